This is an optimization exercise on Yosys and OpenROAD, whose aim is small area, a short achievable clock period and few clock cycles, not a production implementation.
Where RTL was checked, it was by simulation tests only, not by an equivalence proof against the original.
Order is by start time. A run may have started before the one above it ended, and the first run may already hold edits.
Not every run is shown, and edits may drop behaviour that the tests do not exercise.
Only the layout flow was run in run 2; the RTL was not checked for function there.
Power and IR drop assume default switching activity.

==> design.v <==
package sp_pkg;
	typedef logic [9-1:0] residue_t;
	typedef logic [18-1:0] product_t;
	typedef struct packed {
		logic inv_en;
		logic sort_en;
	} sp_mode_t;
	typedef struct packed {
		logic     valid;
		residue_t data;
	} series_beat_t;
endpackage
`timescale 1ns/100ps
module mod509_reduce
(
	input  sp_pkg::product_t value,
	output sp_pkg::residue_t residue
);
	localparam int FOLD_W = 9 + 2;
	localparam logic [FOLD_W-1:0] MOD_X1 = FOLD_W'(509);
	localparam logic [FOLD_W-1:0] MOD_X2 = FOLD_W'(2 * 509);
	localparam logic [FOLD_W-1:0] MOD_X3 = FOLD_W'(3 * 509);
	localparam logic [FOLD_W-1:0] MOD_X4 = FOLD_W'(4 * 509);
	logic [9-1:0] hi_part;
	logic [FOLD_W-1:0] folded;
	logic [FOLD_W-1:0] trimmed;
	assign hi_part = value[18-1:9];
	assign folded = FOLD_W'(value[9-1:0]) + FOLD_W'(hi_part) + {1'b0, hi_part, 1'b0};
	always_comb begin
		if (folded >= MOD_X4)
			trimmed = folded - MOD_X4;
		else if (folded >= MOD_X3)
			trimmed = folded - MOD_X3;
		else if (folded >= MOD_X2)
			trimmed = folded - MOD_X2;
		else if (folded >= MOD_X1)
			trimmed = folded - MOD_X1;
		else
			trimmed = folded;
	end
	assign residue = trimmed[9-1:0];
endmodule
`timescale 1ns/100ps
module mod_inverse
(
	input  logic         clk,
	input  logic         rst_n,
	input  sp_pkg::series_beat_t in_beat,
	output sp_pkg::series_beat_t out_beat
);
	localparam logic [1:0] ST_COLLECT = 2'd0;
	localparam logic [1:0] ST_COMPUTE = 2'd1;
	localparam logic [1:0] ST_EMIT    = 2'd2;
	localparam int BIT_W = $clog2(9);
	localparam logic [2:0] LAST_IDX = 3'(6 - 1);
	localparam logic [BIT_W-1:0] TOP_BIT = BIT_W'(9 - 1);
	localparam logic [9-1:0] INV_EXP = 9'd507;
	logic [1:0] state;
	logic [2:0] idx;
	logic [BIT_W-1:0] bit_cnt;
	logic mul_phase;
	logic elem_done;
	logic emit;
	sp_pkg::residue_t elem [0:6-1];
	sp_pkg::residue_t acc;
	sp_pkg::residue_t mul_op;
	sp_pkg::residue_t prod_mod;
	sp_pkg::residue_t acc_next;
	sp_pkg::product_t prod;
	assign mul_op = mul_phase ? elem[idx] : acc;
	assign prod = sp_pkg::product_t'(acc) * sp_pkg::product_t'(mul_op);
	mod509_reduce reduce_inst (
		.value   (prod),
		.residue (prod_mod)
	);
	assign acc_next = (!mul_phase || INV_EXP[bit_cnt]) ? prod_mod : acc;
	assign elem_done = mul_phase && (bit_cnt == '0);
	always_ff @(posedge clk or negedge rst_n) begin
		if (!rst_n) begin
			state <= ST_COLLECT;
			idx <= '0;
			bit_cnt <= TOP_BIT;
			mul_phase <= 1'b0;
		end else begin
			case (state)
				ST_COLLECT: begin
					if (in_beat.valid) begin
						idx <= (idx == LAST_IDX) ? '0 : idx + 3'd1;
						if (idx == LAST_IDX)
							state <= ST_COMPUTE;
					end
				end
				ST_COMPUTE: begin
					mul_phase <= !mul_phase;
					if (mul_phase)
						bit_cnt <= bit_cnt - BIT_W'(1);
					if (elem_done) begin
						bit_cnt <= TOP_BIT;
						idx <= (idx == LAST_IDX) ? '0 : idx + 3'd1;
						if (idx == LAST_IDX)
							state <= ST_EMIT;
					end
				end
				ST_EMIT: begin
					idx <= (idx == LAST_IDX) ? '0 : idx + 3'd1;
					if (idx == LAST_IDX)
						state <= ST_COLLECT;
				end
				default: state <= ST_COLLECT;
			endcase
		end
	end
	always_ff @(posedge clk) begin
		if (state == ST_COLLECT && in_beat.valid)
			elem[idx] <= in_beat.data;
		else if (state == ST_COMPUTE && elem_done)
			elem[idx] <= acc_next;
		if (state != ST_COMPUTE || elem_done)
			acc <= 9'(1);
		else
			acc <= acc_next;
	end
	assign emit = (state == ST_EMIT);
	assign out_beat = {emit, (emit ? elem[idx] : sp_pkg::residue_t'(0))};
endmodule
`timescale 1ns/100ps
module series_sorter
(
	input  logic         clk,
	input  logic         rst_n,
	input  sp_pkg::series_beat_t in_beat,
	output sp_pkg::series_beat_t out_beat
);
	localparam logic [1:0] ST_FILL   = 2'd0;
	localparam logic [1:0] ST_SETTLE = 2'd1;
	localparam logic [1:0] ST_DRAIN  = 2'd2;
	localparam logic [2:0] LAST_CNT = 3'(6 - 1);
	logic [1:0] state;
	logic [2:0] cnt;
	logic [6-1:0] ge;
	logic drain;
	sp_pkg::residue_t ent [0:6-1];
	always_comb begin
		for (int i = 0; i < 6; i++)
			ge[i] = (in_beat.data >= ent[i]);
	end
	always_ff @(posedge clk or negedge rst_n) begin
		if (!rst_n) begin
			state <= ST_FILL;
			cnt <= '0;
		end else begin
			case (state)
				ST_FILL: begin
					if (in_beat.valid) begin
						cnt <= (cnt == LAST_CNT) ? '0 : cnt + 3'd1;
						if (cnt == LAST_CNT)
							state <= ST_SETTLE;
					end
				end
				ST_SETTLE: state <= ST_DRAIN;
				ST_DRAIN: begin
					cnt <= (cnt == LAST_CNT) ? '0 : cnt + 3'd1;
					if (cnt == LAST_CNT)
						state <= ST_FILL;
				end
				default: state <= ST_FILL;
			endcase
		end
	end
	always_ff @(posedge clk or negedge rst_n) begin
		if (!rst_n) begin
			for (int i = 0; i < 6; i++)
				ent[i] <= '0;
		end else if (state == ST_FILL && in_beat.valid) begin
			if (ge[0])
				ent[0] <= in_beat.data;
			for (int i = 1; i < 6; i++) begin
				if (ge[i])
					ent[i] <= ge[i-1] ? ent[i-1] : in_beat.data;
			end
		end else if (drain) begin
			for (int i = 0; i < 6 - 1; i++)
				ent[i] <= (cnt == LAST_CNT) ? '0 : ent[i+1];
			ent[6-1] <= '0;
		end
	end
	assign drain = (state == ST_DRAIN);
	assign out_beat = {drain, (drain ? ent[0] : sp_pkg::residue_t'(0))};
endmodule
`timescale 1ns/100ps
module sp_top
(
	input  logic         clk,
	input  logic         rst_n,
	input  sp_pkg::series_beat_t in_beat,
	input  sp_pkg::sp_mode_t     in_mode,
	output sp_pkg::series_beat_t out_beat
);
	localparam logic [2:0] ST_COLLECT   = 3'd0;
	localparam logic [2:0] ST_FEED_INV  = 3'd1;
	localparam logic [2:0] ST_WAIT_INV  = 3'd2;
	localparam logic [2:0] ST_FEED_SORT = 3'd3;
	localparam logic [2:0] ST_WAIT_SORT = 3'd4;
	localparam logic [2:0] ST_EMIT      = 3'd5;
	localparam logic [2:0] LAST_POS = 3'(6 - 1);
	logic [2:0] state;
	logic [2:0] state_next;
	logic [2:0] pos;
	sp_pkg::sp_mode_t mode_r;
	logic step;
	logic last;
	logic add_en;
	logic buf_wr;
	logic inv_feed;
	logic sort_feed;
	logic emit;
	sp_pkg::residue_t add_val;
	sp_pkg::residue_t sum_mod;
	sp_pkg::product_t sum_value;
	sp_pkg::residue_t series_buf [0:6-1];
	logic [11-1:0] acc [0:6-1];
	sp_pkg::series_beat_t inv_in;
	sp_pkg::series_beat_t inv_out;
	sp_pkg::series_beat_t sort_in;
	sp_pkg::series_beat_t sort_out;
	always_comb begin
		step = 1'b0;
		add_en = 1'b0;
		buf_wr = 1'b0;
		add_val = '0;
		case (state)
			ST_COLLECT: begin
				step = in_beat.valid;
				add_en = in_beat.valid;
				buf_wr = in_beat.valid;
				add_val = in_beat.data;
			end
			ST_FEED_INV: begin
				step = 1'b1;
				add_en = !mode_r.inv_en;
				add_val = series_buf[pos];
			end
			ST_WAIT_INV: begin
				step = inv_out.valid;
				add_en = inv_out.valid;
				buf_wr = inv_out.valid;
				add_val = inv_out.data;
			end
			ST_FEED_SORT: begin
				step = 1'b1;
				add_en = !mode_r.sort_en;
				add_val = series_buf[pos];
			end
			ST_WAIT_SORT: begin
				step = sort_out.valid;
				add_en = sort_out.valid;
				buf_wr = sort_out.valid;
				add_val = sort_out.data;
			end
			ST_EMIT: step = 1'b1;
			default: step = 1'b0;
		endcase
	end
	assign last = step && (pos == LAST_POS);
	always_comb begin
		state_next = state;
		if (last) begin
			case (state)
				ST_COLLECT:   state_next = ST_FEED_INV;
				ST_FEED_INV:  state_next = mode_r.inv_en ? ST_WAIT_INV : ST_FEED_SORT;
				ST_WAIT_INV:  state_next = ST_FEED_SORT;
				ST_FEED_SORT: state_next = mode_r.sort_en ? ST_WAIT_SORT : ST_EMIT;
				ST_WAIT_SORT: state_next = ST_EMIT;
				default:      state_next = ST_COLLECT;
			endcase
		end
	end
	always_ff @(posedge clk or negedge rst_n) begin
		if (!rst_n) begin
			state <= ST_COLLECT;
			pos <= '0;
			mode_r <= '0;
		end else begin
			state <= state_next;
			if (step)
				pos <= last ? '0 : pos + 3'd1;
			if (state == ST_COLLECT && in_beat.valid && pos == '0)
				mode_r <= in_mode;
		end
	end
	always_ff @(posedge clk or negedge rst_n) begin
		if (!rst_n) begin
			for (int i = 0; i < 6; i++)
				acc[i] <= '0;
		end else if (state == ST_EMIT && last) begin
			for (int i = 0; i < 6; i++)
				acc[i] <= '0;
		end else if (add_en) begin
			acc[pos] <= acc[pos] + 11'(add_val);
		end
	end
	always_ff @(posedge clk) begin
		if (buf_wr)
			series_buf[pos] <= add_val;
	end
	assign inv_feed = (state == ST_FEED_INV) && mode_r.inv_en;
	assign sort_feed = (state == ST_FEED_SORT) && mode_r.sort_en;
	assign inv_in = {inv_feed, (inv_feed ? series_buf[pos] : sp_pkg::residue_t'(0))};
	assign sort_in = {sort_feed, (sort_feed ? series_buf[pos] : sp_pkg::residue_t'(0))};
	mod_inverse inv_inst (
		.clk      (clk),
		.rst_n    (rst_n),
		.in_beat  (inv_in),
		.out_beat (inv_out)
	);
	series_sorter sort_inst (
		.clk      (clk),
		.rst_n    (rst_n),
		.in_beat  (sort_in),
		.out_beat (sort_out)
	);
	assign sum_value = sp_pkg::product_t'(acc[pos]);
	mod509_reduce sum_reduce_inst (
		.value   (sum_value),
		.residue (sum_mod)
	);
	assign emit = (state == ST_EMIT);
	assign out_beat = {emit, (emit ? sum_mod : sp_pkg::residue_t'(0))};
endmodule
==> run.sh <==
#!/bin/bash
# synth_recipe.tcl (not shown) runs the flow's synth.tcl, then flattens the netlist and writes it again
# the make line also repeats each setting of config.mk as NAME=value (left out here)
make -C /OpenROAD-flow-scripts/flow DESIGN_CONFIG=/design/flow/config.mk WORK_HOME=/design/flow/orfs CLKGATE_MAP_FILE= SYNTH_SCRIPT=/design/flow/synth_recipe.tcl finish
==> config.mk <==
export PLATFORM = sky130hd
export DESIGN_NAME = sp_top
export DESIGN_NICKNAME = sp_top
export VERILOG_FILES = /design/flow/design.v
export SDC_FILE = /design/flow/constraint.sdc
export NUM_CORES = 4
export LEC_CHECK = 0
export CAP_MARGIN = 20
export CORE_MARGIN = 2
export CORE_UTILIZATION = 40
export SLEW_MARGIN = 20
==> constraint.sdc <==
create_clock -name core_clock -period 10.0 [get_ports {clk}]
set_input_delay 2.0000 -clock core_clock [delete_from_list [all_inputs] [get_ports {clk}]]
set_output_delay 2.0000 -clock core_clock [all_outputs]
set_load 0.01 [all_outputs]
==> out/qor.yml, run 1 <==
start_kind: "register"
synthFlopType: "dfrtp_1"
max_freq_mhz: 106
maxCapViolCount: 0
grt_max_degree: 73
required_ps: 10270
hpwl_um: 35800
ant_nets: 0
yosys.area_share.adder_pct: 16.2
multi_input_area_um2: 10600
cts-root-buf: "clkbuf_16"
r2r_cells: 34
yosysMostFrequentCell: "nand2_1"
yosys.area_share.simple_pct: 13.8
netlist.area_leader.share_pct: 19.3
synth_edf_count: 108
min_period_ps: 9460
finalHoldViolCount: 0
synthMuxAreaShare_pct: 10.2
critPathMostFrequentCell: "fa_1"
design_area_um2: 20800
top_usage_layer: "met2"
worstPathArrival_ps: 9730
htreeDepth: 1
synth_compound_area_share_pct: 14.0
fp.dieW_um: 219
io_pins: 24
yosysSeqAreaShare_pct: 38.0
worst-path-max-fanout: 19
routed_wl_um: 48000
dp.cells: 2481
clk_pin_slew_ps: 60
io_buffer_count: 23
drtPass1Iterations: 6
gr-total-overflow: 0
slowest_stage: "fa_1"
antenna_cells: 0
clock_latency_ps: 560
drcViolationCount: 0
synth_nets: 2073
gp_congestion: 0.891
yosysWarnings: 6
antenna_found_initial: 0
slew_viol_final: 0
rows: 78
cts_sinks: 260
use_met2_pct: 32.6
ys_ff_latch: 260
synthXorXnorAreaFrac_pct: 2.47
grt_pass1_vias: 14200
rsz0062_at_grt: "false"
finalClockSkew_ps: 25.9
globalRouteMet1Util_pct: 29.6
fin_ws_ps: 541
synth_area_leaders: "dfrtp_1 (19%), edfxtp_1 (18%), ha_1 (9.5%)"
timing.final.crit_share_pct: 94.6
setup_viol: 0
cts_tree: "done"
ff_latch_area_um2: 7010
slowest_delay_ps: 550
fin_cells: 2534
synthTopCellsByCount: "nand2_1 (204), inv_1 (176), nor2_1 (143), dfrtp_1 (142), ha_1 (140)"
drive_above_1_share_pct: 14.0
die-area_um2: 47800
drt_iter0_markers: 1055
async_reset_ff_share_pct: 55.0
synth.largest_area_cell: "dfrtp_1"
synth_cells: 1857
cts_buffers: 29
fillers: 4252
status: "complete, no violations"
path_class: "register to register"
postCtsHoldBufs: 0
hold_depth: 2
dpl_cell_area_um2: 19700
drt-vias-per-instance: 5.49
place_ws_ps: 261
die_h_um: 219
cts_buffer_depth: 3
hp-class: "register to register"
avgSynthCellArea_um2: 9.92
grtUsageMet3_pct: 2.78
final.setup.tns_ps: 0
area_delta_synth_final_pct: 13.0
slew_headroom_pct: 25.8
grt_first_pass_wirelength_um: 78300
vias: 13900
fin_nets: 2129
start_util_pct: 40.6
core_um2: 45400
yosysUniqueCellTypes: 82
grt_usage_pct: 20.6
netlist_area_um2: 18400
endpoint_kind: "register"
wl_per_cell_um: 18.9
synth_comb_area_leader: "adder cells"
worstMarginPinSlew_ps: 1110
-- kinds of logic (layout without fill, tap and decap cells) --
family	count (synthesis)	count (layout)
mux	160	160
xor+xnor	51	51
compound gates	386	386
simple gates	546	546
buf+inv	252	329
fa+ha+maj	202	202
flops	260	260
-- timing repair --
action / in CTS / in global routing
resized for setup: 0 / 20
setup buffers: 0 / 1
endpoints found under the setup margin: 0 / 63
-- routing by layer --
metal / wire [um] / vias to the layer above
met5: 0 / -
met4: 920 / 0
met3: 2260 / 63
met2: 22000 / 327
met1: 22800 / 6886
li1: - / 6645
-- sequential cells by signal, indices dropped and copies added, names as in the netlist --
register,cells
inv_inst.mul_phase,1
inv_inst.bit_cnt,4
series_buf,54
inv_inst.idx,3
inv_inst.elem,54
state,3
inv_inst.state,2
sort_inst.ent,54
sort_inst.cnt,3
pos,3
acc,66
mode_r,2
sort_inst.state,2
inv_inst.acc,9
-- path summary, 6_finish.rpt --
check | start | end | slack [ps]
worst max-delay path | inv_inst.idx[1]$_DFFE_PN0P_ | inv_inst.elem[4][1]$_DFFE_PP_ | 540
worst min-delay path | acc[5][0]$_DFFE_PN0P_ | acc[5][0]$_DFFE_PN0P_ | 480
worst max register to register | inv_inst.idx[1]$_DFFE_PN0P_ | inv_inst.elem[4][1]$_DFFE_PP_ | 540
worst min register to register | acc[5][0]$_DFFE_PN0P_ | acc[5][0]$_DFFE_PN0P_ | 480
max in group asynchronous | rst_n | acc[4][5]$_DFFE_PN0P_ | 7080
min in group asynchronous | rst_n | inv_inst.bit_cnt[2]$_DFFE_PN0P_ | 1460
-- critical path, delay by kind of cell (launching register included) --
kind                       cells  cell delay [ps]
adders and majority gates      7             3170
xor gates and xnor gates       1              200
and+or+nand+nor                4             1100
DFF                            1              480
buffers and inverters          6              680
AOI/OAI and AO/OA             14             2650
muxes                          2              840
-- final cells by class --
class                   count  share of cell area [%]
multi-input cells        1345                    50.9
well taps                 600                    3.61
clock buffers              38                    3.85
repair buffers            100                    3.95
clock inverters            14                   0.854
flip-flops and latches    260                    33.7
inverters                 177                    3.19
-- through the flow --
stage                     hold WS, ps  utilization (%)
after floorplan                   449                -
after global placement            462             43.5
after detailed placement          471             43.5
after CTS                         484             45.6
after global routing              515             45.9
final                             479             45.9
-- cells in the final DEF (no fill, tap or decap), drive strengths merged, types with 23 or more instances in the layout --
cell type and count:
nand2 204, inv 177, nor2 143, dfrtp 142, ha 140, edfxtp 108, o21ai 105, mux2 78
buf 78, a21oi 68, mux2i 67, fa 62, and2 53, a31oi 41, clkbuf 38, xnor2 36
a21o 33, nand3 29, nor3 23
Testbench counts, summed over its fixed seeds: cycles 52,310.
Power of run 1 is not shown: default switching activity piles up to over one toggle a cycle in this logic, so the estimate is an artifact.
==> inputs of run 2 (changes only) <==
==> design.v (replaced) <==
package sp_pkg;
	typedef logic [9-1:0] residue_t;
	typedef logic [18-1:0] product_t;
	typedef struct packed {
		logic inv_en;
		logic sort_en;
	} sp_mode_t;
	typedef struct packed {
		logic     valid;
		residue_t data;
	} series_beat_t;
endpackage
`timescale 1ns/100ps
module mod509_reduce
(
	input  logic [10:0] t,
	output logic [8:0]  r
);
	logic [8:0] lo;
	logic [8:0] lo_m3;
	logic [8:0] lo_p3;
	logic c2;
	logic b2;
	logic wrap;
	assign lo = t[8:0];
	assign c2 = lo[1] | lo[0];
	assign lo_p3[0] = ~lo[0];
	assign lo_p3[1] = ~(lo[1] ^ lo[0]);
	assign b2 = ~(lo[1] & lo[0]);
	assign lo_m3[0] = ~lo[0];
	assign lo_m3[1] = lo[1] ^ lo[0];
	always_comb begin
		for (int i = 2; i < 9; i++) begin
			logic [8:0] m;
			m = ((9'h1 << i) - 9'h1) & ~9'h3;
			lo_p3[i] = lo[i] ^ (c2 && (&(lo | ~m)));
			lo_m3[i] = lo[i] ^ (b2 && !(|(lo & m)));
		end
	end
	assign wrap = (&lo[8:2]) & (lo[1] | lo[0]);
	always_comb begin
		case (t[10:9])
			2'd0:    r = lo_m3;
			2'd1:    r = wrap ? lo_p3 : lo;
			default: r = lo_p3;
		endcase
	end
endmodule
module fast_add #(parameter int W = 10)
(
	input  logic [W-1:0] a,
	input  logic [W-1:0] b,
	output logic [W:0]   s
);
	localparam int L = $clog2(W);
	logic [W-1:0] p;
	logic [W-1:0] g [0:L];
	logic [W-1:0] pp [0:L];
	assign p = a ^ b;
	assign g[0] = a & b;
	assign pp[0] = p;
	generate
		for (genvar l = 0; l < L; l++) begin : lvl
			for (genvar i = 0; i < W; i++) begin : bit_i
				if (((i >> l) & 1) == 1) begin : comb
					localparam int J = ((i >> l) << l) - 1;
					assign g[l+1][i] = g[l][i] | (pp[l][i] & g[l][J]);
					assign pp[l+1][i] = pp[l][i] & pp[l][J];
				end else begin : pass
					assign g[l+1][i] = g[l][i];
					assign pp[l+1][i] = pp[l][i];
				end
			end
		end
	endgenerate
	assign s[0] = p[0];
	generate
		for (genvar i = 1; i < W; i++) begin : sum_i
			assign s[i] = p[i] ^ g[L][i-1];
		end
	endgenerate
	assign s[W] = g[L][W-1];
endmodule
module fast_gt #(parameter int W = 9)
(
	input  logic [W-1:0] a,
	input  logic [W-1:0] b,
	output logic         gt
);
	localparam int L = $clog2(W);
	localparam int N = 1 << L;
	logic [N-1:0] g [0:L];
	logic [N-1:0] e [0:L];
	always_comb begin
		g[0] = '0;
		e[0] = '1;
		g[0][W-1:0] = a & ~b;
		e[0][W-1:0] = ~(a ^ b);
		for (int l = 0; l < L; l++) begin
			g[l+1] = '0;
			e[l+1] = '0;
			for (int i = 0; i < (N >> (l + 1)); i++) begin
				g[l+1][i] = g[l][2*i+1] | (e[l][2*i+1] & g[l][2*i]);
				e[l+1][i] = e[l][2*i+1] & e[l][2*i];
			end
		end
	end
	assign gt = g[L][0];
endmodule
`timescale 1ns/100ps
module mod_inverse
(
	input  logic [8:0] u,
	output logic [8:0] v
);
	logic [7:0] idx;
	logic [8:0] t;
	assign idx = u[7:0] ^ {8{u[8]}};
	inv_table tab_inst (
		.i7(idx[7]), .i6(idx[6]), .i5(idx[5]), .i4(idx[4]),
		.i3(idx[3]), .i2(idx[2]), .i1(idx[1]), .i0(idx[0]),
		.t8(t[8]), .t7(t[7]), .t6(t[6]), .t5(t[5]), .t4(t[4]),
		.t3(t[3]), .t2(t[2]), .t1(t[1]), .t0(t[0])
	);
	assign v = t ^ {9{u[8]}};
endmodule
module inv_table ( 
    i7, i6, i5, i4, i3, i2, i1, i0,
    t8, t7, t6, t5, t4, t3, t2, t1, t0  );
  input  i7, i6, i5, i4, i3, i2, i1, i0;
  output t8, t7, t6, t5, t4, t3, t2, t1, t0;
  wire new_n18, new_n19, new_n20, new_n21, new_n22, new_n23, new_n24,
    new_n25, new_n26, new_n27, new_n28, new_n29, new_n30, new_n31, new_n32,
    new_n33, new_n34, new_n35, new_n36, new_n37, new_n38, new_n39, new_n40,
    new_n41, new_n42, new_n43, new_n44, new_n45, new_n46, new_n47, new_n48,
    new_n49, new_n50, new_n51, new_n52, new_n53, new_n54, new_n55, new_n56,
    new_n57, new_n58, new_n59, new_n60, new_n61, new_n62, new_n63, new_n64,
    new_n65, new_n66, new_n67, new_n68, new_n69, new_n70, new_n71, new_n72,
    new_n73, new_n74, new_n75, new_n76, new_n77, new_n78, new_n79, new_n80,
    new_n81, new_n82, new_n83, new_n84, new_n85, new_n86, new_n87, new_n88,
    new_n89, new_n90, new_n91, new_n92, new_n93, new_n94, new_n95, new_n96,
    new_n97, new_n98, new_n99, new_n100, new_n101, new_n102, new_n103,
    new_n104, new_n105, new_n106, new_n107, new_n108, new_n109, new_n110,
    new_n111, new_n112, new_n113, new_n114, new_n115, new_n116, new_n117,
    new_n118, new_n119, new_n120, new_n121, new_n122, new_n123, new_n124,
    new_n125, new_n126, new_n127, new_n128, new_n129, new_n130, new_n131,
    new_n132, new_n133, new_n134, new_n135, new_n136, new_n137, new_n138,
    new_n139, new_n140, new_n141, new_n142, new_n143, new_n144, new_n145,
    new_n146, new_n147, new_n148, new_n149, new_n150, new_n151, new_n152,
    new_n153, new_n154, new_n155, new_n156, new_n157, new_n158, new_n159,
    new_n160, new_n161, new_n162, new_n163, new_n164, new_n165, new_n166,
    new_n167, new_n168, new_n170, new_n171, new_n172, new_n173, new_n174,
    new_n175, new_n176, new_n177, new_n178, new_n179, new_n180, new_n181,
    new_n182, new_n183, new_n184, new_n185, new_n186, new_n187, new_n188,
    new_n189, new_n190, new_n191, new_n192, new_n193, new_n194, new_n195,
    new_n196, new_n197, new_n198, new_n199, new_n200, new_n201, new_n202,
    new_n203, new_n204, new_n205, new_n206, new_n207, new_n208, new_n209,
    new_n210, new_n211, new_n212, new_n213, new_n214, new_n215, new_n216,
    new_n217, new_n218, new_n219, new_n220, new_n221, new_n222, new_n223,
    new_n224, new_n225, new_n226, new_n227, new_n228, new_n229, new_n230,
    new_n231, new_n232, new_n233, new_n234, new_n235, new_n236, new_n237,
    new_n238, new_n239, new_n240, new_n241, new_n242, new_n243, new_n244,
    new_n245, new_n246, new_n247, new_n248, new_n249, new_n250, new_n251,
    new_n252, new_n253, new_n254, new_n255, new_n256, new_n257, new_n258,
    new_n259, new_n260, new_n261, new_n262, new_n263, new_n264, new_n265,
    new_n266, new_n267, new_n268, new_n269, new_n270, new_n271, new_n272,
    new_n273, new_n274, new_n275, new_n276, new_n277, new_n279, new_n280,
    new_n281, new_n282, new_n283, new_n284, new_n285, new_n286, new_n287,
    new_n288, new_n289, new_n290, new_n291, new_n292, new_n293, new_n294,
    new_n295, new_n296, new_n297, new_n298, new_n299, new_n300, new_n301,
    new_n302, new_n303, new_n304, new_n305, new_n306, new_n307, new_n308,
    new_n309, new_n310, new_n311, new_n312, new_n313, new_n314, new_n315,
    new_n316, new_n317, new_n318, new_n319, new_n320, new_n321, new_n322,
    new_n323, new_n324, new_n325, new_n326, new_n327, new_n328, new_n329,
    new_n330, new_n331, new_n332, new_n333, new_n334, new_n335, new_n336,
    new_n337, new_n338, new_n339, new_n340, new_n341, new_n342, new_n343,
    new_n344, new_n345, new_n346, new_n347, new_n348, new_n349, new_n350,
    new_n351, new_n352, new_n353, new_n354, new_n355, new_n356, new_n357,
    new_n358, new_n359, new_n360, new_n361, new_n362, new_n363, new_n364,
    new_n365, new_n366, new_n367, new_n368, new_n369, new_n370, new_n371,
    new_n372, new_n373, new_n374, new_n375, new_n376, new_n377, new_n378,
    new_n379, new_n380, new_n381, new_n382, new_n383, new_n384, new_n385,
    new_n386, new_n387, new_n388, new_n389, new_n390, new_n391, new_n392,
    new_n393, new_n394, new_n395, new_n397, new_n398, new_n399, new_n400,
    new_n401, new_n402, new_n403, new_n404, new_n405, new_n406, new_n407,
    new_n408, new_n409, new_n410, new_n411, new_n412, new_n413, new_n414,
    new_n415, new_n416, new_n417, new_n418, new_n419, new_n420, new_n421,
    new_n422, new_n423, new_n424, new_n425, new_n426, new_n427, new_n428,
    new_n429, new_n430, new_n431, new_n432, new_n433, new_n434, new_n435,
    new_n436, new_n437, new_n438, new_n439, new_n440, new_n441, new_n442,
    new_n443, new_n444, new_n445, new_n446, new_n447, new_n448, new_n449,
    new_n450, new_n451, new_n452, new_n453, new_n454, new_n455, new_n456,
    new_n457, new_n458, new_n459, new_n460, new_n461, new_n462, new_n463,
    new_n464, new_n465, new_n466, new_n467, new_n468, new_n469, new_n470,
    new_n471, new_n472, new_n473, new_n474, new_n475, new_n476, new_n477,
    new_n478, new_n479, new_n480, new_n481, new_n482, new_n483, new_n484,
    new_n485, new_n486, new_n487, new_n488, new_n489, new_n490, new_n491,
    new_n492, new_n493, new_n494, new_n495, new_n496, new_n498, new_n499,
    new_n500, new_n501, new_n502, new_n503, new_n504, new_n505, new_n506,
    new_n507, new_n508, new_n509, new_n510, new_n511, new_n512, new_n513,
    new_n514, new_n515, new_n516, new_n517, new_n518, new_n519, new_n520,
    new_n521, new_n522, new_n523, new_n524, new_n525, new_n526, new_n527,
    new_n528, new_n529, new_n530, new_n531, new_n532, new_n533, new_n534,
    new_n535, new_n536, new_n537, new_n538, new_n539, new_n540, new_n541,
    new_n542, new_n543, new_n544, new_n545, new_n546, new_n547, new_n548,
    new_n549, new_n550, new_n551, new_n552, new_n553, new_n554, new_n555,
    new_n556, new_n557, new_n558, new_n559, new_n560, new_n561, new_n562,
    new_n563, new_n564, new_n565, new_n566, new_n567, new_n568, new_n570,
    new_n571, new_n572, new_n573, new_n574, new_n575, new_n576, new_n577,
    new_n578, new_n579, new_n580, new_n581, new_n582, new_n583, new_n584,
    new_n585, new_n586, new_n587, new_n588, new_n589, new_n590, new_n591,
    new_n592, new_n593, new_n594, new_n595, new_n596, new_n597, new_n598,
    new_n599, new_n600, new_n601, new_n602, new_n603, new_n604, new_n605,
    new_n606, new_n607, new_n608, new_n609, new_n610, new_n611, new_n612,
    new_n613, new_n614, new_n615, new_n616, new_n617, new_n618, new_n619,
    new_n620, new_n621, new_n622, new_n623, new_n624, new_n625, new_n626,
    new_n627, new_n628, new_n629, new_n630, new_n631, new_n632, new_n633,
    new_n634, new_n635, new_n636, new_n637, new_n638, new_n639, new_n640,
    new_n641, new_n642, new_n643, new_n644, new_n645, new_n646, new_n647,
    new_n648, new_n649, new_n650, new_n651, new_n652, new_n653, new_n654,
    new_n655, new_n656, new_n658, new_n659, new_n660, new_n661, new_n662,
    new_n663, new_n664, new_n665, new_n666, new_n667, new_n668, new_n669,
    new_n670, new_n671, new_n672, new_n673, new_n674, new_n675, new_n676,
    new_n677, new_n678, new_n679, new_n680, new_n681, new_n682, new_n683,
    new_n684, new_n685, new_n686, new_n687, new_n688, new_n689, new_n690,
    new_n691, new_n692, new_n693, new_n694, new_n695, new_n696, new_n697,
    new_n698, new_n699, new_n700, new_n701, new_n702, new_n703, new_n704,
    new_n705, new_n706, new_n707, new_n708, new_n709, new_n710, new_n711,
    new_n712, new_n713, new_n714, new_n715, new_n716, new_n717, new_n718,
    new_n719, new_n720, new_n721, new_n722, new_n723, new_n724, new_n725,
    new_n726, new_n727, new_n728, new_n729, new_n730, new_n731, new_n732,
    new_n733, new_n734, new_n735, new_n736, new_n737, new_n738, new_n739,
    new_n741, new_n742, new_n743, new_n744, new_n745, new_n746, new_n747,
    new_n748, new_n749, new_n750, new_n751, new_n752, new_n753, new_n754,
    new_n755, new_n756, new_n757, new_n758, new_n759, new_n760, new_n761,
    new_n762, new_n763, new_n764, new_n765, new_n766, new_n767, new_n768,
    new_n769, new_n770, new_n771, new_n772, new_n773, new_n774, new_n775,
    new_n776, new_n777, new_n778, new_n779, new_n780, new_n781, new_n782,
    new_n783, new_n784, new_n785, new_n786, new_n787, new_n788, new_n789,
    new_n790, new_n791, new_n792, new_n793, new_n794, new_n795, new_n796,
    new_n797, new_n798, new_n799, new_n800, new_n801, new_n802, new_n803,
    new_n804, new_n805, new_n806, new_n807, new_n808, new_n809, new_n810,
    new_n811, new_n813, new_n814, new_n815, new_n816, new_n817, new_n818,
    new_n819, new_n820, new_n821, new_n822, new_n823, new_n824, new_n825,
    new_n826, new_n827, new_n828, new_n829, new_n830, new_n831, new_n832,
    new_n833, new_n834, new_n835, new_n836, new_n837, new_n838, new_n839,
    new_n840, new_n841, new_n842, new_n843, new_n844, new_n845, new_n846,
    new_n847, new_n848, new_n849, new_n850, new_n851, new_n852, new_n853,
    new_n854, new_n855, new_n856, new_n857, new_n858, new_n859, new_n860,
    new_n861, new_n862, new_n863, new_n864, new_n865, new_n866, new_n867,
    new_n868, new_n869, new_n870, new_n871, new_n872, new_n873, new_n874;
  assign new_n18 = i5 & i4;
  assign new_n19 = i3 & ~i2;
  assign new_n20 = ~i0 & new_n19;
  assign new_n21 = new_n18 & new_n20;
  assign new_n22 = ~i5 & i4;
  assign new_n23 = ~i2 & i0;
  assign new_n24 = ~i1 & new_n23;
  assign new_n25 = new_n22 & new_n24;
  assign new_n26 = i4 & i2;
  assign new_n27 = i5 & ~i1;
  assign new_n28 = i3 & new_n27;
  assign new_n29 = new_n26 & new_n28;
  assign new_n30 = ~i5 & i0;
  assign new_n31 = ~i1 & ~i0;
  assign new_n32 = ~new_n30 & ~new_n31;
  assign new_n33 = i3 & i2;
  assign new_n34 = ~i4 & new_n33;
  assign new_n35 = ~new_n32 & new_n34;
  assign new_n36 = ~new_n29 & ~new_n35;
  assign new_n37 = ~new_n25 & new_n36;
  assign new_n38 = i5 & ~i0;
  assign new_n39 = ~new_n30 & ~new_n38;
  assign new_n40 = ~i5 & i1;
  assign new_n41 = ~new_n27 & ~new_n40;
  assign new_n42 = ~i3 & i2;
  assign new_n43 = new_n41 & new_n42;
  assign new_n44 = ~new_n39 & new_n43;
  assign new_n45 = ~i5 & ~i0;
  assign new_n46 = new_n19 & new_n45;
  assign new_n47 = ~i4 & new_n46;
  assign new_n48 = ~i7 & ~i6;
  assign new_n49 = ~new_n47 & new_n48;
  assign new_n50 = ~new_n44 & new_n49;
  assign new_n51 = new_n37 & new_n50;
  assign new_n52 = i6 & i2;
  assign new_n53 = i4 & ~new_n41;
  assign new_n54 = i3 & i1;
  assign new_n55 = i0 & new_n54;
  assign new_n56 = ~i4 & i0;
  assign new_n57 = ~i5 & i3;
  assign new_n58 = new_n56 & new_n57;
  assign new_n59 = ~i4 & ~i3;
  assign new_n60 = new_n45 & new_n59;
  assign new_n61 = ~new_n58 & ~new_n60;
  assign new_n62 = ~new_n55 & new_n61;
  assign new_n63 = ~new_n53 & new_n62;
  assign new_n64 = new_n52 & ~new_n63;
  assign new_n65 = ~i6 & ~i5;
  assign new_n66 = i2 & ~i0;
  assign new_n67 = new_n65 & new_n66;
  assign new_n68 = i7 & ~new_n67;
  assign new_n69 = i7 & ~i6;
  assign new_n70 = new_n42 & new_n69;
  assign new_n71 = ~new_n68 & ~new_n70;
  assign new_n72 = i2 & i0;
  assign new_n73 = ~i4 & ~new_n72;
  assign new_n74 = i6 & ~i0;
  assign new_n75 = ~i6 & i0;
  assign new_n76 = ~new_n74 & ~new_n75;
  assign new_n77 = new_n27 & ~new_n76;
  assign new_n78 = ~new_n73 & new_n77;
  assign new_n79 = ~new_n71 & ~new_n78;
  assign new_n80 = ~new_n56 & ~new_n65;
  assign new_n81 = ~i2 & ~i1;
  assign new_n82 = i5 & i0;
  assign new_n83 = ~i3 & ~i0;
  assign new_n84 = ~new_n82 & ~new_n83;
  assign new_n85 = new_n81 & new_n84;
  assign new_n86 = new_n80 & new_n85;
  assign new_n87 = i2 & ~i1;
  assign new_n88 = new_n83 & ~new_n87;
  assign new_n89 = ~i4 & i2;
  assign new_n90 = ~i6 & ~i4;
  assign new_n91 = ~new_n40 & new_n90;
  assign new_n92 = ~new_n89 & ~new_n91;
  assign new_n93 = new_n88 & ~new_n92;
  assign new_n94 = ~new_n86 & ~new_n93;
  assign new_n95 = new_n79 & new_n94;
  assign new_n96 = ~i5 & ~i4;
  assign new_n97 = ~i0 & new_n54;
  assign new_n98 = ~i2 & ~i0;
  assign new_n99 = ~i3 & i1;
  assign new_n100 = ~new_n72 & new_n99;
  assign new_n101 = ~new_n98 & new_n100;
  assign new_n102 = ~new_n97 & ~new_n101;
  assign new_n103 = new_n96 & ~new_n102;
  assign new_n104 = i4 & ~i0;
  assign new_n105 = ~i3 & ~i2;
  assign new_n106 = ~i6 & ~new_n27;
  assign new_n107 = new_n105 & new_n106;
  assign new_n108 = new_n104 & new_n107;
  assign new_n109 = ~i3 & new_n72;
  assign new_n110 = new_n26 & ~new_n40;
  assign new_n111 = new_n109 & new_n110;
  assign new_n112 = ~new_n108 & ~new_n111;
  assign new_n113 = ~new_n103 & new_n112;
  assign new_n114 = new_n95 & new_n113;
  assign new_n115 = ~new_n64 & new_n114;
  assign new_n116 = ~new_n51 & ~new_n115;
  assign new_n117 = ~new_n21 & ~new_n116;
  assign new_n118 = i3 & new_n31;
  assign new_n119 = i5 & i1;
  assign new_n120 = new_n23 & new_n119;
  assign new_n121 = ~new_n118 & ~new_n120;
  assign new_n122 = ~i4 & ~new_n121;
  assign new_n123 = ~i1 & i0;
  assign new_n124 = new_n96 & new_n123;
  assign new_n125 = new_n18 & new_n83;
  assign new_n126 = ~i7 & i6;
  assign new_n127 = ~new_n125 & new_n126;
  assign new_n128 = ~new_n124 & new_n127;
  assign new_n129 = new_n33 & new_n38;
  assign new_n130 = i1 & new_n129;
  assign new_n131 = i4 & ~i1;
  assign new_n132 = i2 & new_n131;
  assign new_n133 = ~i3 & i0;
  assign new_n134 = new_n132 & new_n133;
  assign new_n135 = ~new_n130 & ~new_n134;
  assign new_n136 = new_n128 & new_n135;
  assign new_n137 = ~new_n122 & new_n136;
  assign new_n138 = ~new_n117 & ~new_n137;
  assign new_n139 = ~i7 & ~i2;
  assign new_n140 = new_n76 & new_n131;
  assign new_n141 = i6 & new_n45;
  assign new_n142 = new_n56 & new_n119;
  assign new_n143 = ~new_n141 & ~new_n142;
  assign new_n144 = ~new_n140 & new_n143;
  assign new_n145 = i3 & ~new_n144;
  assign new_n146 = ~i3 & ~i1;
  assign new_n147 = new_n80 & new_n146;
  assign new_n148 = new_n144 & new_n147;
  assign new_n149 = ~new_n145 & ~new_n148;
  assign new_n150 = new_n139 & ~new_n149;
  assign new_n151 = ~i3 & new_n23;
  assign new_n152 = new_n90 & new_n151;
  assign new_n153 = i6 & ~new_n42;
  assign new_n154 = ~new_n19 & ~new_n153;
  assign new_n155 = i4 & i0;
  assign new_n156 = ~new_n154 & new_n155;
  assign new_n157 = ~new_n152 & ~new_n156;
  assign new_n158 = new_n40 & ~new_n157;
  assign new_n159 = i6 & ~i5;
  assign new_n160 = new_n93 & new_n159;
  assign new_n161 = i2 & new_n31;
  assign new_n162 = i6 & i4;
  assign new_n163 = ~i5 & new_n87;
  assign new_n164 = new_n162 & ~new_n163;
  assign new_n165 = new_n161 & new_n164;
  assign new_n166 = ~new_n160 & ~new_n165;
  assign new_n167 = ~new_n158 & new_n166;
  assign new_n168 = ~new_n150 & new_n167;
  assign t8 = new_n138 | ~new_n168;
  assign new_n170 = new_n23 & ~new_n40;
  assign new_n171 = i1 & new_n45;
  assign new_n172 = i2 & new_n171;
  assign new_n173 = ~new_n170 & ~new_n172;
  assign new_n174 = i6 & ~new_n173;
  assign new_n175 = ~i2 & ~new_n174;
  assign new_n176 = ~i4 & ~i1;
  assign new_n177 = ~new_n141 & new_n176;
  assign new_n178 = ~new_n175 & new_n177;
  assign new_n179 = ~i6 & i1;
  assign new_n180 = new_n23 & new_n179;
  assign new_n181 = ~i5 & ~new_n180;
  assign new_n182 = i0 & new_n87;
  assign new_n183 = ~new_n75 & ~new_n182;
  assign new_n184 = ~new_n181 & ~new_n183;
  assign new_n185 = new_n40 & new_n52;
  assign new_n186 = i6 & ~i1;
  assign new_n187 = new_n30 & new_n186;
  assign new_n188 = i4 & i1;
  assign new_n189 = i0 & new_n188;
  assign new_n190 = ~new_n187 & ~new_n189;
  assign new_n191 = ~new_n185 & new_n190;
  assign new_n192 = i6 & ~i2;
  assign new_n193 = ~new_n45 & ~new_n104;
  assign new_n194 = new_n192 & ~new_n193;
  assign new_n195 = new_n45 & new_n81;
  assign new_n196 = ~i7 & ~new_n195;
  assign new_n197 = ~new_n194 & new_n196;
  assign new_n198 = new_n191 & new_n197;
  assign new_n199 = ~new_n184 & new_n198;
  assign new_n200 = ~new_n178 & new_n199;
  assign new_n201 = ~new_n89 & ~new_n131;
  assign new_n202 = i0 & ~new_n201;
  assign new_n203 = new_n74 & new_n176;
  assign new_n204 = ~new_n202 & ~new_n203;
  assign new_n205 = i5 & ~new_n204;
  assign new_n206 = i5 & ~i4;
  assign new_n207 = ~new_n82 & new_n192;
  assign new_n208 = ~new_n206 & new_n207;
  assign new_n209 = ~new_n53 & new_n208;
  assign new_n210 = new_n68 & ~new_n182;
  assign new_n211 = i6 & i5;
  assign new_n212 = new_n132 & ~new_n211;
  assign new_n213 = i0 & ~new_n96;
  assign new_n214 = new_n179 & new_n213;
  assign new_n215 = ~new_n212 & ~new_n214;
  assign new_n216 = new_n210 & new_n215;
  assign new_n217 = ~new_n209 & new_n216;
  assign new_n218 = ~new_n205 & new_n217;
  assign new_n219 = new_n162 & new_n195;
  assign new_n220 = ~i6 & i2;
  assign new_n221 = new_n119 & new_n220;
  assign new_n222 = i3 & ~new_n221;
  assign new_n223 = ~new_n219 & new_n222;
  assign new_n224 = ~new_n218 & new_n223;
  assign new_n225 = ~new_n200 & new_n224;
  assign new_n226 = i7 & ~i2;
  assign new_n227 = ~i6 & ~new_n119;
  assign new_n228 = new_n104 & new_n227;
  assign new_n229 = new_n226 & ~new_n228;
  assign new_n230 = new_n27 & ~new_n104;
  assign new_n231 = new_n69 & new_n230;
  assign new_n232 = i7 & i6;
  assign new_n233 = new_n41 & new_n232;
  assign new_n234 = ~new_n231 & ~new_n233;
  assign new_n235 = ~new_n229 & new_n234;
  assign new_n236 = new_n23 & ~new_n131;
  assign new_n237 = ~new_n90 & ~new_n162;
  assign new_n238 = ~new_n176 & new_n237;
  assign new_n239 = i5 & new_n238;
  assign new_n240 = new_n236 & ~new_n239;
  assign new_n241 = new_n30 & new_n162;
  assign new_n242 = ~new_n203 & ~new_n241;
  assign new_n243 = ~new_n240 & new_n242;
  assign new_n244 = ~new_n235 & new_n243;
  assign new_n245 = i6 & ~i4;
  assign new_n246 = new_n27 & new_n139;
  assign new_n247 = ~new_n172 & ~new_n246;
  assign new_n248 = new_n245 & ~new_n247;
  assign new_n249 = ~i7 & i4;
  assign new_n250 = new_n119 & new_n249;
  assign new_n251 = new_n65 & new_n87;
  assign new_n252 = ~new_n250 & ~new_n251;
  assign new_n253 = ~new_n75 & ~new_n252;
  assign new_n254 = ~i6 & ~i3;
  assign new_n255 = new_n22 & new_n72;
  assign new_n256 = ~i3 & ~new_n255;
  assign new_n257 = ~new_n254 & ~new_n256;
  assign new_n258 = new_n53 & new_n75;
  assign new_n259 = ~new_n257 & ~new_n258;
  assign new_n260 = ~new_n253 & new_n259;
  assign new_n261 = ~new_n248 & new_n260;
  assign new_n262 = ~new_n244 & new_n261;
  assign new_n263 = ~new_n225 & ~new_n262;
  assign new_n264 = new_n69 & new_n132;
  assign new_n265 = new_n139 & new_n176;
  assign new_n266 = ~new_n264 & ~new_n265;
  assign new_n267 = new_n39 & ~new_n76;
  assign new_n268 = ~new_n266 & new_n267;
  assign new_n269 = i2 & new_n38;
  assign new_n270 = i1 & i0;
  assign new_n271 = new_n226 & ~new_n270;
  assign new_n272 = ~new_n269 & ~new_n271;
  assign new_n273 = ~i7 & ~i4;
  assign new_n274 = ~new_n96 & ~new_n273;
  assign new_n275 = ~i6 & ~new_n274;
  assign new_n276 = ~new_n272 & new_n275;
  assign new_n277 = ~new_n268 & ~new_n276;
  assign t7 = new_n263 | ~new_n277;
  assign new_n279 = ~new_n28 & ~new_n44;
  assign new_n280 = new_n32 & ~new_n279;
  assign new_n281 = ~new_n42 & ~new_n280;
  assign new_n282 = i3 & ~i1;
  assign new_n283 = i5 & new_n23;
  assign new_n284 = new_n282 & new_n283;
  assign new_n285 = new_n83 & new_n87;
  assign new_n286 = ~new_n46 & ~new_n97;
  assign new_n287 = ~new_n285 & new_n286;
  assign new_n288 = ~new_n284 & new_n287;
  assign new_n289 = ~new_n281 & new_n288;
  assign new_n290 = ~new_n24 & ~new_n66;
  assign new_n291 = new_n57 & ~new_n290;
  assign new_n292 = ~i0 & new_n119;
  assign new_n293 = ~i3 & new_n292;
  assign new_n294 = ~new_n86 & ~new_n293;
  assign new_n295 = ~new_n291 & new_n294;
  assign new_n296 = ~new_n289 & new_n295;
  assign new_n297 = ~i7 & new_n90;
  assign new_n298 = ~new_n296 & new_n297;
  assign new_n299 = i3 & new_n72;
  assign new_n300 = ~new_n20 & ~new_n299;
  assign new_n301 = new_n69 & ~new_n300;
  assign new_n302 = new_n119 & new_n301;
  assign new_n303 = i7 & i4;
  assign new_n304 = new_n151 & new_n303;
  assign new_n305 = i7 & ~i4;
  assign new_n306 = new_n182 & new_n305;
  assign new_n307 = ~new_n304 & ~new_n306;
  assign new_n308 = new_n176 & new_n226;
  assign new_n309 = ~i0 & new_n308;
  assign new_n310 = i2 & new_n273;
  assign new_n311 = ~i0 & ~new_n146;
  assign new_n312 = new_n310 & new_n311;
  assign new_n313 = ~new_n309 & ~new_n312;
  assign new_n314 = new_n307 & new_n313;
  assign new_n315 = new_n249 & ~new_n300;
  assign new_n316 = new_n236 & ~new_n308;
  assign new_n317 = ~i7 & new_n54;
  assign new_n318 = ~new_n66 & new_n188;
  assign new_n319 = ~new_n317 & ~new_n318;
  assign new_n320 = ~new_n316 & new_n319;
  assign new_n321 = ~new_n315 & new_n320;
  assign new_n322 = new_n314 & new_n321;
  assign new_n323 = new_n211 & ~new_n322;
  assign new_n324 = ~new_n302 & ~new_n323;
  assign new_n325 = new_n119 & new_n211;
  assign new_n326 = new_n304 & new_n325;
  assign new_n327 = ~new_n324 & ~new_n326;
  assign new_n328 = ~new_n20 & ~new_n151;
  assign new_n329 = ~i4 & ~new_n328;
  assign new_n330 = new_n87 & ~new_n303;
  assign new_n331 = ~i0 & new_n273;
  assign new_n332 = new_n81 & ~new_n331;
  assign new_n333 = ~new_n330 & ~new_n332;
  assign new_n334 = ~new_n329 & ~new_n333;
  assign new_n335 = new_n159 & ~new_n334;
  assign new_n336 = ~i7 & ~new_n22;
  assign new_n337 = new_n42 & new_n74;
  assign new_n338 = ~new_n336 & new_n337;
  assign new_n339 = ~new_n335 & ~new_n338;
  assign new_n340 = i7 & i2;
  assign new_n341 = ~new_n33 & ~new_n105;
  assign new_n342 = i0 & new_n341;
  assign new_n343 = i1 & new_n342;
  assign new_n344 = ~new_n97 & ~new_n343;
  assign new_n345 = new_n340 & ~new_n344;
  assign new_n346 = ~new_n56 & ~new_n104;
  assign new_n347 = ~new_n31 & ~new_n346;
  assign new_n348 = new_n100 & ~new_n303;
  assign new_n349 = new_n347 & new_n348;
  assign new_n350 = ~i2 & i1;
  assign new_n351 = ~new_n249 & ~new_n305;
  assign new_n352 = ~i0 & new_n351;
  assign new_n353 = new_n350 & new_n352;
  assign new_n354 = new_n33 & new_n189;
  assign new_n355 = ~new_n353 & ~new_n354;
  assign new_n356 = ~new_n349 & new_n355;
  assign new_n357 = ~new_n345 & new_n356;
  assign new_n358 = ~new_n339 & new_n357;
  assign new_n359 = i1 & ~i0;
  assign new_n360 = new_n105 & new_n359;
  assign new_n361 = new_n303 & ~new_n360;
  assign new_n362 = ~new_n285 & new_n361;
  assign new_n363 = ~new_n27 & new_n109;
  assign new_n364 = i3 & new_n195;
  assign new_n365 = ~new_n363 & ~new_n364;
  assign new_n366 = new_n362 & new_n365;
  assign new_n367 = ~i5 & new_n151;
  assign new_n368 = ~i6 & i5;
  assign new_n369 = ~i1 & ~new_n368;
  assign new_n370 = new_n23 & ~new_n369;
  assign new_n371 = ~i6 & new_n99;
  assign new_n372 = new_n66 & new_n371;
  assign new_n373 = ~new_n370 & ~new_n372;
  assign new_n374 = ~new_n367 & new_n373;
  assign new_n375 = new_n27 & new_n88;
  assign new_n376 = new_n82 & new_n99;
  assign new_n377 = ~i7 & ~new_n376;
  assign new_n378 = ~new_n375 & new_n377;
  assign new_n379 = new_n20 & new_n227;
  assign new_n380 = new_n57 & new_n182;
  assign new_n381 = ~new_n379 & ~new_n380;
  assign new_n382 = new_n378 & new_n381;
  assign new_n383 = new_n374 & new_n382;
  assign new_n384 = ~new_n366 & ~new_n383;
  assign new_n385 = ~new_n130 & ~new_n384;
  assign new_n386 = i1 & new_n57;
  assign new_n387 = ~i4 & ~new_n195;
  assign new_n388 = ~new_n386 & new_n387;
  assign new_n389 = ~new_n375 & new_n388;
  assign new_n390 = ~new_n280 & new_n389;
  assign new_n391 = ~new_n232 & ~new_n273;
  assign new_n392 = ~new_n390 & new_n391;
  assign new_n393 = ~new_n385 & new_n392;
  assign new_n394 = ~new_n358 & ~new_n393;
  assign new_n395 = ~new_n327 & new_n394;
  assign t6 = new_n298 | ~new_n395;
  assign new_n397 = ~i3 & new_n75;
  assign new_n398 = new_n81 & new_n397;
  assign new_n399 = ~i7 & ~i3;
  assign new_n400 = new_n123 & new_n399;
  assign new_n401 = ~new_n398 & new_n400;
  assign new_n402 = ~new_n89 & ~new_n341;
  assign new_n403 = i6 & i1;
  assign new_n404 = new_n66 & new_n403;
  assign new_n405 = ~new_n402 & new_n404;
  assign new_n406 = new_n270 & new_n273;
  assign new_n407 = ~new_n192 & ~new_n406;
  assign new_n408 = new_n317 & ~new_n407;
  assign new_n409 = ~new_n405 & ~new_n408;
  assign new_n410 = ~new_n401 & new_n409;
  assign new_n411 = new_n48 & ~new_n341;
  assign new_n412 = ~new_n303 & ~new_n411;
  assign new_n413 = new_n311 & ~new_n412;
  assign new_n414 = i4 & ~i2;
  assign new_n415 = new_n75 & new_n282;
  assign new_n416 = ~new_n371 & ~new_n415;
  assign new_n417 = new_n414 & ~new_n416;
  assign new_n418 = new_n176 & new_n254;
  assign new_n419 = ~new_n186 & ~new_n303;
  assign new_n420 = new_n98 & ~new_n162;
  assign new_n421 = ~new_n419 & new_n420;
  assign new_n422 = ~new_n418 & ~new_n421;
  assign new_n423 = ~new_n417 & new_n422;
  assign new_n424 = ~new_n413 & new_n423;
  assign new_n425 = new_n410 & new_n424;
  assign new_n426 = new_n45 & ~new_n226;
  assign new_n427 = new_n105 & new_n426;
  assign new_n428 = ~i7 & i2;
  assign new_n429 = new_n58 & new_n428;
  assign new_n430 = ~new_n427 & ~new_n429;
  assign new_n431 = new_n425 & ~new_n430;
  assign new_n432 = new_n301 & new_n350;
  assign new_n433 = i1 & ~new_n254;
  assign new_n434 = new_n154 & new_n433;
  assign new_n435 = ~i6 & i4;
  assign new_n436 = i2 & new_n435;
  assign new_n437 = i7 & new_n82;
  assign new_n438 = ~new_n436 & new_n437;
  assign new_n439 = ~i4 & new_n19;
  assign new_n440 = new_n105 & ~new_n403;
  assign new_n441 = ~new_n439 & ~new_n440;
  assign new_n442 = new_n438 & new_n441;
  assign new_n443 = ~new_n434 & new_n442;
  assign new_n444 = ~new_n432 & ~new_n443;
  assign new_n445 = ~new_n431 & new_n444;
  assign new_n446 = ~new_n23 & ~new_n38;
  assign new_n447 = new_n303 & new_n446;
  assign new_n448 = ~i2 & new_n305;
  assign new_n449 = ~new_n310 & ~new_n448;
  assign new_n450 = ~new_n447 & new_n449;
  assign new_n451 = new_n254 & ~new_n450;
  assign new_n452 = new_n30 & new_n301;
  assign new_n453 = new_n20 & new_n90;
  assign new_n454 = ~new_n179 & ~new_n453;
  assign new_n455 = ~new_n452 & new_n454;
  assign new_n456 = ~new_n451 & new_n455;
  assign new_n457 = new_n22 & ~new_n340;
  assign new_n458 = new_n341 & new_n457;
  assign new_n459 = new_n45 & new_n89;
  assign new_n460 = i1 & ~new_n459;
  assign new_n461 = ~new_n458 & new_n460;
  assign new_n462 = new_n58 & ~new_n428;
  assign new_n463 = ~new_n87 & new_n303;
  assign new_n464 = ~new_n318 & new_n463;
  assign new_n465 = ~new_n462 & ~new_n464;
  assign new_n466 = new_n461 & new_n465;
  assign new_n467 = ~new_n456 & ~new_n466;
  assign new_n468 = i5 & ~new_n425;
  assign new_n469 = ~new_n45 & ~new_n189;
  assign new_n470 = ~new_n351 & new_n469;
  assign new_n471 = new_n282 & new_n352;
  assign new_n472 = new_n161 & ~new_n249;
  assign new_n473 = ~new_n33 & ~new_n472;
  assign new_n474 = ~new_n471 & ~new_n473;
  assign new_n475 = ~new_n470 & new_n474;
  assign new_n476 = new_n99 & ~new_n193;
  assign new_n477 = i3 & new_n30;
  assign new_n478 = ~i1 & new_n477;
  assign new_n479 = ~new_n476 & ~new_n478;
  assign new_n480 = new_n139 & ~new_n479;
  assign new_n481 = i7 & ~new_n45;
  assign new_n482 = ~i7 & ~new_n30;
  assign new_n483 = ~i4 & ~i2;
  assign new_n484 = ~new_n146 & new_n483;
  assign new_n485 = ~new_n482 & new_n484;
  assign new_n486 = ~new_n481 & new_n485;
  assign new_n487 = ~new_n146 & ~new_n188;
  assign new_n488 = i7 & ~i5;
  assign new_n489 = ~new_n83 & new_n488;
  assign new_n490 = ~new_n487 & new_n489;
  assign new_n491 = ~new_n486 & ~new_n490;
  assign new_n492 = ~new_n480 & new_n491;
  assign new_n493 = ~new_n475 & new_n492;
  assign new_n494 = i6 & ~new_n493;
  assign new_n495 = ~new_n468 & ~new_n494;
  assign new_n496 = ~new_n467 & new_n495;
  assign t5 = ~new_n445 | ~new_n496;
  assign new_n498 = ~new_n33 & ~new_n344;
  assign new_n499 = ~i5 & new_n42;
  assign new_n500 = ~new_n285 & ~new_n299;
  assign new_n501 = ~new_n499 & new_n500;
  assign new_n502 = ~new_n498 & new_n501;
  assign new_n503 = ~i0 & new_n28;
  assign new_n504 = ~new_n72 & new_n146;
  assign new_n505 = new_n39 & new_n504;
  assign new_n506 = ~new_n503 & ~new_n505;
  assign new_n507 = new_n502 & new_n506;
  assign new_n508 = new_n245 & ~new_n507;
  assign new_n509 = ~i2 & new_n292;
  assign new_n510 = new_n164 & ~new_n505;
  assign new_n511 = ~new_n509 & new_n510;
  assign new_n512 = ~new_n343 & new_n511;
  assign new_n513 = ~new_n25 & ~new_n134;
  assign new_n514 = ~new_n503 & new_n513;
  assign new_n515 = ~i4 & new_n42;
  assign new_n516 = ~new_n54 & ~new_n515;
  assign new_n517 = new_n30 & ~new_n516;
  assign new_n518 = ~new_n27 & ~new_n104;
  assign new_n519 = ~new_n131 & ~new_n341;
  assign new_n520 = ~new_n518 & new_n519;
  assign new_n521 = ~i6 & ~new_n129;
  assign new_n522 = ~new_n120 & new_n521;
  assign new_n523 = ~new_n520 & new_n522;
  assign new_n524 = ~new_n517 & new_n523;
  assign new_n525 = new_n514 & new_n524;
  assign new_n526 = ~new_n512 & ~new_n525;
  assign new_n527 = ~new_n508 & new_n526;
  assign new_n528 = ~i7 & ~new_n527;
  assign new_n529 = new_n72 & new_n119;
  assign new_n530 = ~new_n30 & ~new_n292;
  assign new_n531 = ~i2 & ~new_n530;
  assign new_n532 = ~new_n529 & ~new_n531;
  assign new_n533 = i3 & ~new_n532;
  assign new_n534 = new_n19 & new_n65;
  assign new_n535 = ~new_n129 & ~new_n477;
  assign new_n536 = ~new_n534 & new_n535;
  assign new_n537 = ~i1 & ~new_n536;
  assign new_n538 = ~new_n179 & ~new_n186;
  assign new_n539 = new_n72 & ~new_n538;
  assign new_n540 = new_n192 & new_n359;
  assign new_n541 = new_n303 & ~new_n540;
  assign new_n542 = ~new_n398 & new_n541;
  assign new_n543 = ~new_n539 & new_n542;
  assign new_n544 = ~new_n141 & ~new_n171;
  assign new_n545 = ~new_n341 & ~new_n544;
  assign new_n546 = ~new_n100 & ~new_n118;
  assign new_n547 = new_n211 & ~new_n546;
  assign new_n548 = ~new_n545 & ~new_n547;
  assign new_n549 = new_n543 & new_n548;
  assign new_n550 = ~new_n537 & new_n549;
  assign new_n551 = ~new_n533 & new_n550;
  assign new_n552 = new_n107 & ~new_n123;
  assign new_n553 = ~new_n130 & new_n305;
  assign new_n554 = ~new_n476 & new_n553;
  assign new_n555 = ~new_n552 & new_n554;
  assign new_n556 = ~new_n174 & new_n555;
  assign new_n557 = ~new_n551 & ~new_n556;
  assign new_n558 = ~new_n528 & new_n557;
  assign new_n559 = new_n70 & ~new_n359;
  assign new_n560 = ~i4 & new_n185;
  assign new_n561 = ~new_n559 & ~new_n560;
  assign new_n562 = ~new_n39 & ~new_n561;
  assign new_n563 = new_n346 & new_n368;
  assign new_n564 = new_n31 & new_n232;
  assign new_n565 = ~new_n563 & ~new_n564;
  assign new_n566 = i3 & new_n201;
  assign new_n567 = ~new_n565 & new_n566;
  assign new_n568 = ~new_n562 & ~new_n567;
  assign t4 = new_n558 | ~new_n568;
  assign new_n570 = ~new_n126 & new_n402;
  assign new_n571 = ~new_n59 & ~new_n570;
  assign new_n572 = ~i5 & ~new_n226;
  assign new_n573 = i0 & ~new_n254;
  assign new_n574 = ~new_n310 & new_n573;
  assign new_n575 = ~new_n572 & new_n574;
  assign new_n576 = ~new_n571 & new_n575;
  assign new_n577 = new_n126 & ~new_n402;
  assign new_n578 = ~new_n155 & ~new_n299;
  assign new_n579 = new_n577 & ~new_n578;
  assign new_n580 = new_n340 & new_n368;
  assign new_n581 = new_n22 & new_n192;
  assign new_n582 = ~new_n580 & ~new_n581;
  assign new_n583 = ~i3 & ~new_n582;
  assign new_n584 = new_n69 & new_n458;
  assign new_n585 = i1 & ~new_n584;
  assign new_n586 = ~new_n583 & new_n585;
  assign new_n587 = ~new_n579 & new_n586;
  assign new_n588 = ~new_n576 & new_n587;
  assign new_n589 = i4 & ~new_n98;
  assign new_n590 = i6 & ~new_n589;
  assign new_n591 = ~new_n342 & new_n590;
  assign new_n592 = i4 & new_n342;
  assign new_n593 = ~new_n591 & ~new_n592;
  assign new_n594 = i7 & ~new_n593;
  assign new_n595 = ~new_n254 & new_n273;
  assign new_n596 = i0 & new_n515;
  assign new_n597 = ~new_n19 & ~new_n596;
  assign new_n598 = new_n595 & ~new_n597;
  assign new_n599 = new_n33 & ~new_n74;
  assign new_n600 = new_n249 & new_n599;
  assign new_n601 = i7 & i3;
  assign new_n602 = new_n75 & new_n601;
  assign new_n603 = i5 & ~new_n602;
  assign new_n604 = ~new_n600 & new_n603;
  assign new_n605 = ~new_n598 & new_n604;
  assign new_n606 = ~new_n594 & new_n605;
  assign new_n607 = i7 & new_n402;
  assign new_n608 = new_n65 & ~new_n299;
  assign new_n609 = ~new_n515 & new_n608;
  assign new_n610 = ~new_n607 & new_n609;
  assign new_n611 = ~new_n351 & ~new_n597;
  assign new_n612 = ~i2 & new_n303;
  assign new_n613 = i2 & ~new_n303;
  assign new_n614 = new_n83 & ~new_n613;
  assign new_n615 = ~new_n612 & new_n614;
  assign new_n616 = new_n159 & ~new_n304;
  assign new_n617 = ~new_n615 & new_n616;
  assign new_n618 = ~new_n611 & new_n617;
  assign new_n619 = ~new_n610 & ~new_n618;
  assign new_n620 = ~new_n606 & new_n619;
  assign new_n621 = new_n19 & ~new_n69;
  assign new_n622 = ~new_n577 & ~new_n621;
  assign new_n623 = new_n104 & ~new_n622;
  assign new_n624 = new_n249 & new_n397;
  assign new_n625 = ~i1 & ~new_n624;
  assign new_n626 = ~new_n623 & new_n625;
  assign new_n627 = ~new_n620 & new_n626;
  assign new_n628 = ~new_n588 & ~new_n627;
  assign new_n629 = i3 & new_n65;
  assign new_n630 = ~new_n226 & new_n629;
  assign new_n631 = new_n103 & new_n630;
  assign new_n632 = new_n206 & ~new_n595;
  assign new_n633 = ~new_n99 & ~new_n211;
  assign new_n634 = i6 & ~i3;
  assign new_n635 = new_n249 & ~new_n634;
  assign new_n636 = ~new_n633 & new_n635;
  assign new_n637 = ~new_n632 & ~new_n636;
  assign new_n638 = ~i2 & ~new_n637;
  assign new_n639 = new_n119 & new_n340;
  assign new_n640 = new_n40 & new_n428;
  assign new_n641 = ~new_n639 & ~new_n640;
  assign new_n642 = i3 & ~new_n641;
  assign new_n643 = new_n34 & new_n186;
  assign new_n644 = ~new_n642 & ~new_n643;
  assign new_n645 = ~new_n131 & new_n226;
  assign new_n646 = ~new_n245 & new_n645;
  assign new_n647 = new_n159 & new_n646;
  assign new_n648 = ~i7 & ~i5;
  assign new_n649 = new_n42 & ~new_n648;
  assign new_n650 = new_n238 & new_n649;
  assign new_n651 = ~new_n647 & ~new_n650;
  assign new_n652 = new_n644 & new_n651;
  assign new_n653 = ~new_n638 & new_n652;
  assign new_n654 = ~new_n631 & new_n653;
  assign new_n655 = ~i0 & ~new_n654;
  assign new_n656 = ~new_n452 & ~new_n655;
  assign t3 = new_n628 | ~new_n656;
  assign new_n658 = new_n66 & new_n126;
  assign new_n659 = i5 & ~new_n658;
  assign new_n660 = ~new_n264 & new_n659;
  assign new_n661 = new_n162 & new_n182;
  assign new_n662 = ~new_n646 & ~new_n661;
  assign new_n663 = new_n660 & new_n662;
  assign new_n664 = ~new_n123 & ~new_n179;
  assign new_n665 = i2 & ~new_n664;
  assign new_n666 = ~i2 & new_n664;
  assign new_n667 = new_n249 & ~new_n666;
  assign new_n668 = ~new_n665 & new_n667;
  assign new_n669 = ~new_n330 & ~new_n463;
  assign new_n670 = new_n52 & ~new_n669;
  assign new_n671 = ~new_n75 & ~new_n359;
  assign new_n672 = new_n463 & new_n671;
  assign new_n673 = ~new_n98 & new_n305;
  assign new_n674 = ~new_n671 & new_n673;
  assign new_n675 = ~i5 & ~new_n674;
  assign new_n676 = ~new_n672 & new_n675;
  assign new_n677 = ~new_n670 & new_n676;
  assign new_n678 = ~new_n668 & new_n677;
  assign new_n679 = ~new_n663 & ~new_n678;
  assign new_n680 = ~new_n23 & ~new_n81;
  assign new_n681 = new_n162 & new_n680;
  assign new_n682 = ~new_n192 & ~new_n220;
  assign new_n683 = new_n56 & ~new_n682;
  assign new_n684 = ~new_n292 & ~new_n683;
  assign new_n685 = ~new_n681 & new_n684;
  assign new_n686 = ~i7 & ~new_n685;
  assign new_n687 = ~i3 & ~new_n686;
  assign new_n688 = ~new_n679 & new_n687;
  assign new_n689 = new_n45 & new_n176;
  assign new_n690 = i1 & new_n39;
  assign new_n691 = i4 & ~new_n27;
  assign new_n692 = ~i0 & ~new_n691;
  assign new_n693 = ~new_n176 & ~new_n692;
  assign new_n694 = ~new_n690 & new_n693;
  assign new_n695 = ~i2 & ~new_n694;
  assign new_n696 = ~new_n689 & ~new_n695;
  assign new_n697 = new_n69 & ~new_n696;
  assign new_n698 = new_n230 & new_n303;
  assign new_n699 = new_n40 & new_n448;
  assign new_n700 = ~new_n698 & ~new_n699;
  assign new_n701 = ~i5 & new_n81;
  assign new_n702 = ~new_n673 & new_n701;
  assign new_n703 = new_n87 & ~new_n274;
  assign new_n704 = ~new_n702 & ~new_n703;
  assign new_n705 = new_n700 & new_n704;
  assign new_n706 = new_n119 & new_n414;
  assign new_n707 = new_n26 & new_n40;
  assign new_n708 = new_n23 & new_n249;
  assign new_n709 = ~new_n707 & ~new_n708;
  assign new_n710 = ~new_n706 & new_n709;
  assign new_n711 = i6 & ~new_n331;
  assign new_n712 = ~new_n464 & new_n711;
  assign new_n713 = new_n710 & new_n712;
  assign new_n714 = new_n705 & new_n713;
  assign new_n715 = ~new_n38 & ~new_n89;
  assign new_n716 = ~i7 & new_n72;
  assign new_n717 = new_n359 & new_n414;
  assign new_n718 = ~new_n716 & ~new_n717;
  assign new_n719 = new_n715 & new_n718;
  assign new_n720 = ~new_n124 & ~new_n226;
  assign new_n721 = ~new_n161 & new_n227;
  assign new_n722 = new_n720 & new_n721;
  assign new_n723 = new_n719 & new_n722;
  assign new_n724 = ~i7 & new_n87;
  assign new_n725 = new_n45 & new_n724;
  assign new_n726 = i3 & ~new_n725;
  assign new_n727 = new_n529 & ~new_n601;
  assign new_n728 = new_n161 & new_n273;
  assign new_n729 = ~new_n727 & ~new_n728;
  assign new_n730 = new_n726 & new_n729;
  assign new_n731 = ~new_n723 & new_n730;
  assign new_n732 = ~new_n714 & new_n731;
  assign new_n733 = ~new_n697 & new_n732;
  assign new_n734 = ~new_n688 & ~new_n733;
  assign new_n735 = ~new_n119 & ~new_n172;
  assign new_n736 = new_n76 & new_n273;
  assign new_n737 = ~new_n735 & new_n736;
  assign new_n738 = new_n347 & new_n580;
  assign new_n739 = ~new_n737 & ~new_n738;
  assign t2 = new_n734 | ~new_n739;
  assign new_n741 = ~new_n176 & new_n256;
  assign new_n742 = ~new_n48 & ~new_n283;
  assign new_n743 = i2 & ~new_n56;
  assign new_n744 = new_n119 & ~new_n743;
  assign new_n745 = ~new_n742 & ~new_n744;
  assign new_n746 = new_n741 & new_n745;
  assign new_n747 = new_n168 & new_n746;
  assign new_n748 = new_n82 & new_n149;
  assign new_n749 = ~new_n82 & ~new_n188;
  assign new_n750 = i2 & new_n48;
  assign new_n751 = ~new_n749 & new_n750;
  assign new_n752 = ~new_n748 & new_n751;
  assign new_n753 = new_n144 & new_n414;
  assign new_n754 = i7 & new_n292;
  assign new_n755 = ~new_n123 & ~new_n206;
  assign new_n756 = new_n340 & ~new_n755;
  assign new_n757 = new_n31 & new_n336;
  assign new_n758 = ~new_n756 & ~new_n757;
  assign new_n759 = ~new_n754 & new_n758;
  assign new_n760 = i7 & new_n45;
  assign new_n761 = i4 & new_n760;
  assign new_n762 = i6 & ~new_n761;
  assign new_n763 = new_n139 & new_n171;
  assign new_n764 = ~i7 & i5;
  assign new_n765 = new_n715 & new_n764;
  assign new_n766 = ~new_n763 & ~new_n765;
  assign new_n767 = new_n762 & new_n766;
  assign new_n768 = new_n759 & new_n767;
  assign new_n769 = ~new_n753 & new_n768;
  assign new_n770 = ~new_n110 & ~new_n195;
  assign new_n771 = i7 & ~new_n770;
  assign new_n772 = new_n206 & new_n359;
  assign new_n773 = ~i6 & ~new_n772;
  assign new_n774 = new_n270 & new_n488;
  assign new_n775 = ~new_n309 & ~new_n774;
  assign new_n776 = new_n773 & new_n775;
  assign new_n777 = ~new_n771 & new_n776;
  assign new_n778 = i3 & ~new_n777;
  assign new_n779 = ~new_n769 & new_n778;
  assign new_n780 = ~new_n201 & new_n437;
  assign new_n781 = new_n634 & ~new_n725;
  assign new_n782 = ~new_n780 & new_n781;
  assign new_n783 = ~new_n98 & ~new_n716;
  assign new_n784 = new_n40 & ~new_n783;
  assign new_n785 = ~new_n236 & ~new_n318;
  assign new_n786 = new_n482 & ~new_n785;
  assign new_n787 = ~new_n724 & ~new_n760;
  assign new_n788 = ~i4 & ~new_n787;
  assign new_n789 = ~new_n786 & ~new_n788;
  assign new_n790 = ~new_n784 & new_n789;
  assign new_n791 = new_n782 & new_n790;
  assign new_n792 = ~new_n82 & new_n303;
  assign new_n793 = ~new_n72 & new_n792;
  assign new_n794 = ~new_n305 & ~new_n793;
  assign new_n795 = ~i5 & new_n89;
  assign new_n796 = ~i3 & ~new_n123;
  assign new_n797 = ~new_n795 & new_n796;
  assign new_n798 = ~new_n414 & ~new_n797;
  assign new_n799 = ~new_n131 & new_n773;
  assign new_n800 = ~new_n798 & new_n799;
  assign new_n801 = ~new_n794 & new_n800;
  assign new_n802 = ~i5 & new_n146;
  assign new_n803 = ~new_n28 & ~new_n415;
  assign new_n804 = ~new_n802 & new_n803;
  assign new_n805 = new_n310 & ~new_n804;
  assign new_n806 = new_n172 & new_n305;
  assign new_n807 = ~new_n805 & ~new_n806;
  assign new_n808 = ~new_n801 & new_n807;
  assign new_n809 = ~new_n791 & new_n808;
  assign new_n810 = ~new_n779 & new_n809;
  assign new_n811 = ~new_n752 & new_n810;
  assign t1 = new_n747 | ~new_n811;
  assign new_n813 = new_n66 & ~new_n502;
  assign new_n814 = ~new_n39 & new_n399;
  assign new_n815 = i3 & new_n246;
  assign new_n816 = ~new_n814 & ~new_n815;
  assign new_n817 = ~new_n40 & ~new_n816;
  assign new_n818 = i7 & ~new_n38;
  assign new_n819 = ~new_n546 & new_n818;
  assign new_n820 = ~new_n399 & new_n529;
  assign new_n821 = i0 & ~new_n601;
  assign new_n822 = new_n87 & ~new_n821;
  assign new_n823 = ~new_n820 & ~new_n822;
  assign new_n824 = ~new_n819 & new_n823;
  assign new_n825 = ~new_n817 & new_n824;
  assign new_n826 = ~new_n813 & new_n825;
  assign new_n827 = new_n90 & ~new_n826;
  assign new_n828 = ~new_n31 & new_n303;
  assign new_n829 = ~new_n639 & ~new_n689;
  assign new_n830 = ~new_n828 & new_n829;
  assign new_n831 = ~new_n188 & ~new_n226;
  assign new_n832 = new_n30 & ~new_n831;
  assign new_n833 = ~i4 & new_n529;
  assign new_n834 = ~new_n308 & new_n634;
  assign new_n835 = ~new_n833 & new_n834;
  assign new_n836 = ~new_n832 & new_n835;
  assign new_n837 = new_n830 & new_n836;
  assign new_n838 = new_n96 & new_n186;
  assign new_n839 = ~new_n340 & new_n838;
  assign new_n840 = ~new_n647 & ~new_n839;
  assign new_n841 = ~new_n837 & new_n840;
  assign new_n842 = i4 & new_n757;
  assign new_n843 = ~new_n353 & ~new_n842;
  assign new_n844 = ~new_n841 & new_n843;
  assign new_n845 = ~new_n123 & ~new_n426;
  assign new_n846 = ~i7 & i3;
  assign new_n847 = ~new_n45 & new_n846;
  assign new_n848 = ~new_n42 & ~new_n847;
  assign new_n849 = ~new_n845 & new_n848;
  assign new_n850 = ~i0 & ~new_n340;
  assign new_n851 = ~new_n399 & ~new_n488;
  assign new_n852 = new_n850 & new_n851;
  assign new_n853 = i0 & new_n399;
  assign new_n854 = ~new_n163 & ~new_n853;
  assign new_n855 = ~new_n727 & new_n854;
  assign new_n856 = ~new_n852 & new_n855;
  assign new_n857 = ~new_n849 & new_n856;
  assign new_n858 = ~new_n158 & new_n857;
  assign new_n859 = new_n435 & ~new_n858;
  assign new_n860 = new_n82 & ~new_n351;
  assign new_n861 = ~new_n760 & ~new_n792;
  assign new_n862 = ~new_n860 & new_n861;
  assign new_n863 = new_n186 & ~new_n862;
  assign new_n864 = ~new_n406 & ~new_n863;
  assign new_n865 = new_n33 & ~new_n864;
  assign new_n866 = new_n249 & ~new_n288;
  assign new_n867 = new_n359 & new_n621;
  assign new_n868 = i3 & new_n706;
  assign new_n869 = ~new_n867 & ~new_n868;
  assign new_n870 = ~new_n764 & ~new_n869;
  assign new_n871 = ~new_n866 & ~new_n870;
  assign new_n872 = ~new_n865 & new_n871;
  assign new_n873 = ~new_n859 & new_n872;
  assign new_n874 = ~new_n844 & new_n873;
  assign t0 = new_n827 | ~new_n874;
endmodule
`timescale 1ns/100ps
module series_sorter
(
	input  logic       clk,
	input  logic       shift,    
	input  logic       drain,
	input  logic [2:0] count,    
	input  logic [8:0] din,
	output logic       head_max,  
	output logic [8:0] head      
);
	localparam int N = 5;
	logic [8:0] ent [0:N-1];
	logic [N-1:0] up;
	logic [N-1:0] gt;
	generate
		for (genvar i = 0; i < N; i++) begin : cmp
			fast_gt #(.W(9)) gt_inst (.a(ent[i]), .b(din), .gt(gt[i]));
			assign up[i] = drain || (3'(i) >= count) || gt[i];
		end
	endgenerate
	always_ff @(posedge clk) begin
		if (shift) begin
			if (up[0])
				ent[0] <= din;
			for (int i = 1; i < N; i++) begin
				if (up[i])
					ent[i] <= up[i-1] ? ent[i-1] : din;
			end
		end
	end
	assign head = ent[N-1];
	assign head_max = up[N-1];
endmodule
`timescale 1ns/100ps
module sp_top
(
	input  logic         clk,
	input  logic         rst_n,
	input  sp_pkg::series_beat_t in_beat,
	input  sp_pkg::sp_mode_t     in_mode,
	output sp_pkg::series_beat_t out_beat
);
	localparam logic [2:0] LAST = 3'(6 - 1);
	logic v1;
	logic [2:0] cnt1;
	logic [8:0] u1;
	sp_pkg::sp_mode_t mode_r;
	always_ff @(posedge clk or negedge rst_n) begin
		if (!rst_n) begin
			v1 <= 1'b0;
			cnt1 <= '0;
		end else begin
			v1 <= in_beat.valid;
			if (in_beat.valid)
				cnt1 <= (cnt1 == LAST) ? '0 : cnt1 + 3'd1;
		end
	end
	always_ff @(posedge clk) begin
		u1 <= in_beat.data + 9'd1;
		if (in_beat.valid && cnt1 == '0)
			mode_r <= in_mode;
	end
	logic v2;
	logic [8:0] u2;
	logic [8:0] w2;
	logic [8:0] inv1;
	mod_inverse inv_inst (
		.u (u1),
		.v (inv1)
	);
	always_ff @(posedge clk or negedge rst_n) begin
		if (!rst_n)
			v2 <= 1'b0;
		else
			v2 <= v1;
	end
	always_ff @(posedge clk) begin
		u2 <= u1;
		w2 <= mode_r.inv_en ? inv1 : u1;
	end
	logic [2:0] k3;
	logic dr;
	logic sort;
	logic sh;
	logic last_in;
	logic out_v;
	logic [8:0] out_d;
	logic [9:0] uw;
	logic [9:0] a [0:6-2];
	logic [9:0] a_head;
	logic [8:0] s_head;
	logic head_max;
	logic [9:0] pb;
	logic [9:0] qb;
	logic [10:0] t_a;
	logic [10:0] t_b;
	logic [10:0] t_sum;
	logic [8:0] r;
	assign sort = mode_r.sort_en;
	assign sh = dr || (sort && v2);
	assign last_in = sort && v2 && (k3 == LAST);
	assign uw = 10'(u2) + 10'(w2);
	series_sorter sort_inst (
		.clk      (clk),
		.shift    (sh),
		.drain    (dr),
		.count    (k3),
		.din      (w2),
		.head_max (head_max),
		.head     (s_head)
	);
	always_ff @(posedge clk) begin
		if (sh) begin
			a[0] <= uw;
			for (int i = 1; i < 6 - 1; i++)
				a[i] <= a[i-1];
		end
	end
	assign a_head = a[6-2];
	assign pb = sort ? a_head : 10'(u2);
	assign qb = sort ? 10'(w2) : {w2, 1'b0};
	fast_add #(.W(10)) add_a (.a(a_head), .b(10'(s_head)), .s(t_a));
	fast_add #(.W(10)) add_b (.a(pb), .b(qb), .s(t_b));
	assign t_sum = (sort && head_max) ? t_a : t_b;
	mod509_reduce red_inst (
		.t (t_sum),
		.r (r)
	);
	always_ff @(posedge clk or negedge rst_n) begin
		if (!rst_n) begin
			k3 <= '0;
			dr <= 1'b0;
			out_v <= 1'b0;
		end else begin
			out_v <= dr || (v2 && (!sort || k3 == LAST));
			if (dr) begin
				if (k3 == LAST) begin
					dr <= 1'b0;
					k3 <= '0;
				end else begin
					k3 <= k3 + 3'd1;
				end
			end else if (last_in) begin
				dr <= 1'b1;
				k3 <= 3'd1;
			end else if (sort && v2) begin
				k3 <= k3 + 3'd1;
			end
		end
	end
	always_ff @(posedge clk)
		out_d <= r;
	assign out_beat = {out_v, out_d};
endmodule
==> out/qor.yml, run 2 <==
status: "complete, no violations"
rows: 62
finalHoldViolCount: 0
io_pins: 24
cts_tree: "done"
antenna_found_initial: 0
max_freq_mhz: 200
gr-total-overflow: 0
antenna_cells: 0
setup_viol: 0
grt_pass1_vias: 10000
htreeDepth: 4
fillers: 2756
yosysSeqAreaShare_pct: 33.5
final.setup.tns_ps: 0
cts_buffers: 17
slew_viol_final: 0
p_seq_share_pct: 28.7
crit-reg2reg-capture: "out_d[4]$_DFF_P_"
ff_latch_area_um2: 3880
synthTopCellsByCount: "nand2_1 (110), ha_1 (106), edfxtp_1 (97), nor2_1 (84)"
grt_first_pass_wirelength_um: 59600
synth_nets: 1409
r2r_cells: 12
power_mw: 4.01
core_um2: 28600
multi_input_area_um2: 7190
design_area_um2: 12700
synth_edf_count: 97
yosysMostFrequentCell: "nand2_1"
cts_sinks: 143
r2r_start: "w2[4]$_DFF_P_"
clock_latency_ps: 430
ant_nets: 0
switching_share_pct: 43.9
drive_above_1_share_pct: 10.3
synth.largest_area_cell: "edfxtp_1"
gp_congestion: 1.05
die-area_um2: 30400
ys_ff_latch: 143
postCtsHoldBufs: 0
final_core_util_pct: 44.5
cts-root-buf: "clkbuf_16"
area_delta_synth_final_pct: 9.65
worst-path-max-fanout: 22
ir_drop_mv: 0.152
p_leak_nw: 4.84
synth_cells: 1280
grt_usage_pct: 25.3
yosysWarnings: 12
required_ps: 10310
worstPathArrival_ps: 5310
p_switching_mw: 1.76
reg_top3: "a (50), sort_inst.ent (45)"
clk_pin_slew_ps: 70
drtPass1Iterations: 9
vias: 10700
endpoint_kind: "register"
grt_max_degree: 56
r2r_slack_ps: 5000
hpwl_um: 26800
power.density_nw_per_um2: 315
routed_wl_um: 38700
drcViolationCount: 0
min_period_ps: 5000
avgSynthCellArea_um2: 9.07
maxCapViolCount: 0
path_class: "register to register"
largest_reg_flops: 50
fin_nets: 1381
drt_iter0_markers: 1385
synthFlopType: "edfxtp_1"
netlist.area_leader.share_pct: 25.1
intPower_mw: 2.25
wl_per_cell_um: 23.5
hp-class: "register to register"
layout_commonest_cell: "nand2_1"
combPwrFrac_pct: 56.2
netlist_area_um2: 11600
slew_headroom_pct: 24.1
fin_ws_ps: 5000
yosysUniqueCellTypes: 84
crit_start: "w2[4]$_DFF_P_"
worstMarginPinSlew_ps: 1130
final_cell_mix: "nand2_1 (110), ha_1 (106), edfxtp_1 (97)"
fp.dieW_um: 174
synth_area_leaders: "edfxtp_1 (25%), ha_1 (11%), dfxtp_1 (6.2%)"
io_buffer_count: 23
async_reset_ff_share_pct: 6.99
cts_buffer_depth: 2
regMostFlops: "a"
die_h_um: 174
critPathCapture: "out_d[4]$_DFF_P_"
dpl_cell_area_um2: 12200
rsz0062_at_grt: "false"
timing.final.crit_share_pct: 50.0
finalClockSkew_ps: 15.0
start_kind: "register"
post-cts-setup-buffers: 0
drt-vias-per-instance: 6.47
pwr-share-clk_pct: 15.2
start_util_pct: 40.5
cts_resized: 0
place_ws_ps: 5060
run 2: cell types whose count changed after synthesis, sizes merged, moves of 45 or more:
cell / previous run / this run
fa: 62 / 9
mux2i: 67 / 20
nor2: 143 / 85
dfrtp: 142 / 10
and2: 53 / 8
inv: 176 / 67
nand2: 204 / 110
run 2: worst min-delay path by stage:
stage | depth (start not counted) | slack (ps) | endpoint | start
floorplan | 0 | 330 | u2[2]$_DFF_P_ | u1[2]$_DFF_P_
global route | 0 | 370 | v2$_DFF_PN0_ | v1$_DFF_PN0_
global placement | 0 | 340 | v2$_DFF_PN0_ | v1$_DFF_PN0_
CTS | 0 | 350 | v2$_DFF_PN0_ | v1$_DFF_PN0_
detailed placement | 0 | 330 | v2$_DFF_PN0_ | v1$_DFF_PN0_
finish | 0 | 350 | v2$_DFF_PN0_ | v1$_DFF_PN0_
run 2: power groups by stage:
stage          Sequential [mW]  Clock (mW)  Combinational, mW
4_1_cts                   1.15       0.624               2.21
3_3_place_gp              1.15           0               2.18
6_report                  1.15       0.608               2.25
2_1_floorplan             1.09           0               1.65
3_5_place_dp              1.16           0               2.19
5_1_grt                   1.18       0.650               2.48
run 2: critical path, cell delays in order, from the launching register on:
cell      delay [ps]
dfxtp_1          530
inv_1            220
ha_1             340
o211ai_1          90
a22oi_1          330
a32o_1           830
mux2_2           440
ha_1             240
nor4_1           480
a32oi_1          310
or3b_1           580
and4_1           220
a211o_1          260
run 2: through the flow:
stage | hold slack, ps | cells
global route | 367 | 1649
global placement | 336 | 1617
CTS | 351 | 1649
detailed placement | 335 | 1617
finish | 350 | 1649
floorplan | 329 | 1280
run 2: cell families after synthesis:
logic type / after synthesis / share of synthesized area, %
multiplexers: 67 / 6.28
XOR/XNOR: 37 / 2.99
adder cells (fa/ha/maj): 115 / 13.0
flip-flops: 143 / 33.5
buffers and inverters: 156 / 5.27
AND/OR/NAND/NOR: 374 / 15.7
AO/OA/AOI/OAI: 388 / 23.3
run 2: area by class of cell:
class                   instances  area share [%]
multi-input cells             981            56.5
flip-flops and latches        143            30.5
well taps                     384            3.78
clock buffers                  18            3.37
repair buffers                 40            2.81
inverters                      69            2.03
clock inverters                14            1.02
run 2: per-layer routing:
| layer | vias up | GRT usage (%) | wire length [um] |
|---|---|---|---|
| li1 | 4821 | - | - |
| met1 | 4961 | 34.0 | 16100 |
| met2 | 721 | 37.1 | 16200 |
| met3 | 167 | 6.50 | 4200 |
| met4 | 0 | 13.6 | 2110 |
| met5 | - | 0.160 | 0 |
==> inputs of run 3 (changes only) <==
--- a/design.v
+++ b/design.v
@@ -108,22 +108,6 @@
 	assign gt = g[L][0];
 endmodule
 `timescale 1ns/100ps
-module mod_inverse
-(
-	input  logic [8:0] u,
-	output logic [8:0] v
-);
-	logic [7:0] idx;
-	logic [8:0] t;
-	assign idx = u[7:0] ^ {8{u[8]}};
-	inv_table tab_inst (
-		.i7(idx[7]), .i6(idx[6]), .i5(idx[5]), .i4(idx[4]),
-		.i3(idx[3]), .i2(idx[2]), .i1(idx[1]), .i0(idx[0]),
-		.t8(t[8]), .t7(t[7]), .t6(t[6]), .t5(t[5]), .t4(t[4]),
-		.t3(t[3]), .t2(t[2]), .t1(t[1]), .t0(t[0])
-	);
-	assign v = t ^ {9{u[8]}};
-endmodule
 module inv_table ( 
     i7, i6, i5, i4, i3, i2, i1, i0,
     t8, t7, t6, t5, t4, t3, t2, t1, t0  );
@@ -1154,7 +1138,10 @@
 	localparam logic [2:0] LAST = 3'(6 - 1);
 	logic v1;
 	logic [2:0] cnt1;
+	logic [7:0] idx1;
+	logic sgn1;
 	logic [8:0] u1;
+	logic [8:0] u_in;
 	sp_pkg::sp_mode_t mode_r;
 	always_ff @(posedge clk or negedge rst_n) begin
 		if (!rst_n) begin
@@ -1166,28 +1153,47 @@
 				cnt1 <= (cnt1 == LAST) ? '0 : cnt1 + 3'd1;
 		end
 	end
+	assign u_in = in_beat.data + 9'd1;
 	always_ff @(posedge clk) begin
-		u1 <= in_beat.data + 9'd1;
+		sgn1 <= u_in[8];
+		idx1 <= u_in[7:0] ^ {8{u_in[8]}};
 		if (in_beat.valid && cnt1 == '0)
 			mode_r <= in_mode;
 	end
 	logic v2;
+	logic idle;
+	logic from_in;
+	logic sort_nx;
+	logic [8:0] u_nx;
+	logic [8:0] w_nx;
 	logic [8:0] u2;
-	logic [8:0] w2;
+	logic [9:0] q2;
 	logic [8:0] inv1;
-	mod_inverse inv_inst (
-		.u (u1),
-		.v (inv1)
+	assign idle = (cnt1 == '0) && !v1;
+	assign from_in = idle || !mode_r.inv_en;
+	assign sort_nx = idle ? in_mode.sort_en : mode_r.sort_en;
+	logic [8:0] t1;
+	assign u1 = {sgn1, idx1 ^ {8{sgn1}}};
+	inv_table tab_inst (
+		.i7(idx1[7]), .i6(idx1[6]), .i5(idx1[5]), .i4(idx1[4]),
+		.i3(idx1[3]), .i2(idx1[2]), .i1(idx1[1]), .i0(idx1[0]),
+		.t8(t1[8]), .t7(t1[7]), .t6(t1[6]), .t5(t1[5]), .t4(t1[4]),
+		.t3(t1[3]), .t2(t1[2]), .t1(t1[1]), .t0(t1[0])
 	);
+	assign inv1 = t1 ^ {9{sgn1}};
+	assign u_nx = from_in ? u_in : u1;
+	assign w_nx = from_in ? u_in : inv1;
 	always_ff @(posedge clk or negedge rst_n) begin
 		if (!rst_n)
 			v2 <= 1'b0;
+		else if (idle)
+			v2 <= in_beat.valid && !in_mode.inv_en;
 		else
-			v2 <= v1;
+			v2 <= mode_r.inv_en ? v1 : in_beat.valid;
 	end
 	always_ff @(posedge clk) begin
-		u2 <= u1;
-		w2 <= mode_r.inv_en ? inv1 : u1;
+		u2 <= u_nx;
+		q2 <= sort_nx ? {1'b0, w_nx} : {w_nx, 1'b0};
 	end
 	logic [2:0] k3;
 	logic dr;
@@ -1198,45 +1204,48 @@
 	logic [8:0] out_d;
 	logic [9:0] uw;
 	logic [9:0] a [0:6-2];
-	logic [9:0] a_head;
 	logic [8:0] s_head;
 	logic head_max;
-	logic [9:0] pb;
-	logic [9:0] qb;
 	logic [10:0] t_a;
 	logic [10:0] t_b;
-	logic [10:0] t_sum;
+	logic [8:0] r_a;
+	logic [8:0] r_b;
 	logic [8:0] r;
 	assign sort = mode_r.sort_en;
 	assign sh = dr || (sort && v2);
 	assign last_in = sort && v2 && (k3 == LAST);
-	assign uw = 10'(u2) + 10'(w2);
+	assign uw = 10'(u2) + q2;
 	series_sorter sort_inst (
 		.clk      (clk),
 		.shift    (sh),
 		.drain    (dr),
 		.count    (k3),
-		.din      (w2),
+		.din      (q2[8:0]),
 		.head_max (head_max),
 		.head     (s_head)
 	);
 	always_ff @(posedge clk) begin
 		if (sh) begin
 			a[0] <= uw;
-			for (int i = 1; i < 6 - 1; i++)
+			for (int i = 1; i < 6 - 2; i++)
 				a[i] <= a[i-1];
 		end
+		if (sh)
+			a[6-2] <= a[6-3];
+		else if (!sort_nx)
+			a[6-2] <= 10'(u_nx);
 	end
-	assign a_head = a[6-2];
-	assign pb = sort ? a_head : 10'(u2);
-	assign qb = sort ? 10'(w2) : {w2, 1'b0};
-	fast_add #(.W(10)) add_a (.a(a_head), .b(10'(s_head)), .s(t_a));
-	fast_add #(.W(10)) add_b (.a(pb), .b(qb), .s(t_b));
-	assign t_sum = (sort && head_max) ? t_a : t_b;
-	mod509_reduce red_inst (
-		.t (t_sum),
-		.r (r)
+	fast_add #(.W(10)) add_a (.a(a[6-2]), .b(10'(s_head)), .s(t_a));
+	fast_add #(.W(10)) add_b (.a(a[6-2]), .b(q2), .s(t_b));
+	mod509_reduce red_a (
+		.t (t_a),
+		.r (r_a)
+	);
+	mod509_reduce red_b (
+		.t (t_b),
+		.r (r_b)
 	);
+	assign r = (sort && head_max) ? r_a : r_b;
 	always_ff @(posedge clk or negedge rst_n) begin
 		if (!rst_n) begin
 			k3 <= '0;
--- a/config.mk
+++ b/config.mk
@@ -8,4 +8,6 @@
 export CAP_MARGIN = 20
 export CORE_MARGIN = 2
 export CORE_UTILIZATION = 40
+export PLACE_DENSITY = 0.45
 export SLEW_MARGIN = 20
+export SYNTH_HIERARCHICAL = 1
==> out/qor.yml, run 3 <==
ant_nets: 0
layout_commonest_cell: "ha_1"
fin_nets: 1519
largest_reg_flops: 50
rsz0062_at_grt: "false"
synthTopCellsByCount: "ha_1 (121), nand2_1 (112), edfxtp_1 (97), inv_1 (96), a21oi_1 (92)"
timing.final.crit_share_pct: 41.3
worst-path-max-fanout: 12
drt-vias-per-instance: 6.26
cts_resized: 0
routed_wl_um: 43000
cts_buffer_depth: 2
core_um2: 30700
power_mw: 4.70
gp_congestion: 1.01
io_pins: 24
gr-total-overflow: 0
synth_cells: 1392
globalRouteMet1Util_pct: 35.2
worstPathArrival_ps: 4460
grtUsageMet3_pct: 5.20
clk_pin_slew_ps: 70
setup_viol: 0
vias: 11200
design_area_um2: 13500
path_delay_family: "adder cells"
power.density_nw_per_um2: 347
top_usage_layer: "met2"
drcViolationCount: 0
hp-class: "register to register"
path_buf_inv: 0
max_freq_mhz: 242
final.setup.tns_ps: 0
drive_above_1_share_pct: 10.5
cp_cell_sequence: "ha_1 -> fa_1 -> a211oi_1 -> o21a_2 -> o21ai_1 -> fa_1 -> xor2_1 -> nor2_1 -> or4b_1 -> o211ai_1 -> o21ai_2 -> mux2_2"
regMostFlops: "a"
worstMarginPinSlew_ps: 992
synthXorXnorAreaFrac_pct: 4.05
cts_tree: "done"
hpwl_um: 30500
use_met2_pct: 39.9
final_core_util_pct: 44.2
yosysWarnings: 19
synthMuxAreaShare_pct: 5.68
status: "complete, no violations"
cts_sinks: 144
synth.largest_area_cell: "edfxtp_1"
synthFlopType: "edfxtp_1"
cts_buffers: 17
post-cts-setup-buffers: 0
ys_ff_latch: 144
wl_per_cell_um: 24.1
synth_compound_area_share_pct: 22.1
grt_max_degree: 54
netlist_area_um2: 12500
endpoint_kind: "register"
htreeDepth: 4
dp.cells: 1752
synth_area_leaders: "edfxtp_1 (23%), ha_1 (12%), dfxtp_1 (5.9%)"
fp.dieW_um: 181
slowest_stage: "xor2_1"
yosysSeqAreaShare_pct: 31.2
drtPass1Iterations: 8
avgSynthCellArea_um2: 8.98
postCtsHoldBufs: 0
antenna_found_initial: 0
yosys.area_share.adder_pct: 13.5
finalClockSkew_ps: 11.6
clock_latency_ps: 440
slew_viol_final: 0
area_delta_synth_final_pct: 8.29
synth_comb_area_leader: "compound AO/OA/AOI/OAI gates"
fin_cells: 1786
path_class: "register to register"
required_ps: 10330
netlist.area_leader.share_pct: 23.3
slew_headroom_pct: 32.0
min_period_ps: 4130
synth_nets: 1536
die-area_um2: 32700
grt_first_pass_wirelength_um: 65700
yosysUniqueCellTypes: 99
yosys.area_share.simple_pct: 16.8
maxCapViolCount: 0
dpl_cell_area_um2: 13000
drt_iter0_markers: 1216
ir_drop_mv: 0.142
synth_edf_count: 97
async_reset_ff_share_pct: 6.94
cts-root-buf: "clkbuf_16"
io_buffer_count: 23
start_util_pct: 40.8
reg_top3: "a (50), sort_inst.ent (45), q2 (10)"
critPathMostFrequentCell: "fa_1"
yosysMostFrequentCell: "ha_1"
grt_usage_pct: 26.1
die_h_um: 181
final_cell_mix: "ha_1 (121), nand2_1 (112), edfxtp_1 (97)"
start_kind: "register"
p_leak_nw: 5.23
rows: 64
grt_pass1_vias: 10700
finalHoldViolCount: 0
slowest_delay_ps: 590
-- run 3: cell count changes in the layout (fill, tap and decap cells not counted), sizes merged, moves of 13 or more --
cell,previous run,this run
nor2b,8,21
ha,106,121
nand2b,9,24
a21oi,70,92
o21ai,74,96
inv,73,105
-- run 3: cell families after synthesis --
kind of cell             after synthesis
AO/OA/AOI/OAI                        410
AND/OR/NAND/NOR                      404
buffers and inverters                182
flip-flops                           144
adder cells (fa/ha/maj)              130
multiplexers                          64
XOR/XNOR                              57
other                                  1
-- run 3: stage by stage --
step / worst slack (ps) / hold WS, ps
floorplan: 6570 / 400
global placement: 5920 / 401
detailed placement: 5850 / 405
CTS: 5870 / 408
global route: 5570 / 411
finish: 5870 / 406
-- run 3: final timing paths --
check | from | endpoint | slack, ps | depth (start not counted)
max reg2reg | q2[0]$_SDFF_PN0_ | out_d[8]$_DFF_P_ | 5870 | 12
min | a[2][3]$_DFFE_PP_ | a[3][3]$_DFFE_PP_ | 410 | 0
max | q2[0]$_SDFF_PN0_ | out_d[8]$_DFF_P_ | 5870 | 12
max in group asynchronous | rst_n | v2$_DFF_PN0_ | 7760 | 1
min in group asynchronous | rst_n | cnt1[0]$_DFFE_PN0P_ | 1900 | 1
min reg2reg | a[2][3]$_DFFE_PP_ | a[3][3]$_DFFE_PP_ | 410 | 0
-- run 3: cell type report --
class / count / area (um2)
repair buffers: 45 / 395
flip-flops and latches: 144 / 3910
diodes: 2 / 5.00
multi-input cells: 1066 / 7770
well taps: 396 / 495
clock buffers: 19 / 433
inverters: 101 / 379
clock inverters: 13 / 151
fillers: 3092 / 17100
-- run 3: per-layer routing --
layer  vias up  wire (um)
met5         -          0
met3       130       3270
met4         0       2090
li1       5138          -
met2       540      19000
met1      5378      18600
-- run 3: power breakdown --
| part | internal [mW] | switching [mW] | leakage [nW] |
|---|---|---|---|
| clock | 0.372 | 0.269 | 0.279 |
| combinational | 1.18 | 1.73 | 3.60 |
| sequential | 0.940 | 0.206 | 1.35 |
| total | 2.50 | 2.21 | 5.23 |
-- run 3: modules after synthesis (local to each module, per instance), a selection --
module / area [um2] / copies in the design
series_sorter: 1880 / 1
inv_table: 3810 / 1
sp_top: 4030 / 1
mod509_reduce: 500 / 2
Testbench counts for the RTL of run 3, summed over its fixed seeds: cycles 6,624.
==> inputs of run 4 (changes only) <==
==> flow/run.sh (new file) <==
#!/bin/bash
set -o pipefail
export SETUP_SLACK_MARGIN=7
bash standard.sh > standard.log 2>&1
==> standard.sh (new file) <==
#!/bin/bash
# synth_recipe.tcl (not shown) runs the flow's synth.tcl, then flattens the netlist and writes it again
# the make line also repeats each setting of config.mk as NAME=value (left out here)
make -C /OpenROAD-flow-scripts/flow DESIGN_CONFIG=/design/flow/config.mk WORK_HOME=/design/flow/orfs CLKGATE_MAP_FILE= SYNTH_SCRIPT=/design/flow/synth_recipe.tcl "${@:-finish}"
removed: run.sh
==> out/qor.yml, run 4 <==
status: "complete, no violations"
start_util_pct: 40.8
ys_ff_latch: 144
cts_sinks: 144
async_reset_ff_share_pct: 6.94
drive_above_1_share_pct: 23.6
synthFlopType: "edfxtp_1"
path_class: "register to register"
avgSynthCellArea_um2: 8.98
final.setup.tns_ps: 0
largest_reg_flops: 50
whs_endpoint: "a[2][3]$_DFFE_PP_"
cp_cell_sequence: "ha_2 -> fa_2 -> a211oi_4 -> o21a_2 -> o21ai_2 -> fa_2 -> xor2_4 -> buf_6 -> or2_4 -> nor4_4 -> o21ai_1 -> o311a_1 -> mux2_2"
crit_start: "a[4][0]$_DFFE_PP_"
synthTopCellsByCount: "ha_1 (121), nand2_1 (112), edfxtp_1 (97), inv_1 (96), a21oi_1 (92)"
drtPass1Iterations: 6
synth_nets: 1536
postCtsHoldBufs: 0
cts-root-buf: "clkbuf_16"
antenna_cells: 0
synth.largest_area_cell: "edfxtp_1"
grt_max_degree: 81
antenna_found_initial: 0
routed_wl_um: 45900
drcViolationCount: 0
gp_congestion: 1.01
netlist.area_leader.share_pct: 23.3
rsz0062_at_grt: "true"
netlist_area_um2: 12500
r2r_slack_ps: 6660
setup_viol: 0
die_h_um: 181
yosysSeqAreaShare_pct: 31.2
clock_latency_ps: 440
synth_edf_count: 97
layout_commonest_cell: "nand2_1"
fp.dieW_um: 181
multi_input_area_um2: 8440
reg_top3: "a (50), sort_inst.ent (45), q2 (10)"
crit-reg2reg-capture: "out_d[7]$_DFF_P_"
critPathMostFrequentCell: "fa_2"
area_delta_synth_final_pct: 18.3
grt_usage_pct: 27.5
yosysMostFrequentCell: "ha_1"
io_pins: 24
rows: 64
htreeDepth: 4
place_ws_ps: 5840
final_cell_mix: "nand2_1 (110), ha_1 (99), edfxtp_1 (97)"
start_kind: "register"
fillers: 2944
fin_ws_ps: 6660
synth_area_leaders: "edfxtp_1 (23%), ha_1 (12%), dfxtp_1 (5.9%)"
timing.final.crit_share_pct: 33.4
endpoint_kind: "register"
regMostFlops: "a"
path_buf_inv: 1
p_leak_nw: 5.73
finalClockSkew_ps: 10.1
core_um2: 30700
worstPathArrival_ps: 3660
vias: 11700
cts_buffers: 17
dpl_cell_area_um2: 13100
min_period_ps: 3340
hp-class: "register to register"
cts_buffer_depth: 2
drt_iter0_markers: 1293
finalHoldViolCount: 0
hpwl_um: 30900
cts_tree: "done"
die-area_um2: 32700
io_buffer_count: 23
ant_nets: 0
grt_first_pass_wirelength_um: 69000
clk_pin_slew_ps: 70
yosysUniqueCellTypes: 99
drt-vias-per-instance: 6.32
hold_depth: 0
wl_per_cell_um: 24.8
worstMarginPinSlew_ps: 959
r2r_cells: 13
worst-path-max-fanout: 3
gr-total-overflow: 0
slowest_stage: "fa_2"
design_area_um2: 14800
slew_viol_final: 0
ir_drop_mv: 0.178
grt_pass1_vias: 11100
yosysWarnings: 19
fin_nets: 1583
hp-start: "a[1][3]$_DFFE_PP_"
slowest_delay_ps: 430
path_delay_family: "adder cells"
maxCapViolCount: 0
power.density_nw_per_um2: 367
synth_cells: 1392
r2r_start: "a[4][0]$_DFFE_PP_"
required_ps: 10320
max_freq_mhz: 300
slew_headroom_pct: 36.0
ff_latch_area_um2: 3930
==> run 4: worst max-delay path by stage <==
stage | cells past startpoint | slack, ps | to
2_1_floorplan | 7 | 6770 | a[4][8]$_DFFE_PP_
3_3_place_gp | 12 | 5950 | out_d[8]$_DFF_P_
3_5_place_dp | 11 | 5840 | out_d[8]$_DFF_P_
4_1_cts | 12 | 6680 | out_d[8]$_DFF_P_
5_1_grt | 13 | 6540 | out_d[8]$_DFF_P_
6_report | 13 | 6660 | out_d[7]$_DFF_P_
==> run 4: per-layer routing <==
layer / part of all wire, % / vias up / GRT usage (%)
met5: 0 / - / 0
met4: 4.4 / 0 / 11.4
met3: 9.1 / 152 / 6.55
met2: 44 / 646 / 42.3
met1: 42 / 5603 / 36.9
li1: - / 5275 / -
==> run 4: cells by family (layout without fill, tap and decap cells) <==
family	after synthesis	after routing	share of synthesized area (%)
DFF	144	144	31.2
muxes	64	64	5.68
other	1	1	0.0300
and+or+nand+nor	404	404	16.8
xor gates and xnor gates	57	57	4.05
adders and majority gates	130	130	13.5
AOI/OAI and AO/OA	410	410	22.1
buffers and inverters	182	242	6.64
==> run 4: per-stage QoR <==
stage	utilization [%]	power, mW	hold slack (ps)	instances
finish	48.2	5.43	419	1848
global route	48.2	5.82	423	1848
CTS	47.4	5.26	419	1835
detailed placement	42.6	4.17	405	1750
global placement	42.6	4.20	401	1750
floorplan	-	3.42	400	1392
==> run 4: area by class of cell <==
cell class | instances | area share (%)
Sequential cell | 144 | 26.6
Timing Repair Buffer | 109 | 6.46
Multi-Input combinational cell | 1066 | 57.0
Clock buffer | 17 | 2.88
Clock inverter | 15 | 0.956
Tap cell | 396 | 3.35
Inverter | 101 | 2.76
==> run 4: report_power, final <==
| group | switching, mW | internal (mW) | total [mW] |
|---|---|---|---|
| logic | 1.99 | 1.66 | 3.65 |
| clock network | 0.293 | 0.331 | 0.624 |
| registers | 0.214 | 0.944 | 1.16 |
| total | 2.49 | 2.94 | 5.43 |
==> run 4: per-module statistics from Yosys, one instance, submodules excluded, excerpt <==
| module | cell area, um2 | cells | copies in the design | flops+latches |
|---|---|---|---|---|
| inv_table | 3810 | 607 | 1 | 0 |
| mod509_reduce | 500 | 75 | 2 | 0 |
| series_sorter | 1880 | 96 | 1 | 45 |
| sp_top | 4030 | 308 | 1 | 99 |
==> run 4: worst reg2reg max path: stages, from the launching register on <==
cell and delay (ps):
edfxtp_1 410, ha_2 200, fa_2 430, a211oi_4 270
o21a_2 180, o21ai_2 60, fa_2 380, xor2_4 180
buf_6 130, or2_4 230, nor4_4 240, o21ai_1 100
o311a_1 130, mux2_2 280
==> run 4: what timing repair did <==
| item | 4_1_cts | 5_1_grt |
|---|---|---|
| setup endpoints to repair | 110 | 63 |
| setup buffers | 52 | 12 |
| pin swaps | 40 | 16 |
| hold endpoints to repair | 0 | 0 |
| cloned | 1 | 1 |
| gates resized for setup | 152 | 68 |
==> inputs of run 5 (changes only) <==
==> design.v (replaced) <==
package sp_pkg;
	typedef logic [9-1:0] residue_t;
	typedef logic [18-1:0] product_t;
	typedef struct packed {
		logic inv_en;
		logic sort_en;
	} sp_mode_t;
	typedef struct packed {
		logic     valid;
		residue_t data;
	} series_beat_t;
endpackage
`timescale 1ns/100ps
module mod509_reduce
(
	input  logic [10:0] t,
	output logic [8:0]  r
);
	logic [8:0] lo;
	logic [8:0] lo_m3;
	logic [8:0] lo_p3;
	logic c2;
	logic b2;
	logic wrap;
	assign lo = t[8:0];
	assign c2 = lo[1] | lo[0];
	assign lo_p3[0] = ~lo[0];
	assign lo_p3[1] = ~(lo[1] ^ lo[0]);
	assign b2 = ~(lo[1] & lo[0]);
	assign lo_m3[0] = ~lo[0];
	assign lo_m3[1] = lo[1] ^ lo[0];
	always_comb begin
		for (int i = 2; i < 9; i++) begin
			logic [8:0] m;
			m = ((9'h1 << i) - 9'h1) & ~9'h3;
			lo_p3[i] = lo[i] ^ (c2 && (&(lo | ~m)));
			lo_m3[i] = lo[i] ^ (b2 && !(|(lo & m)));
		end
	end
	assign wrap = (&lo[8:2]) & (lo[1] | lo[0]);
	always_comb begin
		case (t[10:9])
			2'd0:    r = lo_m3;
			2'd1:    r = wrap ? lo_p3 : lo;
			default: r = lo_p3;
		endcase
	end
endmodule
module fast_add #(parameter int W = 10)
(
	input  logic [W-1:0] a,
	input  logic [W-1:0] b,
	output logic [W:0]   s
);
	localparam int L = $clog2(W);
	logic [W-1:0] p;
	logic [W-1:0] g [0:L];
	logic [W-1:0] pp [0:L];
	assign p = a ^ b;
	assign g[0] = a & b;
	assign pp[0] = p;
	generate
		for (genvar l = 0; l < L; l++) begin : lvl
			for (genvar i = 0; i < W; i++) begin : bit_i
				if (((i >> l) & 1) == 1) begin : comb
					localparam int J = ((i >> l) << l) - 1;
					assign g[l+1][i] = g[l][i] | (pp[l][i] & g[l][J]);
					assign pp[l+1][i] = pp[l][i] & pp[l][J];
				end else begin : pass
					assign g[l+1][i] = g[l][i];
					assign pp[l+1][i] = pp[l][i];
				end
			end
		end
	endgenerate
	assign s[0] = p[0];
	generate
		for (genvar i = 1; i < W; i++) begin : sum_i
			assign s[i] = p[i] ^ g[L][i-1];
		end
	endgenerate
	assign s[W] = g[L][W-1];
endmodule
module fast_gt #(parameter int W = 9)
(
	input  logic [W-1:0] a,
	input  logic [W-1:0] b,
	output logic         gt
);
	localparam int L = $clog2(W);
	localparam int N = 1 << L;
	logic [N-1:0] g [0:L];
	logic [N-1:0] e [0:L];
	always_comb begin
		g[0] = '0;
		e[0] = '1;
		g[0][W-1:0] = a & ~b;
		e[0][W-1:0] = ~(a ^ b);
		for (int l = 0; l < L; l++) begin
			g[l+1] = '0;
			e[l+1] = '0;
			for (int i = 0; i < (N >> (l + 1)); i++) begin
				g[l+1][i] = g[l][2*i+1] | (e[l][2*i+1] & g[l][2*i]);
				e[l+1][i] = e[l][2*i+1] & e[l][2*i];
			end
		end
	end
	assign gt = g[L][0];
endmodule
`timescale 1ns/100ps
module inv_table ( 
    i7, i6, i5, i4, i3, i2, i1, i0,
    t8, t7, t6, t5, t4, t3, t2, t1, t0  );
  input  i7, i6, i5, i4, i3, i2, i1, i0;
  output t8, t7, t6, t5, t4, t3, t2, t1, t0;
  wire new_n18, new_n19, new_n20, new_n21, new_n22, new_n23, new_n24,
    new_n25, new_n26, new_n27, new_n28, new_n29, new_n30, new_n31, new_n32,
    new_n33, new_n34, new_n35, new_n36, new_n37, new_n38, new_n39, new_n40,
    new_n41, new_n42, new_n43, new_n44, new_n45, new_n46, new_n47, new_n48,
    new_n49, new_n50, new_n51, new_n52, new_n53, new_n54, new_n55, new_n56,
    new_n57, new_n58, new_n59, new_n60, new_n61, new_n62, new_n63, new_n64,
    new_n65, new_n66, new_n67, new_n68, new_n69, new_n70, new_n71, new_n72,
    new_n73, new_n74, new_n75, new_n76, new_n77, new_n78, new_n79, new_n80,
    new_n81, new_n82, new_n83, new_n84, new_n85, new_n86, new_n87, new_n88,
    new_n89, new_n90, new_n91, new_n92, new_n93, new_n94, new_n95, new_n96,
    new_n97, new_n98, new_n99, new_n100, new_n101, new_n102, new_n103,
    new_n104, new_n105, new_n106, new_n107, new_n108, new_n109, new_n110,
    new_n111, new_n112, new_n113, new_n114, new_n115, new_n116, new_n117,
    new_n118, new_n119, new_n120, new_n121, new_n122, new_n123, new_n124,
    new_n125, new_n126, new_n127, new_n128, new_n129, new_n130, new_n131,
    new_n132, new_n133, new_n134, new_n135, new_n136, new_n137, new_n138,
    new_n139, new_n140, new_n141, new_n142, new_n143, new_n144, new_n145,
    new_n146, new_n147, new_n148, new_n149, new_n150, new_n151, new_n152,
    new_n153, new_n154, new_n155, new_n156, new_n157, new_n158, new_n159,
    new_n160, new_n161, new_n162, new_n163, new_n164, new_n165, new_n166,
    new_n167, new_n168, new_n169, new_n170, new_n171, new_n172, new_n173,
    new_n174, new_n175, new_n177, new_n178, new_n179, new_n180, new_n181,
    new_n182, new_n183, new_n184, new_n185, new_n186, new_n187, new_n188,
    new_n189, new_n190, new_n191, new_n192, new_n193, new_n194, new_n195,
    new_n196, new_n197, new_n198, new_n199, new_n200, new_n201, new_n202,
    new_n203, new_n204, new_n205, new_n206, new_n207, new_n208, new_n209,
    new_n210, new_n211, new_n212, new_n213, new_n214, new_n215, new_n216,
    new_n217, new_n218, new_n219, new_n220, new_n221, new_n222, new_n223,
    new_n224, new_n225, new_n226, new_n227, new_n228, new_n229, new_n230,
    new_n231, new_n232, new_n233, new_n234, new_n235, new_n236, new_n237,
    new_n238, new_n239, new_n240, new_n241, new_n242, new_n243, new_n244,
    new_n245, new_n246, new_n247, new_n248, new_n249, new_n250, new_n251,
    new_n252, new_n253, new_n254, new_n255, new_n256, new_n257, new_n258,
    new_n259, new_n260, new_n261, new_n262, new_n263, new_n264, new_n265,
    new_n266, new_n267, new_n268, new_n269, new_n270, new_n271, new_n272,
    new_n273, new_n274, new_n276, new_n277, new_n278, new_n279, new_n280,
    new_n281, new_n282, new_n283, new_n284, new_n285, new_n286, new_n287,
    new_n288, new_n289, new_n290, new_n291, new_n292, new_n293, new_n294,
    new_n295, new_n296, new_n297, new_n298, new_n299, new_n300, new_n301,
    new_n302, new_n303, new_n304, new_n305, new_n306, new_n307, new_n308,
    new_n309, new_n310, new_n311, new_n312, new_n313, new_n314, new_n315,
    new_n316, new_n317, new_n318, new_n319, new_n320, new_n321, new_n322,
    new_n323, new_n324, new_n325, new_n326, new_n327, new_n328, new_n329,
    new_n330, new_n331, new_n332, new_n333, new_n334, new_n335, new_n336,
    new_n337, new_n338, new_n339, new_n340, new_n341, new_n342, new_n343,
    new_n344, new_n345, new_n346, new_n347, new_n348, new_n349, new_n350,
    new_n351, new_n352, new_n353, new_n354, new_n355, new_n356, new_n357,
    new_n358, new_n359, new_n360, new_n361, new_n362, new_n363, new_n364,
    new_n365, new_n366, new_n367, new_n368, new_n369, new_n370, new_n371,
    new_n372, new_n373, new_n374, new_n375, new_n376, new_n377, new_n378,
    new_n379, new_n380, new_n381, new_n382, new_n384, new_n385, new_n386,
    new_n387, new_n388, new_n389, new_n390, new_n391, new_n392, new_n393,
    new_n394, new_n395, new_n396, new_n397, new_n398, new_n399, new_n400,
    new_n401, new_n402, new_n403, new_n404, new_n405, new_n406, new_n407,
    new_n408, new_n409, new_n410, new_n411, new_n412, new_n413, new_n414,
    new_n415, new_n416, new_n417, new_n418, new_n419, new_n420, new_n421,
    new_n422, new_n423, new_n424, new_n425, new_n426, new_n427, new_n428,
    new_n429, new_n430, new_n431, new_n432, new_n433, new_n434, new_n435,
    new_n436, new_n437, new_n438, new_n439, new_n440, new_n441, new_n442,
    new_n443, new_n444, new_n445, new_n446, new_n447, new_n448, new_n449,
    new_n450, new_n451, new_n452, new_n453, new_n454, new_n455, new_n456,
    new_n457, new_n458, new_n459, new_n461, new_n462, new_n463, new_n464,
    new_n465, new_n466, new_n467, new_n468, new_n469, new_n470, new_n471,
    new_n472, new_n473, new_n474, new_n475, new_n476, new_n477, new_n478,
    new_n479, new_n480, new_n481, new_n482, new_n483, new_n484, new_n485,
    new_n486, new_n487, new_n488, new_n489, new_n490, new_n491, new_n492,
    new_n493, new_n494, new_n495, new_n496, new_n497, new_n498, new_n499,
    new_n500, new_n501, new_n502, new_n503, new_n504, new_n505, new_n506,
    new_n507, new_n508, new_n509, new_n510, new_n511, new_n512, new_n513,
    new_n514, new_n515, new_n516, new_n517, new_n518, new_n519, new_n520,
    new_n521, new_n522, new_n523, new_n524, new_n525, new_n526, new_n527,
    new_n528, new_n529, new_n530, new_n531, new_n532, new_n533, new_n534,
    new_n535, new_n536, new_n537, new_n538, new_n539, new_n540, new_n541,
    new_n543, new_n544, new_n545, new_n546, new_n547, new_n548, new_n549,
    new_n550, new_n551, new_n552, new_n553, new_n554, new_n555, new_n556,
    new_n557, new_n558, new_n559, new_n560, new_n561, new_n562, new_n563,
    new_n564, new_n565, new_n566, new_n567, new_n568, new_n569, new_n570,
    new_n571, new_n572, new_n573, new_n574, new_n575, new_n576, new_n577,
    new_n578, new_n579, new_n580, new_n581, new_n582, new_n583, new_n584,
    new_n585, new_n586, new_n587, new_n588, new_n589, new_n590, new_n591,
    new_n592, new_n593, new_n594, new_n595, new_n596, new_n597, new_n598,
    new_n599, new_n600, new_n601, new_n602, new_n603, new_n604, new_n605,
    new_n606, new_n607, new_n608, new_n609, new_n610, new_n611, new_n612,
    new_n613, new_n614, new_n615, new_n616, new_n617, new_n618, new_n619,
    new_n620, new_n621, new_n622, new_n623, new_n624, new_n625, new_n626,
    new_n628, new_n629, new_n630, new_n631, new_n632, new_n633, new_n634,
    new_n635, new_n636, new_n637, new_n638, new_n639, new_n640, new_n641,
    new_n642, new_n643, new_n644, new_n645, new_n646, new_n647, new_n648,
    new_n649, new_n650, new_n651, new_n652, new_n653, new_n654, new_n655,
    new_n656, new_n657, new_n658, new_n659, new_n660, new_n661, new_n662,
    new_n663, new_n664, new_n665, new_n666, new_n667, new_n668, new_n669,
    new_n670, new_n671, new_n672, new_n673, new_n674, new_n675, new_n676,
    new_n677, new_n678, new_n679, new_n680, new_n681, new_n682, new_n683,
    new_n684, new_n685, new_n686, new_n687, new_n688, new_n689, new_n690,
    new_n691, new_n692, new_n693, new_n694, new_n695, new_n697, new_n698,
    new_n699, new_n700, new_n701, new_n702, new_n703, new_n704, new_n705,
    new_n706, new_n707, new_n708, new_n709, new_n710, new_n711, new_n712,
    new_n713, new_n714, new_n715, new_n716, new_n717, new_n718, new_n719,
    new_n720, new_n721, new_n722, new_n723, new_n724, new_n725, new_n726,
    new_n727, new_n728, new_n729, new_n730, new_n731, new_n732, new_n733,
    new_n734, new_n735, new_n736, new_n737, new_n738, new_n739, new_n740,
    new_n741, new_n742, new_n743, new_n744, new_n745, new_n746, new_n747,
    new_n748, new_n749, new_n750, new_n751, new_n752, new_n753, new_n754,
    new_n755, new_n756, new_n757, new_n759, new_n760, new_n761, new_n762,
    new_n763, new_n764, new_n765, new_n766, new_n767, new_n768, new_n769,
    new_n770, new_n771, new_n772, new_n773, new_n774, new_n775, new_n776,
    new_n777, new_n778, new_n779, new_n780, new_n781, new_n782, new_n783,
    new_n784, new_n785, new_n786, new_n787, new_n788, new_n789, new_n790,
    new_n791, new_n792, new_n793, new_n794, new_n795, new_n796, new_n797,
    new_n798, new_n799, new_n800, new_n801, new_n802, new_n803, new_n804,
    new_n805, new_n806, new_n807, new_n808, new_n809, new_n810, new_n811,
    new_n812, new_n813, new_n814, new_n815;
  assign new_n18 = ~i4 & i3;
  assign new_n19 = ~i2 & i0;
  assign new_n20 = i2 & ~i0;
  assign new_n21 = ~new_n19 & ~new_n20;
  assign new_n22 = i5 & new_n21;
  assign new_n23 = i2 & i0;
  assign new_n24 = i2 & ~i1;
  assign new_n25 = ~new_n23 & ~new_n24;
  assign new_n26 = ~new_n22 & ~new_n25;
  assign new_n27 = new_n18 & new_n26;
  assign new_n28 = i4 & ~i2;
  assign new_n29 = ~i2 & ~i0;
  assign new_n30 = ~i3 & ~i1;
  assign new_n31 = ~new_n29 & new_n30;
  assign new_n32 = ~i5 & ~i1;
  assign new_n33 = i3 & new_n32;
  assign new_n34 = ~new_n31 & ~new_n33;
  assign new_n35 = new_n28 & ~new_n34;
  assign new_n36 = i4 & i2;
  assign new_n37 = i5 & ~i1;
  assign new_n38 = i3 & new_n37;
  assign new_n39 = new_n36 & new_n38;
  assign new_n40 = ~i7 & ~i6;
  assign new_n41 = ~new_n39 & new_n40;
  assign new_n42 = ~i5 & i2;
  assign new_n43 = ~i3 & i0;
  assign new_n44 = new_n42 & new_n43;
  assign new_n45 = ~i1 & new_n44;
  assign new_n46 = i5 & ~i0;
  assign new_n47 = ~i3 & i2;
  assign new_n48 = ~i1 & ~i0;
  assign new_n49 = new_n47 & ~new_n48;
  assign new_n50 = new_n46 & new_n49;
  assign new_n51 = ~new_n45 & ~new_n50;
  assign new_n52 = new_n41 & new_n51;
  assign new_n53 = ~new_n35 & new_n52;
  assign new_n54 = ~new_n27 & new_n53;
  assign new_n55 = i6 & ~i0;
  assign new_n56 = new_n21 & ~new_n55;
  assign new_n57 = new_n28 & new_n37;
  assign new_n58 = ~i4 & i2;
  assign new_n59 = ~i5 & i1;
  assign new_n60 = ~i3 & ~new_n59;
  assign new_n61 = ~new_n58 & new_n60;
  assign new_n62 = ~new_n57 & new_n61;
  assign new_n63 = new_n56 & new_n62;
  assign new_n64 = i5 & ~i2;
  assign new_n65 = new_n48 & new_n64;
  assign new_n66 = i2 & i1;
  assign new_n67 = i6 & i0;
  assign new_n68 = new_n66 & new_n67;
  assign new_n69 = ~new_n65 & ~new_n68;
  assign new_n70 = i3 & ~new_n69;
  assign new_n71 = ~i2 & new_n59;
  assign new_n72 = i6 & ~new_n71;
  assign new_n73 = ~i5 & ~i0;
  assign new_n74 = i3 & ~i2;
  assign new_n75 = new_n73 & new_n74;
  assign new_n76 = new_n72 & new_n75;
  assign new_n77 = ~i6 & new_n37;
  assign new_n78 = new_n23 & new_n77;
  assign new_n79 = ~new_n76 & ~new_n78;
  assign new_n80 = ~new_n70 & new_n79;
  assign new_n81 = ~new_n63 & new_n80;
  assign new_n82 = ~new_n37 & ~new_n59;
  assign new_n83 = new_n36 & ~new_n82;
  assign new_n84 = ~i3 & ~i0;
  assign new_n85 = i3 & i0;
  assign new_n86 = ~new_n84 & ~new_n85;
  assign new_n87 = new_n42 & new_n58;
  assign new_n88 = ~new_n86 & new_n87;
  assign new_n89 = i7 & i6;
  assign new_n90 = ~new_n88 & new_n89;
  assign new_n91 = ~new_n83 & new_n90;
  assign new_n92 = ~i5 & new_n28;
  assign new_n93 = new_n84 & new_n92;
  assign new_n94 = i7 & ~i6;
  assign new_n95 = i4 & i0;
  assign new_n96 = new_n37 & new_n95;
  assign new_n97 = new_n94 & ~new_n96;
  assign new_n98 = ~new_n93 & new_n97;
  assign new_n99 = ~new_n91 & ~new_n98;
  assign new_n100 = i3 & i1;
  assign new_n101 = ~i0 & new_n100;
  assign new_n102 = i3 & i2;
  assign new_n103 = ~i6 & new_n102;
  assign new_n104 = ~new_n101 & ~new_n103;
  assign new_n105 = ~new_n28 & new_n73;
  assign new_n106 = ~new_n104 & new_n105;
  assign new_n107 = ~i4 & ~i3;
  assign new_n108 = i1 & new_n20;
  assign new_n109 = new_n19 & new_n59;
  assign new_n110 = ~new_n108 & ~new_n109;
  assign new_n111 = new_n107 & ~new_n110;
  assign new_n112 = i4 & ~i0;
  assign new_n113 = i6 & new_n37;
  assign new_n114 = new_n112 & new_n113;
  assign new_n115 = ~new_n111 & ~new_n114;
  assign new_n116 = ~new_n106 & new_n115;
  assign new_n117 = ~new_n99 & new_n116;
  assign new_n118 = new_n81 & new_n117;
  assign new_n119 = ~new_n54 & ~new_n118;
  assign new_n120 = ~i5 & ~i2;
  assign new_n121 = ~i4 & new_n120;
  assign new_n122 = i6 & ~new_n121;
  assign new_n123 = ~i5 & new_n19;
  assign new_n124 = new_n122 & new_n123;
  assign new_n125 = new_n28 & new_n46;
  assign new_n126 = i3 & new_n125;
  assign new_n127 = ~new_n124 & ~new_n126;
  assign new_n128 = ~new_n119 & new_n127;
  assign new_n129 = i3 & new_n48;
  assign new_n130 = ~i7 & ~i4;
  assign new_n131 = i7 & i4;
  assign new_n132 = ~new_n130 & ~new_n131;
  assign new_n133 = new_n129 & ~new_n132;
  assign new_n134 = ~i7 & i6;
  assign new_n135 = ~new_n133 & new_n134;
  assign new_n136 = i0 & new_n32;
  assign new_n137 = new_n130 & new_n136;
  assign new_n138 = i5 & i1;
  assign new_n139 = ~i4 & ~i2;
  assign new_n140 = i0 & new_n139;
  assign new_n141 = new_n138 & new_n140;
  assign new_n142 = ~new_n137 & ~new_n141;
  assign new_n143 = new_n135 & new_n142;
  assign new_n144 = i4 & ~i3;
  assign new_n145 = ~i1 & i0;
  assign new_n146 = i2 & new_n145;
  assign new_n147 = ~new_n46 & ~new_n146;
  assign new_n148 = new_n144 & ~new_n147;
  assign new_n149 = ~i5 & ~new_n107;
  assign new_n150 = new_n20 & ~new_n60;
  assign new_n151 = ~new_n149 & new_n150;
  assign new_n152 = ~new_n148 & ~new_n151;
  assign new_n153 = new_n143 & new_n152;
  assign new_n154 = ~new_n128 & ~new_n153;
  assign new_n155 = ~i7 & ~i2;
  assign new_n156 = i0 & new_n59;
  assign new_n157 = ~new_n155 & ~new_n156;
  assign new_n158 = ~i6 & ~i3;
  assign new_n159 = new_n109 & ~new_n158;
  assign new_n160 = i6 & i3;
  assign new_n161 = ~new_n46 & ~new_n138;
  assign new_n162 = new_n160 & new_n161;
  assign new_n163 = ~new_n159 & ~new_n162;
  assign new_n164 = new_n111 & new_n163;
  assign new_n165 = i4 & ~new_n163;
  assign new_n166 = ~i4 & ~i0;
  assign new_n167 = new_n37 & new_n166;
  assign new_n168 = ~i3 & new_n167;
  assign new_n169 = i0 & new_n138;
  assign new_n170 = ~new_n73 & ~new_n169;
  assign new_n171 = new_n18 & ~new_n170;
  assign new_n172 = ~new_n168 & ~new_n171;
  assign new_n173 = ~new_n165 & new_n172;
  assign new_n174 = ~new_n164 & new_n173;
  assign new_n175 = ~new_n157 & ~new_n174;
  assign t8 = new_n154 | new_n175;
  assign new_n177 = new_n48 & new_n139;
  assign new_n178 = new_n134 & new_n177;
  assign new_n179 = i4 & ~new_n37;
  assign new_n180 = new_n23 & new_n179;
  assign new_n181 = new_n99 & ~new_n180;
  assign new_n182 = new_n32 & new_n36;
  assign new_n183 = i1 & i0;
  assign new_n184 = i4 & new_n48;
  assign new_n185 = ~new_n183 & ~new_n184;
  assign new_n186 = i2 & ~new_n59;
  assign new_n187 = ~new_n185 & new_n186;
  assign new_n188 = ~new_n182 & ~new_n187;
  assign new_n189 = ~new_n19 & new_n59;
  assign new_n190 = ~new_n136 & ~new_n189;
  assign new_n191 = new_n147 & new_n190;
  assign new_n192 = ~i6 & new_n191;
  assign new_n193 = new_n188 & new_n192;
  assign new_n194 = ~i2 & new_n73;
  assign new_n195 = ~new_n193 & ~new_n194;
  assign new_n196 = i4 & ~new_n195;
  assign new_n197 = ~i4 & ~new_n32;
  assign new_n198 = i6 & i2;
  assign new_n199 = ~new_n197 & new_n198;
  assign new_n200 = ~i2 & i1;
  assign new_n201 = ~i0 & new_n200;
  assign new_n202 = ~new_n199 & ~new_n201;
  assign new_n203 = i2 & ~new_n37;
  assign new_n204 = ~i6 & ~i4;
  assign new_n205 = ~new_n19 & new_n204;
  assign new_n206 = ~new_n203 & new_n205;
  assign new_n207 = i6 & i5;
  assign new_n208 = ~i4 & ~i1;
  assign new_n209 = i4 & i1;
  assign new_n210 = ~new_n208 & ~new_n209;
  assign new_n211 = new_n207 & new_n210;
  assign new_n212 = ~new_n206 & ~new_n211;
  assign new_n213 = new_n202 & new_n212;
  assign new_n214 = ~new_n196 & new_n213;
  assign new_n215 = ~new_n181 & ~new_n214;
  assign new_n216 = ~i6 & i0;
  assign new_n217 = ~i7 & ~new_n216;
  assign new_n218 = ~new_n107 & new_n138;
  assign new_n219 = new_n217 & new_n218;
  assign new_n220 = ~new_n89 & new_n139;
  assign new_n221 = new_n113 & new_n220;
  assign new_n222 = ~i3 & ~new_n221;
  assign new_n223 = ~new_n219 & new_n222;
  assign new_n224 = ~new_n215 & new_n223;
  assign new_n225 = new_n18 & new_n146;
  assign new_n226 = ~i7 & i4;
  assign new_n227 = ~new_n183 & new_n226;
  assign new_n228 = ~new_n22 & new_n227;
  assign new_n229 = ~i6 & i5;
  assign new_n230 = ~new_n24 & new_n229;
  assign new_n231 = ~new_n37 & new_n130;
  assign new_n232 = ~new_n230 & ~new_n231;
  assign new_n233 = ~new_n228 & new_n232;
  assign new_n234 = i6 & ~new_n190;
  assign new_n235 = ~new_n233 & ~new_n234;
  assign new_n236 = ~new_n193 & new_n235;
  assign new_n237 = new_n20 & ~new_n167;
  assign new_n238 = ~new_n138 & ~new_n237;
  assign new_n239 = ~i6 & ~new_n238;
  assign new_n240 = i1 & new_n125;
  assign new_n241 = ~new_n182 & ~new_n240;
  assign new_n242 = ~new_n121 & ~new_n167;
  assign new_n243 = i6 & ~new_n242;
  assign new_n244 = i6 & ~new_n145;
  assign new_n245 = i4 & ~new_n29;
  assign new_n246 = ~new_n244 & new_n245;
  assign new_n247 = i5 & ~i4;
  assign new_n248 = new_n23 & new_n247;
  assign new_n249 = i7 & ~new_n248;
  assign new_n250 = ~new_n246 & new_n249;
  assign new_n251 = ~new_n243 & new_n250;
  assign new_n252 = new_n241 & new_n251;
  assign new_n253 = ~new_n239 & new_n252;
  assign new_n254 = i3 & ~new_n253;
  assign new_n255 = ~new_n236 & new_n254;
  assign new_n256 = ~new_n225 & ~new_n255;
  assign new_n257 = ~new_n224 & new_n256;
  assign new_n258 = new_n19 & new_n94;
  assign new_n259 = new_n32 & new_n258;
  assign new_n260 = ~new_n21 & new_n247;
  assign new_n261 = new_n40 & ~new_n200;
  assign new_n262 = new_n260 & new_n261;
  assign new_n263 = ~new_n259 & ~new_n262;
  assign new_n264 = new_n24 & new_n131;
  assign new_n265 = ~new_n144 & ~new_n264;
  assign new_n266 = ~new_n82 & new_n216;
  assign new_n267 = ~new_n265 & new_n266;
  assign new_n268 = ~i6 & ~new_n32;
  assign new_n269 = new_n47 & new_n73;
  assign new_n270 = ~new_n268 & new_n269;
  assign new_n271 = ~new_n199 & new_n270;
  assign new_n272 = ~new_n267 & ~new_n271;
  assign new_n273 = new_n263 & new_n272;
  assign new_n274 = ~new_n257 & new_n273;
  assign t7 = new_n178 | ~new_n274;
  assign new_n276 = ~new_n20 & ~new_n100;
  assign new_n277 = ~i7 & ~new_n276;
  assign new_n278 = ~new_n19 & ~new_n277;
  assign new_n279 = new_n30 & new_n131;
  assign new_n280 = i1 & ~new_n144;
  assign new_n281 = ~new_n84 & new_n130;
  assign new_n282 = ~new_n280 & ~new_n281;
  assign new_n283 = ~new_n279 & new_n282;
  assign new_n284 = ~new_n278 & ~new_n283;
  assign new_n285 = i5 & ~new_n284;
  assign new_n286 = ~i5 & ~new_n264;
  assign new_n287 = new_n66 & new_n130;
  assign new_n288 = new_n18 & new_n183;
  assign new_n289 = ~new_n287 & ~new_n288;
  assign new_n290 = new_n286 & new_n289;
  assign new_n291 = ~i3 & i1;
  assign new_n292 = ~i7 & new_n23;
  assign new_n293 = new_n291 & new_n292;
  assign new_n294 = i7 & ~i3;
  assign new_n295 = new_n177 & ~new_n294;
  assign new_n296 = ~new_n293 & ~new_n295;
  assign new_n297 = new_n290 & new_n296;
  assign new_n298 = i7 & i2;
  assign new_n299 = ~i0 & ~new_n298;
  assign new_n300 = new_n132 & new_n280;
  assign new_n301 = new_n299 & new_n300;
  assign new_n302 = i0 & ~new_n18;
  assign new_n303 = ~i2 & ~new_n210;
  assign new_n304 = new_n302 & new_n303;
  assign new_n305 = ~new_n301 & ~new_n304;
  assign new_n306 = new_n297 & new_n305;
  assign new_n307 = ~new_n285 & ~new_n306;
  assign new_n308 = new_n183 & ~new_n307;
  assign new_n309 = ~i6 & ~new_n308;
  assign new_n310 = ~new_n132 & new_n302;
  assign new_n311 = i7 & ~i0;
  assign new_n312 = new_n18 & new_n311;
  assign new_n313 = ~new_n36 & ~new_n312;
  assign new_n314 = ~new_n310 & new_n313;
  assign new_n315 = new_n32 & ~new_n314;
  assign new_n316 = ~new_n298 & ~new_n315;
  assign new_n317 = new_n84 & ~new_n316;
  assign new_n318 = i7 & ~i4;
  assign new_n319 = new_n37 & new_n318;
  assign new_n320 = ~i7 & i5;
  assign new_n321 = ~new_n138 & ~new_n320;
  assign new_n322 = ~i3 & ~new_n138;
  assign new_n323 = i4 & ~new_n322;
  assign new_n324 = ~new_n321 & new_n323;
  assign new_n325 = ~new_n319 & ~new_n324;
  assign new_n326 = new_n21 & ~new_n325;
  assign new_n327 = ~new_n307 & ~new_n326;
  assign new_n328 = ~new_n317 & new_n327;
  assign new_n329 = ~new_n309 & ~new_n328;
  assign new_n330 = i5 & ~new_n24;
  assign new_n331 = ~new_n21 & new_n330;
  assign new_n332 = ~i7 & ~new_n75;
  assign new_n333 = ~new_n331 & new_n332;
  assign new_n334 = ~i6 & ~new_n333;
  assign new_n335 = ~i6 & new_n108;
  assign new_n336 = ~new_n123 & ~new_n335;
  assign new_n337 = ~i3 & ~new_n336;
  assign new_n338 = ~i5 & i3;
  assign new_n339 = new_n146 & new_n338;
  assign new_n340 = i0 & new_n200;
  assign new_n341 = ~new_n65 & ~new_n340;
  assign new_n342 = ~new_n339 & new_n341;
  assign new_n343 = ~new_n337 & new_n342;
  assign new_n344 = ~new_n334 & new_n343;
  assign new_n345 = ~new_n31 & ~new_n101;
  assign new_n346 = ~new_n194 & new_n345;
  assign new_n347 = i3 & ~new_n59;
  assign new_n348 = ~new_n346 & new_n347;
  assign new_n349 = ~new_n24 & ~new_n200;
  assign new_n350 = new_n84 & ~new_n349;
  assign new_n351 = ~new_n44 & new_n131;
  assign new_n352 = ~new_n350 & new_n351;
  assign new_n353 = ~new_n348 & new_n352;
  assign new_n354 = ~i2 & new_n48;
  assign new_n355 = ~new_n100 & ~new_n354;
  assign new_n356 = i7 & ~i5;
  assign new_n357 = ~new_n355 & new_n356;
  assign new_n358 = i7 & i0;
  assign new_n359 = new_n38 & new_n358;
  assign new_n360 = ~i4 & ~new_n50;
  assign new_n361 = ~new_n359 & new_n360;
  assign new_n362 = ~new_n357 & new_n361;
  assign new_n363 = ~new_n353 & ~new_n362;
  assign new_n364 = ~new_n344 & new_n363;
  assign new_n365 = new_n21 & new_n318;
  assign new_n366 = new_n229 & new_n365;
  assign new_n367 = i3 & ~new_n145;
  assign new_n368 = ~i2 & ~new_n367;
  assign new_n369 = new_n338 & new_n368;
  assign new_n370 = ~i3 & new_n138;
  assign new_n371 = i2 & new_n338;
  assign new_n372 = ~new_n370 & ~new_n371;
  assign new_n373 = ~i0 & ~new_n372;
  assign new_n374 = new_n21 & new_n38;
  assign new_n375 = ~new_n49 & ~new_n374;
  assign new_n376 = ~new_n373 & new_n375;
  assign new_n377 = ~new_n369 & new_n376;
  assign new_n378 = new_n366 & new_n377;
  assign new_n379 = ~i4 & new_n40;
  assign new_n380 = ~new_n377 & new_n379;
  assign new_n381 = ~new_n378 & ~new_n380;
  assign new_n382 = ~new_n364 & new_n381;
  assign t6 = new_n329 | ~new_n382;
  assign new_n384 = new_n247 & new_n298;
  assign new_n385 = new_n107 & ~new_n274;
  assign new_n386 = ~new_n384 & ~new_n385;
  assign new_n387 = ~new_n274 & new_n384;
  assign new_n388 = i0 & ~new_n387;
  assign new_n389 = ~new_n386 & new_n388;
  assign new_n390 = new_n20 & ~new_n226;
  assign new_n391 = new_n74 & ~new_n166;
  assign new_n392 = new_n47 & new_n226;
  assign new_n393 = ~new_n391 & ~new_n392;
  assign new_n394 = ~new_n390 & new_n393;
  assign new_n395 = new_n59 & ~new_n394;
  assign new_n396 = i3 & ~new_n209;
  assign new_n397 = new_n358 & new_n396;
  assign new_n398 = ~new_n279 & ~new_n397;
  assign new_n399 = new_n42 & ~new_n398;
  assign new_n400 = new_n42 & new_n130;
  assign new_n401 = ~new_n247 & ~new_n400;
  assign new_n402 = new_n30 & ~new_n401;
  assign new_n403 = ~new_n18 & ~new_n294;
  assign new_n404 = new_n354 & ~new_n403;
  assign new_n405 = ~i6 & ~new_n404;
  assign new_n406 = ~new_n402 & new_n405;
  assign new_n407 = ~new_n399 & new_n406;
  assign new_n408 = ~new_n395 & new_n407;
  assign new_n409 = i2 & ~new_n49;
  assign new_n410 = ~new_n133 & new_n409;
  assign new_n411 = new_n226 & ~new_n367;
  assign new_n412 = ~new_n365 & ~new_n411;
  assign new_n413 = new_n410 & new_n412;
  assign new_n414 = new_n325 & new_n413;
  assign new_n415 = ~i7 & new_n369;
  assign new_n416 = new_n136 & new_n294;
  assign new_n417 = i6 & ~new_n240;
  assign new_n418 = ~new_n416 & new_n417;
  assign new_n419 = ~new_n100 & ~new_n156;
  assign new_n420 = new_n131 & ~new_n419;
  assign new_n421 = i1 & ~new_n358;
  assign new_n422 = ~new_n129 & ~new_n421;
  assign new_n423 = ~i7 & ~i0;
  assign new_n424 = new_n121 & ~new_n423;
  assign new_n425 = ~new_n422 & new_n424;
  assign new_n426 = ~new_n420 & ~new_n425;
  assign new_n427 = new_n418 & new_n426;
  assign new_n428 = ~new_n415 & new_n427;
  assign new_n429 = ~new_n414 & new_n428;
  assign new_n430 = ~new_n408 & ~new_n429;
  assign new_n431 = new_n102 & new_n423;
  assign new_n432 = ~new_n368 & ~new_n431;
  assign new_n433 = ~i4 & ~new_n423;
  assign new_n434 = ~i6 & ~new_n433;
  assign new_n435 = ~new_n432 & new_n434;
  assign new_n436 = new_n47 & new_n55;
  assign new_n437 = ~new_n23 & new_n131;
  assign new_n438 = ~new_n436 & ~new_n437;
  assign new_n439 = ~new_n435 & new_n438;
  assign new_n440 = ~new_n30 & ~new_n439;
  assign new_n441 = ~i7 & new_n67;
  assign new_n442 = ~new_n130 & ~new_n146;
  assign new_n443 = ~new_n441 & new_n442;
  assign new_n444 = ~i6 & ~i0;
  assign new_n445 = ~new_n30 & ~new_n100;
  assign new_n446 = ~new_n444 & ~new_n445;
  assign new_n447 = ~new_n443 & new_n446;
  assign new_n448 = ~new_n177 & ~new_n447;
  assign new_n449 = ~new_n440 & new_n448;
  assign new_n450 = i5 & ~new_n449;
  assign new_n451 = new_n85 & new_n400;
  assign new_n452 = ~i5 & ~i3;
  assign new_n453 = ~new_n94 & ~new_n452;
  assign new_n454 = new_n29 & ~new_n294;
  assign new_n455 = ~new_n453 & new_n454;
  assign new_n456 = ~new_n451 & ~new_n455;
  assign new_n457 = new_n449 & ~new_n456;
  assign new_n458 = ~new_n450 & ~new_n457;
  assign new_n459 = ~new_n430 & new_n458;
  assign t5 = new_n389 | ~new_n459;
  assign new_n461 = ~i5 & ~new_n21;
  assign new_n462 = ~new_n349 & new_n461;
  assign new_n463 = ~i1 & new_n64;
  assign new_n464 = ~new_n462 & ~new_n463;
  assign new_n465 = new_n444 & ~new_n464;
  assign new_n466 = i3 & new_n331;
  assign new_n467 = i6 & new_n291;
  assign new_n468 = i0 & ~new_n64;
  assign new_n469 = new_n467 & new_n468;
  assign new_n470 = new_n30 & new_n46;
  assign new_n471 = i4 & ~new_n470;
  assign new_n472 = ~new_n78 & new_n471;
  assign new_n473 = ~new_n469 & new_n472;
  assign new_n474 = ~new_n466 & new_n473;
  assign new_n475 = ~new_n465 & new_n474;
  assign new_n476 = ~i2 & new_n30;
  assign new_n477 = new_n67 & new_n476;
  assign new_n478 = ~new_n269 & ~new_n477;
  assign new_n479 = ~new_n76 & new_n478;
  assign new_n480 = ~i5 & new_n100;
  assign new_n481 = new_n56 & new_n480;
  assign new_n482 = ~new_n46 & ~new_n48;
  assign new_n483 = ~new_n340 & new_n482;
  assign new_n484 = new_n158 & ~new_n483;
  assign new_n485 = ~new_n481 & ~new_n484;
  assign new_n486 = new_n479 & new_n485;
  assign new_n487 = new_n475 & ~new_n486;
  assign new_n488 = ~new_n194 & ~new_n200;
  assign new_n489 = new_n158 & ~new_n488;
  assign new_n490 = new_n59 & new_n84;
  assign new_n491 = ~new_n489 & ~new_n490;
  assign new_n492 = ~new_n475 & new_n491;
  assign new_n493 = i7 & ~new_n492;
  assign new_n494 = ~new_n487 & new_n493;
  assign new_n495 = ~new_n47 & ~new_n74;
  assign new_n496 = new_n208 & new_n495;
  assign new_n497 = ~new_n129 & ~new_n340;
  assign new_n498 = ~new_n496 & new_n497;
  assign new_n499 = i5 & ~new_n498;
  assign new_n500 = new_n21 & new_n144;
  assign new_n501 = ~new_n349 & new_n500;
  assign new_n502 = i0 & new_n480;
  assign new_n503 = new_n92 & new_n145;
  assign new_n504 = ~i6 & ~new_n503;
  assign new_n505 = ~new_n502 & new_n504;
  assign new_n506 = ~new_n501 & new_n505;
  assign new_n507 = ~new_n499 & new_n506;
  assign new_n508 = new_n108 & new_n247;
  assign new_n509 = i4 & new_n183;
  assign new_n510 = ~new_n495 & new_n509;
  assign new_n511 = i6 & ~new_n510;
  assign new_n512 = ~new_n508 & new_n511;
  assign new_n513 = new_n241 & new_n512;
  assign new_n514 = new_n21 & new_n37;
  assign new_n515 = ~new_n200 & ~new_n514;
  assign new_n516 = new_n107 & ~new_n515;
  assign new_n517 = ~new_n18 & ~new_n144;
  assign new_n518 = ~i1 & ~new_n517;
  assign new_n519 = new_n191 & new_n518;
  assign new_n520 = ~new_n516 & ~new_n519;
  assign new_n521 = new_n513 & new_n520;
  assign new_n522 = ~i7 & ~new_n521;
  assign new_n523 = ~new_n507 & new_n522;
  assign new_n524 = ~new_n101 & new_n186;
  assign new_n525 = ~i4 & ~new_n29;
  assign new_n526 = new_n72 & new_n525;
  assign new_n527 = ~new_n524 & new_n526;
  assign new_n528 = ~new_n73 & new_n158;
  assign new_n529 = new_n26 & new_n528;
  assign new_n530 = ~new_n527 & ~new_n529;
  assign new_n531 = ~new_n320 & ~new_n530;
  assign new_n532 = new_n492 & new_n531;
  assign new_n533 = ~new_n81 & new_n312;
  assign new_n534 = new_n247 & new_n444;
  assign new_n535 = ~i6 & ~new_n311;
  assign new_n536 = new_n245 & new_n535;
  assign new_n537 = ~new_n534 & ~new_n536;
  assign new_n538 = new_n100 & ~new_n537;
  assign new_n539 = ~new_n533 & ~new_n538;
  assign new_n540 = ~new_n532 & new_n539;
  assign new_n541 = ~new_n523 & new_n540;
  assign t4 = new_n494 | ~new_n541;
  assign new_n543 = new_n59 & new_n495;
  assign new_n544 = ~t8 & new_n543;
  assign new_n545 = ~new_n166 & ~new_n544;
  assign new_n546 = ~new_n94 & ~new_n423;
  assign new_n547 = ~i2 & ~new_n40;
  assign new_n548 = new_n59 & ~new_n107;
  assign new_n549 = ~new_n547 & new_n548;
  assign new_n550 = ~new_n546 & new_n549;
  assign new_n551 = new_n298 & new_n467;
  assign new_n552 = new_n24 & new_n160;
  assign new_n553 = i7 & new_n138;
  assign new_n554 = new_n64 & new_n158;
  assign new_n555 = ~new_n553 & ~new_n554;
  assign new_n556 = ~new_n552 & new_n555;
  assign new_n557 = ~new_n551 & new_n556;
  assign new_n558 = ~new_n550 & new_n557;
  assign new_n559 = ~new_n545 & ~new_n558;
  assign new_n560 = ~new_n20 & ~new_n67;
  assign new_n561 = new_n86 & new_n560;
  assign new_n562 = ~new_n436 & ~new_n561;
  assign new_n563 = new_n226 & ~new_n562;
  assign new_n564 = ~new_n36 & ~new_n139;
  assign new_n565 = new_n358 & new_n564;
  assign new_n566 = new_n23 & new_n226;
  assign new_n567 = ~new_n220 & ~new_n566;
  assign new_n568 = ~new_n565 & new_n567;
  assign new_n569 = i3 & ~new_n568;
  assign new_n570 = new_n47 & ~new_n204;
  assign new_n571 = new_n310 & new_n570;
  assign new_n572 = i2 & new_n536;
  assign new_n573 = ~new_n29 & ~new_n107;
  assign new_n574 = ~new_n23 & new_n89;
  assign new_n575 = ~new_n573 & new_n574;
  assign new_n576 = i5 & ~new_n575;
  assign new_n577 = ~new_n572 & new_n576;
  assign new_n578 = ~new_n571 & new_n577;
  assign new_n579 = ~new_n569 & new_n578;
  assign new_n580 = i6 & ~new_n43;
  assign new_n581 = ~new_n131 & new_n580;
  assign new_n582 = ~new_n281 & new_n581;
  assign new_n583 = i6 & ~new_n95;
  assign new_n584 = new_n294 & ~new_n583;
  assign new_n585 = new_n120 & ~new_n584;
  assign new_n586 = ~new_n582 & new_n585;
  assign new_n587 = i6 & ~new_n358;
  assign new_n588 = new_n107 & ~new_n587;
  assign new_n589 = ~i0 & ~new_n131;
  assign new_n590 = ~new_n43 & ~new_n160;
  assign new_n591 = ~new_n589 & new_n590;
  assign new_n592 = new_n42 & ~new_n591;
  assign new_n593 = ~new_n588 & new_n592;
  assign new_n594 = ~new_n586 & ~new_n593;
  assign new_n595 = ~new_n579 & new_n594;
  assign new_n596 = ~new_n563 & ~new_n595;
  assign new_n597 = ~i1 & ~new_n596;
  assign new_n598 = new_n288 & new_n292;
  assign new_n599 = ~new_n19 & ~new_n247;
  assign new_n600 = i7 & ~new_n599;
  assign new_n601 = ~new_n92 & ~new_n566;
  assign new_n602 = ~new_n260 & new_n601;
  assign new_n603 = ~new_n600 & new_n602;
  assign new_n604 = new_n291 & ~new_n603;
  assign new_n605 = ~new_n598 & ~new_n604;
  assign new_n606 = i6 & ~new_n605;
  assign new_n607 = i4 & i3;
  assign new_n608 = new_n158 & new_n298;
  assign new_n609 = ~new_n607 & ~new_n608;
  assign new_n610 = i5 & new_n66;
  assign new_n611 = ~new_n217 & new_n610;
  assign new_n612 = new_n134 & new_n340;
  assign new_n613 = new_n71 & new_n94;
  assign new_n614 = ~new_n612 & ~new_n613;
  assign new_n615 = ~new_n611 & new_n614;
  assign new_n616 = ~new_n609 & ~new_n615;
  assign new_n617 = ~new_n138 & ~new_n298;
  assign new_n618 = new_n158 & ~new_n617;
  assign new_n619 = ~new_n89 & ~new_n207;
  assign new_n620 = new_n74 & ~new_n619;
  assign new_n621 = ~new_n618 & ~new_n620;
  assign new_n622 = new_n112 & ~new_n553;
  assign new_n623 = ~new_n621 & new_n622;
  assign new_n624 = ~new_n616 & ~new_n623;
  assign new_n625 = ~new_n606 & new_n624;
  assign new_n626 = ~new_n597 & new_n625;
  assign t3 = new_n559 | ~new_n626;
  assign new_n628 = ~new_n46 & ~new_n58;
  assign new_n629 = i2 & ~new_n628;
  assign new_n630 = ~new_n462 & new_n629;
  assign new_n631 = new_n73 & new_n131;
  assign new_n632 = ~new_n320 & ~new_n631;
  assign new_n633 = new_n48 & ~new_n632;
  assign new_n634 = new_n138 & ~new_n423;
  assign new_n635 = ~new_n292 & ~new_n634;
  assign new_n636 = ~new_n137 & new_n635;
  assign new_n637 = new_n201 & new_n226;
  assign new_n638 = i7 & new_n19;
  assign new_n639 = ~new_n208 & new_n638;
  assign new_n640 = ~new_n637 & ~new_n639;
  assign new_n641 = new_n636 & new_n640;
  assign new_n642 = ~new_n633 & new_n641;
  assign new_n643 = ~new_n630 & new_n642;
  assign new_n644 = ~new_n122 & ~new_n643;
  assign new_n645 = ~new_n109 & ~new_n247;
  assign new_n646 = i7 & ~new_n645;
  assign new_n647 = ~i4 & i1;
  assign new_n648 = ~new_n299 & new_n647;
  assign new_n649 = i6 & ~new_n140;
  assign new_n650 = ~new_n648 & new_n649;
  assign new_n651 = new_n71 & new_n112;
  assign new_n652 = ~new_n200 & new_n320;
  assign new_n653 = new_n599 & new_n652;
  assign new_n654 = ~new_n651 & ~new_n653;
  assign new_n655 = new_n650 & new_n654;
  assign new_n656 = ~new_n646 & new_n655;
  assign new_n657 = new_n188 & new_n656;
  assign new_n658 = ~new_n644 & ~new_n657;
  assign new_n659 = i3 & ~new_n658;
  assign new_n660 = ~new_n311 & ~new_n441;
  assign new_n661 = new_n59 & ~new_n660;
  assign new_n662 = ~new_n59 & new_n423;
  assign new_n663 = new_n179 & ~new_n662;
  assign new_n664 = ~new_n661 & new_n663;
  assign new_n665 = ~i2 & ~new_n664;
  assign new_n666 = i6 & ~new_n210;
  assign new_n667 = ~i7 & new_n184;
  assign new_n668 = new_n311 & new_n647;
  assign new_n669 = new_n203 & ~new_n668;
  assign new_n670 = ~new_n667 & new_n669;
  assign new_n671 = ~new_n666 & new_n670;
  assign new_n672 = i5 & new_n298;
  assign new_n673 = ~new_n246 & new_n672;
  assign new_n674 = ~new_n55 & new_n320;
  assign new_n675 = ~new_n258 & ~new_n674;
  assign new_n676 = ~new_n673 & new_n675;
  assign new_n677 = ~new_n671 & new_n676;
  assign new_n678 = ~new_n665 & new_n677;
  assign new_n679 = i0 & ~new_n155;
  assign new_n680 = new_n204 & new_n679;
  assign new_n681 = new_n441 & ~new_n564;
  assign new_n682 = ~i3 & ~new_n681;
  assign new_n683 = ~new_n680 & new_n682;
  assign new_n684 = ~new_n678 & new_n683;
  assign new_n685 = ~new_n659 & ~new_n684;
  assign new_n686 = ~new_n138 & ~new_n166;
  assign new_n687 = ~new_n132 & new_n335;
  assign new_n688 = ~i7 & ~new_n158;
  assign new_n689 = ~new_n25 & new_n688;
  assign new_n690 = ~new_n258 & ~new_n689;
  assign new_n691 = ~new_n687 & new_n690;
  assign new_n692 = ~new_n686 & ~new_n691;
  assign new_n693 = new_n370 & new_n423;
  assign new_n694 = ~new_n366 & ~new_n693;
  assign new_n695 = ~new_n692 & new_n694;
  assign t2 = new_n685 | ~new_n695;
  assign new_n697 = i4 & ~new_n73;
  assign new_n698 = new_n24 & ~new_n697;
  assign new_n699 = i5 & new_n19;
  assign new_n700 = new_n134 & ~new_n699;
  assign new_n701 = ~new_n698 & new_n700;
  assign new_n702 = i5 & i0;
  assign new_n703 = ~new_n253 & new_n702;
  assign new_n704 = ~i5 & new_n166;
  assign new_n705 = new_n89 & ~new_n704;
  assign new_n706 = ~new_n703 & new_n705;
  assign new_n707 = ~new_n701 & ~new_n706;
  assign new_n708 = new_n21 & ~new_n247;
  assign new_n709 = new_n421 & new_n708;
  assign new_n710 = ~new_n707 & ~new_n709;
  assign new_n711 = new_n96 & new_n547;
  assign new_n712 = ~new_n92 & ~new_n108;
  assign new_n713 = ~new_n184 & ~new_n189;
  assign new_n714 = new_n712 & new_n713;
  assign new_n715 = new_n40 & ~new_n714;
  assign new_n716 = ~new_n711 & ~new_n715;
  assign new_n717 = ~new_n710 & new_n716;
  assign new_n718 = ~i3 & ~new_n717;
  assign new_n719 = new_n28 & ~new_n515;
  assign new_n720 = ~i0 & new_n71;
  assign new_n721 = ~i4 & new_n48;
  assign new_n722 = ~new_n37 & ~new_n721;
  assign new_n723 = ~new_n720 & new_n722;
  assign new_n724 = ~i7 & ~new_n723;
  assign new_n725 = new_n628 & ~new_n632;
  assign new_n726 = ~new_n145 & ~new_n247;
  assign new_n727 = new_n298 & ~new_n726;
  assign new_n728 = ~new_n725 & ~new_n727;
  assign new_n729 = ~new_n724 & new_n728;
  assign new_n730 = ~new_n719 & new_n729;
  assign new_n731 = ~new_n47 & ~new_n730;
  assign new_n732 = new_n226 & new_n268;
  assign new_n733 = ~new_n731 & new_n732;
  assign new_n734 = new_n160 & ~new_n730;
  assign new_n735 = ~new_n71 & ~new_n169;
  assign new_n736 = ~new_n18 & ~new_n218;
  assign new_n737 = ~new_n735 & new_n736;
  assign new_n738 = ~new_n185 & new_n338;
  assign new_n739 = ~new_n168 & ~new_n177;
  assign new_n740 = ~new_n738 & new_n739;
  assign new_n741 = ~new_n737 & new_n740;
  assign new_n742 = new_n94 & ~new_n741;
  assign new_n743 = i3 & ~new_n216;
  assign new_n744 = ~i1 & ~new_n743;
  assign new_n745 = ~new_n311 & ~new_n744;
  assign new_n746 = new_n66 & ~new_n607;
  assign new_n747 = ~new_n60 & new_n746;
  assign new_n748 = ~new_n218 & ~new_n400;
  assign new_n749 = ~new_n747 & new_n748;
  assign new_n750 = ~new_n745 & ~new_n749;
  assign new_n751 = ~new_n229 & ~new_n697;
  assign new_n752 = ~new_n104 & ~new_n132;
  assign new_n753 = ~new_n751 & new_n752;
  assign new_n754 = ~new_n750 & ~new_n753;
  assign new_n755 = ~new_n742 & new_n754;
  assign new_n756 = ~new_n734 & new_n755;
  assign new_n757 = ~new_n733 & new_n756;
  assign t1 = new_n718 | ~new_n757;
  assign new_n759 = new_n107 & ~new_n735;
  assign new_n760 = ~new_n57 & ~new_n125;
  assign new_n761 = ~new_n759 & new_n760;
  assign new_n762 = i7 & ~new_n761;
  assign new_n763 = ~new_n42 & ~new_n320;
  assign new_n764 = new_n517 & ~new_n763;
  assign new_n765 = ~i1 & new_n58;
  assign new_n766 = ~new_n764 & ~new_n765;
  assign new_n767 = ~i0 & ~new_n766;
  assign new_n768 = ~new_n132 & ~new_n294;
  assign new_n769 = new_n66 & new_n702;
  assign new_n770 = ~new_n768 & new_n769;
  assign new_n771 = ~i7 & ~new_n23;
  assign new_n772 = new_n38 & new_n771;
  assign new_n773 = ~i6 & ~new_n772;
  assign new_n774 = ~new_n770 & new_n773;
  assign new_n775 = ~new_n315 & new_n774;
  assign new_n776 = ~new_n767 & new_n775;
  assign new_n777 = ~new_n762 & new_n776;
  assign new_n778 = i4 & ~i1;
  assign new_n779 = ~i5 & ~new_n778;
  assign new_n780 = ~new_n153 & new_n779;
  assign new_n781 = ~new_n370 & ~new_n780;
  assign new_n782 = ~new_n298 & ~new_n781;
  assign new_n783 = ~new_n95 & new_n322;
  assign new_n784 = ~new_n782 & ~new_n783;
  assign new_n785 = new_n132 & ~new_n464;
  assign new_n786 = new_n130 & new_n201;
  assign new_n787 = ~i5 & i0;
  assign new_n788 = new_n131 & ~new_n787;
  assign new_n789 = ~new_n248 & ~new_n788;
  assign new_n790 = i1 & ~new_n789;
  assign new_n791 = ~new_n786 & ~new_n790;
  assign new_n792 = ~new_n785 & new_n791;
  assign new_n793 = ~new_n784 & new_n792;
  assign new_n794 = i6 & ~new_n793;
  assign new_n795 = ~new_n777 & ~new_n794;
  assign new_n796 = new_n338 & new_n786;
  assign new_n797 = ~new_n226 & ~new_n796;
  assign new_n798 = ~new_n113 & ~new_n158;
  assign new_n799 = i0 & ~new_n798;
  assign new_n800 = ~i6 & new_n71;
  assign new_n801 = new_n346 & ~new_n800;
  assign new_n802 = ~new_n799 & new_n801;
  assign new_n803 = ~new_n797 & ~new_n802;
  assign new_n804 = i7 & i3;
  assign new_n805 = ~new_n66 & new_n804;
  assign new_n806 = ~new_n444 & new_n805;
  assign new_n807 = ~new_n167 & new_n806;
  assign new_n808 = ~i2 & ~new_n209;
  assign new_n809 = ~new_n201 & new_n808;
  assign new_n810 = new_n67 & ~new_n247;
  assign new_n811 = ~new_n179 & new_n810;
  assign new_n812 = ~new_n809 & ~new_n811;
  assign new_n813 = new_n807 & new_n812;
  assign new_n814 = ~new_n598 & ~new_n813;
  assign new_n815 = ~new_n803 & new_n814;
  assign t0 = new_n795 | ~new_n815;
endmodule
`timescale 1ns/100ps
module series_sorter
(
	input  logic       clk,
	input  logic       shift,    
	input  logic       drain,
	input  logic [2:0] count,    
	input  logic [8:0] din,
	output logic       head_gt,   
	output logic [8:0] head      
);
	localparam int N = 5;
	logic [8:0] ent [0:N-1];
	logic [N-1:0] up;
	logic [N-1:0] gt;
	generate
		for (genvar i = 0; i < N; i++) begin : cmp
			fast_gt #(.W(9)) gt_inst (.a(ent[i]), .b(din), .gt(gt[i]));
			assign up[i] = drain || (3'(i) >= count) || gt[i];
		end
	endgenerate
	always_ff @(posedge clk) begin
		if (shift) begin
			if (up[0])
				ent[0] <= din;
			for (int i = 1; i < N; i++) begin
				if (up[i])
					ent[i] <= up[i-1] ? ent[i-1] : din;
			end
		end
	end
	assign head = ent[N-1];
	assign head_gt = gt[N-1];
endmodule
`timescale 1ns/100ps
module sp_top
(
	input  logic         clk,
	input  logic         rst_n,
	input  sp_pkg::series_beat_t in_beat,
	input  sp_pkg::sp_mode_t     in_mode,
	output sp_pkg::series_beat_t out_beat
);
	localparam logic [2:0] LAST = 3'(6 - 1);
	logic v1;
	logic [2:0] cnt1;
	logic [7:0] idx1;
	logic sgn1;
	logic [8:0] u1;
	logic [8:0] u_in;
	sp_pkg::sp_mode_t mode_r;
	always_ff @(posedge clk or negedge rst_n) begin
		if (!rst_n) begin
			v1 <= 1'b0;
			cnt1 <= '0;
		end else begin
			v1 <= in_beat.valid;
			if (in_beat.valid)
				cnt1 <= (cnt1 == LAST) ? '0 : cnt1 + 3'd1;
		end
	end
	assign u_in = in_beat.data + 9'd1;
	always_ff @(posedge clk) begin
		sgn1 <= u_in[8];
		idx1 <= u_in[7:0] ^ {8{u_in[8]}};
		if (in_beat.valid && cnt1 == '0)
			mode_r <= in_mode;
	end
	logic v2;
	logic idle;
	logic from_in;
	logic sort_nx;
	logic [8:0] u_nx;
	logic [8:0] w_nx;
	logic [8:0] u2;
	logic [9:0] q2;
	logic [8:0] inv1;
	assign idle = (cnt1 == '0) && !v1;
	assign from_in = idle || !mode_r.inv_en;
	assign sort_nx = idle ? in_mode.sort_en : mode_r.sort_en;
	logic [8:0] t1;
	assign u1 = {sgn1, idx1 ^ {8{sgn1}}};
	inv_table tab_inst (
		.i7(idx1[7]), .i6(idx1[6]), .i5(idx1[5]), .i4(idx1[4]),
		.i3(idx1[3]), .i2(idx1[2]), .i1(idx1[1]), .i0(idx1[0]),
		.t8(t1[8]), .t7(t1[7]), .t6(t1[6]), .t5(t1[5]), .t4(t1[4]),
		.t3(t1[3]), .t2(t1[2]), .t1(t1[1]), .t0(t1[0])
	);
	assign inv1 = t1 ^ {9{sgn1}};
	assign u_nx = from_in ? u_in : u1;
	assign w_nx = from_in ? u_in : inv1;
	always_ff @(posedge clk or negedge rst_n) begin
		if (!rst_n)
			v2 <= 1'b0;
		else if (idle)
			v2 <= in_beat.valid && !in_mode.inv_en;
		else
			v2 <= mode_r.inv_en ? v1 : in_beat.valid;
	end
	always_ff @(posedge clk) begin
		u2 <= u_nx;
		q2 <= sort_nx ? {1'b0, w_nx} : {w_nx, 1'b0};
	end
	logic [2:0] k3;
	logic dr;
	logic sort;
	logic sh;
	logic last_in;
	logic out_v;
	logic [8:0] out_d;
	logic [9:0] uw;
	logic [9:0] a [0:6-2];
	logic [8:0] s_head;
	logic head_gt;
	logic [10:0] t_a;
	logic [10:0] t_b;
	logic [10:0] t_sum;
	logic [8:0] r;
	assign sort = mode_r.sort_en;
	assign sh = dr || (sort && v2);
	assign last_in = sort && v2 && (k3 == LAST);
	assign uw = 10'(u2) + q2;
	series_sorter sort_inst (
		.clk      (clk),
		.shift    (sh),
		.drain    (dr),
		.count    (k3),
		.din      (q2[8:0]),
		.head_gt  (head_gt),
		.head     (s_head)
	);
	always_ff @(posedge clk) begin
		if (sh) begin
			a[0] <= uw;
			for (int i = 1; i < 6 - 2; i++)
				a[i] <= a[i-1];
		end
		if (sh)
			a[6-2] <= a[6-3];
		else if (!sort_nx)
			a[6-2] <= 10'(u_nx);
	end
	fast_add #(.W(10)) add_a (.a(a[6-2]), .b(10'(s_head)), .s(t_a));
	fast_add #(.W(10)) add_b (.a(a[6-2]), .b(q2), .s(t_b));
	assign t_sum = (sort && (dr || head_gt)) ? t_a : t_b;
	mod509_reduce red_inst (
		.t (t_sum),
		.r (r)
	);
	always_ff @(posedge clk or negedge rst_n) begin
		if (!rst_n) begin
			k3 <= '0;
			dr <= 1'b0;
			out_v <= 1'b0;
		end else begin
			out_v <= dr || (v2 && (!sort || k3 == LAST));
			if (dr) begin
				if (k3 == LAST) begin
					dr <= 1'b0;
					k3 <= '0;
				end else begin
					k3 <= k3 + 3'd1;
				end
			end else if (last_in) begin
				dr <= 1'b1;
				k3 <= 3'd1;
			end else if (sort && v2) begin
				k3 <= k3 + 3'd1;
			end
		end
	end
	always_ff @(posedge clk)
		out_d <= r;
	assign out_beat = {out_v, out_d};
endmodule
==> flow/run.sh (replaced) <==
#!/bin/bash
set -o pipefail
export SETUP_SLACK_MARGIN=6.7
bash standard.sh > standard.log 2>&1
==> out/qor.yml, run 5 <==
yosysUniqueCellTypes: 93
synth_compound_area_share_pct: 19.9
htreeDepth: 4
netlist.area_leader.share_pct: 25.3
synthTopCellsByCount: "ha_1 (112), nand2_1 (107), edfxtp_1 (97), inv_1 (87), a21oi_1 (80)"
intPower_mw: 2.71
p_leak_nw: 5.58
cts_buffers: 17
antenna_found_initial: 2
wl_per_cell_um: 24.8
slew_viol_final: 0
synthMuxAreaShare_pct: 6.20
p_switching_mw: 2.20
pwr-share-clk_pct: 13.6
finalClockSkew_ps: 23.1
ys_ff_latch: 144
area_delta_synth_final_pct: 21.5
layout_commonest_cell: "nand2_1"
switching_share_pct: 44.9
final.setup.tns_ps: 0
design_area_um2: 14000
rsz0062_at_grt: "true"
async_reset_ff_share_pct: 6.94
drtPass1Iterations: 6
core_um2: 28500
die_h_um: 174
yosys.area_share.adder_pct: 13.7
required_ps: 10320
synth_area_leaders: "edfxtp_1 (25%), ha_1 (12%), dfxtp_1 (6.4%)"
p_seq_share_pct: 22.7
finalHoldViolCount: 0
netlist_area_um2: 11500
grt_usage_pct: 27.1
grt_max_degree: 56
drt-vias-per-instance: 6.22
worst-path-max-fanout: 3
vias: 10700
cts-root-buf: "clkbuf_16"
yosysSeqAreaShare_pct: 33.9
timing.final.crit_share_pct: 33.2
cts_buffer_depth: 2
largest_reg_flops: 50
synth.largest_area_cell: "edfxtp_1"
endpoint_kind: "register"
routed_wl_um: 42700
fp.dieW_um: 174
path_class: "register to register"
gp_congestion: 0.982
power.density_nw_per_um2: 350
worstMarginPinSlew_ps: 1040
yosys.area_share.simple_pct: 16.1
io_pins: 24
hp-class: "register to register"
clock_latency_ps: 440
slew_headroom_pct: 30.5
synthFlopType: "edfxtp_1"
synth_edf_count: 97
power_mw: 4.91
yosysMostFrequentCell: "ha_1"
start_kind: "register"
status: "complete, no violations"
worstPathArrival_ps: 3630
gr-total-overflow: 0
setup_viol: 0
cts_sinks: 144
clk_pin_slew_ps: 90
rows: 62
dpl_cell_area_um2: 12100
fin_nets: 1461
max_freq_mhz: 301
synthXorXnorAreaFrac_pct: 4.17
antenna_cells: 0
reg_top3: "a (50), sort_inst.ent (45), q2 (10)"
synth_nets: 1388
cts_tree: "done"
synth_cells: 1253
hpwl_um: 28100
yosysWarnings: 19
ir_drop_mv: 0.148
grt_pass1_vias: 10200
synth_comb_area_leader: "compound AO/OA/AOI/OAI gates"
min_period_ps: 3320
drive_above_1_share_pct: 23.5
regMostFlops: "a"
final_cell_mix: "nand2_1 (106), edfxtp_1 (97), ha_1 (92)"
die-area_um2: 30200
start_util_pct: 40.4
io_buffer_count: 23
maxCapViolCount: 0
grt_first_pass_wirelength_um: 62400
combPwrFrac_pct: 63.7
drcViolationCount: 0
ant_nets: 0
drt_iter0_markers: 1218
avgSynthCellArea_um2: 9.20
run 5: per-stage QoR:
step	utilization, %	hold WS, ps	std cells	worst slack, ps
2_1_floorplan	-	400	1253	6720
3_3_place_gp	42.3	402	1604	5630
3_5_place_dp	42.3	406	1605	5880
4_1_cts	46.8	411	1684	6640
5_1_grt	49.1	416	1723	6570
6_report	49.1	407	1723	6680
run 5: power by group through the flow:
stage / combinational [mW] / sequential [mW] / clock [mW]
after global placement: 2.51 / 1.15 / 0
after detailed placement: 2.50 / 1.15 / 0
after global routing: 3.40 / 1.14 / 0.705
final: 3.13 / 1.11 / 0.668
after floorplan: 1.88 / 1.08 / 0
after CTS: 2.84 / 1.11 / 0.683
run 5: layout make-up:
cell class	instances	area, um2
inverters	90	360
clock buffers	17	425
clock inverters	15	183
flip-flops and latches	144	3940
repair buffers	129	1210
fillers	2734	14500
multi-input cells	944	7400
well taps	384	480
run 5: path summary, 6_finish.rpt:
path,endpoint,cells after the start,from,slack [ps]
max in group asynchronous,v2$_DFF_PN0_,1,rst_n,7740
worst min-delay path,a[3][1]$_DFFE_PP_,0,a[2][1]$_DFFE_PP_,410
worst min register to register,a[3][1]$_DFFE_PP_,0,a[2][1]$_DFFE_PP_,410
min in group asynchronous,k3[0]$_DFFE_PN0P_,1,rst_n,1900
worst max register to register,out_d[7]$_DFF_P_,10,a[4][0]$_DFFE_PP_,6680
worst max-delay path,out_d[7]$_DFF_P_,10,a[4][0]$_DFFE_PP_,6680
run 5: repair_timing:
action / 4_1_cts / 5_1_grt
hold buffers: 0 / 0
pin swaps: 21 / 21
setup buffers: 46 / 35
endpoints found under the setup margin: 40 / 25
cloned: 1 / 4
resized for setup: 102 / 83
endpoints found under the hold margin: 0 / 0
run 5: worst max-delay path: stages (launching register included):
cell and delay [ps]:
edfxtp_1 510, ha_2 240, fa_2 390, a21o_1 180, a21o_1 180, fa_1 430, mux2_4 290, or4_4 460
nor4_4 270, o21ai_1 110, o311a_1 140
run 5: Yosys stat by module (local to each module, per instance), excerpt:
| module | flops+latches | times used | cells | area [um2] |
|---|---|---|---|---|
| sp_top | 99 | 1 | 311 | 4060 |
| inv_table | 0 | 1 | 541 | 3320 |
| series_sorter | 45 | 1 | 95 | 1870 |
| mod509_reduce | 0 | 1 | 75 | 500 |
run 5: logic make-up after synthesis:
| kind of cell | after synthesis |
|---|---|
| adder cells (fa/ha/maj) | 121 |
| buffers and inverters | 165 |
| multiplexers | 64 |
| other | 1 |
| AND/OR/NAND/NOR | 364 |
| XOR/XNOR | 54 |
| AO/OA/AOI/OAI | 340 |
| flip-flops | 144 |
run 5: per-layer routing:
layer | GRT usage (%) | vias up | share of wire [%]
met2 | 41.4 | 630 | 43
met1 | 36.0 | 5105 | 42
met3 | 6.34 | 184 | 9.0
met4 | 13.4 | 2 | 5.5
li1 | - | 4794 | -
met5 | 0 | - | 0.030
Testbench counts for the RTL of run 5, summed over its fixed seeds: cycles 6,624.
==> inputs of run 6 (changes only) <==
==> flow/run.sh (replaced) <==
#!/bin/bash
# Layout: the standard flow (standard.sh) with two changes to how the
# layout is made; the SDC, so the clock period and I/O constraints, is
# the standard flow's own and unchanged.
#  1. Synthesis is the standard script except that the inverse table
#     (module inv_table) is mapped by ABC for area (flow/lut_area.script)
#     before the standard ABC call maps the rest. Registers are untouched.
#  2. ORFS's timing repair aims at slack beyond the design's period, so
#     that it sizes up the longest paths.
# Usage: bash flow/run.sh [make target]   (default finish)
set -euo pipefail
here=$(pwd)
target=${1:-finish}

# synthesis script: synth_recipe.tcl sourcing a copy of ORFS's synth.tcl
# with one extra ABC call for the table module
sed "/^ *log_cmd abc {\*}\$abc_args/i\\
  log_cmd abc -script $here/flow/lut_area.script {*}[lrange \$abc_args 2 end] inv_table" \
  "$FLOW_HOME/scripts/synth.tcl" > "$here/synth_lut.tcl"
grep -q "lut_area.script" "$here/synth_lut.tcl"
sed "s#\$::env(SCRIPTS_DIR)/synth.tcl#$here/synth_lut.tcl#" "$here/synth_recipe.tcl" > "$here/synth_recipe_lut.tcl"
grep -q "synth_lut.tcl" "$here/synth_recipe_lut.tcl"

# run the synth target with that script, then the standard flow on top
make_cmd=$(grep -m1 '^make -C' "$here/standard.sh" | sed -e "s#SYNTH_SCRIPT=[^ ]*#SYNTH_SCRIPT=$here/synth_recipe_lut.tcl#" -e 's#"\${@:-finish}"##')
eval "$make_cmd synth" > "$here/synth_lut.log" 2>&1

export SETUP_SLACK_MARGIN=6.7
bash "$here/standard.sh" "$target" > "$here/standard.log" 2>&1
==> flow/lut_area.script (new file) <==
strash
&get -n
&dch -f
&nf -R 1000
&put
==> out/qor.yml, run 6 <==
finalClockSkew_ps: 16.5
fin_ws_ps: 6710
drtPass1Iterations: 6
slew_viol_final: 0
gp_congestion: 1.05
async_reset_ff_share_pct: 6.94
design_area_um2: 13400
power.density_nw_per_um2: 348
grt_pass1_vias: 9934
yosysSeqAreaShare_pct: 35.5
grt_max_degree: 56
required_ps: 10320
synthXorXnorAreaFrac_pct: 4.37
worstPathArrival_ps: 3610
ant_nets: 0
fin_cells: 1619
synth_comb_area_leader: "compound AO/OA/AOI/OAI gates"
reg_top3: "a (50), sort_inst.ent (45), q2 (10)"
synth_cells: 1173
p_leak_nw: 5.31
die_h_um: 170
area_delta_synth_final_pct: 21.6
ys_ff_latch: 144
synth_compound_area_share_pct: 19.3
cts_buffer_depth: 2
synthTopCellsByCount: "nand2_1 (123), ha_1 (112), edfxtp_1 (97), nor2_1 (81)"
fin_nets: 1400
hpwl_um: 27400
grt_first_pass_wirelength_um: 59800
cts-root-buf: "clkbuf_16"
synth_area_leaders: "edfxtp_1 (26%), ha_1 (13%), dfxtp_1 (6.7%)"
synthFlopType: "edfxtp_1"
drive_above_1_share_pct: 21.3
core_um2: 27000
netlist_area_um2: 11000
max_freq_mhz: 304
power_mw: 4.65
min_period_ps: 3290
cts_buffers: 17
synth_edf_count: 97
yosysMostFrequentCell: "nand2_1"
regMostFlops: "a"
rows: 60
wl_per_cell_um: 24.5
postCtsHoldBufs: 0
vias: 10200
path_class: "register to register"
worstMarginPinSlew_ps: 1050
dpl_cell_area_um2: 11700
synth.largest_area_cell: "edfxtp_1"
hp-class: "register to register"
yosys.area_share.adder_pct: 14.4
drcViolationCount: 0
synth_nets: 1308
synthMuxAreaShare_pct: 6.11
drt-vias-per-instance: 6.30
rsz0062_at_grt: "true"
io_buffer_count: 23
yosysWarnings: 19
drt_iter0_markers: 1084
clk_pin_slew_ps: 70
start_kind: "register"
start_util_pct: 40.8
netlist.area_leader.share_pct: 26.5
cts_sinks: 144
avgSynthCellArea_um2: 9.38
worst-path-max-fanout: 12
largest_reg_flops: 50
timing.final.crit_share_pct: 32.9
routed_wl_um: 39600
antenna_cells: 0
fillers: 2592
grt_usage_pct: 27.4
place_ws_ps: 5500
finalHoldViolCount: 0
status: "complete, no violations"
die-area_um2: 28800
htreeDepth: 4
yosys.area_share.simple_pct: 16.4
layout_commonest_cell: "nand2_1"
gr-total-overflow: 0
io_pins: 24
fp.dieW_um: 170
final.setup.tns_ps: 0
slew_headroom_pct: 30.0
endpoint_kind: "register"
dp.cells: 1535
setup_viol: 0
final_cell_mix: "nand2_1 (119), edfxtp_1 (97), ha_1 (88)"
clock_latency_ps: 430
antenna_found_initial: 0
yosysUniqueCellTypes: 89
cts_tree: "done"
maxCapViolCount: 0
ir_drop_mv: 0.146
[run 6: path summary, 6_finish.rpt]
check	cells past startpoint	end	slack, ps	start
max	11	out_d[8]$_DFF_P_	6710	q2[0]$_SDFF_PN0_
min	0	a[3][2]$_DFFE_PP_	420	a[2][2]$_DFFE_PP_
max reg2reg	11	out_d[8]$_DFF_P_	6710	q2[0]$_SDFF_PN0_
min reg2reg	0	a[3][2]$_DFFE_PP_	420	a[2][2]$_DFFE_PP_
max in group asynchronous	1	k3[1]$_DFFE_PN0P_	7790	rst_n
min in group asynchronous	1	cnt1[1]$_DFFE_PN0P_	1890	rst_n
[run 6: what timing repair did]
item / 4_1_cts / 5_1_grt
hold endpoints to repair: 0 / 0
resized for setup: 98 / 82
setup endpoints to repair: 32 / 26
pin swaps: 13 / 25
cloned: 1 / 0
setup buffers: 24 / 27
[run 6: per-module statistics from Yosys, one instance, submodules excluded, a selection]
module	cell area, um2	flip-flops and latches	cells inside	copies in the design
series_sorter	1870	45	95	1
sp_top	4060	99	311	1
mod509_reduce	500	0	75	1
inv_table	2790	0	461	1
[run 6: worst max-delay path, stage by stage (launching register included)]
cell	delay, ps
dfxtp_1	310
buf_6	160
ha_1	200
fa_2	380
a21o_1	170
a21o_1	190
fa_1	450
mux2_4	310
or4_4	520
nor4_4	260
xnor2_1	170
o21ai_2	60
[run 6: per-layer routing]
metal | GRT usage (%) | share of wire, % | up-vias
li1 | - | - | 4589
met1 | 37.7 | 44 | 4883
met2 | 40.8 | 42 | 573
met3 | 7.00 | 9.3 | 152
met4 | 11.8 | 4.7 | 0
met5 | 0 | 0 | -
[run 6: power by group]
part | leakage (nW) | switching (mW) | total, mW | internal (mW)
Sequential | 1.35 | 0.175 | 1.13 | 0.954
Clock | 0.304 | 0.292 | 0.673 | 0.382
Combinational | 3.65 | 1.60 | 2.85 | 1.25
Total | 5.31 | 2.07 | 4.65 | 2.58
[run 6: metrics by stage]
stage               utilization [%]  hold slack (ps)
global placement               43.5              401
detailed placement             43.5              405
floorplan                         -              400
finish                         49.6              416
global route                   49.6              421
CTS                            47.7              419
[run 6: area by class of cell]
cell class / count / area (um2) / share of cell area (%)
Timing Repair Buffer: 89 / 850 / 6.35
Clock inverter: 15 / 193 / 1.44
Tap cell: 341 / 427 / 3.19
Multi-Input combinational cell: 925 / 7140 / 53.4
Clock buffer: 17 / 425 / 3.18
Sequential cell: 144 / 3950 / 29.5
Inverter: 88 / 390 / 2.92
[run 6: kinds of logic (layout without fill, tap and decap cells)]
logic type      Yosys count  after routing
xor+xnor                 54             54
other cells               1              1
buf+inv                 104            209
flops                   144            144
mux                      60             60
compound gates          321            321
simple gates            368            368
fa+ha+maj               121            121
==> inputs of run 7 (changes only) <==
==> design.v (replaced) <==
package sp_pkg;
	typedef logic [9-1:0] residue_t;
	typedef logic [18-1:0] product_t;
	typedef struct packed {
		logic inv_en;
		logic sort_en;
	} sp_mode_t;
	typedef struct packed {
		logic     valid;
		residue_t data;
	} series_beat_t;
endpackage
`timescale 1ns/100ps
module mod509_reduce
(
	input  logic [10:0] t,
	output logic [8:0]  r
);
	logic [8:0] lo;
	logic [8:0] lo_m3;
	logic [8:0] lo_p3;
	logic c2;
	logic b2;
	logic wrap;
	assign lo = t[8:0];
	assign c2 = lo[1] | lo[0];
	assign lo_p3[0] = ~lo[0];
	assign lo_p3[1] = ~(lo[1] ^ lo[0]);
	assign b2 = ~(lo[1] & lo[0]);
	assign lo_m3[0] = ~lo[0];
	assign lo_m3[1] = lo[1] ^ lo[0];
	always_comb begin
		for (int i = 2; i < 9; i++) begin
			logic [8:0] m;
			m = ((9'h1 << i) - 9'h1) & ~9'h3;
			lo_p3[i] = lo[i] ^ (c2 && (&(lo | ~m)));
			lo_m3[i] = lo[i] ^ (b2 && !(|(lo & m)));
		end
	end
	assign wrap = (&lo[8:2]) & (lo[1] | lo[0]);
	always_comb begin
		case (t[10:9])
			2'd0:    r = lo_m3;
			2'd1:    r = wrap ? lo_p3 : lo;
			default: r = lo_p3;
		endcase
	end
endmodule
module fast_add #(parameter int W = 10)
(
	input  logic [W-1:0] a,
	input  logic [W-1:0] b,
	output logic [W:0]   s
);
	localparam int L = $clog2(W);
	logic [W-1:0] p;
	logic [W-1:0] g [0:L];
	logic [W-1:0] pp [0:L];
	assign p = a ^ b;
	assign g[0] = a & b;
	assign pp[0] = p;
	generate
		for (genvar l = 0; l < L; l++) begin : lvl
			for (genvar i = 0; i < W; i++) begin : bit_i
				if (((i >> l) & 1) == 1) begin : comb
					localparam int J = ((i >> l) << l) - 1;
					assign g[l+1][i] = g[l][i] | (pp[l][i] & g[l][J]);
					assign pp[l+1][i] = pp[l][i] & pp[l][J];
				end else begin : pass
					assign g[l+1][i] = g[l][i];
					assign pp[l+1][i] = pp[l][i];
				end
			end
		end
	endgenerate
	assign s[0] = p[0];
	generate
		for (genvar i = 1; i < W; i++) begin : sum_i
			assign s[i] = p[i] ^ g[L][i-1];
		end
	endgenerate
	assign s[W] = g[L][W-1];
endmodule
module fast_gt #(parameter int W = 9)
(
	input  logic [W-1:0] a,
	input  logic [W-1:0] b,
	output logic         gt
);
	localparam int L = $clog2(W);
	localparam int N = 1 << L;
	logic [N-1:0] g [0:L];
	logic [N-1:0] e [0:L];
	always_comb begin
		g[0] = '0;
		e[0] = '1;
		g[0][W-1:0] = a & ~b;
		e[0][W-1:0] = ~(a ^ b);
		for (int l = 0; l < L; l++) begin
			g[l+1] = '0;
			e[l+1] = '0;
			for (int i = 0; i < (N >> (l + 1)); i++) begin
				g[l+1][i] = g[l][2*i+1] | (e[l][2*i+1] & g[l][2*i]);
				e[l+1][i] = e[l][2*i+1] & e[l][2*i];
			end
		end
	end
	assign gt = g[L][0];
endmodule
`timescale 1ns/100ps
module inv_table ( 
    i7, i6, i5, i4, i3, i2, i1, i0,
    t8, t7, t6, t5, t4, t3, t2, t1, t0  );
  input  i7, i6, i5, i4, i3, i2, i1, i0;
  output t8, t7, t6, t5, t4, t3, t2, t1, t0;
  wire new_n18, new_n19, new_n20, new_n21, new_n22, new_n23, new_n24,
    new_n25, new_n26, new_n27, new_n28, new_n29, new_n30, new_n31, new_n32,
    new_n33, new_n34, new_n35, new_n36, new_n37, new_n38, new_n39, new_n40,
    new_n41, new_n42, new_n43, new_n44, new_n45, new_n46, new_n47, new_n48,
    new_n49, new_n50, new_n51, new_n52, new_n53, new_n54, new_n55, new_n56,
    new_n57, new_n58, new_n59, new_n60, new_n61, new_n62, new_n63, new_n64,
    new_n65, new_n66, new_n67, new_n68, new_n69, new_n70, new_n71, new_n72,
    new_n73, new_n74, new_n75, new_n76, new_n77, new_n78, new_n79, new_n80,
    new_n81, new_n82, new_n83, new_n84, new_n85, new_n86, new_n87, new_n88,
    new_n89, new_n90, new_n91, new_n92, new_n93, new_n94, new_n95, new_n96,
    new_n97, new_n98, new_n99, new_n100, new_n101, new_n102, new_n103,
    new_n104, new_n105, new_n106, new_n107, new_n108, new_n109, new_n110,
    new_n111, new_n112, new_n113, new_n114, new_n115, new_n116, new_n117,
    new_n118, new_n119, new_n120, new_n121, new_n122, new_n123, new_n124,
    new_n125, new_n126, new_n127, new_n128, new_n129, new_n130, new_n131,
    new_n132, new_n133, new_n134, new_n135, new_n136, new_n137, new_n138,
    new_n139, new_n140, new_n141, new_n142, new_n143, new_n144, new_n145,
    new_n146, new_n147, new_n148, new_n149, new_n150, new_n151, new_n152,
    new_n153, new_n154, new_n155, new_n156, new_n157, new_n158, new_n159,
    new_n160, new_n161, new_n163, new_n164, new_n165, new_n166, new_n167,
    new_n168, new_n169, new_n170, new_n171, new_n172, new_n173, new_n174,
    new_n175, new_n176, new_n177, new_n178, new_n179, new_n180, new_n181,
    new_n182, new_n183, new_n184, new_n185, new_n186, new_n187, new_n188,
    new_n189, new_n190, new_n191, new_n192, new_n193, new_n194, new_n195,
    new_n196, new_n197, new_n198, new_n199, new_n200, new_n201, new_n202,
    new_n203, new_n204, new_n205, new_n206, new_n207, new_n208, new_n209,
    new_n210, new_n211, new_n212, new_n213, new_n214, new_n215, new_n216,
    new_n217, new_n218, new_n219, new_n220, new_n221, new_n222, new_n223,
    new_n224, new_n225, new_n226, new_n227, new_n228, new_n229, new_n230,
    new_n231, new_n232, new_n233, new_n234, new_n235, new_n236, new_n237,
    new_n238, new_n239, new_n240, new_n241, new_n242, new_n243, new_n244,
    new_n245, new_n246, new_n247, new_n248, new_n249, new_n250, new_n251,
    new_n252, new_n253, new_n254, new_n255, new_n256, new_n257, new_n258,
    new_n259, new_n260, new_n261, new_n262, new_n263, new_n264, new_n265,
    new_n267, new_n268, new_n269, new_n270, new_n271, new_n272, new_n273,
    new_n274, new_n275, new_n276, new_n277, new_n278, new_n279, new_n280,
    new_n281, new_n282, new_n283, new_n284, new_n285, new_n286, new_n287,
    new_n288, new_n289, new_n290, new_n291, new_n292, new_n293, new_n294,
    new_n295, new_n296, new_n297, new_n298, new_n299, new_n300, new_n301,
    new_n302, new_n303, new_n304, new_n305, new_n306, new_n307, new_n308,
    new_n309, new_n310, new_n311, new_n312, new_n313, new_n314, new_n315,
    new_n316, new_n317, new_n318, new_n319, new_n320, new_n321, new_n322,
    new_n323, new_n324, new_n325, new_n326, new_n327, new_n328, new_n329,
    new_n330, new_n331, new_n332, new_n333, new_n334, new_n335, new_n336,
    new_n337, new_n338, new_n339, new_n340, new_n341, new_n342, new_n343,
    new_n344, new_n345, new_n346, new_n347, new_n348, new_n349, new_n350,
    new_n351, new_n352, new_n353, new_n354, new_n355, new_n356, new_n357,
    new_n358, new_n360, new_n361, new_n362, new_n363, new_n364, new_n365,
    new_n366, new_n367, new_n368, new_n369, new_n370, new_n371, new_n372,
    new_n373, new_n374, new_n375, new_n376, new_n377, new_n378, new_n379,
    new_n380, new_n381, new_n382, new_n383, new_n384, new_n385, new_n386,
    new_n387, new_n388, new_n389, new_n390, new_n391, new_n392, new_n393,
    new_n394, new_n395, new_n396, new_n397, new_n398, new_n399, new_n400,
    new_n401, new_n402, new_n403, new_n404, new_n405, new_n406, new_n407,
    new_n408, new_n409, new_n410, new_n411, new_n412, new_n413, new_n414,
    new_n415, new_n416, new_n417, new_n418, new_n419, new_n420, new_n421,
    new_n422, new_n423, new_n424, new_n425, new_n426, new_n427, new_n428,
    new_n429, new_n430, new_n431, new_n432, new_n433, new_n434, new_n435,
    new_n436, new_n438, new_n439, new_n440, new_n441, new_n442, new_n443,
    new_n444, new_n445, new_n446, new_n447, new_n448, new_n449, new_n450,
    new_n451, new_n452, new_n453, new_n454, new_n455, new_n456, new_n457,
    new_n458, new_n459, new_n460, new_n461, new_n462, new_n463, new_n464,
    new_n465, new_n466, new_n467, new_n468, new_n469, new_n470, new_n471,
    new_n472, new_n473, new_n474, new_n475, new_n476, new_n477, new_n478,
    new_n479, new_n480, new_n481, new_n482, new_n483, new_n484, new_n485,
    new_n486, new_n487, new_n488, new_n489, new_n490, new_n491, new_n492,
    new_n493, new_n494, new_n495, new_n496, new_n497, new_n498, new_n499,
    new_n500, new_n501, new_n502, new_n503, new_n504, new_n505, new_n506,
    new_n507, new_n508, new_n509, new_n510, new_n511, new_n512, new_n513,
    new_n515, new_n516, new_n517, new_n518, new_n519, new_n520, new_n521,
    new_n522, new_n523, new_n524, new_n525, new_n526, new_n527, new_n528,
    new_n529, new_n530, new_n531, new_n532, new_n533, new_n534, new_n535,
    new_n536, new_n537, new_n538, new_n539, new_n540, new_n541, new_n542,
    new_n543, new_n544, new_n545, new_n546, new_n547, new_n548, new_n549,
    new_n550, new_n551, new_n552, new_n553, new_n554, new_n555, new_n556,
    new_n557, new_n558, new_n559, new_n560, new_n561, new_n562, new_n563,
    new_n564, new_n565, new_n566, new_n567, new_n568, new_n569, new_n570,
    new_n571, new_n572, new_n573, new_n574, new_n575, new_n576, new_n577,
    new_n578, new_n579, new_n580, new_n581, new_n582, new_n583, new_n584,
    new_n585, new_n586, new_n587, new_n588, new_n589, new_n590, new_n591,
    new_n592, new_n593, new_n595, new_n596, new_n597, new_n598, new_n599,
    new_n600, new_n601, new_n602, new_n603, new_n604, new_n605, new_n606,
    new_n607, new_n608, new_n609, new_n610, new_n611, new_n612, new_n613,
    new_n614, new_n615, new_n616, new_n617, new_n618, new_n619, new_n620,
    new_n621, new_n622, new_n623, new_n624, new_n625, new_n626, new_n627,
    new_n628, new_n629, new_n630, new_n631, new_n632, new_n633, new_n634,
    new_n635, new_n636, new_n637, new_n638, new_n639, new_n640, new_n641,
    new_n642, new_n643, new_n644, new_n645, new_n646, new_n647, new_n648,
    new_n649, new_n650, new_n651, new_n652, new_n653, new_n654, new_n655,
    new_n656, new_n657, new_n658, new_n659, new_n660, new_n661, new_n662,
    new_n663, new_n664, new_n665, new_n666, new_n668, new_n669, new_n670,
    new_n671, new_n672, new_n673, new_n674, new_n675, new_n676, new_n677,
    new_n678, new_n679, new_n680, new_n681, new_n682, new_n683, new_n684,
    new_n685, new_n686, new_n687, new_n688, new_n689, new_n690, new_n691,
    new_n692, new_n693, new_n694, new_n695, new_n696, new_n697, new_n698,
    new_n699, new_n700, new_n701, new_n702, new_n703, new_n704, new_n705,
    new_n706, new_n707, new_n708, new_n709, new_n710, new_n711, new_n712,
    new_n713, new_n714, new_n715, new_n716, new_n717, new_n718, new_n719,
    new_n721, new_n722, new_n723, new_n724, new_n725, new_n726, new_n727,
    new_n728, new_n729, new_n730, new_n731, new_n732, new_n733, new_n734,
    new_n735, new_n736, new_n737, new_n738, new_n739, new_n740, new_n741,
    new_n742, new_n743, new_n744, new_n745, new_n746, new_n747, new_n748,
    new_n749, new_n750, new_n751, new_n752, new_n753, new_n754, new_n755,
    new_n756, new_n757, new_n758, new_n759, new_n760, new_n761, new_n762,
    new_n763, new_n764, new_n765, new_n766, new_n767, new_n768, new_n769,
    new_n770, new_n771, new_n772, new_n773, new_n774;
  assign new_n18 = ~i7 & ~i6;
  assign new_n19 = i1 & ~i0;
  assign new_n20 = ~i3 & new_n19;
  assign new_n21 = i5 & i2;
  assign new_n22 = new_n20 & new_n21;
  assign new_n23 = new_n18 & ~new_n22;
  assign new_n24 = i4 & i2;
  assign new_n25 = ~i5 & new_n24;
  assign new_n26 = i3 & new_n25;
  assign new_n27 = ~i5 & i0;
  assign new_n28 = i1 & ~new_n27;
  assign new_n29 = ~i1 & i0;
  assign new_n30 = ~i3 & ~new_n29;
  assign new_n31 = ~new_n28 & ~new_n30;
  assign new_n32 = ~new_n26 & new_n31;
  assign new_n33 = ~i3 & i2;
  assign new_n34 = i3 & ~i2;
  assign new_n35 = ~new_n33 & ~new_n34;
  assign new_n36 = i5 & ~new_n35;
  assign new_n37 = i5 & i0;
  assign new_n38 = i2 & ~new_n37;
  assign new_n39 = ~i4 & ~new_n38;
  assign new_n40 = ~new_n36 & ~new_n39;
  assign new_n41 = new_n32 & new_n40;
  assign new_n42 = new_n23 & ~new_n41;
  assign new_n43 = ~i5 & i3;
  assign new_n44 = i5 & i4;
  assign new_n45 = ~new_n43 & ~new_n44;
  assign new_n46 = ~i6 & ~new_n45;
  assign new_n47 = ~i2 & new_n37;
  assign new_n48 = new_n46 & new_n47;
  assign new_n49 = ~i2 & ~i0;
  assign new_n50 = i6 & ~i3;
  assign new_n51 = ~new_n44 & new_n50;
  assign new_n52 = new_n49 & ~new_n51;
  assign new_n53 = ~new_n46 & new_n52;
  assign new_n54 = ~new_n48 & ~new_n53;
  assign new_n55 = i2 & i0;
  assign new_n56 = ~i6 & i5;
  assign new_n57 = new_n55 & new_n56;
  assign new_n58 = new_n54 & ~new_n57;
  assign new_n59 = ~i1 & ~new_n58;
  assign new_n60 = i6 & ~i4;
  assign new_n61 = ~i5 & new_n60;
  assign new_n62 = ~i3 & i0;
  assign new_n63 = ~new_n33 & ~new_n55;
  assign new_n64 = ~new_n62 & ~new_n63;
  assign new_n65 = new_n61 & new_n64;
  assign new_n66 = i7 & ~new_n65;
  assign new_n67 = i4 & ~new_n34;
  assign new_n68 = i5 & ~i1;
  assign new_n69 = ~i5 & i1;
  assign new_n70 = ~new_n68 & ~new_n69;
  assign new_n71 = i6 & i2;
  assign new_n72 = ~new_n70 & new_n71;
  assign new_n73 = ~i2 & i1;
  assign new_n74 = ~i6 & ~i0;
  assign new_n75 = new_n73 & new_n74;
  assign new_n76 = ~new_n72 & ~new_n75;
  assign new_n77 = new_n67 & ~new_n76;
  assign new_n78 = new_n66 & ~new_n77;
  assign new_n79 = ~i6 & ~new_n33;
  assign new_n80 = ~i5 & i2;
  assign new_n81 = ~i4 & ~i3;
  assign new_n82 = i5 & new_n81;
  assign new_n83 = ~new_n80 & ~new_n82;
  assign new_n84 = new_n79 & ~new_n83;
  assign new_n85 = ~new_n33 & ~new_n43;
  assign new_n86 = ~i4 & i1;
  assign new_n87 = ~new_n85 & new_n86;
  assign new_n88 = ~new_n84 & ~new_n87;
  assign new_n89 = ~i0 & ~new_n88;
  assign new_n90 = i4 & ~i1;
  assign new_n91 = ~i3 & new_n90;
  assign new_n92 = new_n55 & new_n91;
  assign new_n93 = ~i6 & i3;
  assign new_n94 = ~new_n81 & ~new_n93;
  assign new_n95 = i1 & i0;
  assign new_n96 = new_n21 & new_n95;
  assign new_n97 = new_n94 & new_n96;
  assign new_n98 = ~new_n92 & ~new_n97;
  assign new_n99 = ~new_n89 & new_n98;
  assign new_n100 = new_n78 & new_n99;
  assign new_n101 = ~new_n59 & new_n100;
  assign new_n102 = ~new_n42 & ~new_n101;
  assign new_n103 = i4 & ~i2;
  assign new_n104 = i5 & ~i0;
  assign new_n105 = i3 & new_n104;
  assign new_n106 = i6 & i4;
  assign new_n107 = new_n27 & new_n106;
  assign new_n108 = ~new_n105 & ~new_n107;
  assign new_n109 = new_n103 & ~new_n108;
  assign new_n110 = ~new_n102 & ~new_n109;
  assign new_n111 = ~i5 & ~i4;
  assign new_n112 = new_n19 & new_n33;
  assign new_n113 = ~new_n29 & ~new_n112;
  assign new_n114 = new_n111 & ~new_n113;
  assign new_n115 = ~new_n33 & ~new_n49;
  assign new_n116 = ~new_n103 & new_n115;
  assign new_n117 = i3 & i0;
  assign new_n118 = i5 & ~new_n117;
  assign new_n119 = ~i3 & ~new_n73;
  assign new_n120 = new_n118 & ~new_n119;
  assign new_n121 = new_n116 & new_n120;
  assign new_n122 = ~new_n92 & ~new_n121;
  assign new_n123 = ~new_n114 & new_n122;
  assign new_n124 = i4 & ~i0;
  assign new_n125 = i5 & ~i3;
  assign new_n126 = new_n124 & new_n125;
  assign new_n127 = ~i1 & ~i0;
  assign new_n128 = ~i4 & i3;
  assign new_n129 = new_n127 & new_n128;
  assign new_n130 = ~i7 & i6;
  assign new_n131 = ~new_n129 & new_n130;
  assign new_n132 = ~new_n126 & new_n131;
  assign new_n133 = new_n123 & new_n132;
  assign new_n134 = ~new_n110 & ~new_n133;
  assign new_n135 = ~i4 & ~i2;
  assign new_n136 = ~i3 & ~i1;
  assign new_n137 = i3 & i1;
  assign new_n138 = ~new_n136 & ~new_n137;
  assign new_n139 = ~i0 & new_n138;
  assign new_n140 = ~new_n28 & ~new_n139;
  assign new_n141 = ~new_n118 & ~new_n140;
  assign new_n142 = i3 & new_n141;
  assign new_n143 = new_n104 & new_n136;
  assign new_n144 = ~new_n142 & ~new_n143;
  assign new_n145 = ~i7 & ~new_n144;
  assign new_n146 = new_n135 & new_n145;
  assign new_n147 = ~i5 & new_n95;
  assign new_n148 = ~new_n33 & new_n147;
  assign new_n149 = ~i4 & ~new_n130;
  assign new_n150 = ~new_n43 & new_n149;
  assign new_n151 = new_n148 & new_n150;
  assign new_n152 = ~i5 & i4;
  assign new_n153 = i4 & new_n29;
  assign new_n154 = ~new_n152 & ~new_n153;
  assign new_n155 = ~new_n34 & ~new_n130;
  assign new_n156 = new_n34 & new_n130;
  assign new_n157 = ~new_n148 & ~new_n156;
  assign new_n158 = ~new_n155 & ~new_n157;
  assign new_n159 = ~new_n154 & new_n158;
  assign new_n160 = ~new_n151 & ~new_n159;
  assign new_n161 = ~new_n146 & new_n160;
  assign t8 = new_n134 | ~new_n161;
  assign new_n163 = ~i4 & ~i1;
  assign new_n164 = new_n49 & new_n163;
  assign new_n165 = new_n130 & new_n164;
  assign new_n166 = ~i5 & ~i1;
  assign new_n167 = ~i2 & new_n166;
  assign new_n168 = i3 & ~new_n167;
  assign new_n169 = i2 & ~i1;
  assign new_n170 = i5 & ~i4;
  assign new_n171 = ~i6 & i2;
  assign new_n172 = ~new_n170 & new_n171;
  assign new_n173 = new_n169 & ~new_n172;
  assign new_n174 = ~i2 & i0;
  assign new_n175 = i4 & new_n174;
  assign new_n176 = ~i6 & ~new_n175;
  assign new_n177 = ~new_n27 & ~new_n176;
  assign new_n178 = ~new_n173 & ~new_n177;
  assign new_n179 = new_n78 & ~new_n178;
  assign new_n180 = ~new_n107 & ~new_n179;
  assign new_n181 = ~new_n68 & ~new_n127;
  assign new_n182 = new_n60 & ~new_n181;
  assign new_n183 = ~new_n103 & ~new_n169;
  assign new_n184 = ~new_n68 & ~new_n183;
  assign new_n185 = new_n174 & new_n184;
  assign new_n186 = ~new_n182 & ~new_n185;
  assign new_n187 = ~new_n180 & new_n186;
  assign new_n188 = new_n47 & new_n163;
  assign new_n189 = i4 & i1;
  assign new_n190 = i5 & new_n189;
  assign new_n191 = ~i6 & i0;
  assign new_n192 = new_n190 & ~new_n191;
  assign new_n193 = ~new_n188 & ~new_n192;
  assign new_n194 = ~new_n78 & ~new_n193;
  assign new_n195 = ~i4 & i0;
  assign new_n196 = ~new_n124 & ~new_n195;
  assign new_n197 = i7 & ~i2;
  assign new_n198 = ~new_n147 & ~new_n197;
  assign new_n199 = new_n196 & ~new_n198;
  assign new_n200 = ~new_n49 & ~new_n55;
  assign new_n201 = ~i3 & ~i2;
  assign new_n202 = ~i7 & new_n201;
  assign new_n203 = new_n166 & ~new_n202;
  assign new_n204 = new_n200 & new_n203;
  assign new_n205 = ~new_n199 & ~new_n204;
  assign new_n206 = ~i6 & ~new_n205;
  assign new_n207 = ~new_n194 & ~new_n206;
  assign new_n208 = ~new_n187 & new_n207;
  assign new_n209 = ~new_n168 & ~new_n208;
  assign new_n210 = ~i4 & ~i0;
  assign new_n211 = ~i7 & i2;
  assign new_n212 = new_n210 & new_n211;
  assign new_n213 = ~i7 & i4;
  assign new_n214 = i3 & new_n213;
  assign new_n215 = new_n153 & ~new_n214;
  assign new_n216 = ~new_n212 & ~new_n215;
  assign new_n217 = new_n56 & ~new_n216;
  assign new_n218 = new_n208 & new_n217;
  assign new_n219 = ~new_n209 & ~new_n218;
  assign new_n220 = ~new_n111 & new_n196;
  assign new_n221 = ~new_n25 & ~new_n27;
  assign new_n222 = ~new_n220 & new_n221;
  assign new_n223 = ~i1 & ~new_n222;
  assign new_n224 = i4 & ~new_n49;
  assign new_n225 = ~new_n80 & ~new_n224;
  assign new_n226 = ~new_n61 & ~new_n190;
  assign new_n227 = new_n225 & ~new_n226;
  assign new_n228 = ~i4 & i2;
  assign new_n229 = i6 & ~new_n228;
  assign new_n230 = i2 & new_n74;
  assign new_n231 = i0 & ~new_n111;
  assign new_n232 = ~new_n230 & ~new_n231;
  assign new_n233 = ~new_n229 & ~new_n232;
  assign new_n234 = ~new_n227 & ~new_n233;
  assign new_n235 = ~new_n223 & new_n234;
  assign new_n236 = i7 & i3;
  assign new_n237 = ~i5 & ~i0;
  assign new_n238 = new_n86 & ~new_n237;
  assign new_n239 = ~new_n38 & new_n238;
  assign new_n240 = i5 & new_n90;
  assign new_n241 = new_n174 & new_n240;
  assign new_n242 = i1 & new_n170;
  assign new_n243 = ~i1 & new_n237;
  assign new_n244 = ~new_n242 & ~new_n243;
  assign new_n245 = ~new_n241 & new_n244;
  assign new_n246 = ~new_n239 & new_n245;
  assign new_n247 = new_n130 & ~new_n246;
  assign new_n248 = new_n56 & ~new_n90;
  assign new_n249 = ~new_n18 & ~new_n248;
  assign new_n250 = ~new_n73 & ~new_n169;
  assign new_n251 = ~i4 & ~new_n166;
  assign new_n252 = new_n250 & new_n251;
  assign new_n253 = new_n80 & new_n90;
  assign new_n254 = ~new_n19 & ~new_n104;
  assign new_n255 = ~new_n96 & new_n254;
  assign new_n256 = ~new_n253 & new_n255;
  assign new_n257 = ~new_n252 & new_n256;
  assign new_n258 = ~new_n249 & ~new_n257;
  assign new_n259 = ~new_n247 & ~new_n258;
  assign new_n260 = ~new_n123 & new_n259;
  assign new_n261 = ~new_n236 & ~new_n260;
  assign new_n262 = new_n235 & ~new_n261;
  assign new_n263 = i3 & ~new_n259;
  assign new_n264 = ~new_n262 & ~new_n263;
  assign new_n265 = new_n219 & new_n264;
  assign t7 = new_n165 | ~new_n265;
  assign new_n267 = i5 & ~new_n200;
  assign new_n268 = ~i2 & ~new_n219;
  assign new_n269 = ~new_n66 & new_n144;
  assign new_n270 = i0 & new_n166;
  assign new_n271 = ~new_n141 & ~new_n270;
  assign new_n272 = ~new_n269 & new_n271;
  assign new_n273 = ~new_n268 & new_n272;
  assign new_n274 = ~new_n267 & ~new_n273;
  assign new_n275 = ~i5 & ~new_n210;
  assign new_n276 = ~i2 & ~new_n81;
  assign new_n277 = new_n275 & new_n276;
  assign new_n278 = ~new_n274 & ~new_n277;
  assign new_n279 = ~new_n273 & new_n277;
  assign new_n280 = i7 & ~i0;
  assign new_n281 = ~i5 & new_n135;
  assign new_n282 = ~new_n280 & new_n281;
  assign new_n283 = i2 & new_n280;
  assign new_n284 = ~new_n124 & ~new_n283;
  assign new_n285 = ~new_n282 & new_n284;
  assign new_n286 = i1 & ~new_n285;
  assign new_n287 = ~new_n30 & new_n213;
  assign new_n288 = new_n166 & new_n228;
  assign new_n289 = i6 & ~new_n288;
  assign new_n290 = ~new_n287 & new_n289;
  assign new_n291 = ~new_n286 & new_n290;
  assign new_n292 = ~new_n279 & new_n291;
  assign new_n293 = ~new_n278 & new_n292;
  assign new_n294 = i4 & ~i3;
  assign new_n295 = i1 & new_n45;
  assign new_n296 = ~i1 & ~new_n56;
  assign new_n297 = new_n174 & new_n296;
  assign new_n298 = ~new_n295 & ~new_n297;
  assign new_n299 = ~new_n294 & ~new_n298;
  assign new_n300 = ~new_n125 & new_n299;
  assign new_n301 = ~new_n80 & ~new_n118;
  assign new_n302 = new_n163 & ~new_n301;
  assign new_n303 = ~new_n247 & ~new_n302;
  assign new_n304 = ~new_n300 & new_n303;
  assign new_n305 = ~new_n95 & ~new_n127;
  assign new_n306 = ~i3 & ~new_n305;
  assign new_n307 = new_n70 & ~new_n138;
  assign new_n308 = new_n24 & ~new_n307;
  assign new_n309 = ~new_n306 & new_n308;
  assign new_n310 = ~i1 & new_n43;
  assign new_n311 = ~new_n20 & new_n103;
  assign new_n312 = ~new_n310 & new_n311;
  assign new_n313 = i7 & ~new_n312;
  assign new_n314 = ~new_n309 & new_n313;
  assign new_n315 = ~new_n213 & ~new_n314;
  assign new_n316 = ~i6 & ~i2;
  assign new_n317 = new_n43 & new_n316;
  assign new_n318 = i7 & ~i6;
  assign new_n319 = ~new_n174 & ~new_n318;
  assign new_n320 = ~new_n317 & new_n319;
  assign new_n321 = ~new_n299 & ~new_n320;
  assign new_n322 = new_n19 & ~new_n43;
  assign new_n323 = new_n171 & new_n322;
  assign new_n324 = i5 & ~i2;
  assign new_n325 = ~new_n117 & ~new_n324;
  assign new_n326 = ~i1 & ~new_n57;
  assign new_n327 = ~new_n325 & new_n326;
  assign new_n328 = ~new_n323 & ~new_n327;
  assign new_n329 = ~new_n321 & new_n328;
  assign new_n330 = ~new_n315 & ~new_n329;
  assign new_n331 = new_n304 & new_n330;
  assign new_n332 = new_n50 & new_n283;
  assign new_n333 = ~new_n163 & ~new_n189;
  assign new_n334 = ~new_n60 & ~new_n127;
  assign new_n335 = ~i3 & ~new_n334;
  assign new_n336 = ~i6 & ~new_n335;
  assign new_n337 = ~new_n333 & ~new_n336;
  assign new_n338 = i1 & new_n93;
  assign new_n339 = i7 & ~new_n338;
  assign new_n340 = ~new_n337 & new_n339;
  assign new_n341 = i1 & ~new_n74;
  assign new_n342 = ~i6 & ~i4;
  assign new_n343 = ~new_n341 & ~new_n342;
  assign new_n344 = ~new_n237 & new_n338;
  assign new_n345 = ~new_n335 & ~new_n344;
  assign new_n346 = ~new_n343 & new_n345;
  assign new_n347 = ~i7 & ~new_n346;
  assign new_n348 = new_n43 & new_n200;
  assign new_n349 = ~new_n128 & ~new_n294;
  assign new_n350 = ~new_n117 & ~new_n201;
  assign new_n351 = new_n349 & new_n350;
  assign new_n352 = ~new_n348 & ~new_n351;
  assign new_n353 = ~i7 & ~new_n352;
  assign new_n354 = ~new_n267 & ~new_n353;
  assign new_n355 = ~new_n347 & ~new_n354;
  assign new_n356 = ~new_n340 & new_n355;
  assign new_n357 = ~new_n332 & ~new_n356;
  assign new_n358 = ~new_n331 & new_n357;
  assign t6 = new_n293 | ~new_n358;
  assign new_n360 = ~i0 & new_n202;
  assign new_n361 = ~i4 & new_n171;
  assign new_n362 = new_n117 & new_n361;
  assign new_n363 = ~new_n360 & ~new_n362;
  assign new_n364 = ~i7 & new_n33;
  assign new_n365 = new_n74 & new_n364;
  assign new_n366 = i7 & ~i4;
  assign new_n367 = ~new_n95 & new_n200;
  assign new_n368 = i3 & ~new_n197;
  assign new_n369 = ~new_n367 & new_n368;
  assign new_n370 = ~new_n130 & ~new_n195;
  assign new_n371 = ~new_n119 & new_n370;
  assign new_n372 = ~new_n369 & new_n371;
  assign new_n373 = ~new_n33 & new_n370;
  assign new_n374 = ~new_n124 & ~new_n138;
  assign new_n375 = ~new_n373 & new_n374;
  assign new_n376 = ~new_n112 & ~new_n375;
  assign new_n377 = ~new_n372 & new_n376;
  assign new_n378 = ~new_n366 & ~new_n377;
  assign new_n379 = ~new_n164 & ~new_n378;
  assign new_n380 = ~new_n365 & ~new_n379;
  assign new_n381 = ~new_n363 & ~new_n380;
  assign new_n382 = ~new_n116 & new_n130;
  assign new_n383 = ~i2 & new_n129;
  assign new_n384 = i1 & ~new_n149;
  assign new_n385 = ~new_n155 & new_n384;
  assign new_n386 = ~new_n383 & ~new_n385;
  assign new_n387 = ~new_n382 & ~new_n386;
  assign new_n388 = ~i5 & ~new_n387;
  assign new_n389 = ~new_n381 & new_n388;
  assign new_n390 = i7 & new_n21;
  assign new_n391 = new_n265 & new_n390;
  assign new_n392 = ~new_n268 & ~new_n391;
  assign new_n393 = new_n195 & ~new_n392;
  assign new_n394 = i5 & ~new_n380;
  assign new_n395 = ~new_n393 & new_n394;
  assign new_n396 = ~new_n389 & ~new_n395;
  assign new_n397 = ~new_n171 & new_n210;
  assign new_n398 = i7 & new_n93;
  assign new_n399 = new_n397 & new_n398;
  assign new_n400 = ~i3 & new_n225;
  assign new_n401 = ~new_n25 & ~new_n400;
  assign new_n402 = i7 & ~i1;
  assign new_n403 = ~new_n139 & new_n402;
  assign new_n404 = ~new_n401 & new_n403;
  assign new_n405 = ~new_n44 & ~new_n333;
  assign new_n406 = new_n364 & new_n405;
  assign new_n407 = new_n19 & new_n80;
  assign new_n408 = ~new_n213 & new_n407;
  assign new_n409 = ~i6 & ~new_n408;
  assign new_n410 = ~new_n406 & new_n409;
  assign new_n411 = ~new_n158 & new_n410;
  assign new_n412 = ~new_n404 & new_n411;
  assign new_n413 = i7 & ~i5;
  assign new_n414 = ~new_n119 & new_n210;
  assign new_n415 = i3 & ~new_n95;
  assign new_n416 = i2 & ~new_n189;
  assign new_n417 = ~new_n415 & new_n416;
  assign new_n418 = ~new_n62 & ~new_n417;
  assign new_n419 = ~new_n86 & ~new_n418;
  assign new_n420 = ~new_n414 & ~new_n419;
  assign new_n421 = new_n204 & new_n420;
  assign new_n422 = ~new_n413 & ~new_n421;
  assign new_n423 = i7 & new_n420;
  assign new_n424 = ~new_n422 & ~new_n423;
  assign new_n425 = ~new_n24 & ~new_n211;
  assign new_n426 = ~new_n62 & ~new_n213;
  assign new_n427 = ~new_n425 & new_n426;
  assign new_n428 = ~new_n139 & new_n427;
  assign new_n429 = i5 & ~new_n24;
  assign new_n430 = ~new_n135 & new_n429;
  assign new_n431 = new_n19 & new_n430;
  assign new_n432 = i6 & ~new_n431;
  assign new_n433 = ~new_n428 & new_n432;
  assign new_n434 = ~new_n424 & new_n433;
  assign new_n435 = ~new_n412 & ~new_n434;
  assign new_n436 = ~new_n399 & ~new_n435;
  assign t5 = new_n396 | ~new_n436;
  assign new_n438 = new_n181 & ~new_n191;
  assign new_n439 = ~new_n18 & ~new_n438;
  assign new_n440 = new_n54 & new_n439;
  assign new_n441 = ~new_n104 & ~new_n228;
  assign new_n442 = new_n68 & ~new_n441;
  assign new_n443 = ~i1 & ~new_n103;
  assign new_n444 = ~new_n24 & ~new_n27;
  assign new_n445 = ~new_n443 & ~new_n444;
  assign new_n446 = ~new_n442 & ~new_n445;
  assign new_n447 = i3 & ~new_n446;
  assign new_n448 = i7 & i0;
  assign new_n449 = i6 & ~new_n448;
  assign new_n450 = ~new_n47 & ~new_n449;
  assign new_n451 = i1 & ~new_n450;
  assign new_n452 = ~new_n124 & ~new_n170;
  assign new_n453 = new_n201 & ~new_n333;
  assign new_n454 = ~new_n452 & new_n453;
  assign new_n455 = ~new_n92 & ~new_n454;
  assign new_n456 = ~new_n451 & new_n455;
  assign new_n457 = ~new_n447 & new_n456;
  assign new_n458 = ~new_n440 & new_n457;
  assign new_n459 = new_n166 & ~new_n349;
  assign new_n460 = new_n130 & ~new_n459;
  assign new_n461 = ~new_n431 & new_n460;
  assign new_n462 = i0 & ~new_n35;
  assign new_n463 = ~new_n333 & new_n462;
  assign new_n464 = ~new_n104 & ~new_n333;
  assign new_n465 = new_n201 & ~new_n464;
  assign new_n466 = ~new_n463 & ~new_n465;
  assign new_n467 = new_n461 & new_n466;
  assign new_n468 = i2 & ~new_n137;
  assign new_n469 = i0 & ~new_n34;
  assign new_n470 = ~new_n468 & ~new_n469;
  assign new_n471 = i0 & new_n468;
  assign new_n472 = new_n413 & ~new_n471;
  assign new_n473 = ~new_n470 & new_n472;
  assign new_n474 = new_n106 & ~new_n200;
  assign new_n475 = ~new_n74 & ~new_n189;
  assign new_n476 = ~i3 & ~new_n316;
  assign new_n477 = ~new_n475 & new_n476;
  assign new_n478 = i7 & ~new_n152;
  assign new_n479 = ~new_n477 & new_n478;
  assign new_n480 = ~new_n474 & new_n479;
  assign new_n481 = ~new_n473 & ~new_n480;
  assign new_n482 = ~new_n467 & new_n481;
  assign new_n483 = ~new_n458 & new_n482;
  assign new_n484 = new_n38 & new_n333;
  assign new_n485 = ~new_n80 & new_n86;
  assign new_n486 = ~new_n47 & new_n485;
  assign new_n487 = new_n135 & ~new_n486;
  assign new_n488 = ~new_n484 & ~new_n487;
  assign new_n489 = ~i3 & ~i0;
  assign new_n490 = i6 & ~new_n489;
  assign new_n491 = ~new_n488 & new_n490;
  assign new_n492 = ~new_n163 & new_n250;
  assign new_n493 = ~i4 & ~new_n250;
  assign new_n494 = new_n105 & ~new_n493;
  assign new_n495 = ~new_n492 & new_n494;
  assign new_n496 = new_n62 & new_n361;
  assign new_n497 = i5 & ~new_n128;
  assign new_n498 = new_n322 & ~new_n497;
  assign new_n499 = ~new_n496 & ~new_n498;
  assign new_n500 = new_n111 & ~new_n499;
  assign new_n501 = ~new_n237 & ~new_n333;
  assign new_n502 = ~i6 & ~new_n124;
  assign new_n503 = new_n201 & new_n502;
  assign new_n504 = ~new_n501 & new_n503;
  assign new_n505 = ~new_n500 & ~new_n504;
  assign new_n506 = ~new_n495 & new_n505;
  assign new_n507 = ~new_n491 & new_n506;
  assign new_n508 = ~i5 & ~new_n30;
  assign new_n509 = ~i7 & ~new_n55;
  assign new_n510 = ~new_n508 & new_n509;
  assign new_n511 = ~new_n507 & ~new_n510;
  assign new_n512 = new_n220 & new_n338;
  assign new_n513 = ~new_n511 & ~new_n512;
  assign t4 = new_n483 | ~new_n513;
  assign new_n515 = ~new_n68 & ~new_n111;
  assign new_n516 = new_n280 & new_n515;
  assign new_n517 = ~new_n391 & ~new_n516;
  assign new_n518 = ~new_n71 & ~new_n93;
  assign new_n519 = ~new_n85 & new_n518;
  assign new_n520 = ~new_n517 & new_n519;
  assign new_n521 = ~new_n170 & ~new_n174;
  assign new_n522 = new_n50 & ~new_n521;
  assign new_n523 = ~new_n133 & new_n522;
  assign new_n524 = ~new_n50 & ~new_n398;
  assign new_n525 = new_n103 & ~new_n524;
  assign new_n526 = ~new_n44 & ~new_n525;
  assign new_n527 = ~new_n64 & ~new_n283;
  assign new_n528 = i6 & ~new_n236;
  assign new_n529 = ~new_n527 & ~new_n528;
  assign new_n530 = i5 & ~new_n156;
  assign new_n531 = ~new_n529 & new_n530;
  assign new_n532 = ~new_n526 & ~new_n531;
  assign new_n533 = ~new_n35 & new_n196;
  assign new_n534 = ~new_n33 & ~new_n196;
  assign new_n535 = ~new_n533 & ~new_n534;
  assign new_n536 = i0 & ~new_n135;
  assign new_n537 = ~new_n535 & new_n536;
  assign new_n538 = new_n130 & new_n537;
  assign new_n539 = i1 & ~new_n538;
  assign new_n540 = ~new_n532 & new_n539;
  assign new_n541 = ~new_n523 & new_n540;
  assign new_n542 = i7 & i4;
  assign new_n543 = new_n93 & ~new_n542;
  assign new_n544 = i4 & ~new_n79;
  assign new_n545 = ~new_n528 & new_n544;
  assign new_n546 = ~new_n543 & ~new_n545;
  assign new_n547 = ~i5 & ~new_n546;
  assign new_n548 = i7 & i5;
  assign new_n549 = ~new_n537 & new_n548;
  assign new_n550 = ~new_n547 & ~new_n549;
  assign new_n551 = ~new_n49 & new_n94;
  assign new_n552 = ~i6 & ~i3;
  assign new_n553 = ~new_n74 & ~new_n552;
  assign new_n554 = ~new_n33 & new_n553;
  assign new_n555 = ~new_n551 & new_n554;
  assign new_n556 = ~new_n550 & ~new_n555;
  assign new_n557 = i6 & new_n535;
  assign new_n558 = ~i5 & ~new_n552;
  assign new_n559 = i7 & ~new_n558;
  assign new_n560 = ~new_n172 & ~new_n559;
  assign new_n561 = ~new_n557 & new_n560;
  assign new_n562 = ~new_n152 & ~new_n236;
  assign new_n563 = i6 & ~i2;
  assign new_n564 = ~new_n542 & new_n563;
  assign new_n565 = ~new_n562 & new_n564;
  assign new_n566 = new_n128 & new_n324;
  assign new_n567 = ~new_n565 & ~new_n566;
  assign new_n568 = new_n561 & new_n567;
  assign new_n569 = ~new_n21 & new_n130;
  assign new_n570 = ~new_n237 & new_n569;
  assign new_n571 = ~new_n561 & new_n570;
  assign new_n572 = ~new_n568 & ~new_n571;
  assign new_n573 = ~new_n556 & new_n572;
  assign new_n574 = ~new_n49 & ~new_n552;
  assign new_n575 = new_n287 & ~new_n574;
  assign new_n576 = ~i1 & ~new_n575;
  assign new_n577 = ~new_n573 & new_n576;
  assign new_n578 = ~new_n541 & ~new_n577;
  assign new_n579 = ~new_n149 & t8;
  assign new_n580 = new_n89 & ~new_n236;
  assign new_n581 = ~new_n171 & new_n213;
  assign new_n582 = new_n171 & new_n236;
  assign new_n583 = ~new_n548 & ~new_n582;
  assign new_n584 = ~new_n581 & new_n583;
  assign new_n585 = ~new_n580 & new_n584;
  assign new_n586 = ~new_n80 & ~new_n210;
  assign new_n587 = new_n137 & ~new_n586;
  assign new_n588 = new_n20 & new_n316;
  assign new_n589 = ~new_n397 & ~new_n588;
  assign new_n590 = ~new_n587 & new_n589;
  assign new_n591 = ~new_n585 & ~new_n590;
  assign new_n592 = ~new_n579 & new_n591;
  assign new_n593 = ~new_n578 & ~new_n592;
  assign t3 = new_n520 | ~new_n593;
  assign new_n595 = ~new_n103 & ~new_n240;
  assign new_n596 = ~new_n259 & ~new_n595;
  assign new_n597 = ~new_n86 & ~new_n174;
  assign new_n598 = i7 & ~new_n597;
  assign new_n599 = ~i7 & new_n597;
  assign new_n600 = new_n305 & ~new_n599;
  assign new_n601 = ~new_n598 & new_n600;
  assign new_n602 = new_n56 & ~new_n601;
  assign new_n603 = ~new_n235 & new_n602;
  assign new_n604 = ~new_n170 & ~new_n484;
  assign new_n605 = i7 & ~new_n604;
  assign new_n606 = new_n44 & new_n211;
  assign new_n607 = new_n68 & new_n213;
  assign new_n608 = i6 & ~new_n607;
  assign new_n609 = ~new_n606 & new_n608;
  assign new_n610 = new_n152 & ~new_n250;
  assign new_n611 = i0 & new_n183;
  assign new_n612 = ~new_n610 & ~new_n611;
  assign new_n613 = new_n609 & new_n612;
  assign new_n614 = ~new_n605 & new_n613;
  assign new_n615 = i3 & ~new_n614;
  assign new_n616 = ~new_n603 & new_n615;
  assign new_n617 = new_n197 & new_n248;
  assign new_n618 = i6 & new_n86;
  assign new_n619 = new_n211 & ~new_n552;
  assign new_n620 = ~new_n305 & new_n619;
  assign new_n621 = ~new_n618 & new_n620;
  assign new_n622 = ~new_n617 & ~new_n621;
  assign new_n623 = ~new_n616 & new_n622;
  assign new_n624 = ~new_n596 & ~new_n623;
  assign new_n625 = new_n191 & new_n366;
  assign new_n626 = ~new_n624 & ~new_n625;
  assign new_n627 = ~new_n127 & new_n361;
  assign new_n628 = ~new_n19 & ~new_n163;
  assign new_n629 = ~new_n469 & new_n628;
  assign new_n630 = ~new_n627 & ~new_n629;
  assign new_n631 = new_n413 & ~new_n630;
  assign new_n632 = i1 & new_n107;
  assign new_n633 = ~new_n163 & ~new_n171;
  assign new_n634 = ~i7 & ~i5;
  assign new_n635 = i0 & new_n634;
  assign new_n636 = ~new_n633 & new_n635;
  assign new_n637 = ~new_n632 & ~new_n636;
  assign new_n638 = ~new_n631 & new_n637;
  assign new_n639 = ~new_n293 & ~new_n638;
  assign new_n640 = ~new_n626 & ~new_n639;
  assign new_n641 = ~i7 & new_n452;
  assign new_n642 = ~new_n390 & ~new_n641;
  assign new_n643 = new_n235 & ~new_n642;
  assign new_n644 = new_n80 & ~new_n95;
  assign new_n645 = ~new_n237 & ~new_n366;
  assign new_n646 = ~new_n644 & ~new_n645;
  assign new_n647 = ~i0 & ~new_n80;
  assign new_n648 = ~new_n502 & ~new_n647;
  assign new_n649 = ~new_n19 & ~new_n648;
  assign new_n650 = ~new_n646 & ~new_n649;
  assign new_n651 = ~i1 & ~new_n174;
  assign new_n652 = ~new_n634 & ~new_n651;
  assign new_n653 = ~i7 & new_n651;
  assign new_n654 = i4 & ~new_n653;
  assign new_n655 = ~new_n652 & new_n654;
  assign new_n656 = ~new_n650 & ~new_n655;
  assign new_n657 = i7 & new_n25;
  assign new_n658 = ~new_n430 & ~new_n657;
  assign new_n659 = ~i1 & ~new_n658;
  assign new_n660 = ~i6 & new_n80;
  assign new_n661 = new_n189 & new_n660;
  assign new_n662 = ~i3 & ~new_n661;
  assign new_n663 = ~new_n659 & new_n662;
  assign new_n664 = ~new_n656 & new_n663;
  assign new_n665 = ~new_n643 & new_n664;
  assign new_n666 = ~new_n496 & ~new_n665;
  assign t2 = new_n640 | ~new_n666;
  assign new_n668 = i1 & ~new_n441;
  assign new_n669 = ~i7 & ~new_n275;
  assign new_n670 = ~new_n668 & new_n669;
  assign new_n671 = ~i1 & ~new_n280;
  assign new_n672 = new_n103 & ~new_n671;
  assign new_n673 = new_n55 & new_n402;
  assign new_n674 = i3 & ~new_n673;
  assign new_n675 = ~new_n672 & new_n674;
  assign new_n676 = ~new_n670 & new_n675;
  assign new_n677 = new_n517 & new_n676;
  assign new_n678 = ~i7 & ~new_n24;
  assign new_n679 = ~new_n324 & new_n678;
  assign new_n680 = new_n70 & new_n679;
  assign new_n681 = new_n210 & new_n324;
  assign new_n682 = ~new_n548 & ~new_n681;
  assign new_n683 = new_n55 & ~new_n189;
  assign new_n684 = ~new_n682 & ~new_n683;
  assign new_n685 = new_n27 & ~new_n211;
  assign new_n686 = ~i3 & ~new_n112;
  assign new_n687 = ~new_n685 & new_n686;
  assign new_n688 = ~new_n684 & new_n687;
  assign new_n689 = ~new_n680 & new_n688;
  assign new_n690 = ~new_n677 & ~new_n689;
  assign new_n691 = new_n608 & ~new_n690;
  assign new_n692 = ~new_n29 & new_n43;
  assign new_n693 = ~new_n125 & new_n228;
  assign new_n694 = ~new_n692 & new_n693;
  assign new_n695 = new_n23 & ~new_n694;
  assign new_n696 = new_n170 & new_n306;
  assign new_n697 = i3 & ~new_n19;
  assign new_n698 = new_n24 & new_n697;
  assign new_n699 = ~new_n164 & new_n318;
  assign new_n700 = ~new_n148 & new_n699;
  assign new_n701 = ~new_n698 & new_n700;
  assign new_n702 = ~new_n696 & new_n701;
  assign new_n703 = ~new_n695 & ~new_n702;
  assign new_n704 = i1 & new_n38;
  assign new_n705 = ~new_n80 & ~new_n324;
  assign new_n706 = ~new_n127 & ~new_n705;
  assign new_n707 = ~i3 & ~new_n706;
  assign new_n708 = ~new_n704 & ~new_n707;
  assign new_n709 = new_n213 & ~new_n708;
  assign new_n710 = ~new_n498 & ~new_n709;
  assign new_n711 = ~new_n703 & new_n710;
  assign new_n712 = ~new_n691 & ~new_n711;
  assign new_n713 = new_n91 & ~new_n180;
  assign new_n714 = i4 & new_n34;
  assign new_n715 = ~new_n252 & ~new_n714;
  assign new_n716 = ~i5 & ~new_n715;
  assign new_n717 = ~new_n190 & ~new_n716;
  assign new_n718 = new_n280 & ~new_n717;
  assign new_n719 = ~new_n713 & ~new_n718;
  assign t1 = new_n712 | ~new_n719;
  assign new_n721 = new_n95 & new_n102;
  assign new_n722 = ~new_n166 & ~new_n214;
  assign new_n723 = ~new_n257 & ~new_n722;
  assign new_n724 = ~new_n34 & ~new_n80;
  assign new_n725 = ~new_n104 & new_n724;
  assign new_n726 = ~new_n243 & ~new_n725;
  assign new_n727 = ~i1 & new_n725;
  assign new_n728 = new_n366 & ~new_n727;
  assign new_n729 = ~new_n726 & new_n728;
  assign new_n730 = ~new_n174 & new_n325;
  assign new_n731 = ~new_n95 & new_n542;
  assign new_n732 = ~new_n730 & new_n731;
  assign new_n733 = ~new_n729 & ~new_n732;
  assign new_n734 = ~new_n723 & new_n733;
  assign new_n735 = ~new_n721 & new_n734;
  assign new_n736 = ~i6 & ~new_n735;
  assign new_n737 = new_n66 & new_n553;
  assign new_n738 = ~i4 & new_n145;
  assign new_n739 = ~new_n737 & ~new_n738;
  assign new_n740 = new_n168 & new_n184;
  assign new_n741 = new_n305 & new_n493;
  assign new_n742 = new_n67 & new_n127;
  assign new_n743 = ~new_n741 & ~new_n742;
  assign new_n744 = ~new_n740 & new_n743;
  assign new_n745 = ~new_n739 & ~new_n744;
  assign new_n746 = new_n402 & ~new_n705;
  assign new_n747 = new_n197 & new_n632;
  assign new_n748 = new_n130 & ~new_n166;
  assign new_n749 = new_n305 & new_n748;
  assign new_n750 = ~new_n60 & ~new_n749;
  assign new_n751 = ~new_n747 & new_n750;
  assign new_n752 = new_n128 & ~new_n166;
  assign new_n753 = ~new_n486 & ~new_n752;
  assign new_n754 = ~new_n751 & new_n753;
  assign new_n755 = new_n50 & new_n69;
  assign new_n756 = ~i6 & ~new_n137;
  assign new_n757 = new_n324 & new_n756;
  assign new_n758 = new_n418 & ~new_n757;
  assign new_n759 = ~new_n755 & ~new_n758;
  assign new_n760 = ~new_n128 & ~new_n210;
  assign new_n761 = ~new_n224 & new_n760;
  assign new_n762 = ~i7 & ~new_n761;
  assign new_n763 = new_n759 & new_n762;
  assign new_n764 = ~new_n754 & ~new_n763;
  assign new_n765 = ~new_n746 & ~new_n764;
  assign new_n766 = ~i5 & new_n349;
  assign new_n767 = ~new_n163 & ~new_n766;
  assign new_n768 = new_n230 & ~new_n767;
  assign new_n769 = new_n235 & new_n759;
  assign new_n770 = new_n634 & new_n761;
  assign new_n771 = ~new_n769 & new_n770;
  assign new_n772 = ~new_n768 & ~new_n771;
  assign new_n773 = ~new_n765 & new_n772;
  assign new_n774 = ~new_n745 & new_n773;
  assign t0 = new_n736 | ~new_n774;
endmodule
`timescale 1ns/100ps
module series_sorter
(
	input  logic       clk,
	input  logic       shift,    
	input  logic       drain,
	input  logic [2:0] count,    
	input  logic [8:0] din,
	output logic       head_gt,   
	output logic [8:0] head      
);
	localparam int N = 5;
	logic [8:0] ent [0:N-1];
	logic [N-1:0] up;
	logic [N-1:0] gt;
	generate
		for (genvar i = 0; i < N; i++) begin : cmp
			fast_gt #(.W(9)) gt_inst (.a(ent[i]), .b(din), .gt(gt[i]));
			assign up[i] = drain || (3'(i) >= count) || gt[i];
		end
	endgenerate
	always_ff @(posedge clk) begin
		if (shift) begin
			if (up[0])
				ent[0] <= din;
			for (int i = 1; i < N; i++) begin
				if (up[i])
					ent[i] <= up[i-1] ? ent[i-1] : din;
			end
		end
	end
	assign head = ent[N-1];
	assign head_gt = gt[N-1];
endmodule
`timescale 1ns/100ps
module sp_top
(
	input  logic         clk,
	input  logic         rst_n,
	input  sp_pkg::series_beat_t in_beat,
	input  sp_pkg::sp_mode_t     in_mode,
	output sp_pkg::series_beat_t out_beat
);
	localparam logic [2:0] LAST = 3'(6 - 1);
	logic v1;
	logic [2:0] cnt1;
	logic [7:0] idx1;
	logic sgn1;
	logic [8:0] u1;
	logic [8:0] u_in;
	sp_pkg::sp_mode_t mode_r;
	always_ff @(posedge clk or negedge rst_n) begin
		if (!rst_n) begin
			v1 <= 1'b0;
			cnt1 <= '0;
		end else begin
			v1 <= in_beat.valid;
			if (in_beat.valid)
				cnt1 <= (cnt1 == LAST) ? '0 : cnt1 + 3'd1;
		end
	end
	assign u_in = in_beat.data + 9'd1;
	always_ff @(posedge clk) begin
		sgn1 <= u_in[8];
		idx1 <= u_in[7:0] ^ {8{u_in[8]}};
		if (in_beat.valid && cnt1 == '0)
			mode_r <= in_mode;
	end
	logic v2;
	logic idle;
	logic from_in;
	logic sort_nx;
	logic [8:0] u_nx;
	logic [8:0] w_nx;
	logic [8:0] u2;
	logic [9:0] q2;
	logic [8:0] inv1;
	assign idle = (cnt1 == '0) && !v1;
	assign from_in = idle || !mode_r.inv_en;
	assign sort_nx = idle ? in_mode.sort_en : mode_r.sort_en;
	logic [8:0] t1;
	assign u1 = {sgn1, idx1 ^ {8{sgn1}}};
	inv_table tab_inst (
		.i7(idx1[7]), .i6(idx1[6]), .i5(idx1[5]), .i4(idx1[4]),
		.i3(idx1[3]), .i2(idx1[2]), .i1(idx1[1]), .i0(idx1[0]),
		.t8(t1[8]), .t7(t1[7]), .t6(t1[6]), .t5(t1[5]), .t4(t1[4]),
		.t3(t1[3]), .t2(t1[2]), .t1(t1[1]), .t0(t1[0])
	);
	assign inv1 = t1 ^ {9{sgn1}};
	assign u_nx = from_in ? u_in : u1;
	assign w_nx = from_in ? u_in : inv1;
	always_ff @(posedge clk or negedge rst_n) begin
		if (!rst_n)
			v2 <= 1'b0;
		else if (idle)
			v2 <= in_beat.valid && !in_mode.inv_en;
		else
			v2 <= mode_r.inv_en ? v1 : in_beat.valid;
	end
	always_ff @(posedge clk) begin
		u2 <= u_nx;
		q2 <= sort_nx ? {1'b0, w_nx} : {w_nx, 1'b0};
	end
	logic [2:0] k3;
	logic dr;
	logic sort;
	logic sh;
	logic last_in;
	logic out_v;
	logic [8:0] out_d;
	logic [9:0] uw;
	logic [9:0] a [0:6-2];
	logic [8:0] s_head;
	logic head_gt;
	logic [10:0] t_a;
	logic [10:0] t_b;
	logic [10:0] t_sum;
	logic [8:0] r;
	assign sort = mode_r.sort_en;
	assign sh = dr || (sort && v2);
	assign last_in = sort && v2 && (k3 == LAST);
	assign uw = 10'(u2) + q2;
	series_sorter sort_inst (
		.clk      (clk),
		.shift    (sh),
		.drain    (dr),
		.count    (k3),
		.din      (q2[8:0]),
		.head_gt  (head_gt),
		.head     (s_head)
	);
	always_ff @(posedge clk) begin
		if (sh) begin
			a[0] <= uw;
			for (int i = 1; i < 6 - 2; i++)
				a[i] <= a[i-1];
		end
		if (sh)
			a[6-2] <= a[6-3];
		else if (!sort_nx)
			a[6-2] <= 10'(u_nx);
	end
	fast_add #(.W(10)) add_a (.a(a[6-2]), .b(10'(s_head)), .s(t_a));
	fast_add #(.W(10)) add_b (.a(a[6-2]), .b(q2), .s(t_b));
	assign t_sum = (sort && (dr || head_gt)) ? t_a : t_b;
	mod509_reduce red_inst (
		.t (t_sum),
		.r (r)
	);
	always_ff @(posedge clk or negedge rst_n) begin
		if (!rst_n) begin
			k3 <= '0;
			dr <= 1'b0;
			out_v <= 1'b0;
		end else begin
			out_v <= dr || (v2 && (!sort || k3 == LAST));
			if (dr) begin
				if (k3 == LAST) begin
					dr <= 1'b0;
					k3 <= '0;
				end else begin
					k3 <= k3 + 3'd1;
				end
			end else if (last_in) begin
				dr <= 1'b1;
				k3 <= 3'd1;
			end else if (sort && v2) begin
				k3 <= k3 + 3'd1;
			end
		end
	end
	always_ff @(posedge clk)
		out_d <= r;
	assign out_beat = {out_v, out_d};
endmodule
--- a/config.mk
+++ b/config.mk
@@ -8,6 +8,7 @@
 export CAP_MARGIN = 20
 export CORE_MARGIN = 2
 export CORE_UTILIZATION = 40
+export CTS_BUF_LIST = sky130_fd_sc_hd__clkbuf_8
 export PLACE_DENSITY = 0.45
 export SLEW_MARGIN = 20
 export SYNTH_HIERARCHICAL = 1
==> out/qor.yml, run 7 <==
netlist.area_leader.share_pct: 26.9
reg_top3: "a (50), sort_inst.ent (45), q2 (10)"
ant_nets: 0
start_util_pct: 40.4
endpoint_kind: "register"
htreeDepth: 4
path_class: "register to register"
netlist_area_um2: 10800
core_um2: 26800
ir_drop_mv: 0.172
postCtsHoldBufs: 0
min_period_ps: 3290
start_kind: "register"
synthTopCellsByCount: "nand2_1 (109), ha_1 (104), edfxtp_1 (97), nor2_1 (96), a21oi_1 (84)"
r2r_slack_ps: 6710
setup_viol: 0
max_freq_mhz: 304
regMostFlops: "a"
rows: 60
synth.largest_area_cell: "edfxtp_1"
yosysMostFrequentCell: "nand2_1"
die-area_um2: 28400
final.setup.tns_ps: 0
slowest_delay_ps: 520
slew_viol_final: 0
fp.dieW_um: 169
grt_usage_pct: 28.9
rsz0062_at_grt: "true"
ys_ff_latch: 144
worstPathArrival_ps: 3650
grt_max_degree: 48
synthFlopType: "edfxtp_1"
synth_edf_count: 97
final_cell_mix: "nand2_1 (105), edfxtp_1 (97), ha_1 (83)"
critPathMostFrequentCell: "a21o_1"
layout_commonest_cell: "nand2_1"
antenna_found_initial: 0
wl_met2_um: 17800
slowest_stage: "edfxtp_1"
grt_first_pass_wirelength_um: 61400
area_delta_synth_final_pct: 24.8
drt_iter0_markers: 1215
drtPass1Iterations: 5
io_buffer_count: 23
place_ws_ps: 5720
maxCapViolCount: 0
async_reset_ff_share_pct: 6.94
drive_above_1_share_pct: 25.3
drt-vias-per-instance: 6.30
worst-path-max-fanout: 4
status: "complete, no violations"
cts_sinks: 144
cp_cell_sequence: "ha_2 -> fa_2 -> a21o_1 -> a21o_1 -> fa_1 -> mux2_4 -> or4_4 -> nor4_4 -> xnor2_1 -> o21ai_2"
slew_headroom_pct: 19.3
wl_met3_um: 3820
clock_latency_ps: 460
power.density_nw_per_um2: 357
routed_wl_um: 41800
wirelength_met1_um: 17600
finalClockSkew_ps: 30.3
clk_pin_slew_ps: 110
grt_pass1_vias: 9887
cts_tree: "done"
yosysWarnings: 19
synth_nets: 1291
yosysUniqueCellTypes: 92
cts-root-buf: "clkbuf_8"
cts_buffer_depth: 2
fin_ws_ps: 6710
p_leak_nw: 5.36
avgSynthCellArea_um2: 9.30
drcViolationCount: 0
synth_area_leaders: "edfxtp_1 (27%), ha_1 (12%), dfxtp_1 (6.8%)"
io_pins: 24
cts_buffers: 17
die_h_um: 169
hpwl_um: 27600
gr-total-overflow: 0
gp_congestion: 1.01
fin_nets: 1416
hp-class: "register to register"
finalHoldViolCount: 0
topRoutingLayerUsed: "met4"
timing.final.crit_share_pct: 32.9
required_ps: 10350
vias: 10400
worstMarginPinSlew_ps: 1200
wl_per_cell_um: 25.4
yosysSeqAreaShare_pct: 36.0
synth_cells: 1164
largest_reg_flops: 50
run 7: path summary, 6_finish.rpt:
kind	to	start	depth (start not counted)
min in group asynchronous	out_v$_DFF_PN0_	rst_n	1
worst max register to register	out_d[8]$_DFF_P_	a[4][0]$_DFFE_PP_	10
worst min register to register	a[2][5]$_DFFE_PP_	a[1][5]$_DFFE_PP_	0
worst min-delay path	a[2][5]$_DFFE_PP_	a[1][5]$_DFFE_PP_	0
max in group asynchronous	v1$_DFF_PN0_	rst_n	1
worst max-delay path	out_d[8]$_DFF_P_	a[4][0]$_DFFE_PP_	10
run 7: worst max-delay path, delay by kind of cell (launching register included):
| family | cells | cell delay, ps |
|---|---|---|
| AND/OR/NAND/NOR | 2 | 730 |
| adder cells (fa/ha/maj) | 3 | 1050 |
| flip-flops | 1 | 520 |
| AO/OA/AOI/OAI | 3 | 430 |
| multiplexers | 1 | 300 |
| XOR/XNOR | 1 | 170 |
run 7: cell type report:
| cell class | instances | area, um2 |
|---|---|---|
| antenna | 1 | 2.50 |
| clock buffer | 17 | 234 |
| clock inverter | 15 | 165 |
| fill | 2497 | 13300 |
| inverter | 93 | 424 |
| multi-input combinational | 911 | 7110 |
| sequential | 144 | 3960 |
| tap | 341 | 427 |
| timing repair buffer | 122 | 1190 |
run 7: metal layers:
layer | vias up | global-route usage (%)
met5 | - | 0
met3 | 193 | 6.13
li1 | 4611 | -
met2 | 655 | 44.0
met4 | 0 | 13.8
met1 | 4902 | 39.1
run 7: kinds of logic after synthesis:
| kind of cell | after synthesis | synth area share [%] |
|---|---|---|
| buffers and inverters | 109 | 4.14 |
| DFF | 144 | 36.0 |
| and+or+nand+nor | 346 | 15.4 |
| muxes | 58 | 6.01 |
| other | 1 | 0.0346 |
| AOI/OAI and AO/OA | 341 | 20.4 |
| xor gates and xnor gates | 52 | 4.27 |
| adders and majority gates | 113 | 13.7 |
run 7: metrics by stage:
stage | util (%) | cells | area (um2) | power (mW) | hold slack, ps
after floorplan | - | 1164 | 10900 | 3.03 | 400
after global routing | 50.4 | 1643 | 13500 | 5.17 | 404
final | 50.4 | 1644 | 13500 | 4.82 | 397
after detailed placement | 43.2 | 1526 | 11600 | 3.74 | 405
after global placement | 43.2 | 1526 | 11600 | 3.76 | 401
after CTS | 47.9 | 1609 | 12800 | 4.51 | 399
run 7: what timing repair did:
action,CTS,global route
setup buffers,49,31
setup endpoints to repair,44,22
pin swaps,27,40
resized for setup,129,90
gates cloned,2,3
run 7: per-module statistics from Yosys, one instance, submodules excluded, a selection:
| module | flops+latches | cells inside | cell area, um2 | times used |
|---|---|---|---|---|
| sp_top | 99 | 321 | 4100 | 1 |
| inv_table | 0 | 442 | 2580 | 1 |
| series_sorter | 45 | 95 | 1870 | 1 |
| mod509_reduce | 0 | 75 | 500 | 1 |
run 7: power by group:
| group | leakage (nW) | internal [mW] | switching [mW] |
|---|---|---|---|
| logic | 3.81 | 1.41 | 1.80 |
| clock network | 0.193 | 0.190 | 0.287 |
| registers | 1.35 | 0.959 | 0.174 |
| total | 5.36 | 2.56 | 2.26 |
Testbench counts for the RTL of run 7, summed over its fixed seeds: cycles 6,624.
==> inputs of run 8 (changes only) <==
--- a/config.mk
+++ b/config.mk
@@ -8,7 +8,6 @@
 export CAP_MARGIN = 20
 export CORE_MARGIN = 2
 export CORE_UTILIZATION = 40
-export CTS_BUF_LIST = sky130_fd_sc_hd__clkbuf_8
 export PLACE_DENSITY = 0.45
 export SLEW_MARGIN = 20
 export SYNTH_HIERARCHICAL = 1
==> out/qor.yml, run 8 <==
status: "complete, no violations"
drt_iter0_markers: 1088
finalHoldViolCount: 0
routed_wl_um: 41400
start_util_pct: 40.4
largest_reg_flops: 50
vias: 10300
clock_latency_ps: 430
drive_above_1_share_pct: 23.6
slowest_delay_ps: 500
antenna_found_initial: 1
maxCapViolCount: 0
synthTopCellsByCount: "nand2_1 (109), ha_1 (104), edfxtp_1 (97), nor2_1 (96), a21oi_1 (84)"
worstMarginPinSlew_ps: 1270
grt_usage_pct: 28.4
drcViolationCount: 0
drt-vias-per-instance: 6.30
worstPathArrival_ps: 3640
synth_cells: 1164
clk_pin_slew_ps: 80
slew_headroom_pct: 14.6
ir_drop_mv: 0.182
required_ps: 10310
combPwrFrac_pct: 62.9
cp_cell_sequence: "ha_2 -> fa_2 -> a211oi_4 -> o21a_2 -> o21ai_1 -> fa_1 -> xor2_1 -> mux2_4 -> or2_4 -> nor4_4 -> xnor2_1 -> o21ai_2"
fin_nets: 1403
cts_sinks: 144
ant_nets: 0
grt_pass1_vias: 9808
die-area_um2: 28400
worst-path-max-fanout: 6
cts_tree: "done"
slew_viol_final: 0
gp_congestion: 1.01
core_um2: 26800
switching_share_pct: 45.4
start_kind: "register"
fp.dieW_um: 169
reg_top3: "a (50), sort_inst.ent (45), q2 (10)"
async_reset_ff_share_pct: 6.94
final.setup.tns_ps: 0
grt_first_pass_wirelength_um: 60500
rsz0062_at_grt: "true"
rows: 60
setup_viol: 0
grt_max_degree: 48
ys_ff_latch: 144
path_class: "register to register"
final_cell_mix: "nand2_1 (104), edfxtp_1 (97), ha_1 (84)"
avgSynthCellArea_um2: 9.30
p_switching_mw: 2.20
max_freq_mhz: 301
cts-root-buf: "clkbuf_16"
area_delta_synth_final_pct: 24.6
slowest_stage: "edfxtp_1"
synth_edf_count: 97
yosysWarnings: 19
htreeDepth: 4
endpoint_kind: "register"
io_pins: 24
p_leak_nw: 5.37
hold_slack_ps: 405
power_mw: 4.84
intPower_mw: 2.64
synth_nets: 1291
layout_commonest_cell: "nand2_1"
netlist.area_leader.share_pct: 26.9
drtPass1Iterations: 6
min_period_ps: 3320
power.density_nw_per_um2: 359
yosysMostFrequentCell: "nand2_1"
pwr-share-clk_pct: 13.3
io_buffer_count: 23
path_delay_family: "adder cells"
synth.largest_area_cell: "edfxtp_1"
netlist_area_um2: 10800
p_seq_share_pct: 23.9
yosysUniqueCellTypes: 92
path_buf_inv: 0
hp-class: "register to register"
finalClockSkew_ps: 23.4
die_h_um: 169
synthFlopType: "edfxtp_1"
hpwl_um: 27600
cts_buffers: 17
cts_buffer_depth: 2
wl_per_cell_um: 25.4
timing.final.crit_share_pct: 33.2
synth_area_leaders: "edfxtp_1 (27%), ha_1 (12%), dfxtp_1 (6.8%)"
yosysSeqAreaShare_pct: 36.0
gr-total-overflow: 0
regMostFlops: "a"
-- run 8: changes by cell type in the layout (fill, tap and decap cells not counted), sizes merged --
cell           before  now
buf                94   82
bufbuf              2    1
clkbuf             21   22
clkdlybuf4s50       7   10
clkinv             16   17
dlygate4sd2        14    7
dlymetal6s2s        1    4
inv                88   87
-- run 8: cell type report --
type,instances,area [um2]
multi-input combinational,911,7000
sequential,144,3960
antenna,1,2.50
timing repair buffer,109,1100
clock inverter,15,165
fill,2514,13300
inverter,93,422
tap,341,427
clock buffer,17,425
-- run 8: power groups by stage --
stage	sequential, mW	combinational, mW	clock [mW]
floorplan	1.12	1.91	0
global placement	1.18	2.58	0
detailed placement	1.19	2.56	0
CTS	1.17	2.80	0.659
global route	1.18	3.33	0.681
finish	1.15	3.04	0.643
-- run 8: cells by family (layout without fill, tap and decap cells) --
family          count (synthesis)  in the layout  share of synthesized area [%]
flops                         144            144                           36.0
compound gates                341            341                           20.4
fa+ha+maj                     113            113                           13.7
simple gates                  346            346                           15.4
buf+inv                       109            234                           4.14
other cells                     1              2                         0.0346
mux                            58             58                           6.01
xor+xnor                       52             52                           4.27
-- run 8: final timing paths --
check                                    end               from  cells after the start  slack, ps
max                         out_d[8]$_DFF_P_  a[4][0]$_DFFE_PP_                     12       6680
min                        a[2][5]$_DFFE_PP_  a[1][5]$_DFFE_PP_                      0        400
max reg2reg                 out_d[8]$_DFF_P_  a[4][0]$_DFFE_PP_                     12       6680
min reg2reg                a[2][5]$_DFFE_PP_  a[1][5]$_DFFE_PP_                      0        400
max in group asynchronous       v1$_DFF_PN0_              rst_n                      1       7570
min in group asynchronous    out_v$_DFF_PN0_              rst_n                      1       1990
-- run 8: repair_timing --
action                     4_1_cts  5_1_grt
hold endpoints to repair         0        0
cloned                           1        4
setup endpoints to repair       39       27
setup buffers                   36       31
pin swaps                       23       34
gates resized for setup        119       82
hold buffers                     0        0
-- run 8: layer usage --
| metal | track usage (%) | wire, um |
|---|---|---|
| met1 | 38.0 | 17400 |
| met4 | 13.8 | 2300 |
| met2 | 43.6 | 17800 |
| met5 | 0 | 13 |
| met3 | 6.24 | 3890 |
-- run 8: per-stage QoR --
stage	cells	setup WS [ps]	util, %	area, um2
4_1_cts	1595	6640	48.1	12900
6_report	1631	6680	50.4	13500
5_1_grt	1630	6540	50.3	13500
3_3_place_gp	1526	5370	43.2	11600
3_5_place_dp	1526	5720	43.2	11600
2_1_floorplan	1164	6710	-	10900
-- run 8: per-module statistics from Yosys, one instance, submodules excluded, excerpt --
module	cell area, um2	copies in the design	flops+latches
sp_top	4100	1	99
inv_table	2580	1	0
series_sorter	1870	1	45
mod509_reduce	500	1	0
==> inputs of run 9 (changes only) <==
--- a/config.mk
+++ b/config.mk
@@ -7,7 +7,7 @@
 export LEC_CHECK = 0
 export CAP_MARGIN = 20
 export CORE_MARGIN = 2
-export CORE_UTILIZATION = 40
-export PLACE_DENSITY = 0.45
+export CORE_UTILIZATION = 50
+export PLACE_DENSITY = 0.6
 export SLEW_MARGIN = 20
 export SYNTH_HIERARCHICAL = 1
==> out/qor.yml, run 9 <==
drcViolationCount: 0
dp.cells: 1455
clock_latency_ps: 430
grt_max_degree: 60
final_cell_mix: "nand2_1 (105), edfxtp_1 (97), ha_1 (82)"
ir_drop_mv: 0.198
fin_nets: 1405
r2r_slack_ps: 6650
htreeDepth: 4
rows: 53
cts_sinks: 144
grt_first_pass_wirelength_um: 57300
rsz0062_at_grt: "true"
crit-reg2reg-capture: "q2[4]$_DFF_P_"
fillers: 1729
drive_above_1_share_pct: 23.9
use_met2_pct: 51.5
routed_wl_um: 38700
design_area_um2: 13400
place_ws_ps: 5560
area_delta_synth_final_pct: 24.1
regMostFlops: "a"
cts_buffer_depth: 2
drt-vias-per-instance: 6.64
final.setup.tns_ps: 0
ant_nets: 0
gr-total-overflow: 0
worstPathArrival_ps: 3640
power.density_nw_per_um2: 354
fp.dieW_um: 151
status: "complete, no violations"
r2r_cells: 14
required_ps: 10290
die_h_um: 151
synth.largest_area_cell: "edfxtp_1"
hold_slack_ps: 411
largest_reg_flops: 50
worst-path-max-fanout: 6
synth_edf_count: 97
avgSynthCellArea_um2: 9.30
max_freq_mhz: 298
synth_area_leaders: "edfxtp_1 (27%), ha_1 (12%), dfxtp_1 (6.8%)"
hp-start: "a[1][5]$_DFFE_PP_"
netlist.area_leader.share_pct: 26.9
p_leak_nw: 5.40
yosys.area_share.simple_pct: 15.4
finalClockSkew_ps: 14.5
min_period_ps: 3350
drt_iter0_markers: 1582
cts_buffers: 17
synthTopCellsByCount: "nand2_1 (109), ha_1 (104), edfxtp_1 (97), nor2_1 (96), a21oi_1 (84)"
yosys.area_share.adder_pct: 13.7
start_kind: "register"
endpoint_kind: "register"
worstMarginPinSlew_ps: 1050
globalRouteMet1Util_pct: 44.2
ys_ff_latch: 144
layout_commonest_cell: "nand2_1"
synthFlopType: "edfxtp_1"
synth_compound_area_share_pct: 20.4
hpwl_um: 24800
reg_top3: "a (50), sort_inst.ent (45), q2 (10)"
hp-class: "register to register"
yosysWarnings: 19
drtPass1Iterations: 13
path_class: "register to register"
antenna_found_initial: 0
final_core_util_pct: 63.6
vias: 10400
synth_cells: 1164
whs_endpoint: "a[2][5]$_DFFE_PP_"
antenna_cells: 0
slew_viol_final: 0
synthMuxAreaShare_pct: 6.01
cts_tree: "done"
fin_ws_ps: 6650
yosysUniqueCellTypes: 92
die-area_um2: 22900
hold_depth: 0
netlist_area_um2: 10800
yosysSeqAreaShare_pct: 36.0
io_pins: 24
synth_nets: 1291
r2r_start: "idx1[3]$_DFF_P_"
yosysMostFrequentCell: "nand2_1"
wl_per_cell_um: 24.7
fin_cells: 1566
synth_comb_area_leader: "compound AO/OA/AOI/OAI gates"
power_mw: 4.76
grt_usage_pct: 33.7
async_reset_ff_share_pct: 6.94
grtUsageMet3_pct: 9.04
timing.final.crit_share_pct: 33.5
postCtsHoldBufs: 0
setup_viol: 0
clk_pin_slew_ps: 70
synthXorXnorAreaFrac_pct: 4.27
dpl_cell_area_um2: 11500
grt_pass1_vias: 9718
core_um2: 21200
gp_congestion: 1.08
top_usage_layer: "met2"
maxCapViolCount: 0
start_util_pct: 51.2
finalHoldViolCount: 0
io_buffer_count: 23
cts-root-buf: "clkbuf_16"
slew_headroom_pct: 29.9
run 9: cell counts after synthesis:
Identical to the previous run, type by type.
run 9: logic make-up after synthesis:
kind of cell             Yosys count
AND/OR/NAND/NOR                  346
AO/OA/AOI/OAI                    341
flip-flops                       144
adder cells (fa/ha/maj)          113
buffers and inverters            109
multiplexers                      58
XOR/XNOR                          52
other                              1
run 9: where the power goes:
part           switching (mW)  internal (mW)  total (mW)  leakage, nW
sequential              0.161          0.962        1.12         1.35
clock                   0.279          0.350       0.630        0.282
combinational            1.67           1.33        3.00         3.76
run 9: layer usage:
metal	share of wire, %	routed length (um)
met5	0	0
met4	7.1	2760
met3	11	4230
met2	42	16400
met1	39	15300
run 9: critical path, cell delays in order (launching register included):
cell,delay [ps]
dfxtp_4,420
clkinv_8,90
buf_12,140
nor2_1,540
o21ai_0,240
a21oi_1,330
o32a_1,250
o21ai_0,130
o311ai_2,200
o21ai_0,180
nand2_1,90
o211ai_1,100
xor2_1,160
o21ai_1,230
mux2i_1,100
run 9: per-module statistics from Yosys (local to each module, per instance), a selection:
module | copies in the design | cells inside | area, um2
inv_table | 1 | 442 | 2580
mod509_reduce | 1 | 75 | 500
series_sorter | 1 | 95 | 1870
sp_top | 1 | 321 | 4100
run 9: worst max path at each step:
| stage | start | endpoint | slack (ps) | depth (start not counted) |
|---|---|---|---|---|
| floorplan | idx1[5]$_DFF_P_ | q2[3]$_DFF_P_ | 6710 | 18 |
| global placement | idx1[7]$_DFF_P_ | q2[6]$_DFF_P_ | 5680 | 15 |
| detailed placement | idx1[7]$_DFF_P_ | q2[3]$_DFF_P_ | 5560 | 15 |
| CTS | idx1[4]$_DFF_P_ | q2[3]$_DFF_P_ | 6690 | 17 |
| global route | idx1[3]$_DFF_P_ | q2[4]$_DFF_P_ | 6500 | 16 |
| finish | idx1[3]$_DFF_P_ | q2[4]$_DFF_P_ | 6650 | 14 |
run 9: cell type report:
type	instances	area [um2]	share of cell area, %
Clock inverter	15	146	1.09
Clock buffer	17	425	3.16
Tap cell	275	344	2.56
Inverter	93	448	3.33
Multi-Input combinational cell	911	7010	52.2
Sequential cell	144	3960	29.5
Timing Repair Buffer	111	1110	8.24
run 9: timing repair:
item | 4_1_cts | 5_1_grt
gates resized for setup | 111 | 85
pin swaps | 24 | 36
endpoints found under the hold margin | 0 | 0
endpoints found under the setup margin | 32 | 29
gates cloned | 2 | 2
setup buffers | 53 | 22
==> inputs of run 10 (changes only) <==
--- a/design.v
+++ b/design.v
@@ -46,12 +46,13 @@
 		endcase
 	end
 endmodule
-module fast_add #(parameter int W = 10)
+module fast_add
 (
-	input  logic [W-1:0] a,
-	input  logic [W-1:0] b,
-	output logic [W:0]   s
+	input  logic [9:0]  a,
+	input  logic [9:0]  b,
+	output logic [10:0] s
 );
+	localparam int W = 10;
 	localparam int L = $clog2(W);
 	logic [W-1:0] p;
 	logic [W-1:0] g [0:L];
@@ -1120,8 +1121,8 @@
 		else if (!sort_nx)
 			a[6-2] <= 10'(u_nx);
 	end
-	fast_add #(.W(10)) add_a (.a(a[6-2]), .b(10'(s_head)), .s(t_a));
-	fast_add #(.W(10)) add_b (.a(a[6-2]), .b(q2), .s(t_b));
+	fast_add add_a (.a(a[6-2]), .b(10'(s_head)), .s(t_a));
+	fast_add add_b (.a(a[6-2]), .b(q2), .s(t_b));
 	assign t_sum = (sort && (dr || head_gt)) ? t_a : t_b;
 	mod509_reduce red_inst (
 		.t (t_sum),
--- a/flow/run.sh
+++ b/flow/run.sh
@@ -15,7 +15,7 @@
 # synthesis script: synth_recipe.tcl sourcing a copy of ORFS's synth.tcl
 # with one extra ABC call for the table module
 sed "/^ *log_cmd abc {\*}\$abc_args/i\\
-  log_cmd abc -script $here/flow/lut_area.script {*}[lrange \$abc_args 2 end] inv_table" \
+  log_cmd abc -script $here/flow/lut_area.script {*}[lrange \$abc_args 2 end] inv_table fast_add" \
   "$FLOW_HOME/scripts/synth.tcl" > "$here/synth_lut.tcl"
 grep -q "lut_area.script" "$here/synth_lut.tcl"
 sed "s#\$::env(SCRIPTS_DIR)/synth.tcl#$here/synth_lut.tcl#" "$here/synth_recipe.tcl" > "$here/synth_recipe_lut.tcl"
--- a/config.mk
+++ b/config.mk
@@ -7,7 +7,7 @@
 export LEC_CHECK = 0
 export CAP_MARGIN = 20
 export CORE_MARGIN = 2
-export CORE_UTILIZATION = 50
-export PLACE_DENSITY = 0.6
+export CORE_UTILIZATION = 40
+export PLACE_DENSITY = 0.45
 export SLEW_MARGIN = 20
 export SYNTH_HIERARCHICAL = 1
==> out/qor.yml, run 10 <==
path_delay_family: "compound AO/OA/AOI/OAI gates"
r2r_start: "idx1[0]$_DFF_P_"
reg_top3: "a (50), sort_inst.ent (45), q2 (10)"
start_kind: "register"
hold_slack_ps: 415
maxCapViolCount: 0
yosysUniqueCellTypes: 88
clk_pin_slew_ps: 70
synthFlopType: "edfxtp_1"
postCtsHoldBufs: 0
wl_per_cell_um: 25.2
worstPathArrival_ps: 3660
synth_area_leaders: "edfxtp_1 (27%), ha_1 (12%), dfxtp_1 (6.9%)"
worst-path-max-fanout: 6
min_period_ps: 3380
fin_nets: 1393
whs_endpoint: "a[3][1]$_DFFE_PP_"
status: "complete, no violations"
fillers: 2428
grt_first_pass_wirelength_um: 60300
drtPass1Iterations: 5
drt-vias-per-instance: 6.28
drive_above_1_share_pct: 22.9
synthTopCellsByCount: "nand2_1 (113), ha_1 (104), edfxtp_1 (97), nor2_1 (96), a21oi_1 (88)"
area_delta_synth_final_pct: 23.3
yosysMostFrequentCell: "nand2_1"
final_core_util_pct: 50.4
path_buf_inv: 4
grt_max_degree: 60
critPathMostFrequentCell: "buf_4"
synth_nets: 1285
slowest_delay_ps: 370
topRoutingLayerUsed: "met4"
setup_viol: 0
power.density_nw_per_um2: 351
endpoint_kind: "register"
finalClockSkew_ps: 11.7
grt_usage_pct: 28.5
slowest_stage: "dfxtp_4"
routed_wl_um: 40700
yosysWarnings: 19
wl_met3_um: 3850
io_pins: 24
ys_ff_latch: 144
vias: 10100
synth_cells: 1158
required_ps: 10280
layout_commonest_cell: "nand2_1"
path_class: "register to register"
die_h_um: 168
rows: 59
power_mw: 4.64
gp_congestion: 1.07
die-area_um2: 28100
io_buffer_count: 23
r2r_slack_ps: 6620
drcViolationCount: 0
async_reset_ff_share_pct: 6.94
final.setup.tns_ps: 0
p_leak_nw: 5.28
timing.final.crit_share_pct: 33.8
synth.largest_area_cell: "edfxtp_1"
crit-reg2reg-capture: "q2[4]$_DFF_P_"
avgSynthCellArea_um2: 9.26
rsz0062_at_grt: "true"
slew_viol_final: 0
core_um2: 26200
fp.dieW_um: 168
grt_pass1_vias: 9703
hp-class: "register to register"
hold_depth: 0
clock_latency_ps: 430
htreeDepth: 4
cp_cell_sequence: "buf_12 -> buf_4 -> buf_4 -> buf_4 -> ha_1 -> nor2_1 -> a21oi_1 -> o211ai_1 -> a21oi_1 -> o32a_1 -> o21ai_0 -> o311ai_2 -> o21ai_0 -> nand2_1 -> o211ai_1 -> xor2_1 -> o21ai_1 -> mux2i_1"
gr-total-overflow: 0
drt_iter0_markers: 1259
start_util_pct: 40.9
finalHoldViolCount: 0
netlist_area_um2: 10700
wirelength_met1_um: 17000
wl_met2_um: 17600
ir_drop_mv: 0.145
worstMarginPinSlew_ps: 1040
yosysSeqAreaShare_pct: 36.4
regMostFlops: "a"
netlist.area_leader.share_pct: 27.2
max_freq_mhz: 296
cts-root-buf: "clkbuf_16"
final_cell_mix: "nand2_1 (106), edfxtp_1 (97), ha_1 (84)"
slew_headroom_pct: 30.4
cts_buffer_depth: 2
antenna_found_initial: 1
synth_edf_count: 97
cts_tree: "done"
hpwl_um: 27200
hp-start: "a[2][1]$_DFFE_PP_"
ant_nets: 0
cts_buffers: 17
largest_reg_flops: 50
r2r_cells: 18
cts_sinks: 144
## run 10: per-module statistics from Yosys (local to each module, per instance), excerpt
module | cells | flops+latches | cell area (um2) | copies in the design
mod509_reduce | 75 | 0 | 500 | 1
sp_top | 321 | 99 | 4100 | 1
fast_add | 40 | 0 | 344 | 2
inv_table | 442 | 0 | 2580 | 1
series_sorter | 95 | 45 | 1870 | 1
## run 10: metal layers
metal	track usage [%]	up-vias
li1	-	4532
met1	38.1	4795
met2	43.3	641
met3	6.85	181
met4	14.3	0
met5	0	-
## run 10: worst max-delay path by stage
| stage | cells after the start | slack, ps | from | end |
|---|---|---|---|---|
| 6_report | 18 | 6620 | idx1[0]$_DFF_P_ | q2[4]$_DFF_P_ |
| 5_1_grt | 20 | 6460 | idx1[0]$_DFF_P_ | q2[3]$_DFF_P_ |
| 4_1_cts | 20 | 6670 | idx1[0]$_DFF_P_ | q2[3]$_DFF_P_ |
| 3_5_place_dp | 7 | 5750 | in_beat[0] | a[4][6]$_DFFE_PP_ |
| 3_3_place_gp | 13 | 5700 | idx1[6]$_DFF_P_ | q2[1]$_DFF_P_ |
| 2_1_floorplan | 18 | 6670 | idx1[5]$_DFF_P_ | q2[3]$_DFF_P_ |
## run 10: through the flow
step | cells | instance area (um2) | setup WS (ps)
after detailed placement | 1515 | 11400 | 5750
after CTS | 1580 | 12700 | 6670
after floorplan | 1158 | 10800 | 6670
after global placement | 1515 | 11400 | 5700
after global routing | 1615 | 13200 | 6460
final | 1615 | 13200 | 6620
## run 10: cells by family after synthesis
group	after synthesis	synth area share, %
AO/OA/AOI/OAI	329	19.5
XOR/XNOR	54	4.48
adder cells (fa/ha/maj)	113	13.8
buffers and inverters	111	4.25
flip-flops	144	36.4
multiplexers	58	6.07
other	1	0.0350
AND/OR/NAND/NOR	348	15.5
## run 10: cell type report
| cell class | count | area [um2] | share of cell area [%] |
|---|---|---|---|
| Sequential cell | 144 | 3960 | 30.0 |
| Multi-Input combinational cell | 903 | 6810 | 51.5 |
| Clock inverter | 15 | 166 | 1.26 |
| Clock buffer | 17 | 425 | 3.22 |
| Timing Repair Buffer | 105 | 1010 | 7.68 |
| Inverter | 95 | 417 | 3.15 |
| Tap cell | 335 | 419 | 3.17 |
| Antenna cell | 1 | 2.50 | 0.0189 |
## run 10: power breakdown
part | internal [mW] | switching (mW)
Combinational | 1.22 | 1.63
Clock | 0.356 | 0.296
Sequential | 0.962 | 0.165
## run 10: repair_timing
action                                  CTS  global route
resized for setup                       103            79
setup buffers                            32            32
endpoints found under the setup margin   35            29
cloned                                    1             2
pin swaps                                15            32
Testbench counts for the RTL of run 10, summed over its fixed seeds: cycles 6,624.
--- run 11: outline of the changes from run 10 ---
design.v: 1156 -> 1203 lines; modules unchanged: 5
  inv_table: edited, 870 -> 917 lines, shown in part
==> module inv_table, changes in run 11, first 26 of 1675 lines <==
@@ -22,9 +22,9 @@
     new_n139, new_n140, new_n141, new_n142, new_n143, new_n144, new_n145,
     new_n146, new_n147, new_n148, new_n149, new_n150, new_n151, new_n152,
     new_n153, new_n154, new_n155, new_n156, new_n157, new_n158, new_n159,
-    new_n160, new_n161, new_n163, new_n164, new_n165, new_n166, new_n167,
-    new_n168, new_n169, new_n170, new_n171, new_n172, new_n173, new_n174,
-    new_n175, new_n176, new_n177, new_n178, new_n179, new_n180, new_n181,
+    new_n160, new_n161, new_n162, new_n163, new_n164, new_n165, new_n166,
+    new_n167, new_n168, new_n169, new_n170, new_n171, new_n172, new_n173,
+    new_n174, new_n175, new_n177, new_n178, new_n179, new_n180, new_n181,
     new_n182, new_n183, new_n184, new_n185, new_n186, new_n187, new_n188,
     new_n189, new_n190, new_n191, new_n192, new_n193, new_n194, new_n195,
     new_n196, new_n197, new_n198, new_n199, new_n200, new_n201, new_n202,
@@ -37,8 +37,8 @@
     new_n245, new_n246, new_n247, new_n248, new_n249, new_n250, new_n251,
     new_n252, new_n253, new_n254, new_n255, new_n256, new_n257, new_n258,
     new_n259, new_n260, new_n261, new_n262, new_n263, new_n264, new_n265,
-    new_n267, new_n268, new_n269, new_n270, new_n271, new_n272, new_n273,
-    new_n274, new_n275, new_n276, new_n277, new_n278, new_n279, new_n280,
+    new_n266, new_n267, new_n268, new_n269, new_n270, new_n271, new_n272,
+    new_n273, new_n274, new_n276, new_n277, new_n278, new_n279, new_n280,
     new_n281, new_n282, new_n283, new_n284, new_n285, new_n286, new_n287,
     new_n288, new_n289, new_n290, new_n291, new_n292, new_n293, new_n294,
     new_n295, new_n296, new_n297, new_n298, new_n299, new_n300, new_n301,
@@ -50,10 +50,10 @@
     new_n337, new_n338, new_n339, new_n340, new_n341, new_n342, new_n343,
--- a/flow/run.sh
+++ b/flow/run.sh
@@ -2,9 +2,10 @@
 # Layout: the standard flow (standard.sh) with two changes to how the
 # layout is made; the SDC, so the clock period and I/O constraints, is
 # the standard flow's own and unchanged.
-#  1. Synthesis is the standard script except that the inverse table
-#     (module inv_table) is mapped by ABC for area (flow/lut_area.script)
-#     before the standard ABC call maps the rest. Registers are untouched.
+#  1. Synthesis is the standard script except that the inverse table and
+#     the two output adders (modules inv_table, fast_add) are mapped by ABC
+#     for area (flow/lut_area.script) before the standard ABC call maps the
+#     rest. Registers are untouched.
 #  2. ORFS's timing repair aims at slack beyond the design's period, so
 #     that it sizes up the longest paths.
 # Usage: bash flow/run.sh [make target]   (default finish)
@@ -13,7 +14,7 @@
 target=${1:-finish}
 
 # synthesis script: synth_recipe.tcl sourcing a copy of ORFS's synth.tcl
-# with one extra ABC call for the table module
+# with one extra ABC call for those modules
 sed "/^ *log_cmd abc {\*}\$abc_args/i\\
   log_cmd abc -script $here/flow/lut_area.script {*}[lrange \$abc_args 2 end] inv_table fast_add" \
   "$FLOW_HOME/scripts/synth.tcl" > "$here/synth_lut.tcl"
==> out/qor.yml, run 11 <==
status: "complete, no violations"
endpoint_kind: "output port"
hp-class: "register to register"
gr-total-overflow: 0
yosysSeqAreaShare_pct: 35.8
combPwrFrac_pct: 61.3
maxCapViolCount: 0
grt_first_pass_wirelength_um: 60500
min_period_ps: 3260
p_seq_share_pct: 24.6
postCtsHoldBufs: 0
grt_max_degree: 57
htreeDepth: 4
hpwl_um: 28300
crit-reg2reg-capture: "q2[6]$_DFF_P_"
cts-root-buf: "clkbuf_16"
switching_share_pct: 45.0
area_delta_synth_final_pct: 22.4
layout_commonest_cell: "nand2_1"
slew_headroom_pct: 39.9
worst-path-max-fanout: 1
p_leak_nw: 5.25
clk_pin_slew_ps: 70
ir_drop_mv: 0.160
worstPathArrival_ps: 1260
synthFlopType: "edfxtp_1"
intPower_mw: 2.51
setup_viol: 0
required_ps: 8000
path_delay_family: "buffers and inverters"
synth_area_leaders: "edfxtp_1 (27%), ha_1 (13%), dfxtp_1 (6.8%)"
reg_top3: "a (50), sort_inst.ent (45), q2 (10)"
netlist_area_um2: 10900
fp.dieW_um: 169
core_um2: 26900
r2r_start: "idx1[2]$_DFF_P_"
slew_viol_final: 0
r2r_slack_ps: 6760
drive_above_1_share_pct: 22.1
yosysUniqueCellTypes: 84
io_pins: 24
io_buffer_count: 23
power.density_nw_per_um2: 342
gp_congestion: 1.08
yosysMostFrequentCell: "nand2_1"
slowest_stage: "clkdlybuf4s50_1"
synthTopCellsByCount: "nand2_1 (127), ha_1 (112), edfxtp_1 (97), nor2_1 (81), a21oi_1 (77)"
path_buf_inv: 1
synth_nets: 1302
slowest_delay_ps: 520
max_freq_mhz: 307
antenna_found_initial: 0
cts_buffers: 17
clock_latency_ps: 430
start_kind: "register"
fillers: 2553
drt-vias-per-instance: 6.31
grt_pass1_vias: 9779
hold_depth: 0
cts_sinks: 144
whs_endpoint: "a[2][6]$_DFFE_PP_"
synth.largest_area_cell: "edfxtp_1"
fin_cells: 1614
grt_usage_pct: 28.1
finalClockSkew_ps: 18.9
routed_wl_um: 40900
die-area_um2: 28600
r2r_cells: 18
vias: 10200
drtPass1Iterations: 8
final.setup.tns_ps: 0
ys_ff_latch: 144
fin_nets: 1394
ant_nets: 0
die_h_um: 169
regMostFlops: "a"
finalHoldViolCount: 0
timing.final.crit_share_pct: 32.6
cts_buffer_depth: 2
cts_tree: "done"
hp-start: "a[1][6]$_DFFE_PP_"
synth_edf_count: 97
largest_reg_flops: 50
avgSynthCellArea_um2: 9.33
async_reset_ff_share_pct: 6.94
rsz0062_at_grt: "true"
worstMarginPinSlew_ps: 901
drt_iter0_markers: 1398
dp.cells: 1531
p_switching_mw: 2.05
netlist.area_leader.share_pct: 26.7
cp_cell_sequence: "clkdlybuf4s50_1"
synth_cells: 1167
wl_per_cell_um: 25.4
start_util_pct: 40.5
rows: 60
final_cell_mix: "nand2_1 (120), edfxtp_1 (97), ha_1 (88)"
drcViolationCount: 0
pwr-share-clk_pct: 14.1
yosysWarnings: 19
path_class: "register to output port"
run 11: cell count changes in the layout (fill, tap and decap cells not counted), sizes merged, moves of 6 or more:
cell and change:
buf -18, nor2 -15, nand2 +14, a21oi -11, o21ai -10, clkinv -8
ha +8, nand3 +7, or3 +7, nor3 -6
run 11: cell type report:
type	instances	area (um2)	share of cell area, %
Clock inverter	14	151	1.14
Timing Repair Buffer	89	886	6.64
Tap cell	341	427	3.20
Inverter	90	395	2.96
Multi-Input combinational cell	917	7090	53.2
Antenna cell	1	2.50	0.0188
Clock buffer	18	429	3.22
Sequential cell	144	3960	29.7
run 11: per-layer routing:
layer,share of wire [%],up-vias,track usage (%)
met5,0,-,0
met4,6.3,0,13.8
met3,8.3,225,4.65
met2,45,652,45.4
met1,41,4755,36.6
li1,-,4555,-
run 11: repair_timing:
action / CTS / global route
endpoints found under the setup margin: 42 / 27
hold endpoints to repair: 0 / 0
cloned: 0 / 3
resized for setup: 111 / 102
pin swaps: 15 / 28
setup buffers: 16 / 31
run 11: power groups by stage:
stage / Clock, mW / Sequential (mW) / Combinational [mW]
6_report: 0.646 / 1.12 / 2.80
2_1_floorplan: 0 / 1.11 / 1.75
4_1_cts: 0.659 / 1.14 / 2.49
5_1_grt: 0.685 / 1.15 / 3.07
3_3_place_gp: 0 / 1.16 / 2.38
3_5_place_dp: 0 / 1.16 / 2.36
run 11: how the worst max path moves through the flow:
stage | startpoint | endpoint | slack, ps | cells after the start
detailed placement | q2[2]$_DFF_P_ | out_d[6]$_DFF_P_ | 5610 | 13
floorplan | idx1[1]$_DFF_P_ | q2[3]$_DFF_P_ | 6710 | 14
CTS | idx1[4]$_DFF_P_ | q2[4]$_DFF_P_ | 6580 | 15
global placement | idx1[1]$_DFF_P_ | q2[2]$_DFF_P_ | 5380 | 13
global route | idx1[7]$_DFF_P_ | q2[6]$_DFF_P_ | 6560 | 14
finish | out_d[7]$_DFF_P_ | out_beat[7] | 6740 | 1
run 11: per-stage QoR:
step           power [mW]  cell area (um2)  hold WS, ps  setup WS [ps]  util, %
2_1_floorplan        2.86            10900          400           6710        -
3_3_place_gp         3.54            11600          400           5380     43.2
3_5_place_dp         3.52            11600          405           5610     43.2
4_1_cts              4.29            12600          412           6580     47.1
5_1_grt              4.90            13300          419           6560     49.6
6_report             4.56            13300          416           6740     49.6
run 11: kinds of logic after synthesis:
family / after synthesis / share of synthesized area, %
AOI/OAI and AO/OA: 309 / 18.3
adders and majority gates: 121 / 14.5
DFF: 144 / 35.8
muxes: 60 / 6.17
buffers and inverters: 106 / 4.01
xor gates and xnor gates: 56 / 4.57
other: 1 / 0.0344
and+or+nand+nor: 370 / 16.5
run 11: modules after synthesis (local to each module, per instance), excerpt:
| module | copies in the design | cells inside | area, um2 |
|---|---|---|---|
| sp_top | 1 | 311 | 4060 |
| fast_add | 2 | 40 | 344 |
| inv_table | 1 | 461 | 2790 |
| series_sorter | 1 | 95 | 1870 |
| mod509_reduce | 1 | 75 | 500 |
Testbench counts for the RTL of run 11, summed over its fixed seeds: cycles 6,624.
==> inputs of run 12 (changes only) <==
--- a/flow/run.sh
+++ b/flow/run.sh
@@ -26,5 +26,5 @@
 make_cmd=$(grep -m1 '^make -C' "$here/standard.sh" | sed -e "s#SYNTH_SCRIPT=[^ ]*#SYNTH_SCRIPT=$here/synth_recipe_lut.tcl#" -e 's#"\${@:-finish}"##')
 eval "$make_cmd synth" > "$here/synth_lut.log" 2>&1
 
-export SETUP_SLACK_MARGIN=6.7
+export SETUP_SLACK_MARGIN=6.8
 bash "$here/standard.sh" "$target" > "$here/standard.log" 2>&1
==> out/qor.yml, run 12 <==
status: "complete, no violations"
gr-total-overflow: 0
largest_reg_flops: 50
avgSynthCellArea_um2: 9.33
grt_first_pass_wirelength_um: 64400
area_delta_synth_final_pct: 30.7
required_ps: 10280
netlist.area_leader.share_pct: 26.7
drt_iter0_markers: 1432
synth.largest_area_cell: "edfxtp_1"
endpoint_kind: "register"
synth_edf_count: 97
r2r_start: "idx1[0]$_DFF_P_"
synthTopCellsByCount: "nand2_1 (127), ha_1 (112), edfxtp_1 (97), nor2_1 (81), a21oi_1 (77)"
yosysUniqueCellTypes: 84
die_h_um: 169
max_freq_mhz: 307
clk_pin_slew_ps: 70
layout_commonest_cell: "nand2_1"
r2r_cells: 17
worstPathArrival_ps: 3530
synth_nets: 1302
hp-start: "a[2][6]$_DFFE_PP_"
intPower_mw: 2.71
crit_start: "idx1[0]$_DFF_P_"
p_switching_mw: 2.18
cts_sinks: 144
start_kind: "register"
design_area_um2: 14200
hp-class: "register to register"
p_leak_nw: 5.72
ant_nets: 0
drcViolationCount: 0
synth_cells: 1167
r2r_slack_ps: 6750
combPwrFrac_pct: 63.8
reg_top3: "a (50), sort_inst.ent (45), q2 (10)"
htreeDepth: 4
rsz0062_at_grt: "true"
worst-path-max-fanout: 10
gp_congestion: 1.03
grt_max_degree: 56
hold_depth: 0
finalHoldViolCount: 0
antenna_found_initial: 0
drtPass1Iterations: 9
io_buffer_count: 23
p_seq_share_pct: 22.7
netlist_area_um2: 10900
final_cell_mix: "nand2_1 (117), buf_4 (113), edfxtp_1 (97)"
yosysSeqAreaShare_pct: 35.8
yosysMostFrequentCell: "nand2_1"
crit-reg2reg-capture: "q2[6]$_DFF_P_"
slew_viol_final: 0
setup_viol: 0
fin_nets: 1467
switching_share_pct: 44.7
synth_area_leaders: "edfxtp_1 (27%), ha_1 (13%), dfxtp_1 (6.8%)"
grt_pass1_vias: 9966
min_period_ps: 3250
routed_wl_um: 44700
final.setup.tns_ps: 0
die-area_um2: 28600
pwr-share-clk_pct: 13.5
clock_latency_ps: 430
drive_above_1_share_pct: 27.4
synthFlopType: "edfxtp_1"
timing.final.crit_share_pct: 32.5
vias: 10700
maxCapViolCount: 0
yosysWarnings: 19
place_ws_ps: 5650
ir_drop_mv: 0.152
core_um2: 26900
grt_usage_pct: 30.2
drt-vias-per-instance: 6.37
dpl_cell_area_um2: 11600
whs_endpoint: "a[3][6]$_DFFE_PP_"
finalClockSkew_ps: 22.3
path_class: "register to register"
antenna_cells: 0
cts_buffer_depth: 2
async_reset_ff_share_pct: 6.94
start_util_pct: 40.5
regMostFlops: "a"
fin_ws_ps: 6750
ys_ff_latch: 144
worstMarginPinSlew_ps: 920
fp.dieW_um: 169
cts-root-buf: "clkbuf_16"
wl_per_cell_um: 26.5
cts_tree: "done"
slew_headroom_pct: 38.7
postCtsHoldBufs: 0
io_pins: 24
hpwl_um: 27900
power.density_nw_per_um2: 343
rows: 60
cts_buffers: 17
-- run 12: cell counts after synthesis --
No cell type changed its count.
-- run 12: final cells by class --
type / instances / area [um2]
Clock buffer: 18 / 450
Multi-Input combinational cell: 917 / 7230
Fill cell: 2502 / 12600
Timing Repair inverter: 1 / 11.3
Tap cell: 341 / 427
Clock inverter: 14 / 164
Sequential cell: 144 / 3960
Timing Repair Buffer: 161 / 1560
Inverter: 90 / 437
-- run 12: through the flow --
step / utilization, % / hold slack, ps / instances / power [mW]
floorplan: - / 400 / 1167 / 2.87
global placement: 43.3 / 401 / 1532 / 3.56
detailed placement: 43.3 / 405 / 1532 / 3.54
CTS: 49.0 / 408 / 1607 / 4.44
global route: 53.0 / 411 / 1686 / 5.21
finish: 53.0 / 410 / 1686 / 4.89
-- run 12: timing repair --
action | in CTS | in global routing
pin swaps | 15 | 41
endpoints found under the setup margin | 54 | 32
setup buffers | 39 | 76
hold endpoints to repair | 0 | 0
resized for setup | 153 | 94
cloned | 4 | 3
-- run 12: kinds of logic after synthesis --
group | count (synthesis) | synth area share [%]
and+or+nand+nor | 370 | 16.5
AOI/OAI and AO/OA | 309 | 18.3
DFF | 144 | 35.8
adders and majority gates | 121 | 14.5
buffers and inverters | 106 | 4.01
muxes | 60 | 6.17
xor gates and xnor gates | 56 | 4.57
other | 1 | 0.0344
-- run 12: power by group through the flow --
stage | sequential (mW) | combinational (mW) | clock [mW]
global route | 1.13 | 3.38 | 0.697
global placement | 1.17 | 2.39 | 0
CTS | 1.12 | 2.65 | 0.672
detailed placement | 1.17 | 2.37 | 0
floorplan | 1.11 | 1.76 | 0
finish | 1.11 | 3.12 | 0.659
-- run 12: critical path, cell delays in order (launching register included) --
cell and delay (ps):
dfxtp_4 410, inv_8 130, ha_4 180, nand2b_4 160, a21oi_4 40, a211o_1 350, nor3_1 200, o21ai_1 150
a32oi_2 360, o21ai_1 100, and3_1 190, a21oi_2 100, a211o_1 100, nand4_1 100, xnor2_1 220, nand2_1 90
nand2_1 130, o22ai_2 90
-- run 12: metal layers --
metal  part of all wire (%)  track usage, %  up-vias
met1                     40            39.7     5038
met3                    9.7            7.46      259
met5                      0               0        -
met4                    6.9            13.8        0
met2                     44            47.0      751
li1                       -               -     4700
-- run 12: worst max-delay path by stage --
| stage | slack, ps | to |
|---|---|---|
| finish | 6750 | q2[6]$_DFF_P_ |
| global route | 6710 | out_d[8]$_DFF_P_ |
| CTS | 6800 | a[4][4]$_DFFE_PP_ |
| detailed placement | 5650 | out_d[6]$_DFF_P_ |
| global placement | 5630 | out_d[1]$_DFF_P_ |
| floorplan | 6760 | a[4][8]$_DFFE_PP_ |
-- run 12: Yosys stat by module, one instance, submodules excluded, a selection --
| module | flip-flops and latches | cells inside | area, um2 |
|---|---|---|---|
| inv_table | 0 | 461 | 2790 |
| fast_add | 0 | 40 | 344 |
| series_sorter | 45 | 95 | 1870 |
| mod509_reduce | 0 | 75 | 500 |
| sp_top | 99 | 311 | 4060 |
==> inputs of run 13 (changes only) <==
--- a/design.v
+++ b/design.v
@@ -111,8 +111,10 @@
 `timescale 1ns/100ps
 module inv_table ( 
     i7, i6, i5, i4, i3, i2, i1, i0,
+    ni7, ni6, ni5, ni4, ni3, ni2, ni1, ni0,
     t8, t7, t6, t5, t4, t3, t2, t1, t0  );
   input  i7, i6, i5, i4, i3, i2, i1, i0;
+  input  ni7, ni6, ni5, ni4, ni3, ni2, ni1, ni0;
   output t8, t7, t6, t5, t4, t3, t2, t1, t0;
   wire new_n18, new_n19, new_n20, new_n21, new_n22, new_n23, new_n24,
     new_n25, new_n26, new_n27, new_n28, new_n29, new_n30, new_n31, new_n32,
@@ -226,73 +228,73 @@
     new_n798, new_n799, new_n800, new_n801, new_n802, new_n803, new_n804,
     new_n805, new_n806, new_n807, new_n808, new_n809, new_n810, new_n811,
     new_n812, new_n813, new_n814, new_n815;
-  assign new_n18 = ~i4 & i3;
-  assign new_n19 = ~i2 & i0;
-  assign new_n20 = i2 & ~i0;
+  assign new_n18 = ni4 & i3;
+  assign new_n19 = ni2 & i0;
+  assign new_n20 = i2 & ni0;
   assign new_n21 = ~new_n19 & ~new_n20;
   assign new_n22 = i5 & new_n21;
   assign new_n23 = i2 & i0;
-  assign new_n24 = i2 & ~i1;
+  assign new_n24 = i2 & ni1;
   assign new_n25 = ~new_n23 & ~new_n24;
   assign new_n26 = ~new_n22 & ~new_n25;
   assign new_n27 = new_n18 & new_n26;
-  assign new_n28 = i4 & ~i2;
-  assign new_n29 = ~i2 & ~i0;
-  assign new_n30 = ~i3 & ~i1;
+  assign new_n28 = i4 & ni2;
+  assign new_n29 = ni2 & ni0;
+  assign new_n30 = ni3 & ni1;
   assign new_n31 = ~new_n29 & new_n30;
-  assign new_n32 = ~i5 & ~i1;
+  assign new_n32 = ni5 & ni1;
   assign new_n33 = i3 & new_n32;
   assign new_n34 = ~new_n31 & ~new_n33;
   assign new_n35 = new_n28 & ~new_n34;
   assign new_n36 = i4 & i2;
-  assign new_n37 = i5 & ~i1;
+  assign new_n37 = i5 & ni1;
   assign new_n38 = i3 & new_n37;
   assign new_n39 = new_n36 & new_n38;
-  assign new_n40 = ~i7 & ~i6;
+  assign new_n40 = ni7 & ni6;
   assign new_n41 = ~new_n39 & new_n40;
-  assign new_n42 = ~i5 & i2;
-  assign new_n43 = ~i3 & i0;
+  assign new_n42 = ni5 & i2;
+  assign new_n43 = ni3 & i0;
   assign new_n44 = new_n42 & new_n43;
-  assign new_n45 = ~i1 & new_n44;
-  assign new_n46 = i5 & ~i0;
-  assign new_n47 = ~i3 & i2;
-  assign new_n48 = ~i1 & ~i0;
+  assign new_n45 = ni1 & new_n44;
+  assign new_n46 = i5 & ni0;
+  assign new_n47 = ni3 & i2;
+  assign new_n48 = ni1 & ni0;
   assign new_n49 = new_n47 & ~new_n48;
   assign new_n50 = new_n46 & new_n49;
   assign new_n51 = ~new_n45 & ~new_n50;
   assign new_n52 = new_n41 & new_n51;
   assign new_n53 = ~new_n35 & new_n52;
   assign new_n54 = ~new_n27 & new_n53;
-  assign new_n55 = i6 & ~i0;
+  assign new_n55 = i6 & ni0;
   assign new_n56 = new_n21 & ~new_n55;
   assign new_n57 = new_n28 & new_n37;
-  assign new_n58 = ~i4 & i2;
-  assign new_n59 = ~i5 & i1;
-  assign new_n60 = ~i3 & ~new_n59;
+  assign new_n58 = ni4 & i2;
+  assign new_n59 = ni5 & i1;
+  assign new_n60 = ni3 & ~new_n59;
   assign new_n61 = ~new_n58 & new_n60;
   assign new_n62 = ~new_n57 & new_n61;
   assign new_n63 = new_n56 & new_n62;
-  assign new_n64 = i5 & ~i2;
+  assign new_n64 = i5 & ni2;
   assign new_n65 = new_n48 & new_n64;
   assign new_n66 = i2 & i1;
   assign new_n67 = i6 & i0;
   assign new_n68 = new_n66 & new_n67;
   assign new_n69 = ~new_n65 & ~new_n68;
   assign new_n70 = i3 & ~new_n69;
-  assign new_n71 = ~i2 & new_n59;
+  assign new_n71 = ni2 & new_n59;
   assign new_n72 = i6 & ~new_n71;
-  assign new_n73 = ~i5 & ~i0;
-  assign new_n74 = i3 & ~i2;
+  assign new_n73 = ni5 & ni0;
+  assign new_n74 = i3 & ni2;
   assign new_n75 = new_n73 & new_n74;
   assign new_n76 = new_n72 & new_n75;
-  assign new_n77 = ~i6 & new_n37;
+  assign new_n77 = ni6 & new_n37;
   assign new_n78 = new_n23 & new_n77;
   assign new_n79 = ~new_n76 & ~new_n78;
   assign new_n80 = ~new_n70 & new_n79;
   assign new_n81 = ~new_n63 & new_n80;
   assign new_n82 = ~new_n37 & ~new_n59;
   assign new_n83 = new_n36 & ~new_n82;
-  assign new_n84 = ~i3 & ~i0;
+  assign new_n84 = ni3 & ni0;
   assign new_n85 = i3 & i0;
   assign new_n86 = ~new_n84 & ~new_n85;
   assign new_n87 = new_n42 & new_n58;
@@ -300,27 +302,27 @@
   assign new_n89 = i7 & i6;
   assign new_n90 = ~new_n88 & new_n89;
   assign new_n91 = ~new_n83 & new_n90;
-  assign new_n92 = ~i5 & new_n28;
+  assign new_n92 = ni5 & new_n28;
   assign new_n93 = new_n84 & new_n92;
-  assign new_n94 = i7 & ~i6;
+  assign new_n94 = i7 & ni6;
   assign new_n95 = i4 & i0;
   assign new_n96 = new_n37 & new_n95;
   assign new_n97 = new_n94 & ~new_n96;
   assign new_n98 = ~new_n93 & new_n97;
   assign new_n99 = ~new_n91 & ~new_n98;
   assign new_n100 = i3 & i1;
-  assign new_n101 = ~i0 & new_n100;
+  assign new_n101 = ni0 & new_n100;
   assign new_n102 = i3 & i2;
-  assign new_n103 = ~i6 & new_n102;
+  assign new_n103 = ni6 & new_n102;
   assign new_n104 = ~new_n101 & ~new_n103;
   assign new_n105 = ~new_n28 & new_n73;
   assign new_n106 = ~new_n104 & new_n105;
-  assign new_n107 = ~i4 & ~i3;
+  assign new_n107 = ni4 & ni3;
   assign new_n108 = i1 & new_n20;
   assign new_n109 = new_n19 & new_n59;
   assign new_n110 = ~new_n108 & ~new_n109;
   assign new_n111 = new_n107 & ~new_n110;
-  assign new_n112 = i4 & ~i0;
+  assign new_n112 = i4 & ni0;
   assign new_n113 = i6 & new_n37;
   assign new_n114 = new_n112 & new_n113;
   assign new_n115 = ~new_n111 & ~new_n114;
@@ -328,45 +330,45 @@
   assign new_n117 = ~new_n99 & new_n116;
   assign new_n118 = new_n81 & new_n117;
   assign new_n119 = ~new_n54 & ~new_n118;
-  assign new_n120 = ~i5 & ~i2;
-  assign new_n121 = ~i4 & new_n120;
+  assign new_n120 = ni5 & ni2;
+  assign new_n121 = ni4 & new_n120;
   assign new_n122 = i6 & ~new_n121;
-  assign new_n123 = ~i5 & new_n19;
+  assign new_n123 = ni5 & new_n19;
   assign new_n124 = new_n122 & new_n123;
   assign new_n125 = new_n28 & new_n46;
   assign new_n126 = i3 & new_n125;
   assign new_n127 = ~new_n124 & ~new_n126;
   assign new_n128 = ~new_n119 & new_n127;
   assign new_n129 = i3 & new_n48;
-  assign new_n130 = ~i7 & ~i4;
+  assign new_n130 = ni7 & ni4;
   assign new_n131 = i7 & i4;
   assign new_n132 = ~new_n130 & ~new_n131;
   assign new_n133 = new_n129 & ~new_n132;
-  assign new_n134 = ~i7 & i6;
+  assign new_n134 = ni7 & i6;
   assign new_n135 = ~new_n133 & new_n134;
   assign new_n136 = i0 & new_n32;
   assign new_n137 = new_n130 & new_n136;
   assign new_n138 = i5 & i1;
-  assign new_n139 = ~i4 & ~i2;
+  assign new_n139 = ni4 & ni2;
   assign new_n140 = i0 & new_n139;
   assign new_n141 = new_n138 & new_n140;
   assign new_n142 = ~new_n137 & ~new_n141;
   assign new_n143 = new_n135 & new_n142;
-  assign new_n144 = i4 & ~i3;
-  assign new_n145 = ~i1 & i0;
+  assign new_n144 = i4 & ni3;
+  assign new_n145 = ni1 & i0;
   assign new_n146 = i2 & new_n145;
   assign new_n147 = ~new_n46 & ~new_n146;
   assign new_n148 = new_n144 & ~new_n147;
-  assign new_n149 = ~i5 & ~new_n107;
+  assign new_n149 = ni5 & ~new_n107;
   assign new_n150 = new_n20 & ~new_n60;
   assign new_n151 = ~new_n149 & new_n150;
   assign new_n152 = ~new_n148 & ~new_n151;
   assign new_n153 = new_n143 & new_n152;
   assign new_n154 = ~new_n128 & ~new_n153;
-  assign new_n155 = ~i7 & ~i2;
+  assign new_n155 = ni7 & ni2;
   assign new_n156 = i0 & new_n59;
   assign new_n157 = ~new_n155 & ~new_n156;
-  assign new_n158 = ~i6 & ~i3;
+  assign new_n158 = ni6 & ni3;
   assign new_n159 = new_n109 & ~new_n158;
   assign new_n160 = i6 & i3;
   assign new_n161 = ~new_n46 & ~new_n138;
@@ -374,9 +376,9 @@
   assign new_n163 = ~new_n159 & ~new_n162;
   assign new_n164 = new_n111 & new_n163;
   assign new_n165 = i4 & ~new_n163;
-  assign new_n166 = ~i4 & ~i0;
+  assign new_n166 = ni4 & ni0;
   assign new_n167 = new_n37 & new_n166;
-  assign new_n168 = ~i3 & new_n167;
+  assign new_n168 = ni3 & new_n167;
   assign new_n169 = i0 & new_n138;
   assign new_n170 = ~new_n73 & ~new_n169;
   assign new_n171 = new_n18 & ~new_n170;
@@ -400,23 +402,23 @@
   assign new_n189 = ~new_n19 & new_n59;
   assign new_n190 = ~new_n136 & ~new_n189;
   assign new_n191 = new_n147 & new_n190;
-  assign new_n192 = ~i6 & new_n191;
+  assign new_n192 = ni6 & new_n191;
   assign new_n193 = new_n188 & new_n192;
-  assign new_n194 = ~i2 & new_n73;
+  assign new_n194 = ni2 & new_n73;
   assign new_n195 = ~new_n193 & ~new_n194;
   assign new_n196 = i4 & ~new_n195;
-  assign new_n197 = ~i4 & ~new_n32;
+  assign new_n197 = ni4 & ~new_n32;
   assign new_n198 = i6 & i2;
   assign new_n199 = ~new_n197 & new_n198;
-  assign new_n200 = ~i2 & i1;
-  assign new_n201 = ~i0 & new_n200;
+  assign new_n200 = ni2 & i1;
+  assign new_n201 = ni0 & new_n200;
   assign new_n202 = ~new_n199 & ~new_n201;
   assign new_n203 = i2 & ~new_n37;
-  assign new_n204 = ~i6 & ~i4;
+  assign new_n204 = ni6 & ni4;
   assign new_n205 = ~new_n19 & new_n204;
   assign new_n206 = ~new_n203 & new_n205;
   assign new_n207 = i6 & i5;
-  assign new_n208 = ~i4 & ~i1;
+  assign new_n208 = ni4 & ni1;
   assign new_n209 = i4 & i1;
   assign new_n210 = ~new_n208 & ~new_n209;
   assign new_n211 = new_n207 & new_n210;
@@ -424,20 +426,20 @@
   assign new_n213 = new_n202 & new_n212;
   assign new_n214 = ~new_n196 & new_n213;
   assign new_n215 = ~new_n181 & ~new_n214;
-  assign new_n216 = ~i6 & i0;
-  assign new_n217 = ~i7 & ~new_n216;
+  assign new_n216 = ni6 & i0;
+  assign new_n217 = ni7 & ~new_n216;
   assign new_n218 = ~new_n107 & new_n138;
   assign new_n219 = new_n217 & new_n218;
   assign new_n220 = ~new_n89 & new_n139;
   assign new_n221 = new_n113 & new_n220;
-  assign new_n222 = ~i3 & ~new_n221;
+  assign new_n222 = ni3 & ~new_n221;
   assign new_n223 = ~new_n219 & new_n222;
   assign new_n224 = ~new_n215 & new_n223;
   assign new_n225 = new_n18 & new_n146;
-  assign new_n226 = ~i7 & i4;
+  assign new_n226 = ni7 & i4;
   assign new_n227 = ~new_n183 & new_n226;
   assign new_n228 = ~new_n22 & new_n227;
-  assign new_n229 = ~i6 & i5;
+  assign new_n229 = ni6 & i5;
   assign new_n230 = ~new_n24 & new_n229;
   assign new_n231 = ~new_n37 & new_n130;
   assign new_n232 = ~new_n230 & ~new_n231;
@@ -447,7 +449,7 @@
   assign new_n236 = ~new_n193 & new_n235;
   assign new_n237 = new_n20 & ~new_n167;
   assign new_n238 = ~new_n138 & ~new_n237;
-  assign new_n239 = ~i6 & ~new_n238;
+  assign new_n239 = ni6 & ~new_n238;
   assign new_n240 = i1 & new_n125;
   assign new_n241 = ~new_n182 & ~new_n240;
   assign new_n242 = ~new_n121 & ~new_n167;
@@ -455,7 +457,7 @@
   assign new_n244 = i6 & ~new_n145;
   assign new_n245 = i4 & ~new_n29;
   assign new_n246 = ~new_n244 & new_n245;
-  assign new_n247 = i5 & ~i4;
+  assign new_n247 = i5 & ni4;
   assign new_n248 = new_n23 & new_n247;
   assign new_n249 = i7 & ~new_n248;
   assign new_n250 = ~new_n246 & new_n249;
@@ -476,7 +478,7 @@
   assign new_n265 = ~new_n144 & ~new_n264;
   assign new_n266 = ~new_n82 & new_n216;
   assign new_n267 = ~new_n265 & new_n266;
-  assign new_n268 = ~i6 & ~new_n32;
+  assign new_n268 = ni6 & ~new_n32;
   assign new_n269 = new_n47 & new_n73;
   assign new_n270 = ~new_n268 & new_n269;
   assign new_n271 = ~new_n199 & new_n270;
@@ -485,7 +487,7 @@
   assign new_n274 = ~new_n257 & new_n273;
   assign t7 = new_n178 | ~new_n274;
   assign new_n276 = ~new_n20 & ~new_n100;
-  assign new_n277 = ~i7 & ~new_n276;
+  assign new_n277 = ni7 & ~new_n276;
   assign new_n278 = ~new_n19 & ~new_n277;
   assign new_n279 = new_n30 & new_n131;
   assign new_n280 = i1 & ~new_n144;
@@ -494,43 +496,43 @@
   assign new_n283 = ~new_n279 & new_n282;
   assign new_n284 = ~new_n278 & ~new_n283;
   assign new_n285 = i5 & ~new_n284;
-  assign new_n286 = ~i5 & ~new_n264;
+  assign new_n286 = ni5 & ~new_n264;
   assign new_n287 = new_n66 & new_n130;
   assign new_n288 = new_n18 & new_n183;
   assign new_n289 = ~new_n287 & ~new_n288;
   assign new_n290 = new_n286 & new_n289;
-  assign new_n291 = ~i3 & i1;
-  assign new_n292 = ~i7 & new_n23;
+  assign new_n291 = ni3 & i1;
+  assign new_n292 = ni7 & new_n23;
   assign new_n293 = new_n291 & new_n292;
-  assign new_n294 = i7 & ~i3;
+  assign new_n294 = i7 & ni3;
   assign new_n295 = new_n177 & ~new_n294;
   assign new_n296 = ~new_n293 & ~new_n295;
   assign new_n297 = new_n290 & new_n296;
   assign new_n298 = i7 & i2;
-  assign new_n299 = ~i0 & ~new_n298;
+  assign new_n299 = ni0 & ~new_n298;
   assign new_n300 = new_n132 & new_n280;
   assign new_n301 = new_n299 & new_n300;
   assign new_n302 = i0 & ~new_n18;
-  assign new_n303 = ~i2 & ~new_n210;
+  assign new_n303 = ni2 & ~new_n210;
   assign new_n304 = new_n302 & new_n303;
   assign new_n305 = ~new_n301 & ~new_n304;
   assign new_n306 = new_n297 & new_n305;
   assign new_n307 = ~new_n285 & ~new_n306;
   assign new_n308 = new_n183 & ~new_n307;
-  assign new_n309 = ~i6 & ~new_n308;
+  assign new_n309 = ni6 & ~new_n308;
   assign new_n310 = ~new_n132 & new_n302;
-  assign new_n311 = i7 & ~i0;
+  assign new_n311 = i7 & ni0;
   assign new_n312 = new_n18 & new_n311;
   assign new_n313 = ~new_n36 & ~new_n312;
   assign new_n314 = ~new_n310 & new_n313;
   assign new_n315 = new_n32 & ~new_n314;
   assign new_n316 = ~new_n298 & ~new_n315;
   assign new_n317 = new_n84 & ~new_n316;
-  assign new_n318 = i7 & ~i4;
+  assign new_n318 = i7 & ni4;
   assign new_n319 = new_n37 & new_n318;
-  assign new_n320 = ~i7 & i5;
+  assign new_n320 = ni7 & i5;
   assign new_n321 = ~new_n138 & ~new_n320;
-  assign new_n322 = ~i3 & ~new_n138;
+  assign new_n322 = ni3 & ~new_n138;
   assign new_n323 = i4 & ~new_n322;
   assign new_n324 = ~new_n321 & new_n323;
   assign new_n325 = ~new_n319 & ~new_n324;
@@ -540,13 +542,13 @@
   assign new_n329 = ~new_n309 & ~new_n328;
   assign new_n330 = i5 & ~new_n24;
   assign new_n331 = ~new_n21 & new_n330;
-  assign new_n332 = ~i7 & ~new_n75;
+  assign new_n332 = ni7 & ~new_n75;
   assign new_n333 = ~new_n331 & new_n332;
-  assign new_n334 = ~i6 & ~new_n333;
-  assign new_n335 = ~i6 & new_n108;
+  assign new_n334 = ni6 & ~new_n333;
+  assign new_n335 = ni6 & new_n108;
   assign new_n336 = ~new_n123 & ~new_n335;
-  assign new_n337 = ~i3 & ~new_n336;
-  assign new_n338 = ~i5 & i3;
+  assign new_n337 = ni3 & ~new_n336;
+  assign new_n338 = ni5 & i3;
   assign new_n339 = new_n146 & new_n338;
   assign new_n340 = i0 & new_n200;
   assign new_n341 = ~new_n65 & ~new_n340;
@@ -562,13 +564,13 @@
   assign new_n351 = ~new_n44 & new_n131;
   assign new_n352 = ~new_n350 & new_n351;
   assign new_n353 = ~new_n348 & new_n352;
-  assign new_n354 = ~i2 & new_n48;
+  assign new_n354 = ni2 & new_n48;
   assign new_n355 = ~new_n100 & ~new_n354;
-  assign new_n356 = i7 & ~i5;
+  assign new_n356 = i7 & ni5;
   assign new_n357 = ~new_n355 & new_n356;
   assign new_n358 = i7 & i0;
   assign new_n359 = new_n38 & new_n358;
-  assign new_n360 = ~i4 & ~new_n50;
+  assign new_n360 = ni4 & ~new_n50;
   assign new_n361 = ~new_n359 & new_n360;
   assign new_n362 = ~new_n357 & new_n361;
   assign new_n363 = ~new_n353 & ~new_n362;
@@ -576,18 +578,18 @@
   assign new_n365 = new_n21 & new_n318;
   assign new_n366 = new_n229 & new_n365;
   assign new_n367 = i3 & ~new_n145;
-  assign new_n368 = ~i2 & ~new_n367;
+  assign new_n368 = ni2 & ~new_n367;
   assign new_n369 = new_n338 & new_n368;
-  assign new_n370 = ~i3 & new_n138;
+  assign new_n370 = ni3 & new_n138;
   assign new_n371 = i2 & new_n338;
   assign new_n372 = ~new_n370 & ~new_n371;
-  assign new_n373 = ~i0 & ~new_n372;
+  assign new_n373 = ni0 & ~new_n372;
   assign new_n374 = new_n21 & new_n38;
   assign new_n375 = ~new_n49 & ~new_n374;
   assign new_n376 = ~new_n373 & new_n375;
   assign new_n377 = ~new_n369 & new_n376;
   assign new_n378 = new_n366 & new_n377;
-  assign new_n379 = ~i4 & new_n40;
+  assign new_n379 = ni4 & new_n40;
   assign new_n380 = ~new_n377 & new_n379;
   assign new_n381 = ~new_n378 & ~new_n380;
   assign new_n382 = ~new_n364 & new_n381;
@@ -613,7 +615,7 @@
   assign new_n402 = new_n30 & ~new_n401;
   assign new_n403 = ~new_n18 & ~new_n294;
   assign new_n404 = new_n354 & ~new_n403;
-  assign new_n405 = ~i6 & ~new_n404;
+  assign new_n405 = ni6 & ~new_n404;
   assign new_n406 = ~new_n402 & new_n405;
   assign new_n407 = ~new_n399 & new_n406;
   assign new_n408 = ~new_n395 & new_n407;
@@ -623,7 +625,7 @@
   assign new_n412 = ~new_n365 & ~new_n411;
   assign new_n413 = new_n410 & new_n412;
   assign new_n414 = new_n325 & new_n413;
-  assign new_n415 = ~i7 & new_n369;
+  assign new_n415 = ni7 & new_n369;
   assign new_n416 = new_n136 & new_n294;
   assign new_n417 = i6 & ~new_n240;
   assign new_n418 = ~new_n416 & new_n417;
@@ -631,7 +633,7 @@
   assign new_n420 = new_n131 & ~new_n419;
   assign new_n421 = i1 & ~new_n358;
   assign new_n422 = ~new_n129 & ~new_n421;
-  assign new_n423 = ~i7 & ~i0;
+  assign new_n423 = ni7 & ni0;
   assign new_n424 = new_n121 & ~new_n423;
   assign new_n425 = ~new_n422 & new_n424;
   assign new_n426 = ~new_n420 & ~new_n425;
@@ -641,18 +643,18 @@
   assign new_n430 = ~new_n408 & ~new_n429;
   assign new_n431 = new_n102 & new_n423;
   assign new_n432 = ~new_n368 & ~new_n431;
-  assign new_n433 = ~i4 & ~new_n423;
-  assign new_n434 = ~i6 & ~new_n433;
+  assign new_n433 = ni4 & ~new_n423;
+  assign new_n434 = ni6 & ~new_n433;
   assign new_n435 = ~new_n432 & new_n434;
   assign new_n436 = new_n47 & new_n55;
   assign new_n437 = ~new_n23 & new_n131;
   assign new_n438 = ~new_n436 & ~new_n437;
   assign new_n439 = ~new_n435 & new_n438;
   assign new_n440 = ~new_n30 & ~new_n439;
-  assign new_n441 = ~i7 & new_n67;
+  assign new_n441 = ni7 & new_n67;
   assign new_n442 = ~new_n130 & ~new_n146;
   assign new_n443 = ~new_n441 & new_n442;
-  assign new_n444 = ~i6 & ~i0;
+  assign new_n444 = ni6 & ni0;
   assign new_n445 = ~new_n30 & ~new_n100;
   assign new_n446 = ~new_n444 & ~new_n445;
   assign new_n447 = ~new_n443 & new_n446;
@@ -660,7 +662,7 @@
   assign new_n449 = ~new_n440 & new_n448;
   assign new_n450 = i5 & ~new_n449;
   assign new_n451 = new_n85 & new_n400;
-  assign new_n452 = ~i5 & ~i3;
+  assign new_n452 = ni5 & ni3;
   assign new_n453 = ~new_n94 & ~new_n452;
   assign new_n454 = new_n29 & ~new_n294;
   assign new_n455 = ~new_n453 & new_n454;
@@ -669,9 +671,9 @@
   assign new_n458 = ~new_n450 & ~new_n457;
   assign new_n459 = ~new_n430 & new_n458;
   assign t5 = new_n389 | ~new_n459;
-  assign new_n461 = ~i5 & ~new_n21;
+  assign new_n461 = ni5 & ~new_n21;
   assign new_n462 = ~new_n349 & new_n461;
-  assign new_n463 = ~i1 & new_n64;
+  assign new_n463 = ni1 & new_n64;
   assign new_n464 = ~new_n462 & ~new_n463;
   assign new_n465 = new_n444 & ~new_n464;
   assign new_n466 = i3 & new_n331;
@@ -684,11 +686,11 @@
   assign new_n473 = ~new_n469 & new_n472;
   assign new_n474 = ~new_n466 & new_n473;
   assign new_n475 = ~new_n465 & new_n474;
-  assign new_n476 = ~i2 & new_n30;
+  assign new_n476 = ni2 & new_n30;
   assign new_n477 = new_n67 & new_n476;
   assign new_n478 = ~new_n269 & ~new_n477;
   assign new_n479 = ~new_n76 & new_n478;
-  assign new_n480 = ~i5 & new_n100;
+  assign new_n480 = ni5 & new_n100;
   assign new_n481 = new_n56 & new_n480;
   assign new_n482 = ~new_n46 & ~new_n48;
   assign new_n483 = ~new_n340 & new_n482;
@@ -712,7 +714,7 @@
   assign new_n501 = ~new_n349 & new_n500;
   assign new_n502 = i0 & new_n480;
   assign new_n503 = new_n92 & new_n145;
-  assign new_n504 = ~i6 & ~new_n503;
+  assign new_n504 = ni6 & ~new_n503;
   assign new_n505 = ~new_n502 & new_n504;
   assign new_n506 = ~new_n501 & new_n505;
   assign new_n507 = ~new_n499 & new_n506;
@@ -726,14 +728,14 @@
   assign new_n515 = ~new_n200 & ~new_n514;
   assign new_n516 = new_n107 & ~new_n515;
   assign new_n517 = ~new_n18 & ~new_n144;
-  assign new_n518 = ~i1 & ~new_n517;
+  assign new_n518 = ni1 & ~new_n517;
   assign new_n519 = new_n191 & new_n518;
   assign new_n520 = ~new_n516 & ~new_n519;
   assign new_n521 = new_n513 & new_n520;
-  assign new_n522 = ~i7 & ~new_n521;
+  assign new_n522 = ni7 & ~new_n521;
   assign new_n523 = ~new_n507 & new_n522;
   assign new_n524 = ~new_n101 & new_n186;
-  assign new_n525 = ~i4 & ~new_n29;
+  assign new_n525 = ni4 & ~new_n29;
   assign new_n526 = new_n72 & new_n525;
   assign new_n527 = ~new_n524 & new_n526;
   assign new_n528 = ~new_n73 & new_n158;
@@ -743,7 +745,7 @@
   assign new_n532 = new_n492 & new_n531;
   assign new_n533 = ~new_n81 & new_n312;
   assign new_n534 = new_n247 & new_n444;
-  assign new_n535 = ~i6 & ~new_n311;
+  assign new_n535 = ni6 & ~new_n311;
   assign new_n536 = new_n245 & new_n535;
   assign new_n537 = ~new_n534 & ~new_n536;
   assign new_n538 = new_n100 & ~new_n537;
@@ -755,7 +757,7 @@
   assign new_n544 = ~t8 & new_n543;
   assign new_n545 = ~new_n166 & ~new_n544;
   assign new_n546 = ~new_n94 & ~new_n423;
-  assign new_n547 = ~i2 & ~new_n40;
+  assign new_n547 = ni2 & ~new_n40;
   assign new_n548 = new_n59 & ~new_n107;
   assign new_n549 = ~new_n547 & new_n548;
   assign new_n550 = ~new_n546 & new_n549;
@@ -797,7 +799,7 @@
   assign new_n586 = ~new_n582 & new_n585;
   assign new_n587 = i6 & ~new_n358;
   assign new_n588 = new_n107 & ~new_n587;
-  assign new_n589 = ~i0 & ~new_n131;
+  assign new_n589 = ni0 & ~new_n131;
   assign new_n590 = ~new_n43 & ~new_n160;
   assign new_n591 = ~new_n589 & new_n590;
   assign new_n592 = new_n42 & ~new_n591;
@@ -805,7 +807,7 @@
   assign new_n594 = ~new_n586 & ~new_n593;
   assign new_n595 = ~new_n579 & new_n594;
   assign new_n596 = ~new_n563 & ~new_n595;
-  assign new_n597 = ~i1 & ~new_n596;
+  assign new_n597 = ni1 & ~new_n596;
   assign new_n598 = new_n288 & new_n292;
   assign new_n599 = ~new_n19 & ~new_n247;
   assign new_n600 = i7 & ~new_n599;
@@ -855,7 +857,7 @@
   assign new_n644 = ~new_n122 & ~new_n643;
   assign new_n645 = ~new_n109 & ~new_n247;
   assign new_n646 = i7 & ~new_n645;
-  assign new_n647 = ~i4 & i1;
+  assign new_n647 = ni4 & i1;
   assign new_n648 = ~new_n299 & new_n647;
   assign new_n649 = i6 & ~new_n140;
   assign new_n650 = ~new_n648 & new_n649;
@@ -873,9 +875,9 @@
   assign new_n662 = ~new_n59 & new_n423;
   assign new_n663 = new_n179 & ~new_n662;
   assign new_n664 = ~new_n661 & new_n663;
-  assign new_n665 = ~i2 & ~new_n664;
+  assign new_n665 = ni2 & ~new_n664;
   assign new_n666 = i6 & ~new_n210;
-  assign new_n667 = ~i7 & new_n184;
+  assign new_n667 = ni7 & new_n184;
   assign new_n668 = new_n311 & new_n647;
   assign new_n669 = new_n203 & ~new_n668;
   assign new_n670 = ~new_n667 & new_n669;
@@ -890,13 +892,13 @@
   assign new_n679 = i0 & ~new_n155;
   assign new_n680 = new_n204 & new_n679;
   assign new_n681 = new_n441 & ~new_n564;
-  assign new_n682 = ~i3 & ~new_n681;
+  assign new_n682 = ni3 & ~new_n681;
   assign new_n683 = ~new_n680 & new_n682;
   assign new_n684 = ~new_n678 & new_n683;
   assign new_n685 = ~new_n659 & ~new_n684;
   assign new_n686 = ~new_n138 & ~new_n166;
   assign new_n687 = ~new_n132 & new_n335;
-  assign new_n688 = ~i7 & ~new_n158;
+  assign new_n688 = ni7 & ~new_n158;
   assign new_n689 = ~new_n25 & new_n688;
   assign new_n690 = ~new_n258 & ~new_n689;
   assign new_n691 = ~new_n687 & new_n690;
@@ -912,7 +914,7 @@
   assign new_n701 = ~new_n698 & new_n700;
   assign new_n702 = i5 & i0;
   assign new_n703 = ~new_n253 & new_n702;
-  assign new_n704 = ~i5 & new_n166;
+  assign new_n704 = ni5 & new_n166;
   assign new_n705 = new_n89 & ~new_n704;
   assign new_n706 = ~new_n703 & new_n705;
   assign new_n707 = ~new_n701 & ~new_n706;
@@ -926,13 +928,13 @@
   assign new_n715 = new_n40 & ~new_n714;
   assign new_n716 = ~new_n711 & ~new_n715;
   assign new_n717 = ~new_n710 & new_n716;
-  assign new_n718 = ~i3 & ~new_n717;
+  assign new_n718 = ni3 & ~new_n717;
   assign new_n719 = new_n28 & ~new_n515;
-  assign new_n720 = ~i0 & new_n71;
-  assign new_n721 = ~i4 & new_n48;
+  assign new_n720 = ni0 & new_n71;
+  assign new_n721 = ni4 & new_n48;
   assign new_n722 = ~new_n37 & ~new_n721;
   assign new_n723 = ~new_n720 & new_n722;
-  assign new_n724 = ~i7 & ~new_n723;
+  assign new_n724 = ni7 & ~new_n723;
   assign new_n725 = new_n628 & ~new_n632;
   assign new_n726 = ~new_n145 & ~new_n247;
   assign new_n727 = new_n298 & ~new_n726;
@@ -952,7 +954,7 @@
   assign new_n741 = ~new_n737 & new_n740;
   assign new_n742 = new_n94 & ~new_n741;
   assign new_n743 = i3 & ~new_n216;
-  assign new_n744 = ~i1 & ~new_n743;
+  assign new_n744 = ni1 & ~new_n743;
   assign new_n745 = ~new_n311 & ~new_n744;
   assign new_n746 = new_n66 & ~new_n607;
   assign new_n747 = ~new_n60 & new_n746;
@@ -973,21 +975,21 @@
   assign new_n762 = i7 & ~new_n761;
   assign new_n763 = ~new_n42 & ~new_n320;
   assign new_n764 = new_n517 & ~new_n763;
-  assign new_n765 = ~i1 & new_n58;
+  assign new_n765 = ni1 & new_n58;
   assign new_n766 = ~new_n764 & ~new_n765;
-  assign new_n767 = ~i0 & ~new_n766;
+  assign new_n767 = ni0 & ~new_n766;
   assign new_n768 = ~new_n132 & ~new_n294;
   assign new_n769 = new_n66 & new_n702;
   assign new_n770 = ~new_n768 & new_n769;
-  assign new_n771 = ~i7 & ~new_n23;
+  assign new_n771 = ni7 & ~new_n23;
   assign new_n772 = new_n38 & new_n771;
-  assign new_n773 = ~i6 & ~new_n772;
+  assign new_n773 = ni6 & ~new_n772;
   assign new_n774 = ~new_n770 & new_n773;
   assign new_n775 = ~new_n315 & new_n774;
   assign new_n776 = ~new_n767 & new_n775;
   assign new_n777 = ~new_n762 & new_n776;
-  assign new_n778 = i4 & ~i1;
-  assign new_n779 = ~i5 & ~new_n778;
+  assign new_n778 = i4 & ni1;
+  assign new_n779 = ni5 & ~new_n778;
   assign new_n780 = ~new_n153 & new_n779;
   assign new_n781 = ~new_n370 & ~new_n780;
   assign new_n782 = ~new_n298 & ~new_n781;
@@ -995,7 +997,7 @@
   assign new_n784 = ~new_n782 & ~new_n783;
   assign new_n785 = new_n132 & ~new_n464;
   assign new_n786 = new_n130 & new_n201;
-  assign new_n787 = ~i5 & i0;
+  assign new_n787 = ni5 & i0;
   assign new_n788 = new_n131 & ~new_n787;
   assign new_n789 = ~new_n248 & ~new_n788;
   assign new_n790 = i1 & ~new_n789;
@@ -1008,7 +1010,7 @@
   assign new_n797 = ~new_n226 & ~new_n796;
   assign new_n798 = ~new_n113 & ~new_n158;
   assign new_n799 = i0 & ~new_n798;
-  assign new_n800 = ~i6 & new_n71;
+  assign new_n800 = ni6 & new_n71;
   assign new_n801 = new_n346 & ~new_n800;
   assign new_n802 = ~new_n799 & new_n801;
   assign new_n803 = ~new_n797 & ~new_n802;
@@ -1016,7 +1018,7 @@
   assign new_n805 = ~new_n66 & new_n804;
   assign new_n806 = ~new_n444 & new_n805;
   assign new_n807 = ~new_n167 & new_n806;
-  assign new_n808 = ~i2 & ~new_n209;
+  assign new_n808 = ni2 & ~new_n209;
   assign new_n809 = ~new_n201 & new_n808;
   assign new_n810 = new_n67 & ~new_n247;
   assign new_n811 = ~new_n179 & new_n810;
@@ -1073,6 +1075,7 @@
 	logic v1;
 	logic [2:0] cnt1;
 	logic [7:0] idx1;
+	logic [7:0] nidx1;
 	logic sgn1;
 	logic [8:0] u1;
 	logic [8:0] u_in;
@@ -1091,6 +1094,7 @@
 	always_ff @(posedge clk) begin
 		sgn1 <= u_in[8];
 		idx1 <= u_in[7:0] ^ {8{u_in[8]}};
+		nidx1 <= ~(u_in[7:0] ^ {8{u_in[8]}});
 		if (in_beat.valid && cnt1 == '0)
 			mode_r <= in_mode;
 	end
@@ -1111,6 +1115,8 @@
 	inv_table tab_inst (
 		.i7(idx1[7]), .i6(idx1[6]), .i5(idx1[5]), .i4(idx1[4]),
 		.i3(idx1[3]), .i2(idx1[2]), .i1(idx1[1]), .i0(idx1[0]),
+		.ni7(nidx1[7]), .ni6(nidx1[6]), .ni5(nidx1[5]), .ni4(nidx1[4]),
+		.ni3(nidx1[3]), .ni2(nidx1[2]), .ni1(nidx1[1]), .ni0(nidx1[0]),
 		.t8(t1[8]), .t7(t1[7]), .t6(t1[6]), .t5(t1[5]), .t4(t1[4]),
 		.t3(t1[3]), .t2(t1[2]), .t1(t1[1]), .t0(t1[0])
 	);
--- a/flow/run.sh
+++ b/flow/run.sh
@@ -26,5 +26,5 @@
 make_cmd=$(grep -m1 '^make -C' "$here/standard.sh" | sed -e "s#SYNTH_SCRIPT=[^ ]*#SYNTH_SCRIPT=$here/synth_recipe_lut.tcl#" -e 's#"\${@:-finish}"##')
 eval "$make_cmd synth" > "$here/synth_lut.log" 2>&1
 
-export SETUP_SLACK_MARGIN=6.8
+export SETUP_SLACK_MARGIN=6.7
 bash "$here/standard.sh" "$target" > "$here/standard.log" 2>&1
==> out/qor.yml, run 13 <==
final_cell_mix: "nand2_1 (161), edfxtp_1 (97), a21oi_1 (81)"
postCtsHoldBufs: 0
layout_commonest_cell: "nand2_1"
final.setup.tns_ps: 0
r2r_start: "nidx1[5]$_DFF_P_"
maxCapViolCount: 0
clock_latency_ps: 440
required_ps: 8000
io_buffer_count: 23
gr-total-overflow: 0
yosysSeqAreaShare_pct: 37.7
switching_share_pct: 45.1
routed_wl_um: 42300
critPathCapture: "out_beat[0]"
r2r_slack_ps: 6790
crit_cells: 1
die-area_um2: 28300
crit_start: "out_d[0]$_DFF_P_"
yosysWarnings: 19
endpoint_kind: "output port"
synthFlopType: "edfxtp_1"
rsz0062_at_grt: "true"
status: "complete, no violations"
avgSynthCellArea_um2: 9.10
antenna_found_initial: 0
yosysUniqueCellTypes: 84
pwr-share-clk_pct: 14.7
intPower_mw: 2.48
rows: 60
synthTopCellsByCount: "nand2_1 (183), edfxtp_1 (97), a21oi_1 (84), ha_1 (74), inv_1 (71)"
regMostFlops: "a"
core_um2: 26700
cts_tree: "done"
drcViolationCount: 0
synth_edf_count: 97
setup_viol: 0
cts-root-buf: "clkbuf_16"
cp_cell_sequence: "clkdlybuf4s50_1"
p_switching_mw: 2.04
slowest_delay_ps: 530
area_delta_synth_final_pct: 20.9
cts_sinks: 152
gp_congestion: 1.07
ant_nets: 0
grt_usage_pct: 29.2
grt_first_pass_wirelength_um: 61800
drtPass1Iterations: 6
worstPathArrival_ps: 1280
combPwrFrac_pct: 59.8
wl_per_cell_um: 26.0
slew_headroom_pct: 32.0
ir_drop_mv: 0.166
htreeDepth: 4
max_freq_mhz: 305
finalClockSkew_ps: 13.7
vias: 10300
fin_nets: 1371
fp.dieW_um: 168
power_mw: 4.52
die_h_um: 168
synth_area_leaders: "edfxtp_1 (27%), ha_1 (8.6%), dfxtp_1 (8.4%)"
grt_pass1_vias: 9764
drt_iter0_markers: 1327
grt_max_degree: 48
ys_ff_latch: 152
drive_above_1_share_pct: 19.6
hp-class: "register to register"
path_class: "register to output port"
synth_nets: 1281
worstMarginPinSlew_ps: 1020
netlist_area_um2: 10800
slowest_stage: "clkdlybuf4s50_1"
drt-vias-per-instance: 6.34
min_period_ps: 3280
path_buf_inv: 1
synth_cells: 1184
start_util_pct: 40.3
hpwl_um: 29300
power.density_nw_per_um2: 347
slew_viol_final: 0
synth.largest_area_cell: "edfxtp_1"
reg_top3: "a (50), sort_inst.ent (45), q2 (10)"
worst-path-max-fanout: 1
yosysMostFrequentCell: "nand2_1"
io_pins: 24
finalHoldViolCount: 0
cts_buffer_depth: 2
path_delay_family: "buffers and inverters"
timing.final.crit_share_pct: 32.8
p_seq_share_pct: 25.5
cts_buffers: 17
clk_pin_slew_ps: 80
netlist.area_leader.share_pct: 27.0
r2r_cells: 14
async_reset_ff_share_pct: 6.58
largest_reg_flops: 50
antenna_cells: 0
p_leak_nw: 5.26
start_kind: "register"
crit-reg2reg-capture: "q2[3]$_DFF_P_"
[run 13: logic make-up (layout without fill, tap and decap cells)]
logic type      after synthesis  after routing  synth area share (%)
simple gates                418            418                  18.5
compound gates              310            310                  18.5
flops                       152            152                  37.7
buf+inv                     102            204                  3.99
fa+ha+maj                    83             83                  10.3
mux                          62             63                  6.44
xor+xnor                     56             56                  4.55
other cells                   1              1                0.0348
[run 13: timing repair]
item / in CTS / in global routing
gates cloned: 0 / 4
setup endpoints to repair: 45 / 39
setup buffers: 10 / 29
gates resized for setup: 101 / 87
endpoints found under the hold margin: 0 / 0
pin swaps: 4 / 14
[run 13: power by group through the flow]
| stage | Clock, mW | Sequential (mW) | Combinational, mW |
|---|---|---|---|
| 2_1_floorplan | 0 | 1.15 | 1.73 |
| 3_3_place_gp | 0 | 1.21 | 2.31 |
| 3_5_place_dp | 0 | 1.21 | 2.30 |
| 4_1_cts | 0.681 | 1.19 | 2.43 |
| 5_1_grt | 0.702 | 1.17 | 2.96 |
| 6_report | 0.663 | 1.15 | 2.70 |
[run 13: worst min path at each step]
stage | cells after the start | slack, ps | from | endpoint
6_report | 0 | 420 | a[0][5]$_DFFE_PP_ | a[1][5]$_DFFE_PP_
4_1_cts | 0 | 420 | a[0][5]$_DFFE_PP_ | a[1][5]$_DFFE_PP_
2_1_floorplan | 0 | 400 | a[0][0]$_DFFE_PP_ | a[1][0]$_DFFE_PP_
3_5_place_dp | 0 | 400 | a[1][2]$_DFFE_PP_ | a[2][2]$_DFFE_PP_
3_3_place_gp | 0 | 400 | a[2][6]$_DFFE_PP_ | a[3][6]$_DFFE_PP_
5_1_grt | 0 | 420 | a[1][2]$_DFFE_PP_ | a[2][2]$_DFFE_PP_
[run 13: per-module statistics from Yosys (local to each module, per instance), a selection]
module,cell area [um2],flops+latches,cells inside,copies in the design
fast_add,344,0,40,2
sp_top,4250,107,321,1
series_sorter,1870,45,95,1
inv_table,2480,0,468,1
mod509_reduce,500,0,75,1
[run 13: metal layers]
| metal | GRT usage (%) | vias to the layer above | wire length (um) |
|---|---|---|---|
| met5 | 0 | - | 0 |
| met4 | 13.5 | 0 | 2250 |
| met3 | 6.70 | 191 | 4200 |
| met2 | 44.8 | 676 | 18200 |
| met1 | 39.3 | 4854 | 17600 |
| li1 | - | 4599 | - |
[run 13: final cells by class]
type,count,area (um2)
Tap cell,341,427
Clock buffer,17,425
Clock inverter,15,178
Inverter,84,315
Sequential cell,152,4120
Timing Repair Buffer,88,905
Fill cell,2577,13700
Multi-Input combinational cell,931,6670
[run 13: stage by stage]
stage	cell area (um2)	util (%)	setup slack [ps]	hold WS, ps	cells
6_report	13000	48.8	6720	421	1628
3_3_place_gp	11500	43.0	5850	400	1553
5_1_grt	13000	48.8	6670	423	1628
2_1_floorplan	10800	-	6720	400	1184
4_1_cts	12400	46.6	6690	419	1595
3_5_place_dp	11500	43.0	5910	405	1553
Testbench counts for the RTL of run 13, summed over its fixed seeds: cycles 6,624.
==> inputs of run 14 (changes only) <==
--- a/flow/run.sh
+++ b/flow/run.sh
@@ -26,5 +26,5 @@
 make_cmd=$(grep -m1 '^make -C' "$here/standard.sh" | sed -e "s#SYNTH_SCRIPT=[^ ]*#SYNTH_SCRIPT=$here/synth_recipe_lut.tcl#" -e 's#"\${@:-finish}"##')
 eval "$make_cmd synth" > "$here/synth_lut.log" 2>&1
 
-export SETUP_SLACK_MARGIN=6.7
+export SETUP_SLACK_MARGIN=6.8
 bash "$here/standard.sh" "$target" > "$here/standard.log" 2>&1
==> out/qor.yml, run 14 <==
yosysWarnings: 19
cts_buffer_depth: 2
endpoint_kind: "register"
cts-root-buf: "clkbuf_16"
combPwrFrac_pct: 61.8
avgSynthCellArea_um2: 9.10
finalHoldViolCount: 0
switching_share_pct: 44.7
p_leak_nw: 5.46
fp.dieW_um: 168
largest_reg_flops: 50
p_switching_mw: 2.11
die-area_um2: 28300
worst-path-max-fanout: 5
power.density_nw_per_um2: 350
drt_iter0_markers: 1296
gr-total-overflow: 0
final.setup.tns_ps: 0
timing.final.crit_share_pct: 31.9
cts_sinks: 152
routed_wl_um: 43500
synth.largest_area_cell: "edfxtp_1"
worstMarginPinSlew_ps: 1080
antenna_found_initial: 0
intPower_mw: 2.61
clk_pin_slew_ps: 70
pwr-share-clk_pct: 13.9
drt-vias-per-instance: 6.28
drcViolationCount: 0
worstPathArrival_ps: 3500
io_pins: 24
synth_area_leaders: "edfxtp_1 (27%), ha_1 (8.6%), dfxtp_1 (8.4%)"
grt_max_degree: 48
async_reset_ff_share_pct: 6.58
yosys.area_share.adder_pct: 10.3
dp.cells: 1554
hpwl_um: 29100
finalClockSkew_ps: 19.8
rsz0062_at_grt: "true"
yosysMostFrequentCell: "nand2_1"
synth_cells: 1184
fillers: 2530
maxCapViolCount: 0
drtPass1Iterations: 10
p_seq_share_pct: 24.3
synthMuxAreaShare_pct: 6.44
synthFlopType: "edfxtp_1"
yosysSeqAreaShare_pct: 37.7
final_cell_mix: "nand2_1 (156), edfxtp_1 (97), a21oi_1 (82)"
slowest_delay_ps: 550
cts_buffers: 17
setup_viol: 0
ys_ff_latch: 152
start_kind: "register"
postCtsHoldBufs: 0
gp_congestion: 1.03
wl_per_cell_um: 26.2
synthTopCellsByCount: "nand2_1 (183), edfxtp_1 (97), a21oi_1 (84), ha_1 (74), inv_1 (71)"
path_class: "register to register"
vias: 10400
cp_cell_sequence: "ha_1 -> nand3_2 -> o22ai_1 -> a211o_1 -> o21ai_1 -> buf_4 -> mux2_4 -> ha_4 -> or4_4 -> nor4_4 -> xnor2_1 -> o21ai_2"
die_h_um: 168
clock_latency_ps: 440
reg_top3: "a (50), sort_inst.ent (45), q2 (10)"
min_period_ps: 3190
area_delta_synth_final_pct: 25.5
hp-class: "register to register"
synth_compound_area_share_pct: 18.5
slowest_stage: "or4_4"
yosysUniqueCellTypes: 84
r2r_cells: 12
fin_cells: 1660
synth_nets: 1281
grt_usage_pct: 29.3
hold_depth: 0
grt_pass1_vias: 9817
drive_above_1_share_pct: 23.4
htreeDepth: 4
max_freq_mhz: 314
regMostFlops: "a"
synth_comb_area_leader: "simple AND/OR/NAND/NOR gates"
ant_nets: 0
hold_slack_ps: 418
required_ps: 10320
status: "complete, no violations"
netlist_area_um2: 10800
grt_first_pass_wirelength_um: 61700
core_um2: 26700
synth_edf_count: 97
ir_drop_mv: 0.165
rows: 60
synthXorXnorAreaFrac_pct: 4.55
fin_nets: 1403
slew_headroom_pct: 27.9
antenna_cells: 0
slew_viol_final: 0
yosys.area_share.simple_pct: 18.5
io_buffer_count: 23
cts_tree: "done"
start_util_pct: 40.3
netlist.area_leader.share_pct: 27.0
layout_commonest_cell: "nand2_1"
run 14: cell counts after synthesis:
No cell type changed its count.
run 14: repair_timing:
action	in CTS	in global routing
gates cloned	0	6
pin swaps	4	33
setup buffers	27	41
gates resized for setup	105	128
setup endpoints to repair	65	34
run 14: cells by family (layout without fill, tap and decap cells):
kind of cell               count (synthesis)  after routing
xor gates and xnor gates                  56             56
buffers and inverters                    102            237
and+or+nand+nor                          418            418
DFF                                      152            152
other                                      1              1
adders and majority gates                 83             83
muxes                                     62             62
AOI/OAI and AO/OA                        310            310
run 14: through the flow:
stage               power [mW]  area [um2]  utilization, %  worst slack [ps]
floorplan                 2.88       10800               -              6800
global placement          3.51       11500            43.1              5930
detailed placement        3.51       11500            43.1              5950
CTS                       4.35       12600            47.0              6760
global route              5.05       13500            50.6              6690
finish                    4.73       13500            50.6              6810
run 14: final cells by class:
class,count,area (um2),share of cell area (%)
multi-input combinational,930,6860,50.7
sequential,152,4110,30.4
timing repair buffer,121,1200,8.90
tap,341,427,3.16
clock buffer,17,425,3.15
inverter,84,315,2.33
clock inverter,15,178,1.31
run 14: layer usage:
layer / global-route usage, % / wire length, um
met1: 38.6 / 17700
met5: 0 / 16
met3: 7.22 / 4680
met2: 45.1 / 18600
met4: 14.6 / 2460
run 14: final timing paths:
check | start | end | slack (ps)
max in group asynchronous | rst_n | dr$_DFF_PN0_ | 7780
worst max register to register | sort_inst.ent[4][8]$_DFFE_PP_ | out_d[8]$_DFF_P_ | 6810
worst max-delay path | sort_inst.ent[4][8]$_DFFE_PP_ | out_d[8]$_DFF_P_ | 6810
min in group asynchronous | rst_n | k3[0]$_DFFE_PN0P_ | 1890
worst min register to register | a[2][1]$_DFFE_PP_ | a[3][1]$_DFFE_PP_ | 420
worst min-delay path | a[2][1]$_DFFE_PP_ | a[3][1]$_DFFE_PP_ | 420
run 14: power by group through the flow:
stage	Clock, mW	Sequential (mW)	Combinational, mW
2_1_floorplan	0	1.15	1.73
3_3_place_gp	0	1.20	2.31
3_5_place_dp	0	1.21	2.30
4_1_cts	0.673	1.14	2.54
5_1_grt	0.694	1.17	3.18
6_report	0.657	1.15	2.92
run 14: worst max-delay path: cells and delay by family, from the launching register on:
kind | cells | cell delay [ps]
multiplexers | 1 | 340
AO/OA/AOI/OAI | 4 | 540
flip-flops | 1 | 410
AND/OR/NAND/NOR | 3 | 930
buffers and inverters | 1 | 170
adder cells (fa/ha/maj) | 2 | 510
XOR/XNOR | 1 | 170
run 14: Yosys stat by module, one instance, submodules excluded, a selection:
module,cell area [um2],cells
series_sorter,1870,95
fast_add,344,40
inv_table,2480,468
sp_top,4250,321
mod509_reduce,500,75
==> inputs of run 15 (changes only) <==
--- a/flow/run.sh
+++ b/flow/run.sh
@@ -26,5 +26,5 @@
 make_cmd=$(grep -m1 '^make -C' "$here/standard.sh" | sed -e "s#SYNTH_SCRIPT=[^ ]*#SYNTH_SCRIPT=$here/synth_recipe_lut.tcl#" -e 's#"\${@:-finish}"##')
 eval "$make_cmd synth" > "$here/synth_lut.log" 2>&1
 
-export SETUP_SLACK_MARGIN=6.8
+export SETUP_SLACK_MARGIN=6.7
 bash "$here/standard.sh" "$target" > "$here/standard.log" 2>&1
--- a/config.mk
+++ b/config.mk
@@ -8,6 +8,5 @@
 export CAP_MARGIN = 20
 export CORE_MARGIN = 2
 export CORE_UTILIZATION = 40
-export PLACE_DENSITY = 0.45
 export SLEW_MARGIN = 20
 export SYNTH_HIERARCHICAL = 1
==> out/qor.yml, run 15 <==
drtPass1Iterations: 9
start_util_pct: 40.3
p_seq_share_pct: 25.5
worstMarginPinSlew_ps: 844
grt_first_pass_wirelength_um: 60300
maxCapViolCount: 0
cts_buffer_depth: 2
regMostFlops: "a"
antenna_cells: 0
cts_buffers: 17
worstPathArrival_ps: 3420
final_core_util_pct: 48.2
synth_nets: 1281
power.density_nw_per_um2: 346
ff_latch_area_um2: 4100
path_class: "input pin to register"
htreeDepth: 4
grt_usage_pct: 28.4
intPower_mw: 2.50
core_um2: 26700
cts_sinks: 152
vias: 10400
combPwrFrac_pct: 59.8
p_switching_mw: 1.96
timing.final.crit_share_pct: 32.7
design_area_um2: 12900
top_usage_layer: "met2"
pwr-share-clk_pct: 14.7
reg_top3: "a (50), sort_inst.ent (45), q2 (10)"
avgSynthCellArea_um2: 9.10
fillers: 2513
grtUsageMet3_pct: 5.34
io_buffer_count: 23
area_delta_synth_final_pct: 19.5
grt_max_degree: 57
hp-class: "register to register"
p_leak_nw: 5.20
hold_slack_ps: 411
synth.largest_area_cell: "edfxtp_1"
die-area_um2: 28300
wl_per_cell_um: 25.3
gp_congestion: 1.03
ant_nets: 0
start_kind: "input pin"
required_ps: 10150
endpoint_kind: "register"
async_reset_ff_share_pct: 6.58
yosysUniqueCellTypes: 84
clock_latency_ps: 420
final_cell_mix: "nand2_1 (167), edfxtp_1 (97), a21oi_1 (82)"
netlist.area_leader.share_pct: 27.0
synth_area_leaders: "edfxtp_1 (27%), ha_1 (8.6%), dfxtp_1 (8.4%)"
antenna_found_initial: 0
yosysMostFrequentCell: "nand2_1"
place_ws_ps: 5990
rsz0062_at_grt: "true"
clk_pin_slew_ps: 60
setup_viol: 0
max_freq_mhz: 306
synth_edf_count: 97
slew_viol_final: 0
finalHoldViolCount: 0
ir_drop_mv: 0.139
drt-vias-per-instance: 6.41
synthTopCellsByCount: "nand2_1 (183), edfxtp_1 (97), a21oi_1 (84), ha_1 (74), inv_1 (71)"
yosysWarnings: 19
layout_commonest_cell: "nand2_1"
worst-path-max-fanout: 4
finalClockSkew_ps: 11.7
ys_ff_latch: 152
netlist_area_um2: 10800
min_period_ps: 3270
rows: 60
io_pins: 24
gr-total-overflow: 0
cts_tree: "done"
final.setup.tns_ps: 0
status: "complete, no violations"
grt_pass1_vias: 9694
drt_iter0_markers: 1672
hold_depth: 0
routed_wl_um: 41000
drive_above_1_share_pct: 17.9
fin_ws_ps: 6730
dpl_cell_area_um2: 11500
multi_input_area_um2: 6590
synthFlopType: "edfxtp_1"
use_met2_pct: 47.2
die_h_um: 168
postCtsHoldBufs: 0
cts-root-buf: "clkbuf_16"
drcViolationCount: 0
fp.dieW_um: 168
largest_reg_flops: 50
hpwl_um: 27800
globalRouteMet1Util_pct: 34.1
slew_headroom_pct: 42.1
r2r_cells: 12
yosysSeqAreaShare_pct: 37.7
switching_share_pct: 44.0
fin_nets: 1365
synth_cells: 1184
==> run 15: kinds of logic (layout without fill, tap and decap cells) <==
family / count (synthesis) / after routing / share of synthesized area [%]
buffers and inverters: 102 / 199 / 3.99
flip-flops: 152 / 152 / 37.7
other: 1 / 1 / 0.0348
AND/OR/NAND/NOR: 418 / 418 / 18.5
adder cells (fa/ha/maj): 83 / 83 / 10.3
XOR/XNOR: 56 / 56 / 4.55
multiplexers: 62 / 62 / 6.44
AO/OA/AOI/OAI: 310 / 310 / 18.5
==> run 15: per-module statistics from Yosys, one instance, submodules excluded, excerpt <==
module / cell area, um2 / flip-flops and latches / times used
fast_add: 344 / 0 / 2
inv_table: 2480 / 0 / 1
mod509_reduce: 500 / 0 / 1
series_sorter: 1870 / 45 / 1
sp_top: 4250 / 107 / 1
==> run 15: worst paths after layout <==
check | from | endpoint | slack, ps
setup / recovery | in_beat[4] | a[4][5]$_DFFE_PP_ | 6730
hold / removal | a[0][0]$_DFFE_PP_ | a[1][0]$_DFFE_PP_ | 410
setup reg to reg | sort_inst.ent[4][7]$_DFFE_PP_ | out_d[8]$_DFF_P_ | 6740
hold reg to reg | a[0][0]$_DFFE_PP_ | a[1][0]$_DFFE_PP_ | 410
max in group asynchronous | rst_n | k3[1]$_DFFE_PN0P_ | 7570
min in group asynchronous | rst_n | cnt1[2]$_DFFE_PN0P_ | 1990
==> run 15: cell type report <==
class	instances	share of cell area, %
inverters	84	2.45
flip-flops and latches	152	31.8
multi-input cells	930	51.1
clock buffers	18	3.33
well taps	341	3.31
repair buffers	83	6.56
clock inverters	14	1.36
==> run 15: through the flow <==
stage | power [mW] | instances
after floorplan | 2.88 | 1184
after global routing | 4.76 | 1622
after CTS | 4.25 | 1599
final | 4.46 | 1622
after detailed placement | 3.49 | 1553
after global placement | 3.47 | 1553
==> run 15: what timing repair did <==
item,CTS,global route
setup endpoints to repair,43,33
pin swaps,1,14
setup buffers,14,21
gates resized for setup,73,79
gates cloned,0,2
==> run 15: per-layer routing <==
layer | up-vias | wire length (um)
met3 | 243 | 3650
met5 | - | 0
li1 | 4576 | -
met2 | 695 | 18800
met1 | 4882 | 15200
met4 | 0 | 3350
==> run 15: critical path, cell delays in order <==
cell	delay [ps]
clkdlybuf4s50_1	530
and3_1	200
nand3_1	90
xor2_1	240
and2_2	270
o31ai_4	90
==> run 15: power groups by stage <==
stage                     clock [mW]  combinational (mW)  sequential, mW
after floorplan                    0                1.73            1.15
final                          0.655                2.67            1.14
after CTS                      0.664                2.44            1.15
after detailed placement           0                2.29            1.20
after global placement             0                2.28            1.19
after global routing           0.689                2.91            1.16

==> separate check: timing with driven ports <==
No port has a modelled driver above. Below, the same layouts with a new extraction and two added sets of constraints.
Step 1 assumes that a clkbuf_16 drives the clock port and a buf_2 every other input.
Step 2 also shifts input and output timing later by t, the mid clock arrival at the registers, as if the neighbouring blocks saw the same clock.
a / b / c = no drivers / after step 1 / after step 2; a / b = the first two.
run	shift t [ns]	setup WS [ns]	slew at the worst register clock pin (ns)
run 1	0.611	0.541 / 0.541 / 0.541	0.07 / 0.07
run 2	0.466	5.002 / 5.002 / 5.002	0.07 / 0.07
run 3	0.486	5.868 / 5.868 / 5.868	0.07 / 0.07
run 4	0.481	6.662 / 6.662 / 6.511	0.07 / 0.07
run 5	0.475	6.682 / 6.682 / 6.310	0.09 / 0.09
run 6	0.465	6.708 / 6.700 / 6.323	0.07 / 0.07
run 7	0.485	6.708 / 6.708 / 6.275	0.12 / 0.12
run 8	0.464	6.676 / 6.676 / 6.383	0.08 / 0.08
run 9	0.472	6.649 / 6.649 / 6.374	0.07 / 0.07
run 10	0.468	6.624 / 6.624 / 6.309	0.07 / 0.07
run 11	0.470	6.740 / 6.692 / 6.364	0.08 / 0.08
run 12	0.466	6.747 / 6.747 / 6.384	0.08 / 0.08
run 13	0.482	6.725 / 6.674 / 6.357	0.08 / 0.08
run 14	0.479	6.814 / 6.814 / 6.439	0.08 / 0.08
run 15	0.463	6.730 / 6.686 / 6.291	0.07 / 0.07
After both steps every run listed still meets setup and hold. The setup slack of run 15, which loses most, moves by -0.044 ns with the drivers and by -0.439 ns with both steps.
